This design comes from an exercise in tuning for small area, a short achievable clock period and few clock cycles per item on the open sky130 flow, not from production work. RTL that was checked went through simulation tests only; none was proved equivalent to the original. Runs are listed by start time; runs that overlapped did not see each other's results, and the first one shown may already differ from the original design. The series may have gaps, and a smaller design here may also do less where the tests do not look. The RTL of runs 5 to 10, 12, 14 to 19, 24, 25, 30 to 33, 35 and 36 was laid out without a check of its function. Power is estimated from default activity; no workload was simulated.

## design/flow/design.v

```verilog
`timescale 1ns / 1ps
`default_nettype none
package plid_pkg;
  localparam int CAPACITY    = 16;
  localparam int MAX_RESULTS = 16;
  localparam int DATA_W  = 32;
  localparam int POS_W   = 5;
  localparam int OCNT_W  = 5;
  localparam int CNT_W   = $clog2(CAPACITY + 1);
  localparam int CMP_W   = (CNT_W > POS_W) ? CNT_W + 1 : POS_W + 1;
  localparam logic [1:0] CMD_APPEND = 2'd0;
  localparam logic [1:0] CMD_INSERT = 2'd1;
  localparam logic [1:0] CMD_DELETE = 2'd2;
  localparam logic [1:0] CMD_DUMP   = 2'd3;
  localparam logic [1:0] STAT_OK    = 2'd0;
  localparam logic [1:0] STAT_FULL  = 2'd1;
  localparam logic [1:0] STAT_RANGE = 2'd2;
  localparam logic [1:0] MODE_HOLD = 2'd0;
  localparam logic [1:0] MODE_LOW  = 2'd1;   
  localparam logic [1:0] MODE_HIGH = 2'd2;   
  localparam logic [1:0] MODE_LOAD = 2'd3;
  typedef struct packed {
    logic [1:0]               cmd;
    logic signed [DATA_W-1:0] elem_value;
    logic [POS_W-1:0]         position;
  } plid_in_t;
  typedef struct packed {
    logic [1:0]               status;
    logic signed [DATA_W-1:0] elem_out;
    logic [OCNT_W-1:0]        count_now;
    logic                     last;
  } plid_out_t;
endpackage
`default_nettype wire
`timescale 1ns / 1ps
`default_nettype none
module plid_cell (
  input  wire logic                               clk,
  input  wire logic [1:0]                         mode,
  input  wire logic signed [plid_pkg::DATA_W-1:0] low_val,
  input  wire logic signed [plid_pkg::DATA_W-1:0] high_val,
  input  wire logic signed [plid_pkg::DATA_W-1:0] load_val,
  output logic signed [plid_pkg::DATA_W-1:0]      q
);
  logic signed [plid_pkg::DATA_W-1:0] val_r, val_nxt;
  always_comb begin
    case (mode)
      plid_pkg::MODE_LOW:  val_nxt = low_val;
      plid_pkg::MODE_HIGH: val_nxt = high_val;
      plid_pkg::MODE_LOAD: val_nxt = load_val;
      default:             val_nxt = val_r;
    endcase
  end
  always_ff @(posedge clk) begin
    val_r <= val_nxt;
  end
  assign q = val_r;
endmodule
`default_nettype wire
`timescale 1ns / 1ps
`default_nettype none
module positional_list_insert_delete_unit (
  input  wire logic               clk,
  input  wire logic               rst_n,
  input  wire logic               in_valid,
  output logic                    in_ready,
  input  wire logic [38:0]       in_data,
  output logic                    out_valid,
  input  wire logic               out_ready,
  output logic [39:0]             out_data
);
  plid_pkg::plid_in_t in_pkt;
  assign in_pkt = in_data;
  localparam logic ST_IDLE = 1'b0;
  localparam logic ST_DUMP = 1'b1;
  logic [plid_pkg::CNT_W-1:0] cnt_r, cnt_nxt;
  logic [plid_pkg::CNT_W-1:0] idx_r, idx_nxt;
  logic                       st_r, st_nxt;
  logic                       out_valid_r, out_valid_nxt;
  plid_pkg::plid_out_t        out_r, out_nxt;
  logic signed [plid_pkg::DATA_W-1:0] cell_q   [plid_pkg::CAPACITY];
  logic signed [plid_pkg::DATA_W-1:0] cell_ld  [plid_pkg::CAPACITY];
  logic [1:0]                         cell_mode[plid_pkg::CAPACITY];
  logic                       slot_free, acc;
  logic                       do_ins, do_del, do_rot;
  logic [plid_pkg::CMP_W-1:0] pos_ext, cnt_ext, edit_pos;
  logic [plid_pkg::CNT_W-1:0] dump_n;
  logic [1:0]                 stat;
  always_comb begin
    slot_free     = !out_valid_r || out_ready;
    in_ready      = (st_r == ST_IDLE) && slot_free;
    acc           = in_valid && in_ready;
    pos_ext       = plid_pkg::CMP_W'(in_pkt.position);
    cnt_ext       = plid_pkg::CMP_W'(cnt_r);
    edit_pos      = (in_pkt.cmd == plid_pkg::CMD_APPEND) ? cnt_ext : pos_ext;
    dump_n        = (int'(cnt_r) > plid_pkg::MAX_RESULTS) ?
                    plid_pkg::CNT_W'(plid_pkg::MAX_RESULTS) : cnt_r;
    cnt_nxt       = cnt_r;
    idx_nxt       = idx_r;
    st_nxt        = st_r;
    out_valid_nxt = out_valid_r && !out_ready;
    out_nxt       = out_r;
    do_ins        = 1'b0;
    do_del        = 1'b0;
    do_rot        = 1'b0;
    stat          = plid_pkg::STAT_OK;
    if (acc) begin
      case (in_pkt.cmd)
        plid_pkg::CMD_APPEND, plid_pkg::CMD_INSERT: begin
          if (cnt_r == plid_pkg::CNT_W'(plid_pkg::CAPACITY)) begin
            stat = plid_pkg::STAT_FULL;
          end else if (edit_pos > cnt_ext) begin
            stat = plid_pkg::STAT_RANGE;
          end else begin
            do_ins  = 1'b1;
            cnt_nxt = cnt_r + 1'b1;
          end
        end
        plid_pkg::CMD_DELETE: begin
          if (pos_ext >= cnt_ext) begin
            stat = plid_pkg::STAT_RANGE;
          end else begin
            do_del  = 1'b1;
            cnt_nxt = cnt_r - 1'b1;
          end
        end
        default: begin
          if (cnt_r == '0) begin
            stat = plid_pkg::STAT_RANGE;
          end else begin
            st_nxt  = ST_DUMP;
            idx_nxt = '0;
          end
        end
      endcase
      if (!(in_pkt.cmd == plid_pkg::CMD_DUMP && cnt_r != '0)) begin
        out_valid_nxt     = 1'b1;
        out_nxt.status    = stat;
        out_nxt.elem_out  = '0;
        out_nxt.count_now = plid_pkg::OCNT_W'(cnt_nxt);
        out_nxt.last      = 1'b1;
      end
    end else if (st_r == ST_DUMP && slot_free) begin
      do_rot  = 1'b1;
      idx_nxt = idx_r + 1'b1;
      if (idx_r < dump_n) begin
        out_valid_nxt     = 1'b1;
        out_nxt.status    = plid_pkg::STAT_OK;
        out_nxt.elem_out  = cell_q[0];
        out_nxt.count_now = plid_pkg::OCNT_W'(cnt_r);
        out_nxt.last      = (idx_r + 1'b1 == dump_n);
      end
      if (idx_r + 1'b1 == cnt_r) begin
        st_nxt = ST_IDLE;
      end
    end
  end
  always_comb begin
    for (int i = 0; i < plid_pkg::CAPACITY; i++) begin
      cell_mode[i] = plid_pkg::MODE_HOLD;
      cell_ld[i]   = in_pkt.elem_value;
      if (do_ins) begin
        if (plid_pkg::CMP_W'(i) > edit_pos) begin
          cell_mode[i] = plid_pkg::MODE_LOW;
        end else if (plid_pkg::CMP_W'(i) == edit_pos) begin
          cell_mode[i] = plid_pkg::MODE_LOAD;
        end
      end else if (do_del) begin
        if (plid_pkg::CMP_W'(i) >= pos_ext) begin
          cell_mode[i] = plid_pkg::MODE_HIGH;
        end
      end else if (do_rot) begin
        if (plid_pkg::CMP_W'(i + 1) < cnt_ext) begin
          cell_mode[i] = plid_pkg::MODE_HIGH;
        end else if (plid_pkg::CMP_W'(i + 1) == cnt_ext) begin
          cell_mode[i] = plid_pkg::MODE_LOAD;
          cell_ld[i]   = cell_q[0];
        end
      end
    end
  end
  for (genvar g = 0; g < plid_pkg::CAPACITY; g++) begin : g_cell
    logic signed [plid_pkg::DATA_W-1:0] low_v, high_v;
    if (g == 0) begin : g_first
      assign low_v = cell_q[g];
    end else begin : g_low
      assign low_v = cell_q[g-1];
    end
    if (g == plid_pkg::CAPACITY - 1) begin : g_top
      assign high_v = cell_q[g];
    end else begin : g_high
      assign high_v = cell_q[g+1];
    end
    plid_cell u_cell (
      .clk      (clk),
      .mode     (cell_mode[g]),
      .low_val  (low_v),
      .high_val (high_v),
      .load_val (cell_ld[g]),
      .q        (cell_q[g])
    );
  end
  always_ff @(posedge clk) begin
    if (!rst_n) begin
      cnt_r       <= '0;
      idx_r       <= '0;
      st_r        <= ST_IDLE;
      out_valid_r <= 1'b0;
    end else begin
      cnt_r       <= cnt_nxt;
      idx_r       <= idx_nxt;
      st_r        <= st_nxt;
      out_valid_r <= out_valid_nxt;
    end
  end
  always_ff @(posedge clk) begin
    out_r <= out_nxt;
  end
  assign out_valid = out_valid_r;
  assign out_data  = out_r;
endmodule
`default_nettype wire
```

## design/flow/run.sh

```bash
#!/bin/bash
# synth_recipe.tcl (not shown) runs the flow's synth.tcl, then flattens the netlist and writes it again
# the make line also repeats each setting of config.mk as NAME=value (left out here)
make -C /OpenROAD-flow-scripts/flow DESIGN_CONFIG=/design/flow/config.mk WORK_HOME=/design/flow/orfs CLKGATE_MAP_FILE= SYNTH_SCRIPT=/design/flow/synth_recipe.tcl finish
```

## design/flow/config.mk

```make
export PLATFORM = sky130hd
export DESIGN_NAME = positional_list_insert_delete_unit
export DESIGN_NICKNAME = positional_list_insert_delete_unit
export VERILOG_FILES = /design/flow/design.v
export SDC_FILE = /design/flow/constraint.sdc
export NUM_CORES = 4
export LEC_CHECK = 0
export CAP_MARGIN = 20
export CORE_MARGIN = 2
export CORE_UTILIZATION = 40
export SLEW_MARGIN = 20
```

## design/flow/constraint.sdc

```tcl
create_clock -name core_clock -period 4.2 [get_ports {clk}]
set_input_delay 0.8400 -clock core_clock [delete_from_list [all_inputs] [get_ports {clk}]]
set_output_delay 0.8400 -clock core_clock [all_outputs]
set_load 0.01 [all_outputs]
```

==> results.sh, run 1 <==
export IMPL_slowest_stage="nor4_1"
export IMPL_pwr_share_clk=0.389
export IMPL_root_buffer="clkbuf_16"
export IMPL_final_cell_area_um2=39300
export IMPL_drc=0
export IMPL_grt_setup_unrepaired="false"
export IMPL_synthCells=3045
export IMPL_die_x_um=295
export IMPL_yosysTopAreaCellShare=0.491
export IMPL_clockBufferDepth=3
export IMPL_fillers=7485
export IMPL_wl_met2_um=45300
export IMPL_arrival_ns=4.37
export IMPL_path_cells="clkdlybuf4s50_1 > buf_4 > or2_4 > o21ai_0 > ha_1 > o211a_1 > o31ai_2 > a21oi_4 > nor4_1 > buf_4 > o2bb2ai_4 > buf_12 > mux2_1"
export IMPL_synth_distinct_cells=82
export IMPL_clock_latency_ns=0.66
export IMPL_setup_violations_final=0
export IMPL_synthFlopType="edfxtp_1"
export IMPL_seqPwrFrac=0.494
export IMPL_synth_xor_area_share=0.00130
export IMPL_period_needed_ns=3.96
export IMPL_cts_repair_resized=0
export IMPL_ff_latch_area_um2=16800
export IMPL_synth_edf_count=552
export IMPL_postCtsHoldBufs=0
export IMPL_intPower_mw=9.86
export IMPL_drv_cap=0
export IMPL_p_leak_nw=14.3
export IMPL_synth_compound_area_share=0.179
export IMPL_grt_pass1_vias=26200
export IMPL_powerDensity_nw_per_um2=337
export IMPL_cpMostUsedCell="buf_4"
export IMPL_syn_to_final_growth_pct=16.3
export IMPL_end_kind="flip-flop"
export IMPL_initialDrtViolationCount=2769
export IMPL_fmax_ghz=0.252
export IMPL_finalWeightedCongestion=0.897
export IMPL_tritoncts="built"
export IMPL_antenna_cells=0
export IMPL_layout_drive_gt1_share=0.196
export IMPL_cts_made_buffers=61
export IMPL_grt_pass1_wl_um=163000
export IMPL_die_area_um2=86800
export IMPL_met1_length_um=49600
export IMPL_status="timing/DRC/antenna clean"
export IMPL_path_clk_slew_ns=0.06
export IMPL_viasPerCell=6.18
export IMPL_hp_class="flip-flop to flip-flop"
export IMPL_route_met3_wl_um=8810
export IMPL_final_antenna_net_count=0
export IMPL_worstMarginPinSlew_ns=0.992
export IMPL_start_util=0.404
export IMPL_switching_share=0.256
export IMPL_placed_area_um2=37400
export IMPL_finalClockSkew_ns=0.0445
export IMPL_relSlewSlack=0.337
export IMPL_hold_viol=0
export IMPL_grt_max_degree=66
export IMPL_routed_wl_um=105000
export IMPL_synth_top_area_cell="edfxtp_1"
export IMPL_maxSlewViolCount=0
export IMPL_yosysMostFrequentCell="edfxtp_1"
export IMPL_synth_warnings=7
export IMPL_syn_area_um2=33800
export IMPL_antenna_found_initial=0
export IMPL_htreeDepth=2
export IMPL_p_sw_mw=3.38
export IMPL_synth_comb_area_leader="compound AO/OA/AOI/OAI gates"
export IMPL_cts_num_sinks=564
export IMPL_synth_seq_area_share=0.498
export IMPL_gr_total_overflow=0
export IMPL_top_layer="met4"
export IMPL_synthArstFlopShare=0
export IMPL_vias=26300
export IMPL_muxShareOfSynthArea=0.152
export IMPL_start_kind="input pin"
export IMPL_numPortBuffers=84
export IMPL_final_core_util=0.469
export IMPL_wire_per_inst_um=24.7
export IMPL_synthSimpleGateAreaFrac=0.102
export IMPL_boundaryPins=85
export IMPL_gr_usage_all_layers=0.238
export IMPL_die_h_um=295
export IMPL_worstPathMaxFanout=32
export IMPL_nets=3137
export IMPL_synthTopCellsByArea="edfxtp_1 (49%), mux2_2 (8.3%), mux2i_1 (6.9%), a221o_1 (4.5%), clkbuf_1 (3.0%)"
export IMPL_rows=106
export IMPL_critPathKind="input pin to flip-flop"
export IMPL_synth_seq_cells=564
export IMPL_avgSynthCellArea_um2=11.1
export IMPL_finalCritPeriodShare=0.944
export IMPL_peakVddDrop_mv=0.357
export IMPL_first_pass_iters=7
export IMPL_syn_num_nets=3109
export IMPL_synthAdderAreaFrac=0.00778
export IMPL_dpl_hpwl_um=75700
export IMPL_synthTopCellsByCount="edfxtp_1 (552), clkbuf_1 (273), mux2_2 (249)"
export IMPL_combPwrFrac=0.117
export IMPL_crit_required_ns=4.60
export IMPL_multi_input_area_um2=15300
export IMPL_max_stage_delay_ns=0.60
export IMPL_cts_setup_buffers=0
export IMPL_core_area_um2=83700
## final timing paths
kind / slack [ns] / to / cells after the start / startpoint
max: 0.24 / g_cell[0].u_cell.val_r[20]$_DFFE_PP_ / 13 / in_data[37]
min: 0.54 / idx_r[4]$_SDFFE_PN0P_ / 2 / idx_r[4]$_SDFFE_PN0P_
max reg2reg: 0.63 / g_cell[0].u_cell.val_r[20]$_DFFE_PP_ / 12 / cnt_r[2]$_SDFFE_PN0P_
min reg2reg: 0.54 / idx_r[4]$_SDFFE_PN0P_ / 2 / idx_r[4]$_SDFFE_PN0P_
## layout make-up
class,instances,area share
clock buffer,74,0.0406
clock inverter,38,0.00707
inverter,183,0.0176
multi-input combinational,1966,0.390
sequential,564,0.428
tap,1134,0.0361
timing repair buffer,297,0.0809
## flip-flops by register name, indices dropped and copies added (netlist names)
signal / flops
g_cell.u_cell.val_r: 512
out_valid_r: 1
cnt_r: 5
st_r: 1
out_r: 40
idx_r: 5
## per-stage QoR
| stage | setup slack [ns] | std cells | TNS (ns) | power (mW) | hold WS, ns |
|---|---|---|---|---|---|
| after global placement | -0.293 | 4144 | -29.53 | 8.15 | 0.530 |
| final | 0.236 | 4256 | 0 | 13.2 | 0.544 |
| after CTS | 0.340 | 4256 | 0 | 13.3 | 0.549 |
| after detailed placement | -0.351 | 4144 | -75.40 | 8.19 | 0.539 |
| after global routing | 0.129 | 4256 | 0 | 13.7 | 0.569 |
| after floorplan | -0.417 | 3045 | -23.85 | 7.49 | 0.503 |
## kinds of logic after synthesis
family / count (synthesis)
muxes: 483
DFF: 564
buffers and inverters: 515
AOI/OAI and AO/OA: 783
and+or+nand+nor: 674
adders and majority gates: 21
xor gates and xnor gates: 5
## critical path: cells and delay by family
family,cells,cell delay [ns]
fa+ha+maj,1,0.34
simple gates,2,0.85
compound gates,5,0.82
mux,1,0.35
buf+inv,4,1.10
## routing by layer
metal  vias to the layer above  GRT usage
li1                      11900          -
met1                     13100      0.361
met2                      1267      0.356
met3                        98     0.0391
met4                         0     0.0462
met5                         -          0
## power groups by stage
stage | clock network, mW | registers (mW) | logic (mW)
CTS | 5.23 | 6.55 | 1.53
floorplan | 0 | 6.62 | 0.872
global route | 5.43 | 6.57 | 1.66
finish | 5.15 | 6.55 | 1.55
global placement | 0 | 6.66 | 1.49
detailed placement | 0 | 6.66 | 1.52
## layout by cell type (no fill, tap or decap), types with 5 or more instances in the layout
| cell | count |
|---|---|
| clkinvlp_4 | 5 |
| nor4_1 | 8 |
| clkdlybuf4s50_1 | 84 |
| o21a_1 | 10 |
| o22ai_1 | 5 |
| nand2_1 | 95 |
| a221o_1 | 152 |
| a31oi_1 | 69 |
| and3_1 | 34 |
| nor2b_1 | 36 |
| mux2_2 | 249 |
| clkbuf_16 | 62 |
| a32oi_1 | 34 |
| a21oi_1 | 58 |
| clkbuf_1 | 12 |
| nand3_1 | 109 |
| ha_1 | 20 |
| mux2i_1 | 232 |
| o21ai_0 | 147 |
| nand3_2 | 5 |
| and2_1 | 68 |
| o221ai_1 | 96 |
| nor2_1 | 167 |
| edfxtp_1 | 552 |
| o31ai_1 | 5 |
| a221oi_1 | 70 |
| nor2_2 | 6 |
| a21o_1 | 6 |
| inv_1 | 179 |
| buf_12 | 59 |
| clkinv_2 | 5 |
| nand2b_1 | 16 |
| or3_1 | 38 |
| dfxtp_1 | 12 |
| clkinv_1 | 25 |
| buf_4 | 154 |
| a22o_1 | 65 |
| o21ai_1 | 7 |
| nand4_1 | 44 |
Testbench counts, summed over its fixed seeds: cycles 5,299, items 3,200.
==> run 2: changes to the inputs <==
==> design/flow/design.v (replaced) <==
`timescale 1ns / 1ps
`default_nettype none
package plid_pkg;
  localparam int CAPACITY = 16;
  localparam int DATA_W   = 32;
  localparam int POS_W    = 5;
  localparam int OCNT_W   = 5;
  localparam int SLOT_W   = $clog2(CAPACITY);
  localparam int CNT_W    = $clog2(CAPACITY + 1);
  localparam logic [1:0] CMD_APPEND = 2'd0;
  localparam logic [1:0] CMD_INSERT = 2'd1;
  localparam logic [1:0] CMD_DELETE = 2'd2;
  localparam logic [1:0] CMD_DUMP   = 2'd3;
  localparam logic [1:0] STAT_OK    = 2'd0;
  localparam logic [1:0] STAT_FULL  = 2'd1;
  localparam logic [1:0] STAT_RANGE = 2'd2;
  typedef struct packed {
    logic [1:0]               cmd;
    logic signed [DATA_W-1:0] elem_value;
    logic [POS_W-1:0]         position;
  } plid_in_t;
  typedef struct packed {
    logic [1:0]               status;
    logic signed [DATA_W-1:0] elem_out;
    logic [OCNT_W-1:0]        count_now;
    logic                     last;
  } plid_out_t;
endpackage
`default_nettype wire
`timescale 1ns / 1ps
`default_nettype none
module plid_cell (
  input  wire logic                               clk,
  input  wire logic                               we,
  input  wire logic signed [plid_pkg::DATA_W-1:0] wdata,
  output logic signed [plid_pkg::DATA_W-1:0]      q
);
  logic signed [plid_pkg::DATA_W-1:0] val_r;
  always_ff @(posedge clk) begin
    if (we) val_r <= wdata;
  end
  assign q = val_r;
endmodule
`default_nettype wire
`timescale 1ns / 1ps
`default_nettype none
module positional_list_insert_delete_unit (
  input  wire logic               clk,
  input  wire logic               rst_n,
  input  wire logic               in_valid,
  output logic                    in_ready,
  input  wire logic [38:0]        in_data,
  output logic                    out_valid,
  input  wire logic               out_ready,
  output logic [39:0]             out_data
);
  localparam int N  = plid_pkg::CAPACITY;
  localparam int SW = plid_pkg::SLOT_W;
  localparam int CW = plid_pkg::CNT_W;
  plid_pkg::plid_in_t in_pkt;
  assign in_pkt = in_data;
  logic [CW-1:0]                      cnt_r, cnt_nxt;
  logic [SW-1:0]                      ptr_r [N];
  logic signed [plid_pkg::DATA_W-1:0] mem_q [N];
  logic                               dmp_r;      
  logic [SW-1:0]                      didx_r;     
  logic [SW-1:0]                      rs_r;       
  logic                               out_valid_r;
  plid_pkg::plid_out_t                out_r, out_nxt;
  logic                slot_free, acc, full, emit;
  logic                is_app, is_ins, is_del, is_dmp;
  logic [CW-1:0]       eff_pos;
  logic                ins_ok, del_ok;
  logic [1:0]          stat;
  logic [SW-1:0]       rd_slot;
  logic [SW-1:0]       del_slot;
  always_comb begin
    slot_free = !out_valid_r || out_ready;
    in_ready  = slot_free && !dmp_r;
    acc       = in_valid && in_ready;
    full      = cnt_r[CW-1];
    is_app    = in_pkt.cmd == plid_pkg::CMD_APPEND;
    is_ins    = in_pkt.cmd == plid_pkg::CMD_INSERT;
    is_del    = in_pkt.cmd == plid_pkg::CMD_DELETE;
    is_dmp    = in_pkt.cmd == plid_pkg::CMD_DUMP;
    eff_pos   = is_app ? cnt_r : in_pkt.position;
    ins_ok    = acc && (is_app || is_ins) && !full && (eff_pos <= cnt_r);
    del_ok    = acc && is_del && (in_pkt.position < cnt_r);
    emit      = dmp_r && slot_free;
    del_slot  = ptr_r[in_pkt.position[SW-1:0]];
  end
  always_comb begin
    cnt_nxt = cnt_r;
    if (ins_ok) cnt_nxt = cnt_r + 1'b1;
    if (del_ok) cnt_nxt = cnt_r - 1'b1;
    stat = plid_pkg::STAT_OK;
    if (is_app || is_ins) begin
      if (full) stat = plid_pkg::STAT_FULL;
      else if (eff_pos > cnt_r) stat = plid_pkg::STAT_RANGE;
    end else if (is_del) begin
      if (in_pkt.position >= cnt_r) stat = plid_pkg::STAT_RANGE;
    end else begin
      if (cnt_r == '0) stat = plid_pkg::STAT_RANGE;
    end
    rd_slot = dmp_r ? rs_r : ptr_r[0];
    out_nxt = out_r;
    if (emit) begin
      out_nxt.status    = plid_pkg::STAT_OK;
      out_nxt.elem_out  = mem_q[rd_slot];
      out_nxt.count_now = plid_pkg::OCNT_W'(cnt_r);
      out_nxt.last      = (CW'(didx_r) + 1'b1 == cnt_r);
    end else if (acc) begin
      out_nxt.status    = stat;
      out_nxt.elem_out  = (is_dmp && cnt_r != '0) ? mem_q[rd_slot] : '0;
      out_nxt.count_now = plid_pkg::OCNT_W'(cnt_nxt);
      out_nxt.last      = !is_dmp || (cnt_r == CW'(1)) || (cnt_r == '0);
    end
  end
  always_ff @(posedge clk) begin
    if (emit || acc) out_r <= out_nxt;
  end
  always_ff @(posedge clk) begin
    if (!rst_n) begin
      cnt_r       <= '0;
      dmp_r       <= 1'b0;
      out_valid_r <= 1'b0;
    end else begin
      cnt_r <= cnt_nxt;
      if (emit || acc) out_valid_r <= 1'b1;
      else if (out_ready) out_valid_r <= 1'b0;
      if (emit) begin
        if (CW'(didx_r) + 1'b1 == cnt_r) dmp_r <= 1'b0;
      end else if (acc && is_dmp && cnt_r > CW'(1)) begin
        dmp_r <= 1'b1;
      end
    end
  end
  always_ff @(posedge clk) begin
    if (emit) begin
      didx_r <= didx_r + 1'b1;
      rs_r   <= ptr_r[didx_r + 1'b1];
    end else if (acc) begin
      didx_r <= SW'(1);
      rs_r   <= ptr_r[1];
    end
  end
  always_ff @(posedge clk) begin
    for (int i = 0; i < N; i++) begin
      if (!rst_n) begin
        ptr_r[i] <= SW'(i);
      end else if (ins_ok) begin
        if (CW'(i) > eff_pos) ptr_r[i] <= ptr_r[(i + N - 1) % N];
        else if (CW'(i) == eff_pos) ptr_r[i] <= ptr_r[N-1];
      end else if (del_ok) begin
        if (CW'(i) >= in_pkt.position) ptr_r[i] <= (i == N - 1) ? del_slot : ptr_r[(i + 1) % N];
      end
    end
  end
  for (genvar g = 0; g < N; g++) begin : g_slot
    plid_cell u_cell (
      .clk   (clk),
      .we    (!full && ptr_r[N-1] == SW'(g)),
      .wdata (in_pkt.elem_value),
      .q     (mem_q[g])
    );
  end
  assign out_valid = out_valid_r;
  assign out_data  = out_r;
endmodule
`default_nettype wire
==> run 2 against run 1 <==
Still clean; utilization rose by 0.38 points; non-clock buffer count fell by 108; die area fell by 20%; sequential power rose by 9.5%; routed wire length fell by 16%; design area fell by 19%; clock skew rose by 0.00077 ns; worst hold slack improved by 0.0040 ns; setup slack improved by 0.52 ns; register-to-register slack improved by 0.19 ns; total power rose by 11%; largest power group unchanged.
==> results.sh, run 2 <==
export IMPL_status="timing/DRC/antenna clean"
export IMPL_syn_num_nets=2104
export IMPL_die_area_um2=69500
export IMPL_synth_seq_cells=631
export IMPL_seqPwrFrac=0.488
export IMPL_nets=2207
export IMPL_clock_latency_ns=0.63
export IMPL_worstMarginPinSlew_ns=1.12
export IMPL_routed_wl_um=88600
export IMPL_numPortBuffers=84
export IMPL_synth_xor_area_share=0.00357
export IMPL_intPower_mw=11.1
export IMPL_synth_top_area_cell="edfxtp_1"
export IMPL_synth_seq_area_share=0.677
export IMPL_synthCells=2042
export IMPL_regToRegStartpoint="rs_r[3]$_DFFE_PP_"
export IMPL_synth_comb_area_leader="compound AO/OA/AOI/OAI gates"
export IMPL_hp_class="flip-flop to flip-flop"
export IMPL_cts_made_buffers=69
export IMPL_synthTopCellsByArea="edfxtp_1 (62%), dfxtp_1 (5.3%), a21oi_1 (2.8%), a22oi_1 (2.8%), a222oi_1 (2.0%)"
export IMPL_path_clk_slew_ns=0.05
export IMPL_peakVddDrop_mv=0.365
export IMPL_fillers=5866
export IMPL_postCtsHoldBufs=0
export IMPL_syn_area_um2=26900
export IMPL_avgSynthCellArea_um2=13.2
export IMPL_tritoncts="built"
export IMPL_final_cell_mix="edfxtp_1 (560), a21oi_1 (151), nor2_1 (121)"
export IMPL_yosysTopAreaCellShare=0.624
export IMPL_relSlewSlack=0.256
export IMPL_path_cells="clkdlybuf4s50_1 > or2_2 > buf_4 > o21ai_2 > ha_1 > and3_1 > mux2i_1 > o21a_1 > buf_4 > nor3_2 > or2_2 > a311oi_1"
export IMPL_synthFlopType="edfxtp_1"
export IMPL_initialDrtViolationCount=2352
export IMPL_grt_setup_unrepaired="false"
export IMPL_final_antenna_net_count=0
export IMPL_boundaryPins=85
export IMPL_synth_edf_count=560
export IMPL_gr_total_overflow=0
export IMPL_drc=0
export IMPL_synth_compound_area_share=0.168
export IMPL_htreeDepth=3
export IMPL_powerDensity_nw_per_um2=464
export IMPL_rows=95
export IMPL_first_pass_iters=6
export IMPL_yosysMostFrequentCell="edfxtp_1"
export IMPL_die_h_um=264
export IMPL_cts_num_sinks=631
export IMPL_largest_reg_flops=512
export IMPL_drv_cap=0
export IMPL_finalClockSkew_ns=0.0452
export IMPL_syn_to_final_growth_pct=17.5
export IMPL_grt_max_degree=42
export IMPL_critPathKind="input pin to flip-flop"
export IMPL_cts_setup_buffers=0
export IMPL_viasPerCell=6.32
export IMPL_power_mw=14.7
export IMPL_period_needed_ns=3.44
export IMPL_p_sw_mw=3.60
export IMPL_start_util=0.403
export IMPL_synthTopCellsByCount="edfxtp_1 (560), a21oi_1 (153), nor2_1 (138)"
export IMPL_p_leak_nw=10.3
export IMPL_slowest_stage="clkdlybuf4s50_1"
export IMPL_synth_distinct_cells=77
export IMPL_cp_endpoint="ptr_r[0][0]$_SDFFE_PN0P_"
export IMPL_antenna_cells=0
export IMPL_fin_tns_setup_ns=0
export IMPL_fmax_ghz=0.290
export IMPL_finalCritPeriodShare=0.820
export IMPL_clockBufferDepth=3
export IMPL_cp_startpoint="in_data[37]"
export IMPL_max_stage_delay_ns=0.53
export IMPL_finalWeightedCongestion=0.912
export IMPL_antenna_found_initial=2
export IMPL_setup_violations_final=0
export IMPL_grt_pass1_wl_um=130000
export IMPL_layout_drive_gt1_share=0.135
export IMPL_synth_warnings=5
export IMPL_wire_per_inst_um=28.9
export IMPL_hold_viol=0
export IMPL_core_area_um2=66900
export IMPL_cts_repair_resized=0
export IMPL_r2r_end="out_r[29]$_DFFE_PP_"
export IMPL_switching_share=0.245
export IMPL_start_kind="input pin"
export IMPL_die_x_um=264
export IMPL_crit_required_ns=4.68
export IMPL_synthAdderAreaFrac=0.00882
export IMPL_worstPathMaxFanout=9
export IMPL_pwr_share_clk=0.421
export IMPL_end_kind="flip-flop"
export IMPL_combPwrFrac=0.091
export IMPL_rr_worst_depth=6
export IMPL_mostFrequentLayoutCell="edfxtp_1"
export IMPL_vias=19400
export IMPL_reg_top3="g_slot.u_cell.val_r: 512 flops, ptr_r: 64 flops, out_r: 40 flops"
export IMPL_largest_register="g_slot.u_cell.val_r"
export IMPL_root_buffer="clkbuf_16"
export IMPL_muxShareOfSynthArea=0.0332
export IMPL_r2r_slack_ns=0.82
export IMPL_arrival_ns=3.93
export IMPL_grt_pass1_vias=19100
export IMPL_synthSimpleGateAreaFrac=0.0837
export IMPL_synthArstFlopShare=0
export IMPL_gr_usage_all_layers=0.252
export IMPL_maxSlewViolCount=0
export IMPL_dpl_hpwl_um=54000
[run 2: metal layers]
layer | vias up | routed length, um | GRT usage
met5 | - | 13 | 0
met1 | 9814 | 36700 | 0.350
met4 | 2 | 2810 | 0.0919
met3 | 181 | 8410 | 0.0527
li1 | 8393 | - | -
met2 | 1014 | 40700 | 0.393
[run 2: power groups by stage]
stage	Sequential [mW]	Clock (mW)	Combinational, mW
6_report	7.17	6.18	1.34
5_1_grt	7.18	6.52	1.43
4_1_cts	7.16	6.27	1.33
3_5_place_dp	7.29	0	1.33
3_3_place_gp	7.29	0	1.32
2_1_floorplan	7.26	0	0.686
[run 2: worst max-delay path: cells and delay by family]
| family | cells | cell delay, ns |
|---|---|---|
| fa+ha+maj | 1 | 0.26 |
| buf+inv | 3 | 0.93 |
| mux | 1 | 0.20 |
| compound gates | 3 | 0.73 |
| simple gates | 4 | 0.96 |
[run 2: kinds of logic (layout without fill, tap and decap cells)]
kind of cell / after synthesis / count (layout)
fa+ha+maj: 19 / 19
simple gates: 475 / 475
compound gates: 642 / 642
buf+inv: 181 / 338
xor+xnor: 11 / 11
flops: 631 / 631
mux: 83 / 83
[run 2: metrics by stage]
stage | worst slack, ns | util | hold WS [ns] | cells | cell area [um2]
floorplan | 0.487 | - | 0.462 | 2042 | 26900
global placement | 0.227 | 0.439 | 0.526 | 2947 | 29400
detailed placement | 0.164 | 0.439 | 0.534 | 2947 | 29400
CTS | 0.807 | 0.473 | 0.542 | 3072 | 31700
global route | 0.516 | 0.473 | 0.570 | 3072 | 31700
finish | 0.757 | 0.473 | 0.548 | 3072 | 31700
[run 2: layout make-up]
type,count,area (um2),share of cell area
inverters,24,90.1,0.00285
repair buffers,189,1740,0.0550
flip-flops and latches,631,18200,0.576
clock buffers,85,1840,0.0580
clock inverters,40,472,0.0149
well taps,873,1090,0.0345
multi-input cells,1230,8190,0.259
[run 2: how the worst min path moves through the flow]
| stage | startpoint | end | slack (ns) | cells past startpoint |
|---|---|---|---|---|
| floorplan | ptr_r[12][0]$_SDFFE_PN0P_ | ptr_r[12][0]$_SDFFE_PN0P_ | 0.46 | 2 |
| global placement | ptr_r[7][3]$_SDFFE_PN0P_ | ptr_r[7][3]$_SDFFE_PN0P_ | 0.53 | 2 |
| detailed placement | ptr_r[11][2]$_SDFFE_PN0P_ | ptr_r[11][2]$_SDFFE_PN0P_ | 0.53 | 2 |
| CTS | ptr_r[11][2]$_SDFFE_PN0P_ | ptr_r[11][2]$_SDFFE_PN0P_ | 0.54 | 2 |
| global route | ptr_r[4][0]$_SDFFE_PN0P_ | ptr_r[4][0]$_SDFFE_PN0P_ | 0.57 | 2 |
| finish | ptr_r[11][2]$_SDFFE_PN0P_ | ptr_r[11][2]$_SDFFE_PN0P_ | 0.55 | 2 |
Testbench counts for the RTL of run 2, summed over its fixed seeds: cycles 5,036, items 3,200.
==> run 3: changes to the inputs <==
--- a/design/flow/config.mk
+++ b/design/flow/config.mk
@@ -6,4 +6,5 @@
 export NUM_CORES = 4
 export LEC_CHECK = 0
+export ABC_AREA = 1
 export CAP_MARGIN = 20
 export CORE_MARGIN = 2
==> run 3 against run 2 <==
Register-to-register slack better by 0.05 ns; via count grew 11%; clock skew is 0.024 ns lower; design area rose by 4.4%; routed wire length fell by 0.22%; still clean; first-iteration DRC count is 2.0% lower; global-route usage down 1.3 points; total power increased by 1.3%; largest power group unchanged; combinational power rose by 27%; synthesized area is 5.2% higher.
==> results.sh, run 3 <==
export IMPL_syn_num_nets=2974
export IMPL_clockBufferDepth=3
export IMPL_p_leak_nw=13.0
export IMPL_grt_max_degree=59
export IMPL_peakVddDrop_mv=0.344
export IMPL_initialDrtViolationCount=2304
export IMPL_start_util=0.404
export IMPL_root_buffer="clkbuf_16"
export IMPL_final_antenna_net_count=0
export IMPL_multi_input_area_um2=8960
export IMPL_htreeDepth=3
export IMPL_power_mw=14.9
export IMPL_vias=21500
export IMPL_synthArstFlopShare=0
export IMPL_ff_latch_area_um2=18200
export IMPL_worstHoldStart="ptr_r[0][2]$_SDFFE_PN0P_"
export IMPL_grt_pass1_wl_um=131000
export IMPL_first_pass_iters=6
export IMPL_finalWeightedCongestion=0.948
export IMPL_hold_path_end="ptr_r[0][2]$_SDFFE_PN0P_"
export IMPL_fin_tns_setup_ns=0
export IMPL_synth_warnings=5
export IMPL_arrival_ns=3.84
export IMPL_synthFlopType="edfxtp_1"
export IMPL_mostFrequentLayoutCell="nand2_1"
export IMPL_grt_setup_unrepaired="false"
export IMPL_die_h_um=270
export IMPL_drc=0
export IMPL_rows=97
export IMPL_routed_wl_um=88400
export IMPL_synth_seq_area_share=0.643
export IMPL_synth_edf_count=560
export IMPL_critPathKind="input pin to flip-flop"
export IMPL_cts_made_buffers=71
export IMPL_clock_latency_ns=0.62
export IMPL_yosysTopAreaCellShare=0.593
export IMPL_largest_reg_flops=512
export IMPL_worstHoldPathCells=2
export IMPL_gr_usage_all_layers=0.239
export IMPL_synthTopCellsByArea="edfxtp_1 (59%), nand2_1 (14%), dfxtp_1 (5.0%), nand3_1 (4.2%), nor2_1 (4.0%)"
export IMPL_avgSynthCellArea_um2=9.74
export IMPL_relSlewSlack=0.298
export IMPL_antenna_found_initial=5
export IMPL_syn_to_final_growth_pct=16.6
export IMPL_path_clk_slew_ns=0.06
export IMPL_synth_top_area_cell="edfxtp_1"
export IMPL_wire_per_inst_um=22.0
export IMPL_synth_distinct_cells=39
export IMPL_setup_violations_final=0
export IMPL_dpl_hpwl_um=55000
export IMPL_maxSlewViolCount=0
export IMPL_status="timing/DRC/antenna clean"
export IMPL_powerDensity_nw_per_um2=450
export IMPL_die_x_um=270
export IMPL_crit_required_ns=4.66
export IMPL_r2r_end="out_r[11]$_DFFE_PP_"
export IMPL_grt_pass1_vias=20600
export IMPL_preCtsSetupSlack_ns=0.185
export IMPL_synth_seq_cells=631
export IMPL_period_needed_ns=3.38
export IMPL_gr_total_overflow=0
export IMPL_fillers=6594
export IMPL_end_kind="flip-flop"
export IMPL_fmax_ghz=0.296
export IMPL_synthCells=2912
export IMPL_core_area_um2=70100
export IMPL_numPortBuffers=84
export IMPL_drv_cap=0
export IMPL_syn_area_um2=28400
export IMPL_reg_top3="g_slot.u_cell.val_r: 512 flops, ptr_r: 64 flops, out_r: 40 flops"
export IMPL_synthTopCellsByCount="nand2_1 (1057), edfxtp_1 (560), nor2_1 (299)"
export IMPL_worstPathMaxFanout=19
export IMPL_dp_cells=3899
export IMPL_cts_repair_resized=0
export IMPL_largest_register="g_slot.u_cell.val_r"
export IMPL_cts_num_sinks=631
export IMPL_viasPerCell=5.34
export IMPL_cts_setup_buffers=0
export IMPL_hold_viol=0
export IMPL_postCtsHoldBufs=0
export IMPL_final_cell_mix="nand2_1 (1056), edfxtp_1 (560), nor2_1 (277)"
export IMPL_tritoncts="built"
export IMPL_finalCritPeriodShare=0.804
export IMPL_worstMarginPinSlew_ns=1.05
export IMPL_die_area_um2=73000
export IMPL_fin_cells=4029
export IMPL_start_kind="input pin"
export IMPL_finalClockSkew_ns=0.0217
export IMPL_rr_worst_depth=11
export IMPL_holdWs_ns=0.498
export IMPL_setup_ws_ns=0.824
export IMPL_r2r_slack_ns=0.87
export IMPL_regToRegStartpoint="dmp_r$_SDFFE_PN0P_"
export IMPL_yosysMostFrequentCell="nand2_1"
export IMPL_boundaryPins=85
export IMPL_hp_class="flip-flop to flip-flop"
export IMPL_layout_drive_gt1_share=0.0923
export IMPL_nets=3094
==> run 3: how the worst max path moves through the flow <==
stage | from | endpoint | cells past startpoint
4_1_cts | in_data[38] | ptr_r[10][1]$_SDFFE_PN1P_ | 16
5_1_grt | in_data[38] | ptr_r[10][1]$_SDFFE_PN1P_ | 16
3_3_place_gp | in_data[38] | ptr_r[10][1]$_SDFFE_PN1P_ | 16
2_1_floorplan | in_data[37] | ptr_r[7][0]$_SDFFE_PN1P_ | 15
3_5_place_dp | in_data[38] | ptr_r[10][1]$_SDFFE_PN1P_ | 16
6_report | in_data[38] | ptr_r[10][1]$_SDFFE_PN1P_ | 16
==> run 3: critical path, cell delays in order <==
cell	delay [ns]
clkdlybuf4s50_1	0.54
nor2_8	0.30
o21ai_0	0.22
ha_1	0.35
nand2_1	0.08
nor2_1	0.14
nand2_1	0.06
nand3_1	0.07
nand2_1	0.13
nand2_4	0.23
buf_4	0.33
nand3_1	0.18
nand3_4	0.13
clkinv_1	0.10
nand2_1	0.07
nand3_1	0.07
==> run 3: cell families after synthesis <==
group,Yosys count,share of synthesized area
buf+inv,329,0.0482
compound gates,170,0.0341
xor+xnor,7,0.00216
fa+ha+maj,19,0.00838
simple gates,1756,0.264
flops,631,0.643
==> run 3: area by class of cell <==
cell class	count	area share
antenna	1	0.0000757
clock buffer	88	0.0572
clock inverter	41	0.0105
inverter	210	0.0239
multi-input combinational	1952	0.271
sequential	631	0.552
tap	940	0.0356
timing repair buffer	166	0.0500
==> run 3: where the power goes <==
part	leakage [nW]	total (mW)	switching [mW]	internal, mW
combinational	6.15	1.70	1.20	0.500
clock	1.09	5.97	2.55	3.42
sequential	5.70	7.21	0.123	7.09
total	13.0	14.9	3.88	11.0
==> run 3: layer usage <==
metal | track usage | part of all wire | vias to the layer above
li1 | - | - | 10000
met1 | 0.336 | 0.44 | 10500
met2 | 0.381 | 0.46 | 846
met3 | 0.0379 | 0.069 | 167
met4 | 0.0769 | 0.030 | 6
met5 | 0 | 0.00042 | -
==> run 3: per-stage QoR <==
| stage | area, um2 | utilization |
|---|---|---|
| after CTS | 33100 | 0.471 |
| final | 33100 | 0.471 |
| after floorplan | 28400 | - |
| after global routing | 33100 | 0.471 |
| after global placement | 30800 | 0.439 |
| after detailed placement | 30800 | 0.439 |
==> run 4: changes to the inputs <==
--- a/design/flow/config.mk
+++ b/design/flow/config.mk
@@ -6,7 +6,7 @@
 export NUM_CORES = 4
 export LEC_CHECK = 0
-export ABC_AREA = 1
 export CAP_MARGIN = 20
 export CORE_MARGIN = 2
 export CORE_UTILIZATION = 40
+export SETUP_SLACK_MARGIN = 1.6
 export SLEW_MARGIN = 20
==> run 4 against run 3 <==
Synthesized area down 5.0%; design area up 3.0%; sequential cell count unchanged; utilization up 3.7 points; clock power up 2%; setup slack better by 0.67 ns; routed wire length up 7.9%; still clean on timing, DRC and antenna; combinational power up 2%; critical path depth down 8.
==> results.sh, run 4 <==
export IMPL_status="timing/DRC/antenna clean"
export IMPL_nets=2322
export IMPL_root_buffer="clkbuf_16"
export IMPL_vias=20800
export IMPL_dpl_hpwl_um=53800
export IMPL_final_cell_mix="edfxtp_1 (560), buf_4 (156), a21oi_1 (141)"
export IMPL_antenna_found_initial=1
export IMPL_finalWeightedCongestion=0.912
export IMPL_synthArstFlopShare=0
export IMPL_synth_top_area_cell="edfxtp_1"
export IMPL_postCtsHoldBufs=0
export IMPL_yosysMostFrequentCell="edfxtp_1"
export IMPL_relSlewSlack=0.324
export IMPL_grt_pass1_vias=19700
export IMPL_start_kind="flip-flop"
export IMPL_final_antenna_net_count=0
export IMPL_critPathKind="flip-flop to flip-flop"
export IMPL_rows=95
export IMPL_drv_cap=0
export IMPL_fin_tns_setup_ns=0
export IMPL_viasPerCell=6.53
export IMPL_clockBufferDepth=3
export IMPL_finalCritPeriodShare=0.643
export IMPL_max_stage_delay_ns=0.44
export IMPL_tritoncts="built"
export IMPL_worstPathMaxFanout=11
export IMPL_initialDrtViolationCount=2967
export IMPL_peakVddDrop_mv=0.291
export IMPL_fmax_ghz=0.370
export IMPL_synth_seq_area_share=0.677
export IMPL_routed_wl_um=95400
export IMPL_synthCells=2042
export IMPL_arrival_ns=3.05
export IMPL_synth_edf_count=560
export IMPL_syn_to_final_growth_pct=26.3
export IMPL_cpMostUsedCell="buf_4"
export IMPL_regToRegStartpoint="dmp_r$_SDFFE_PN0P_"
export IMPL_powerDensity_nw_per_um2=440
export IMPL_boundaryPins=85
export IMPL_largest_reg_flops=512
export IMPL_setup_violations_final=0
export IMPL_synth_seq_cells=631
export IMPL_synth_distinct_cells=77
export IMPL_die_x_um=264
export IMPL_synthTopCellsByCount="edfxtp_1 (560), a21oi_1 (153), nor2_1 (138)"
export IMPL_gr_usage_all_layers=0.264
export IMPL_crit_required_ns=4.55
export IMPL_layout_drive_gt1_share=0.244
export IMPL_numPortBuffers=84
export IMPL_finalClockSkew_ns=0.0349
export IMPL_critPathBufInv=2
export IMPL_largest_register="g_slot.u_cell.val_r"
export IMPL_grt_setup_unrepaired="true"
export IMPL_worstHoldStart="ptr_r[12][1]$_SDFFE_PN0P_"
export IMPL_start_util=0.403
export IMPL_first_pass_iters=8
export IMPL_final_cell_area_um2=34000
export IMPL_syn_num_nets=2104
export IMPL_p_leak_nw=11.2
export IMPL_reg_top3="g_slot.u_cell.val_r: 512 flops, ptr_r: 64 flops, out_r: 40 flops"
export IMPL_gr_total_overflow=0
export IMPL_maxSlewViolCount=0
export IMPL_cts_made_buffers=69
export IMPL_hold_viol=0
export IMPL_syn_area_um2=26900
export IMPL_worstMarginPinSlew_ns=1.01
export IMPL_synthFlopType="edfxtp_1"
export IMPL_slowest_stage="a31oi_1"
export IMPL_cts_num_sinks=631
export IMPL_placed_area_um2=29700
export IMPL_end_kind="flip-flop"
export IMPL_grt_pass1_wl_um=136000
export IMPL_hp_class="flip-flop to flip-flop"
export IMPL_period_needed_ns=2.70
export IMPL_cp_startpoint="dmp_r$_SDFFE_PN0P_"
export IMPL_core_area_um2=66900
export IMPL_drc=0
export IMPL_cpLargestDelayFamily="compound AO/OA/AOI/OAI gates"
export IMPL_htreeDepth=3
export IMPL_synth_warnings=5
export IMPL_die_area_um2=69500
export IMPL_mostFrequentLayoutCell="edfxtp_1"
export IMPL_avgSynthCellArea_um2=13.2
export IMPL_die_h_um=264
export IMPL_path_cells="buf_4 > nand2b_1 > o22a_2 > buf_4 > nor2_2 > a22oi_1 > o211a_1 > a31oi_1"
export IMPL_antenna_cells=0
export IMPL_clock_latency_ns=0.62
export IMPL_synthTopCellsByArea="edfxtp_1 (62%), dfxtp_1 (5.3%), a21oi_1 (2.8%), a22oi_1 (2.8%), a222oi_1 (2.0%)"
export IMPL_yosysTopAreaCellShare=0.624
export IMPL_grt_max_degree=49
export IMPL_wire_per_inst_um=29.9
export IMPL_path_clk_slew_ns=0.06
## run 4: where the power goes
| part | internal, mW | switching, mW |
|---|---|---|
| Combinational | 0.667 | 1.07 |
| Clock | 3.56 | 2.51 |
| Sequential | 7.04 | 0.125 |
## run 4: path summary, 6_finish.rpt
kind	endpoint	slack (ns)	cells after the start
min	ptr_r[12][1]$_SDFFE_PN0P_	0.55	2
max	out_r[18]$_DFFE_PP_	1.50	8
min reg2reg	ptr_r[12][1]$_SDFFE_PN0P_	0.55	2
max reg2reg	out_r[18]$_DFFE_PP_	1.50	8
## run 4: through the flow
step,std cells,util,setup slack [ns],hold WS (ns),total power [mW]
3_5_place_dp,2942,0.443,0.341,0.527,8.65
5_1_grt,3187,0.509,1.48,0.583,15.4
3_3_place_gp,2942,0.443,0.427,0.509,8.63
6_report,3187,0.509,1.50,0.550,15.0
4_1_cts,3139,0.492,1.59,0.535,14.8
2_1_floorplan,2042,-,1.05,0.462,8.05
## run 4: metal layers
layer  track usage  wire, um  vias up
li1              -         -     8674
met4        0.0985      3780        2
met1         0.370     38000    10400
met3        0.0451     10200      272
met5             0        10        -
met2         0.413     43500     1413
## run 4: repair_timing
action | in CTS | in global routing
gates resized for setup | 122 | 127
gates cloned | 11 | 12
endpoints found under the setup margin | 112 | 99
pin swaps | 18 | 75
setup buffers | 61 | 36
## run 4: cell families (layout without fill, tap and decap cells)
kind of cell | Yosys count | in the layout | synth area share
XOR/XNOR | 11 | 12 | 0.00358
AND/OR/NAND/NOR | 475 | 482 | 0.0837
adder cells (fa/ha/maj) | 19 | 19 | 0.00882
buffers and inverters | 181 | 441 | 0.0262
multiplexers | 83 | 83 | 0.0332
AO/OA/AOI/OAI | 642 | 646 | 0.168
flip-flops | 631 | 631 | 0.677
## run 4: area by class of cell
cell class / count / area (um2)
Tap cell: 873 / 1090
Timing Repair Buffer: 292 / 2880
Multi-Input combinational cell: 1242 / 9460
Fill cell: 5547 / 32900
Clock inverter: 41 / 403
Sequential cell: 631 / 18300
Clock buffer: 84 / 1840
Inverter: 24 / 101
## run 4: tightest hold or removal path, stage by stage, from the launching register on
cell	delay (ns)
dfxtp_1	0.36
nand2_1	0.09
a21oi_2	0.05
==> run 5: changes to the inputs <==
==> design/flow/design.v (replaced) <==
`timescale 1ns / 1ps
`default_nettype none
package plid_pkg;
  localparam int CAPACITY = 16;
  localparam int DATA_W   = 32;
  localparam int POS_W    = 5;
  localparam int OCNT_W   = 5;
  localparam int SLOT_W   = $clog2(CAPACITY);
  localparam int CNT_W    = $clog2(CAPACITY + 1);
  localparam logic [1:0] CMD_APPEND = 2'd0;
  localparam logic [1:0] CMD_INSERT = 2'd1;
  localparam logic [1:0] CMD_DELETE = 2'd2;
  localparam logic [1:0] CMD_DUMP   = 2'd3;
  localparam logic [1:0] STAT_OK    = 2'd0;
  localparam logic [1:0] STAT_FULL  = 2'd1;
  localparam logic [1:0] STAT_RANGE = 2'd2;
  typedef struct packed {
    logic [1:0]               cmd;
    logic signed [DATA_W-1:0] elem_value;
    logic [POS_W-1:0]         position;
  } plid_in_t;
  typedef struct packed {
    logic [1:0]               status;
    logic signed [DATA_W-1:0] elem_out;
    logic [OCNT_W-1:0]        count_now;
    logic                     last;
  } plid_out_t;
endpackage
`default_nettype wire
`timescale 1ns / 1ps
`default_nettype none
module plid_cell (
  input  wire logic                               clk,
  input  wire logic                               we,
  input  wire logic signed [plid_pkg::DATA_W-1:0] wdata,
  output logic signed [plid_pkg::DATA_W-1:0]      q
);
  logic signed [plid_pkg::DATA_W-1:0] val_r;
  always_ff @(posedge clk) begin
    if (we) val_r <= wdata;
  end
  assign q = val_r;
endmodule
`default_nettype wire
`timescale 1ns / 1ps
`default_nettype none
module positional_list_insert_delete_unit (
  input  wire logic               clk,
  input  wire logic               rst_n,
  input  wire logic               in_valid,
  output logic                    in_ready,
  input  wire logic [38:0]        in_data,
  output logic                    out_valid,
  input  wire logic               out_ready,
  output logic [39:0]             out_data
);
  localparam int N  = plid_pkg::CAPACITY;
  localparam int SW = plid_pkg::SLOT_W;
  localparam int CW = plid_pkg::CNT_W;
  localparam int OW = plid_pkg::OCNT_W;
  plid_pkg::plid_in_t in_pkt;
  assign in_pkt = in_data;
  logic [CW-1:0]                      cnt_r, cnt_nxt;
  logic [SW-1:0]                      ptr_r [N];
  logic signed [plid_pkg::DATA_W-1:0] mem_q [N];
  logic                               rdy_r;      
  logic                               dmp_r;      
  logic [SW-1:0]                      didx_r;     
  logic [SW-1:0]                      rs_r;       
  logic                               sk_v_r;     
  logic [1:0]                         sk_st_r;
  logic [OW-1:0]                      sk_cnt_r;
  logic                               out_valid_r;
  plid_pkg::plid_out_t                out_r;
  logic                slot_free, acc, full, empty;
  logic                is_app, is_ins, is_del, is_dmp, dmp_elems;
  logic                ins_ok, del_ok, pos_le_cnt, pos_lt_cnt;
  logic [N-1:0]        ins_gt, ins_eq, del_ge;
  logic [1:0]          stat;
  logic [CW-1:0]       eff_pos;
  logic [SW-1:0]       rd_slot, del_slot;
  logic                emit, take_cmd, load_sk, last_emit;
  logic                dmp_nxt, sk_v_nxt;
  always_comb begin
    slot_free  = !out_valid_r || out_ready;
    acc        = in_valid && rdy_r;
    full       = cnt_r[CW-1];
    empty      = cnt_r == '0;
    is_app     = in_pkt.cmd == plid_pkg::CMD_APPEND;
    is_ins     = in_pkt.cmd == plid_pkg::CMD_INSERT;
    is_del     = in_pkt.cmd == plid_pkg::CMD_DELETE;
    is_dmp     = in_pkt.cmd == plid_pkg::CMD_DUMP;
    pos_le_cnt = in_pkt.position <= cnt_r;
    pos_lt_cnt = in_pkt.position < cnt_r;
    ins_ok     = acc && !full && (is_app || (is_ins && pos_le_cnt));
    del_ok     = acc && is_del && pos_lt_cnt;
    eff_pos    = is_app ? cnt_r : in_pkt.position;
    for (int i = 0; i < N; i++) begin
      ins_gt[i] = CW'(i) > eff_pos;
      ins_eq[i] = CW'(i) == eff_pos;
      del_ge[i] = plid_pkg::POS_W'(i) >= in_pkt.position;
    end
    del_slot   = ptr_r[in_pkt.position[SW-1:0]];
    stat = plid_pkg::STAT_OK;
    if (is_app || is_ins) begin
      if (full) stat = plid_pkg::STAT_FULL;
      else if (!is_app && !pos_le_cnt) stat = plid_pkg::STAT_RANGE;
    end else if (is_del) begin
      if (!pos_lt_cnt) stat = plid_pkg::STAT_RANGE;
    end else begin
      if (empty) stat = plid_pkg::STAT_RANGE;
    end
    cnt_nxt = cnt_r;
    if (ins_ok) cnt_nxt = cnt_r + 1'b1;
    if (del_ok) cnt_nxt = cnt_r - 1'b1;
    dmp_elems = is_dmp && !empty;
    rd_slot   = dmp_r ? rs_r : ptr_r[0];
    last_emit = CW'(didx_r) + 1'b1 == cnt_r;
    emit      = slot_free && dmp_r;
    take_cmd  = slot_free && acc;
    load_sk   = !slot_free && acc && !dmp_elems;
    sk_v_nxt  = (sk_v_r && !slot_free) || load_sk;
    dmp_nxt   = (dmp_r && !(emit && last_emit)) ||
                (acc && dmp_elems && (!slot_free || cnt_r != CW'(1)));
  end
  always_ff @(posedge clk) begin
    if (!rst_n) begin
      cnt_r       <= '0;
      dmp_r       <= 1'b0;
      sk_v_r      <= 1'b0;
      rdy_r       <= 1'b1;
      out_valid_r <= 1'b0;
    end else begin
      cnt_r       <= cnt_nxt;
      dmp_r       <= dmp_nxt;
      sk_v_r      <= sk_v_nxt;
      rdy_r       <= !dmp_nxt && !sk_v_nxt;
      out_valid_r <= !slot_free || sk_v_r || dmp_r || acc;
    end
  end
  always_ff @(posedge clk) begin
    if (load_sk) begin
      sk_st_r  <= stat;
      sk_cnt_r <= OW'(cnt_nxt);
    end
  end
  always_ff @(posedge clk) begin
    if (slot_free) begin
      if (sk_v_r) begin
        out_r.status    <= sk_st_r;
        out_r.elem_out  <= '0;
        out_r.count_now <= sk_cnt_r;
        out_r.last      <= 1'b1;
      end else if (dmp_r) begin
        out_r.status    <= plid_pkg::STAT_OK;
        out_r.elem_out  <= mem_q[rd_slot];
        out_r.count_now <= OW'(cnt_r);
        out_r.last      <= last_emit;
      end else if (acc) begin
        out_r.status    <= stat;
        out_r.elem_out  <= dmp_elems ? mem_q[rd_slot] : '0;
        out_r.count_now <= OW'(cnt_nxt);
        out_r.last      <= !dmp_elems || cnt_r == CW'(1);
      end
    end
  end
  always_ff @(posedge clk) begin
    if (emit) begin
      didx_r <= didx_r + 1'b1;
      rs_r   <= ptr_r[didx_r + 1'b1];
    end else if (acc) begin
      didx_r <= slot_free ? SW'(1) : SW'(0);
      rs_r   <= slot_free ? ptr_r[1] : ptr_r[0];
    end
  end
  always_ff @(posedge clk) begin
    for (int i = 0; i < N; i++) begin
      if (!rst_n) begin
        ptr_r[i] <= SW'(i);
      end else if (ins_ok) begin
        if (ins_gt[i]) ptr_r[i] <= ptr_r[(i + N - 1) % N];
        else if (ins_eq[i]) ptr_r[i] <= ptr_r[N-1];
      end else if (del_ok) begin
        if (del_ge[i]) ptr_r[i] <= (i == N - 1) ? del_slot : ptr_r[(i + 1) % N];
      end
    end
  end
  for (genvar g = 0; g < N; g++) begin : g_slot
    plid_cell u_cell (
      .clk   (clk),
      .we    (!full && ptr_r[N-1] == SW'(g)),
      .wdata (in_pkt.elem_value),
      .q     (mem_q[g])
    );
  end
  assign in_ready  = rdy_r;
  assign out_valid = out_valid_r;
  assign out_data  = out_r;
endmodule
`default_nettype wire
--- a/design/flow/config.mk
+++ b/design/flow/config.mk
@@ -9,4 +9,4 @@
 export CORE_MARGIN = 2
 export CORE_UTILIZATION = 40
-export SETUP_SLACK_MARGIN = 1.6
+export SETUP_SLACK_MARGIN = 2.2
 export SLEW_MARGIN = 20
==> run 5 against run 4 <==
Clock power fell by 6.8%; critical path depth rose by 4; non-clock buffer count rose by 137; fmax rose by 4.8%; first-iteration DRC count rose by 5.7%; highest routed layer unchanged.
==> results.sh, run 5 <==
export IMPL_power_mw=14.6
export IMPL_synthCells=2017
export IMPL_worstMarginPinSlew_ns=0.699
export IMPL_core_area_um2=67200
export IMPL_end_kind="flip-flop"
export IMPL_postCtsHoldBufs=0
export IMPL_path_clk_slew_ns=0.06
export IMPL_maxSlewViolCount=0
export IMPL_largest_register="g_slot.u_cell.val_r"
export IMPL_grt_pass1_vias=20400
export IMPL_start_kind="input pin"
export IMPL_synthTopCellsByCount="edfxtp_1 (567), nor2_1 (186), a21oi_1 (116)"
export IMPL_synth_edf_count=567
export IMPL_arrival_ns=3.06
export IMPL_final_core_util=0.541
export IMPL_finalWeightedCongestion=0.947
export IMPL_wire_per_inst_um=30.1
export IMPL_crit_required_ns=4.68
export IMPL_die_x_um=265
export IMPL_nets=2434
export IMPL_tritoncts="built"
export IMPL_grt_setup_unrepaired="true"
export IMPL_reg_top3="g_slot.u_cell.val_r: 512 flops, ptr_r: 64 flops, out_r: 40 flops"
export IMPL_gr_total_overflow=0
export IMPL_root_buffer="clkbuf_16"
export IMPL_cpMostUsedCell="buf_8"
export IMPL_start_util=0.404
export IMPL_syn_num_nets=2074
export IMPL_numPortBuffers=84
export IMPL_finalCritPeriodShare=0.613
export IMPL_fin_cells=3296
export IMPL_boundaryPins=85
export IMPL_synth_warnings=5
export IMPL_dpl_hpwl_um=50600
export IMPL_first_pass_iters=9
export IMPL_slowest_stage="dlygate4sd2_1"
export IMPL_die_area_um2=70000
export IMPL_rows=95
export IMPL_finalClockSkew_ns=0.0210
export IMPL_hp_class="flip-flop to flip-flop"
export IMPL_mostFrequentLayoutCell="edfxtp_1"
export IMPL_viasPerCell=6.47
export IMPL_dp_cells=2895
export IMPL_synthArstFlopShare=0
export IMPL_gr_usage_all_layers=0.274
export IMPL_synthFlopType="edfxtp_1"
export IMPL_synthTopCellsByArea="edfxtp_1 (63%), dfxtp_1 (5.4%), a22oi_1 (3.1%), a222oi_1 (2.6%), nor2_1 (2.6%)"
export IMPL_placed_area_um2=29700
export IMPL_synth_seq_cells=640
export IMPL_yosysTopAreaCellShare=0.627
export IMPL_powerDensity_nw_per_um2=403
export IMPL_fmax_ghz=0.388
export IMPL_relSlewSlack=0.533
export IMPL_synth_distinct_cells=92
export IMPL_die_h_um=265
export IMPL_cts_num_sinks=640
export IMPL_routed_wl_um=99200
export IMPL_cts_made_buffers=67
export IMPL_yosysMostFrequentCell="edfxtp_1"
export IMPL_p_leak_nw=12.4
export IMPL_status="timing/DRC/antenna clean"
export IMPL_fin_tns_setup_ns=0
export IMPL_htreeDepth=3
export IMPL_critPathKind="input pin to flip-flop"
export IMPL_final_cell_mix="edfxtp_1 (567), buf_4 (206), nor2_1 (131)"
export IMPL_worstPathMaxFanout=6
export IMPL_grt_max_degree=48
export IMPL_initialDrtViolationCount=3136
export IMPL_hold_viol=0
export IMPL_met3_usage=0.0584
export IMPL_grt_util_met1=0.374
export IMPL_largest_reg_flops=512
export IMPL_drv_cap=0
export IMPL_setup_violations_final=0
export IMPL_grt_busiest_layer="met2"
export IMPL_synth_seq_area_share=0.681
export IMPL_antenna_cells=0
export IMPL_synth_top_area_cell="edfxtp_1"
export IMPL_syn_area_um2=27200
export IMPL_final_cell_area_um2=36300
export IMPL_drc=0
export IMPL_final_antenna_net_count=0
export IMPL_vias=21300
export IMPL_layout_drive_gt1_share=0.345
export IMPL_avgSynthCellArea_um2=13.5
export IMPL_syn_to_final_growth_pct=33.7
export IMPL_met2_usage=0.425
export IMPL_clock_latency_ns=0.61
export IMPL_peakVddDrop_mv=0.263
export IMPL_antenna_found_initial=2
export IMPL_period_needed_ns=2.58
export IMPL_max_stage_delay_ns=0.31
export IMPL_clockBufferDepth=3
export IMPL_path_cells="dlygate4sd2_1 > ha_4 > nand4_1 > o221ai_4 > buf_6 > a21oi_4 > buf_8 > buf_8 > buf_16 > nor2_1 > a211oi_1 > a211o_1"
export IMPL_grt_pass1_wl_um=141000
## run 5: cell count changes after synthesis, moves of 17 or more
cell | before | now
mux2_2 | 41 | 20
nand2_1 | 118 | 92
nand3_1 | 75 | 47
buf_2 | 9 | 55
a221oi_1 | 29 | 8
a21oi_1 | 153 | 116
clkbuf_1 | 137 | 89
nor2_1 | 138 | 186
a211oi_1 | 14 | 31
## run 5: path summary, 6_finish.rpt
kind | from | to | slack [ns] | depth (start not counted)
setup / recovery | in_data[3] | ptr_r[5][0]$_SDFFE_PN1P_ | 1.62 | 12
setup reg to reg | cnt_r[2]$_SDFF_PN0_ | ptr_r[5][0]$_SDFFE_PN1P_ | 1.63 | 13
hold / removal | ptr_r[7][3]$_SDFFE_PN0P_ | ptr_r[7][3]$_SDFFE_PN0P_ | 0.53 | 2
hold reg to reg | ptr_r[7][3]$_SDFFE_PN0P_ | ptr_r[7][3]$_SDFFE_PN0P_ | 0.53 | 2
## run 5: area by class of cell
cell class	instances	area (um2)
multi-input combinational	1212	10000
tap	873	1090
inverter	27	124
sequential	640	18500
fill	5320	30800
clock buffer	87	1780
timing repair buffer	429	4510
clock inverter	28	268
## run 5: per-stage QoR
stage | hold slack (ns) | setup slack, ns
6_report | 0.533 | 1.62
5_1_grt | 0.540 | 1.59
4_1_cts | 0.516 | 1.70
3_5_place_dp | 0.509 | 0.384
3_3_place_gp | 0.505 | 0.456
2_1_floorplan | 0.464 | 1.56
## run 5: layer usage
layer,routed length [um],part of all wire
met5,26,0.00026
met4,4200,0.042
met3,11200,0.11
met2,45300,0.46
met1,38500,0.39
## run 5: logic make-up after synthesis
kind of cell / after synthesis / synth area share
compound gates: 653 / 0.177
xor+xnor: 13 / 0.00470
fa+ha+maj: 14 / 0.00645
buf+inv: 183 / 0.0282
flops: 640 / 0.681
mux: 62 / 0.0242
simple gates: 452 / 0.0785
## run 5: repair_timing
item	4_1_cts	5_1_grt
resized for setup	468	190
setup buffers	185	64
pin swaps	129	133
endpoints found under the setup margin	614	300
gates cloned	29	8
## run 5: power breakdown
group          internal (mW)  switching [mW]
Combinational          0.757            1.04
Clock                   3.24            2.42
Sequential              7.08           0.102
## run 5: worst max-delay path: cells and delay by family
family | cells | cell delay [ns]
adders and majority gates | 1 | 0.30
AOI/OAI and AO/OA | 4 | 0.67
buffers and inverters | 5 | 0.90
and+or+nand+nor | 2 | 0.35
==> run 6: changes to the inputs <==
--- a/design/flow/design.v
+++ b/design/flow/design.v
@@ -67,5 +67,5 @@
   logic                               dmp_r;      
   logic [SW-1:0]                      didx_r;     
-  logic [SW-1:0]                      rs_r;       
+  logic [N-1:0]                       rs_oh_r;    
   logic                               sk_v_r;     
   logic [1:0]                         sk_st_r;
@@ -79,5 +79,6 @@
   logic [1:0]          stat;
   logic [CW-1:0]       eff_pos;
-  logic [SW-1:0]       rd_slot, del_slot;
+  logic [SW-1:0]       del_slot, head_nxt;
+  logic signed [plid_pkg::DATA_W-1:0] rd_val;
   logic                emit, take_cmd, load_sk, last_emit;
   logic                dmp_nxt, sk_v_nxt;
@@ -115,5 +116,9 @@
     if (del_ok) cnt_nxt = cnt_r - 1'b1;
     dmp_elems = is_dmp && !empty;
-    rd_slot   = dmp_r ? rs_r : ptr_r[0];
+    rd_val    = '0;
+    for (int i = 0; i < N; i++) rd_val |= {plid_pkg::DATA_W{rs_oh_r[i]}} & mem_q[i];
+    head_nxt  = ptr_r[0];
+    if (ins_ok && ins_eq[0]) head_nxt = ptr_r[N-1];
+    else if (del_ok && del_ge[0]) head_nxt = ptr_r[1];
     last_emit = CW'(didx_r) + 1'b1 == cnt_r;
     emit      = slot_free && dmp_r;
@@ -154,10 +159,10 @@
       end else if (dmp_r) begin
         out_r.status    <= plid_pkg::STAT_OK;
-        out_r.elem_out  <= mem_q[rd_slot];
+        out_r.elem_out  <= rd_val;
         out_r.count_now <= OW'(cnt_r);
         out_r.last      <= last_emit;
       end else if (acc) begin
         out_r.status    <= stat;
-        out_r.elem_out  <= dmp_elems ? mem_q[rd_slot] : '0;
+        out_r.elem_out  <= dmp_elems ? rd_val : '0;
         out_r.count_now <= OW'(cnt_nxt);
         out_r.last      <= !dmp_elems || cnt_r == CW'(1);
@@ -168,8 +173,19 @@
     if (emit) begin
       didx_r <= didx_r + 1'b1;
-      rs_r   <= ptr_r[didx_r + 1'b1];
     end else if (acc) begin
       didx_r <= slot_free ? SW'(1) : SW'(0);
-      rs_r   <= slot_free ? ptr_r[1] : ptr_r[0];
+    end
+  end
+  always_ff @(posedge clk) begin
+    if (!rst_n) begin
+      rs_oh_r <= N'(1);
+    end else if (emit) begin
+      rs_oh_r <= last_emit ? N'(1) << ptr_r[0] : N'(1) << ptr_r[didx_r + 1'b1];
+    end else if (acc) begin
+      if (dmp_elems) begin
+        if (slot_free && cnt_r != CW'(1)) rs_oh_r <= N'(1) << ptr_r[1];
+      end else begin
+        rs_oh_r <= N'(1) << head_nxt;
+      end
     end
   end
==> run 6 against run 5 <==
Die area down 1.6%; worst hold slack lost 0.0034 ns; still clean; via count fell by 13%; sequential share of layout area increased by 4.3 points.
==> results.sh, run 6 <==
export IMPL_cp_startpoint="cnt_r[2]$_SDFF_PN0_"
export IMPL_worstMarginPinSlew_ns=1.14
export IMPL_rr_worst_depth=14
export IMPL_worstHoldPathCells=2
export IMPL_grt_pass1_vias=18100
export IMPL_final_antenna_net_count=0
export IMPL_relSlewSlack=0.240
export IMPL_worstHoldStart="sk_cnt_r[4]$_DFFE_PP_"
export IMPL_finalClockSkew_ns=0.0324
export IMPL_boundaryPins=85
export IMPL_postCtsHoldBufs=0
export IMPL_synth_comb_area_leader="compound AO/OA/AOI/OAI gates"
export IMPL_final_cell_area_um2=33900
export IMPL_die_x_um=262
export IMPL_routed_wl_um=84900
export IMPL_syn_to_final_growth_pct=26.9
export IMPL_fin_tns_setup_ns=0
export IMPL_viasPerCell=6.21
export IMPL_yosysTopAreaCellShare=0.633
export IMPL_r2r_slack_ns=1.38
export IMPL_grt_setup_unrepaired="true"
export IMPL_critPathBufInv=5
export IMPL_synthTopCellsByCount="edfxtp_1 (563), nand2_1 (120), clkbuf_1 (115)"
export IMPL_core_area_um2=66000
export IMPL_vias=18600
export IMPL_synth_warnings=5
export IMPL_dp_cells=2733
export IMPL_first_pass_iters=7
export IMPL_root_buffer="clkbuf_16"
export IMPL_cts_num_sinks=652
export IMPL_gr_total_overflow=0
export IMPL_antenna_cells=0
export IMPL_p_sw_mw=3.58
export IMPL_route_met3_wl_um=6830
export IMPL_fin_cells=2992
export IMPL_period_needed_ns=2.82
export IMPL_clock_latency_ns=0.62
export IMPL_critPathKind="flip-flop to flip-flop"
export IMPL_path_cells="buf_6 > clkinvlp_4 > ha_4 > a21o_1 > a21oi_4 > buf_6 > buf_6 > buf_6 > a21oi_4 > nor2_4 > a41o_1 > nor2b_4 > xnor2_2 > mux2_2"
export IMPL_seqPwrFrac=0.500
export IMPL_final_cell_mix="edfxtp_1 (563), buf_4 (133), a22o_1 (105)"
export IMPL_drc=0
export IMPL_syn_num_nets=1909
export IMPL_setup_ws_ns=1.38
export IMPL_cp_depth=14
export IMPL_synthFlopType="edfxtp_1"
export IMPL_dpl_hpwl_um=46000
export IMPL_layout_drive_gt1_share=0.288
export IMPL_start_util=0.405
export IMPL_placed_area_um2=29200
export IMPL_htreeDepth=3
export IMPL_mostFrequentLayoutCell="edfxtp_1"
export IMPL_synthSimpleGateAreaFrac=0.0645
export IMPL_hold_path_end="out_r[5]$_DFFE_PP_"
export IMPL_reg_top3="g_slot.u_cell.val_r: 512 flops, ptr_r: 64 flops, out_r: 40 flops"
export IMPL_hp_class="flip-flop to flip-flop"
export IMPL_synth_distinct_cells=83
export IMPL_synthArstFlopShare=0
export IMPL_cts_made_buffers=68
export IMPL_largest_register="g_slot.u_cell.val_r"
export IMPL_synth_edf_count=563
export IMPL_synthAdderAreaFrac=0.00609
export IMPL_cpMostUsedCell="buf_6"
export IMPL_setup_violations_final=0
export IMPL_avgSynthCellArea_um2=14.4
export IMPL_synthCells=1853
export IMPL_worstPathMaxFanout=5
export IMPL_power_mw=14.9
export IMPL_start_kind="flip-flop"
export IMPL_fmax_ghz=0.355
export IMPL_arrival_ns=3.18
export IMPL_tritoncts="built"
export IMPL_grt_pass1_wl_um=124000
export IMPL_max_stage_delay_ns=0.32
export IMPL_muxShareOfSynthArea=0.0420
export IMPL_antenna_found_initial=2
export IMPL_synth_seq_cells=652
export IMPL_grt_max_degree=47
export IMPL_rows=94
export IMPL_pwr_share_clk=0.390
export IMPL_wl_met2_um=40400
export IMPL_wire_per_inst_um=28.4
export IMPL_met1_length_um=35300
export IMPL_syn_area_um2=26700
export IMPL_powerDensity_nw_per_um2=440
export IMPL_synth_xor_area_share=0.00483
export IMPL_end_kind="flip-flop"
export IMPL_drv_cap=0
export IMPL_peakVddDrop_mv=0.267
export IMPL_initialDrtViolationCount=2219
export IMPL_holdWs_ns=0.530
export IMPL_finalCritPeriodShare=0.671
export IMPL_intPower_mw=11.3
export IMPL_synth_top_area_cell="edfxtp_1"
export IMPL_crit_required_ns=4.56
export IMPL_cpLargestDelayFamily="compound AO/OA/AOI/OAI gates"
export IMPL_finalWeightedCongestion=0.937
export IMPL_die_h_um=262
export IMPL_clockBufferDepth=3
export IMPL_p_leak_nw=11.4
export IMPL_path_clk_slew_ns=0.06
export IMPL_yosysMostFrequentCell="edfxtp_1"
export IMPL_nets=2140
export IMPL_hold_viol=0
export IMPL_status="timing/DRC/antenna clean"
export IMPL_largest_reg_flops=512
export IMPL_gr_usage_all_layers=0.241
export IMPL_preCtsSetupSlack_ns=0.257
export IMPL_synthTopCellsByArea="edfxtp_1 (63%), dfxtp_1 (6.7%), a22o_1 (3.5%), a221oi_1 (3.2%), mux2i_1 (3.2%)"
export IMPL_final_core_util=0.514
export IMPL_slowest_stage="dfxtp_2"
export IMPL_numPortBuffers=84
export IMPL_die_area_um2=68900
export IMPL_switching_share=0.240
export IMPL_synth_compound_area_share=0.160
export IMPL_maxSlewViolCount=0
export IMPL_synth_seq_area_share=0.700
export IMPL_r2r_end="out_r[4]$_DFFE_PP_"
export IMPL_combPwrFrac=0.110
export IMPL_regToRegStartpoint="cnt_r[2]$_SDFF_PN0_"
export IMPL_top_layer="met5"
[run 6: cell types whose count changed after synthesis, moves of 28 or more]
cell	change
o21ai_0	-28
a22oi_1	-28
buf_2	-36
a221oi_1	+91
and3_1	+34
nand2_1	+28
nor2_1	-99
a22o_1	+94
mux2i_1	+44
a21oi_1	-68
o22ai_1	-32
a222oi_1	-68
[run 6: cells by family after synthesis]
kind of cell	count (synthesis)
DFF	652
AOI/OAI and AO/OA	559
adders and majority gates	13
and+or+nand+nor	355
muxes	106
buffers and inverters	155
xor gates and xnor gates	13
[run 6: final cells by class]
class,count,area [um2]
Tap cell,864,1080
Clock buffer,86,1830
Inverter,14,73.8
Fill cell,5303,32100
Sequential cell,652,18700
Multi-Input combinational cell,1046,8840
Clock inverter,28,317
Timing Repair Buffer,302,3020
[run 6: worst max path at each step]
| stage | end |
|---|---|
| 2_1_floorplan | rs_oh_r[2]$_SDFFE_PN0P_ |
| 3_3_place_gp | rs_oh_r[15]$_SDFFE_PN0P_ |
| 3_5_place_dp | rs_oh_r[7]$_SDFFE_PN0P_ |
| 4_1_cts | rs_oh_r[2]$_SDFFE_PN0P_ |
| 5_1_grt | out_r[4]$_DFFE_PP_ |
| 6_report | out_r[4]$_DFFE_PP_ |
[run 6: power by group through the flow]
stage	Clock, mW	Combinational (mW)	Sequential, mW
floorplan	0	0.755	7.50
global placement	0	1.21	7.58
detailed placement	0	1.22	7.59
CTS	5.91	1.51	7.44
global route	6.17	1.73	7.46
finish	5.82	1.64	7.45
[run 6: metal layers]
metal / GRT usage / vias to the layer above
met4: 0.0721 / 4
met1: 0.332 / 9645
li1: - / 7928
met5: 0 / -
met2: 0.392 / 848
met3: 0.0413 / 170
[run 6: what timing repair did]
| item | in CTS | in global routing |
|---|---|---|
| pin swaps | 62 | 69 |
| setup buffers | 104 | 30 |
| gates cloned | 9 | 2 |
| gates resized for setup | 400 | 94 |
| endpoints found under the setup margin | 698 | 225 |
[run 6: worst register-to-register path: stages (launching register included)]
cell and delay [ns]:
dfxtp_2 0.32, buf_6 0.10, clkinvlp_4 0.13, ha_4 0.18, a21o_1 0.21, a21oi_4 0.22
buf_6 0.13, buf_6 0.08, buf_6 0.10, a21oi_4 0.08, nor2_4 0.21, a41o_1 0.29
nor2b_4 0.19, xnor2_2 0.06, mux2_2 0.27
==> run 7: changes to the inputs <==
--- a/design/flow/design.v
+++ b/design/flow/design.v
@@ -76,4 +76,6 @@
   logic                is_app, is_ins, is_del, is_dmp, dmp_elems;
   logic                ins_ok, del_ok, pos_le_cnt, pos_lt_cnt;
+  logic                ins_do, del_do;
+  logic [CW-1:0]       cnt_inc, cnt_dec;
   logic [N-1:0]        ins_gt, ins_eq, del_ge;
   logic [1:0]          stat;
@@ -96,4 +98,6 @@
     ins_ok     = acc && !full && (is_app || (is_ins && pos_le_cnt));
     del_ok     = acc && is_del && pos_lt_cnt;
+    ins_do     = acc && !full && (is_app || is_ins);
+    del_do     = acc && is_del;
     eff_pos    = is_app ? cnt_r : in_pkt.position;
     for (int i = 0; i < N; i++) begin
@@ -112,13 +116,13 @@
       if (empty) stat = plid_pkg::STAT_RANGE;
     end
-    cnt_nxt = cnt_r;
-    if (ins_ok) cnt_nxt = cnt_r + 1'b1;
-    if (del_ok) cnt_nxt = cnt_r - 1'b1;
+    cnt_inc = cnt_r + 1'b1;
+    cnt_dec = cnt_r - 1'b1;
+    cnt_nxt = ins_ok ? cnt_inc : del_ok ? cnt_dec : cnt_r;
     dmp_elems = is_dmp && !empty;
     rd_val    = '0;
     for (int i = 0; i < N; i++) rd_val |= {plid_pkg::DATA_W{rs_oh_r[i]}} & mem_q[i];
     head_nxt  = ptr_r[0];
-    if (ins_ok && ins_eq[0]) head_nxt = ptr_r[N-1];
-    else if (del_ok && del_ge[0]) head_nxt = ptr_r[1];
+    if (ins_do && ins_eq[0]) head_nxt = ptr_r[N-1];
+    else if (del_do && del_ge[0]) head_nxt = ptr_r[1];
     last_emit = CW'(didx_r) + 1'b1 == cnt_r;
     emit      = slot_free && dmp_r;
@@ -194,8 +198,8 @@
       if (!rst_n) begin
         ptr_r[i] <= SW'(i);
-      end else if (ins_ok) begin
+      end else if (ins_do) begin
         if (ins_gt[i]) ptr_r[i] <= ptr_r[(i + N - 1) % N];
         else if (ins_eq[i]) ptr_r[i] <= ptr_r[N-1];
-      end else if (del_ok) begin
+      end else if (del_do) begin
         if (del_ge[i]) ptr_r[i] <= (i == N - 1) ? del_slot : ptr_r[(i + 1) % N];
       end
==> run 7 against run 6 <==
Register-to-register slack worse by 0.099 ns; setup slack worse by 0.099 ns; sequential power grew 1%; critical endpoint is now rs_oh_r[4]$_SDFFE_PN0P_; synthesized area up 0.67%; final cell count increased by 2.4%; clock-buffer cell count grew 2; largest cell class unchanged; die area up 0.66%; highest routed layer unchanged; still clean; clock skew is 0.0032 ns higher.
==> results.sh, run 7 <==
export IMPL_status="timing/DRC/antenna clean"
export IMPL_grt_pass1_vias=18600
export IMPL_r2r_slack_ns=1.28
export IMPL_setup_ws_ns=1.28
export IMPL_die_h_um=263
export IMPL_antenna_found_initial=4
export IMPL_avgSynthCellArea_um2=14.3
export IMPL_tritoncts="built"
export IMPL_rows=95
export IMPL_syn_num_nets=1941
export IMPL_period_needed_ns=2.92
export IMPL_synth_seq_cells=652
export IMPL_grt_setup_unrepaired="true"
export IMPL_synth_distinct_cells=89
export IMPL_largest_reg_flops=512
export IMPL_die_x_um=263
export IMPL_p_leak_nw=11.6
export IMPL_end_kind="flip-flop"
export IMPL_first_pass_iters=6
export IMPL_crit_required_ns=4.71
export IMPL_synthFlopType="edfxtp_1"
export IMPL_gr_usage_all_layers=0.245
export IMPL_drv_cap=0
export IMPL_placed_area_um2=29500
export IMPL_preCtsSetupSlack_ns=0.411
export IMPL_start_util=0.402
export IMPL_vias=19200
export IMPL_core_area_um2=66800
export IMPL_dpl_hpwl_um=47600
export IMPL_worstHoldPathCells=2
export IMPL_gr_total_overflow=0
export IMPL_maxSlewViolCount=0
export IMPL_hold_viol=0
export IMPL_clockBufferDepth=3
export IMPL_worstPathMaxFanout=6
export IMPL_clock_latency_ns=0.63
export IMPL_fin_cells=3065
export IMPL_grt_max_degree=54
export IMPL_synthTopCellsByArea="edfxtp_1 (63%), dfxtp_1 (6.6%), a22o_1 (3.5%), a221oi_1 (3.4%), mux2i_1 (3.1%)"
export IMPL_die_area_um2=69300
export IMPL_slowest_stage="edfxtp_1"
export IMPL_synthTopCellsByCount="edfxtp_1 (563), nand2_1 (124), clkbuf_1 (110)"
export IMPL_finalCritPeriodShare=0.695
export IMPL_synth_top_area_cell="edfxtp_1"
export IMPL_peakVddDrop_mv=0.309
export IMPL_routed_wl_um=87700
export IMPL_reg_top3="g_slot.u_cell.val_r: 512 flops, ptr_r: 64 flops, out_r: 40 flops"
export IMPL_viasPerCell=6.25
export IMPL_grt_pass1_wl_um=126000
export IMPL_final_cell_mix="edfxtp_1 (563), buf_4 (131), nand2_1 (109)"
export IMPL_root_buffer="clkbuf_16"
export IMPL_synth_edf_count=563
export IMPL_path_clk_slew_ns=0.06
export IMPL_synthCells=1885
export IMPL_critPathBufInv=2
export IMPL_fmax_ghz=0.343
export IMPL_final_cell_area_um2=34400
export IMPL_fin_tns_setup_ns=0
export IMPL_cts_made_buffers=68
export IMPL_cpLargestDelayFamily="compound AO/OA/AOI/OAI gates"
export IMPL_arrival_ns=3.43
export IMPL_synthArstFlopShare=0
export IMPL_synth_seq_area_share=0.695
export IMPL_path_cells="ha_4 > xnor2_4 > buf_12 > buf_6 > a221o_1 > a221oi_4 > o211a_1 > a211o_1 > nand3_2 > o41ai_1"
export IMPL_relSlewSlack=0.274
export IMPL_initialDrtViolationCount=2266
export IMPL_hp_class="flip-flop to flip-flop"
export IMPL_drc=0
export IMPL_critPathKind="flip-flop to flip-flop"
export IMPL_layout_drive_gt1_share=0.293
export IMPL_powerDensity_nw_per_um2=444
export IMPL_fillers=5473
export IMPL_dp_cells=2778
export IMPL_htreeDepth=3
export IMPL_synth_warnings=5
export IMPL_syn_to_final_growth_pct=28.0
export IMPL_yosysMostFrequentCell="edfxtp_1"
export IMPL_boundaryPins=85
export IMPL_setup_violations_final=0
export IMPL_hold_path_end="out_r[2]$_DFFE_PP_"
export IMPL_worstHoldStart="sk_cnt_r[1]$_DFFE_PP_"
export IMPL_start_kind="flip-flop"
export IMPL_max_stage_delay_ns=0.48
export IMPL_regToRegStartpoint="didx_r[1]$_SDFFCE_PN0P_"
export IMPL_syn_area_um2=26900
export IMPL_r2r_end="rs_oh_r[4]$_SDFFE_PN0P_"
export IMPL_finalClockSkew_ns=0.0356
export IMPL_cts_num_sinks=652
export IMPL_wire_per_inst_um=28.6
export IMPL_nets=2196
export IMPL_largest_register="g_slot.u_cell.val_r"
export IMPL_finalWeightedCongestion=0.935
export IMPL_yosysTopAreaCellShare=0.629
export IMPL_worstMarginPinSlew_ns=1.09
export IMPL_holdWs_ns=0.528
export IMPL_rr_worst_depth=10
export IMPL_final_antenna_net_count=0
export IMPL_numPortBuffers=84
export IMPL_mostFrequentLayoutCell="edfxtp_1"
## run 7: layout make-up
class	count	area, um2	area share
Antenna cell	2	5.00	0.000145
Clock buffer	88	1870	0.0542
Clock inverter	32	324	0.00942
Inverter	18	104	0.00302
Multi-Input combinational cell	1081	9100	0.264
Sequential cell	652	18800	0.545
Tap cell	873	1090	0.0317
Timing Repair Buffer	319	3150	0.0916
## run 7: metrics by stage
stage	total power, mW	utilization
5_1_grt	15.7	0.515
6_report	15.3	0.515
2_1_floorplan	8.45	-
3_3_place_gp	9.05	0.442
3_5_place_dp	9.07	0.442
4_1_cts	15.2	0.505
## run 7: how the worst max path moves through the flow
stage | end | slack [ns] | depth (start not counted) | from
4_1_cts | rs_oh_r[0]$_SDFFE_PN1P_ | 1.38 | 11 | didx_r[1]$_SDFFCE_PN0P_
3_3_place_gp | rs_oh_r[6]$_SDFFE_PN0P_ | 0.46 | 8 | in_data[38]
3_5_place_dp | rs_oh_r[6]$_SDFFE_PN0P_ | 0.41 | 8 | in_data[38]
6_report | rs_oh_r[4]$_SDFFE_PN0P_ | 1.28 | 10 | didx_r[1]$_SDFFCE_PN0P_
2_1_floorplan | out_r[4]$_DFFE_PP_ | 1.24 | 10 | in_data[0]
5_1_grt | rs_oh_r[6]$_SDFFE_PN0P_ | 1.24 | 10 | didx_r[1]$_SDFFCE_PN0P_
## run 7: where the power goes
part           internal (mW)  leakage [nW]  switching [mW]
Combinational          0.759          4.67            1.07
Sequential              7.33          5.90           0.217
Clock                   3.32          1.08            2.57
## run 7: logic make-up after synthesis
family                     after synthesis  synth area share
adders and majority gates               13           0.00605
muxes                                   96            0.0376
xor gates and xnor gates                15           0.00656
and+or+nand+nor                        375            0.0661
AOI/OAI and AO/OA                      580             0.166
buffers and inverters                  154            0.0230
DFF                                    652             0.695
## run 7: timing repair
item,in CTS,in global routing
cloned,5,5
setup endpoints to repair,727,500
gates resized for setup,475,81
setup buffers,124,31
pin swaps,88,69
hold buffers,0,0
## run 7: tightest hold or removal path, stage by stage (launching register included)
cell and delay (ns):
edfxtp_1 0.33, nand2_1 0.05, nand2_1 0.04
## run 7: routing by layer
layer,track usage,up-vias,share of wire
met5,0,-,0.00024
met4,0.0808,4,0.035
met3,0.0475,214,0.086
met2,0.393,1018,0.47
met1,0.335,9771,0.41
li1,-,8143,-
==> run 8: changes to the inputs <==
--- a/design/flow/config.mk
+++ b/design/flow/config.mk
@@ -8,5 +8,5 @@
 export CAP_MARGIN = 20
 export CORE_MARGIN = 2
-export CORE_UTILIZATION = 40
+export CORE_UTILIZATION = 55
 export SETUP_SLACK_MARGIN = 2.2
 export SLEW_MARGIN = 20
==> run 8 against run 7 <==
Sequential share of layout area is 0.57 points higher; setup slack better by 0.031 ns; combinational power hardly changed; critical path type unchanged; critical endpoint is now rs_oh_r[0]$_SDFFE_PN1P_; largest power group unchanged.
==> results.sh, run 8 <==
export IMPL_finalWeightedCongestion=0.980
export IMPL_fmax_ghz=0.346
export IMPL_start_kind="flip-flop"
export IMPL_largest_register="g_slot.u_cell.val_r"
export IMPL_finalCritPeriodShare=0.688
export IMPL_clockBufferDepth=3
export IMPL_htreeDepth=3
export IMPL_postCtsHoldBufs=0
export IMPL_worstHoldStart="sk_cnt_r[1]$_DFFE_PP_"
export IMPL_die_area_um2=50700
export IMPL_synth_seq_cells=652
export IMPL_period_needed_ns=2.89
export IMPL_rows=81
export IMPL_synth_seq_area_share=0.695
export IMPL_cts_num_sinks=652
export IMPL_synthTopCellsByArea="edfxtp_1 (63%), dfxtp_1 (6.6%), a22o_1 (3.5%), a221oi_1 (3.4%), mux2i_1 (3.1%)"
export IMPL_yosysTopAreaCellShare=0.629
export IMPL_numPortBuffers=84
export IMPL_mostFrequentLayoutCell="edfxtp_1"
export IMPL_hold_viol=0
export IMPL_vias=19100
export IMPL_grt_busiest_layer="met2"
export IMPL_largest_reg_flops=512
export IMPL_die_x_um=225
export IMPL_path_clk_slew_ns=0.06
export IMPL_finalClockSkew_ns=0.0155
export IMPL_drv_cap=0
export IMPL_synthCells=1885
export IMPL_tritoncts="built"
export IMPL_peakVddDrop_mv=0.461
export IMPL_setup_violations_final=0
export IMPL_synth_top_area_cell="edfxtp_1"
export IMPL_synthArstFlopShare=0
export IMPL_viasPerCell=6.84
export IMPL_die_h_um=225
export IMPL_routed_wl_um=86700
export IMPL_syn_area_um2=26900
export IMPL_arrival_ns=3.39
export IMPL_met2_usage=0.518
export IMPL_met3_usage=0.0774
export IMPL_cp_startpoint="didx_r[2]$_SDFFCE_PN0P_"
export IMPL_grt_pass1_vias=18000
export IMPL_reg_top3="g_slot.u_cell.val_r: 512 flops, ptr_r: 64 flops, out_r: 40 flops"
export IMPL_fin_tns_setup_ns=0
export IMPL_synth_warnings=5
export IMPL_regToRegStartpoint="didx_r[2]$_SDFFCE_PN0P_"
export IMPL_end_kind="flip-flop"
export IMPL_powerDensity_nw_per_um2=455
export IMPL_drc=0
export IMPL_maxSlewViolCount=0
export IMPL_critPathKind="flip-flop to flip-flop"
export IMPL_nets=2173
export IMPL_grt_setup_unrepaired="true"
export IMPL_gr_total_overflow=0
export IMPL_dpl_hpwl_um=47100
export IMPL_start_util=0.553
export IMPL_crit_required_ns=4.70
export IMPL_cts_made_buffers=69
export IMPL_final_antenna_net_count=0
export IMPL_syn_to_final_growth_pct=26.5
export IMPL_holdWs_ns=0.519
export IMPL_grt_pass1_wl_um=124000
export IMPL_root_buffer="clkbuf_16"
export IMPL_synthTopCellsByCount="edfxtp_1 (563), nand2_1 (124), clkbuf_1 (110)"
export IMPL_worstMarginPinSlew_ns=1.06
export IMPL_antenna_found_initial=3
export IMPL_synth_edf_count=563
export IMPL_yosysMostFrequentCell="edfxtp_1"
export IMPL_p_leak_nw=11.6
export IMPL_final_cell_mix="edfxtp_1 (563), buf_4 (115), nand2_1 (111)"
export IMPL_initialDrtViolationCount=2078
export IMPL_hp_class="flip-flop to flip-flop"
export IMPL_first_pass_iters=5
export IMPL_relSlewSlack=0.290
export IMPL_boundaryPins=85
export IMPL_layout_drive_gt1_share=0.282
export IMPL_syn_num_nets=1941
export IMPL_grt_util_met1=0.494
export IMPL_synthFlopType="edfxtp_1"
export IMPL_worstPathMaxFanout=5
export IMPL_synth_distinct_cells=89
export IMPL_wire_per_inst_um=31.1
export IMPL_gr_usage_all_layers=0.340
export IMPL_core_area_um2=48600
export IMPL_clock_latency_ns=0.61
export IMPL_grt_max_degree=48
export IMPL_status="timing/DRC/antenna clean"
export IMPL_avgSynthCellArea_um2=14.3
run 8: repair_timing:
item,4_1_cts,5_1_grt
setup buffers,104,33
cloned,5,0
endpoints found under the setup margin,735,322
hold endpoints to repair,0,0
gates resized for setup,429,118
pin swaps,87,61
run 8: worst max-delay path, stage by stage (launching register included):
cell and delay (ns):
edfxtp_1 0.50, buf_4 0.21, xnor2_4 0.21, buf_12 0.15
mux2_4 0.31, a221oi_4 0.35, o2111ai_2 0.23, nor3_2 0.23
buf_4 0.17, o32ai_4 0.08, o41ai_2 0.35
run 8: cells by family (layout without fill, tap and decap cells):
logic type      after synthesis  count (layout)  share of synthesized area
flops                       652             652                      0.695
compound gates              580             580                      0.166
simple gates                375             375                     0.0661
buf+inv                     154             439                     0.0230
mux                          96              96                     0.0376
xor+xnor                     15              15                    0.00656
fa+ha+maj                    13              13                    0.00605
other cells                   0               1                          0
run 8: layout make-up:
| class | count | area (um2) |
|---|---|---|
| Sequential cell | 652 | 18700 |
| Multi-Input combinational cell | 1079 | 9130 |
| Inverter | 18 | 106 |
| Antenna cell | 1 | 2.50 |
| Timing Repair Buffer | 297 | 2980 |
| Clock buffer | 90 | 1910 |
| Tap cell | 622 | 778 |
| Clock inverter | 34 | 359 |
| Fill cell | 3281 | 14600 |
run 8: metrics by stage:
stage	instances	worst slack [ns]	utilization	cell area (um2)	total power, mW
4_1_cts	2759	1.41	0.684	33300	15.4
3_3_place_gp	2526	0.500	0.601	29200	9.05
3_5_place_dp	2526	0.438	0.601	29200	9.08
5_1_grt	2793	1.23	0.699	34000	15.9
2_1_floorplan	1885	1.24	-	27700	8.45
6_report	2793	1.31	0.699	34000	15.5
run 8: worst paths after layout:
path                                                 to  slack [ns]  cells past startpoint
worst max-delay path            rs_oh_r[0]$_SDFFE_PN1P_        1.31                     10
worst min-delay path                 out_r[2]$_DFFE_PP_        0.52                      2
worst max register to register  rs_oh_r[0]$_SDFFE_PN1P_        1.31                     10
worst min register to register       out_r[2]$_DFFE_PP_        0.52                      2
run 8: per-layer routing:
metal / wire length (um) / share of wire / vias up
met3: 9030 / 0.10 / 149
met2: 39500 / 0.46 / 1096
met4: 2220 / 0.026 / 4
met5: 33 / 0.00038 / -
met1: 36000 / 0.41 / 9749
li1: - / - / 8106
run 8: where the power goes:
part | total, mW | leakage (nW) | switching (mW) | internal [mW]
clock | 6.09 | 1.11 | 2.54 | 3.55
sequential | 7.56 | 5.89 | 0.221 | 7.34
combinational | 1.84 | 4.58 | 1.07 | 0.777
==> run 9: changes to the inputs <==
--- a/design/flow/design.v
+++ b/design/flow/design.v
@@ -66,5 +66,5 @@
   logic                               rdy_r;      
   logic                               dmp_r;      
-  logic [SW-1:0]                      didx_r;     
+  logic [N:0]                         nx_oh_r;    
   logic [N-1:0]                       rs_oh_r;    
   logic                               sk_v_r;     
@@ -81,5 +81,5 @@
   logic [1:0]          stat;
   logic [CW-1:0]       eff_pos;
-  logic [SW-1:0]       del_slot, head_nxt;
+  logic [SW-1:0]       del_slot, head_nxt, nx_slot;
   logic signed [plid_pkg::DATA_W-1:0] rd_val;
   logic                emit, take_cmd, load_sk, last_emit;
@@ -125,5 +125,8 @@
     if (ins_do && ins_eq[0]) head_nxt = ptr_r[N-1];
     else if (del_do && del_ge[0]) head_nxt = ptr_r[1];
-    last_emit = CW'(didx_r) + 1'b1 == cnt_r;
+    last_emit = 1'b0;
+    nx_slot   = '0;
+    for (int i = 0; i <= N; i++) last_emit |= nx_oh_r[i] && cnt_r == CW'(i);
+    for (int i = 0; i < N; i++) nx_slot |= {SW{nx_oh_r[i]}} & ptr_r[i];
     emit      = slot_free && dmp_r;
     take_cmd  = slot_free && acc;
@@ -176,7 +179,7 @@
   always_ff @(posedge clk) begin
     if (emit) begin
-      didx_r <= didx_r + 1'b1;
+      nx_oh_r <= nx_oh_r << 1;
     end else if (acc) begin
-      didx_r <= slot_free ? SW'(1) : SW'(0);
+      nx_oh_r <= slot_free ? (N+1)'(4) : (N+1)'(2);
     end
   end
@@ -185,5 +188,5 @@
       rs_oh_r <= N'(1);
     end else if (emit) begin
-      rs_oh_r <= last_emit ? N'(1) << ptr_r[0] : N'(1) << ptr_r[didx_r + 1'b1];
+      rs_oh_r <= last_emit ? N'(1) << ptr_r[0] : N'(1) << nx_slot;
     end else if (acc) begin
       if (dmp_elems) begin
--- a/design/flow/config.mk
+++ b/design/flow/config.mk
@@ -8,5 +8,5 @@
 export CAP_MARGIN = 20
 export CORE_MARGIN = 2
-export CORE_UTILIZATION = 55
+export CORE_UTILIZATION = 40
 export SETUP_SLACK_MARGIN = 2.2
 export SLEW_MARGIN = 20
==> run 9 against run 8 <==
Register-to-register slack improved by 0.08 ns; clock power hardly changed; sequential cell count is 12 higher; critical path type unchanged; synthesized cell count is 1.0% lower; design area increased by 1.5%; critical endpoint is now rs_oh_r[4]$_SDFFE_PN0P_; routed wire length rose by 2.7%; clock-buffer cell count down 3; combinational power down 4%; fmax increased by 2.7%.
==> results.sh, run 9 <==
export IMPL_final_core_util=0.517
export IMPL_grt_pass1_wl_um=126000
export IMPL_die_x_um=263
export IMPL_first_pass_iters=6
export IMPL_drc=0
export IMPL_root_buffer="clkbuf_16"
export IMPL_routed_wl_um=89100
export IMPL_numPortBuffers=84
export IMPL_clockBufferDepth=3
export IMPL_cts_num_sinks=664
export IMPL_mostFrequentLayoutCell="edfxtp_1"
export IMPL_grt_max_degree=54
export IMPL_period_needed_ns=2.81
export IMPL_largest_register="g_slot.u_cell.val_r"
export IMPL_nets=2191
export IMPL_arrival_ns=3.34
export IMPL_hold_viol=0
export IMPL_relSlewSlack=0.274
export IMPL_critPathKind="flip-flop to flip-flop"
export IMPL_finalWeightedCongestion=0.949
export IMPL_avgSynthCellArea_um2=14.4
export IMPL_status="timing/DRC/antenna clean"
export IMPL_boundaryPins=85
export IMPL_power_mw=15.6
export IMPL_synth_distinct_cells=80
export IMPL_peakVddDrop_mv=0.367
export IMPL_gr_usage_all_layers=0.246
export IMPL_start_kind="flip-flop"
export IMPL_gr_total_overflow=0
export IMPL_synthTopCellsByArea="edfxtp_1 (64%), dfxtp_1 (6.6%), a22o_1 (3.5%), a221oi_1 (3.2%), a22oi_1 (2.9%)"
export IMPL_finalCritPeriodShare=0.670
export IMPL_worstPathMaxFanout=6
export IMPL_rows=95
export IMPL_preCtsSetupSlack_ns=0.242
export IMPL_antenna_found_initial=7
export IMPL_syn_to_final_growth_pct=28.5
export IMPL_reg_top3="g_slot.u_cell.val_r: 512 flops, ptr_r: 64 flops, out_r: 40 flops"
export IMPL_largest_reg_flops=512
export IMPL_postCtsHoldBufs=0
export IMPL_antenna_cells=0
export IMPL_placed_area_um2=29300
export IMPL_core_area_um2=66800
export IMPL_die_h_um=263
export IMPL_syn_area_um2=26900
export IMPL_synth_warnings=5
export IMPL_dpl_hpwl_um=47000
export IMPL_fin_tns_setup_ns=0
export IMPL_initialDrtViolationCount=2209
export IMPL_end_kind="flip-flop"
export IMPL_layout_drive_gt1_share=0.290
export IMPL_fmax_ghz=0.355
export IMPL_synth_seq_cells=664
export IMPL_powerDensity_nw_per_um2=451
export IMPL_synthTopCellsByCount="edfxtp_1 (575), nor2_1 (121), clkbuf_1 (113)"
export IMPL_synthArstFlopShare=0
export IMPL_setup_violations_final=0
export IMPL_synth_top_area_cell="edfxtp_1"
export IMPL_wire_per_inst_um=29.0
export IMPL_hp_class="flip-flop to flip-flop"
export IMPL_yosysTopAreaCellShare=0.643
export IMPL_path_clk_slew_ns=0.07
export IMPL_drv_cap=0
export IMPL_final_cell_mix="edfxtp_1 (575), buf_4 (139), a22o_1 (102)"
export IMPL_synthCells=1866
export IMPL_vias=19300
export IMPL_tritoncts="built"
export IMPL_grt_setup_unrepaired="true"
export IMPL_htreeDepth=3
export IMPL_grt_pass1_vias=18400
export IMPL_clock_latency_ns=0.62
export IMPL_synthFlopType="edfxtp_1"
export IMPL_start_util=0.402
export IMPL_synth_seq_area_share=0.709
export IMPL_p_leak_nw=11.8
export IMPL_viasPerCell=6.28
export IMPL_finalClockSkew_ns=0.0325
export IMPL_die_area_um2=69300
export IMPL_yosysMostFrequentCell="edfxtp_1"
export IMPL_synth_edf_count=575
export IMPL_syn_num_nets=1920
export IMPL_worstMarginPinSlew_ns=1.09
export IMPL_cts_made_buffers=71
export IMPL_final_cell_area_um2=34500
export IMPL_final_antenna_net_count=0
export IMPL_maxSlewViolCount=0
export IMPL_crit_required_ns=4.73
export IMPL_setup_ws_ns=1.39
-- run 9: cell count changes in the layout (fill, tap and decap cells not counted), moves of 13 or more --
cell / before / now
buf_4: 115 / 139
a22oi_1: 72 / 97
nor2_1: 80 / 95
clkinv_1: 11 / 24
nand2_1: 111 / 84
mux2i_1: 79 / 62
-- run 9: cell families after synthesis --
family | share of synthesized area
XOR/XNOR | 0.00196
adder cells (fa/ha/maj) | 0.00512
buffers and inverters | 0.0211
flip-flops | 0.709
AND/OR/NAND/NOR | 0.0685
multiplexers | 0.0318
AO/OA/AOI/OAI | 0.163
-- run 9: area by class of cell --
| cell class | count | area [um2] |
|---|---|---|
| fillers | 5484 | 32300 |
| flip-flops and latches | 664 | 19100 |
| multi-input cells | 1058 | 8630 |
| clock inverters | 45 | 365 |
| inverters | 16 | 118 |
| clock buffers | 87 | 1900 |
| well taps | 873 | 1090 |
| repair buffers | 326 | 3320 |
-- run 9: final timing paths --
kind / endpoint / slack, ns / start / depth (start not counted)
worst max-delay path: rs_oh_r[4]$_SDFFE_PN0P_ / 1.39 / cnt_r[1]$_SDFF_PN0_ / 12
worst min-delay path: out_r[2]$_DFFE_PP_ / 0.53 / sk_cnt_r[1]$_DFFE_PP_ / 2
worst max register to register: rs_oh_r[4]$_SDFFE_PN0P_ / 1.39 / cnt_r[1]$_SDFF_PN0_ / 12
worst min register to register: out_r[2]$_DFFE_PP_ / 0.53 / sk_cnt_r[1]$_DFFE_PP_ / 2
-- run 9: routing by layer --
metal  vias to the layer above  wire [um]  GRT usage
li1                       8098          -          -
met1                      9971      36600      0.339
met2                       990      42000      0.400
met3                       214       7600     0.0439
met4                        14       2750     0.0718
met5                         -         83          0
-- run 9: worst max-delay path, stage by stage (launching register included) --
cell and delay, ns:
dfxtp_4 0.39, inv_8 0.07, ha_4 0.13, or4b_4 0.50, a32oi_4 0.29, o21ai_2 0.10, a211oi_2 0.36, nor4_4 0.10
buf_4 0.15, buf_6 0.11, nor3_4 0.25, nand3_1 0.13, a21oi_1 0.14
-- run 9: stage by stage --
stage | std cells | hold slack, ns
after floorplan | 1866 | 0.465
final | 3069 | 0.527
after global routing | 3069 | 0.570
after CTS | 3008 | 0.525
after detailed placement | 2761 | 0.509
after global placement | 2761 | 0.499
-- run 9: where the power goes --
part	internal, mW	switching, mW	leakage [nW]
Combinational	0.781	0.991	4.67
Clock	3.49	2.59	1.10
Sequential	7.45	0.258	6.01
Total	11.7	3.84	11.8
-- run 9: repair_timing --
action / 4_1_cts / 5_1_grt
gates resized for setup: 459 / 137
cloned: 6 / 5
pin swaps: 74 / 79
setup buffers: 109 / 56
setup endpoints to repair: 727 / 269
==> run 10: changes to the inputs <==
--- a/design/flow/config.mk
+++ b/design/flow/config.mk
@@ -6,4 +6,5 @@
 export NUM_CORES = 4
 export LEC_CHECK = 0
+export ABC_CLOCK_PERIOD_IN_PS = 1800
 export CAP_MARGIN = 20
 export CORE_MARGIN = 2
==> run 10 against run 9 <==
Still clean; routed wire length unchanged; non-clock buffer count unchanged; synthesized cell count unchanged; total power unchanged; synthesized area unchanged; combinational power about the same; critical endpoint unchanged; largest cell class unchanged.
==> results.sh, run 10 <==
export IMPL_vias=19300
export IMPL_syn_to_final_growth_pct=28.5
export IMPL_synthArstFlopShare=0
export IMPL_grt_max_degree=54
export IMPL_power_mw=15.6
export IMPL_syn_area_um2=26900
export IMPL_worstMarginPinSlew_ns=1.09
export IMPL_hp_class="flip-flop to flip-flop"
export IMPL_slowest_stage="or4b_4"
export IMPL_syn_num_nets=1920
export IMPL_synth_distinct_cells=80
export IMPL_clock_latency_ns=0.62
export IMPL_r2r_slack_ns=1.39
export IMPL_tritoncts="built"
export IMPL_die_x_um=263
export IMPL_clockBufferDepth=3
export IMPL_grt_pass1_vias=18400
export IMPL_gr_total_overflow=0
export IMPL_synthTopCellsByCount="edfxtp_1 (575), nor2_1 (121), clkbuf_1 (113)"
export IMPL_layout_drive_gt1_share=0.290
export IMPL_synth_seq_cells=664
export IMPL_arrival_ns=3.34
export IMPL_initialDrtViolationCount=2209
export IMPL_finalCritPeriodShare=0.670
export IMPL_preCtsSetupSlack_ns=0.242
export IMPL_cpLargestDelayFamily="simple AND/OR/NAND/NOR gates"
export IMPL_max_stage_delay_ns=0.50
export IMPL_path_clk_slew_ns=0.07
export IMPL_yosysMostFrequentCell="edfxtp_1"
export IMPL_start_util=0.402
export IMPL_final_cell_mix="edfxtp_1 (575), buf_4 (139), a22o_1 (102)"
export IMPL_synth_edf_count=575
export IMPL_dpl_hpwl_um=47000
export IMPL_peakVddDrop_mv=0.367
export IMPL_synth_seq_area_share=0.709
export IMPL_drv_cap=0
export IMPL_synth_top_area_cell="edfxtp_1"
export IMPL_reg_top3="g_slot.u_cell.val_r: 512 flops, ptr_r: 64 flops, out_r: 40 flops"
export IMPL_p_leak_nw=11.8
export IMPL_final_antenna_net_count=0
export IMPL_critPathBufInv=3
export IMPL_first_pass_iters=6
export IMPL_largest_register="g_slot.u_cell.val_r"
export IMPL_critPathKind="flip-flop to flip-flop"
export IMPL_die_h_um=263
export IMPL_fmax_ghz=0.355
export IMPL_synthTopCellsByArea="edfxtp_1 (64%), dfxtp_1 (6.6%), a22o_1 (3.5%), a221oi_1 (3.2%), a22oi_1 (2.9%)"
export IMPL_path_cells="inv_8 > ha_4 > or4b_4 > a32oi_4 > o21ai_2 > a211oi_2 > nor4_4 > buf_4 > buf_6 > nor3_4 > nand3_1 > a21oi_1"
export IMPL_grt_pass1_wl_um=126000
export IMPL_cts_made_buffers=71
export IMPL_mostFrequentLayoutCell="edfxtp_1"
export IMPL_numPortBuffers=84
export IMPL_period_needed_ns=2.81
export IMPL_htreeDepth=3
export IMPL_routed_wl_um=89100
export IMPL_rows=95
export IMPL_powerDensity_nw_per_um2=451
export IMPL_synth_warnings=5
export IMPL_finalWeightedCongestion=0.949
export IMPL_antenna_cells=0
export IMPL_end_kind="flip-flop"
export IMPL_antenna_found_initial=7
export IMPL_wire_per_inst_um=29.0
export IMPL_largest_reg_flops=512
export IMPL_maxSlewViolCount=0
export IMPL_status="timing/DRC/antenna clean"
export IMPL_start_kind="flip-flop"
export IMPL_worstPathMaxFanout=6
export IMPL_grt_setup_unrepaired="true"
export IMPL_relSlewSlack=0.274
export IMPL_synthCells=1866
export IMPL_gr_usage_all_layers=0.246
export IMPL_avgSynthCellArea_um2=14.4
export IMPL_nets=2191
export IMPL_crit_required_ns=4.73
export IMPL_root_buffer="clkbuf_16"
export IMPL_postCtsHoldBufs=0
export IMPL_cts_num_sinks=664
export IMPL_synthFlopType="edfxtp_1"
export IMPL_setup_ws_ns=1.39
export IMPL_die_area_um2=69300
export IMPL_boundaryPins=85
export IMPL_yosysTopAreaCellShare=0.643
export IMPL_hold_viol=0
export IMPL_viasPerCell=6.28
export IMPL_core_area_um2=66800
export IMPL_drc=0
export IMPL_setup_violations_final=0
export IMPL_fin_tns_setup_ns=0
export IMPL_finalClockSkew_ns=0.0325
==> run 10: cell counts in the layout (fill, tap and decap cells not counted) <==
No cell type changed its count.
==> run 10: cells by family after synthesis <==
group,synth area share
flip-flops,0.709
AO/OA/AOI/OAI,0.163
AND/OR/NAND/NOR,0.0685
buffers and inverters,0.0211
multiplexers,0.0318
adder cells (fa/ha/maj),0.00512
XOR/XNOR,0.00196
==> run 10: report_power, final <==
part | switching (mW) | total (mW) | leakage (nW) | internal [mW]
clock | 2.59 | 6.08 | 1.10 | 3.49
sequential | 0.258 | 7.71 | 6.01 | 7.45
combinational | 0.991 | 1.77 | 4.67 | 0.781
==> run 10: path summary, 6_finish.rpt <==
check,startpoint,endpoint,cells after the start
hold / removal,sk_cnt_r[1]$_DFFE_PP_,out_r[2]$_DFFE_PP_,2
setup reg to reg,cnt_r[1]$_SDFF_PN0_,rs_oh_r[4]$_SDFFE_PN0P_,12
hold reg to reg,sk_cnt_r[1]$_DFFE_PP_,out_r[2]$_DFFE_PP_,2
setup / recovery,cnt_r[1]$_SDFF_PN0_,rs_oh_r[4]$_SDFFE_PN0P_,12
==> run 10: area by class of cell <==
class	count	area, um2
Multi-Input combinational cell	1058	8630
Sequential cell	664	19100
Clock buffer	87	1900
Timing Repair Buffer	326	3320
Tap cell	873	1090
Inverter	16	118
Fill cell	5484	32300
Clock inverter	45	365
==> run 10: per-layer routing <==
metal / track usage / wire [um] / vias to the layer above
met4: 0.0718 / 2750 / 14
met1: 0.339 / 36600 / 9971
met5: 0 / 83 / -
met3: 0.0439 / 7600 / 214
met2: 0.400 / 42000 / 990
li1: - / - / 8098
==> run 10: repair_timing <==
item                                   CTS  global route
pin swaps                               74            79
setup buffers                          109            56
endpoints found under the hold margin    0             0
setup endpoints to repair              727           269
cloned                                   6             5
gates resized for setup                459           137
==> run 10: worst min-delay path, delay by kind of cell (launching register included) <==
kind          cells  cell delay [ns]
simple gates      2             0.10
flops             1             0.33
==> run 10: metrics by stage <==
step | util | cell area, um2 | hold slack, ns | cells
after floorplan | - | 27500 | 0.465 | 1866
after global placement | 0.439 | 29300 | 0.499 | 2761
after detailed placement | 0.439 | 29300 | 0.509 | 2761
after CTS | 0.502 | 33600 | 0.525 | 3008
after global routing | 0.517 | 34500 | 0.570 | 3069
final | 0.517 | 34500 | 0.527 | 3069
==> run 11: changes to the inputs <==
--- a/design/flow/design.v
+++ b/design/flow/design.v
@@ -59,13 +59,16 @@
   localparam int CW = plid_pkg::CNT_W;
   localparam int OW = plid_pkg::OCNT_W;
+  localparam int PW = plid_pkg::POS_W;
   plid_pkg::plid_in_t in_pkt;
   assign in_pkt = in_data;
   logic [CW-1:0]                      cnt_r, cnt_nxt;
+  logic [N-1:0]                       cth_r, cth_nxt;  
   logic [SW-1:0]                      ptr_r [N];
   logic signed [plid_pkg::DATA_W-1:0] mem_q [N];
   logic                               rdy_r;      
   logic                               dmp_r;      
-  logic [N:0]                         nx_oh_r;    
+  logic [N-1:0]                       nx_oh_r;    
   logic [N-1:0]                       rs_oh_r;    
+  logic                               lst_r;      
   logic                               sk_v_r;     
   logic [1:0]                         sk_st_r;
@@ -73,36 +76,44 @@
   logic                               out_valid_r;
   plid_pkg::plid_out_t                out_r;
-  logic                slot_free, acc, full, empty;
+  logic                slot_free, acc, full, empty, one;
   logic                is_app, is_ins, is_del, is_dmp, dmp_elems;
   logic                ins_ok, del_ok, pos_le_cnt, pos_lt_cnt;
   logic                ins_do, del_do;
-  logic [CW-1:0]       cnt_inc, cnt_dec;
-  logic [N-1:0]        ins_gt, ins_eq, del_ge;
+  logic [N-1:0]        ins_gt, ins_eq, del_ge, cnt_eq;
   logic [1:0]          stat;
-  logic [CW-1:0]       eff_pos;
   logic [SW-1:0]       del_slot, head_nxt, nx_slot;
   logic signed [plid_pkg::DATA_W-1:0] rd_val;
-  logic                emit, take_cmd, load_sk, last_emit;
+  logic                emit, load_sk, nx_lst;
   logic                dmp_nxt, sk_v_nxt;
   always_comb begin
     slot_free  = !out_valid_r || out_ready;
     acc        = in_valid && rdy_r;
-    full       = cnt_r[CW-1];
-    empty      = cnt_r == '0;
+    full       = cth_r[N-1];
+    empty      = !cth_r[0];
+    one        = cth_r[0] && !cth_r[1];
+    for (int i = 0; i < N; i++) begin
+      cnt_eq[i] = (i == 0) ? !cth_r[0] : (cth_r[i-1] && !cth_r[i]);
+    end
     is_app     = in_pkt.cmd == plid_pkg::CMD_APPEND;
     is_ins     = in_pkt.cmd == plid_pkg::CMD_INSERT;
     is_del     = in_pkt.cmd == plid_pkg::CMD_DELETE;
     is_dmp     = in_pkt.cmd == plid_pkg::CMD_DUMP;
-    pos_le_cnt = in_pkt.position <= cnt_r;
-    pos_lt_cnt = in_pkt.position < cnt_r;
+    pos_lt_cnt = !in_pkt.position[PW-1] && cth_r[in_pkt.position[SW-1:0]];
+    pos_le_cnt = (in_pkt.position == '0) ||
+                 (!(in_pkt.position[PW-1] && in_pkt.position[SW-1:0] != '0) &&
+                  cth_r[SW'(in_pkt.position - 1'b1)]);
     ins_ok     = acc && !full && (is_app || (is_ins && pos_le_cnt));
     del_ok     = acc && is_del && pos_lt_cnt;
     ins_do     = acc && !full && (is_app || is_ins);
     del_do     = acc && is_del;
-    eff_pos    = is_app ? cnt_r : in_pkt.position;
-    for (int i = 0; i < N; i++) begin
-      ins_gt[i] = CW'(i) > eff_pos;
-      ins_eq[i] = CW'(i) == eff_pos;
-      del_ge[i] = plid_pkg::POS_W'(i) >= in_pkt.position;
+    for (int i = 0; i < N; i++) begin
+      if (is_app) begin
+        ins_gt[i] = (i == 0) ? 1'b0 : !cth_r[i-1];
+        ins_eq[i] = cnt_eq[i];
+      end else begin
+        ins_gt[i] = PW'(i) > in_pkt.position;
+        ins_eq[i] = PW'(i) == in_pkt.position;
+      end
+      del_ge[i] = PW'(i) >= in_pkt.position;
     end
     del_slot   = ptr_r[in_pkt.position[SW-1:0]];
@@ -116,7 +127,6 @@
       if (empty) stat = plid_pkg::STAT_RANGE;
     end
-    cnt_inc = cnt_r + 1'b1;
-    cnt_dec = cnt_r - 1'b1;
-    cnt_nxt = ins_ok ? cnt_inc : del_ok ? cnt_dec : cnt_r;
+    cnt_nxt = ins_ok ? cnt_r + 1'b1 : del_ok ? cnt_r - 1'b1 : cnt_r;
+    cth_nxt = ins_ok ? {cth_r[N-2:0], 1'b1} : del_ok ? {1'b0, cth_r[N-1:1]} : cth_r;
     dmp_elems = is_dmp && !empty;
     rd_val    = '0;
@@ -125,18 +135,21 @@
     if (ins_do && ins_eq[0]) head_nxt = ptr_r[N-1];
     else if (del_do && del_ge[0]) head_nxt = ptr_r[1];
-    last_emit = 1'b0;
     nx_slot   = '0;
-    for (int i = 0; i <= N; i++) last_emit |= nx_oh_r[i] && cnt_r == CW'(i);
-    for (int i = 0; i < N; i++) nx_slot |= {SW{nx_oh_r[i]}} & ptr_r[i];
+    nx_lst    = 1'b0;
+    for (int i = 0; i < N; i++) begin
+      nx_slot |= {SW{nx_oh_r[i]}} & ptr_r[i];
+      nx_lst  |= nx_oh_r[i] && cnt_eq[(i + 1) % N] && i != N - 1;
+    end
+    nx_lst   |= nx_oh_r[N-1] && full;
     emit      = slot_free && dmp_r;
-    take_cmd  = slot_free && acc;
     load_sk   = !slot_free && acc && !dmp_elems;
     sk_v_nxt  = (sk_v_r && !slot_free) || load_sk;
-    dmp_nxt   = (dmp_r && !(emit && last_emit)) ||
-                (acc && dmp_elems && (!slot_free || cnt_r != CW'(1)));
+    dmp_nxt   = (dmp_r && !(emit && lst_r)) ||
+                (acc && dmp_elems && (!slot_free || !one));
   end
   always_ff @(posedge clk) begin
     if (!rst_n) begin
       cnt_r       <= '0;
+      cth_r       <= '0;
       dmp_r       <= 1'b0;
       sk_v_r      <= 1'b0;
@@ -145,4 +158,5 @@
     end else begin
       cnt_r       <= cnt_nxt;
+      cth_r       <= cth_nxt;
       dmp_r       <= dmp_nxt;
       sk_v_r      <= sk_v_nxt;
@@ -168,10 +182,10 @@
         out_r.elem_out  <= rd_val;
         out_r.count_now <= OW'(cnt_r);
-        out_r.last      <= last_emit;
+        out_r.last      <= lst_r;
       end else if (acc) begin
         out_r.status    <= stat;
         out_r.elem_out  <= dmp_elems ? rd_val : '0;
         out_r.count_now <= OW'(cnt_nxt);
-        out_r.last      <= !dmp_elems || cnt_r == CW'(1);
+        out_r.last      <= !dmp_elems || one;
       end
     end
@@ -180,6 +194,8 @@
     if (emit) begin
       nx_oh_r <= nx_oh_r << 1;
+      lst_r   <= nx_lst;
     end else if (acc) begin
-      nx_oh_r <= slot_free ? (N+1)'(4) : (N+1)'(2);
+      nx_oh_r <= slot_free ? N'(4) : N'(2);
+      lst_r   <= slot_free ? cnt_eq[2] : one;
     end
   end
@@ -188,8 +204,8 @@
       rs_oh_r <= N'(1);
     end else if (emit) begin
-      rs_oh_r <= last_emit ? N'(1) << ptr_r[0] : N'(1) << nx_slot;
+      rs_oh_r <= lst_r ? N'(1) << ptr_r[0] : N'(1) << nx_slot;
     end else if (acc) begin
       if (dmp_elems) begin
-        if (slot_free && cnt_r != CW'(1)) rs_oh_r <= N'(1) << ptr_r[1];
+        if (slot_free && !one) rs_oh_r <= N'(1) << ptr_r[1];
       end else begin
         rs_oh_r <= N'(1) << head_nxt;
--- a/design/flow/config.mk
+++ b/design/flow/config.mk
@@ -6,5 +6,4 @@
 export NUM_CORES = 4
 export LEC_CHECK = 0
-export ABC_CLOCK_PERIOD_IN_PS = 1800
 export CAP_MARGIN = 20
 export CORE_MARGIN = 2
==> run 11 against run 10 <==
Combinational power is 24% lower; design area is 2.8% higher; first-iteration DRC count is 0.32% higher; clock-buffer cell count is 6 higher; highest routed layer unchanged.
==> results.sh, run 11 <==
export IMPL_power_mw=15.2
export IMPL_placed_area_um2=30800
export IMPL_path_clk_slew_ns=0.06
export IMPL_setup_violations_final=0
export IMPL_drv_cap=0
export IMPL_period_needed_ns=2.53
export IMPL_arrival_ns=3.01
export IMPL_cpLargestDelayFamily="compound AO/OA/AOI/OAI gates"
export IMPL_die_x_um=270
export IMPL_vias=20000
export IMPL_path_cells="buf_12 > buf_8 > or4_4 > and4_1 > a31oi_1 > a31o_2 > a21oi_4 > buf_12 > buf_6 > a2111o_1 > nand3_1"
export IMPL_htreeDepth=3
export IMPL_syn_to_final_growth_pct=25.6
export IMPL_hold_viol=0
export IMPL_cts_made_buffers=70
export IMPL_yosysMostFrequentCell="edfxtp_1"
export IMPL_synth_edf_count=575
export IMPL_clockBufferDepth=3
export IMPL_fmax_ghz=0.395
export IMPL_mostFrequentLayoutCell="edfxtp_1"
export IMPL_viasPerCell=6.22
export IMPL_slowest_stage="or4_4"
export IMPL_maxSlewViolCount=0
export IMPL_die_h_um=270
export IMPL_core_area_um2=70000
export IMPL_cts_num_sinks=680
export IMPL_relSlewSlack=0.440
export IMPL_fin_tns_setup_ns=0
export IMPL_reg_top3="g_slot.u_cell.val_r: 512 flops, ptr_r: 64 flops, out_r: 40 flops"
export IMPL_boundaryPins=85
export IMPL_final_cell_mix="edfxtp_1 (575), buf_4 (140), a22o_1 (112)"
export IMPL_antenna_found_initial=5
export IMPL_gr_total_overflow=0
export IMPL_first_pass_iters=8
export IMPL_synth_top_area_cell="edfxtp_1"
export IMPL_synthTopCellsByArea="edfxtp_1 (61%), dfxtp_1 (7.4%), a22o_1 (3.5%), a221oi_1 (3.2%), a22oi_1 (2.7%)"
export IMPL_avgSynthCellArea_um2=14.1
export IMPL_wire_per_inst_um=28.6
export IMPL_final_antenna_net_count=0
export IMPL_synth_seq_area_share=0.686
export IMPL_fillers=5814
export IMPL_synth_distinct_cells=92
export IMPL_largest_reg_flops=512
export IMPL_initialDrtViolationCount=2216
export IMPL_gr_usage_all_layers=0.245
export IMPL_finalCritPeriodShare=0.602
export IMPL_numPortBuffers=84
export IMPL_grt_pass1_vias=19400
export IMPL_postCtsHoldBufs=0
export IMPL_grt_setup_unrepaired="true"
export IMPL_crit_required_ns=4.68
export IMPL_finalWeightedCongestion=0.944
export IMPL_syn_num_nets=2047
export IMPL_peakVddDrop_mv=0.280
export IMPL_nets=2275
export IMPL_synthTopCellsByCount="edfxtp_1 (575), clkbuf_1 (123), nor2_1 (121)"
export IMPL_routed_wl_um=92200
export IMPL_layout_drive_gt1_share=0.292
export IMPL_clock_latency_ns=0.61
export IMPL_hp_class="flip-flop to flip-flop"
export IMPL_synthCells=1997
export IMPL_final_cell_area_um2=35500
export IMPL_syn_area_um2=28200
export IMPL_synthFlopType="edfxtp_1"
export IMPL_root_buffer="clkbuf_16"
export IMPL_synthArstFlopShare=0
export IMPL_die_area_um2=72800
export IMPL_end_kind="flip-flop"
export IMPL_rows=97
export IMPL_finalClockSkew_ns=0.0163
export IMPL_powerDensity_nw_per_um2=428
export IMPL_worstMarginPinSlew_ns=0.840
export IMPL_start_util=0.403
export IMPL_synth_seq_cells=680
export IMPL_yosysTopAreaCellShare=0.611
export IMPL_tritoncts="built"
export IMPL_critPathBufInv=4
export IMPL_grt_pass1_wl_um=132000
export IMPL_critPathKind="input pin to flip-flop"
export IMPL_grt_max_degree=50
export IMPL_cpMostUsedCell="buf_12"
export IMPL_dpl_hpwl_um=50500
export IMPL_synth_warnings=5
export IMPL_status="timing/DRC/antenna clean"
export IMPL_holdWs_ns=0.550
export IMPL_p_leak_nw=12.0
export IMPL_drc=0
export IMPL_worstPathMaxFanout=8
export IMPL_largest_register="g_slot.u_cell.val_r"
export IMPL_start_kind="input pin"
export IMPL_max_stage_delay_ns=0.52
run 11: worst paths after layout:
path,depth (start not counted),start,endpoint,slack [ns]
worst min register to register,2,cnt_r[4]$_SDFF_PN0_,cnt_r[4]$_SDFF_PN0_,0.55
worst max register to register,9,cth_r[4]$_SDFFE_PN0P_,out_r[5]$_DFFE_PP_,1.69
worst max-delay path,11,in_data[0],out_r[5]$_DFFE_PP_,1.67
worst min-delay path,2,cnt_r[4]$_SDFF_PN0_,cnt_r[4]$_SDFF_PN0_,0.55
run 11: final cells by class:
class                           count  area (um2)  share of cell area
Antenna cell                        2        5.00            0.000141
Clock buffer                       93        1960              0.0553
Clock inverter                     31         268             0.00754
Inverter                           19        92.6             0.00261
Multi-Input combinational cell   1144        9550               0.269
Sequential cell                   680       19500               0.548
Tap cell                          940        1180              0.0331
Timing Repair Buffer              310        2980              0.0839
run 11: routing by layer:
metal / wire (um) / global-route usage / up-vias
met1: 37500 / 0.335 / 10200
li1: - / - / 8558
met5: 20 / 0 / -
met4: 3150 / 0.0883 / 4
met3: 8070 / 0.0443 / 230
met2: 43400 / 0.393 / 1030
run 11: kinds of logic after synthesis:
group,after synthesis,share of synthesized area
AOI/OAI and AO/OA,633,0.177
adders and majority gates,7,0.00310
DFF,680,0.686
buffers and inverters,176,0.0262
and+or+nand+nor,406,0.0702
muxes,90,0.0357
xor gates and xnor gates,5,0.00182
run 11: metrics by stage:
step	worst slack [ns]	std cells	utilization
floorplan	1.19	1997	-
global placement	0.409	2926	0.439
detailed placement	0.395	2926	0.439
CTS	1.73	3135	0.487
global route	1.63	3219	0.507
finish	1.67	3219	0.507
run 11: worst min-delay path, stage by stage (launching register included):
cell	delay [ns]
dfxtp_1	0.37
nand2_1	0.08
mux2i_1	0.06
run 11: repair_timing:
| action | 4_1_cts | 5_1_grt |
|---|---|---|
| cloned | 3 | 4 |
| setup endpoints to repair | 759 | 243 |
| gates resized for setup | 365 | 171 |
| pin swaps | 65 | 114 |
| setup buffers | 82 | 78 |
run 11: report_power, final:
| group | leakage (nW) | switching [mW] | internal [mW] | total, mW |
|---|---|---|---|---|
| clock | 1.10 | 2.61 | 3.44 | 6.05 |
| sequential | 6.15 | 0.242 | 7.54 | 7.78 |
| combinational | 4.70 | 0.782 | 0.569 | 1.35 |
| total | 12.0 | 3.63 | 11.5 | 15.2 |
Testbench counts for the RTL of run 11, summed over its fixed seeds: cycles 5,036, items 3,200.
==> run 12: changes to the inputs <==
==> design/flow/design.v: back to that of run 9 <==
--- a/design/flow/config.mk
+++ b/design/flow/config.mk
@@ -9,4 +9,5 @@
 export CORE_MARGIN = 2
 export CORE_UTILIZATION = 40
+export CTS_BUF_LIST = sky130_fd_sc_hd__clkbuf_4 sky130_fd_sc_hd__clkbuf_8
 export SETUP_SLACK_MARGIN = 2.2
 export SLEW_MARGIN = 20
==> run 12 against run 11 <==
Total power is 1.6% lower; synthesized area is 4.9% lower; global-route usage hardly changed; sequential power is 0.9% lower; setup slack worse by 0.27 ns; design area is 4.3% lower; largest cell class unchanged; critical endpoint is now rs_oh_r[2]$_SDFFE_PN0P_; critical path type is now flip-flop to flip-flop; still clean on timing, DRC and antenna; sequential share of layout area is 1.4 points higher; synthesized cell count is 6.6% lower.
==> results.sh, run 12 <==
export IMPL_numPortBuffers=84
export IMPL_grt_setup_unrepaired="true"
export IMPL_status="timing/DRC/antenna clean"
export IMPL_synthArstFlopShare=0
export IMPL_boundaryPins=85
export IMPL_die_area_um2=69300
export IMPL_r2r_slack_ns=1.40
export IMPL_synth_comb_area_leader="compound AO/OA/AOI/OAI gates"
export IMPL_synth_seq_cells=664
export IMPL_maxSlewViolCount=0
export IMPL_dpl_hpwl_um=47000
export IMPL_mostFrequentLayoutCell="edfxtp_1"
export IMPL_final_cell_mix="edfxtp_1 (575), buf_4 (117), clkbuf_8 (112)"
export IMPL_root_buffer="clkbuf_8"
export IMPL_layout_drive_gt1_share=0.295
export IMPL_first_pass_iters=5
export IMPL_synthSimpleGateAreaFrac=0.0685
export IMPL_synth_edf_count=575
export IMPL_yosysTopAreaCellShare=0.643
export IMPL_synthAdderAreaFrac=0.00512
export IMPL_largest_register="g_slot.u_cell.val_r"
export IMPL_placed_area_um2=29300
export IMPL_clock_latency_ns=0.72
export IMPL_synth_xor_area_share=0.00196
export IMPL_path_cells="inv_8 > ha_4 > buf_4 > a222oi_1 > a21oi_1 > a22o_4 > and3_4 > nor4_4 > or3b_4 > a2bb2oi_2 > nor2_2"
export IMPL_final_antenna_net_count=0
export IMPL_cts_made_buffers=108
export IMPL_nets=2195
export IMPL_die_x_um=263
export IMPL_arrival_ns=3.45
export IMPL_syn_num_nets=1920
export IMPL_slowest_stage="dfxtp_4"
export IMPL_hp_class="flip-flop to flip-flop"
export IMPL_hold_viol=0
export IMPL_worstMarginPinSlew_ns=1.06
export IMPL_syn_area_um2=26900
export IMPL_synth_distinct_cells=80
export IMPL_p_leak_nw=11.6
export IMPL_period_needed_ns=2.80
export IMPL_grt_pass1_wl_um=126000
export IMPL_holdWs_ns=0.527
export IMPL_max_stage_delay_ns=0.44
export IMPL_peakVddDrop_mv=0.269
export IMPL_synthTopCellsByArea="edfxtp_1 (64%), dfxtp_1 (6.6%), a22o_1 (3.5%), a221oi_1 (3.2%), a22oi_1 (2.9%)"
export IMPL_clockBufferDepth=3
export IMPL_ff_latch_area_um2=19100
export IMPL_core_area_um2=66800
export IMPL_tritoncts="built"
export IMPL_yosysMostFrequentCell="edfxtp_1"
export IMPL_fin_tns_setup_ns=0
export IMPL_htreeDepth=3
export IMPL_dp_cells=2761
export IMPL_cpLargestDelayFamily="simple AND/OR/NAND/NOR gates"
export IMPL_largest_reg_flops=512
export IMPL_avgSynthCellArea_um2=14.4
export IMPL_antenna_found_initial=7
export IMPL_wire_per_inst_um=28.3
export IMPL_initialDrtViolationCount=2276
export IMPL_power_mw=14.9
export IMPL_critPathBufInv=2
export IMPL_postCtsHoldBufs=0
export IMPL_syn_to_final_growth_pct=26.4
export IMPL_setup_violations_final=0
export IMPL_die_h_um=263
export IMPL_viasPerCell=6.21
export IMPL_fmax_ghz=0.357
export IMPL_rows=95
export IMPL_gr_total_overflow=0
export IMPL_routed_wl_um=88000
export IMPL_finalClockSkew_ns=0.0518
export IMPL_worstPathMaxFanout=5
export IMPL_relSlewSlack=0.295
export IMPL_grt_pass1_vias=18800
export IMPL_cts_num_sinks=664
export IMPL_synth_compound_area_share=0.163
export IMPL_synth_warnings=5
export IMPL_drv_cap=0
export IMPL_synth_top_area_cell="edfxtp_1"
export IMPL_synthCells=1866
export IMPL_gr_usage_all_layers=0.245
export IMPL_reg_top3="g_slot.u_cell.val_r: 512 flops, ptr_r: 64 flops, out_r: 40 flops"
export IMPL_path_clk_slew_ns=0.06
export IMPL_muxShareOfSynthArea=0.0318
export IMPL_finalCritPeriodShare=0.667
export IMPL_crit_required_ns=4.85
export IMPL_grt_max_degree=54
export IMPL_antenna_cells=0
export IMPL_powerDensity_nw_per_um2=440
export IMPL_multi_input_area_um2=8540
export IMPL_critPathKind="flip-flop to flip-flop"
export IMPL_synthFlopType="edfxtp_1"
export IMPL_synth_seq_area_share=0.709
export IMPL_start_util=0.402
export IMPL_end_kind="flip-flop"
export IMPL_start_kind="flip-flop"
export IMPL_fillers=5570
export IMPL_synthTopCellsByCount="edfxtp_1 (575), nor2_1 (121), clkbuf_1 (113)"
export IMPL_fin_cells=3104
export IMPL_finalWeightedCongestion=0.949
export IMPL_vias=19300
export IMPL_final_cell_area_um2=34000
export IMPL_drc=0
## run 12: changes by cell type in the layout (fill, tap and decap cells not counted), sizes merged, moves of 12 or more
cell / before / now
a211o: 34 / 15
buf: 274 / 246
nand2: 120 / 100
clkinv: 25 / 40
clkbuf: 95 / 160
a311oi: 15 / 3
dfxtp: 105 / 89
## run 12: worst min-delay path, cell delays in order (launching register included)
cell      delay, ns
edfxtp_1       0.33
nand2_1        0.05
nand2_1        0.05
## run 12: timing repair
item | CTS | global route
pin swaps | 73 | 51
gates resized for setup | 446 | 88
cloned | 6 | 2
endpoints found under the setup margin | 726 | 265
setup buffers | 86 | 49
## run 12: where the power goes
group / total, mW / internal (mW) / switching [mW] / leakage (nW)
registers: 7.71 / 7.45 / 0.253 / 6.01
logic: 1.70 / 0.737 / 0.962 / 4.46
clock network: 5.53 / 2.95 / 2.58 / 1.14
total: 14.9 / 11.1 / 3.80 / 11.6
## run 12: logic make-up (layout without fill, tap and decap cells)
kind of cell               count (synthesis)  in the layout
xor gates and xnor gates                   6              6
buffers and inverters                    145            509
AOI/OAI and AO/OA                        577            578
adders and majority gates                 11             11
muxes                                     83             83
and+or+nand+nor                          380            380
DFF                                      664            664
## run 12: path summary, 6_finish.rpt
| path | startpoint | endpoint | cells after the start |
|---|---|---|---|
| max | cnt_r[0]$_SDFF_PN0_ | rs_oh_r[2]$_SDFFE_PN0P_ | 11 |
| min | sk_cnt_r[1]$_DFFE_PP_ | out_r[2]$_DFFE_PP_ | 2 |
| max reg2reg | cnt_r[0]$_SDFF_PN0_ | rs_oh_r[2]$_SDFFE_PN0P_ | 11 |
| min reg2reg | sk_cnt_r[1]$_DFFE_PP_ | out_r[2]$_DFFE_PP_ | 2 |
## run 12: through the flow
| step | utilization | setup WS (ns) |
|---|---|---|
| 2_1_floorplan | - | 1.21 |
| 5_1_grt | 0.509 | 1.35 |
| 4_1_cts | 0.497 | 1.47 |
| 3_5_place_dp | 0.439 | 0.242 |
| 3_3_place_gp | 0.439 | 0.265 |
| 6_report | 0.509 | 1.40 |
## run 12: routing by layer
layer / global-route usage / up-vias / share of wire
met5: 0 / - / 0.00081
met4: 0.0820 / 12 / 0.033
met3: 0.0427 / 218 / 0.087
met2: 0.394 / 992 / 0.47
met1: 0.337 / 9932 / 0.41
li1: - / 8136 / -
## run 12: area by class of cell
class | count | area share
flip-flops and latches | 664 | 0.563
multi-input cells | 1058 | 0.251
repair buffers | 293 | 0.0874
clock buffers | 157 | 0.0553
well taps | 873 | 0.0322
clock inverters | 43 | 0.00766
inverters | 16 | 0.00361
==> run 13: changes to the inputs <==
==> design/flow/design.v: back to that of run 11 <==
==> run 13 against run 12 <==
Non-clock buffer count is 42 higher; worst hold slack worse by 0.0052 ns; synthesized area is 5.1% higher; sequential cell count is 16 higher; synthesized cell count is 7.0% higher; via count is 5.7% higher; final cell count is 6.7% higher; total power is 1.5% lower; routed wire length is 6.3% higher; critical endpoint is now out_r[1]$_DFFE_PP_; highest routed layer unchanged.
==> results.sh, run 13 <==
export IMPL_status="timing/DRC/antenna clean"
export IMPL_final_antenna_net_count=0
export IMPL_final_cell_area_um2=35700
export IMPL_finalClockSkew_ns=0.0392
export IMPL_htreeDepth=3
export IMPL_cts_made_buffers=105
export IMPL_critPathKind="input pin to flip-flop"
export IMPL_dp_cells=2926
export IMPL_reg_top3="g_slot.u_cell.val_r: 512 flops, ptr_r: 64 flops, out_r: 40 flops"
export IMPL_end_kind="flip-flop"
export IMPL_multi_input_area_um2=9610
export IMPL_clockBufferDepth=3
export IMPL_grt_pass1_wl_um=134000
export IMPL_layout_drive_gt1_share=0.319
export IMPL_synthCells=1997
export IMPL_viasPerCell=6.15
export IMPL_crit_required_ns=4.66
export IMPL_numPortBuffers=84
export IMPL_fin_cells=3313
export IMPL_top_layer="met5"
export IMPL_largest_reg_flops=512
export IMPL_drv_cap=0
export IMPL_p_leak_nw=12.1
export IMPL_synth_seq_cells=680
export IMPL_grt_max_degree=50
export IMPL_setup_ws_ns=1.72
export IMPL_start_util=0.403
export IMPL_finalCritPeriodShare=0.590
export IMPL_clock_latency_ns=0.73
export IMPL_yosysTopAreaCellShare=0.611
export IMPL_synth_seq_area_share=0.686
export IMPL_hp_class="flip-flop to flip-flop"
export IMPL_die_h_um=270
export IMPL_ff_latch_area_um2=19500
export IMPL_vias=20400
export IMPL_route_met3_wl_um=8050
export IMPL_wl_met2_um=43600
export IMPL_grt_setup_unrepaired="true"
export IMPL_grt_pass1_vias=19900
export IMPL_boundaryPins=85
export IMPL_period_needed_ns=2.48
export IMPL_synth_edf_count=575
export IMPL_core_area_um2=70000
export IMPL_dpl_hpwl_um=50500
export IMPL_worstPathMaxFanout=7
export IMPL_start_kind="input pin"
export IMPL_drc=0
export IMPL_final_cell_mix="edfxtp_1 (575), buf_4 (157), clkbuf_8 (117)"
export IMPL_antenna_found_initial=5
export IMPL_syn_area_um2=28200
export IMPL_nets=2335
export IMPL_postCtsHoldBufs=0
export IMPL_cts_num_sinks=680
export IMPL_syn_to_final_growth_pct=26.4
export IMPL_preCtsSetupSlack_ns=0.395
export IMPL_met1_length_um=38300
export IMPL_first_pass_iters=6
export IMPL_die_area_um2=72800
export IMPL_hold_viol=0
export IMPL_synthTopCellsByArea="edfxtp_1 (61%), dfxtp_1 (7.4%), a22o_1 (3.5%), a221oi_1 (3.2%), a22oi_1 (2.7%)"
export IMPL_synth_distinct_cells=92
export IMPL_synthFlopType="edfxtp_1"
export IMPL_largest_register="g_slot.u_cell.val_r"
export IMPL_peakVddDrop_mv=0.230
export IMPL_fillers=5852
export IMPL_fin_tns_setup_ns=0
export IMPL_fmax_ghz=0.404
export IMPL_synth_warnings=5
export IMPL_wire_per_inst_um=28.2
export IMPL_arrival_ns=2.93
export IMPL_mostFrequentLayoutCell="edfxtp_1"
export IMPL_relSlewSlack=0.415
export IMPL_finalWeightedCongestion=0.944
export IMPL_gr_usage_all_layers=0.248
export IMPL_root_buffer="clkbuf_8"
export IMPL_synthTopCellsByCount="edfxtp_1 (575), clkbuf_1 (123), nor2_1 (121)"
export IMPL_synth_top_area_cell="edfxtp_1"
export IMPL_powerDensity_nw_per_um2=412
export IMPL_syn_num_nets=2047
export IMPL_initialDrtViolationCount=2072
export IMPL_placed_area_um2=30800
export IMPL_avgSynthCellArea_um2=14.1
export IMPL_tritoncts="built"
export IMPL_path_clk_slew_ns=0.06
export IMPL_rows=97
export IMPL_setup_violations_final=0
export IMPL_routed_wl_um=93500
export IMPL_worstMarginPinSlew_ns=0.877
export IMPL_maxSlewViolCount=0
export IMPL_gr_total_overflow=0
export IMPL_yosysMostFrequentCell="edfxtp_1"
export IMPL_die_x_um=270
export IMPL_synthArstFlopShare=0
[run 13: cell types whose count changed after synthesis, moves of 7 or more]
cell	previous run	this run
o21ai_0	53	44
o211ai_1	18	10
a311oi_2	0	8
buf_2	6	15
and2_1	11	4
a211o_1	15	34
mux4_2	1	8
a221oi_1	97	104
nand2_1	100	119
dfxtp_1	89	105
clkbuf_1	113	123
[run 13: kinds of logic (layout without fill, tap and decap cells)]
group / count (synthesis) / after routing / share of synthesized area
DFF: 680 / 680 / 0.686
AOI/OAI and AO/OA: 633 / 635 / 0.177
and+or+nand+nor: 406 / 407 / 0.0702
buffers and inverters: 176 / 547 / 0.0262
muxes: 90 / 90 / 0.0357
adders and majority gates: 7 / 7 / 0.00310
xor gates and xnor gates: 5 / 5 / 0.00182
other: 0 / 2 / 0
[run 13: repair_timing]
item | 4_1_cts | 5_1_grt
setup endpoints to repair | 747 | 179
setup buffers | 119 | 66
gates cloned | 4 | 3
pin swaps | 116 | 95
gates resized for setup | 458 | 100
[run 13: through the flow]
| stage | total power, mW | utilization | hold slack, ns |
|---|---|---|---|
| detailed placement | 9.00 | 0.439 | 0.512 |
| global route | 15.2 | 0.510 | 0.548 |
| global placement | 8.97 | 0.439 | 0.497 |
| finish | 14.7 | 0.510 | 0.522 |
| CTS | 14.7 | 0.495 | 0.522 |
| floorplan | 8.49 | - | 0.467 |
[run 13: per-layer routing]
metal,vias up,GRT usage
met5,-,0
met2,1024,0.393
li1,8683,-
met1,10400,0.336
met3,236,0.0516
met4,4,0.0937
[run 13: final timing paths]
| kind | start | cells after the start | end | slack, ns |
|---|---|---|---|---|
| worst max-delay path | in_data[0] | 12 | out_r[1]$_DFFE_PP_ | 1.72 |
| worst min-delay path | cnt_r[4]$_SDFF_PN0_ | 2 | cnt_r[4]$_SDFF_PN0_ | 0.52 |
| worst max register to register | cth_r[0]$_SDFFE_PN0P_ | 10 | out_r[1]$_DFFE_PP_ | 1.75 |
| worst min register to register | cnt_r[4]$_SDFF_PN0_ | 2 | cnt_r[4]$_SDFF_PN0_ | 0.52 |
[run 13: power by group]
group          total (mW)  internal, mW  switching (mW)
sequential           7.77          7.53           0.237
combinational        1.39         0.589           0.799
clock                5.56          2.93            2.63
[run 13: final cells by class]
| cell class | count | share of cell area |
|---|---|---|
| Multi-Input combinational cell | 1144 | 0.269 |
| Sequential cell | 680 | 0.546 |
| Clock inverter | 43 | 0.00760 |
| Antenna cell | 2 | 0.000140 |
| Inverter | 19 | 0.00249 |
| Tap cell | 940 | 0.0329 |
| Clock buffer | 150 | 0.0520 |
| Timing Repair Buffer | 335 | 0.0896 |
[run 13: critical path, stage by stage]
cell and delay (ns):
buf_12 0.11, buf_8 0.12, or4_4 0.56, and4_1 0.24
a31oi_4 0.18, a31o_4 0.22, a21oi_4 0.07, buf_12 0.15
buf_6 0.12, buf_6 0.12, nor4_4 0.14, nor4_2 0.06
Testbench counts for the RTL of run 13, summed over its fixed seeds: cycles 5,036, items 3,200.
==> run 14: changes to the inputs <==
--- a/design/flow/design.v
+++ b/design/flow/design.v
@@ -81,6 +81,10 @@
   logic                ins_do, del_do;
   logic [N-1:0]        ins_gt, ins_eq, del_ge, cnt_eq;
+  logic [N:0]          cge;
+  logic [CW-1:0]       cnt_inc, cnt_dec;
+  logic [N-1:0]        cth_inc, cth_dec;
+  logic [N-1:0]        oh_ptr0, oh_ptr1, oh_top, oh_nx;
   logic [1:0]          stat;
-  logic [SW-1:0]       del_slot, head_nxt, nx_slot;
+  logic [SW-1:0]       del_slot, nx_slot;
   logic signed [plid_pkg::DATA_W-1:0] rd_val;
   logic                emit, load_sk, nx_lst;
@@ -99,8 +103,8 @@
     is_del     = in_pkt.cmd == plid_pkg::CMD_DELETE;
     is_dmp     = in_pkt.cmd == plid_pkg::CMD_DUMP;
+    cge        = {cth_r, 1'b1};
     pos_lt_cnt = !in_pkt.position[PW-1] && cth_r[in_pkt.position[SW-1:0]];
-    pos_le_cnt = (in_pkt.position == '0) ||
-                 (!(in_pkt.position[PW-1] && in_pkt.position[SW-1:0] != '0) &&
-                  cth_r[SW'(in_pkt.position - 1'b1)]);
+    pos_le_cnt = in_pkt.position[PW-1] ? (in_pkt.position[SW-1:0] == '0 && full)
+                                       : cge[in_pkt.position[SW-1:0]];
     ins_ok     = acc && !full && (is_app || (is_ins && pos_le_cnt));
     del_ok     = acc && is_del && pos_lt_cnt;
@@ -127,12 +131,24 @@
       if (empty) stat = plid_pkg::STAT_RANGE;
     end
-    cnt_nxt = ins_ok ? cnt_r + 1'b1 : del_ok ? cnt_r - 1'b1 : cnt_r;
-    cth_nxt = ins_ok ? {cth_r[N-2:0], 1'b1} : del_ok ? {1'b0, cth_r[N-1:1]} : cth_r;
+    cnt_inc = cnt_r + 1'b1;
+    cnt_dec = cnt_r - 1'b1;
+    cth_inc = {cth_r[N-2:0], 1'b1};
+    cth_dec = {1'b0, cth_r[N-1:1]};
+    cnt_nxt = cnt_r;
+    cth_nxt = cth_r;
+    if (acc && !full && (is_app || (is_ins && pos_le_cnt))) begin
+      cnt_nxt = cnt_inc;
+      cth_nxt = cth_inc;
+    end
+    if (acc && is_del && pos_lt_cnt) begin
+      cnt_nxt = cnt_dec;
+      cth_nxt = cth_dec;
+    end
     dmp_elems = is_dmp && !empty;
     rd_val    = '0;
     for (int i = 0; i < N; i++) rd_val |= {plid_pkg::DATA_W{rs_oh_r[i]}} & mem_q[i];
-    head_nxt  = ptr_r[0];
-    if (ins_do && ins_eq[0]) head_nxt = ptr_r[N-1];
-    else if (del_do && del_ge[0]) head_nxt = ptr_r[1];
+    oh_ptr0   = N'(1) << ptr_r[0];
+    oh_ptr1   = N'(1) << ptr_r[1];
+    oh_top    = N'(1) << ptr_r[N-1];
     nx_slot   = '0;
     nx_lst    = 1'b0;
@@ -204,10 +220,12 @@
       rs_oh_r <= N'(1);
     end else if (emit) begin
-      rs_oh_r <= lst_r ? N'(1) << ptr_r[0] : N'(1) << nx_slot;
+      rs_oh_r <= lst_r ? oh_ptr0 : N'(1) << nx_slot;
     end else if (acc) begin
       if (dmp_elems) begin
-        if (slot_free && !one) rs_oh_r <= N'(1) << ptr_r[1];
-      end else begin
-        rs_oh_r <= N'(1) << head_nxt;
+        if (slot_free && !one) rs_oh_r <= oh_ptr1;
+      end else if (ins_do && ins_eq[0]) begin
+        rs_oh_r <= oh_top;
+      end else if (del_do && del_ge[0]) begin
+        rs_oh_r <= oh_ptr1;
       end
     end
@@ -228,5 +246,5 @@
     plid_cell u_cell (
       .clk   (clk),
-      .we    (!full && ptr_r[N-1] == SW'(g)),
+      .we    (!full && oh_top[g]),
       .wdata (in_pkt.elem_value),
       .q     (mem_q[g])
==> run 14 against run 13 <==
First-iteration DRC count increased by 29%; routed wire length rose by 4.4%; non-clock buffer count grew 22; worst hold slack better by 0.026 ns; via count is 4.3% higher; utilization rose by 0.64 points; largest power group unchanged; critical path depth fell by 6; sequential cell count stayed put.
==> results.sh, run 14 <==
export IMPL_avgSynthCellArea_um2=13.6
export IMPL_tritoncts="built"
export IMPL_intPower_mw=10.9
export IMPL_seqPwrFrac=0.531
export IMPL_grt_pass1_wl_um=141000
export IMPL_synth_seq_cells=680
export IMPL_largest_reg_flops=512
export IMPL_status="timing/DRC/antenna clean"
export IMPL_powerDensity_nw_per_um2=400
export IMPL_core_area_um2=70100
export IMPL_worstHoldStart="cnt_r[4]$_SDFF_PN0_"
export IMPL_period_needed_ns=2.48
export IMPL_numPortBuffers=84
export IMPL_rr_worst_depth=6
export IMPL_postCtsHoldBufs=0
export IMPL_gr_total_overflow=0
export IMPL_yosysTopAreaCellShare=0.609
export IMPL_muxShareOfSynthArea=0.0393
export IMPL_p_leak_nw=12.6
export IMPL_drv_cap=0
export IMPL_clock_latency_ns=0.75
export IMPL_rows=97
export IMPL_grt_pass1_vias=20800
export IMPL_start_util=0.404
export IMPL_root_buffer="clkbuf_8"
export IMPL_synthArstFlopShare=0
export IMPL_mostFrequentLayoutCell="edfxtp_1"
export IMPL_syn_area_um2=28400
export IMPL_fmax_ghz=0.403
export IMPL_fin_tns_setup_ns=0
export IMPL_gr_usage_all_layers=0.259
export IMPL_synth_seq_area_share=0.683
export IMPL_synth_edf_count=575
export IMPL_die_h_um=270
export IMPL_path_clk_slew_ns=0.06
export IMPL_finalWeightedCongestion=0.913
export IMPL_critPathKind="flip-flop to flip-flop"
export IMPL_crit_required_ns=4.82
export IMPL_die_area_um2=73000
export IMPL_placed_area_um2=30900
export IMPL_antenna_found_initial=4
export IMPL_switching_share=0.246
export IMPL_relSlewSlack=0.222
export IMPL_htreeDepth=3
export IMPL_grt_max_degree=56
export IMPL_synth_comb_area_leader="compound AO/OA/AOI/OAI gates"
export IMPL_final_antenna_net_count=0
export IMPL_die_x_um=270
export IMPL_synthTopCellsByArea="edfxtp_1 (61%), dfxtp_1 (7.4%), mux2i_1 (3.4%), a22o_1 (3.1%), a221oi_1 (3.1%)"
export IMPL_largest_register="g_slot.u_cell.val_r"
export IMPL_synthTopCellsByCount="edfxtp_1 (575), clkbuf_1 (129), nand2_1 (126)"
export IMPL_synth_distinct_cells=85
export IMPL_arrival_ns=3.10
export IMPL_boundaryPins=85
export IMPL_maxSlewViolCount=0
export IMPL_max_stage_delay_ns=0.58
export IMPL_path_cells="a22oi_1 > nand4_1 > or4_4 > o211a_1 > or3b_1 > a21oi_1"
export IMPL_syn_num_nets=2124
export IMPL_combPwrFrac=0.083
export IMPL_nets=2427
export IMPL_hp_class="flip-flop to flip-flop"
export IMPL_synthSimpleGateAreaFrac=0.0738
export IMPL_end_kind="flip-flop"
export IMPL_worstPathMaxFanout=3
export IMPL_reg_top3="g_slot.u_cell.val_r: 512 flops, ptr_r: 64 flops, out_r: 40 flops"
export IMPL_final_cell_mix="edfxtp_1 (575), buf_4 (160), nand2_1 (111)"
export IMPL_viasPerCell=6.23
export IMPL_yosysMostFrequentCell="edfxtp_1"
export IMPL_first_pass_iters=6
export IMPL_cp_startpoint="nx_oh_r[8]$_SDFFCE_PN0P_"
export IMPL_syn_to_final_growth_pct=27.7
export IMPL_synth_top_area_cell="edfxtp_1"
export IMPL_cts_made_buffers=106
export IMPL_clockBufferDepth=3
export IMPL_drc=0
export IMPL_setup_violations_final=0
export IMPL_dpl_hpwl_um=52500
export IMPL_slowest_stage="or4_4"
export IMPL_synthFlopType="edfxtp_1"
export IMPL_p_sw_mw=3.56
export IMPL_synth_warnings=5
export IMPL_synth_xor_area_share=0.000927
export IMPL_initialDrtViolationCount=2672
export IMPL_vias=21300
export IMPL_routed_wl_um=97600
export IMPL_regToRegStartpoint="nx_oh_r[8]$_SDFFCE_PN0P_"
export IMPL_worstHoldPathCells=2
export IMPL_hold_viol=0
export IMPL_start_kind="flip-flop"
export IMPL_grt_setup_unrepaired="true"
export IMPL_final_core_util=0.516
export IMPL_final_cell_area_um2=36200
export IMPL_finalClockSkew_ns=0.0541
export IMPL_synthAdderAreaFrac=0.000883
export IMPL_worstMarginPinSlew_ns=1.17
export IMPL_synthCells=2079
export IMPL_peakVddDrop_mv=0.254
export IMPL_layout_drive_gt1_share=0.319
export IMPL_finalCritPeriodShare=0.591
export IMPL_synth_compound_area_share=0.175
export IMPL_pwr_share_clk=0.387
export IMPL_fillers=5916
export IMPL_cts_num_sinks=680
export IMPL_wire_per_inst_um=28.6
[run 14: cell types whose count changed after synthesis, sizes merged, moves of 10 or more]
cell	previous run	this run
o21ai	50	83
o211a	2	12
a22o	112	101
o311ai	3	17
a211o	34	18
nand3	27	37
a21oi	66	91
a311oi	15	4
mux2i	76	96
[run 14: path summary, 6_finish.rpt]
kind,endpoint,slack (ns)
worst max register to register,rs_oh_r[14]$_SDFFE_PN0P_,1.72
worst max-delay path,rs_oh_r[14]$_SDFFE_PN0P_,1.72
worst min register to register,cnt_r[4]$_SDFF_PN0_,0.55
worst min-delay path,cnt_r[4]$_SDFF_PN0_,0.55
[run 14: cells by family after synthesis]
logic type,after synthesis
compound gates,664
xor+xnor,3
fa+ha+maj,2
buf+inv,187
flops,680
mux,105
simple gates,438
[run 14: repair_timing]
item,in CTS,in global routing
gates cloned,13,2
pin swaps,73,88
setup endpoints to repair,718,192
resized for setup,456,138
setup buffers,130,68
[run 14: per-layer routing]
layer	global-route usage	share of wire	up-vias
met5	0	0.00012	-
met4	0.0676	0.023	2
met3	0.0552	0.095	207
met2	0.419	0.47	1206
met1	0.356	0.41	10900
li1	-	-	8983
[run 14: critical path: cells and delay by family (launching register included)]
family           cells  cell delay, ns
flip-flops           1            0.53
AND/OR/NAND/NOR      3            1.18
AO/OA/AOI/OAI        3            0.68
[run 14: final cells by class]
| cell class | instances | area (um2) | share of cell area |
|---|---|---|---|
| Clock inverter | 53 | 379 | 0.0105 |
| Clock buffer | 140 | 1740 | 0.0480 |
| Multi-Input combinational cell | 1215 | 9680 | 0.267 |
| Inverter | 22 | 92.6 | 0.00256 |
| Tap cell | 940 | 1180 | 0.0325 |
| Antenna cell | 2 | 5.00 | 0.000138 |
| Sequential cell | 680 | 19500 | 0.538 |
| Timing Repair Buffer | 357 | 3650 | 0.101 |
[run 14: power groups by stage]
stage | clock network (mW) | logic [mW] | registers, mW
floorplan | 0 | 0.564 | 7.75
global placement | 0 | 0.897 | 7.82
detailed placement | 0 | 0.907 | 7.83
CTS | 5.68 | 1.08 | 7.67
global route | 5.97 | 1.27 | 7.68
finish | 5.59 | 1.20 | 7.68
[run 14: per-stage QoR]
stage,setup WS (ns),total power [mW],instances,hold WS (ns)
2_1_floorplan,1.51,8.31,2079,0.467
3_3_place_gp,0.268,8.72,3000,0.505
3_5_place_dp,0.197,8.74,3001,0.528
4_1_cts,1.78,14.4,3337,0.542
5_1_grt,1.68,14.9,3409,0.587
6_report,1.72,14.5,3409,0.547
==> run 15: changes to the inputs <==
--- a/design/flow/config.mk
+++ b/design/flow/config.mk
@@ -10,4 +10,4 @@
 export CORE_UTILIZATION = 40
 export CTS_BUF_LIST = sky130_fd_sc_hd__clkbuf_4 sky130_fd_sc_hd__clkbuf_8
-export SETUP_SLACK_MARGIN = 2.2
+export SETUP_SLACK_MARGIN = 1.9
 export SLEW_MARGIN = 20
==> run 15 against run 14 <==
Critical path depth rose by 2; critical endpoint unchanged; setup slack got worse by 0.098 ns; still clean; routed wire length fell by 5.0%; clock skew fell by 0.00081 ns; fmax fell by 3.8%; total power fell by 1.5%; sequential cell count did not move; non-clock buffer count fell by 129; sequential share of layout area rose by 2.8 points; final cell count fell by 4.0%.
==> results.sh, run 15 <==
export IMPL_start_util=0.404
export IMPL_syn_to_final_growth_pct=21.0
export IMPL_worstPathMaxFanout=6
export IMPL_synth_top_area_cell="edfxtp_1"
export IMPL_cp_startpoint="nx_oh_r[12]$_SDFFCE_PN0P_"
export IMPL_synth_warnings=5
export IMPL_grt_pass1_wl_um=134000
export IMPL_path_clk_slew_ns=0.07
export IMPL_start_kind="flip-flop"
export IMPL_finalWeightedCongestion=0.920
export IMPL_crit_required_ns=4.86
export IMPL_rr_worst_depth=8
export IMPL_hold_path_end="cnt_r[4]$_SDFF_PN0_"
export IMPL_die_h_um=270
export IMPL_fmax_ghz=0.388
export IMPL_root_buffer="clkbuf_8"
export IMPL_hp_class="flip-flop to flip-flop"
export IMPL_powerDensity_nw_per_um2=416
export IMPL_critPathKind="flip-flop to flip-flop"
export IMPL_rows=97
export IMPL_synthFlopType="edfxtp_1"
export IMPL_maxSlewViolCount=0
export IMPL_r2r_slack_ns=1.62
export IMPL_fin_tns_setup_ns=0
export IMPL_r2r_end="rs_oh_r[14]$_SDFFE_PN0P_"
export IMPL_boundaryPins=85
export IMPL_critPathBufInv=1
export IMPL_core_area_um2=70100
export IMPL_route_met3_wl_um=8150
export IMPL_wl_met2_um=43900
export IMPL_gr_total_overflow=0
export IMPL_die_area_um2=73000
export IMPL_worstHoldStart="cnt_r[4]$_SDFF_PN0_"
export IMPL_slowest_stage="edfxtp_1"
export IMPL_antenna_found_initial=5
export IMPL_clock_latency_ns=0.75
export IMPL_dpl_hpwl_um=51800
export IMPL_cts_num_sinks=680
export IMPL_largest_reg_flops=512
export IMPL_synthTopCellsByArea="edfxtp_1 (61%), dfxtp_1 (7.4%), mux2i_1 (3.4%), a22o_1 (3.1%), a221oi_1 (3.1%)"
export IMPL_final_cell_mix="edfxtp_1 (575), nand2_1 (122), clkbuf_8 (113)"
export IMPL_relSlewSlack=0.164
export IMPL_finalCritPeriodShare=0.614
export IMPL_syn_area_um2=28400
export IMPL_nets=2303
export IMPL_grt_max_degree=74
export IMPL_met1_length_um=38200
export IMPL_numPortBuffers=84
export IMPL_syn_num_nets=2124
export IMPL_routed_wl_um=92700
export IMPL_top_layer="met5"
export IMPL_largest_register="g_slot.u_cell.val_r"
export IMPL_drc=0
export IMPL_end_kind="flip-flop"
export IMPL_initialDrtViolationCount=2304
export IMPL_period_needed_ns=2.58
export IMPL_synth_seq_area_share=0.683
export IMPL_synth_seq_cells=680
export IMPL_synth_distinct_cells=85
export IMPL_first_pass_iters=5
export IMPL_postCtsHoldBufs=0
export IMPL_clockBufferDepth=3
export IMPL_max_stage_delay_ns=0.62
export IMPL_yosysMostFrequentCell="edfxtp_1"
export IMPL_synth_edf_count=575
export IMPL_htreeDepth=3
export IMPL_synthArstFlopShare=0
export IMPL_avgSynthCellArea_um2=13.6
export IMPL_cpLargestDelayFamily="simple AND/OR/NAND/NOR gates"
export IMPL_peakVddDrop_mv=0.257
export IMPL_setup_violations_final=0
export IMPL_mostFrequentLayoutCell="edfxtp_1"
export IMPL_status="timing/DRC/antenna clean"
export IMPL_reg_top3="g_slot.u_cell.val_r: 512 flops, ptr_r: 64 flops, out_r: 40 flops"
export IMPL_vias=20400
export IMPL_worstMarginPinSlew_ns=1.25
export IMPL_path_cells="a22oi_1 > nand2_1 > nor3_4 > buf_4 > or4_4 > o211a_1 > or3b_1 > a21oi_2"
export IMPL_layout_drive_gt1_share=0.230
export IMPL_arrival_ns=3.24
export IMPL_final_core_util=0.489
export IMPL_gr_usage_all_layers=0.247
export IMPL_die_x_um=270
export IMPL_final_antenna_net_count=0
export IMPL_viasPerCell=6.23
export IMPL_regToRegStartpoint="nx_oh_r[12]$_SDFFCE_PN0P_"
export IMPL_finalClockSkew_ns=0.0533
export IMPL_power_mw=14.3
export IMPL_synthTopCellsByCount="edfxtp_1 (575), clkbuf_1 (129), nand2_1 (126)"
export IMPL_synthCells=2079
export IMPL_tritoncts="built"
export IMPL_fillers=6122
export IMPL_wire_per_inst_um=28.3
export IMPL_hold_viol=0
export IMPL_yosysTopAreaCellShare=0.609
export IMPL_grt_pass1_vias=19900
export IMPL_cts_made_buffers=111
export IMPL_p_leak_nw=11.6
export IMPL_drv_cap=0
export IMPL_grt_setup_unrepaired="true"
export IMPL_worstHoldPathCells=2
## run 15: worst register-to-register path, cell delays in order, from the launching register on
cell and delay, ns:
edfxtp_1 0.62, a22oi_1 0.23, nand2_1 0.24, nor3_4 0.09, buf_4 0.14, or4_4 0.43, o211a_1 0.23, or3b_1 0.37
a21oi_2 0.13
## run 15: repair_timing
action | 4_1_cts | 5_1_grt
pin swaps | 18 | 39
hold endpoints to repair | 0 | 0
setup endpoints to repair | 589 | 157
cloned | 4 | 4
setup buffers | 44 | 26
resized for setup | 184 | 116
## run 15: worst max-delay path by stage
stage                     depth (start not counted)                             endpoint  slack, ns
after floorplan                                   4  g_slot[0].u_cell.val_r[0]$_DFFE_PP_       1.44
after global placement                            8              rs_oh_r[9]$_SDFFE_PN0P_       0.48
after detailed placement                          9                cth_r[5]$_SDFFE_PN0P_       0.37
after CTS                                         8                   out_r[4]$_DFFE_PP_       1.69
after global routing                              9              rs_oh_r[9]$_SDFFE_PN0P_       1.60
final                                             8             rs_oh_r[14]$_SDFFE_PN0P_       1.62
## run 15: area by class of cell
class                      count  area (um2)  share of cell area
multi-input combinational   1215        9190               0.268
clock buffer                 147        1810              0.0528
timing repair buffer         228        2300              0.0671
clock inverter                41         300             0.00876
antenna                        1        2.50           0.0000730
sequential                   680       19400               0.567
inverter                      22        83.8             0.00244
tap                          940        1180              0.0343
## run 15: stage by stage
step / instances / hold WS, ns / cell area [um2] / worst slack (ns)
floorplan: 2079 / 0.467 / 29000 / 1.44
global placement: 3005 / 0.513 / 30800 / 0.481
detailed placement: 3007 / 0.526 / 30800 / 0.373
CTS: 3243 / 0.538 / 33600 / 1.69
global route: 3274 / 0.576 / 34300 / 1.60
finish: 3274 / 0.538 / 34300 / 1.62
## run 15: per-layer routing
| layer | global-route usage | vias to the layer above |
|---|---|---|
| met5 | 0 | - |
| met4 | 0.0845 | 8 |
| met3 | 0.0542 | 193 |
| met2 | 0.392 | 1046 |
| met1 | 0.336 | 10400 |
| li1 | - | 8727 |
## run 15: kinds of logic (layout without fill, tap and decap cells)
| family | count (synthesis) | in the layout | share of synthesized area |
|---|---|---|---|
| other | 0 | 1 | 0 |
| muxes | 105 | 105 | 0.0393 |
| xor gates and xnor gates | 3 | 3 | 0.000927 |
| buffers and inverters | 187 | 438 | 0.0271 |
| AOI/OAI and AO/OA | 664 | 666 | 0.175 |
| DFF | 680 | 680 | 0.683 |
| and+or+nand+nor | 438 | 439 | 0.0738 |
| adders and majority gates | 2 | 2 | 0.000882 |
## run 15: power by group
part           total (mW)  leakage (nW)  switching [mW]  internal, mW
sequential           7.67          6.15           0.148          7.52
combinational        1.00          4.35           0.652         0.351
clock                5.58          1.12            2.69          2.89
==> run 16: changes to the inputs <==
--- a/design/flow/config.mk
+++ b/design/flow/config.mk
@@ -10,4 +10,4 @@
 export CORE_UTILIZATION = 40
 export CTS_BUF_LIST = sky130_fd_sc_hd__clkbuf_4 sky130_fd_sc_hd__clkbuf_8
-export SETUP_SLACK_MARGIN = 1.9
+export SETUP_SLACK_MARGIN = 2.5
 export SLEW_MARGIN = 20
==> run 16 against run 15 <==
Non-clock buffer count increased by 174; sequential power about the same; total power increased by 1.7%; fmax increased by 2.2%; critical endpoint unchanged; highest routed layer unchanged.
==> results.sh, run 16 <==
export IMPL_fillers=5770
export IMPL_nets=2474
export IMPL_gr_total_overflow=0
export IMPL_period_needed_ns=2.52
export IMPL_ff_latch_area_um2=19500
export IMPL_clockBufferDepth=3
export IMPL_root_buffer="clkbuf_8"
export IMPL_htreeDepth=3
export IMPL_mostFrequentLayoutCell="edfxtp_1"
export IMPL_synth_edf_count=575
export IMPL_powerDensity_nw_per_um2=387
export IMPL_grt_max_degree=73
export IMPL_vias=21600
export IMPL_gr_usage_all_layers=0.266
export IMPL_critPathKind="flip-flop to flip-flop"
export IMPL_muxShareOfSynthArea=0.0393
export IMPL_crit_required_ns=4.86
export IMPL_synth_warnings=5
export IMPL_synthSimpleGateAreaFrac=0.0738
export IMPL_postCtsHoldBufs=0
export IMPL_viasPerCell=6.25
export IMPL_worstMarginPinSlew_ns=1.10
export IMPL_largest_register="g_slot.u_cell.val_r"
export IMPL_cts_made_buffers=106
export IMPL_synthCells=2079
export IMPL_synth_seq_cells=680
export IMPL_final_cell_mix="edfxtp_1 (575), buf_4 (117), nand2_1 (112)"
export IMPL_grt_pass1_wl_um=143000
export IMPL_synth_top_area_cell="edfxtp_1"
export IMPL_hold_viol=0
export IMPL_synthArstFlopShare=0
export IMPL_antenna_found_initial=5
export IMPL_finalWeightedCongestion=0.929
export IMPL_synthTopCellsByArea="edfxtp_1 (61%), dfxtp_1 (7.4%), mux2i_1 (3.4%), a22o_1 (3.1%), a221oi_1 (3.1%)"
export IMPL_p_leak_nw=13.0
export IMPL_synth_comb_area_leader="compound AO/OA/AOI/OAI gates"
export IMPL_avgSynthCellArea_um2=13.6
export IMPL_grt_pass1_vias=20700
export IMPL_fmax_ghz=0.396
export IMPL_yosysMostFrequentCell="edfxtp_1"
export IMPL_relSlewSlack=0.267
export IMPL_drc=0
export IMPL_die_x_um=270
export IMPL_setup_ws_ns=1.68
export IMPL_hp_class="input pin to flip-flop"
export IMPL_cts_num_sinks=680
export IMPL_die_h_um=270
export IMPL_boundaryPins=85
export IMPL_initialDrtViolationCount=2457
export IMPL_final_antenna_net_count=0
export IMPL_synth_seq_area_share=0.683
export IMPL_synthFlopType="edfxtp_1"
export IMPL_peakVddDrop_mv=0.246
export IMPL_start_util=0.404
export IMPL_holdWs_ns=0.465
export IMPL_wire_per_inst_um=30.0
export IMPL_die_area_um2=73000
export IMPL_path_clk_slew_ns=0.06
export IMPL_synthTopCellsByCount="edfxtp_1 (575), clkbuf_1 (129), nand2_1 (126)"
export IMPL_numPortBuffers=84
export IMPL_synth_distinct_cells=85
export IMPL_yosysTopAreaCellShare=0.609
export IMPL_synth_xor_area_share=0.000927
export IMPL_maxSlewViolCount=0
export IMPL_rows=97
export IMPL_setup_violations_final=0
export IMPL_routed_wl_um=104000
export IMPL_syn_num_nets=2124
export IMPL_first_pass_iters=6
export IMPL_drv_cap=0
export IMPL_placed_area_um2=30900
export IMPL_end_kind="flip-flop"
export IMPL_syn_area_um2=28400
export IMPL_start_kind="flip-flop"
export IMPL_finalCritPeriodShare=0.601
export IMPL_status="timing/DRC/antenna clean"
export IMPL_syn_to_final_growth_pct=32.1
export IMPL_grt_setup_unrepaired="true"
export IMPL_fin_tns_setup_ns=0
export IMPL_largest_reg_flops=512
export IMPL_arrival_ns=3.18
export IMPL_worstPathMaxFanout=6
export IMPL_final_cell_area_um2=37500
export IMPL_tritoncts="built"
export IMPL_core_area_um2=70100
export IMPL_layout_drive_gt1_share=0.321
export IMPL_dpl_hpwl_um=52800
export IMPL_synthAdderAreaFrac=0.000883
export IMPL_finalClockSkew_ns=0.0476
export IMPL_reg_top3="g_slot.u_cell.val_r: 512 flops, ptr_r: 64 flops, out_r: 40 flops"
export IMPL_multi_input_area_um2=9620
export IMPL_preCtsSetupSlack_ns=0.343
export IMPL_synth_compound_area_share=0.175
export IMPL_clock_latency_ns=0.75
export IMPL_power_mw=14.5
## run 16: changes by cell type in the layout (fill, tap and decap cells not counted), moves of 22 or more
| cell | before | now |
|---|---|---|
| buf_16 | 1 | 29 |
| buf_12 | 17 | 60 |
| buf_2 | 5 | 44 |
| dlygate4sd2_1 | 23 | 0 |
| a211oi_1 | 25 | 3 |
| buf_4 | 95 | 117 |
| buf_6 | 19 | 90 |
| a211oi_2 | 3 | 25 |
## run 16: cell type report
cell class                      count  area share
Clock buffer                      152      0.0488
Sequential cell                   680       0.520
Clock inverter                     39     0.00661
Antenna cell                        3    0.000200
Timing Repair Buffer              402       0.133
Tap cell                          940      0.0314
Inverter                           22     0.00247
Multi-Input combinational cell   1217       0.257
## run 16: where the power goes
part / total, mW / internal, mW / leakage [nW] / switching (mW)
clock: 5.51 / 2.88 / 1.11 / 2.64
combinational: 1.31 / 0.543 / 5.77 / 0.763
sequential: 7.68 / 7.51 / 6.16 / 0.164
total: 14.5 / 10.9 / 13.0 / 3.56
## run 16: cell families (layout without fill, tap and decap cells)
group                      count (synthesis)  count (layout)
AOI/OAI and AO/OA                        664             665
xor gates and xnor gates                   3               3
adders and majority gates                  2               2
buffers and inverters                    187             615
DFF                                      680             680
muxes                                    105             105
other                                      0               3
and+or+nand+nor                          438             442
## run 16: stage by stage
step	cells	utilization
5_1_grt	3453	0.534
2_1_floorplan	2079	-
3_5_place_dp	3006	0.441
3_3_place_gp	3006	0.441
4_1_cts	3388	0.516
6_report	3455	0.534
## run 16: worst paths after layout
kind	end	startpoint	slack, ns	depth (start not counted)
setup / recovery	rs_oh_r[14]$_SDFFE_PN0P_	nx_oh_r[7]$_SDFFCE_PN0P_	1.68	6
hold / removal	out_valid_r$_SDFF_PN0_	in_valid	0.47	3
setup reg to reg	rs_oh_r[14]$_SDFFE_PN0P_	nx_oh_r[7]$_SDFFCE_PN0P_	1.68	6
hold reg to reg	out_r[2]$_DFFE_PP_	sk_cnt_r[1]$_DFFE_PP_	0.53	2
## run 16: worst max-delay path: stages (launching register included)
cell and delay [ns]:
edfxtp_1 0.57, a22oi_1 0.37, nand3_1 0.24, or4_4 0.54, o211a_1 0.24, or3b_1 0.36, a21oi_2 0.12
## run 16: per-layer routing
metal | routed length (um) | GRT usage | vias to the layer above
met5 | 37 | 0 | -
met4 | 4200 | 0.0926 | 6
met3 | 9860 | 0.0496 | 291
met2 | 49100 | 0.441 | 1310
met1 | 40500 | 0.351 | 10900
li1 | - | - | 9119
## run 16: what timing repair did
item,CTS,global route
setup buffers,157,49
pin swaps,102,82
gates resized for setup,539,116
endpoints found under the hold margin,0,0
endpoints found under the setup margin,740,712
gates cloned,34,15
==> run 17: changes to the inputs <==
--- a/design/flow/config.mk
+++ b/design/flow/config.mk
@@ -10,4 +10,4 @@
 export CORE_UTILIZATION = 40
 export CTS_BUF_LIST = sky130_fd_sc_hd__clkbuf_4 sky130_fd_sc_hd__clkbuf_8
-export SETUP_SLACK_MARGIN = 2.5
+export SETUP_SLACK_MARGIN = 1.6
 export SLEW_MARGIN = 20
==> run 17 against run 16 <==
Highest routed layer unchanged; design area down 11%; critical endpoint unchanged; setup slack worse by 0.094 ns; still clean; die area stayed put; sequential power about the same.
==> results.sh, run 17 <==
export IMPL_status="timing/DRC/antenna clean"
export IMPL_mostFrequentLayoutCell="edfxtp_1"
export IMPL_start_kind="flip-flop"
export IMPL_htreeDepth=3
export IMPL_fmax_ghz=0.382
export IMPL_viasPerCell=6.19
export IMPL_clockBufferDepth=3
export IMPL_powerDensity_nw_per_um2=430
export IMPL_synth_comb_area_leader="compound AO/OA/AOI/OAI gates"
export IMPL_grt_pass1_wl_um=132000
export IMPL_multi_input_area_um2=8640
export IMPL_path_clk_slew_ns=0.06
export IMPL_nets=2251
export IMPL_final_antenna_net_count=0
export IMPL_synthSimpleGateAreaFrac=0.0738
export IMPL_critPathKind="flip-flop to flip-flop"
export IMPL_period_needed_ns=2.62
export IMPL_hp_class="flip-flop to flip-flop"
export IMPL_arrival_ns=3.25
export IMPL_hold_viol=0
export IMPL_routed_wl_um=89800
export IMPL_drv_cap=0
export IMPL_setup_violations_final=0
export IMPL_peakVddDrop_mv=0.256
export IMPL_synth_seq_area_share=0.683
export IMPL_grt_setup_unrepaired="true"
export IMPL_tritoncts="built"
export IMPL_synth_edf_count=575
export IMPL_clock_latency_ns=0.73
export IMPL_drc=0
export IMPL_finalWeightedCongestion=0.974
export IMPL_root_buffer="clkbuf_8"
export IMPL_worstMarginPinSlew_ns=1.09
export IMPL_crit_required_ns=4.83
export IMPL_ff_latch_area_um2=19400
export IMPL_muxShareOfSynthArea=0.0393
export IMPL_worstPathMaxFanout=15
export IMPL_maxSlewViolCount=0
export IMPL_synthAdderAreaFrac=0.000883
export IMPL_boundaryPins=85
export IMPL_synthTopCellsByArea="edfxtp_1 (61%), dfxtp_1 (7.4%), mux2i_1 (3.4%), a22o_1 (3.1%), a221oi_1 (3.1%)"
export IMPL_slowest_stage="dfxtp_1"
export IMPL_synth_top_area_cell="edfxtp_1"
export IMPL_dpl_hpwl_um=52200
export IMPL_numPortBuffers=84
export IMPL_syn_to_final_growth_pct=17.2
export IMPL_largest_reg_flops=512
export IMPL_path_cells="buf_4 > a22oi_1 > nand4_1 > nor2_2 > or2_2 > o211a_1 > or3b_1 > a21oi_1"
export IMPL_synthFlopType="edfxtp_1"
export IMPL_grt_pass1_vias=19400
export IMPL_fin_cells=3236
export IMPL_end_kind="flip-flop"
export IMPL_initialDrtViolationCount=2233
export IMPL_yosysTopAreaCellShare=0.609
export IMPL_die_h_um=270
export IMPL_die_area_um2=73000
export IMPL_fillers=6183
export IMPL_synth_seq_cells=680
export IMPL_finalCritPeriodShare=0.623
export IMPL_reg_top3="g_slot.u_cell.val_r: 512 flops, ptr_r: 64 flops, out_r: 40 flops"
export IMPL_die_x_um=270
export IMPL_layout_drive_gt1_share=0.168
export IMPL_vias=20000
export IMPL_avgSynthCellArea_um2=13.6
export IMPL_synthTopCellsByCount="edfxtp_1 (575), clkbuf_1 (129), nand2_1 (126)"
export IMPL_gr_total_overflow=0
export IMPL_largest_register="g_slot.u_cell.val_r"
export IMPL_first_pass_iters=7
export IMPL_p_leak_nw=11.1
export IMPL_start_util=0.404
export IMPL_rows=97
export IMPL_wire_per_inst_um=27.8
export IMPL_cts_made_buffers=109
export IMPL_cts_num_sinks=680
export IMPL_core_area_um2=70100
export IMPL_syn_area_um2=28400
export IMPL_synth_distinct_cells=85
export IMPL_final_cell_area_um2=33200
export IMPL_synth_xor_area_share=0.000927
export IMPL_synth_warnings=5
export IMPL_dp_cells=3013
export IMPL_syn_num_nets=2124
export IMPL_finalClockSkew_ns=0.0436
export IMPL_grt_max_degree=54
export IMPL_gr_usage_all_layers=0.241
export IMPL_fin_tns_setup_ns=0
export IMPL_yosysMostFrequentCell="edfxtp_1"
export IMPL_synthCells=2079
export IMPL_relSlewSlack=0.273
export IMPL_antenna_found_initial=3
export IMPL_synthArstFlopShare=0
export IMPL_r2r_slack_ns=1.58
export IMPL_placed_area_um2=30700
export IMPL_max_stage_delay_ns=0.74
export IMPL_postCtsHoldBufs=0
export IMPL_synth_compound_area_share=0.175
export IMPL_final_cell_mix="edfxtp_1 (575), nand2_1 (126), clkbuf_8 (115)"
-- run 17: what timing repair did --
item	4_1_cts	5_1_grt
setup buffers	8	12
gates cloned	1	1
pin swaps	3	8
gates resized for setup	28	35
endpoints found under the setup margin	485	105
-- run 17: cells by family (layout without fill, tap and decap cells) --
kind of cell | Yosys count | count (layout)
flops | 680 | 680
compound gates | 664 | 664
simple gates | 438 | 440
buf+inv | 187 | 400
mux | 105 | 105
xor+xnor | 3 | 3
fa+ha+maj | 2 | 2
other cells | 0 | 2
-- run 17: cell type report --
type | instances | share of cell area
well taps | 940 | 0.0354
clock buffers | 148 | 0.0551
multi-input cells | 1214 | 0.260
inverters | 22 | 0.00249
clock inverters | 51 | 0.0107
repair buffers | 179 | 0.0520
flip-flops and latches | 680 | 0.584
diodes | 2 | 0.000151
-- run 17: stage by stage --
stage	worst slack [ns]	hold WS, ns	total power [mW]	util
floorplan	1.27	0.467	8.24	-
global placement	0.424	0.515	8.68	0.437
detailed placement	0.351	0.523	8.70	0.437
CTS	1.49	0.538	14.3	0.470
global route	1.49	0.555	14.7	0.473
finish	1.58	0.531	14.3	0.473
-- run 17: path summary, 6_finish.rpt --
check                                 start                  endpoint  depth (start not counted)
hold / removal        sk_cnt_r[1]$_DFFE_PP_        out_r[2]$_DFFE_PP_                          2
setup reg to reg  ptr_r[15][2]$_SDFFE_PN1P_  rs_oh_r[14]$_SDFFE_PN0P_                          8
setup / recovery  ptr_r[15][2]$_SDFFE_PN1P_  rs_oh_r[14]$_SDFFE_PN0P_                          8
hold reg to reg       sk_cnt_r[1]$_DFFE_PP_        out_r[2]$_DFFE_PP_                          2
-- run 17: worst max-delay path: cells and delay by family, from the launching register on --
| kind | cells | cell delay [ns] |
|---|---|---|
| buf+inv | 1 | 0.30 |
| simple gates | 4 | 0.99 |
| flops | 1 | 0.74 |
| compound gates | 3 | 0.47 |
-- run 17: routing by layer --
layer | track usage | vias to the layer above | wire [um]
li1 | - | 8629 | -
met1 | 0.344 | 10200 | 38900
met2 | 0.380 | 1041 | 41100
met3 | 0.0399 | 178 | 7530
met4 | 0.0718 | 4 | 2330
met5 | 0 | - | 31
-- run 17: power breakdown --
group	total (mW)	switching [mW]	leakage [nW]	internal [mW]
Sequential	7.69	0.163	6.14	7.53
Combinational	0.918	0.594	3.82	0.324
Clock	5.66	2.68	1.16	2.99
==> run 18: changes to the inputs <==
--- a/design/flow/config.mk
+++ b/design/flow/config.mk
@@ -10,4 +10,6 @@
 export CORE_UTILIZATION = 40
 export CTS_BUF_LIST = sky130_fd_sc_hd__clkbuf_4 sky130_fd_sc_hd__clkbuf_8
-export SETUP_SLACK_MARGIN = 1.6
+export CTS_CLUSTER_DIAMETER = 60
+export CTS_CLUSTER_SIZE = 16
+export SETUP_SLACK_MARGIN = 1.9
 export SLEW_MARGIN = 20
==> run 18 against run 17 <==
Still clean on timing, DRC and antenna; sequential share of layout area grew 0.31 points; global-route usage is 0.29 points higher; critical path depth is 2 lower; design area is 0.24% lower; clock-buffer cell count fell by 81; setup slack better by 0.091 ns; clock skew increased by 0.011 ns; non-clock buffer count grew 60; clock power is 31% lower.
==> results.sh, run 18 <==
export IMPL_muxShareOfSynthArea=0.0393
export IMPL_finalClockSkew_ns=0.0542
export IMPL_syn_area_um2=28400
export IMPL_numPortBuffers=84
export IMPL_die_area_um2=73000
export IMPL_mostFrequentLayoutCell="edfxtp_1"
export IMPL_drc=0
export IMPL_synthTopCellsByCount="edfxtp_1 (575), clkbuf_1 (129), nand2_1 (126)"
export IMPL_synth_edf_count=575
export IMPL_final_cell_mix="edfxtp_1 (575), nand2_1 (122), buf_4 (114)"
export IMPL_cpLargestDelayFamily="simple AND/OR/NAND/NOR gates"
export IMPL_final_antenna_net_count=0
export IMPL_boundaryPins=85
export IMPL_rows=97
export IMPL_grt_pass1_wl_um=132000
export IMPL_finalCritPeriodShare=0.602
export IMPL_avgSynthCellArea_um2=13.6
export IMPL_clock_latency_ns=0.75
export IMPL_die_x_um=270
export IMPL_gr_total_overflow=0
export IMPL_grt_pass1_vias=19200
export IMPL_power_mw=12.5
export IMPL_grt_max_degree=73
export IMPL_vias=20000
export IMPL_peakVddDrop_mv=0.255
export IMPL_path_cells="a222oi_1 > nand3_1 > or4_4 > o211a_1 > or3b_1 > a21oi_2"
export IMPL_yosysTopAreaCellShare=0.609
export IMPL_die_h_um=270
export IMPL_synth_seq_cells=680
export IMPL_end_kind="flip-flop"
export IMPL_synth_distinct_cells=85
export IMPL_period_needed_ns=2.53
export IMPL_dpl_hpwl_um=51800
export IMPL_clockBufferDepth=3
export IMPL_final_core_util=0.472
export IMPL_synth_xor_area_share=0.000927
export IMPL_fin_tns_setup_ns=0
export IMPL_relSlewSlack=0.248
export IMPL_critPathBufInv=0
export IMPL_maxSlewViolCount=0
export IMPL_finalWeightedCongestion=0.920
export IMPL_syn_to_final_growth_pct=16.9
export IMPL_antenna_found_initial=6
export IMPL_largest_reg_flops=512
export IMPL_nets=2256
export IMPL_synthArstFlopShare=0
export IMPL_start_kind="flip-flop"
export IMPL_start_util=0.404
export IMPL_root_buffer="clkbuf_8"
export IMPL_drv_cap=0
export IMPL_worstPathMaxFanout=21
export IMPL_syn_num_nets=2124
export IMPL_viasPerCell=6.30
export IMPL_synthTopCellsByArea="edfxtp_1 (61%), dfxtp_1 (7.4%), mux2i_1 (3.4%), a22o_1 (3.1%), a221oi_1 (3.1%)"
export IMPL_layout_drive_gt1_share=0.199
export IMPL_synth_warnings=5
export IMPL_path_clk_slew_ns=0.11
export IMPL_placed_area_um2=30800
export IMPL_crit_required_ns=4.85
export IMPL_tritoncts="built"
export IMPL_cts_num_sinks=680
export IMPL_gr_usage_all_layers=0.244
export IMPL_fmax_ghz=0.396
export IMPL_synth_comb_area_leader="compound AO/OA/AOI/OAI gates"
export IMPL_status="timing/DRC/antenna clean"
export IMPL_final_cell_area_um2=33100
export IMPL_yosysMostFrequentCell="edfxtp_1"
export IMPL_first_pass_iters=6
export IMPL_synth_seq_area_share=0.683
export IMPL_largest_register="g_slot.u_cell.val_r"
export IMPL_synthCells=2079
export IMPL_postCtsHoldBufs=0
export IMPL_hold_viol=0
export IMPL_powerDensity_nw_per_um2=378
export IMPL_grt_setup_unrepaired="true"
export IMPL_synthSimpleGateAreaFrac=0.0738
export IMPL_core_area_um2=70100
export IMPL_setup_violations_final=0
export IMPL_hp_class="flip-flop to flip-flop"
export IMPL_fin_cells=3182
export IMPL_initialDrtViolationCount=2557
export IMPL_synthFlopType="edfxtp_1"
export IMPL_critPathKind="flip-flop to flip-flop"
export IMPL_cts_made_buffers=55
export IMPL_routed_wl_um=91700
export IMPL_slowest_stage="or4_4"
export IMPL_synthAdderAreaFrac=0.000883
export IMPL_p_leak_nw=11.1
export IMPL_fillers=6240
export IMPL_reg_top3="g_slot.u_cell.val_r: 512 flops, ptr_r: 64 flops, out_r: 40 flops"
export IMPL_wire_per_inst_um=28.8
export IMPL_synth_top_area_cell="edfxtp_1"
export IMPL_synth_compound_area_share=0.175
export IMPL_dp_cells=3007
export IMPL_worstMarginPinSlew_ns=1.13
export IMPL_arrival_ns=3.18
export IMPL_htreeDepth=2
export IMPL_max_stage_delay_ns=0.57
-- run 18: cell counts after synthesis --
No cell type changed its count.
-- run 18: layout make-up --
| type | count | area, um2 | area share |
|---|---|---|---|
| inverter | 22 | 86.3 | 0.00261 |
| clock inverter | 20 | 277 | 0.00834 |
| sequential | 680 | 19500 | 0.587 |
| multi-input combinational | 1213 | 9040 | 0.273 |
| clock buffer | 67 | 847 | 0.0256 |
| timing repair buffer | 239 | 2250 | 0.0680 |
| antenna | 1 | 2.50 | 0.0000755 |
| tap | 940 | 1180 | 0.0355 |
-- run 18: power breakdown --
part,internal (mW),total (mW),switching [mW]
clock,1.58,3.90,2.32
sequential,7.50,7.65,0.150
combinational,0.341,0.985,0.644
-- run 18: metal layers --
| metal | vias to the layer above | GRT usage | wire length [um] |
|---|---|---|---|
| met5 | - | 0 | 66 |
| met4 | 10 | 0.0683 | 2590 |
| met3 | 177 | 0.0448 | 7920 |
| met2 | 1020 | 0.390 | 42500 |
| met1 | 10200 | 0.342 | 38600 |
| li1 | 8596 | - | - |
-- run 18: cells by family (layout without fill, tap and decap cells) --
family | Yosys count | count (layout)
adder cells (fa/ha/maj) | 2 | 2
XOR/XNOR | 3 | 3
other | 0 | 1
AO/OA/AOI/OAI | 664 | 664
buffers and inverters | 187 | 348
multiplexers | 105 | 105
AND/OR/NAND/NOR | 438 | 439
flip-flops | 680 | 680
-- run 18: timing repair --
item	in CTS	in global routing
pin swaps	19	35
gates resized for setup	177	82
endpoints found under the setup margin	547	98
gates cloned	1	1
setup buffers	48	37
-- run 18: tightest hold or removal path: cells and delay by family (launching register included) --
kind | cells | cell delay, ns
AOI/OAI and AO/OA | 1 | 0.05
DFF | 1 | 0.38
and+or+nand+nor | 1 | 0.08
-- run 18: worst paths after layout --
path	startpoint	to	slack (ns)	cells after the start
max reg2reg	ptr_r[15][0]$_SDFFE_PN1P_	rs_oh_r[14]$_SDFFE_PN0P_	1.67	6
max	ptr_r[15][0]$_SDFFE_PN1P_	rs_oh_r[14]$_SDFFE_PN0P_	1.67	6
min reg2reg	ptr_r[6][3]$_SDFFE_PN0P_	ptr_r[6][3]$_SDFFE_PN0P_	0.55	2
min	ptr_r[6][3]$_SDFFE_PN0P_	ptr_r[6][3]$_SDFFE_PN0P_	0.55	2
-- run 18: per-stage QoR --
stage	worst slack, ns	hold slack (ns)
3_3_place_gp	0.481	0.513
6_report	1.67	0.553
4_1_cts	1.73	0.554
5_1_grt	1.66	0.581
3_5_place_dp	0.373	0.526
2_1_floorplan	1.44	0.467
==> run 19: changes to the inputs <==
--- a/design/flow/config.mk
+++ b/design/flow/config.mk
@@ -9,7 +9,7 @@
 export CORE_MARGIN = 2
 export CORE_UTILIZATION = 40
-export CTS_BUF_LIST = sky130_fd_sc_hd__clkbuf_4 sky130_fd_sc_hd__clkbuf_8
-export CTS_CLUSTER_DIAMETER = 60
-export CTS_CLUSTER_SIZE = 16
+export CTS_BUF_LIST = sky130_fd_sc_hd__clkbuf_8 sky130_fd_sc_hd__clkbuf_16
+export CTS_CLUSTER_DIAMETER = 80
+export CTS_CLUSTER_SIZE = 20
 export SETUP_SLACK_MARGIN = 1.9
 export SLEW_MARGIN = 20
==> run 19 against run 18 <==
Largest power group unchanged; via count down 1.5%; clock power rose by 7.4%; register-to-register slack worse by 0.03 ns; combinational power is 0.4% lower.
==> results.sh, run 19 <==
export IMPL_die_area_um2=73000
export IMPL_fin_cells=3125
export IMPL_die_x_um=270
export IMPL_largest_register="g_slot.u_cell.val_r"
export IMPL_synth_comb_area_leader="compound AO/OA/AOI/OAI gates"
export IMPL_first_pass_iters=8
export IMPL_htreeDepth=2
export IMPL_clock_latency_ns=0.62
export IMPL_cpLargestDelayFamily="simple AND/OR/NAND/NOR gates"
export IMPL_hold_viol=0
export IMPL_arrival_ns=3.09
export IMPL_worstHoldPathCells=2
export IMPL_syn_area_um2=28400
export IMPL_root_buffer="clkbuf_16"
export IMPL_boundaryPins=85
export IMPL_cts_made_buffers=43
export IMPL_yosysMostFrequentCell="edfxtp_1"
export IMPL_die_h_um=270
export IMPL_grt_pass1_vias=19000
export IMPL_crit_required_ns=4.74
export IMPL_largest_reg_flops=512
export IMPL_rr_worst_depth=7
export IMPL_p_leak_nw=11.0
export IMPL_drv_cap=0
export IMPL_muxShareOfSynthArea=0.0393
export IMPL_nets=2217
export IMPL_antenna_found_initial=4
export IMPL_synthSimpleGateAreaFrac=0.0738
export IMPL_fillers=6239
export IMPL_worstPathMaxFanout=3
export IMPL_grt_pass1_wl_um=131000
export IMPL_powerDensity_nw_per_um2=388
export IMPL_finalClockSkew_ns=0.0316
export IMPL_fin_tns_setup_ns=0
export IMPL_r2r_slack_ns=1.65
export IMPL_critPathBufInv=1
export IMPL_maxSlewViolCount=0
export IMPL_syn_to_final_growth_pct=16.5
export IMPL_reg_top3="g_slot.u_cell.val_r: 512 flops, ptr_r: 64 flops, out_r: 40 flops"
export IMPL_tritoncts="built"
export IMPL_wire_per_inst_um=29.1
export IMPL_vias=19700
export IMPL_clockBufferDepth=3
export IMPL_peakVddDrop_mv=0.313
export IMPL_regToRegStartpoint="nx_oh_r[8]$_SDFFCE_PN0P_"
export IMPL_finalWeightedCongestion=0.920
export IMPL_rows=97
export IMPL_synthTopCellsByCount="edfxtp_1 (575), clkbuf_1 (129), nand2_1 (126)"
export IMPL_relSlewSlack=0.212
export IMPL_worstHoldStart="cnt_r[4]$_SDFF_PN0_"
export IMPL_synth_compound_area_share=0.175
export IMPL_dpl_hpwl_um=51800
export IMPL_grt_max_degree=73
export IMPL_initialDrtViolationCount=2367
export IMPL_drc=0
export IMPL_start_util=0.404
export IMPL_preCtsSetupSlack_ns=0.373
export IMPL_fmax_ghz=0.392
export IMPL_core_area_um2=70100
export IMPL_final_cell_area_um2=33000
export IMPL_avgSynthCellArea_um2=13.6
export IMPL_synth_distinct_cells=85
export IMPL_synth_edf_count=575
export IMPL_routed_wl_um=90900
export IMPL_path_clk_slew_ns=0.08
export IMPL_cts_num_sinks=680
export IMPL_status="timing/DRC/antenna clean"
export IMPL_layout_drive_gt1_share=0.173
export IMPL_start_kind="flip-flop"
export IMPL_dp_cells=3007
export IMPL_hp_class="flip-flop to flip-flop"
export IMPL_hold_path_end="cnt_r[4]$_SDFF_PN0_"
export IMPL_path_cells="buf_4 > a22oi_1 > nand4_1 > or4_4 > o211a_1 > or3b_1 > a21oi_2"
export IMPL_grt_setup_unrepaired="true"
export IMPL_max_stage_delay_ns=0.55
export IMPL_numPortBuffers=84
export IMPL_critPathKind="flip-flop to flip-flop"
export IMPL_gr_usage_all_layers=0.243
export IMPL_synthFlopType="edfxtp_1"
export IMPL_slowest_stage="or4_4"
export IMPL_synth_seq_cells=680
export IMPL_synthTopCellsByArea="edfxtp_1 (61%), dfxtp_1 (7.4%), mux2i_1 (3.4%), a22o_1 (3.1%), a221oi_1 (3.1%)"
export IMPL_mostFrequentLayoutCell="edfxtp_1"
export IMPL_gr_total_overflow=0
export IMPL_r2r_end="rs_oh_r[14]$_SDFFE_PN0P_"
export IMPL_viasPerCell=6.32
export IMPL_setup_violations_final=0
export IMPL_synthAdderAreaFrac=0.000883
export IMPL_power_mw=12.8
export IMPL_end_kind="flip-flop"
export IMPL_syn_num_nets=2124
export IMPL_worstMarginPinSlew_ns=1.18
export IMPL_synth_top_area_cell="edfxtp_1"
export IMPL_yosysTopAreaCellShare=0.609
export IMPL_antenna_cells=0
export IMPL_final_cell_mix="edfxtp_1 (575), nand2_1 (121), nor2_1 (101)"
export IMPL_synthArstFlopShare=0
export IMPL_synth_seq_area_share=0.683
export IMPL_placed_area_um2=30800
export IMPL_synthCells=2079
export IMPL_synth_warnings=5
export IMPL_finalCritPeriodShare=0.608
export IMPL_final_antenna_net_count=0
export IMPL_setup_ws_ns=1.65
export IMPL_synth_xor_area_share=0.000927
export IMPL_period_needed_ns=2.55
==> run 19: cell counts after synthesis <==
Identical to the previous run, type by type.
==> run 19: report_power, final <==
group	leakage (nW)	internal (mW)	switching, mW
Clock	0.608	1.90	2.29
Sequential	6.15	7.50	0.147
Combinational	4.21	0.336	0.644
Total	11.0	9.74	3.08
==> run 19: how the worst max path moves through the flow <==
stage                                          end  cells past startpoint                 startpoint
6_report                  rs_oh_r[14]$_SDFFE_PN0P_                      7   nx_oh_r[8]$_SDFFCE_PN0P_
5_1_grt                    rs_oh_r[9]$_SDFFE_PN0P_                      9   nx_oh_r[1]$_SDFFCE_PP0P_
4_1_cts                   rs_oh_r[14]$_SDFFE_PN0P_                      6   nx_oh_r[1]$_SDFFCE_PP0P_
3_5_place_dp                 cth_r[5]$_SDFFE_PN0P_                      9                 in_data[3]
3_3_place_gp               rs_oh_r[9]$_SDFFE_PN0P_                      8                 in_data[3]
2_1_floorplan  g_slot[0].u_cell.val_r[0]$_DFFE_PP_                      4  ptr_r[15][0]$_SDFFE_PN1P_
==> run 19: area by class of cell <==
| type | instances | area (um2) | share of cell area |
|---|---|---|---|
| multi-input cells | 1213 | 9020 | 0.273 |
| repair buffers | 212 | 2040 | 0.0619 |
| well taps | 940 | 1180 | 0.0356 |
| inverters | 22 | 86.3 | 0.00261 |
| clock inverters | 15 | 161 | 0.00489 |
| clock buffers | 43 | 1080 | 0.0326 |
| flip-flops and latches | 680 | 19500 | 0.589 |
==> run 19: through the flow <==
| stage | hold slack, ns | util |
|---|---|---|
| after floorplan | 0.467 | - |
| after detailed placement | 0.526 | 0.440 |
| after global routing | 0.579 | 0.471 |
| after CTS | 0.540 | 0.466 |
| final | 0.538 | 0.471 |
| after global placement | 0.513 | 0.439 |
==> run 19: what timing repair did <==
item | CTS | global route
setup buffers | 45 | 13
pin swaps | 19 | 22
resized for setup | 164 | 69
gates cloned | 2 | 0
setup endpoints to repair | 603 | 157
hold buffers | 0 | 0
==> run 19: worst min-delay path, stage by stage (launching register included) <==
cell,delay (ns)
dfxtp_1,0.36
nand2_1,0.08
mux2i_1,0.05
==> run 19: cell families (layout without fill, tap and decap cells) <==
logic type	after synthesis	after routing
buffers and inverters	187	292
adders and majority gates	2	2
muxes	105	105
and+or+nand+nor	438	439
DFF	680	680
xor gates and xnor gates	3	3
AOI/OAI and AO/OA	664	664
==> run 19: metal layers <==
layer / vias up / global-route usage / wire length (um)
li1: 8488 / - / -
met1: 10100 / 0.343 / 38500
met2: 938 / 0.388 / 42200
met3: 168 / 0.0420 / 7750
met4: 8 / 0.0634 / 2360
met5: - / 0 / 51
==> run 20: changes to the inputs <==
--- a/design/flow/design.v
+++ b/design/flow/design.v
@@ -70,4 +70,5 @@
   logic [N-1:0]                       nx_oh_r;    
   logic [N-1:0]                       rs_oh_r;    
+  logic [SW-1:0]                      nx_slot_r;  
   logic                               lst_r;      
   logic                               sk_v_r;     
@@ -154,5 +155,5 @@
     nx_lst    = 1'b0;
     for (int i = 0; i < N; i++) begin
-      nx_slot |= {SW{nx_oh_r[i]}} & ptr_r[i];
+      nx_slot |= {SW{nx_oh_r[i]}} & ptr_r[(i + 1) % N];
       nx_lst  |= nx_oh_r[i] && cnt_eq[(i + 1) % N] && i != N - 1;
     end
@@ -209,9 +210,11 @@
   always_ff @(posedge clk) begin
     if (emit) begin
-      nx_oh_r <= nx_oh_r << 1;
-      lst_r   <= nx_lst;
+      nx_oh_r   <= nx_oh_r << 1;
+      nx_slot_r <= nx_slot;
+      lst_r     <= nx_lst;
     end else if (acc) begin
-      nx_oh_r <= slot_free ? N'(4) : N'(2);
-      lst_r   <= slot_free ? cnt_eq[2] : one;
+      nx_oh_r   <= slot_free ? N'(4) : N'(2);
+      nx_slot_r <= slot_free ? ptr_r[2] : ptr_r[1];
+      lst_r     <= slot_free ? cnt_eq[2] : one;
     end
   end
@@ -220,5 +223,5 @@
       rs_oh_r <= N'(1);
     end else if (emit) begin
-      rs_oh_r <= lst_r ? oh_ptr0 : N'(1) << nx_slot;
+      rs_oh_r <= lst_r ? oh_ptr0 : N'(1) << nx_slot_r;
     end else if (acc) begin
       if (dmp_elems) begin
--- a/design/flow/config.mk
+++ b/design/flow/config.mk
@@ -9,7 +9,7 @@
 export CORE_MARGIN = 2
 export CORE_UTILIZATION = 40
-export CTS_BUF_LIST = sky130_fd_sc_hd__clkbuf_8 sky130_fd_sc_hd__clkbuf_16
-export CTS_CLUSTER_DIAMETER = 80
-export CTS_CLUSTER_SIZE = 20
+export CTS_BUF_LIST = sky130_fd_sc_hd__clkbuf_16
+export CTS_CLUSTER_DIAMETER = 100
+export CTS_CLUSTER_SIZE = 25
 export SETUP_SLACK_MARGIN = 1.9
 export SLEW_MARGIN = 20
==> run 20 against run 19 <==
Critical path type unchanged; total power shrank 1.4%; still clean; via count down 0.65%; clock-buffer cell count fell by 7; combinational power rose by 8%; fmax is 3.6% higher.
==> results.sh, run 20 <==
export IMPL_status="timing/DRC/antenna clean"
export IMPL_final_cell_mix="edfxtp_1 (579), a221oi_1 (108), a22o_1 (106)"
export IMPL_switching_share=0.241
export IMPL_slowest_stage="mux4_2"
export IMPL_synth_top_area_cell="edfxtp_1"
export IMPL_hold_path_end="cnt_r[4]$_SDFF_PN0_"
export IMPL_synthTopCellsByArea="edfxtp_1 (60%), dfxtp_1 (7.3%), mux2i_1 (3.5%), a221oi_1 (3.3%), a22o_1 (3.3%)"
export IMPL_worstHoldStart="cnt_r[4]$_SDFF_PN0_"
export IMPL_fin_tns_setup_ns=0
export IMPL_end_kind="flip-flop"
export IMPL_synth_edf_count=579
export IMPL_routed_wl_um=89500
export IMPL_r2r_slack_ns=1.74
export IMPL_worstPathMaxFanout=5
export IMPL_avgSynthCellArea_um2=13.6
export IMPL_syn_area_um2=28800
export IMPL_yosysMostFrequentCell="edfxtp_1"
export IMPL_powerDensity_nw_per_um2=381
export IMPL_intPower_mw=9.59
export IMPL_dpl_hpwl_um=52500
export IMPL_grt_pass1_wl_um=133000
export IMPL_synth_seq_area_share=0.677
export IMPL_fmax_ghz=0.406
export IMPL_grt_pass1_vias=19600
export IMPL_max_stage_delay_ns=0.48
export IMPL_reg_top3="g_slot.u_cell.val_r: 512 flops, ptr_r: 64 flops, out_r: 40 flops"
export IMPL_core_area_um2=71400
export IMPL_synth_warnings=5
export IMPL_fin_cells=3145
export IMPL_path_cells="buf_6 > mux4_2 > o2bb2ai_4 > a2111oi_4 > buf_4 > a21boi_4 > buf_12 > a22oi_2 > buf_4 > mux2i_1"
export IMPL_syn_to_final_growth_pct=15.3
export IMPL_drv_cap=0
export IMPL_fillers=6309
export IMPL_grt_setup_unrepaired="true"
export IMPL_synthTopCellsByCount="edfxtp_1 (579), clkbuf_1 (143), nor2_1 (127)"
export IMPL_worstMarginPinSlew_ns=1.24
export IMPL_final_cell_area_um2=33200
export IMPL_synthArstFlopShare=0
export IMPL_finalCritPeriodShare=0.587
export IMPL_ff_latch_area_um2=19500
export IMPL_setup_violations_final=0
export IMPL_synth_seq_cells=684
export IMPL_clockBufferDepth=3
export IMPL_boundaryPins=85
export IMPL_die_area_um2=74100
export IMPL_arrival_ns=2.99
export IMPL_finalWeightedCongestion=0.937
export IMPL_grt_max_degree=63
export IMPL_path_clk_slew_ns=0.09
export IMPL_finalClockSkew_ns=0.0432
export IMPL_mostFrequentLayoutCell="edfxtp_1"
export IMPL_numPortBuffers=84
export IMPL_synthCells=2113
export IMPL_nets=2220
export IMPL_wire_per_inst_um=28.4
export IMPL_clock_latency_ns=0.60
export IMPL_cp_startpoint="cth_r[4]$_SDFFE_PN0P_"
export IMPL_placed_area_um2=31200
export IMPL_start_kind="flip-flop"
export IMPL_rows=98
export IMPL_antenna_found_initial=2
export IMPL_p_sw_mw=3.05
export IMPL_preCtsSetupSlack_ns=0.446
export IMPL_rr_worst_depth=10
export IMPL_drc=0
export IMPL_r2r_end="cnt_r[3]$_SDFF_PN0_"
export IMPL_layout_drive_gt1_share=0.159
export IMPL_final_antenna_net_count=0
export IMPL_maxSlewViolCount=0
export IMPL_holdWs_ns=0.552
export IMPL_pwr_share_clk=0.301
export IMPL_syn_num_nets=2158
export IMPL_htreeDepth=2
export IMPL_seqPwrFrac=0.616
export IMPL_peakVddDrop_mv=0.202
export IMPL_final_core_util=0.465
export IMPL_cts_num_sinks=684
export IMPL_postCtsHoldBufs=0
export IMPL_synth_distinct_cells=87
export IMPL_die_x_um=272
export IMPL_yosysTopAreaCellShare=0.604
export IMPL_cpMostUsedCell="buf_4"
export IMPL_die_h_um=272
export IMPL_viasPerCell=6.24
export IMPL_tritoncts="built"
export IMPL_multi_input_area_um2=9260
export IMPL_crit_required_ns=4.73
export IMPL_combPwrFrac=0.084
export IMPL_setup_ws_ns=1.74
export IMPL_hold_viol=0
export IMPL_regToRegStartpoint="cth_r[4]$_SDFFE_PN0P_"
export IMPL_power_mw=12.6
export IMPL_hp_class="flip-flop to flip-flop"
export IMPL_gr_total_overflow=0
export IMPL_gr_usage_all_layers=0.239
export IMPL_cts_made_buffers=35
export IMPL_dp_cells=3034
export IMPL_initialDrtViolationCount=2109
export IMPL_critPathKind="flip-flop to flip-flop"
export IMPL_first_pass_iters=8
export IMPL_vias=19600
export IMPL_start_util=0.403
export IMPL_worstHoldPathCells=2
export IMPL_period_needed_ns=2.46
export IMPL_synthFlopType="edfxtp_1"
export IMPL_relSlewSlack=0.175
export IMPL_largest_register="g_slot.u_cell.val_r"
export IMPL_p_leak_nw=10.7
export IMPL_root_buffer="clkbuf_16"
export IMPL_largest_reg_flops=512
## run 20: cell type report
type | count | area share
flip-flops and latches | 684 | 0.589
multi-input cells | 1222 | 0.279
repair buffers | 201 | 0.0605
well taps | 950 | 0.0358
clock buffers | 36 | 0.0272
clock inverters | 20 | 0.00460
inverters | 31 | 0.00381
diodes | 1 | 0.0000754
## run 20: kinds of logic after synthesis
group / share of synthesized area
flip-flops: 0.677
AND/OR/NAND/NOR: 0.0736
AO/OA/AOI/OAI: 0.175
adder cells (fa/ha/maj): 0.000870
XOR/XNOR: 0.00152
multiplexers: 0.0419
buffers and inverters: 0.0292
## run 20: metal layers
layer  global-route usage  share of wire  vias up
li1                     -              -     8563
met2                0.399           0.49      773
met3               0.0280          0.060      160
met5                    0        0.00018        -
met1                0.328           0.42    10100
met4               0.0707          0.032        2
## run 20: worst max-delay path by stage
stage | endpoint | slack [ns] | depth (start not counted)
after detailed placement | ptr_r[7][2]$_SDFFE_PN1P_ | 0.45 | 8
after CTS | out_r[4]$_DFFE_PP_ | 1.71 | 9
after floorplan | g_slot[8].u_cell.val_r[0]$_DFFE_PP_ | 1.45 | 4
after global routing | cnt_r[3]$_SDFF_PN0_ | 1.66 | 10
final | cnt_r[3]$_SDFF_PN0_ | 1.74 | 10
after global placement | out_r[3]$_DFFE_PP_ | 0.53 | 7
## run 20: power by group through the flow
stage	Sequential (mW)	Combinational (mW)	Clock, mW
floorplan	7.86	0.594	0
CTS	7.78	1.03	3.88
global placement	7.93	0.977	0
detailed placement	7.94	0.995	0
global route	7.80	1.13	4.11
finish	7.78	1.06	3.80
## run 20: what timing repair did
action	in CTS	in global routing
gates cloned	3	2
endpoints found under the setup margin	398	128
setup buffers	39	10
resized for setup	149	24
pin swaps	24	12
## run 20: critical path: cells and delay by family (launching register included)
family / cells / cell delay (ns)
flops: 1 / 0.33
mux: 2 / 0.65
compound gates: 4 / 0.80
buf+inv: 4 / 0.63
Testbench counts for the RTL of run 20, summed over its fixed seeds: cycles 5,036, items 3,200.
==> run 21: changes to the inputs <==
--- a/design/flow/config.mk
+++ b/design/flow/config.mk
@@ -9,7 +9,7 @@
 export CORE_MARGIN = 2
 export CORE_UTILIZATION = 40
-export CTS_BUF_LIST = sky130_fd_sc_hd__clkbuf_16
-export CTS_CLUSTER_DIAMETER = 100
-export CTS_CLUSTER_SIZE = 25
+export CTS_BUF_LIST = sky130_fd_sc_hd__clkbuf_8 sky130_fd_sc_hd__clkbuf_16
+export CTS_CLUSTER_DIAMETER = 80
+export CTS_CLUSTER_SIZE = 20
 export SETUP_SLACK_MARGIN = 1.9
 export SLEW_MARGIN = 20
==> run 21 against run 20 <==
Synthesized area unchanged; largest cell class unchanged; total power increased by 5.5%; critical endpoint is now out_r[3]$_DFFE_PP_; still clean on timing, DRC and antenna; final cell count increased by 0.83%; synthesized cell count unchanged; design area increased by 1.2%; register-to-register slack improved by 0.11 ns; sequential cell count unchanged; clock skew decreased by 0.011 ns; sequential power about the same; routed wire length increased by 0.93%.
==> results.sh, run 21 <==
export IMPL_viasPerCell=6.22
export IMPL_cpLargestDelayFamily="multiplexers"
export IMPL_setup_violations_final=0
export IMPL_synth_seq_cells=684
export IMPL_htreeDepth=2
export IMPL_setup_ws_ns=1.85
export IMPL_largest_register="g_slot.u_cell.val_r"
export IMPL_finalClockSkew_ns=0.0320
export IMPL_grt_max_degree=63
export IMPL_route_met3_wl_um=5520
export IMPL_antenna_found_initial=2
export IMPL_fmax_ghz=0.425
export IMPL_rows=98
export IMPL_syn_to_final_growth_pct=16.7
export IMPL_wire_per_inst_um=28.5
export IMPL_clock_latency_ns=0.61
export IMPL_synth_compound_area_share=0.175
export IMPL_hold_viol=0
export IMPL_mostFrequentLayoutCell="edfxtp_1"
export IMPL_cts_num_sinks=684
export IMPL_largest_reg_flops=512
export IMPL_drc=0
export IMPL_arrival_ns=2.71
export IMPL_relSlewSlack=0.193
export IMPL_die_h_um=272
export IMPL_holdWs_ns=0.552
export IMPL_synthArstFlopShare=0
export IMPL_slowest_stage="mux4_2"
export IMPL_fin_tns_setup_ns=0
export IMPL_critPathBufInv=2
export IMPL_powerDensity_nw_per_um2=397
export IMPL_finalWeightedCongestion=0.937
export IMPL_preCtsSetupSlack_ns=0.446
export IMPL_gr_total_overflow=0
export IMPL_met1_length_um=38000
export IMPL_final_antenna_net_count=0
export IMPL_maxSlewViolCount=0
export IMPL_synth_seq_area_share=0.677
export IMPL_critPathKind="flip-flop to flip-flop"
export IMPL_drv_cap=0
export IMPL_worstMarginPinSlew_ns=1.21
export IMPL_grt_setup_unrepaired="true"
export IMPL_gr_usage_all_layers=0.241
export IMPL_clockBufferDepth=3
export IMPL_routed_wl_um=90300
export IMPL_synthCells=2113
export IMPL_period_needed_ns=2.35
export IMPL_muxShareOfSynthArea=0.0419
export IMPL_end_kind="flip-flop"
export IMPL_synth_distinct_cells=87
export IMPL_path_clk_slew_ns=0.07
export IMPL_synthTopCellsByCount="edfxtp_1 (579), clkbuf_1 (143), nor2_1 (127)"
export IMPL_nets=2228
export IMPL_tritoncts="built"
export IMPL_wl_met2_um=44100
export IMPL_start_util=0.403
export IMPL_die_area_um2=74100
export IMPL_top_layer="met5"
export IMPL_crit_required_ns=4.56
export IMPL_synth_top_area_cell="edfxtp_1"
export IMPL_synth_warnings=5
export IMPL_synthFlopType="edfxtp_1"
export IMPL_worstPathMaxFanout=5
export IMPL_synthTopCellsByArea="edfxtp_1 (60%), dfxtp_1 (7.3%), mux2i_1 (3.5%), a221oi_1 (3.3%), a22o_1 (3.3%)"
export IMPL_avgSynthCellArea_um2=13.6
export IMPL_synthAdderAreaFrac=0.000870
export IMPL_numPortBuffers=84
export IMPL_finalCritPeriodShare=0.561
export IMPL_initialDrtViolationCount=2169
export IMPL_core_area_um2=71400
export IMPL_synth_comb_area_leader="compound AO/OA/AOI/OAI gates"
export IMPL_yosysTopAreaCellShare=0.604
export IMPL_peakVddDrop_mv=0.267
export IMPL_layout_drive_gt1_share=0.164
export IMPL_yosysMostFrequentCell="edfxtp_1"
export IMPL_final_cell_mix="edfxtp_1 (579), a221oi_1 (108), a22o_1 (106)"
export IMPL_cpMostUsedCell="buf_6"
export IMPL_power_mw=13.3
export IMPL_root_buffer="clkbuf_16"
export IMPL_hp_class="flip-flop to flip-flop"
export IMPL_boundaryPins=85
export IMPL_die_x_um=272
export IMPL_syn_num_nets=2158
export IMPL_grt_pass1_vias=19700
export IMPL_path_cells="buf_6 > mux4_2 > o2bb2ai_4 > a2111oi_4 > buf_6 > a21o_1 > and2_4 > mux2_4"
export IMPL_synth_xor_area_share=0.00152
export IMPL_grt_pass1_wl_um=134000
export IMPL_start_kind="flip-flop"
export IMPL_status="timing/DRC/antenna clean"
export IMPL_max_stage_delay_ns=0.48
export IMPL_p_leak_nw=11.0
export IMPL_dpl_hpwl_um=52500
export IMPL_vias=19700
export IMPL_cts_made_buffers=45
export IMPL_syn_area_um2=28800
export IMPL_synth_edf_count=579
export IMPL_reg_top3="g_slot.u_cell.val_r: 512 flops, ptr_r: 64 flops, out_r: 40 flops"
export IMPL_synthSimpleGateAreaFrac=0.0736
export IMPL_first_pass_iters=6
-- run 21: logic make-up (layout without fill, tap and decap cells) --
| logic type | count (synthesis) | count (layout) |
|---|---|---|
| mux | 114 | 114 |
| flops | 684 | 684 |
| buf+inv | 208 | 313 |
| simple gates | 431 | 432 |
| compound gates | 669 | 670 |
| fa+ha+maj | 2 | 2 |
| xor+xnor | 5 | 5 |
| other cells | 0 | 1 |
-- run 21: layout make-up --
type / count / area [um2]
multi-input cells: 1223 / 9270
flip-flops and latches: 684 / 19500
clock inverters: 35 / 228
repair buffers: 198 / 2010
inverters: 31 / 126
diodes: 1 / 2.50
clock buffers: 49 / 1210
well taps: 950 / 1190
fillers: 6283 / 37800
-- run 21: worst register-to-register path, cell delays in order, from the launching register on --
cell and delay (ns):
dfxtp_2 0.32, buf_6 0.10, mux4_2 0.48, o2bb2ai_4 0.15, a2111oi_4 0.30, buf_6 0.19
a21o_1 0.14, and2_4 0.15, mux2_4 0.29
-- run 21: final timing paths --
| check | to | cells after the start | start | slack (ns) |
|---|---|---|---|---|
| worst max-delay path | out_r[3]$_DFFE_PP_ | 8 | cth_r[4]$_SDFFE_PN0P_ | 1.85 |
| worst min-delay path | cnt_r[4]$_SDFF_PN0_ | 2 | cnt_r[4]$_SDFF_PN0_ | 0.55 |
| worst max register to register | out_r[3]$_DFFE_PP_ | 8 | cth_r[4]$_SDFFE_PN0P_ | 1.85 |
| worst min register to register | cnt_r[4]$_SDFF_PN0_ | 2 | cnt_r[4]$_SDFF_PN0_ | 0.55 |
-- run 21: where the power goes --
part / leakage, nW / total, mW / switching [mW] / internal [mW]
clock network: 0.796 / 4.50 / 2.36 / 2.14
registers: 6.18 / 7.78 / 0.171 / 7.61
logic: 3.97 / 1.06 / 0.694 / 0.367
total: 11.0 / 13.3 / 3.22 / 10.1
-- run 21: routing by layer --
layer,vias up,GRT usage
met5,-,0
met4,2,0.0690
met3,154,0.0309
met2,767,0.403
met1,10200,0.329
li1,8611,-
-- run 21: through the flow --
stage	utilization	cell area (um2)	instances
finish	0.470	33600	3171
floorplan	-	29400	2113
global route	0.470	33600	3171
global placement	0.438	31200	3034
CTS	0.468	33400	3159
detailed placement	0.438	31200	3034
-- run 21: timing repair --
item	CTS	global route
cloned	4	2
setup buffers	37	9
resized for setup	140	39
endpoints found under the setup margin	388	151
hold buffers	0	0
pin swaps	21	22
==> run 22: changes to the inputs <==
--- a/design/flow/design.v
+++ b/design/flow/design.v
@@ -66,5 +66,4 @@
   logic [SW-1:0]                      ptr_r [N];
   logic signed [plid_pkg::DATA_W-1:0] mem_q [N];
-  logic                               rdy_r;      
   logic                               dmp_r;      
   logic [N-1:0]                       nx_oh_r;    
@@ -72,7 +71,4 @@
   logic [SW-1:0]                      nx_slot_r;  
   logic                               lst_r;      
-  logic                               sk_v_r;     
-  logic [1:0]                         sk_st_r;
-  logic [OW-1:0]                      sk_cnt_r;
   logic                               out_valid_r;
   plid_pkg::plid_out_t                out_r;
@@ -89,9 +85,10 @@
   logic [SW-1:0]       del_slot, nx_slot;
   logic signed [plid_pkg::DATA_W-1:0] rd_val;
-  logic                emit, load_sk, nx_lst;
-  logic                dmp_nxt, sk_v_nxt;
+  logic                emit, nx_lst;
+  logic                dmp_nxt;
   always_comb begin
     slot_free  = !out_valid_r || out_ready;
-    acc        = in_valid && rdy_r;
+    in_ready   = slot_free && !dmp_r;
+    acc        = in_valid && in_ready;
     full       = cth_r[N-1];
     empty      = !cth_r[0];
@@ -160,8 +157,5 @@
     nx_lst   |= nx_oh_r[N-1] && full;
     emit      = slot_free && dmp_r;
-    load_sk   = !slot_free && acc && !dmp_elems;
-    sk_v_nxt  = (sk_v_r && !slot_free) || load_sk;
-    dmp_nxt   = (dmp_r && !(emit && lst_r)) ||
-                (acc && dmp_elems && (!slot_free || !one));
+    dmp_nxt   = (dmp_r && !(emit && lst_r)) || (acc && dmp_elems && !one);
   end
   always_ff @(posedge clk) begin
@@ -170,6 +164,4 @@
       cth_r       <= '0;
       dmp_r       <= 1'b0;
-      sk_v_r      <= 1'b0;
-      rdy_r       <= 1'b1;
       out_valid_r <= 1'b0;
     end else begin
@@ -177,23 +169,10 @@
       cth_r       <= cth_nxt;
       dmp_r       <= dmp_nxt;
-      sk_v_r      <= sk_v_nxt;
-      rdy_r       <= !dmp_nxt && !sk_v_nxt;
-      out_valid_r <= !slot_free || sk_v_r || dmp_r || acc;
-    end
-  end
-  always_ff @(posedge clk) begin
-    if (load_sk) begin
-      sk_st_r  <= stat;
-      sk_cnt_r <= OW'(cnt_nxt);
+      out_valid_r <= !slot_free || dmp_r || acc;
     end
   end
   always_ff @(posedge clk) begin
     if (slot_free) begin
-      if (sk_v_r) begin
-        out_r.status    <= sk_st_r;
-        out_r.elem_out  <= '0;
-        out_r.count_now <= sk_cnt_r;
-        out_r.last      <= 1'b1;
-      end else if (dmp_r) begin
+      if (dmp_r) begin
         out_r.status    <= plid_pkg::STAT_OK;
         out_r.elem_out  <= rd_val;
@@ -214,7 +193,7 @@
       lst_r     <= nx_lst;
     end else if (acc) begin
-      nx_oh_r   <= slot_free ? N'(4) : N'(2);
-      nx_slot_r <= slot_free ? ptr_r[2] : ptr_r[1];
-      lst_r     <= slot_free ? cnt_eq[2] : one;
+      nx_oh_r   <= N'(4);
+      nx_slot_r <= ptr_r[2];
+      lst_r     <= cnt_eq[2];
     end
   end
@@ -226,5 +205,5 @@
     end else if (acc) begin
       if (dmp_elems) begin
-        if (slot_free && !one) rs_oh_r <= oh_ptr1;
+        if (!one) rs_oh_r <= oh_ptr1;
       end else if (ins_do && ins_eq[0]) begin
         rs_oh_r <= oh_top;
@@ -254,5 +233,4 @@
     );
   end
-  assign in_ready  = rdy_r;
   assign out_valid = out_valid_r;
   assign out_data  = out_r;
--- a/design/flow/config.mk
+++ b/design/flow/config.mk
@@ -12,4 +12,4 @@
 export CTS_CLUSTER_DIAMETER = 80
 export CTS_CLUSTER_SIZE = 20
-export SETUP_SLACK_MARGIN = 1.9
+export SETUP_SLACK_MARGIN = 2.1
 export SLEW_MARGIN = 20
==> run 22 against run 21 <==
Still clean; synthesized cell count fell by 3.9%; global-route usage is 0.24 points higher; worst hold slack lost 0.034 ns; design area down 2.4%; via count down 0.92%; sequential share of layout area rose by 0.63 points; fmax rose by 4.4%; final cell count shrank 2.9%; sequential cell count is 10 lower; non-clock buffer count grew 13; clock-buffer cell count down 8; critical path type is now input pin to output pin; largest power group unchanged.
==> results.sh, run 22 <==
export IMPL_cts_made_buffers=41
export IMPL_reg_top3="g_slot.u_cell.val_r: 512 flops, ptr_r: 64 flops, out_r: 40 flops"
export IMPL_grt_setup_unrepaired="true"
export IMPL_relSlewSlack=0.200
export IMPL_powerDensity_nw_per_um2=394
export IMPL_synth_seq_cells=674
export IMPL_yosysMostFrequentCell="edfxtp_1"
export IMPL_seqPwrFrac=0.594
export IMPL_drv_cap=0
export IMPL_period_needed_ns=2.26
export IMPL_die_area_um2=72800
export IMPL_boundaryPins=85
export IMPL_die_h_um=270
export IMPL_slowest_stage="nor2b_4"
export IMPL_finalCritPeriodShare=0.537
export IMPL_path_clk_slew_ns=0.08
export IMPL_core_area_um2=70000
export IMPL_peakVddDrop_mv=0.269
export IMPL_layout_drive_gt1_share=0.195
export IMPL_synth_seq_area_share=0.680
export IMPL_grt_pass1_wl_um=131000
export IMPL_drc=0
export IMPL_die_x_um=270
export IMPL_worstMarginPinSlew_ns=1.20
export IMPL_pwr_share_clk=0.323
export IMPL_nets=2169
export IMPL_largest_reg_flops=512
export IMPL_initialDrtViolationCount=2380
export IMPL_grt_busiest_layer="met2"
export IMPL_cpLargestDelayFamily="buffers and inverters"
export IMPL_dpl_hpwl_um=51800
export IMPL_synth_warnings=5
export IMPL_start_kind="input pin"
export IMPL_wire_per_inst_um=29.5
export IMPL_p_leak_nw=10.9
export IMPL_path_cells="buf_2 > nor2b_4 > buf_6 > nor2_4 > buf_6"
export IMPL_grt_util_met1=0.345
export IMPL_largest_register="g_slot.u_cell.val_r"
export IMPL_setup_violations_final=0
export IMPL_tritoncts="built"
export IMPL_finalWeightedCongestion=0.916
export IMPL_worstPathMaxFanout=3
export IMPL_yosysTopAreaCellShare=0.607
export IMPL_intPower_mw=9.79
export IMPL_root_buffer="clkbuf_16"
export IMPL_htreeDepth=2
export IMPL_gr_total_overflow=0
export IMPL_syn_num_nets=2076
export IMPL_maxSlewViolCount=0
export IMPL_cts_num_sinks=674
export IMPL_synth_distinct_cells=85
export IMPL_met3_usage=0.0419
export IMPL_gr_usage_all_layers=0.243
export IMPL_syn_area_um2=28200
export IMPL_numPortBuffers=84
export IMPL_syn_to_final_growth_pct=16.0
export IMPL_fin_tns_setup_ns=0
export IMPL_combPwrFrac=0.083
export IMPL_critPathBufInv=3
export IMPL_vias=19600
export IMPL_p_sw_mw=3.11
export IMPL_routed_wl_um=90800
export IMPL_clockBufferDepth=3
export IMPL_mostFrequentLayoutCell="edfxtp_1"
export IMPL_synthTopCellsByArea="edfxtp_1 (61%), dfxtp_1 (7.3%), mux2i_1 (3.5%), a221oi_1 (3.5%), a22o_1 (3.2%)"
export IMPL_holdWs_ns=0.517
export IMPL_crit_required_ns=3.36
export IMPL_cpMostUsedCell="buf_6"
export IMPL_synth_top_area_cell="edfxtp_1"
export IMPL_start_util=0.403
export IMPL_status="timing/DRC/antenna clean"
export IMPL_synthTopCellsByCount="edfxtp_1 (571), nand2_1 (121), nor2_1 (120)"
export IMPL_synth_edf_count=571
export IMPL_end_kind="output pin"
export IMPL_hold_viol=0
export IMPL_final_cell_mix="edfxtp_1 (571), a221oi_1 (110), nand2_1 (106)"
export IMPL_grt_max_degree=43
export IMPL_fmax_ghz=0.443
export IMPL_critPathKind="input pin to output pin"
export IMPL_grt_pass1_vias=18700
export IMPL_antenna_found_initial=4
export IMPL_met2_usage=0.388
export IMPL_clock_latency_ns=0.61
export IMPL_avgSynthCellArea_um2=13.9
export IMPL_max_stage_delay_ns=0.15
export IMPL_synthArstFlopShare=0
export IMPL_hp_class="flip-flop to flip-flop"
export IMPL_final_antenna_net_count=0
export IMPL_viasPerCell=6.35
export IMPL_power_mw=12.9
export IMPL_finalClockSkew_ns=0.0246
export IMPL_arrival_ns=1.42
export IMPL_rows=97
export IMPL_synthFlopType="edfxtp_1"
export IMPL_switching_share=0.241
export IMPL_synthCells=2031
export IMPL_first_pass_iters=7
-- run 22: cell type report --
class                   instances  area [um2]
inverters                      19        81.3
diodes                          1        2.50
clock buffers                  41        1030
repair buffers                211        1930
fillers                      6101       37300
repair inverters                1        5.00
multi-input cells            1176        9060
flip-flops and latches        674       19300
clock inverters                16         205
well taps                     940        1180
-- run 22: worst paths after layout --
path / from / to / slack, ns / cells after the start
min: cnt_r[4]$_SDFF_PN0_ / cnt_r[4]$_SDFF_PN0_ / 0.52 / 2
max reg2reg: cth_r[1]$_SDFFE_PN0P_ / out_r[4]$_DFFE_PP_ / 1.97 / 8
min reg2reg: cnt_r[4]$_SDFF_PN0_ / cnt_r[4]$_SDFF_PN0_ / 0.52 / 2
max: out_ready / in_ready / 1.94 / 5
-- run 22: routing by layer --
layer / wire length [um] / part of all wire
met2: 42300 / 0.47
met4: 2190 / 0.024
met5: 43 / 0.00047
met3: 6980 / 0.077
met1: 39300 / 0.43
-- run 22: per-stage QoR --
stage / std cells / cell area, um2 / util / setup WS [ns]
after floorplan: 2031 / 28800 / - / 1.62
after global placement: 2950 / 30500 / 0.436 / 0.632
after detailed placement: 2950 / 30500 / 0.436 / 0.466
after CTS: 3049 / 32200 / 0.460 / 1.79
after global routing: 3079 / 32800 / 0.468 / 1.90
final: 3079 / 32800 / 0.468 / 1.94
-- run 22: kinds of logic (layout without fill, tap and decap cells) --
kind of cell,count (synthesis),in the layout,share of synthesized area
DFF,674,674,0.680
AOI/OAI and AO/OA,604,605,0.170
and+or+nand+nor,451,457,0.0791
buffers and inverters,188,288,0.0288
muxes,110,110,0.0402
adders and majority gates,2,2,0.000886
xor gates and xnor gates,2,2,0.000620
other,0,1,0
-- run 22: timing repair --
| action | CTS | global route |
|---|---|---|
| setup buffers | 36 | 25 |
| hold buffers | 0 | 0 |
| endpoints found under the setup margin | 696 | 287 |
| gates resized for setup | 219 | 109 |
| cloned | 6 | 4 |
| pin swaps | 16 | 33 |
-- run 22: worst min-delay path, stage by stage (launching register included) --
cell	delay, ns
dfxtp_1	0.35
nand2_1	0.07
mux2i_1	0.06
-- run 22: power by group through the flow --
stage	Combinational (mW)	Sequential (mW)	Clock, mW
floorplan	0.618	7.71	0
global placement	0.957	7.81	0
detailed placement	0.971	7.82	0
CTS	1.01	7.66	4.25
global route	1.14	7.68	4.45
finish	1.07	7.66	4.17
Testbench counts for the RTL of run 22, summed over its fixed seeds: cycles 5,036, items 3,200.
==> run 23: changes to the inputs <==
--- a/design/flow/config.mk
+++ b/design/flow/config.mk
@@ -12,4 +12,4 @@
 export CTS_CLUSTER_DIAMETER = 80
 export CTS_CLUSTER_SIZE = 20
-export SETUP_SLACK_MARGIN = 2.1
+export SETUP_SLACK_MARGIN = 2.3
 export SLEW_MARGIN = 20
==> run 23 against run 22 <==
Combinational power grew about 20%; first-iteration DRC count rose by 4.2%; worst hold slack worse by 0.014 ns; design area increased by 5.8%; routed wire length increased by 4.1%; final cell count rose by 3.2%; fmax grew 6.2%; sequential share of layout area fell by 3.0 points; die area stayed put; setup slack better by 0.13 ns; highest routed layer unchanged; clock-buffer cell count rose by 1; critical path type unchanged; still clean on timing, DRC and antenna; register-to-register slack better by 0.17 ns; critical endpoint unchanged.
==> results.sh, run 23 <==
export IMPL_status="timing/DRC/antenna clean"
export IMPL_maxSlewViolCount=0
export IMPL_start_util=0.403
export IMPL_yosysMostFrequentCell="edfxtp_1"
export IMPL_r2r_slack_ns=2.14
export IMPL_die_area_um2=72800
export IMPL_vias=20300
export IMPL_yosysTopAreaCellShare=0.607
export IMPL_gr_total_overflow=0
export IMPL_crit_required_ns=3.36
export IMPL_start_kind="input pin"
export IMPL_p_leak_nw=11.6
export IMPL_cts_made_buffers=41
export IMPL_die_h_um=270
export IMPL_synthTopCellsByCount="edfxtp_1 (571), nand2_1 (121), nor2_1 (120)"
export IMPL_numPortBuffers=84
export IMPL_arrival_ns=1.28
export IMPL_clock_latency_ns=0.60
export IMPL_final_cell_area_um2=34700
export IMPL_gr_usage_all_layers=0.244
export IMPL_path_cells="buf_2 > nor2b_4 > nor2_4 > buf_6"
export IMPL_synthTopCellsByArea="edfxtp_1 (61%), dfxtp_1 (7.3%), mux2i_1 (3.5%), a221oi_1 (3.5%), a22o_1 (3.2%)"
export IMPL_regToRegStartpoint="dmp_r$_SDFF_PN0_"
export IMPL_cp_endpoint="in_ready"
export IMPL_core_area_um2=70000
export IMPL_fmax_ghz=0.471
export IMPL_path_clk_slew_ns=0.09
export IMPL_relSlewSlack=0.440
export IMPL_viasPerCell=6.37
export IMPL_grt_setup_unrepaired="true"
export IMPL_hp_class="flip-flop to flip-flop"
export IMPL_cp_startpoint="out_ready"
export IMPL_fillers=5919
export IMPL_placed_area_um2=30500
export IMPL_die_x_um=270
export IMPL_synth_seq_area_share=0.680
export IMPL_synth_warnings=5
export IMPL_tritoncts="built"
export IMPL_powerDensity_nw_per_um2=374
export IMPL_synthFlopType="edfxtp_1"
export IMPL_grt_pass1_vias=19300
export IMPL_end_kind="output pin"
export IMPL_synth_distinct_cells=85
export IMPL_largest_register="g_slot.u_cell.val_r"
export IMPL_peakVddDrop_mv=0.283
export IMPL_worstPathMaxFanout=3
export IMPL_fin_tns_setup_ns=0
export IMPL_finalWeightedCongestion=0.951
export IMPL_mostFrequentLayoutCell="edfxtp_1"
export IMPL_final_core_util=0.495
export IMPL_nets=2269
export IMPL_final_antenna_net_count=0
export IMPL_finalClockSkew_ns=0.0312
export IMPL_final_cell_mix="edfxtp_1 (571), buf_4 (136), a221oi_1 (110), nand2_1 (110), a22o_1 (104)"
export IMPL_r2r_end="out_r[4]$_DFFE_PP_"
export IMPL_syn_area_um2=28200
export IMPL_setup_violations_final=0
export IMPL_drv_cap=0
export IMPL_slowest_stage="buf_2"
export IMPL_avgSynthCellArea_um2=13.9
export IMPL_synth_edf_count=571
export IMPL_critPathKind="input pin to output pin"
export IMPL_first_pass_iters=8
export IMPL_cts_num_sinks=674
export IMPL_htreeDepth=2
export IMPL_worstHoldStart="cnt_r[4]$_SDFF_PN0_"
export IMPL_dpl_hpwl_um=51200
export IMPL_rr_worst_depth=8
export IMPL_wire_per_inst_um=29.7
export IMPL_root_buffer="clkbuf_16"
export IMPL_multi_input_area_um2=9480
export IMPL_grt_max_degree=56
export IMPL_boundaryPins=85
export IMPL_synthCells=2031
export IMPL_rows=97
export IMPL_routed_wl_um=94500
export IMPL_grt_pass1_wl_um=132000
export IMPL_period_needed_ns=2.12
export IMPL_layout_drive_gt1_share=0.260
export IMPL_drc=0
export IMPL_reg_top3="g_slot.u_cell.val_r: 512 flops, ptr_r: 64 flops, out_r: 40 flops"
export IMPL_ff_latch_area_um2=19300
export IMPL_max_stage_delay_ns=0.15
export IMPL_hold_viol=0
export IMPL_clockBufferDepth=3
export IMPL_synth_seq_cells=674
export IMPL_finalCritPeriodShare=0.506
export IMPL_postCtsHoldBufs=0
export IMPL_synth_top_area_cell="edfxtp_1"
export IMPL_largest_reg_flops=512
export IMPL_synthArstFlopShare=0
export IMPL_antenna_found_initial=2
export IMPL_syn_to_final_growth_pct=22.7
export IMPL_initialDrtViolationCount=2479
export IMPL_syn_num_nets=2076
export IMPL_worstMarginPinSlew_ns=0.839
run 23: cell count changes in the layout (fill, tap and decap cells not counted), sizes merged, moves of 3 or more:
cell           change
buf              +105
clkinvlp           +6
clkinv             -3
clkbuf             +3
bufbuf             +4
clkdlybuf4s15     -12
run 23: timing repair:
action | 4_1_cts | 5_1_grt
gates resized for setup | 386 | 160
pin swaps | 37 | 77
setup endpoints to repair | 737 | 519
hold endpoints to repair | 0 | 0
setup buffers | 61 | 89
cloned | 13 | 14
run 23: critical path: cells and delay by family:
| kind | cells | cell delay (ns) |
|---|---|---|
| buffers and inverters | 2 | 0.26 |
| AND/OR/NAND/NOR | 2 | 0.19 |
run 23: final cells by class:
cell class	instances	share of cell area
multi-input combinational	1177	0.273
timing repair inverter	2	0.000433
inverter	19	0.00285
timing repair buffer	309	0.0974
clock buffer	42	0.0303
sequential	674	0.558
antenna	1	0.0000722
tap	940	0.0339
clock inverter	15	0.00365
run 23: per-layer routing:
| layer | track usage | share of wire | vias up |
|---|---|---|---|
| met4 | 0.0681 | 0.031 | 4 |
| met2 | 0.397 | 0.47 | 1038 |
| met3 | 0.0380 | 0.081 | 203 |
| li1 | - | - | 8556 |
| met1 | 0.339 | 0.42 | 10500 |
| met5 | 0 | 0.00031 | - |
run 23: logic make-up (layout without fill, tap and decap cells):
| kind of cell | count (synthesis) | after routing | share of synthesized area |
|---|---|---|---|
| other | 0 | 1 | 0 |
| AND/OR/NAND/NOR | 451 | 456 | 0.0791 |
| buffers and inverters | 188 | 387 | 0.0288 |
| flip-flops | 674 | 674 | 0.680 |
| adder cells (fa/ha/maj) | 2 | 2 | 0.000886 |
| multiplexers | 110 | 110 | 0.0402 |
| XOR/XNOR | 2 | 2 | 0.000620 |
| AO/OA/AOI/OAI | 604 | 607 | 0.170 |
run 23: power by group:
group | leakage, nW | switching [mW] | internal (mW)
logic | 4.86 | 0.746 | 0.537
clock network | 0.607 | 2.18 | 1.84
registers | 6.10 | 0.200 | 7.45
total | 11.6 | 3.13 | 9.83
run 23: worst min path at each step:
stage                                to  slack, ns  cells past startpoint
finish              cnt_r[4]$_SDFF_PN0_       0.50                      2
global route        cnt_r[4]$_SDFF_PN0_       0.53                      2
CTS                 cnt_r[4]$_SDFF_PN0_       0.50                      2
detailed placement  cnt_r[4]$_SDFF_PN0_       0.49                      2
global placement    cnt_r[4]$_SDFF_PN0_       0.48                      2
floorplan           cnt_r[4]$_SDFF_PN0_       0.47                      2
run 23: through the flow:
step	std cells	hold WS (ns)	worst slack (ns)	power [mW]
2_1_floorplan	2031	0.468	1.79	8.33
3_3_place_gp	2944	0.479	0.614	8.76
3_5_place_dp	2944	0.488	0.503	8.79
4_1_cts	3075	0.503	2.06	12.8
5_1_grt	3178	0.528	2.04	13.3
6_report	3179	0.504	2.08	13.0
==> run 24: changes to the inputs <==
--- a/design/flow/design.v
+++ b/design/flow/design.v
@@ -67,24 +67,20 @@
   logic signed [plid_pkg::DATA_W-1:0] mem_q [N];
   logic                               dmp_r;      
-  logic [N-1:0]                       nx_oh_r;    
-  logic [N-1:0]                       rs_oh_r;    
-  logic [SW-1:0]                      nx_slot_r;  
-  logic                               lst_r;      
+  logic [SW-1:0]                      rem_r;      
   logic                               out_valid_r;
   plid_pkg::plid_out_t                out_r;
   logic                slot_free, acc, full, empty, one;
   logic                is_app, is_ins, is_del, is_dmp, dmp_elems;
-  logic                ins_ok, del_ok, pos_le_cnt, pos_lt_cnt;
-  logic                ins_do, del_do;
+  logic                pos_le_cnt, pos_lt_cnt;
+  logic                ins_do, del_do, rot;
   logic [N-1:0]        ins_gt, ins_eq, del_ge, cnt_eq;
   logic [N:0]          cge;
   logic [CW-1:0]       cnt_inc, cnt_dec;
   logic [N-1:0]        cth_inc, cth_dec;
-  logic [N-1:0]        oh_ptr0, oh_ptr1, oh_top, oh_nx;
+  logic [N-1:0]        oh_head, oh_top;
   logic [1:0]          stat;
-  logic [SW-1:0]       del_slot, nx_slot;
+  logic [SW-1:0]       del_slot;
   logic signed [plid_pkg::DATA_W-1:0] rd_val;
-  logic                emit, nx_lst;
-  logic                dmp_nxt;
+  logic                emit, lst;
   always_comb begin
     slot_free  = !out_valid_r || out_ready;
@@ -105,6 +101,4 @@
     pos_le_cnt = in_pkt.position[PW-1] ? (in_pkt.position[SW-1:0] == '0 && full)
                                        : cge[in_pkt.position[SW-1:0]];
-    ins_ok     = acc && !full && (is_app || (is_ins && pos_le_cnt));
-    del_ok     = acc && is_del && pos_lt_cnt;
     ins_do     = acc && !full && (is_app || is_ins);
     del_do     = acc && is_del;
@@ -144,18 +138,11 @@
     end
     dmp_elems = is_dmp && !empty;
+    oh_head   = N'(1) << ptr_r[0];
+    oh_top    = N'(1) << ptr_r[N-1];
     rd_val    = '0;
-    for (int i = 0; i < N; i++) rd_val |= {plid_pkg::DATA_W{rs_oh_r[i]}} & mem_q[i];
-    oh_ptr0   = N'(1) << ptr_r[0];
-    oh_ptr1   = N'(1) << ptr_r[1];
-    oh_top    = N'(1) << ptr_r[N-1];
-    nx_slot   = '0;
-    nx_lst    = 1'b0;
-    for (int i = 0; i < N; i++) begin
-      nx_slot |= {SW{nx_oh_r[i]}} & ptr_r[(i + 1) % N];
-      nx_lst  |= nx_oh_r[i] && cnt_eq[(i + 1) % N] && i != N - 1;
-    end
-    nx_lst   |= nx_oh_r[N-1] && full;
+    for (int i = 0; i < N; i++) rd_val |= {plid_pkg::DATA_W{oh_head[i]}} & mem_q[i];
     emit      = slot_free && dmp_r;
-    dmp_nxt   = (dmp_r && !(emit && lst_r)) || (acc && dmp_elems && !one);
+    lst       = rem_r == SW'(1);
+    rot       = emit || (acc && dmp_elems);
   end
   always_ff @(posedge clk) begin
@@ -168,7 +155,15 @@
       cnt_r       <= cnt_nxt;
       cth_r       <= cth_nxt;
-      dmp_r       <= dmp_nxt;
       out_valid_r <= !slot_free || dmp_r || acc;
-    end
+      if (emit) begin
+        if (lst) dmp_r <= 1'b0;
+      end else if (acc && dmp_elems && !one) begin
+        dmp_r <= 1'b1;
+      end
+    end
+  end
+  always_ff @(posedge clk) begin
+    if (emit) rem_r <= rem_r - 1'b1;
+    else if (acc) rem_r <= SW'(cnt_dec);
   end
   always_ff @(posedge clk) begin
@@ -178,5 +173,5 @@
         out_r.elem_out  <= rd_val;
         out_r.count_now <= OW'(cnt_r);
-        out_r.last      <= lst_r;
+        out_r.last      <= lst;
       end else if (acc) begin
         out_r.status    <= stat;
@@ -184,30 +179,4 @@
         out_r.count_now <= OW'(cnt_nxt);
         out_r.last      <= !dmp_elems || one;
-      end
-    end
-  end
-  always_ff @(posedge clk) begin
-    if (emit) begin
-      nx_oh_r   <= nx_oh_r << 1;
-      nx_slot_r <= nx_slot;
-      lst_r     <= nx_lst;
-    end else if (acc) begin
-      nx_oh_r   <= N'(4);
-      nx_slot_r <= ptr_r[2];
-      lst_r     <= cnt_eq[2];
-    end
-  end
-  always_ff @(posedge clk) begin
-    if (!rst_n) begin
-      rs_oh_r <= N'(1);
-    end else if (emit) begin
-      rs_oh_r <= lst_r ? oh_ptr0 : N'(1) << nx_slot_r;
-    end else if (acc) begin
-      if (dmp_elems) begin
-        if (!one) rs_oh_r <= oh_ptr1;
-      end else if (ins_do && ins_eq[0]) begin
-        rs_oh_r <= oh_top;
-      end else if (del_do && del_ge[0]) begin
-        rs_oh_r <= oh_ptr1;
       end
     end
@@ -222,4 +191,7 @@
       end else if (del_do) begin
         if (del_ge[i]) ptr_r[i] <= (i == N - 1) ? del_slot : ptr_r[(i + 1) % N];
+      end else if (rot) begin
+        if (i < N - 1 && cth_r[(i + 1) % N]) ptr_r[i] <= ptr_r[(i + 1) % N];
+        else if (i == N - 1 ? full : cnt_eq[(i + 1) % N]) ptr_r[i] <= ptr_r[0];
       end
     end
--- a/design/flow/config.mk
+++ b/design/flow/config.mk
@@ -12,4 +12,4 @@
 export CTS_CLUSTER_DIAMETER = 80
 export CTS_CLUSTER_SIZE = 20
-export SETUP_SLACK_MARGIN = 2.3
+export SETUP_SLACK_MARGIN = 1.9
 export SLEW_MARGIN = 20
==> run 24 against run 23 <==
First-iteration DRC count grew 2.2%; final cell count shrank 2.8%; worst hold slack gained 0.023 ns; register-to-register slack lost 0.21 ns; sequential power shrank 6.3%; critical endpoint is now ptr_r[0][1]$_SDFFE_PN0P_.
==> results.sh, run 24 <==
export IMPL_setup_violations_final=0
export IMPL_synth_seq_cells=643
export IMPL_hp_class="flip-flop to flip-flop"
export IMPL_syn_to_final_growth_pct=19.7
export IMPL_gr_usage_all_layers=0.255
export IMPL_synth_comb_area_leader="compound AO/OA/AOI/OAI gates"
export IMPL_reg_top3="g_slot.u_cell.val_r: 512 flops, ptr_r: 64 flops, out_r: 40 flops"
export IMPL_switching_share=0.243
export IMPL_finalCritPeriodShare=0.546
export IMPL_grt_pass1_wl_um=133000
export IMPL_antenna_found_initial=2
export IMPL_critPathBufInv=1
export IMPL_core_area_um2=67400
export IMPL_cts_num_sinks=643
export IMPL_boundaryPins=85
export IMPL_vias=19900
export IMPL_combPwrFrac=0.096
export IMPL_drc=0
export IMPL_grt_setup_unrepaired="true"
export IMPL_grt_pass1_vias=19200
export IMPL_mostFrequentLayoutCell="edfxtp_1"
export IMPL_synth_warnings=5
export IMPL_die_area_um2=70500
export IMPL_hold_viol=0
export IMPL_root_buffer="clkbuf_16"
export IMPL_viasPerCell=6.44
export IMPL_worstPathMaxFanout=11
export IMPL_status="timing/DRC/antenna clean"
export IMPL_syn_area_um2=27400
export IMPL_synthTopCellsByArea="edfxtp_1 (61%), dfxtp_1 (6.4%), mux2i_1 (2.7%), a22oi_1 (2.5%), nand2_1 (2.0%)"
export IMPL_final_core_util=0.486
export IMPL_gr_total_overflow=0
export IMPL_powerDensity_nw_per_um2=377
export IMPL_regToRegStartpoint="ptr_r[15][0]$_SDFFE_PN1P_"
export IMPL_fin_tns_setup_ns=0
export IMPL_seqPwrFrac=0.581
export IMPL_synth_distinct_cells=91
export IMPL_die_h_um=266
export IMPL_pwr_share_clk=0.323
export IMPL_start_util=0.406
export IMPL_max_stage_delay_ns=0.56
export IMPL_finalClockSkew_ns=0.0314
export IMPL_synthSimpleGateAreaFrac=0.0898
export IMPL_clockBufferDepth=3
export IMPL_cts_made_buffers=40
export IMPL_avgSynthCellArea_um2=13.4
export IMPL_relSlewSlack=0.367
export IMPL_yosysTopAreaCellShare=0.610
export IMPL_synth_seq_area_share=0.674
export IMPL_synthCells=2048
export IMPL_arrival_ns=2.77
export IMPL_peakVddDrop_mv=0.310
export IMPL_die_x_um=266
export IMPL_rows=95
export IMPL_layout_drive_gt1_share=0.216
export IMPL_start_kind="input pin"
export IMPL_synth_edf_count=556
export IMPL_cpLargestDelayFamily="simple AND/OR/NAND/NOR gates"
export IMPL_holdWs_ns=0.527
export IMPL_intPower_mw=9.35
export IMPL_path_cells="clkbuf_4 > nor2_2 > a31oi_1 > nand2_1 > or4b_4 > a211oi_2 > a211oi_1"
export IMPL_worstMarginPinSlew_ns=0.948
export IMPL_worstHoldStart="ptr_r[9][1]$_SDFFE_PN0P_"
export IMPL_final_cell_mix="edfxtp_1 (556), nand2_1 (142), buf_4 (136)"
export IMPL_maxSlewViolCount=0
export IMPL_p_sw_mw=3.00
export IMPL_wire_per_inst_um=29.8
export IMPL_largest_reg_flops=512
export IMPL_synthTopCellsByCount="edfxtp_1 (556), nand2_1 (148), nor2_1 (114)"
export IMPL_finalWeightedCongestion=0.921
export IMPL_end_kind="flip-flop"
export IMPL_tritoncts="built"
export IMPL_p_leak_nw=10.8
export IMPL_final_antenna_net_count=0
export IMPL_synth_compound_area_share=0.160
export IMPL_slowest_stage="or4b_4"
export IMPL_synthFlopType="edfxtp_1"
export IMPL_syn_num_nets=2095
export IMPL_drv_cap=0
export IMPL_dpl_hpwl_um=52400
export IMPL_synth_top_area_cell="edfxtp_1"
export IMPL_path_clk_slew_ns=0.09
export IMPL_clock_latency_ns=0.62
export IMPL_postCtsHoldBufs=0
export IMPL_synth_xor_area_share=0.00160
export IMPL_synthAdderAreaFrac=0.00183
export IMPL_numPortBuffers=84
export IMPL_cp_startpoint="in_data[0]"
export IMPL_initialDrtViolationCount=2534
export IMPL_synthArstFlopShare=0
export IMPL_largest_register="g_slot.u_cell.val_r"
export IMPL_yosysMostFrequentCell="edfxtp_1"
export IMPL_grt_max_degree=62
export IMPL_fillers=5765
export IMPL_period_needed_ns=2.29
export IMPL_first_pass_iters=6
export IMPL_muxShareOfSynthArea=0.0436
export IMPL_routed_wl_um=92000
export IMPL_crit_required_ns=4.68
export IMPL_critPathKind="input pin to flip-flop"
export IMPL_htreeDepth=2
export IMPL_nets=2253
export IMPL_fmax_ghz=0.436
run 24: cell types whose count changed in the layout (fill, tap and decap cells not counted), moves of 27 or more:
cell / before / now
o21ai_0: 13 / 70
a221oi_1: 110 / 58
a22o_1: 104 / 58
dlygate4sd2_1: 0 / 40
nand2_1: 110 / 142
buf_2: 36 / 5
dfxtp_4: 34 / 4
nand3_1: 18 / 45
run 24: cell type report:
cell class                      instances  area, um2  area share
Antenna cell                            1       2.50   0.0000764
Clock buffer                           40       1000      0.0306
Clock inverter                         12        166     0.00508
Inverter                               25        103     0.00313
Multi-Input combinational cell       1224       9300       0.284
Sequential cell                       643      18500       0.564
Tap cell                              873       1090      0.0333
Timing Repair Buffer                  272       2620      0.0800
run 24: worst paths after layout:
kind | endpoint | slack [ns] | cells past startpoint
worst max-delay path | ptr_r[0][1]$_SDFFE_PN0P_ | 1.91 | 7
worst min-delay path | ptr_r[9][1]$_SDFFE_PN0P_ | 0.53 | 2
worst max register to register | g_slot[6].u_cell.val_r[21]$_DFFE_PP_ | 1.93 | 5
worst min register to register | ptr_r[9][1]$_SDFFE_PN0P_ | 0.53 | 2
run 24: logic make-up (layout without fill, tap and decap cells):
family                     count (synthesis)  count (layout)
adders and majority gates                  4               4
buffers and inverters                    186             349
and+or+nand+nor                          502             507
xor gates and xnor gates                   5               5
other                                      0               1
muxes                                    112             112
DFF                                      643             643
AOI/OAI and AO/OA                        596             596
run 24: worst reg2reg max path, stage by stage, from the launching register on:
cell	delay, ns
dfxtp_1	0.47
buf_4	0.29
inv_1	0.16
nand2_1	0.28
nor2_4	0.20
buf_6	0.47
run 24: through the flow:
step	worst slack (ns)	instance area, um2	power [mW]	instances
6_report	1.91	32800	12.3	3090
2_1_floorplan	1.54	28100	7.92	2048
3_3_place_gp	0.403	30000	8.34	2936
4_1_cts	1.86	32200	12.3	3070
3_5_place_dp	0.342	30000	8.36	2936
5_1_grt	1.87	32800	12.7	3089
run 24: per-layer routing:
layer,GRT usage,share of wire
met1,0.345,0.40
met2,0.425,0.48
met3,0.0355,0.088
met4,0.0812,0.029
met5,0,0.00033
run 24: power groups by stage:
| stage | Clock, mW | Sequential (mW) | Combinational, mW |
|---|---|---|---|
| floorplan | 0 | 7.28 | 0.639 |
| global placement | 0 | 7.32 | 1.02 |
| detailed placement | 0 | 7.32 | 1.03 |
| CTS | 4.04 | 7.17 | 1.13 |
| global route | 4.23 | 7.19 | 1.26 |
| finish | 3.98 | 7.17 | 1.19 |
run 24: repair_timing:
item | CTS | global route
resized for setup | 191 | 86
endpoints found under the setup margin | 673 | 345
cloned | 5 | 2
setup buffers | 77 | 17
pin swaps | 32 | 15
==> run 25: changes to the inputs <==
--- a/design/flow/config.mk
+++ b/design/flow/config.mk
@@ -12,4 +12,4 @@
 export CTS_CLUSTER_DIAMETER = 80
 export CTS_CLUSTER_SIZE = 20
-export SETUP_SLACK_MARGIN = 1.9
+export SETUP_SLACK_MARGIN = 2.3
 export SLEW_MARGIN = 20
==> run 25 against run 24 <==
Still clean; worst hold slack lost 0.014 ns; register-to-register slack worse by 0.07 ns; first-iteration DRC count is 22% higher; routed wire length up 14%; synthesized area is the same; critical path depth is 6 higher; setup slack got worse by 0.044 ns; critical endpoint is now ptr_r[6][0]$_SDFFE_PN0P_; highest routed layer unchanged.
==> results.sh, run 25 <==
export IMPL_status="timing/DRC/antenna clean"
export IMPL_worstHoldStart="ptr_r[9][2]$_SDFFE_PN0P_"
export IMPL_ff_latch_area_um2=18500
export IMPL_antenna_found_initial=6
export IMPL_boundaryPins=85
export IMPL_path_clk_slew_ns=0.09
export IMPL_powerDensity_nw_per_um2=342
export IMPL_cts_num_sinks=643
export IMPL_tritoncts="built"
export IMPL_grt_pass1_wl_um=146000
export IMPL_yosysTopAreaCellShare=0.610
export IMPL_finalCritPeriodShare=0.557
export IMPL_gr_total_overflow=0
export IMPL_viasPerCell=6.58
export IMPL_p_leak_nw=13.0
export IMPL_syn_num_nets=2095
export IMPL_multi_input_area_um2=10900
export IMPL_crit_required_ns=4.71
export IMPL_final_core_util=0.562
export IMPL_peakVddDrop_mv=0.328
export IMPL_max_stage_delay_ns=0.36
export IMPL_largest_reg_flops=512
export IMPL_mostFrequentLayoutCell="edfxtp_1"
export IMPL_initialDrtViolationCount=3100
export IMPL_final_antenna_net_count=0
export IMPL_cpMostUsedCell="buf_6"
export IMPL_rows=95
export IMPL_vias=22100
export IMPL_synth_warnings=5
export IMPL_htreeDepth=2
export IMPL_root_buffer="clkbuf_16"
export IMPL_hold_path_end="ptr_r[9][2]$_SDFFE_PN0P_"
export IMPL_clockBufferDepth=3
export IMPL_worstPathMaxFanout=7
export IMPL_synthAdderAreaFrac=0.00183
export IMPL_arrival_ns=2.85
export IMPL_hp_class="flip-flop to flip-flop"
export IMPL_muxShareOfSynthArea=0.0436
export IMPL_synthSimpleGateAreaFrac=0.0898
export IMPL_worstMarginPinSlew_ns=0.793
export IMPL_drv_cap=0
export IMPL_avgSynthCellArea_um2=13.4
export IMPL_core_area_um2=67400
export IMPL_reg_top3="g_slot.u_cell.val_r: 512 flops, ptr_r: 64 flops, out_r: 40 flops"
export IMPL_numPortBuffers=84
export IMPL_hold_viol=0
export IMPL_layout_drive_gt1_share=0.405
export IMPL_synth_edf_count=556
export IMPL_cts_made_buffers=41
export IMPL_synth_top_area_cell="edfxtp_1"
export IMPL_fin_tns_setup_ns=0
export IMPL_clock_latency_ns=0.62
export IMPL_end_kind="flip-flop"
export IMPL_finalWeightedCongestion=0.939
export IMPL_setup_violations_final=0
export IMPL_maxSlewViolCount=0
export IMPL_synth_seq_cells=643
export IMPL_wire_per_inst_um=31.2
export IMPL_fillers=5105
export IMPL_power_mw=12.9
export IMPL_setup_ws_ns=1.86
export IMPL_routed_wl_um=105000
export IMPL_slowest_stage="dfxtp_4"
export IMPL_r2r_end="ptr_r[6][0]$_SDFFE_PN0P_"
export IMPL_grt_setup_unrepaired="true"
export IMPL_period_needed_ns=2.34
export IMPL_grt_max_degree=62
export IMPL_dpl_hpwl_um=53000
export IMPL_nets=2517
export IMPL_gr_usage_all_layers=0.282
export IMPL_largest_register="g_slot.u_cell.val_r"
export IMPL_synthTopCellsByCount="edfxtp_1 (556), nand2_1 (148), nor2_1 (114)"
export IMPL_final_cell_mix="edfxtp_1 (556), buf_4 (221), buf_6 (119)"
export IMPL_synthTopCellsByArea="edfxtp_1 (61%), dfxtp_1 (6.4%), mux2i_1 (2.7%), a22oi_1 (2.5%), nand2_1 (2.0%)"
export IMPL_synth_distinct_cells=91
export IMPL_syn_area_um2=27400
export IMPL_first_pass_iters=11
export IMPL_syn_to_final_growth_pct=38.5
export IMPL_preCtsSetupSlack_ns=0.275
export IMPL_r2r_slack_ns=1.86
export IMPL_holdWs_ns=0.513
export IMPL_synth_seq_area_share=0.674
export IMPL_relSlewSlack=0.471
export IMPL_critPathKind="flip-flop to flip-flop"
export IMPL_synth_xor_area_share=0.00160
export IMPL_drc=0
export IMPL_die_area_um2=70500
export IMPL_path_cells="buf_6 > nor2b_4 > buf_6 > buf_6 > buf_6 > buf_16 > buf_6 > a31oi_4 > nand3b_1 > nand4_1 > buf_6 > a211o_1 > a21oi_2"
export IMPL_start_kind="flip-flop"
export IMPL_regToRegStartpoint="dmp_r$_SDFFE_PN0P_"
export IMPL_die_h_um=266
export IMPL_cpLargestDelayFamily="buffers and inverters"
export IMPL_synthCells=2048
export IMPL_start_util=0.406
export IMPL_critPathBufInv=7
export IMPL_fmax_ghz=0.428
export IMPL_rr_worst_depth=13
export IMPL_yosysMostFrequentCell="edfxtp_1"
export IMPL_synthArstFlopShare=0
export IMPL_grt_pass1_vias=20900
export IMPL_worstHoldPathCells=2
export IMPL_synth_comb_area_leader="compound AO/OA/AOI/OAI gates"
export IMPL_die_x_um=266
export IMPL_synthFlopType="edfxtp_1"
export IMPL_synth_compound_area_share=0.160
export IMPL_finalClockSkew_ns=0.0442
==> run 25: cell count changes in the layout (fill, tap and decap cells not counted), moves of 19 or more <==
| cell | before | now |
|---|---|---|
| a221oi_1 | 58 | 12 |
| buf_8 | 3 | 22 |
| o21ai_0 | 70 | 43 |
| buf_12 | 21 | 69 |
| buf_4 | 136 | 221 |
| buf_6 | 26 | 119 |
| a221oi_2 | 4 | 45 |
| dlygate4sd2_1 | 40 | 0 |
| buf_2 | 5 | 43 |
| nand2_1 | 142 | 116 |
==> run 25: how the worst max path moves through the flow <==
stage | from | endpoint | slack, ns | cells past startpoint
finish | dmp_r$_SDFFE_PN0P_ | ptr_r[6][0]$_SDFFE_PN0P_ | 1.86 | 13
global route | dmp_r$_SDFFE_PN0P_ | ptr_r[6][0]$_SDFFE_PN0P_ | 1.85 | 13
CTS | dmp_r$_SDFFE_PN0P_ | ptr_r[4][0]$_SDFFE_PN0P_ | 1.92 | 8
detailed placement | out_ready | ptr_r[11][1]$_SDFFE_PN1P_ | 0.27 | 7
global placement | in_data[38] | ptr_r[6][3]$_SDFFE_PN0P_ | 0.37 | 8
floorplan | in_data[37] | ptr_r[4][3]$_SDFFE_PN0P_ | 1.54 | 9
==> run 25: worst register-to-register path, stage by stage (launching register included) <==
cell      delay (ns)
dfxtp_4         0.36
buf_6           0.12
nor2b_4         0.25
buf_6           0.14
buf_6           0.08
buf_6           0.09
buf_16          0.11
buf_6           0.10
a31oi_4         0.14
nand3b_1        0.15
nand4_1         0.14
buf_6           0.18
a211o_1         0.25
a21oi_2         0.11
==> run 25: repair_timing <==
action / in CTS / in global routing
setup endpoints to repair: 697 / 354
resized for setup: 761 / 199
hold endpoints to repair: 0 / 0
hold buffers: 0 / 0
gates cloned: 29 / 6
pin swaps: 192 / 154
setup buffers: 256 / 69
==> run 25: logic make-up after synthesis <==
logic type,count (synthesis)
compound gates,596
xor+xnor,5
fa+ha+maj,4
buf+inv,186
flops,643
mux,112
simple gates,502
==> run 25: layer usage <==
metal  vias up  part of all wire  global-route usage
li1       9033                 -                   -
met1     11100              0.37               0.366
met2      1501              0.46               0.459
met3       445              0.10              0.0518
met4         6             0.065               0.128
met5         -           0.00032                   0
==> run 25: where the power goes <==
group          internal (mW)  switching (mW)
Sequential              7.07           0.106
Clock                   1.94            2.20
Combinational          0.706           0.926
Total                   9.72            3.23
==> run 25: per-stage QoR <==
| stage | instance area [um2] | cells |
|---|---|---|
| 2_1_floorplan | 28400 | 2048 |
| 3_3_place_gp | 30100 | 2940 |
| 3_5_place_dp | 30100 | 2940 |
| 4_1_cts | 36300 | 3282 |
| 5_1_grt | 37900 | 3357 |
| 6_report | 37900 | 3359 |
==> run 25: layout make-up <==
class                   instances  area share
flip-flops and latches        643       0.489
multi-input cells            1227       0.288
clock buffers                  41      0.0271
diodes                          2    0.000132
well taps                     873      0.0288
clock inverters                16     0.00585
inverters                      25     0.00330
repair buffers                532       0.157
==> run 26: changes to the inputs <==
==> design/flow/design.v: back to that of run 22 <==
--- a/design/flow/config.mk
+++ b/design/flow/config.mk
@@ -12,4 +12,4 @@
 export CTS_CLUSTER_DIAMETER = 80
 export CTS_CLUSTER_SIZE = 20
-export SETUP_SLACK_MARGIN = 2.3
+export SETUP_SLACK_MARGIN = 1.9
 export SLEW_MARGIN = 20
==> run 26 against run 25 <==
Still clean; register-to-register slack improved by 0.08 ns; clock skew decreased by 0.011 ns; global-route usage decreased by 4.6 points; critical endpoint is now out_data[9]; largest cell class unchanged; largest power group unchanged; highest routed layer unchanged.
==> results.sh, run 26 <==
export IMPL_start_util=0.403
export IMPL_cts_made_buffers=41
export IMPL_end_kind="output pin"
export IMPL_max_stage_delay_ns=0.49
export IMPL_worstHoldStart="cnt_r[4]$_SDFF_PN0_"
export IMPL_antenna_found_initial=6
export IMPL_nets=2124
export IMPL_synth_seq_cells=674
export IMPL_hold_viol=0
export IMPL_finalWeightedCongestion=0.941
export IMPL_syn_to_final_growth_pct=13.4
export IMPL_wl_met2_um=41000
export IMPL_die_area_um2=72800
export IMPL_grt_setup_unrepaired="false"
export IMPL_top_layer="met5"
export IMPL_first_pass_iters=5
export IMPL_vias=19200
export IMPL_critPathKind="flip-flop to output pin"
export IMPL_largest_register="g_slot.u_cell.val_r"
export IMPL_mostFrequentLayoutCell="edfxtp_1"
export IMPL_final_cell_mix="edfxtp_1 (571), nand2_1 (114), a221oi_1 (109)"
export IMPL_setup_violations_final=0
export IMPL_fin_tns_setup_ns=0
export IMPL_yosysTopAreaCellShare=0.607
export IMPL_peakVddDrop_mv=0.342
export IMPL_routed_wl_um=88000
export IMPL_avgSynthCellArea_um2=13.9
export IMPL_gr_total_overflow=0
export IMPL_cp_startpoint="out_r[9]$_DFFE_PP_"
export IMPL_worstHoldPathCells=2
export IMPL_synthTopCellsByCount="edfxtp_1 (571), nand2_1 (121), nor2_1 (120)"
export IMPL_path_clk_slew_ns=0.09
export IMPL_layout_drive_gt1_share=0.144
export IMPL_yosysMostFrequentCell="edfxtp_1"
export IMPL_synthCells=2031
export IMPL_dp_cells=2945
export IMPL_grt_max_degree=50
export IMPL_crit_required_ns=3.36
export IMPL_syn_num_nets=2076
export IMPL_critPathBufInv=1
export IMPL_fin_cells=3035
export IMPL_cpLargestDelayFamily="flip-flops"
export IMPL_p_leak_nw=10.4
export IMPL_preCtsSetupSlack_ns=0.475
export IMPL_power_mw=12.7
export IMPL_core_area_um2=70000
export IMPL_synth_edf_count=571
export IMPL_synthArstFlopShare=0
export IMPL_met1_length_um=37300
export IMPL_final_antenna_net_count=0
export IMPL_htreeDepth=2
export IMPL_cp_depth=1
export IMPL_start_kind="flip-flop"
export IMPL_dpl_hpwl_um=51200
export IMPL_worstPathMaxFanout=1
export IMPL_regToRegStartpoint="ptr_r[15][1]$_SDFFE_PN1P_"
export IMPL_synthFlopType="edfxtp_1"
export IMPL_cts_num_sinks=674
export IMPL_synth_distinct_cells=85
export IMPL_tritoncts="built"
export IMPL_powerDensity_nw_per_um2=396
export IMPL_setup_ws_ns=1.93
export IMPL_finalCritPeriodShare=0.540
export IMPL_grt_pass1_vias=18500
export IMPL_syn_area_um2=28200
export IMPL_slowest_stage="edfxtp_1"
export IMPL_maxSlewViolCount=0
export IMPL_wire_per_inst_um=29.0
export IMPL_hp_class="flip-flop to flip-flop"
export IMPL_synth_warnings=5
export IMPL_route_met3_wl_um=7100
export IMPL_clock_latency_ns=0.62
export IMPL_gr_usage_all_layers=0.235
export IMPL_drv_cap=0
export IMPL_status="timing/DRC/antenna clean"
export IMPL_arrival_ns=1.43
export IMPL_fmax_ghz=0.441
export IMPL_die_x_um=270
export IMPL_synth_seq_area_share=0.680
export IMPL_finalClockSkew_ns=0.0335
export IMPL_reg_top3="g_slot.u_cell.val_r: 512 flops, ptr_r: 64 flops, out_r: 40 flops"
export IMPL_clockBufferDepth=3
export IMPL_rr_worst_depth=3
export IMPL_root_buffer="clkbuf_16"
export IMPL_period_needed_ns=2.27
export IMPL_largest_reg_flops=512
export IMPL_die_h_um=270
export IMPL_numPortBuffers=84
export IMPL_initialDrtViolationCount=1970
export IMPL_relSlewSlack=0.195
export IMPL_boundaryPins=85
export IMPL_grt_pass1_wl_um=127000
export IMPL_worstMarginPinSlew_ns=1.21
export IMPL_viasPerCell=6.32
export IMPL_synthTopCellsByArea="edfxtp_1 (61%), dfxtp_1 (7.3%), mux2i_1 (3.5%), a221oi_1 (3.5%), a22o_1 (3.2%)"
export IMPL_synth_top_area_cell="edfxtp_1"
export IMPL_path_cells="dlygate4sd2_1"
export IMPL_drc=0
export IMPL_rows=97
## run 26: cell count changes in the layout (fill, tap and decap cells not counted), sizes merged, moves of 26 or more
cell,before,now
a221oi,62,112
buf,489,90
o21ai,91,43
a22o,58,104
nand2,148,121
dlygate4sd2,0,42
mux2,34,8
## run 26: power breakdown
group	switching, mW	leakage, nW	total (mW)	internal [mW]
combinational	0.633	3.76	0.993	0.360
clock	2.21	0.596	4.02	1.81
sequential	0.206	6.09	7.67	7.47
## run 26: worst paths after layout
path / slack [ns] / endpoint
min reg2reg: 0.51 / cnt_r[4]$_SDFF_PN0_
max: 1.93 / out_data[9]
min: 0.51 / cnt_r[4]$_SDFF_PN0_
max reg2reg: 1.94 / g_slot[15].u_cell.val_r[4]$_DFFE_PP_
## run 26: layout make-up
| cell class | instances | area (um2) |
|---|---|---|
| antenna | 1 | 2.50 |
| clock buffer | 41 | 1030 |
| clock inverter | 17 | 149 |
| fill | 6224 | 38000 |
| inverter | 19 | 76.3 |
| multi-input combinational | 1172 | 8770 |
| sequential | 674 | 19300 |
| tap | 940 | 1180 |
| timing repair buffer | 170 | 1570 |
| timing repair inverter | 1 | 7.51 |
## run 26: timing repair
item | 4_1_cts | 5_1_grt
resized for setup | 107 | 39
pin swaps | 10 | 2
endpoints found under the setup margin | 659 | 228
setup buffers | 23 | 4
cloned | 3 | 1
hold buffers | 0 | 0
## run 26: through the flow
stage                util  area [um2]  hold slack, ns
CTS                 0.455       31900           0.522
finish              0.457       32000           0.510
floorplan               -       28600           0.468
detailed placement  0.434       30400           0.507
global placement    0.434       30400           0.477
global route        0.457       32000           0.554
## run 26: logic make-up after synthesis
kind of cell	share of synthesized area
AOI/OAI and AO/OA	0.170
buffers and inverters	0.0288
DFF	0.680
adders and majority gates	0.000886
and+or+nand+nor	0.0791
muxes	0.0402
xor gates and xnor gates	0.000620
## run 26: per-layer routing
metal | vias to the layer above | GRT usage
li1 | 8255 | -
met1 | 9880 | 0.329
met4 | 8 | 0.0684
met5 | - | 0
met2 | 882 | 0.376
met3 | 156 | 0.0420
Testbench counts for the RTL of run 26, summed over its fixed seeds: cycles 5,036, items 3,200.
==> run 27: changes to the inputs <==
--- a/design/flow/config.mk
+++ b/design/flow/config.mk
@@ -9,7 +9,7 @@
 export CORE_MARGIN = 2
 export CORE_UTILIZATION = 40
-export CTS_BUF_LIST = sky130_fd_sc_hd__clkbuf_8 sky130_fd_sc_hd__clkbuf_16
-export CTS_CLUSTER_DIAMETER = 80
-export CTS_CLUSTER_SIZE = 20
+export CTS_BUF_LIST = sky130_fd_sc_hd__clkbuf_16
+export CTS_CLUSTER_DIAMETER = 100
+export CTS_CLUSTER_SIZE = 30
 export SETUP_SLACK_MARGIN = 1.9
 export SLEW_MARGIN = 20
==> run 27 against run 26 <==
Sequential power about the same; setup slack worse by 0.011 ns; register-to-register slack about the same; fmax down 0.49%; non-clock buffer count down 6; critical path depth up 7; largest power group unchanged.
==> results.sh, run 27 <==
export IMPL_start_util=0.403
export IMPL_grt_max_degree=50
export IMPL_powerDensity_nw_per_um2=380
export IMPL_maxSlewViolCount=0
export IMPL_synthTopCellsByCount="edfxtp_1 (571), nand2_1 (121), nor2_1 (120)"
export IMPL_path_clk_slew_ns=0.11
export IMPL_synth_distinct_cells=85
export IMPL_drv_cap=0
export IMPL_synth_top_area_cell="edfxtp_1"
export IMPL_crit_required_ns=4.76
export IMPL_synth_edf_count=571
export IMPL_rr_worst_depth=3
export IMPL_relSlewSlack=0.212
export IMPL_peakVddDrop_mv=0.413
export IMPL_synthCells=2031
export IMPL_synth_seq_area_share=0.680
export IMPL_fmax_ghz=0.439
export IMPL_largest_reg_flops=512
export IMPL_worstPathMaxFanout=30
export IMPL_ff_latch_area_um2=19300
export IMPL_die_x_um=270
export IMPL_dpl_hpwl_um=51200
export IMPL_grt_pass1_wl_um=126000
export IMPL_boundaryPins=85
export IMPL_status="timing/DRC/antenna clean"
export IMPL_layout_drive_gt1_share=0.132
export IMPL_hold_viol=0
export IMPL_wire_per_inst_um=28.7
export IMPL_p_leak_nw=10.3
export IMPL_nets=2103
export IMPL_holdWs_ns=0.533
export IMPL_final_core_util=0.452
export IMPL_synthTopCellsByArea="edfxtp_1 (61%), dfxtp_1 (7.3%), mux2i_1 (3.5%), a221oi_1 (3.5%), a22o_1 (3.2%)"
export IMPL_hp_class="flip-flop to flip-flop"
export IMPL_finalClockSkew_ns=0.0366
export IMPL_final_antenna_net_count=0
export IMPL_synth_seq_cells=674
export IMPL_cts_num_sinks=674
export IMPL_syn_num_nets=2076
export IMPL_critPathBufInv=2
export IMPL_arrival_ns=2.84
export IMPL_power_mw=12.0
export IMPL_regToRegStartpoint="ptr_r[15][1]$_SDFFE_PN1P_"
export IMPL_r2r_end="g_slot[15].u_cell.val_r[20]$_DFFE_PP_"
export IMPL_grt_setup_unrepaired="true"
export IMPL_largest_register="g_slot.u_cell.val_r"
export IMPL_fillers=6264
export IMPL_worstHoldStart="cnt_r[4]$_SDFF_PN0_"
export IMPL_worstHoldPathCells=2
export IMPL_synthArstFlopShare=0
export IMPL_slowest_stage="o31ai_2"
export IMPL_clockBufferDepth=3
export IMPL_synthFlopType="edfxtp_1"
export IMPL_syn_area_um2=28200
export IMPL_max_stage_delay_ns=0.42
export IMPL_cts_made_buffers=28
export IMPL_syn_to_final_growth_pct=12.0
export IMPL_yosysTopAreaCellShare=0.607
export IMPL_synth_warnings=5
export IMPL_gr_total_overflow=0
export IMPL_setup_violations_final=0
export IMPL_critPathKind="input pin to flip-flop"
export IMPL_htreeDepth=1
export IMPL_grt_pass1_vias=18300
export IMPL_avgSynthCellArea_um2=13.9
export IMPL_root_buffer="clkbuf_16"
export IMPL_die_area_um2=72800
export IMPL_multi_input_area_um2=8710
export IMPL_tritoncts="built"
export IMPL_viasPerCell=6.30
export IMPL_drc=0
export IMPL_antenna_found_initial=6
export IMPL_period_needed_ns=2.28
export IMPL_end_kind="flip-flop"
export IMPL_cpLargestDelayFamily="compound AO/OA/AOI/OAI gates"
export IMPL_reg_top3="g_slot.u_cell.val_r: 512 flops, ptr_r: 64 flops, out_r: 40 flops"
export IMPL_path_cells="dlygate4sd2_1 > nand2b_4 > nand4_4 > buf_8 > o31ai_2 > a21oi_2 > a211o_1 > a21oi_1"
export IMPL_finalCritPeriodShare=0.542
export IMPL_numPortBuffers=84
export IMPL_yosysMostFrequentCell="edfxtp_1"
export IMPL_r2r_slack_ns=1.93
export IMPL_gr_usage_all_layers=0.232
export IMPL_rows=97
export IMPL_final_cell_mix="edfxtp_1 (571), nand2_1 (114), a221oi_1 (109)"
export IMPL_routed_wl_um=86800
export IMPL_placed_area_um2=30400
export IMPL_worstMarginPinSlew_ns=1.18
export IMPL_clock_latency_ns=0.65
export IMPL_start_kind="input pin"
export IMPL_initialDrtViolationCount=2127
export IMPL_hold_path_end="cnt_r[4]$_SDFF_PN0_"
export IMPL_finalWeightedCongestion=0.941
export IMPL_fin_tns_setup_ns=0
export IMPL_final_cell_area_um2=31600
export IMPL_die_h_um=270
export IMPL_first_pass_iters=5
export IMPL_core_area_um2=70000
export IMPL_mostFrequentLayoutCell="edfxtp_1"
export IMPL_vias=19000
[run 27: cell counts after synthesis]
Identical to the previous run, type by type.
[run 27: metrics by stage]
step,std cells,setup WS (ns)
after global routing,3021,1.88
after global placement,2945,0.515
after CTS,3017,1.90
after detailed placement,2945,0.475
final,3021,1.92
after floorplan,2031,1.53
[run 27: timing repair]
action | in CTS | in global routing
pin swaps | 8 | 1
hold buffers | 0 | 0
gates resized for setup | 106 | 28
gates cloned | 2 | 0
hold endpoints to repair | 0 | 0
endpoints found under the setup margin | 659 | 204
setup buffers | 18 | 3
[run 27: worst max path at each step]
stage / start / endpoint / depth (start not counted)
6_report: out_ready / ptr_r[3][3]$_SDFFE_PN0P_ / 8
5_1_grt: in_data[0] / out_r[4]$_DFFE_PP_ / 9
4_1_cts: ptr_r[15][1]$_SDFFE_PN1P_ / g_slot[11].u_cell.val_r[17]$_DFFE_PP_ / 3
3_5_place_dp: out_ready / rs_oh_r[2]$_SDFFE_PN0P_ / 7
3_3_place_gp: out_ready / ptr_r[15][2]$_SDFFE_PN1P_ / 8
2_1_floorplan: cth_r[15]$_SDFFE_PP0P_ / g_slot[3].u_cell.val_r[0]$_DFFE_PP_ / 4
[run 27: kinds of logic (layout without fill, tap and decap cells)]
group                    after synthesis  in the layout  synth area share
flip-flops                           674            674             0.680
XOR/XNOR                               2              2          0.000620
adder cells (fa/ha/maj)                2              2          0.000886
other                                  0              1                 0
AND/OR/NAND/NOR                      451            452            0.0791
buffers and inverters                188            236            0.0288
AO/OA/AOI/OAI                        604            604             0.170
multiplexers                         110            110            0.0402
[run 27: area by class of cell]
cell class	count	share of cell area
Antenna cell	1	0.0000791
Clock buffer	28	0.0221
Clock inverter	24	0.00581
Inverter	19	0.00241
Multi-Input combinational cell	1170	0.275
Sequential cell	674	0.609
Tap cell	940	0.0372
Timing Repair Buffer	164	0.0481
Timing Repair inverter	1	0.000237
[run 27: where the power goes]
group | switching (mW) | total (mW) | internal, mW | leakage (nW)
combinational | 0.626 | 0.979 | 0.353 | 3.72
clock | 2.09 | 3.37 | 1.29 | 0.487
sequential | 0.204 | 7.67 | 7.47 | 6.09
[run 27: tightest hold or removal path: cells and delay by family (launching register included)]
| family | cells | cell delay [ns] |
|---|---|---|
| flops | 1 | 0.34 |
| mux | 1 | 0.07 |
| simple gates | 1 | 0.07 |
[run 27: per-layer routing]
metal	vias to the layer above	routed length (um)	track usage
met5	-	47	0
met4	8	2270	0.0636
met3	138	6690	0.0370
met2	822	40800	0.373
met1	9863	37000	0.326
li1	8215	-	-
==> run 28: changes to the inputs <==
==> design/flow/flow/run.sh (new file) <==
#!/bin/bash
# The standard layout, with every port buffered by a buf_2 instead of the
# buffer cell buffer_ports picks on its own, and gate sizing not held to the
# cell's footprint. ORFS's output is in standard.log.
bash standard.sh 'BUFFER_PORTS_ARGS=-buffer_cell sky130_fd_sc_hd__buf_2' MATCH_CELL_FOOTPRINT=0 finish > standard.log 2>&1
==> design/flow/standard.sh (new file) <==
#!/bin/bash
# synth_recipe.tcl (not shown) runs the flow's synth.tcl, then flattens the netlist and writes it again
# the make line also repeats each setting of config.mk as NAME=value (left out here)
make -C /OpenROAD-flow-scripts/flow DESIGN_CONFIG=/design/flow/config.mk WORK_HOME=/design/flow/orfs CLKGATE_MAP_FILE= SYNTH_SCRIPT=/design/flow/synth_recipe.tcl "${@:-finish}"
--- a/design/flow/config.mk
+++ b/design/flow/config.mk
@@ -9,7 +9,7 @@
 export CORE_MARGIN = 2
 export CORE_UTILIZATION = 40
-export CTS_BUF_LIST = sky130_fd_sc_hd__clkbuf_16
-export CTS_CLUSTER_DIAMETER = 100
-export CTS_CLUSTER_SIZE = 30
+export CTS_BUF_LIST = sky130_fd_sc_hd__clkbuf_8 sky130_fd_sc_hd__clkbuf_16
+export CTS_CLUSTER_DIAMETER = 80
+export CTS_CLUSTER_SIZE = 20
 export SETUP_SLACK_MARGIN = 1.9
 export SLEW_MARGIN = 20
removed: design/flow/run.sh
==> run 28 against run 27 <==
Sequential power hardly changed; design area rose by 0.60%; die area unchanged; critical path type unchanged; register-to-register slack is essentially flat; worst hold slack lost 0.028 ns; largest cell class unchanged; sequential cell count unchanged; clock skew shrank 0.0098 ns.
==> results.sh, run 28 <==
export IMPL_status="timing/DRC/antenna clean"
export IMPL_synthArstFlopShare=0
export IMPL_initialDrtViolationCount=2021
export IMPL_combPwrFrac=0.078
export IMPL_synth_distinct_cells=85
export IMPL_maxSlewViolCount=0
export IMPL_grt_pass1_wl_um=131000
export IMPL_grt_max_degree=42
export IMPL_nets=2135
export IMPL_hp_class="flip-flop to flip-flop"
export IMPL_p_leak_nw=10.5
export IMPL_hold_viol=0
export IMPL_period_needed_ns=2.27
export IMPL_clockBufferDepth=3
export IMPL_crit_required_ns=4.74
export IMPL_critPathKind="input pin to flip-flop"
export IMPL_drv_cap=0
export IMPL_root_buffer="clkbuf_16"
export IMPL_finalWeightedCongestion=0.922
export IMPL_avgSynthCellArea_um2=13.9
export IMPL_cts_num_sinks=674
export IMPL_final_cell_mix="edfxtp_1 (571), nand2_1 (114), a221oi_1 (110)"
export IMPL_worstPathMaxFanout=18
export IMPL_start_util=0.403
export IMPL_end_kind="flip-flop"
export IMPL_wire_per_inst_um=29.6
export IMPL_drc=0
export IMPL_start_kind="input pin"
export IMPL_preCtsSetupSlack_ns=0.696
export IMPL_synthTopCellsByCount="edfxtp_1 (571), nand2_1 (121), nor2_1 (120)"
export IMPL_die_h_um=270
export IMPL_path_clk_slew_ns=0.08
export IMPL_yosysTopAreaCellShare=0.607
export IMPL_first_pass_iters=5
export IMPL_hold_path_end="cnt_r[4]$_SDFF_PN0_"
export IMPL_synth_seq_area_share=0.680
export IMPL_postCtsHoldBufs=0
export IMPL_synth_edf_count=571
export IMPL_boundaryPins=85
export IMPL_intPower_mw=9.65
export IMPL_fin_tns_setup_ns=0
export IMPL_pwr_share_clk=0.320
export IMPL_setup_violations_final=0
export IMPL_layout_drive_gt1_share=0.182
export IMPL_finalCritPeriodShare=0.541
export IMPL_final_antenna_net_count=0
export IMPL_rr_worst_depth=4
export IMPL_arrival_ns=2.82
export IMPL_fmax_ghz=0.440
export IMPL_worstHoldStart="cnt_r[4]$_SDFF_PN0_"
export IMPL_regToRegStartpoint="ptr_r[15][2]$_SDFFE_PN1P_"
export IMPL_switching_share=0.241
export IMPL_p_sw_mw=3.07
export IMPL_synthFlopType="edfxtp_1"
export IMPL_seqPwrFrac=0.603
export IMPL_tritoncts="built"
export IMPL_synthCells=2031
export IMPL_powerDensity_nw_per_um2=400
export IMPL_synth_seq_cells=674
export IMPL_final_core_util=0.455
export IMPL_peakVddDrop_mv=0.290
export IMPL_clock_latency_ns=0.62
export IMPL_largest_reg_flops=512
export IMPL_dp_cells=2944
export IMPL_grt_pass1_vias=18600
export IMPL_numPortBuffers=84
export IMPL_r2r_end="g_slot[11].u_cell.val_r[5]$_DFFE_PP_"
export IMPL_multi_input_area_um2=8730
export IMPL_r2r_slack_ns=1.93
export IMPL_gr_total_overflow=0
export IMPL_synth_warnings=5
export IMPL_cts_made_buffers=41
export IMPL_yosysMostFrequentCell="edfxtp_1"
export IMPL_synth_top_area_cell="edfxtp_1"
export IMPL_finalClockSkew_ns=0.0268
export IMPL_rows=97
export IMPL_antenna_found_initial=6
export IMPL_viasPerCell=6.28
export IMPL_gr_usage_all_layers=0.243
export IMPL_ff_latch_area_um2=19300
export IMPL_largest_register="g_slot.u_cell.val_r"
export IMPL_dpl_hpwl_um=53300
export IMPL_routed_wl_um=90500
export IMPL_syn_num_nets=2076
export IMPL_fin_cells=3058
export IMPL_htreeDepth=2
export IMPL_mostFrequentLayoutCell="edfxtp_1"
export IMPL_reg_top3="g_slot.u_cell.val_r: 512 flops, ptr_r: 64 flops, out_r: 40 flops"
export IMPL_synthTopCellsByArea="edfxtp_1 (61%), dfxtp_1 (7.3%), mux2i_1 (3.5%), a221oi_1 (3.5%), a22o_1 (3.2%)"
export IMPL_worstHoldPathCells=2
export IMPL_syn_area_um2=28200
export IMPL_syn_to_final_growth_pct=12.7
export IMPL_relSlewSlack=0.176
export IMPL_grt_setup_unrepaired="false"
export IMPL_die_x_um=270
export IMPL_fillers=6164
export IMPL_vias=19200
export IMPL_setup_ws_ns=1.93
export IMPL_core_area_um2=70000
export IMPL_worstMarginPinSlew_ns=1.24
export IMPL_die_area_um2=72800
export IMPL_cp_startpoint="in_data[38]"
## run 28: layer usage
layer | up-vias | global-route usage | routed length [um]
li1 | 8294 | - | -
met1 | 9884 | 0.342 | 38900
met2 | 868 | 0.395 | 42400
met3 | 153 | 0.0362 | 6700
met4 | 4 | 0.0642 | 2510
met5 | - | 0 | 23
## run 28: power groups by stage
stage               Sequential (mW)  Combinational (mW)  Clock [mW]
finish                         7.67               0.986        4.07
floorplan                      7.71               0.595           0
CTS                            7.66               0.964        4.14
global route                   7.68                1.05        4.35
global placement               7.81               0.912           0
detailed placement             7.81               0.927           0
## run 28: layout make-up
type / instances / area share
sequential: 674 / 0.605
multi-input combinational: 1174 / 0.274
timing repair buffer: 179 / 0.0426
tap: 940 / 0.0369
clock buffer: 42 / 0.0330
clock inverter: 25 / 0.00515
inverter: 19 / 0.00259
antenna: 4 / 0.000314
timing repair inverter: 1 / 0.000236
## run 28: worst max-delay path, stage by stage
cell	delay [ns]
clkbuf_4	0.24
or2_4	0.41
a31oi_4	0.31
nor2_2	0.09
or4b_1	0.54
o311ai_1	0.14
a32o_1	0.22
## run 28: metrics by stage
stage / cell area (um2) / hold WS [ns] / total power [mW]
2_1_floorplan: 28600 / 0.468 / 8.30
3_3_place_gp: 30100 / 0.478 / 8.72
3_5_place_dp: 30100 / 0.491 / 8.74
4_1_cts: 31600 / 0.503 / 12.8
5_1_grt: 31800 / 0.522 / 13.1
6_report: 31800 / 0.505 / 12.7
## run 28: repair_timing
item / in CTS / in global routing
setup buffers: 20 / 17
endpoints found under the setup margin: 592 / 197
gates resized for setup: 44 / 30
gates cloned: 5 / 1
pin swaps: 10 / 8
## run 28: logic make-up after synthesis
family,Yosys count,synth area share
simple gates,451,0.0791
mux,110,0.0402
compound gates,604,0.170
fa+ha+maj,2,0.000886
flops,674,0.680
xor+xnor,2,0.000620
buf+inv,188,0.0288
## run 28: worst max path at each step
stage,slack [ns],cells past startpoint,end
floorplan,1.53,4,g_slot[3].u_cell.val_r[0]$_DFFE_PP_
global placement,0.74,7,out_r[4]$_DFFE_PP_
detailed placement,0.70,7,out_r[3]$_DFFE_PP_
CTS,1.85,8,out_r[4]$_DFFE_PP_
global route,1.90,9,out_r[4]$_DFFE_PP_
finish,1.93,7,rs_oh_r[11]$_SDFFE_PN0P_
==> run 29: changes to the inputs <==
==> design/flow/flow/run.sh (replaced) <==
#!/bin/bash
# The standard layout, with every port buffered by a buf_2 instead of the
# buffer cell buffer_ports picks on its own. ORFS's output is in standard.log.
bash standard.sh 'BUFFER_PORTS_ARGS=-buffer_cell sky130_fd_sc_hd__buf_2' finish > standard.log 2>&1
==> run 29 against run 28 <==
Still clean on timing, DRC and antenna; register-to-register slack improved by 0.03 ns; sequential cell count unchanged; final cell count fell by 0.69%; synthesized area did not move; critical path depth grew 2; worst hold slack worse by 0.0029 ns; total power is 0.20% lower.
==> results.sh, run 29 <==
export IMPL_numPortBuffers=84
export IMPL_regToRegStartpoint="ptr_r[15][1]$_SDFFE_PN1P_"
export IMPL_worstMarginPinSlew_ns=1.11
export IMPL_yosysMostFrequentCell="edfxtp_1"
export IMPL_synth_seq_area_share=0.680
export IMPL_hp_class="flip-flop to flip-flop"
export IMPL_hold_viol=0
export IMPL_fmax_ghz=0.442
export IMPL_synth_top_area_cell="edfxtp_1"
export IMPL_core_area_um2=70000
export IMPL_maxSlewViolCount=0
export IMPL_grt_pass1_vias=18200
export IMPL_synthCells=2031
export IMPL_r2r_end="g_slot[6].u_cell.val_r[22]$_DFFE_PP_"
export IMPL_r2r_slack_ns=1.96
export IMPL_final_antenna_net_count=0
export IMPL_setup_violations_final=0
export IMPL_boundaryPins=85
export IMPL_reg_top3="g_slot.u_cell.val_r: 512 flops, ptr_r: 64 flops, out_r: 40 flops"
export IMPL_path_cells="buf_8 > buf_6 > nor4b_1 > a311o_1 > a211o_2 > o21ai_4 > buf_12 > a41oi_2 > o31a_1"
export IMPL_finalClockSkew_ns=0.0280
export IMPL_slowest_stage="a211o_2"
export IMPL_grt_pass1_wl_um=128000
export IMPL_syn_num_nets=2076
export IMPL_drc=0
export IMPL_powerDensity_nw_per_um2=401
export IMPL_die_x_um=270
export IMPL_hold_path_end="cnt_r[4]$_SDFF_PN0_"
export IMPL_vias=19200
export IMPL_gr_usage_all_layers=0.239
export IMPL_first_pass_iters=6
export IMPL_placed_area_um2=30000
export IMPL_worstHoldStart="cnt_r[4]$_SDFF_PN0_"
export IMPL_htreeDepth=2
export IMPL_synth_edf_count=571
export IMPL_final_cell_mix="edfxtp_1 (571), nand2_1 (114), a221oi_1 (110)"
export IMPL_dpl_hpwl_um=51500
export IMPL_root_buffer="clkbuf_16"
export IMPL_cts_made_buffers=41
export IMPL_cts_num_sinks=674
export IMPL_wire_per_inst_um=29.4
export IMPL_antenna_found_initial=6
export IMPL_syn_area_um2=28200
export IMPL_end_kind="flip-flop"
export IMPL_synth_warnings=5
export IMPL_grt_max_degree=43
export IMPL_gr_total_overflow=0
export IMPL_syn_to_final_growth_pct=12.1
export IMPL_synthArstFlopShare=0
export IMPL_synthTopCellsByCount="edfxtp_1 (571), nand2_1 (121), nor2_1 (120)"
export IMPL_drv_cap=0
export IMPL_rr_worst_depth=3
export IMPL_mostFrequentLayoutCell="edfxtp_1"
export IMPL_switching_share=0.240
export IMPL_start_util=0.403
export IMPL_clock_latency_ns=0.61
export IMPL_layout_drive_gt1_share=0.173
export IMPL_critPathKind="input pin to flip-flop"
export IMPL_combPwrFrac=0.077
export IMPL_fin_cells=3037
export IMPL_intPower_mw=9.64
export IMPL_die_h_um=270
export IMPL_p_sw_mw=3.05
export IMPL_pwr_share_clk=0.319
export IMPL_synth_distinct_cells=85
export IMPL_initialDrtViolationCount=2289
export IMPL_synthTopCellsByArea="edfxtp_1 (61%), dfxtp_1 (7.3%), mux2i_1 (3.5%), a221oi_1 (3.5%), a22o_1 (3.2%)"
export IMPL_finalWeightedCongestion=0.925
export IMPL_relSlewSlack=0.261
export IMPL_worstHoldPathCells=2
export IMPL_synth_seq_cells=674
export IMPL_grt_setup_unrepaired="true"
export IMPL_yosysTopAreaCellShare=0.607
export IMPL_path_clk_slew_ns=0.08
export IMPL_final_core_util=0.452
export IMPL_avgSynthCellArea_um2=13.9
export IMPL_crit_required_ns=4.55
export IMPL_routed_wl_um=89100
export IMPL_max_stage_delay_ns=0.38
export IMPL_status="timing/DRC/antenna clean"
export IMPL_p_leak_nw=10.4
export IMPL_worstPathMaxFanout=27
export IMPL_largest_reg_flops=512
export IMPL_preCtsSetupSlack_ns=0.640
export IMPL_seqPwrFrac=0.603
export IMPL_period_needed_ns=2.26
export IMPL_peakVddDrop_mv=0.260
export IMPL_arrival_ns=2.62
export IMPL_synthFlopType="edfxtp_1"
export IMPL_viasPerCell=6.31
export IMPL_dp_cells=2937
export IMPL_fin_tns_setup_ns=0
export IMPL_postCtsHoldBufs=0
export IMPL_finalCritPeriodShare=0.539
export IMPL_start_kind="input pin"
export IMPL_clockBufferDepth=3
export IMPL_largest_register="g_slot.u_cell.val_r"
export IMPL_rows=97
export IMPL_tritoncts="built"
export IMPL_setup_ws_ns=1.94
export IMPL_nets=2117
export IMPL_die_area_um2=72800
export IMPL_final_cell_area_um2=31700
## run 29: cell types whose count changed in the layout (fill, tap and decap cells not counted), moves of 3 or more
cell / previous run / this run
buf_4: 76 / 59
dfxtp_2: 27 / 23
diode_2: 4 / 1
dfxtp_1: 72 / 77
## run 29: cell families (layout without fill, tap and decap cells)
kind of cell	after synthesis	after routing	share of synthesized area
XOR/XNOR	2	2	0.000620
flip-flops	674	674	0.680
multiplexers	110	110	0.0402
AND/OR/NAND/NOR	451	455	0.0791
other	0	1	0
adder cells (fa/ha/maj)	2	2	0.000886
buffers and inverters	188	248	0.0288
AO/OA/AOI/OAI	604	605	0.170
## run 29: repair_timing
item,CTS,global route
setup buffers,9,17
gates resized for setup,40,24
cloned,4,2
pin swaps,6,8
setup endpoints to repair,585,112
## run 29: through the flow
step	hold WS [ns]	power, mW
6_report	0.502	12.7
5_1_grt	0.514	13.1
4_1_cts	0.506	12.7
3_5_place_dp	0.494	8.73
3_3_place_gp	0.477	8.71
2_1_floorplan	0.468	8.30
## run 29: area by class of cell
cell class              count  area, um2
flip-flops and latches    674      19200
fillers                  6209      38400
repair buffers            161       1210
repair inverters            1       7.51
inverters                  19       85.1
multi-input cells        1174       8720
well taps                 940       1180
clock inverters            25        161
clock buffers              42       1050
diodes                      1       2.50
## run 29: metal layers
metal | global-route usage | routed length (um) | vias up | part of all wire
met1 | 0.342 | 38100 | 9811 | 0.43
met5 | 0 | 48 | - | 0.00054
met4 | 0.0662 | 2300 | 8 | 0.026
met2 | 0.379 | 41200 | 959 | 0.46
li1 | - | - | 8241 | -
met3 | 0.0346 | 7530 | 151 | 0.085
## run 29: power by group through the flow
stage	registers, mW	logic [mW]	clock network [mW]
finish	7.66	0.979	4.06
global route	7.67	1.05	4.37
CTS	7.65	0.948	4.13
detailed placement	7.81	0.920	0
global placement	7.80	0.907	0
floorplan	7.71	0.595	0
## run 29: worst max path at each step
| stage | start | endpoint | cells after the start |
|---|---|---|---|
| after floorplan | cth_r[15]$_SDFFE_PP0P_ | g_slot[3].u_cell.val_r[0]$_DFFE_PP_ | 4 |
| after global placement | in_data[2] | out_r[4]$_DFFE_PP_ | 8 |
| after detailed placement | in_data[2] | out_r[4]$_DFFE_PP_ | 8 |
| after CTS | in_data[0] | out_r[4]$_DFFE_PP_ | 8 |
| after global routing | dmp_r$_SDFF_PN0_ | rs_oh_r[13]$_SDFFE_PN0P_ | 8 |
| final | in_data[2] | out_r[4]$_DFFE_PP_ | 9 |
## run 29: worst max-delay path, delay by kind of cell
family,cells,cell delay [ns]
compound gates,5,1.16
buf+inv,3,0.54
simple gates,1,0.06
==> run 30: changes to the inputs <==
--- a/design/flow/design.v
+++ b/design/flow/design.v
@@ -67,24 +67,22 @@
   logic signed [plid_pkg::DATA_W-1:0] mem_q [N];
   logic                               dmp_r;      
-  logic [N-1:0]                       nx_oh_r;    
-  logic [N-1:0]                       rs_oh_r;    
-  logic [SW-1:0]                      nx_slot_r;  
-  logic                               lst_r;      
+  logic [SW-1:0]                      rem_r;      
   logic                               out_valid_r;
   plid_pkg::plid_out_t                out_r;
   logic                slot_free, acc, full, empty, one;
   logic                is_app, is_ins, is_del, is_dmp, dmp_elems;
-  logic                ins_ok, del_ok, pos_le_cnt, pos_lt_cnt;
-  logic                ins_do, del_do;
+  logic                pos_le_cnt, pos_lt_cnt;
+  logic                ins_do, del_do, rot;
   logic [N-1:0]        ins_gt, ins_eq, del_ge, cnt_eq;
   logic [N:0]          cge;
   logic [CW-1:0]       cnt_inc, cnt_dec;
   logic [N-1:0]        cth_inc, cth_dec;
-  logic [N-1:0]        oh_ptr0, oh_ptr1, oh_top, oh_nx;
+  logic [N-1:0]        oh_head, oh_top;
   logic [1:0]          stat;
-  logic [SW-1:0]       del_slot, nx_slot;
+  logic [SW-1:0]       del_slot;
+  logic [N-1:0]        s_up, s_lt, s_dn, s_lh, s_hd;
+  logic [SW-1:0]       ptr_nxt [N];
   logic signed [plid_pkg::DATA_W-1:0] rd_val;
-  logic                emit, nx_lst;
-  logic                dmp_nxt;
+  logic                emit, lst;
   always_comb begin
     slot_free  = !out_valid_r || out_ready;
@@ -105,6 +103,4 @@
     pos_le_cnt = in_pkt.position[PW-1] ? (in_pkt.position[SW-1:0] == '0 && full)
                                        : cge[in_pkt.position[SW-1:0]];
-    ins_ok     = acc && !full && (is_app || (is_ins && pos_le_cnt));
-    del_ok     = acc && is_del && pos_lt_cnt;
     ins_do     = acc && !full && (is_app || is_ins);
     del_do     = acc && is_del;
@@ -144,18 +140,11 @@
     end
     dmp_elems = is_dmp && !empty;
+    oh_head   = N'(1) << ptr_r[0];
+    oh_top    = N'(1) << ptr_r[N-1];
     rd_val    = '0;
-    for (int i = 0; i < N; i++) rd_val |= {plid_pkg::DATA_W{rs_oh_r[i]}} & mem_q[i];
-    oh_ptr0   = N'(1) << ptr_r[0];
-    oh_ptr1   = N'(1) << ptr_r[1];
-    oh_top    = N'(1) << ptr_r[N-1];
-    nx_slot   = '0;
-    nx_lst    = 1'b0;
-    for (int i = 0; i < N; i++) begin
-      nx_slot |= {SW{nx_oh_r[i]}} & ptr_r[(i + 1) % N];
-      nx_lst  |= nx_oh_r[i] && cnt_eq[(i + 1) % N] && i != N - 1;
-    end
-    nx_lst   |= nx_oh_r[N-1] && full;
+    for (int i = 0; i < N; i++) rd_val |= {plid_pkg::DATA_W{oh_head[i]}} & mem_q[i];
     emit      = slot_free && dmp_r;
-    dmp_nxt   = (dmp_r && !(emit && lst_r)) || (acc && dmp_elems && !one);
+    lst       = rem_r == SW'(1);
+    rot       = emit || (acc && dmp_elems);
   end
   always_ff @(posedge clk) begin
@@ -168,7 +157,15 @@
       cnt_r       <= cnt_nxt;
       cth_r       <= cth_nxt;
-      dmp_r       <= dmp_nxt;
       out_valid_r <= !slot_free || dmp_r || acc;
-    end
+      if (emit) begin
+        if (lst) dmp_r <= 1'b0;
+      end else if (acc && dmp_elems && !one) begin
+        dmp_r <= 1'b1;
+      end
+    end
+  end
+  always_ff @(posedge clk) begin
+    if (emit) rem_r <= rem_r - 1'b1;
+    else if (acc) rem_r <= SW'(cnt_dec);
   end
   always_ff @(posedge clk) begin
@@ -178,5 +175,5 @@
         out_r.elem_out  <= rd_val;
         out_r.count_now <= OW'(cnt_r);
-        out_r.last      <= lst_r;
+        out_r.last      <= lst;
       end else if (acc) begin
         out_r.status    <= stat;
@@ -187,41 +184,20 @@
     end
   end
-  always_ff @(posedge clk) begin
-    if (emit) begin
-      nx_oh_r   <= nx_oh_r << 1;
-      nx_slot_r <= nx_slot;
-      lst_r     <= nx_lst;
-    end else if (acc) begin
-      nx_oh_r   <= N'(4);
-      nx_slot_r <= ptr_r[2];
-      lst_r     <= cnt_eq[2];
-    end
-  end
-  always_ff @(posedge clk) begin
-    if (!rst_n) begin
-      rs_oh_r <= N'(1);
-    end else if (emit) begin
-      rs_oh_r <= lst_r ? oh_ptr0 : N'(1) << nx_slot_r;
-    end else if (acc) begin
-      if (dmp_elems) begin
-        if (!one) rs_oh_r <= oh_ptr1;
-      end else if (ins_do && ins_eq[0]) begin
-        rs_oh_r <= oh_top;
-      end else if (del_do && del_ge[0]) begin
-        rs_oh_r <= oh_ptr1;
-      end
-    end
-  end
-  always_ff @(posedge clk) begin
+  always_comb begin
     for (int i = 0; i < N; i++) begin
-      if (!rst_n) begin
-        ptr_r[i] <= SW'(i);
-      end else if (ins_do) begin
-        if (ins_gt[i]) ptr_r[i] <= ptr_r[(i + N - 1) % N];
-        else if (ins_eq[i]) ptr_r[i] <= ptr_r[N-1];
-      end else if (del_do) begin
-        if (del_ge[i]) ptr_r[i] <= (i == N - 1) ? del_slot : ptr_r[(i + 1) % N];
-      end
-    end
+      s_up[i] = ins_do && ins_gt[i];
+      s_lt[i] = ins_do && ins_eq[i];
+      s_dn[i] = (del_do && del_ge[i]) || (rot && i < N - 1 && cth_r[(i + 1) % N]);
+      s_lh[i] = rot && ((i == N - 1) ? full : cnt_eq[(i + 1) % N]);
+      s_hd[i] = !(s_up[i] || s_lt[i] || s_dn[i] || s_lh[i]);
+      ptr_nxt[i] = ({SW{s_up[i]}} & ptr_r[(i + N - 1) % N]) |
+                   ({SW{s_lt[i]}} & ptr_r[N-1]) |
+                   ({SW{s_dn[i]}} & ((i == N - 1) ? del_slot : ptr_r[(i + 1) % N])) |
+                   ({SW{s_lh[i]}} & ptr_r[0]) |
+                   ({SW{s_hd[i]}} & ptr_r[i]);
+    end
+  end
+  always_ff @(posedge clk) begin
+    for (int i = 0; i < N; i++) ptr_r[i] <= rst_n ? ptr_nxt[i] : SW'(i);
   end
   for (genvar g = 0; g < N; g++) begin : g_slot
==> design/flow/run.sh (new file) <==
#!/bin/bash
# synth_recipe.tcl (not shown) runs the flow's synth.tcl, then flattens the netlist and writes it again
# the make line also repeats each setting of config.mk as NAME=value (left out here)
make -C /OpenROAD-flow-scripts/flow DESIGN_CONFIG=/design/flow/config.mk WORK_HOME=/design/flow/orfs CLKGATE_MAP_FILE= SYNTH_SCRIPT=/design/flow/synth_recipe.tcl finish
--- a/design/flow/config.mk
+++ b/design/flow/config.mk
@@ -12,4 +12,4 @@
 export CTS_CLUSTER_DIAMETER = 80
 export CTS_CLUSTER_SIZE = 20
-export SETUP_SLACK_MARGIN = 1.9
+export SETUP_SLACK_MARGIN = 2.2
 export SLEW_MARGIN = 20
removed: design/flow/flow/run.sh
removed: design/flow/standard.sh
==> run 30 against run 29 <==
Still clean; routed wire length rose by 14%; synthesized area fell by 5.5%; total power fell by 1.9%; clock skew barely moved; first-iteration DRC count rose by 19%; global-route usage rose by 4.2 points; final cell count rose by 3.7%; via count rose by 7.9%; sequential power fell by 5.2%; design area rose by 12%; setup slack got worse by 0.026 ns; worst hold slack improved by 0.037 ns.
==> results.sh, run 30 <==
export IMPL_root_buffer="clkbuf_16"
export IMPL_peakVddDrop_mv=0.286
export IMPL_yosysMostFrequentCell="edfxtp_1"
export IMPL_grt_pass1_vias=19800
export IMPL_dpl_hpwl_um=56500
export IMPL_period_needed_ns=2.29
export IMPL_multi_input_area_um2=9770
export IMPL_grt_pass1_wl_um=143000
export IMPL_worstHoldStart="ptr_r[2][0]$_SDFF_PN0_"
export IMPL_finalClockSkew_ns=0.0276
export IMPL_fin_tns_setup_ns=0
export IMPL_gr_total_overflow=0
export IMPL_synthArstFlopShare=0
export IMPL_final_antenna_net_count=0
export IMPL_fmax_ghz=0.437
export IMPL_synth_seq_cells=643
export IMPL_drc=0
export IMPL_hold_viol=0
export IMPL_yosysTopAreaCellShare=0.625
export IMPL_wire_per_inst_um=32.3
export IMPL_cp_endpoint="out_r[9]$_DFFE_PP_"
export IMPL_preCtsSetupSlack_ns=0.724
export IMPL_nets=2319
export IMPL_synth_seq_area_share=0.691
export IMPL_die_h_um=262
export IMPL_r2r_slack_ns=1.91
export IMPL_avgSynthCellArea_um2=13.9
export IMPL_reg_top3="g_slot.u_cell.val_r: 512 flops, ptr_r: 64 flops, out_r: 40 flops"
export IMPL_worstPathMaxFanout=8
export IMPL_cp_depth=7
export IMPL_first_pass_iters=7
export IMPL_boundaryPins=85
export IMPL_mostFrequentLayoutCell="edfxtp_1"
export IMPL_cts_made_buffers=40
export IMPL_slowest_stage="a222oi_1"
export IMPL_synth_warnings=7
export IMPL_cp_startpoint="ptr_r[0][2]$_SDFF_PN0_"
export IMPL_regToRegStartpoint="ptr_r[0][2]$_SDFF_PN0_"
export IMPL_synth_edf_count=556
export IMPL_crit_required_ns=4.54
export IMPL_status="timing/DRC/antenna clean"
export IMPL_path_clk_slew_ns=0.08
export IMPL_start_kind="flip-flop"
export IMPL_synthTopCellsByCount="edfxtp_1 (556), a22oi_1 (117), nor2_1 (112)"
export IMPL_die_area_um2=68800
export IMPL_clockBufferDepth=3
export IMPL_largest_register="g_slot.u_cell.val_r"
export IMPL_htreeDepth=2
export IMPL_tritoncts="built"
export IMPL_synthTopCellsByArea="edfxtp_1 (63%), dfxtp_1 (6.5%), a22oi_1 (3.3%), a221oi_1 (3.1%), a22o_1 (1.9%)"
export IMPL_grt_setup_unrepaired="true"
export IMPL_grt_max_degree=46
export IMPL_rr_worst_depth=7
export IMPL_initialDrtViolationCount=2720
export IMPL_drv_cap=0
export IMPL_cpMostUsedCell="buf_12"
export IMPL_syn_to_final_growth_pct=32.3
export IMPL_critPathKind="flip-flop to flip-flop"
export IMPL_vias=20700
export IMPL_powerDensity_nw_per_um2=353
export IMPL_finalCritPeriodShare=0.545
export IMPL_ff_latch_area_um2=18500
export IMPL_synthCells=1925
export IMPL_finalWeightedCongestion=0.938
export IMPL_synth_top_area_cell="edfxtp_1"
export IMPL_die_x_um=262
export IMPL_worstMarginPinSlew_ns=0.897
export IMPL_gr_usage_all_layers=0.281
export IMPL_syn_num_nets=1972
export IMPL_path_cells="buf_12 > buf_12 > buf_4 > and2_4 > a22o_1 > a222oi_1 > a31oi_2"
export IMPL_fillers=5415
export IMPL_layout_drive_gt1_share=0.352
export IMPL_syn_area_um2=26700
export IMPL_setup_violations_final=0
export IMPL_hp_class="flip-flop to flip-flop"
export IMPL_rows=94
export IMPL_maxSlewViolCount=0
export IMPL_cpLargestDelayFamily="compound AO/OA/AOI/OAI gates"
export IMPL_core_area_um2=65900
export IMPL_r2r_end="out_r[9]$_DFFE_PP_"
export IMPL_synth_distinct_cells=78
export IMPL_critPathBufInv=3
export IMPL_arrival_ns=2.63
export IMPL_viasPerCell=6.57
export IMPL_relSlewSlack=0.401
export IMPL_numPortBuffers=84
export IMPL_start_util=0.405
export IMPL_max_stage_delay_ns=0.61
export IMPL_final_cell_mix="edfxtp_1 (556), buf_4 (206), a22oi_1 (101)"
export IMPL_p_leak_nw=11.9
export IMPL_end_kind="flip-flop"
export IMPL_setup_ws_ns=1.91
export IMPL_antenna_found_initial=2
export IMPL_clock_latency_ns=0.62
export IMPL_cts_num_sinks=643
export IMPL_synthFlopType="edfxtp_1"
export IMPL_largest_reg_flops=512
export IMPL_routed_wl_um=102000
-- run 30: changes by cell type after synthesis, sizes merged, moves of 18 or more --
cell,change
mux2i,-79
a221oi,-18
a21oi,+34
a22o,-46
and3,-35
a22oi,+25
a222oi,+26
a221o,+20
-- run 30: how the worst min path moves through the flow --
stage,end,slack (ns),cells after the start
after floorplan,ptr_r[1][0]$_SDFF_PN1_,0.44,2
after global placement,ptr_r[14][0]$_SDFF_PN0_,0.51,2
after detailed placement,ptr_r[1][0]$_SDFF_PN1_,0.52,2
after CTS,out_valid_r$_SDFF_PN0_,0.49,3
after global routing,out_valid_r$_SDFF_PN0_,0.55,4
final,ptr_r[1][0]$_SDFF_PN1_,0.54,2
-- run 30: cell families (layout without fill, tap and decap cells) --
logic type / Yosys count / after routing / share of synthesized area
buffers and inverters: 169 / 519 / 0.0262
muxes: 44 / 44 / 0.0209
AOI/OAI and AO/OA: 633 / 634 / 0.179
and+or+nand+nor: 424 / 432 / 0.0789
DFF: 643 / 643 / 0.691
xor gates and xnor gates: 8 / 8 / 0.00291
adders and majority gates: 4 / 4 / 0.00187
other: 0 / 2 / 0
-- run 30: per-layer routing --
layer,vias up,share of wire,track usage
met5,-,0,0
met1,10600,0.39,0.370
met4,0,0.058,0.125
met2,1255,0.47,0.463
met3,319,0.083,0.0404
li1,8518,-,-
-- run 30: final cells by class --
cell class	instances	share of cell area
Clock buffer	40	0.0283
Sequential cell	643	0.524
Timing Repair Buffer	443	0.134
Clock inverter	14	0.00393
Multi-Input combinational cell	1122	0.277
Inverter	22	0.00234
Antenna cell	2	0.000142
Tap cell	864	0.0306
-- run 30: report_power, final --
| group | internal (mW) | total [mW] | switching, mW |
|---|---|---|---|
| Clock | 1.77 | 3.96 | 2.20 |
| Combinational | 0.470 | 1.23 | 0.755 |
| Sequential | 7.14 | 7.26 | 0.128 |
| Total | 9.37 | 12.5 | 3.08 |
-- run 30: repair_timing --
| item | CTS | global route |
|---|---|---|
| pin swaps | 102 | 101 |
| setup buffers | 175 | 83 |
| gates cloned | 15 | 5 |
| resized for setup | 506 | 178 |
| setup endpoints to repair | 542 | 257 |
| hold buffers | 0 | 0 |
-- run 30: worst min-delay path: stages (launching register included) --
cell and delay (ns):
dfxtp_1 0.37, nand2_1 0.08, nand2_1 0.05
-- run 30: through the flow --
stage | util | std cells | instance area (um2) | power (mW) | hold slack, ns
CTS | 0.512 | 3060 | 33700 | 12.4 | 0.489
detailed placement | 0.451 | 2816 | 29700 | 8.33 | 0.522
global route | 0.536 | 3148 | 35300 | 12.8 | 0.552
global placement | 0.451 | 2816 | 29700 | 8.32 | 0.513
floorplan | - | 1925 | 27800 | 7.87 | 0.444
finish | 0.536 | 3150 | 35300 | 12.5 | 0.539
==> run 31: changes to the inputs <==
--- a/design/flow/config.mk
+++ b/design/flow/config.mk
@@ -12,4 +12,4 @@
 export CTS_CLUSTER_DIAMETER = 80
 export CTS_CLUSTER_SIZE = 20
-export SETUP_SLACK_MARGIN = 2.2
+export SETUP_SLACK_MARGIN = 1.9
 export SLEW_MARGIN = 20
==> run 31 against run 30 <==
Sequential cell count unchanged; clock skew rose by 0.0058 ns; critical path depth fell by 3; register-to-register slack barely moved; synthesized cell count is the same; global-route usage fell by 2.2 points; clock-buffer cell count grew 1; largest cell class unchanged.
==> results.sh, run 31 <==
export IMPL_status="timing/DRC/antenna clean"
export IMPL_gr_usage_all_layers=0.259
export IMPL_hp_class="input pin to flip-flop"
export IMPL_die_x_um=262
export IMPL_finalWeightedCongestion=0.974
export IMPL_p_leak_nw=10.3
export IMPL_yosysMostFrequentCell="edfxtp_1"
export IMPL_syn_area_um2=26700
export IMPL_arrival_ns=1.51
export IMPL_grt_pass1_wl_um=132000
export IMPL_drv_cap=0
export IMPL_mostFrequentLayoutCell="edfxtp_1"
export IMPL_hold_viol=0
export IMPL_wire_per_inst_um=31.2
export IMPL_final_cell_mix="edfxtp_1 (556), a22oi_1 (115), nand2_1 (103)"
export IMPL_postCtsHoldBufs=0
export IMPL_synth_seq_cells=643
export IMPL_dpl_hpwl_um=53400
export IMPL_end_kind="output pin"
export IMPL_syn_to_final_growth_pct=18.5
export IMPL_maxSlewViolCount=0
export IMPL_synthTopCellsByCount="edfxtp_1 (556), a22oi_1 (117), nor2_1 (112)"
export IMPL_fin_tns_setup_ns=0
export IMPL_syn_num_nets=1972
export IMPL_finalClockSkew_ns=0.0333
export IMPL_finalCritPeriodShare=0.560
export IMPL_first_pass_iters=6
export IMPL_synth_warnings=7
export IMPL_gr_total_overflow=0
export IMPL_preCtsSetupSlack_ns=0.569
export IMPL_clockBufferDepth=3
export IMPL_setup_violations_final=0
export IMPL_relSlewSlack=0.498
export IMPL_fmax_ghz=0.426
export IMPL_rr_worst_depth=7
export IMPL_largest_register="g_slot.u_cell.val_r"
export IMPL_peakVddDrop_mv=0.329
export IMPL_cp_endpoint="in_ready"
export IMPL_die_area_um2=68800
export IMPL_antenna_cells=0
export IMPL_cts_made_buffers=40
export IMPL_synthArstFlopShare=0
export IMPL_layout_drive_gt1_share=0.189
export IMPL_antenna_found_initial=3
export IMPL_path_clk_slew_ns=0.09
export IMPL_dp_cells=2823
export IMPL_clock_latency_ns=0.63
export IMPL_grt_setup_unrepaired="true"
export IMPL_rows=94
export IMPL_period_needed_ns=2.35
export IMPL_largest_reg_flops=512
export IMPL_synth_top_area_cell="edfxtp_1"
export IMPL_nets=2105
export IMPL_r2r_end="out_r[11]$_DFFE_PP_"
export IMPL_cts_num_sinks=643
export IMPL_reg_top3="g_slot.u_cell.val_r: 512 flops, ptr_r: 64 flops, out_r: 40 flops"
export IMPL_power_mw=12.3
export IMPL_synth_seq_area_share=0.691
export IMPL_setup_ws_ns=1.85
export IMPL_final_antenna_net_count=0
export IMPL_initialDrtViolationCount=2862
export IMPL_core_area_um2=65900
export IMPL_boundaryPins=85
export IMPL_synth_edf_count=556
export IMPL_htreeDepth=2
export IMPL_final_core_util=0.480
export IMPL_synthTopCellsByArea="edfxtp_1 (63%), dfxtp_1 (6.5%), a22oi_1 (3.3%), a221oi_1 (3.1%), a22o_1 (1.9%)"
export IMPL_fin_cells=2936
export IMPL_viasPerCell=6.56
export IMPL_worstMarginPinSlew_ns=0.753
export IMPL_tritoncts="built"
export IMPL_grt_pass1_vias=18700
export IMPL_crit_required_ns=3.36
export IMPL_powerDensity_nw_per_um2=388
export IMPL_yosysTopAreaCellShare=0.625
export IMPL_regToRegStartpoint="ptr_r[0][1]$_SDFF_PN0_"
export IMPL_grt_max_degree=46
export IMPL_synthFlopType="edfxtp_1"
export IMPL_root_buffer="clkbuf_16"
export IMPL_vias=19300
export IMPL_avgSynthCellArea_um2=13.9
export IMPL_r2r_slack_ns=1.92
export IMPL_worstPathMaxFanout=2
export IMPL_numPortBuffers=84
export IMPL_start_util=0.405
export IMPL_critPathKind="input pin to output pin"
export IMPL_start_kind="input pin"
export IMPL_routed_wl_um=91600
export IMPL_synth_distinct_cells=78
export IMPL_synthCells=1925
export IMPL_die_h_um=262
export IMPL_cp_startpoint="out_ready"
export IMPL_drc=0
-- run 31: critical path, stage by stage --
cell and delay, ns:
dlygate4sd2_1 0.27, nor2b_4 0.12, nor2_1 0.04, clkdlybuf4s15_1 0.23
-- run 31: worst min-delay path by stage --
stage / startpoint / end / cells past startpoint / slack (ns)
finish: in_valid / out_valid_r$_SDFF_PN0_ / 3 / 0.53
global route: ptr_r[12][0]$_SDFF_PN0_ / ptr_r[12][0]$_SDFF_PN0_ / 2 / 0.56
CTS: ptr_r[12][0]$_SDFF_PN0_ / ptr_r[12][0]$_SDFF_PN0_ / 2 / 0.54
detailed placement: ptr_r[12][0]$_SDFF_PN0_ / ptr_r[12][0]$_SDFF_PN0_ / 2 / 0.52
global placement: ptr_r[12][0]$_SDFF_PN0_ / ptr_r[12][0]$_SDFF_PN0_ / 2 / 0.52
floorplan: ptr_r[2][0]$_SDFF_PN0_ / ptr_r[1][0]$_SDFF_PN1_ / 2 / 0.44
-- run 31: repair_timing --
item	CTS	global route
gates cloned	4	2
setup buffers	32	18
pin swaps	9	5
resized for setup	142	62
setup endpoints to repair	626	149
-- run 31: power by group --
part           leakage (nW)  internal, mW  switching [mW]
registers              5.80          7.14           0.118
clock network         0.595          1.85            2.19
logic                  3.92         0.327           0.650
total                  10.3          9.31            2.96
-- run 31: cell families after synthesis --
group	Yosys count	share of synthesized area
AO/OA/AOI/OAI	633	0.179
XOR/XNOR	8	0.00291
adder cells (fa/ha/maj)	4	0.00187
buffers and inverters	169	0.0262
flip-flops	643	0.691
multiplexers	44	0.0209
AND/OR/NAND/NOR	424	0.0789
-- run 31: metrics by stage --
step,instance area (um2),hold WS (ns)
finish,31600,0.534
global route,31600,0.561
CTS,31200,0.539
detailed placement,29400,0.525
global placement,29400,0.518
floorplan,27300,0.440
-- run 31: metal layers --
metal  track usage  part of all wire  up-vias
li1              -                 -     8059
met1         0.360              0.41     9874
met2         0.414              0.47     1103
met3        0.0429             0.090      221
met4        0.0851             0.033        6
met5             0           0.00037        -
-- run 31: layout make-up --
type,count,area [um2]
well taps,864,1080
clock buffers,41,1010
repair buffers,235,2320
inverters,22,82.6
fillers,5750,34200
flip-flops and latches,643,18500
clock inverters,15,180
multi-input cells,1116,8480
==> run 32: changes to the inputs <==
--- a/design/flow/design.v
+++ b/design/flow/design.v
@@ -78,5 +78,6 @@
   logic [CW-1:0]       cnt_inc, cnt_dec;
   logic [N-1:0]        cth_inc, cth_dec;
-  logic [N-1:0]        oh_head, oh_top;
+  logic [N-1:0]        oh_head;
+  logic [N-1:0]        we_r;
   logic [1:0]          stat;
   logic [SW-1:0]       del_slot;
@@ -141,5 +142,4 @@
     dmp_elems = is_dmp && !empty;
     oh_head   = N'(1) << ptr_r[0];
-    oh_top    = N'(1) << ptr_r[N-1];
     rd_val    = '0;
     for (int i = 0; i < N; i++) rd_val |= {plid_pkg::DATA_W{oh_head[i]}} & mem_q[i];
@@ -201,8 +201,11 @@
     for (int i = 0; i < N; i++) ptr_r[i] <= rst_n ? ptr_nxt[i] : SW'(i);
   end
+  always_ff @(posedge clk) begin
+    we_r <= rst_n ? (N'(1) << ptr_nxt[N-1]) & {N{!cth_nxt[N-1]}} : N'(1) << (N - 1);
+  end
   for (genvar g = 0; g < N; g++) begin : g_slot
     plid_cell u_cell (
       .clk   (clk),
-      .we    (!full && oh_top[g]),
+      .we    (we_r[g]),
       .wdata (in_pkt.elem_value),
       .q     (mem_q[g])
==> run 32 against run 31 <==
Routed wire length shrank 7.3%; die area shrank 2.0%; clock power grew 4%; design area is essentially flat; setup slack gained 0.061 ns; largest cell class unchanged.
==> results.sh, run 32 <==
export IMPL_synthTopCellsByArea="edfxtp_1 (64%), dfxtp_1 (7.9%), a221oi_1 (4.1%), a22oi_1 (3.8%), a22o_1 (3.2%)"
export IMPL_first_pass_iters=8
export IMPL_preCtsSetupSlack_ns=0.379
export IMPL_initialDrtViolationCount=2568
export IMPL_drv_cap=0
export IMPL_arrival_ns=2.84
export IMPL_slowest_stage="mux2i_1"
export IMPL_fmax_ghz=0.437
export IMPL_relSlewSlack=0.450
export IMPL_synthTopCellsByCount="edfxtp_1 (556), a22oi_1 (134), nand2_1 (128)"
export IMPL_die_area_um2=67500
export IMPL_wire_per_inst_um=30.0
export IMPL_largest_register="g_slot.u_cell.val_r"
export IMPL_synthFlopType="edfxtp_1"
export IMPL_vias=18200
export IMPL_core_area_um2=64600
export IMPL_synth_top_area_cell="edfxtp_1"
export IMPL_syn_num_nets=1852
export IMPL_synth_comb_area_leader="compound AO/OA/AOI/OAI gates"
export IMPL_hold_viol=0
export IMPL_gr_usage_all_layers=0.244
export IMPL_path_cells="buf_6 > buf_4 > mux2i_1 > o221a_2 > a21oi_1 > o21ai_1 > a32oi_2 > buf_4 > or2_4 > nor3_2"
export IMPL_critPathBufInv=3
export IMPL_end_kind="flip-flop"
export IMPL_viasPerCell=6.43
export IMPL_finalCritPeriodShare=0.545
export IMPL_die_x_um=260
export IMPL_reg_top3="g_slot.u_cell.val_r: 512 flops, ptr_r: 64 flops, out_r: 40 flops"
export IMPL_start_util=0.405
export IMPL_muxShareOfSynthArea=0.0121
export IMPL_grt_pass1_vias=17200
export IMPL_placed_area_um2=29000
export IMPL_synthArstFlopShare=0
export IMPL_critPathKind="input pin to flip-flop"
export IMPL_synth_compound_area_share=0.170
export IMPL_synthAdderAreaFrac=0.00191
export IMPL_max_stage_delay_ns=0.31
export IMPL_holdWs_ns=0.511
export IMPL_fin_tns_setup_ns=0
export IMPL_drc=0
export IMPL_syn_to_final_growth_pct=20.8
export IMPL_routed_wl_um=85000
export IMPL_clockBufferDepth=3
export IMPL_antenna_found_initial=8
export IMPL_largest_reg_flops=512
export IMPL_period_needed_ns=2.29
export IMPL_crit_required_ns=4.75
export IMPL_dp_cells=2699
export IMPL_finalClockSkew_ns=0.0383
export IMPL_layout_drive_gt1_share=0.219
export IMPL_finalWeightedCongestion=0.952
export IMPL_die_h_um=260
export IMPL_setup_ws_ns=1.91
export IMPL_path_clk_slew_ns=0.08
export IMPL_synth_xor_area_share=0.00268
export IMPL_fillers=5461
export IMPL_powerDensity_nw_per_um2=400
export IMPL_status="timing/DRC/antenna clean"
export IMPL_postCtsHoldBufs=0
export IMPL_start_kind="input pin"
export IMPL_numPortBuffers=84
export IMPL_synth_edf_count=556
export IMPL_gr_total_overflow=0
export IMPL_final_cell_mix="edfxtp_1 (556), a22oi_1 (124), nand2_1 (123)"
export IMPL_final_core_util=0.489
export IMPL_final_cell_area_um2=31600
export IMPL_cpMostUsedCell="buf_4"
export IMPL_synth_distinct_cells=69
export IMPL_clock_latency_ns=0.62
export IMPL_worstMarginPinSlew_ns=0.825
export IMPL_rows=93
export IMPL_setup_violations_final=0
export IMPL_worstPathMaxFanout=27
export IMPL_cpLargestDelayFamily="buffers and inverters"
export IMPL_syn_area_um2=26200
export IMPL_grt_setup_unrepaired="true"
export IMPL_dpl_hpwl_um=47200
export IMPL_peakVddDrop_mv=0.302
export IMPL_yosysTopAreaCellShare=0.638
export IMPL_grt_max_degree=44
export IMPL_maxSlewViolCount=0
export IMPL_fin_cells=2834
export IMPL_tritoncts="built"
export IMPL_boundaryPins=85
export IMPL_synthCells=1805
export IMPL_final_antenna_net_count=0
export IMPL_cts_made_buffers=43
export IMPL_synth_seq_area_share=0.717
export IMPL_htreeDepth=2
export IMPL_synth_seq_cells=659
export IMPL_p_leak_nw=10.1
export IMPL_avgSynthCellArea_um2=14.5
export IMPL_synth_warnings=7
export IMPL_yosysMostFrequentCell="edfxtp_1"
export IMPL_power_mw=12.7
export IMPL_synthSimpleGateAreaFrac=0.0719
export IMPL_root_buffer="clkbuf_16"
export IMPL_mostFrequentLayoutCell="edfxtp_1"
export IMPL_hp_class="flip-flop to flip-flop"
export IMPL_nets=2003
export IMPL_cts_num_sinks=659
export IMPL_grt_pass1_wl_um=120000
==> run 32: changes by cell type after synthesis, moves of 11 or more <==
cell	delta
a221o_1	-22
a221oi_1	+28
nor2_1	-21
clkbuf_1	-19
a21oi_1	-42
nor2b_1	-16
a22oi_1	+17
mux2i_1	-16
o21ai_0	-34
a32oi_1	+15
nand2_1	+17
a22o_1	+37
dfxtp_1	+16
a21o_1	-11
==> run 32: layer usage <==
metal  vias to the layer above  track usage  share of wire
li1                       7688            -              -
met1                      9354        0.351           0.42
met2                       997        0.376           0.46
met3                       175       0.0509          0.095
met4                        12       0.0639          0.026
met5                         -            0        0.00089
==> run 32: tightest hold or removal path: stages, from the launching register on <==
cell and delay (ns):
dfxtp_4 0.36, nand2_1 0.06, a21oi_1 0.05
==> run 32: repair_timing <==
| action | in CTS | in global routing |
|---|---|---|
| gates cloned | 8 | 3 |
| endpoints found under the setup margin | 181 | 112 |
| resized for setup | 170 | 68 |
| pin swaps | 28 | 21 |
| setup buffers | 35 | 21 |
==> run 32: logic make-up after synthesis <==
kind of cell	after synthesis
compound gates	568
xor+xnor	8
fa+ha+maj	4
buf+inv	152
flops	659
mux	21
simple gates	393
==> run 32: report_power, final <==
| group | switching, mW | internal (mW) | total (mW) |
|---|---|---|---|
| registers | 0.152 | 7.32 | 7.47 |
| clock network | 2.28 | 1.93 | 4.21 |
| logic | 0.620 | 0.352 | 0.971 |
| total | 3.05 | 9.60 | 12.7 |
==> run 32: path summary, 6_finish.rpt <==
check,startpoint,to,slack (ns),cells past startpoint
worst max-delay path,in_data[3],we_r[3]$_SDFF_PN0_,1.91,10
worst min register to register,cth_r[14]$_SDFFE_PN0P_,cth_r[14]$_SDFFE_PN0P_,0.51,2
worst min-delay path,cth_r[14]$_SDFFE_PN0P_,cth_r[14]$_SDFFE_PN0P_,0.51,2
worst max register to register,cth_r[4]$_SDFFE_PN0P_,we_r[12]$_SDFF_PN0_,1.94,10
==> run 32: layout make-up <==
type | count | area [um2] | share of cell area
sequential | 659 | 18800 | 0.596
multi-input combinational | 996 | 7850 | 0.248
timing repair buffer | 230 | 2440 | 0.0773
clock buffer | 43 | 1080 | 0.0340
tap | 855 | 1070 | 0.0339
clock inverter | 24 | 218 | 0.00689
inverter | 26 | 103 | 0.00325
antenna | 1 | 2.50 | 0.0000792
==> run 33: changes to the inputs <==
==> design/flow/flow/run.sh (new file) <==
#!/bin/bash
# The standard layout, with every port buffered by a buf_2 instead of the
# buffer cell buffer_ports picks on its own. ORFS's output is in standard.log.
bash standard.sh 'BUFFER_PORTS_ARGS=-buffer_cell sky130_fd_sc_hd__buf_2' finish > standard.log 2>&1
==> design/flow/standard.sh (new file) <==
#!/bin/bash
# synth_recipe.tcl (not shown) runs the flow's synth.tcl, then flattens the netlist and writes it again
# the make line also repeats each setting of config.mk as NAME=value (left out here)
make -C /OpenROAD-flow-scripts/flow DESIGN_CONFIG=/design/flow/config.mk WORK_HOME=/design/flow/orfs CLKGATE_MAP_FILE= SYNTH_SCRIPT=/design/flow/synth_recipe.tcl "${@:-finish}"
removed: design/flow/run.sh
==> run 33 against run 32 <==
Still clean; die area is the same; global-route usage shrank 0.84 points; fmax shrank 2.1%; final cell count shrank 0.78%; highest routed layer unchanged; critical path type unchanged; synthesized area is the same; clock power shrank 3%; routed wire length shrank 3.8%; sequential share of layout area grew 1.8 points; register-to-register slack lost 0.03 ns; largest cell class unchanged; total power shrank 1.7%.
==> results.sh, run 33 <==
export IMPL_crit_required_ns=4.72
export IMPL_boundaryPins=85
export IMPL_finalWeightedCongestion=0.939
export IMPL_grt_max_degree=41
export IMPL_cts_num_sinks=659
export IMPL_fillers=5560
export IMPL_cts_made_buffers=42
export IMPL_vias=17900
export IMPL_die_h_um=260
export IMPL_clockBufferDepth=3
export IMPL_setup_violations_final=0
export IMPL_drv_cap=0
export IMPL_largest_reg_flops=512
export IMPL_end_kind="flip-flop"
export IMPL_arrival_ns=2.86
export IMPL_yosysTopAreaCellShare=0.638
export IMPL_antenna_found_initial=7
export IMPL_syn_num_nets=1852
export IMPL_synthFlopType="edfxtp_1"
export IMPL_maxSlewViolCount=0
export IMPL_first_pass_iters=9
export IMPL_gr_usage_all_layers=0.235
export IMPL_viasPerCell=6.38
export IMPL_syn_area_um2=26200
export IMPL_grt_setup_unrepaired="true"
export IMPL_hp_class="flip-flop to flip-flop"
export IMPL_synthCells=1805
export IMPL_die_x_um=260
export IMPL_multi_input_area_um2=7680
export IMPL_synth_warnings=7
export IMPL_rows=93
export IMPL_htreeDepth=2
export IMPL_ff_latch_area_um2=18800
export IMPL_yosysMostFrequentCell="edfxtp_1"
export IMPL_finalCritPeriodShare=0.557
export IMPL_syn_to_final_growth_pct=17.2
export IMPL_final_antenna_net_count=0
export IMPL_fmax_ghz=0.427
export IMPL_critPathBufInv=2
export IMPL_mostFrequentLayoutCell="edfxtp_1"
export IMPL_worstMarginPinSlew_ns=0.911
export IMPL_synthArstFlopShare=0
export IMPL_reg_top3="g_slot.u_cell.val_r: 512 flops, ptr_r: 64 flops, out_r: 40 flops"
export IMPL_wire_per_inst_um=29.1
export IMPL_synth_distinct_cells=69
export IMPL_p_leak_nw=9.77
export IMPL_core_area_um2=64600
export IMPL_path_clk_slew_ns=0.08
export IMPL_start_kind="input pin"
export IMPL_period_needed_ns=2.34
export IMPL_root_buffer="clkbuf_16"
export IMPL_synthTopCellsByArea="edfxtp_1 (64%), dfxtp_1 (7.9%), a221oi_1 (4.1%), a22oi_1 (3.8%), a22o_1 (3.2%)"
export IMPL_finalClockSkew_ns=0.0328
export IMPL_fin_tns_setup_ns=0
export IMPL_preCtsSetupSlack_ns=0.735
export IMPL_largest_register="g_slot.u_cell.val_r"
export IMPL_cpLargestDelayFamily="compound AO/OA/AOI/OAI gates"
export IMPL_max_stage_delay_ns=0.41
export IMPL_routed_wl_um=81800
export IMPL_clock_latency_ns=0.62
export IMPL_drc=0
export IMPL_grt_pass1_wl_um=117000
export IMPL_nets=1992
export IMPL_relSlewSlack=0.391
export IMPL_setup_ws_ns=1.86
export IMPL_synthTopCellsByCount="edfxtp_1 (556), a22oi_1 (134), nand2_1 (128)"
export IMPL_status="timing/DRC/antenna clean"
export IMPL_path_cells="buf_2 > a41oi_4 > nor3_4 > buf_4 > a2111oi_1 > a221oi_1 > o21a_2 > or2_4 > o31ai_1"
export IMPL_die_area_um2=67500
export IMPL_synth_seq_cells=659
export IMPL_layout_drive_gt1_share=0.246
export IMPL_powerDensity_nw_per_um2=406
export IMPL_avgSynthCellArea_um2=14.5
export IMPL_synth_seq_area_share=0.717
export IMPL_peakVddDrop_mv=0.248
export IMPL_synth_top_area_cell="edfxtp_1"
export IMPL_grt_pass1_vias=17000
export IMPL_hold_viol=0
export IMPL_initialDrtViolationCount=2476
export IMPL_antenna_cells=0
export IMPL_numPortBuffers=84
export IMPL_synth_edf_count=556
export IMPL_start_util=0.405
export IMPL_dpl_hpwl_um=45500
export IMPL_tritoncts="built"
export IMPL_holdWs_ns=0.479
export IMPL_gr_total_overflow=0
export IMPL_worstPathMaxFanout=13
export IMPL_critPathKind="input pin to flip-flop"
export IMPL_final_cell_mix="edfxtp_1 (556), nand2_1 (123), a221oi_1 (120)"
export IMPL_slowest_stage="a2111oi_1"
## run 33: cell counts after synthesis
No cell type changed its count.
## run 33: per-stage QoR
step | utilization | std cells | power, mW | area [um2]
floorplan | - | 1805 | 8.01 | 26800
global placement | 0.439 | 2690 | 8.37 | 28400
detailed placement | 0.439 | 2690 | 8.39 | 28400
CTS | 0.464 | 2765 | 12.5 | 30000
global route | 0.475 | 2812 | 12.8 | 30600
finish | 0.475 | 2812 | 12.4 | 30600
## run 33: final timing paths
kind	end	slack, ns	cells after the start	from
max	we_r[15]$_SDFF_PN1_	1.86	9	in_data[37]
min	g_slot[0].u_cell.val_r[23]$_DFFE_PP_	0.48	0	we_r[0]$_SDFF_PN0_
max reg2reg	we_r[3]$_SDFF_PN0_	1.91	8	cth_r[9]$_SDFFE_PN0P_
min reg2reg	g_slot[0].u_cell.val_r[23]$_DFFE_PP_	0.48	0	we_r[0]$_SDFF_PN0_
## run 33: what timing repair did
item,4_1_cts,5_1_grt
cloned,3,2
resized for setup,67,72
setup endpoints to repair,124,99
setup buffers,16,45
hold buffers,0,0
pin swaps,10,18
## run 33: area by class of cell
class,count,share of cell area
sequential,659,0.614
multi-input combinational,997,0.251
timing repair buffer,219,0.0566
tap,855,0.0349
clock buffer,42,0.0343
clock inverter,14,0.00616
inverter,26,0.00327
## run 33: report_power, final
part / leakage (nW) / internal (mW) / total [mW] / switching [mW]
registers: 5.94 / 7.32 / 7.44 / 0.125
clock network: 0.617 / 1.88 / 4.10 / 2.22
logic: 3.21 / 0.288 / 0.895 / 0.608
## run 33: metal layers
layer	up-vias	track usage	part of all wire
met5	-	0.00499	0.0014
met4	14	0.0634	0.027
met3	181	0.0487	0.093
met2	989	0.372	0.46
met1	9098	0.330	0.41
li1	7649	-	-
## run 33: logic make-up after synthesis
group | share of synthesized area
DFF | 0.717
AOI/OAI and AO/OA | 0.170
and+or+nand+nor | 0.0719
buffers and inverters | 0.0241
muxes | 0.0121
xor gates and xnor gates | 0.00268
adders and majority gates | 0.00191
==> run 34: changes to the inputs <==
--- a/design/flow/design.v
+++ b/design/flow/design.v
@@ -80,5 +80,8 @@
   logic [N-1:0]        oh_head;
   logic [N-1:0]        we_r;
-  logic [1:0]          stat;
+  logic [1:0]          stat, stat_y, stat_n;
+  logic [CW-1:0]       cnt_y, cnt_n;
+  logic [N-1:0]        cth_y, cth_n;
+  logic                in_rng, full_nxt;
   logic [SW-1:0]       del_slot;
   logic [N-1:0]        s_up, s_lt, s_dn, s_lh, s_hd;
@@ -117,27 +120,50 @@
     end
     del_slot   = ptr_r[in_pkt.position[SW-1:0]];
-    stat = plid_pkg::STAT_OK;
-    if (is_app || is_ins) begin
-      if (full) stat = plid_pkg::STAT_FULL;
-      else if (!is_app && !pos_le_cnt) stat = plid_pkg::STAT_RANGE;
-    end else if (is_del) begin
-      if (!pos_lt_cnt) stat = plid_pkg::STAT_RANGE;
-    end else begin
-      if (empty) stat = plid_pkg::STAT_RANGE;
-    end
+    in_rng  = is_del ? pos_lt_cnt : pos_le_cnt;
     cnt_inc = cnt_r + 1'b1;
     cnt_dec = cnt_r - 1'b1;
     cth_inc = {cth_r[N-2:0], 1'b1};
     cth_dec = {1'b0, cth_r[N-1:1]};
-    cnt_nxt = cnt_r;
-    cth_nxt = cth_r;
-    if (acc && !full && (is_app || (is_ins && pos_le_cnt))) begin
-      cnt_nxt = cnt_inc;
-      cth_nxt = cth_inc;
-    end
-    if (acc && is_del && pos_lt_cnt) begin
-      cnt_nxt = cnt_dec;
-      cth_nxt = cth_dec;
-    end
+    stat_y = plid_pkg::STAT_OK;
+    cnt_y  = cnt_r;
+    cth_y  = cth_r;
+    stat_n = plid_pkg::STAT_OK;
+    cnt_n  = cnt_r;
+    cth_n  = cth_r;
+    if (is_app || is_ins) begin
+      if (full) begin
+        stat_y = plid_pkg::STAT_FULL;
+        stat_n = plid_pkg::STAT_FULL;
+      end else begin
+        if (acc) begin
+          cnt_y = cnt_inc;
+          cth_y = cth_inc;
+        end
+        if (is_app) begin
+          if (acc) begin
+            cnt_n = cnt_inc;
+            cth_n = cth_inc;
+          end
+        end else begin
+          stat_n = plid_pkg::STAT_RANGE;
+        end
+      end
+    end else if (is_del) begin
+      stat_n = plid_pkg::STAT_RANGE;
+      if (acc) begin
+        cnt_y = cnt_dec;
+        cth_y = cth_dec;
+      end
+    end else begin
+      if (empty) begin
+        stat_y = plid_pkg::STAT_RANGE;
+        stat_n = plid_pkg::STAT_RANGE;
+      end
+    end
+    stat    = in_rng ? stat_y : stat_n;
+    cnt_nxt = in_rng ? cnt_y : cnt_n;
+    cth_nxt = in_rng ? cth_y : cth_n;
+    full_nxt = (full && !(del_do && !in_pkt.position[PW-1])) ||
+               (cnt_eq[N-1] && ins_do && (is_app || !in_pkt.position[PW-1]));
     dmp_elems = is_dmp && !empty;
     oh_head   = N'(1) << ptr_r[0];
@@ -202,5 +228,5 @@
   end
   always_ff @(posedge clk) begin
-    we_r <= rst_n ? (N'(1) << ptr_nxt[N-1]) & {N{!cth_nxt[N-1]}} : N'(1) << (N - 1);
+    we_r <= rst_n ? (N'(1) << ptr_nxt[N-1]) & {N{!full_nxt}} : N'(1) << (N - 1);
   end
   for (genvar g = 0; g < N; g++) begin : g_slot
==> design/flow/run.sh (new file) <==
#!/bin/bash
# synth_recipe.tcl (not shown) runs the flow's synth.tcl, then flattens the netlist and writes it again
# the make line also repeats each setting of config.mk as NAME=value (left out here)
make -C /OpenROAD-flow-scripts/flow DESIGN_CONFIG=/design/flow/config.mk WORK_HOME=/design/flow/orfs CLKGATE_MAP_FILE= SYNTH_SCRIPT=/design/flow/synth_recipe.tcl finish
removed: design/flow/flow/run.sh
removed: design/flow/standard.sh
==> run 34 against run 33 <==
Critical path depth down 1; sequential share of layout area down 1.2 points; first-iteration DRC count rose by 9.4%; largest cell class unchanged; synthesized cell count is 4.5% higher; highest routed layer unchanged; non-clock buffer count decreased by 11; global-route usage rose by 0.056 points; still clean.
==> results.sh, run 34 <==
export IMPL_worstMarginPinSlew_ns=0.828
export IMPL_avgSynthCellArea_um2=14.1
export IMPL_peakVddDrop_mv=0.295
export IMPL_initialDrtViolationCount=2708
export IMPL_start_util=0.404
export IMPL_relSlewSlack=0.448
export IMPL_setup_violations_final=0
export IMPL_syn_num_nets=1933
export IMPL_maxSlewViolCount=0
export IMPL_die_area_um2=68600
export IMPL_synthTopCellsByCount="edfxtp_1 (556), nand2_1 (154), a221oi_1 (120)"
export IMPL_hp_class="flip-flop to flip-flop"
export IMPL_synth_seq_area_share=0.705
export IMPL_synthSimpleGateAreaFrac=0.0812
export IMPL_largest_register="g_slot.u_cell.val_r"
export IMPL_mostFrequentLayoutCell="edfxtp_1"
export IMPL_end_kind="flip-flop"
export IMPL_first_pass_iters=6
export IMPL_clockBufferDepth=3
export IMPL_muxShareOfSynthArea=0.0134
export IMPL_path_clk_slew_ns=0.09
export IMPL_p_sw_mw=3.00
export IMPL_synthArstFlopShare=0
export IMPL_finalWeightedCongestion=0.939
export IMPL_antenna_found_initial=4
export IMPL_clock_latency_ns=0.61
export IMPL_synth_seq_cells=659
export IMPL_grt_pass1_vias=17600
export IMPL_synth_edf_count=556
export IMPL_synth_top_area_cell="edfxtp_1"
export IMPL_dpl_hpwl_um=46700
export IMPL_grt_max_degree=44
export IMPL_intPower_mw=9.62
export IMPL_wl_met2_um=38300
export IMPL_crit_required_ns=4.67
export IMPL_fin_tns_setup_ns=0
export IMPL_routed_wl_um=82700
export IMPL_cts_made_buffers=40
export IMPL_gr_total_overflow=0
export IMPL_viasPerCell=6.46
export IMPL_path_cells="buf_12 > mux4_2 > mux2_4 > a22oi_2 > buf_6 > a21oi_4 > a311oi_1 > a211oi_1"
export IMPL_period_needed_ns=2.35
export IMPL_pwr_share_clk=0.322
export IMPL_synth_warnings=7
export IMPL_rows=94
export IMPL_arrival_ns=2.82
export IMPL_holdWs_ns=0.508
export IMPL_seqPwrFrac=0.594
export IMPL_htreeDepth=2
export IMPL_power_mw=12.6
export IMPL_critPathKind="input pin to flip-flop"
export IMPL_synth_xor_area_share=0.00230
export IMPL_worstPathMaxFanout=9
export IMPL_numPortBuffers=84
export IMPL_powerDensity_nw_per_um2=404
export IMPL_fmax_ghz=0.426
export IMPL_synthFlopType="edfxtp_1"
export IMPL_finalCritPeriodShare=0.559
export IMPL_final_antenna_net_count=0
export IMPL_syn_to_final_growth_pct=17.4
export IMPL_die_h_um=262
export IMPL_vias=18600
export IMPL_root_buffer="clkbuf_16"
export IMPL_syn_area_um2=26600
export IMPL_wire_per_inst_um=28.6
export IMPL_met1_length_um=34100
export IMPL_synthAdderAreaFrac=0.00188
export IMPL_synth_distinct_cells=76
export IMPL_yosysTopAreaCellShare=0.627
export IMPL_antenna_cells=0
export IMPL_max_stage_delay_ns=0.55
export IMPL_cts_num_sinks=659
export IMPL_die_x_um=262
export IMPL_drv_cap=0
export IMPL_route_met3_wl_um=8190
export IMPL_synth_compound_area_share=0.171
export IMPL_status="timing/DRC/antenna clean"
export IMPL_start_kind="input pin"
export IMPL_nets=2053
export IMPL_boundaryPins=85
export IMPL_hold_viol=0
export IMPL_postCtsHoldBufs=0
export IMPL_slowest_stage="mux4_2"
export IMPL_fillers=5679
export IMPL_synthCells=1886
export IMPL_reg_top3="g_slot.u_cell.val_r: 512 flops, ptr_r: 64 flops, out_r: 40 flops"
export IMPL_grt_setup_unrepaired="true"
export IMPL_switching_share=0.238
export IMPL_p_leak_nw=9.96
export IMPL_drc=0
export IMPL_combPwrFrac=0.085
export IMPL_synth_comb_area_leader="compound AO/OA/AOI/OAI gates"
export IMPL_top_layer="met5"
export IMPL_grt_pass1_wl_um=119000
export IMPL_final_cell_mix="edfxtp_1 (556), nand2_1 (151), a221oi_1 (120)"
export IMPL_core_area_um2=65900
export IMPL_largest_reg_flops=512
export IMPL_tritoncts="built"
export IMPL_finalClockSkew_ns=0.0248
export IMPL_layout_drive_gt1_share=0.187
export IMPL_yosysMostFrequentCell="edfxtp_1"
export IMPL_synthTopCellsByArea="edfxtp_1 (63%), dfxtp_1 (7.7%), a221oi_1 (3.9%), a22oi_1 (3.2%), a22o_1 (3.2%)"
export IMPL_gr_usage_all_layers=0.236
[run 34: stage by stage]
step           setup slack (ns)  instances  instance area (um2)  utilization
6_report                   1.85       2887                31200        0.474
5_1_grt                    1.80       2887                31200        0.474
4_1_cts                    1.87       2873                30800        0.468
3_5_place_dp              0.489       2780                29100        0.442
3_3_place_gp              0.527       2780                29100        0.442
2_1_floorplan              1.46       1886                27100            -
[run 34: area by class of cell]
| cell class | instances | area, um2 | share of cell area |
|---|---|---|---|
| repair buffers | 208 | 2040 | 0.0655 |
| flip-flops and latches | 659 | 18800 | 0.602 |
| multi-input cells | 1075 | 7990 | 0.256 |
| well taps | 864 | 1080 | 0.0346 |
| clock inverters | 18 | 200 | 0.00641 |
| clock buffers | 41 | 1010 | 0.0325 |
| inverters | 22 | 87.6 | 0.00280 |
[run 34: kinds of logic after synthesis]
logic type                 count (synthesis)
xor gates and xnor gates                   7
buffers and inverters                    157
muxes                                     26
AOI/OAI and AO/OA                        585
DFF                                      659
and+or+nand+nor                          448
adders and majority gates                  4
[run 34: metal layers]
metal | track usage | vias up
met5 | 0 | -
met4 | 0.0606 | 8
met3 | 0.0395 | 162
met2 | 0.372 | 1094
met1 | 0.340 | 9473
li1 | - | 7903
[run 34: worst max-delay path, delay by kind of cell]
kind | cells | cell delay, ns
muxes | 2 | 0.85
AOI/OAI and AO/OA | 4 | 0.83
buffers and inverters | 2 | 0.28
[run 34: what timing repair did]
item,4_1_cts,5_1_grt
setup buffers,31,9
resized for setup,139,84
endpoints found under the setup margin,181,101
pin swaps,18,23
gates cloned,3,5
[run 34: path summary, 6_finish.rpt]
path                                 from                       to  slack, ns  cells past startpoint
setup / recovery               in_data[1]   cth_r[13]$_SDFFE_PN0P_       1.85                      8
hold / removal    ptr_r[13][1]$_SDFF_PN0_  ptr_r[13][1]$_SDFF_PN0_       0.51                      2
setup reg to reg    cth_r[4]$_SDFFE_PN0P_   cth_r[13]$_SDFFE_PN0P_       1.86                      7
hold reg to reg   ptr_r[13][1]$_SDFF_PN0_  ptr_r[13][1]$_SDFF_PN0_       0.51                      2
[run 34: power groups by stage]
stage | sequential [mW] | combinational (mW) | clock, mW
finish | 7.49 | 1.07 | 4.06
global route | 7.51 | 1.14 | 4.34
CTS | 7.49 | 1.00 | 4.13
detailed placement | 7.64 | 0.976 | 0
global placement | 7.63 | 0.963 | 0
floorplan | 7.60 | 0.548 | 0
Testbench counts for the RTL of run 34, summed over its fixed seeds: cycles 5,036, items 3,200.
==> run 35: changes to the inputs <==
--- a/design/flow/design.v
+++ b/design/flow/design.v
@@ -69,4 +69,6 @@
   logic [SW-1:0]                      rem_r;      
   logic                               out_valid_r;
+  logic                               rdy_a_r;    
+  logic                               rdy_b_r;    
   plid_pkg::plid_out_t                out_r;
   logic                slot_free, acc, full, empty, one;
@@ -81,6 +83,5 @@
   logic [N-1:0]        we_r;
   logic [1:0]          stat, stat_y, stat_n;
-  logic [CW-1:0]       cnt_y, cnt_n;
-  logic [N-1:0]        cth_y, cth_n;
+  logic                c_up, c_dn, c_hd;
   logic                in_rng, full_nxt;
   logic [SW-1:0]       del_slot;
@@ -89,7 +90,8 @@
   logic signed [plid_pkg::DATA_W-1:0] rd_val;
   logic                emit, lst;
+  logic                out_valid_nxt, dmp_nxt;
   always_comb begin
     slot_free  = !out_valid_r || out_ready;
-    in_ready   = slot_free && !dmp_r;
+    in_ready   = rdy_a_r || (rdy_b_r && out_ready);
     acc        = in_valid && in_ready;
     full       = cth_r[N-1];
@@ -126,42 +128,24 @@
     cth_dec = {1'b0, cth_r[N-1:1]};
     stat_y = plid_pkg::STAT_OK;
-    cnt_y  = cnt_r;
-    cth_y  = cth_r;
     stat_n = plid_pkg::STAT_OK;
-    cnt_n  = cnt_r;
-    cth_n  = cth_r;
     if (is_app || is_ins) begin
       if (full) begin
         stat_y = plid_pkg::STAT_FULL;
         stat_n = plid_pkg::STAT_FULL;
-      end else begin
-        if (acc) begin
-          cnt_y = cnt_inc;
-          cth_y = cth_inc;
-        end
-        if (is_app) begin
-          if (acc) begin
-            cnt_n = cnt_inc;
-            cth_n = cth_inc;
-          end
-        end else begin
-          stat_n = plid_pkg::STAT_RANGE;
-        end
+      end else if (!is_app) begin
+        stat_n = plid_pkg::STAT_RANGE;
       end
     end else if (is_del) begin
       stat_n = plid_pkg::STAT_RANGE;
-      if (acc) begin
-        cnt_y = cnt_dec;
-        cth_y = cth_dec;
-      end
-    end else begin
-      if (empty) begin
-        stat_y = plid_pkg::STAT_RANGE;
-        stat_n = plid_pkg::STAT_RANGE;
-      end
-    end
-    stat    = in_rng ? stat_y : stat_n;
-    cnt_nxt = in_rng ? cnt_y : cnt_n;
-    cth_nxt = in_rng ? cth_y : cth_n;
+    end else if (empty) begin
+      stat_y = plid_pkg::STAT_RANGE;
+      stat_n = plid_pkg::STAT_RANGE;
+    end
+    stat   = in_rng ? stat_y : stat_n;
+    c_up   = acc && !full && (is_app || (is_ins && in_rng));
+    c_dn   = acc && is_del && in_rng;
+    c_hd   = !(c_up || c_dn);
+    cnt_nxt = ({CW{c_up}} & cnt_inc) | ({CW{c_dn}} & cnt_dec) | ({CW{c_hd}} & cnt_r);
+    cth_nxt = ({N{c_up}} & cth_inc) | ({N{c_dn}} & cth_dec) | ({N{c_hd}} & cth_r);
     full_nxt = (full && !(del_do && !in_pkt.position[PW-1])) ||
                (cnt_eq[N-1] && ins_do && (is_app || !in_pkt.position[PW-1]));
@@ -173,4 +157,10 @@
     lst       = rem_r == SW'(1);
     rot       = emit || (acc && dmp_elems);
+    out_valid_nxt = !slot_free || dmp_r || acc;
+    dmp_nxt   = (dmp_r && !(emit && lst)) || (acc && dmp_elems && !one);
+  end
+  always_ff @(posedge clk) begin
+    rdy_a_r <= !rst_n || (!dmp_nxt && !out_valid_nxt);
+    rdy_b_r <= !rst_n || !dmp_nxt;
   end
   always_ff @(posedge clk) begin
@@ -183,10 +173,6 @@
       cnt_r       <= cnt_nxt;
       cth_r       <= cth_nxt;
-      out_valid_r <= !slot_free || dmp_r || acc;
-      if (emit) begin
-        if (lst) dmp_r <= 1'b0;
-      end else if (acc && dmp_elems && !one) begin
-        dmp_r <= 1'b1;
-      end
+      out_valid_r <= out_valid_nxt;
+      dmp_r       <= dmp_nxt;
     end
   end
==> run 35 against run 34 <==
Total power fell by 1.3%; setup slack got worse by 0.070 ns; combinational power down 8%; routed wire length increased by 0.56%; critical endpoint is now out_r[3]$_DFFE_PP_; largest power group unchanged; highest routed layer unchanged; final cell count is 0.35% lower; still clean on timing, DRC and antenna; global-route usage rose by 0.33 points; critical path type unchanged.
==> results.sh, run 35 <==
export IMPL_maxSlewViolCount=0
export IMPL_arrival_ns=2.77
export IMPL_synthArstFlopShare=0
export IMPL_syn_num_nets=1876
export IMPL_worstMarginPinSlew_ns=1.07
export IMPL_period_needed_ns=2.42
export IMPL_synthAdderAreaFrac=0.00189
export IMPL_synthFlopType="edfxtp_1"
export IMPL_max_stage_delay_ns=0.48
export IMPL_boundaryPins=85
export IMPL_powerDensity_nw_per_um2=390
export IMPL_status="timing/DRC/antenna clean"
export IMPL_switching_share=0.235
export IMPL_rr_worst_depth=7
export IMPL_gr_total_overflow=0
export IMPL_dpl_hpwl_um=47200
export IMPL_setup_ws_ns=1.78
export IMPL_p_sw_mw=2.93
export IMPL_layout_drive_gt1_share=0.222
export IMPL_crit_required_ns=4.55
export IMPL_clockBufferDepth=3
export IMPL_core_area_um2=65700
export IMPL_synth_top_area_cell="edfxtp_1"
export IMPL_vias=18200
export IMPL_grt_pass1_wl_um=120000
export IMPL_yosysMostFrequentCell="edfxtp_1"
export IMPL_finalCritPeriodShare=0.576
export IMPL_end_kind="flip-flop"
export IMPL_grt_pass1_vias=18100
export IMPL_first_pass_iters=10
export IMPL_preCtsSetupSlack_ns=0.366
export IMPL_r2r_slack_ns=1.84
export IMPL_final_antenna_net_count=0
export IMPL_synthSimpleGateAreaFrac=0.0782
export IMPL_path_clk_slew_ns=0.08
export IMPL_multi_input_area_um2=8130
export IMPL_antenna_found_initial=3
export IMPL_fillers=5600
export IMPL_finalWeightedCongestion=0.934
export IMPL_synthTopCellsByArea="edfxtp_1 (63%), dfxtp_1 (7.9%), a221oi_1 (3.7%), a22o_1 (3.4%), a22oi_1 (2.7%)"
export IMPL_die_x_um=261
export IMPL_synth_comb_area_leader="compound AO/OA/AOI/OAI gates"
export IMPL_synth_xor_area_share=0.00363
export IMPL_critPathKind="input pin to flip-flop"
export IMPL_drc=0
export IMPL_ff_latch_area_um2=18800
export IMPL_final_core_util=0.486
export IMPL_hold_viol=0
export IMPL_rows=94
export IMPL_peakVddDrop_mv=0.287
export IMPL_numPortBuffers=84
export IMPL_synth_seq_cells=661
export IMPL_die_area_um2=68400
export IMPL_nets=2037
export IMPL_cts_made_buffers=40
export IMPL_clock_latency_ns=0.61
export IMPL_synth_warnings=7
export IMPL_grt_max_degree=39
export IMPL_start_util=0.403
export IMPL_root_buffer="clkbuf_16"
export IMPL_synthCells=1829
export IMPL_worstHoldPathCells=2
export IMPL_tritoncts="built"
export IMPL_gr_usage_all_layers=0.239
export IMPL_start_kind="input pin"
export IMPL_synth_compound_area_share=0.167
export IMPL_fin_tns_setup_ns=0
export IMPL_finalClockSkew_ns=0.0333
export IMPL_avgSynthCellArea_um2=14.5
export IMPL_synth_edf_count=556
export IMPL_intPower_mw=9.53
export IMPL_cp_depth=10
export IMPL_pwr_share_clk=0.321
export IMPL_cpLargestDelayFamily="multiplexers"
export IMPL_critPathBufInv=3
export IMPL_viasPerCell=6.33
export IMPL_path_cells="buf_12 > buf_12 > buf_6 > mux2i_1 > mux4_2 > mux2_4 > nor2_4 > nor2_4 > a2111oi_4 > xor2_1"
export IMPL_slowest_stage="mux4_2"
export IMPL_initialDrtViolationCount=2465
export IMPL_cts_num_sinks=661
export IMPL_setup_violations_final=0
export IMPL_fmax_ghz=0.413
export IMPL_antenna_cells=0
export IMPL_yosysTopAreaCellShare=0.630
export IMPL_combPwrFrac=0.079
export IMPL_synthTopCellsByCount="edfxtp_1 (556), nand2_1 (142), a221oi_1 (111)"
export IMPL_syn_to_final_growth_pct=20.6
export IMPL_synth_seq_area_share=0.709
export IMPL_p_leak_nw=10.4
export IMPL_hp_class="flip-flop to flip-flop"
export IMPL_synth_distinct_cells=81
export IMPL_routed_wl_um=83100
export IMPL_wl_met2_um=40200
export IMPL_largest_register="g_slot.u_cell.val_r"
export IMPL_regToRegStartpoint="cth_r[10]$_SDFF_PN0_"
export IMPL_largest_reg_flops=512
export IMPL_worstPathMaxFanout=8
export IMPL_syn_area_um2=26500
export IMPL_htreeDepth=2
export IMPL_reg_top3="g_slot.u_cell.val_r: 512 flops, ptr_r: 64 flops, out_r: 40 flops"
export IMPL_seqPwrFrac=0.600
export IMPL_worstHoldStart="ptr_r[13][1]$_SDFF_PN0_"
export IMPL_relSlewSlack=0.286
export IMPL_postCtsHoldBufs=0
export IMPL_drv_cap=0
export IMPL_route_met3_wl_um=7020
export IMPL_wire_per_inst_um=28.9
export IMPL_hold_path_end="ptr_r[13][1]$_SDFF_PN0_"
export IMPL_r2r_end="out_r[3]$_DFFE_PP_"
export IMPL_muxShareOfSynthArea=0.0138
export IMPL_met1_length_um=33300
export IMPL_top_layer="met5"
export IMPL_grt_setup_unrepaired="true"
export IMPL_mostFrequentLayoutCell="edfxtp_1"
export IMPL_die_h_um=261
export IMPL_final_cell_mix="edfxtp_1 (556), nand2_1 (133), buf_4 (118)"
## run 35: cell count changes in the layout (fill, tap and decap cells not counted), moves of 9 or more
cell,delta
a222oi_1,+20
nand4_1,+9
nand2_1,-18
a22oi_1,-18
nor2_1,-19
a21oi_1,-11
o21ai_0,-9
nand3_1,-14
a211oi_1,-12
a221oi_1,-14
buf_12,+9
buf_4,+28
a311oi_2,-9
## run 35: worst max path at each step
stage / startpoint / endpoint
finish: in_data[1] / out_r[3]$_DFFE_PP_
CTS: in_data[1] / out_r[3]$_DFFE_PP_
global placement: in_data[0] / we_r[0]$_SDFF_PN0_
global route: in_data[1] / out_r[3]$_DFFE_PP_
floorplan: in_data[1] / out_r[4]$_DFFE_PP_
detailed placement: in_data[0] / we_r[0]$_SDFF_PN0_
## run 35: tightest hold or removal path: cells and delay by family, from the launching register on
kind | cells | cell delay (ns)
compound gates | 1 | 0.05
flops | 1 | 0.37
simple gates | 1 | 0.08
## run 35: layout make-up
type | count | share of cell area
inverters | 25 | 0.00309
well taps | 864 | 0.0338
flip-flops and latches | 661 | 0.589
repair buffers | 251 | 0.0824
multi-input cells | 1011 | 0.254
clock buffers | 40 | 0.0313
clock inverters | 25 | 0.00563
## run 35: through the flow
step | cell area, um2 | std cells | hold WS [ns] | power (mW)
after floorplan | 27100 | 1829 | 0.449 | 8.01
after CTS | 31500 | 2859 | 0.535 | 12.4
after global placement | 29100 | 2727 | 0.515 | 8.42
after detailed placement | 29100 | 2727 | 0.522 | 8.44
after global routing | 32000 | 2877 | 0.562 | 12.8
final | 32000 | 2877 | 0.540 | 12.5
## run 35: cell families after synthesis
group,count (synthesis)
XOR/XNOR,11
flip-flops,661
adder cells (fa/ha/maj),4
AO/OA/AOI/OAI,551
buffers and inverters,157
multiplexers,29
AND/OR/NAND/NOR,416
## run 35: metal layers
metal / GRT usage / up-vias
li1: - / 7809
met1: 0.320 / 9288
met2: 0.398 / 940
met3: 0.0408 / 173
met4: 0.0759 / 6
met5: 0 / -
## run 35: repair_timing
item,CTS,global route
setup buffers,57,17
cloned,10,1
pin swaps,45,24
setup endpoints to repair,181,98
endpoints found under the hold margin,0,0
gates resized for setup,201,57
## run 35: power groups by stage
stage          sequential, mW  clock [mW]  combinational [mW]
6_report                 7.48        4.00               0.981
3_3_place_gp             7.62           0               0.796
4_1_cts                  7.48        4.05               0.917
3_5_place_dp             7.63           0               0.808
2_1_floorplan            7.58           0               0.435
5_1_grt                  7.49        4.28                1.04
==> run 36: changes to the inputs <==
==> design/flow/flow/run.sh (new file) <==
#!/bin/bash
# The standard layout, with every port buffered by a buf_2 instead of the
# buffer cell buffer_ports picks on its own. ORFS's output is in standard.log.
bash standard.sh 'BUFFER_PORTS_ARGS=-buffer_cell sky130_fd_sc_hd__buf_2' finish > standard.log 2>&1
==> design/flow/standard.sh (new file) <==
#!/bin/bash
# synth_recipe.tcl (not shown) runs the flow's synth.tcl, then flattens the netlist and writes it again
# the make line also repeats each setting of config.mk as NAME=value (left out here)
make -C /OpenROAD-flow-scripts/flow DESIGN_CONFIG=/design/flow/config.mk WORK_HOME=/design/flow/orfs CLKGATE_MAP_FILE= SYNTH_SCRIPT=/design/flow/synth_recipe.tcl "${@:-finish}"
removed: design/flow/run.sh
==> run 36 against run 35 <==
Non-clock buffer count down 18; sequential cell count unchanged; worst hold slack worse by 0.013 ns; clock-buffer cell count is 2 higher; via count decreased by 0.49%; fmax shrank 3.8%; global-route usage is 0.15 points lower; utilization decreased by 0.81 points; critical path depth increased by 2; register-to-register slack worse by 0.10 ns; synthesized area did not move; die area unchanged; critical path type unchanged; critical endpoint is now we_r[3]$_SDFF_PN0_; largest power group unchanged.
==> results.sh, run 36 <==
export IMPL_critPathKind="input pin to flip-flop"
export IMPL_multi_input_area_um2=7990
export IMPL_synth_compound_area_share=0.167
export IMPL_die_area_um2=68400
export IMPL_htreeDepth=2
export IMPL_hold_viol=0
export IMPL_wire_per_inst_um=29.1
export IMPL_fillers=5617
export IMPL_syn_to_final_growth_pct=18.6
export IMPL_postCtsHoldBufs=0
export IMPL_drv_cap=0
export IMPL_first_pass_iters=11
export IMPL_start_util=0.403
export IMPL_grt_pass1_wl_um=119000
export IMPL_antenna_found_initial=2
export IMPL_crit_required_ns=4.69
export IMPL_viasPerCell=6.32
export IMPL_finalWeightedCongestion=0.950
export IMPL_boundaryPins=85
export IMPL_clockBufferDepth=3
export IMPL_rows=94
export IMPL_yosysTopAreaCellShare=0.630
export IMPL_synth_seq_cells=661
export IMPL_ff_latch_area_um2=18900
export IMPL_worstHoldStart="ptr_r[7][3]$_SDFF_PN0_"
export IMPL_period_needed_ns=2.51
export IMPL_core_area_um2=65700
export IMPL_synth_xor_area_share=0.00363
export IMPL_relSlewSlack=0.384
export IMPL_synth_seq_area_share=0.709
export IMPL_peakVddDrop_mv=0.310
export IMPL_finalClockSkew_ns=0.0470
export IMPL_cts_num_sinks=661
export IMPL_worstHoldPathCells=2
export IMPL_synth_edf_count=556
export IMPL_die_x_um=261
export IMPL_preCtsSetupSlack_ns=0.321
export IMPL_largest_register="g_slot.u_cell.val_r"
export IMPL_cts_made_buffers=42
export IMPL_mostFrequentLayoutCell="edfxtp_1"
export IMPL_final_cell_mix="edfxtp_1 (556), nand2_1 (133), a221oi_1 (108)"
export IMPL_worstMarginPinSlew_ns=0.924
export IMPL_start_kind="input pin"
export IMPL_synthAdderAreaFrac=0.00189
export IMPL_r2r_slack_ns=1.74
export IMPL_hold_path_end="ptr_r[7][3]$_SDFF_PN0_"
export IMPL_max_stage_delay_ns=0.39
export IMPL_setup_ws_ns=1.69
export IMPL_drc=0
export IMPL_synth_comb_area_leader="compound AO/OA/AOI/OAI gates"
export IMPL_vias=18100
export IMPL_numPortBuffers=84
export IMPL_synthTopCellsByCount="edfxtp_1 (556), nand2_1 (142), a221oi_1 (111)"
export IMPL_fin_tns_setup_ns=0
export IMPL_hp_class="flip-flop to flip-flop"
export IMPL_synthCells=1829
export IMPL_root_buffer="clkbuf_16"
export IMPL_cpMostUsedCell="buf_4"
export IMPL_arrival_ns=3.01
export IMPL_regToRegStartpoint="ptr_r[8][2]$_SDFF_PN0_"
export IMPL_path_cells="buf_16 > buf_12 > or3b_4 > a211oi_4 > a2111oi_4 > buf_4 > o211ai_1 > a221oi_4 > buf_4 > buf_6 > nor2b_4 > and3_4"
export IMPL_rr_worst_depth=10
export IMPL_dpl_hpwl_um=47200
export IMPL_synthArstFlopShare=0
export IMPL_gr_usage_all_layers=0.238
export IMPL_clock_latency_ns=0.62
export IMPL_grt_max_degree=37
export IMPL_powerDensity_nw_per_um2=402
export IMPL_synthFlopType="edfxtp_1"
export IMPL_largest_reg_flops=512
export IMPL_muxShareOfSynthArea=0.0138
export IMPL_routed_wl_um=83300
export IMPL_tritoncts="built"
export IMPL_path_clk_slew_ns=0.08
export IMPL_status="timing/DRC/antenna clean"
export IMPL_syn_num_nets=1876
export IMPL_grt_setup_unrepaired="true"
export IMPL_final_core_util=0.478
export IMPL_fmax_ghz=0.398
export IMPL_finalCritPeriodShare=0.599
export IMPL_yosysMostFrequentCell="edfxtp_1"
export IMPL_synthTopCellsByArea="edfxtp_1 (63%), dfxtp_1 (7.9%), a221oi_1 (3.7%), a22o_1 (3.4%), a22oi_1 (2.7%)"
export IMPL_setup_violations_final=0
export IMPL_holdWs_ns=0.527
export IMPL_synth_warnings=7
export IMPL_synthSimpleGateAreaFrac=0.0782
export IMPL_synth_top_area_cell="edfxtp_1"
export IMPL_end_kind="flip-flop"
export IMPL_r2r_end="we_r[3]$_SDFF_PN0_"
export IMPL_initialDrtViolationCount=2404
export IMPL_layout_drive_gt1_share=0.247
export IMPL_reg_top3="g_slot.u_cell.val_r: 512 flops, ptr_r: 64 flops, out_r: 40 flops"
export IMPL_gr_total_overflow=0
export IMPL_slowest_stage="or3b_4"
export IMPL_avgSynthCellArea_um2=14.5
export IMPL_nets=2023
export IMPL_p_leak_nw=10.2
export IMPL_final_antenna_net_count=0
export IMPL_maxSlewViolCount=0
export IMPL_die_h_um=261
export IMPL_synth_distinct_cells=81
export IMPL_grt_pass1_vias=17400
export IMPL_worstPathMaxFanout=4
export IMPL_syn_area_um2=26500
## run 36: cell counts after synthesis
No cell type changed its count.
## run 36: where the power goes
part | leakage (nW) | total, mW | switching, mW | internal, mW
Sequential | 5.95 | 7.45 | 0.136 | 7.31
Combinational | 3.57 | 0.983 | 0.618 | 0.365
Clock | 0.682 | 4.20 | 2.26 | 1.94
## run 36: worst max-delay path by stage
stage,from,end,slack (ns),cells after the start
after floorplan,in_data[1],out_r[4]$_DFFE_PP_,1.43,10
after global placement,in_data[2],we_r[5]$_SDFF_PN0_,0.61,9
after detailed placement,in_data[2],we_r[0]$_SDFF_PN0_,0.32,9
after CTS,in_data[1],we_r[0]$_SDFF_PN0_,1.82,10
after global routing,in_data[2],we_r[15]$_SDFF_PN1_,1.64,11
final,in_data[2],we_r[3]$_SDFF_PN0_,1.69,12
## run 36: logic make-up (layout without fill, tap and decap cells)
group                    after synthesis  in the layout
adder cells (fa/ha/maj)                4              4
flip-flops                           661            661
AND/OR/NAND/NOR                      416            417
multiplexers                          29             29
AO/OA/AOI/OAI                        551            552
buffers and inverters                157            326
XOR/XNOR                              11             11
other                                  0              3
## run 36: routing by layer
| layer | wire length (um) | global-route usage |
|---|---|---|
| met1 | 32800 | 0.321 |
| met2 | 40700 | 0.398 |
| met3 | 7180 | 0.0376 |
| met4 | 2630 | 0.0702 |
| met5 | 30 | 0 |
## run 36: area by class of cell
type                            instances  area share
Antenna cell                            3    0.000239
Clock buffer                           42      0.0334
Clock inverter                         26     0.00760
Inverter                               25     0.00326
Multi-Input combinational cell       1013       0.254
Sequential cell                       661       0.600
Tap cell                              864      0.0344
Timing Repair Buffer                  233      0.0673
## run 36: through the flow
stage               std cells  power [mW]  cell area (um2)
floorplan                1829        8.01            27100
global placement         2714        8.36            28600
detailed placement       2714        8.39            28600
CTS                      2827        12.6            30700
global route             2864        13.0            31400
finish                   2867        12.6            31400
## run 36: critical path, delay by kind of cell
family | cells | cell delay [ns]
simple gates | 3 | 0.66
buf+inv | 5 | 0.70
compound gates | 4 | 0.80
## run 36: repair_timing
item,CTS,global route
endpoints found under the hold margin,0,0
gates resized for setup,91,81
setup endpoints to repair,136,87
setup buffers,39,34
gates cloned,6,3
pin swaps,17,35
==> run 37: changes to the inputs <==
==> design/flow/design.v: back to that of run 34 <==
==> run 37 against run 36 <==
Clock-buffer cell count is the same; setup slack better by 0.25 ns; die area up 0.36%; sequential share of layout area rose by 1.2 points; non-clock buffer count fell by 39; design area is 2.0% lower; still clean.
==> results.sh, run 37 <==
export IMPL_synthCells=1886
export IMPL_largest_register="g_slot.u_cell.val_r"
export IMPL_max_stage_delay_ns=0.53
export IMPL_preCtsSetupSlack_ns=0.753
export IMPL_power_mw=12.8
export IMPL_setup_violations_final=0
export IMPL_rr_worst_depth=7
export IMPL_regToRegStartpoint="cth_r[0]$_SDFFE_PN0P_"
export IMPL_end_kind="flip-flop"
export IMPL_synth_edf_count=556
export IMPL_layout_drive_gt1_share=0.216
export IMPL_finalWeightedCongestion=0.933
export IMPL_synth_distinct_cells=76
export IMPL_final_cell_area_um2=30800
export IMPL_yosysMostFrequentCell="edfxtp_1"
export IMPL_largest_reg_flops=512
export IMPL_p_leak_nw=9.83
export IMPL_cts_made_buffers=42
export IMPL_cts_num_sinks=659
export IMPL_synth_seq_cells=659
export IMPL_hold_viol=0
export IMPL_grt_setup_unrepaired="true"
export IMPL_synthFlopType="edfxtp_1"
export IMPL_vias=18700
export IMPL_maxSlewViolCount=0
export IMPL_start_util=0.404
export IMPL_grt_pass1_wl_um=120000
export IMPL_syn_area_um2=26600
export IMPL_synth_seq_area_share=0.705
export IMPL_final_cell_mix="edfxtp_1 (556), nand2_1 (149), a221oi_1 (120)"
export IMPL_syn_num_nets=1933
export IMPL_arrival_ns=2.78
export IMPL_numPortBuffers=84
export IMPL_viasPerCell=6.48
export IMPL_hp_class="flip-flop to flip-flop"
export IMPL_initialDrtViolationCount=2954
export IMPL_finalClockSkew_ns=0.0271
export IMPL_first_pass_iters=8
export IMPL_setup_ws_ns=1.93
export IMPL_nets=2043
export IMPL_syn_to_final_growth_pct=15.8
export IMPL_crit_required_ns=4.72
export IMPL_htreeDepth=2
export IMPL_fillers=5736
export IMPL_gr_usage_all_layers=0.238
export IMPL_start_kind="flip-flop"
export IMPL_clock_latency_ns=0.62
export IMPL_placed_area_um2=28600
export IMPL_root_buffer="clkbuf_16"
export IMPL_r2r_slack_ns=1.93
export IMPL_path_cells="a31oi_4 > or3_4 > o22ai_2 > a222oi_1 > and2b_2 > or2_4 > o31ai_2"
export IMPL_mostFrequentLayoutCell="edfxtp_1"
export IMPL_wire_per_inst_um=29.1
export IMPL_grt_pass1_vias=17700
export IMPL_rows=94
export IMPL_drv_cap=0
export IMPL_finalCritPeriodShare=0.540
export IMPL_drc=0
export IMPL_routed_wl_um=83800
export IMPL_die_h_um=262
export IMPL_clockBufferDepth=3
export IMPL_core_area_um2=65900
export IMPL_synth_warnings=7
export IMPL_fin_cells=2883
export IMPL_period_needed_ns=2.27
export IMPL_multi_input_area_um2=7970
export IMPL_synthTopCellsByCount="edfxtp_1 (556), nand2_1 (154), a221oi_1 (120)"
export IMPL_dpl_hpwl_um=46900
export IMPL_critPathKind="flip-flop to flip-flop"
export IMPL_r2r_end="we_r[15]$_SDFF_PN1_"
export IMPL_ff_latch_area_um2=18800
export IMPL_boundaryPins=85
export IMPL_cp_startpoint="cth_r[0]$_SDFFE_PN0P_"
export IMPL_cp_endpoint="we_r[15]$_SDFF_PN1_"
export IMPL_yosysTopAreaCellShare=0.627
export IMPL_relSlewSlack=0.335
export IMPL_powerDensity_nw_per_um2=414
export IMPL_synthTopCellsByArea="edfxtp_1 (63%), dfxtp_1 (7.7%), a221oi_1 (3.9%), a22oi_1 (3.2%), a22o_1 (3.2%)"
export IMPL_die_x_um=262
export IMPL_peakVddDrop_mv=0.265
export IMPL_worstMarginPinSlew_ns=0.996
export IMPL_path_clk_slew_ns=0.08
export IMPL_final_core_util=0.468
export IMPL_synthArstFlopShare=0
export IMPL_tritoncts="built"
export IMPL_reg_top3="g_slot.u_cell.val_r: 512 flops, ptr_r: 64 flops, out_r: 40 flops"
export IMPL_status="timing/DRC/antenna clean"
export IMPL_slowest_stage="or3_4"
export IMPL_dp_cells=2763
export IMPL_fin_tns_setup_ns=0
export IMPL_grt_max_degree=53
export IMPL_final_antenna_net_count=0
export IMPL_fmax_ghz=0.441
export IMPL_synth_top_area_cell="edfxtp_1"
export IMPL_gr_total_overflow=0
export IMPL_holdWs_ns=0.454
export IMPL_avgSynthCellArea_um2=14.1
export IMPL_worstPathMaxFanout=10
export IMPL_antenna_found_initial=7
export IMPL_die_area_um2=68600
## run 37: power breakdown
| group | total, mW | internal [mW] | switching (mW) |
|---|---|---|---|
| Sequential | 7.49 | 7.32 | 0.171 |
| Combinational | 1.03 | 0.353 | 0.680 |
| Clock | 4.23 | 1.95 | 2.28 |
| Total | 12.8 | 9.63 | 3.13 |
## run 37: per-layer routing
| metal | vias to the layer above | wire [um] | GRT usage | part of all wire |
|---|---|---|---|---|
| met5 | - | 57 | 0 | 0.00068 |
| met4 | 8 | 2100 | 0.0609 | 0.025 |
| met3 | 181 | 8390 | 0.0412 | 0.10 |
| met2 | 1108 | 39100 | 0.378 | 0.47 |
| met1 | 9486 | 34100 | 0.341 | 0.41 |
| li1 | 7894 | - | - | - |
## run 37: layout make-up
class                           count  share of cell area
Clock buffer                       42              0.0341
Sequential cell                   659               0.612
Clock inverter                     24             0.00784
Inverter                           22             0.00276
Antenna cell                        1           0.0000812
Multi-Input combinational cell   1077               0.258
Tap cell                          864              0.0351
Timing Repair Buffer              194              0.0501
## run 37: what timing repair did
| item | CTS | global route |
|---|---|---|
| setup buffers | 30 | 14 |
| cloned | 5 | 4 |
| setup endpoints to repair | 139 | 77 |
| hold buffers | 0 | 0 |
| gates resized for setup | 66 | 71 |
| pin swaps | 14 | 18 |
## run 37: critical path: cells and delay by family, from the launching register on
kind	cells	cell delay (ns)
AND/OR/NAND/NOR	3	1.07
AO/OA/AOI/OAI	4	0.65
flip-flops	1	0.46
## run 37: cells by family (layout without fill, tap and decap cells)
group	after synthesis	in the layout	synth area share
DFF	659	659	0.705
AOI/OAI and AO/OA	585	587	0.171
and+or+nand+nor	448	453	0.0812
buffers and inverters	157	282	0.0254
muxes	26	26	0.0134
xor gates and xnor gates	7	7	0.00230
adders and majority gates	4	4	0.00188
other	0	1	0
## run 37: how the worst min path moves through the flow
stage / from / endpoint / depth (start not counted) / slack (ns)
floorplan: ptr_r[8][3]$_SDFF_PN1_ / ptr_r[8][3]$_SDFF_PN1_ / 2 / 0.45
global placement: we_r[14]$_SDFF_PN0_ / g_slot[14].u_cell.val_r[11]$_DFFE_PP_ / 0 / 0.43
detailed placement: we_r[14]$_SDFF_PN0_ / g_slot[14].u_cell.val_r[11]$_DFFE_PP_ / 0 / 0.43
CTS: we_r[14]$_SDFF_PN0_ / g_slot[14].u_cell.val_r[11]$_DFFE_PP_ / 0 / 0.45
global route: we_r[14]$_SDFF_PN0_ / g_slot[14].u_cell.val_r[11]$_DFFE_PP_ / 0 / 0.47
finish: we_r[14]$_SDFF_PN0_ / g_slot[14].u_cell.val_r[11]$_DFFE_PP_ / 0 / 0.45
Testbench counts for the RTL of run 37, summed over its fixed seeds: cycles 5,036, items 3,200.
==> run 38: changes to the inputs <==
--- a/design/flow/config.mk
+++ b/design/flow/config.mk
@@ -12,4 +12,4 @@
 export CTS_CLUSTER_DIAMETER = 80
 export CTS_CLUSTER_SIZE = 20
-export SETUP_SLACK_MARGIN = 1.9
+export SETUP_SLACK_MARGIN = 2.1
 export SLEW_MARGIN = 20
==> run 38 against run 37 <==
Still clean on timing, DRC and antenna; synthesized area did not move; sequential cell count unchanged; sequential power barely moved; die area did not move; via count is 1.9% higher; combinational power up 15%; first-iteration DRC count down 7.4%; utilization rose by 2.0 points; worst hold slack gained 0.075 ns.
==> results.sh, run 38 <==
export IMPL_status="timing/DRC/antenna clean"
export IMPL_die_h_um=262
export IMPL_start_util=0.404
export IMPL_period_needed_ns=2.33
export IMPL_preCtsSetupSlack_ns=0.740
export IMPL_synth_distinct_cells=76
export IMPL_fin_cells=2942
export IMPL_final_cell_mix="edfxtp_1 (556), nand2_1 (148), buf_4 (129)"
export IMPL_relSlewSlack=0.469
export IMPL_gr_usage_all_layers=0.244
export IMPL_r2r_slack_ns=1.87
export IMPL_fin_tns_setup_ns=0
export IMPL_grt_setup_unrepaired="true"
export IMPL_synthCells=1886
export IMPL_placed_area_um2=28800
export IMPL_clockBufferDepth=3
export IMPL_synth_warnings=7
export IMPL_vias=19000
export IMPL_finalClockSkew_ns=0.0254
export IMPL_worstMarginPinSlew_ns=0.796
export IMPL_largest_reg_flops=512
export IMPL_regToRegStartpoint="cth_r[12]$_SDFFE_PN0P_"
export IMPL_arrival_ns=2.80
export IMPL_hold_viol=0
export IMPL_initialDrtViolationCount=2735
export IMPL_worstPathMaxFanout=7
export IMPL_synthFlopType="edfxtp_1"
export IMPL_synth_edf_count=556
export IMPL_cts_made_buffers=41
export IMPL_synth_top_area_cell="edfxtp_1"
export IMPL_met3_usage=0.0441
export IMPL_grt_pass1_vias=18000
export IMPL_cpMostUsedCell="buf_6"
export IMPL_crit_required_ns=4.67
export IMPL_largest_register="g_slot.u_cell.val_r"
export IMPL_cp_endpoint="cth_r[6]$_SDFFE_PN0P_"
export IMPL_yosysTopAreaCellShare=0.627
export IMPL_dp_cells=2775
export IMPL_syn_to_final_growth_pct=20.7
export IMPL_grt_max_degree=41
export IMPL_layout_drive_gt1_share=0.274
export IMPL_die_area_um2=68600
export IMPL_synth_seq_cells=659
export IMPL_boundaryPins=85
export IMPL_htreeDepth=2
export IMPL_synthTopCellsByCount="edfxtp_1 (556), nand2_1 (154), a221oi_1 (120)"
export IMPL_yosysMostFrequentCell="edfxtp_1"
export IMPL_slowest_stage="mux4_2"
export IMPL_reg_top3="g_slot.u_cell.val_r: 512 flops, ptr_r: 64 flops, out_r: 40 flops"
export IMPL_path_cells="buf_6 > mux4_2 > mux2_4 > a22oi_2 > a21oi_4 > buf_6 > a311oi_2 > a211oi_1"
export IMPL_powerDensity_nw_per_um2=401
export IMPL_die_x_um=262
export IMPL_grt_pass1_wl_um=123000
export IMPL_final_core_util=0.488
export IMPL_clock_latency_ns=0.62
export IMPL_p_leak_nw=10.4
export IMPL_tritoncts="built"
export IMPL_grt_busiest_layer="met2"
export IMPL_setup_ws_ns=1.87
export IMPL_hp_class="flip-flop to flip-flop"
export IMPL_drv_cap=0
export IMPL_synthTopCellsByArea="edfxtp_1 (63%), dfxtp_1 (7.7%), a221oi_1 (3.9%), a22oi_1 (3.2%), a22o_1 (3.2%)"
export IMPL_final_cell_area_um2=32100
export IMPL_cp_startpoint="cth_r[12]$_SDFFE_PN0P_"
export IMPL_finalCritPeriodShare=0.554
export IMPL_synth_seq_area_share=0.705
export IMPL_root_buffer="clkbuf_16"
export IMPL_final_antenna_net_count=0
export IMPL_grt_util_met1=0.349
export IMPL_start_kind="flip-flop"
export IMPL_finalWeightedCongestion=0.926
export IMPL_first_pass_iters=7
export IMPL_avgSynthCellArea_um2=14.1
export IMPL_peakVddDrop_mv=0.298
export IMPL_gr_total_overflow=0
export IMPL_maxSlewViolCount=0
export IMPL_end_kind="flip-flop"
export IMPL_viasPerCell=6.47
export IMPL_numPortBuffers=84
export IMPL_nets=2111
export IMPL_cts_num_sinks=659
export IMPL_wire_per_inst_um=29.6
export IMPL_met2_usage=0.384
export IMPL_drc=0
export IMPL_synthArstFlopShare=0
export IMPL_fmax_ghz=0.430
export IMPL_rows=94
export IMPL_dpl_hpwl_um=48700
export IMPL_antenna_found_initial=6
export IMPL_core_area_um2=65900
export IMPL_syn_num_nets=1933
export IMPL_path_clk_slew_ns=0.08
export IMPL_r2r_end="cth_r[6]$_SDFFE_PN0P_"
export IMPL_rr_worst_depth=8
export IMPL_postCtsHoldBufs=0
export IMPL_syn_area_um2=26600
export IMPL_fillers=5557
export IMPL_max_stage_delay_ns=0.49
export IMPL_mostFrequentLayoutCell="edfxtp_1"
export IMPL_critPathKind="flip-flop to flip-flop"
export IMPL_setup_violations_final=0
export IMPL_routed_wl_um=87000
[run 38: changes by cell type in the layout (fill, tap and decap cells not counted), moves of 5 or more]
cell / before / now
buf_4: 91 / 129
inv_1: 34 / 20
a221oi_1: 120 / 109
a221oi_2: 0 / 11
buf_6: 7 / 17
nor2_1: 78 / 70
a31oi_1: 63 / 56
dfxtp_2: 22 / 29
dfxtp_4: 16 / 9
nor3_4: 6 / 13
buf_12: 10 / 15
buf_8: 4 / 9
[run 38: kinds of logic after synthesis]
family                   after synthesis  synth area share
AO/OA/AOI/OAI                        585             0.171
XOR/XNOR                               7           0.00230
adder cells (fa/ha/maj)                4           0.00188
buffers and inverters                157            0.0254
flip-flops                           659             0.705
multiplexers                          26            0.0134
AND/OR/NAND/NOR                      448            0.0812
[run 38: per-layer routing]
metal,vias to the layer above,share of wire
met3,187,0.093
met4,8,0.028
met5,-,0.00055
met1,9670,0.41
li1,8032,-
met2,1137,0.46
[run 38: report_power, final]
group          internal [mW]  switching (mW)  total, mW  leakage (nW)
Sequential              7.32           0.174       7.50          5.95
Combinational          0.440           0.742       1.18          3.85
Clock                   2.00            2.21       4.21         0.612
[run 38: area by class of cell]
class	count	area (um2)	area share
multi-input cells	1076	8440	0.263
repair buffers	264	2440	0.0758
inverters	22	87.6	0.00273
clock inverters	13	226	0.00705
flip-flops and latches	659	18800	0.586
well taps	864	1080	0.0336
diodes	3	7.51	0.000234
clock buffers	41	1030	0.0319
[run 38: how the worst min path moves through the flow]
stage	start	to	slack [ns]	depth (start not counted)
global placement	ptr_r[10][0]$_SDFF_PN0_	ptr_r[10][0]$_SDFF_PN0_	0.51	2
finish	ptr_r[13][1]$_SDFF_PN0_	ptr_r[13][1]$_SDFF_PN0_	0.53	2
CTS	ptr_r[10][0]$_SDFF_PN0_	ptr_r[10][0]$_SDFF_PN0_	0.52	2
floorplan	ptr_r[8][3]$_SDFF_PN1_	ptr_r[8][3]$_SDFF_PN1_	0.45	2
detailed placement	ptr_r[10][0]$_SDFF_PN0_	ptr_r[10][0]$_SDFF_PN0_	0.51	2
global route	ptr_r[7][1]$_SDFF_PN1_	ptr_r[7][1]$_SDFF_PN1_	0.55	2
[run 38: critical path, delay by kind of cell (launching register included)]
family,cells,cell delay (ns)
compound gates,4,0.80
mux,2,0.79
flops,1,0.32
buf+inv,2,0.28
[run 38: through the flow]
| stage | hold WS [ns] | power (mW) |
|---|---|---|
| 2_1_floorplan | 0.447 | 8.16 |
| 3_3_place_gp | 0.511 | 8.55 |
| 3_5_place_dp | 0.513 | 8.58 |
| 4_1_cts | 0.525 | 12.8 |
| 5_1_grt | 0.552 | 13.2 |
| 6_report | 0.528 | 12.9 |
[run 38: repair_timing]
| item | 4_1_cts | 5_1_grt |
|---|---|---|
| setup buffers | 55 | 38 |
| resized for setup | 152 | 89 |
| pin swaps | 61 | 53 |
| cloned | 10 | 7 |
| endpoints found under the setup margin | 141 | 101 |
==> run 39: changes to the inputs <==
--- a/design/flow/config.mk
+++ b/design/flow/config.mk
@@ -9,7 +9,7 @@
 export CORE_MARGIN = 2
 export CORE_UTILIZATION = 40
-export CTS_BUF_LIST = sky130_fd_sc_hd__clkbuf_8 sky130_fd_sc_hd__clkbuf_16
-export CTS_CLUSTER_DIAMETER = 80
-export CTS_CLUSTER_SIZE = 20
-export SETUP_SLACK_MARGIN = 2.1
+export CTS_BUF_LIST = sky130_fd_sc_hd__clkbuf_16
+export CTS_CLUSTER_DIAMETER = 100
+export CTS_CLUSTER_SIZE = 30
+export SETUP_SLACK_MARGIN = 1.9
 export SLEW_MARGIN = 20
==> run 39 against run 38 <==
Still clean; register-to-register slack improved by 0.04 ns; utilization decreased by 2.7 points; sequential cell count did not move; sequential power hardly changed; non-clock buffer count is 66 lower; sequential share of layout area is 3.5 points higher; fmax up 1.8%; clock-buffer cell count decreased by 12; final cell count down 2.7%; via count is 2.6% lower; design area is 5.6% lower; critical endpoint is now we_r[15]$_SDFF_PN1_.
==> results.sh, run 39 <==
export IMPL_synthFlopType="edfxtp_1"
export IMPL_synthCells=1886
export IMPL_final_core_util=0.460
export IMPL_synth_warnings=7
export IMPL_fmax_ghz=0.438
export IMPL_cts_num_sinks=659
export IMPL_start_kind="flip-flop"
export IMPL_status="timing/DRC/antenna clean"
export IMPL_fillers=5763
export IMPL_routed_wl_um=83100
export IMPL_max_stage_delay_ns=0.52
export IMPL_die_area_um2=68600
export IMPL_initialDrtViolationCount=2598
export IMPL_first_pass_iters=7
export IMPL_finalCritPeriodShare=0.544
export IMPL_clockBufferDepth=3
export IMPL_setup_violations_final=0
export IMPL_critPathKind="flip-flop to flip-flop"
export IMPL_maxSlewViolCount=0
export IMPL_p_leak_nw=9.57
export IMPL_synth_seq_area_share=0.705
export IMPL_peakVddDrop_mv=0.328
export IMPL_die_x_um=262
export IMPL_drc=0
export IMPL_yosysTopAreaCellShare=0.627
export IMPL_htreeDepth=1
export IMPL_syn_area_um2=26600
export IMPL_worstMarginPinSlew_ns=0.989
export IMPL_grt_pass1_wl_um=120000
export IMPL_holdWs_ns=0.458
export IMPL_rows=94
export IMPL_worstHoldStart="we_r[14]$_SDFF_PN0_"
export IMPL_slowest_stage="or3_4"
export IMPL_vias=18500
export IMPL_core_area_um2=65900
export IMPL_final_cell_mix="edfxtp_1 (556), nand2_1 (151), a221oi_1 (120)"
export IMPL_layout_drive_gt1_share=0.208
export IMPL_powerDensity_nw_per_um2=391
export IMPL_postCtsHoldBufs=0
export IMPL_grt_pass1_vias=17500
export IMPL_largest_register="g_slot.u_cell.val_r"
export IMPL_drv_cap=0
export IMPL_cpLargestDelayFamily="simple AND/OR/NAND/NOR gates"
export IMPL_synth_distinct_cells=76
export IMPL_clock_latency_ns=0.65
export IMPL_finalWeightedCongestion=0.933
export IMPL_syn_num_nets=1933
export IMPL_antenna_found_initial=7
export IMPL_die_h_um=262
export IMPL_cts_made_buffers=28
export IMPL_multi_input_area_um2=7920
export IMPL_crit_required_ns=4.77
export IMPL_relSlewSlack=0.340
export IMPL_synthArstFlopShare=0
export IMPL_dpl_hpwl_um=46900
export IMPL_synth_edf_count=556
export IMPL_regToRegStartpoint="cth_r[0]$_SDFFE_PN0P_"
export IMPL_synth_top_area_cell="edfxtp_1"
export IMPL_hold_viol=0
export IMPL_end_kind="flip-flop"
export IMPL_hp_class="flip-flop to flip-flop"
export IMPL_syn_to_final_growth_pct=13.9
export IMPL_worstPathMaxFanout=10
export IMPL_mostFrequentLayoutCell="edfxtp_1"
export IMPL_finalClockSkew_ns=0.0335
export IMPL_path_cells="a31oi_4 > or3_4 > o22ai_1 > a222oi_1 > and2b_2 > or2_4 > o31ai_2"
export IMPL_boundaryPins=85
export IMPL_yosysMostFrequentCell="edfxtp_1"
export IMPL_fin_tns_setup_ns=0
export IMPL_final_antenna_net_count=0
export IMPL_tritoncts="built"
export IMPL_root_buffer="clkbuf_16"
export IMPL_gr_usage_all_layers=0.236
export IMPL_cp_startpoint="cth_r[0]$_SDFFE_PN0P_"
export IMPL_critPathBufInv=0
export IMPL_avgSynthCellArea_um2=14.1
export IMPL_preCtsSetupSlack_ns=0.753
export IMPL_nets=2035
export IMPL_synthTopCellsByCount="edfxtp_1 (556), nand2_1 (154), a221oi_1 (120)"
export IMPL_gr_total_overflow=0
export IMPL_setup_ws_ns=1.92
export IMPL_arrival_ns=2.85
export IMPL_reg_top3="g_slot.u_cell.val_r: 512 flops, ptr_r: 64 flops, out_r: 40 flops"
export IMPL_numPortBuffers=84
export IMPL_grt_setup_unrepaired="true"
export IMPL_synthTopCellsByArea="edfxtp_1 (63%), dfxtp_1 (7.7%), a221oi_1 (3.9%), a22oi_1 (3.2%), a22o_1 (3.2%)"
export IMPL_period_needed_ns=2.28
export IMPL_start_util=0.404
export IMPL_largest_reg_flops=512
export IMPL_wire_per_inst_um=29.0
export IMPL_grt_max_degree=53
export IMPL_synth_seq_cells=659
export IMPL_path_clk_slew_ns=0.11
export IMPL_ff_latch_area_um2=18800
export IMPL_viasPerCell=6.47
==> run 39: timing repair <==
item,in CTS,in global routing
pin swaps,14,8
gates cloned,6,3
setup buffers,33,17
resized for setup,62,54
setup endpoints to repair,131,85
==> run 39: routing by layer <==
metal,vias up,part of all wire,global-route usage
met3,142,0.096,0.0316
met5,-,0.00045,0
met1,9443,0.41,0.344
li1,7868,-,-
met4,6,0.020,0.0485
met2,1081,0.47,0.380
==> run 39: logic make-up (layout without fill, tap and decap cells) <==
logic type      after synthesis  after routing  synth area share
flops                       659            659             0.705
xor+xnor                      7              7           0.00230
fa+ha+maj                     4              4           0.00188
buf+inv                     157            259            0.0254
simple gates                448            453            0.0812
compound gates              585            589             0.171
mux                          26             26            0.0134
other cells                   0              3                 0
==> run 39: metrics by stage <==
step / area [um2] / total power [mW] / std cells
after floorplan: 27100 / 8.15 / 1886
after global placement: 28600 / 8.55 / 2763
after detailed placement: 28600 / 8.57 / 2763
after CTS: 30000 / 11.9 / 2841
after global routing: 30300 / 12.2 / 2861
final: 30300 / 11.9 / 2864
==> run 39: layout make-up <==
cell class | instances | area share
Antenna cell | 3 | 0.000248
Clock buffer | 29 | 0.0239
Clock inverter | 10 | 0.00475
Inverter | 22 | 0.00289
Multi-Input combinational cell | 1079 | 0.261
Sequential cell | 659 | 0.621
Tap cell | 864 | 0.0356
Timing Repair Buffer | 198 | 0.0504
==> run 39: path summary, 6_finish.rpt <==
check        cells past startpoint  slack [ns]                                     to
max                              7        1.92                    we_r[15]$_SDFF_PN1_
min                              0        0.46  g_slot[14].u_cell.val_r[11]$_DFFE_PP_
max reg2reg                      7        1.92                    we_r[15]$_SDFF_PN1_
min reg2reg                      0        0.46  g_slot[14].u_cell.val_r[11]$_DFFE_PP_
==> run 39: where the power goes <==
part | switching (mW) | leakage, nW | internal, mW
clock network | 2.05 | 0.430 | 1.31
registers | 0.173 | 5.95 | 7.32
logic | 0.672 | 3.19 | 0.340
total | 2.89 | 9.57 | 8.97
==> run 40: changes to the inputs <==
--- a/design/flow/config.mk
+++ b/design/flow/config.mk
@@ -8,8 +8,9 @@
 export CAP_MARGIN = 20
 export CORE_MARGIN = 2
-export CORE_UTILIZATION = 40
-export CTS_BUF_LIST = sky130_fd_sc_hd__clkbuf_16
-export CTS_CLUSTER_DIAMETER = 100
-export CTS_CLUSTER_SIZE = 30
+export CORE_UTILIZATION = 50
+export CTS_BUF_LIST = sky130_fd_sc_hd__clkbuf_8 sky130_fd_sc_hd__clkbuf_16
+export CTS_CLUSTER_DIAMETER = 80
+export CTS_CLUSTER_SIZE = 20
+export PLACE_DENSITY = 0.7
 export SETUP_SLACK_MARGIN = 1.9
 export SLEW_MARGIN = 20
==> run 40 against run 39 <==
Synthesized cell count unchanged; setup slack got worse by 0.032 ns; sequential power about the same; utilization increased by 12 points; sequential cell count unchanged; clock-buffer cell count increased by 11; clock skew decreased by 0.0053 ns; critical path depth decreased by 1; register-to-register slack got worse by 0.03 ns; final cell count decreased by 6.3%; sequential share of layout area decreased by 0.19 points; still clean; global-route usage increased by 4.4 points.
==> results.sh, run 40 <==
export IMPL_wire_per_inst_um=29.7
export IMPL_nets=2029
export IMPL_crit_required_ns=4.72
export IMPL_cp_startpoint="ptr_r[15][3]$_SDFF_PN1_"
export IMPL_cp_depth=6
export IMPL_root_buffer="clkbuf_16"
export IMPL_grt_pass1_vias=17800
export IMPL_dpl_hpwl_um=44100
export IMPL_reg_top3="g_slot.u_cell.val_r: 512 flops, ptr_r: 64 flops, out_r: 40 flops"
export IMPL_peakVddDrop_mv=0.329
export IMPL_synth_top_area_cell="edfxtp_1"
export IMPL_finalClockSkew_ns=0.0281
export IMPL_final_cell_mix="edfxtp_1 (556), nand2_1 (153), a221oi_1 (120)"
export IMPL_drc=0
export IMPL_period_needed_ns=2.32
export IMPL_synthFlopType="edfxtp_1"
export IMPL_synth_edf_count=556
export IMPL_path_cells="mux2i_1 > o221ai_1 > a21oi_1 > o21a_2 > or2_4 > o31ai_2"
export IMPL_cts_made_buffers=40
export IMPL_critPathBufInv=0
export IMPL_fin_tns_setup_ns=0
export IMPL_synthArstFlopShare=0
export IMPL_initialDrtViolationCount=2811
export IMPL_cp_endpoint="we_r[15]$_SDFF_PN1_"
export IMPL_r2r_end="we_r[15]$_SDFF_PN1_"
export IMPL_syn_num_nets=1933
export IMPL_powerDensity_nw_per_um2=409
export IMPL_gr_usage_all_layers=0.280
export IMPL_avgSynthCellArea_um2=14.1
export IMPL_die_h_um=235
export IMPL_die_x_um=235
export IMPL_tritoncts="built"
export IMPL_worstPathMaxFanout=17
export IMPL_slowest_stage="dfxtp_1"
export IMPL_grt_pass1_wl_um=116000
export IMPL_path_clk_slew_ns=0.08
export IMPL_largest_reg_flops=512
export IMPL_status="timing/DRC/antenna clean"
export IMPL_rows=84
export IMPL_regToRegStartpoint="ptr_r[15][3]$_SDFF_PN1_"
export IMPL_layout_drive_gt1_share=0.214
export IMPL_grt_setup_unrepaired="true"
export IMPL_drv_cap=0
export IMPL_end_kind="flip-flop"
export IMPL_syn_area_um2=26600
export IMPL_worstMarginPinSlew_ns=1.05
export IMPL_grt_max_degree=55
export IMPL_finalCritPeriodShare=0.552
export IMPL_relSlewSlack=0.302
export IMPL_critPathKind="flip-flop to flip-flop"
export IMPL_vias=18700
export IMPL_synthCells=1886
export IMPL_synthTopCellsByCount="edfxtp_1 (556), nand2_1 (154), a221oi_1 (120)"
export IMPL_synth_seq_cells=659
export IMPL_rr_worst_depth=6
export IMPL_p_leak_nw=9.68
export IMPL_max_stage_delay_ns=1.02
export IMPL_largest_register="g_slot.u_cell.val_r"
export IMPL_start_kind="flip-flop"
export IMPL_start_util=0.506
export IMPL_core_area_um2=52600
export IMPL_syn_to_final_growth_pct=14.2
export IMPL_maxSlewViolCount=0
export IMPL_die_area_um2=55100
export IMPL_numPortBuffers=84
export IMPL_final_antenna_net_count=0
export IMPL_setup_violations_final=0
export IMPL_yosysTopAreaCellShare=0.627
export IMPL_boundaryPins=85
export IMPL_synth_distinct_cells=76
export IMPL_clockBufferDepth=3
export IMPL_hp_class="flip-flop to flip-flop"
export IMPL_first_pass_iters=10
export IMPL_synth_seq_area_share=0.705
export IMPL_power_mw=12.4
export IMPL_gr_total_overflow=0
export IMPL_clock_latency_ns=0.61
export IMPL_htreeDepth=2
export IMPL_postCtsHoldBufs=0
export IMPL_arrival_ns=2.83
export IMPL_routed_wl_um=79800
export IMPL_mostFrequentLayoutCell="edfxtp_1"
export IMPL_synth_warnings=7
export IMPL_synthTopCellsByArea="edfxtp_1 (63%), dfxtp_1 (7.7%), a221oi_1 (3.9%), a22oi_1 (3.2%), a22o_1 (3.2%)"
export IMPL_r2r_slack_ns=1.88
export IMPL_cts_num_sinks=659
export IMPL_viasPerCell=6.98
export IMPL_cpLargestDelayFamily="flip-flops"
export IMPL_finalWeightedCongestion=0.956
export IMPL_yosysMostFrequentCell="edfxtp_1"
export IMPL_hold_viol=0
export IMPL_antenna_found_initial=5
export IMPL_fmax_ghz=0.432
==> run 40: cell counts after synthesis <==
No cell type changed its count.
==> run 40: worst min path at each step <==
stage                                       from                                   end  slack [ns]  cells after the start
final                         we_r[6]$_SDFF_PN0_  g_slot[6].u_cell.val_r[12]$_DFFE_PP_        0.47                      0
after floorplan           ptr_r[8][3]$_SDFF_PN1_                ptr_r[8][3]$_SDFF_PN1_        0.45                      2
after CTS                     we_r[6]$_SDFF_PN0_  g_slot[6].u_cell.val_r[12]$_DFFE_PP_        0.47                      0
after detailed placement      we_r[6]$_SDFF_PN0_  g_slot[6].u_cell.val_r[12]$_DFFE_PP_        0.44                      0
after global routing          we_r[6]$_SDFF_PN0_  g_slot[6].u_cell.val_r[12]$_DFFE_PP_        0.48                      0
after global placement        we_r[6]$_SDFF_PN0_  g_slot[6].u_cell.val_r[12]$_DFFE_PP_        0.43                      0
==> run 40: layer usage <==
layer | vias up | global-route usage | share of wire
li1 | 7859 | - | -
met1 | 9485 | 0.404 | 0.40
met2 | 1221 | 0.436 | 0.46
met3 | 167 | 0.0578 | 0.11
met4 | 8 | 0.0721 | 0.025
met5 | - | 0 | 0.00054
==> run 40: kinds of logic after synthesis <==
family | Yosys count | synth area share
muxes | 26 | 0.0134
buffers and inverters | 157 | 0.0254
and+or+nand+nor | 448 | 0.0812
AOI/OAI and AO/OA | 585 | 0.171
adders and majority gates | 4 | 0.00188
DFF | 659 | 0.705
xor gates and xnor gates | 7 | 0.00230
==> run 40: stage by stage <==
step	util	hold slack, ns	area [um2]	cells	worst slack, ns
after floorplan	-	0.447	27100	1886	1.46
after global placement	0.540	0.433	28400	2585	0.734
after detailed placement	0.540	0.444	28400	2585	0.733
after CTS	0.571	0.468	30000	2673	1.90
after global routing	0.578	0.478	30400	2685	1.84
final	0.578	0.472	30400	2685	1.88
==> run 40: cell type report <==
cell class	instances	area [um2]
Antenna cell	1	2.50
Clock buffer	40	1000
Clock inverter	16	144
Fill cell	4038	22200
Inverter	22	83.8
Multi-Input combinational cell	1075	8000
Sequential cell	659	18800
Tap cell	688	861
Timing Repair Buffer	184	1490
==> run 40: timing repair <==
item                                   in CTS  in global routing
setup buffers                              27                  9
setup endpoints to repair                 138                119
endpoints found under the hold margin       0                  0
pin swaps                                  13                 14
gates resized for setup                    63                 72
gates cloned                                5                  2
==> run 40: power by group <==
group          switching (mW)  leakage, nW  internal [mW]
clock network            2.13        0.586           1.77
registers               0.164         5.95           7.33
logic                   0.682         3.15          0.347
total                    2.98         9.68           9.44
==> run 41: changes to the inputs <==
--- a/design/flow/config.mk
+++ b/design/flow/config.mk
@@ -6,11 +6,10 @@
 export NUM_CORES = 4
 export LEC_CHECK = 0
-export CAP_MARGIN = 20
+export CAP_MARGIN = 10
 export CORE_MARGIN = 2
-export CORE_UTILIZATION = 50
+export CORE_UTILIZATION = 40
 export CTS_BUF_LIST = sky130_fd_sc_hd__clkbuf_8 sky130_fd_sc_hd__clkbuf_16
 export CTS_CLUSTER_DIAMETER = 80
 export CTS_CLUSTER_SIZE = 20
-export PLACE_DENSITY = 0.7
 export SETUP_SLACK_MARGIN = 1.9
-export SLEW_MARGIN = 20
+export SLEW_MARGIN = 10
==> run 41 against run 40 <==
Total power is 2.7% higher; highest routed layer unchanged; via count is 0.34% lower; routed wire length is 5.0% higher; sequential cell count stayed put; clock power is 8.5% higher; utilization is 11 points lower; sequential power hardly changed.
==> results.sh, run 41 <==
export IMPL_fmax_ghz=0.441
export IMPL_hp_class="flip-flop to flip-flop"
export IMPL_fillers=5736
export IMPL_synth_seq_cells=659
export IMPL_layout_drive_gt1_share=0.216
export IMPL_dpl_hpwl_um=46900
export IMPL_avgSynthCellArea_um2=14.1
export IMPL_path_clk_slew_ns=0.08
export IMPL_status="timing/DRC/antenna clean"
export IMPL_synthTopCellsByArea="edfxtp_1 (63%), dfxtp_1 (7.7%), a221oi_1 (3.9%), a22oi_1 (3.2%), a22o_1 (3.2%)"
export IMPL_htreeDepth=2
export IMPL_finalClockSkew_ns=0.0271
export IMPL_largest_reg_flops=512
export IMPL_start_kind="flip-flop"
export IMPL_synthCells=1886
export IMPL_yosysTopAreaCellShare=0.627
export IMPL_first_pass_iters=8
export IMPL_synthArstFlopShare=0
export IMPL_gr_total_overflow=0
export IMPL_relSlewSlack=0.335
export IMPL_cts_num_sinks=659
export IMPL_period_needed_ns=2.27
export IMPL_power_mw=12.8
export IMPL_grt_max_degree=53
export IMPL_syn_area_um2=26600
export IMPL_p_leak_nw=9.83
export IMPL_rows=94
export IMPL_peakVddDrop_mv=0.265
export IMPL_largest_register="g_slot.u_cell.val_r"
export IMPL_drc=0
export IMPL_arrival_ns=2.78
export IMPL_synth_edf_count=556
export IMPL_clockBufferDepth=3
export IMPL_start_util=0.404
export IMPL_wire_per_inst_um=29.1
export IMPL_synthFlopType="edfxtp_1"
export IMPL_final_cell_mix="edfxtp_1 (556), nand2_1 (149), a221oi_1 (120)"
export IMPL_boundaryPins=85
export IMPL_clock_latency_ns=0.62
export IMPL_drv_cap=0
export IMPL_synthTopCellsByCount="edfxtp_1 (556), nand2_1 (154), a221oi_1 (120)"
export IMPL_fin_tns_setup_ns=0
export IMPL_tritoncts="built"
export IMPL_die_x_um=262
export IMPL_root_buffer="clkbuf_16"
export IMPL_worstMarginPinSlew_ns=0.996
export IMPL_synth_warnings=7
export IMPL_core_area_um2=65900
export IMPL_gr_usage_all_layers=0.238
export IMPL_syn_num_nets=1933
export IMPL_synth_top_area_cell="edfxtp_1"
export IMPL_grt_setup_unrepaired="true"
export IMPL_critPathKind="flip-flop to flip-flop"
export IMPL_finalCritPeriodShare=0.540
export IMPL_reg_top3="g_slot.u_cell.val_r: 512 flops, ptr_r: 64 flops, out_r: 40 flops"
export IMPL_nets=2043
export IMPL_yosysMostFrequentCell="edfxtp_1"
export IMPL_grt_pass1_vias=17700
export IMPL_numPortBuffers=84
export IMPL_setup_violations_final=0
export IMPL_maxSlewViolCount=0
export IMPL_routed_wl_um=83800
export IMPL_mostFrequentLayoutCell="edfxtp_1"
export IMPL_crit_required_ns=4.72
export IMPL_antenna_found_initial=7
export IMPL_synth_seq_area_share=0.705
export IMPL_syn_to_final_growth_pct=15.8
export IMPL_powerDensity_nw_per_um2=414
export IMPL_worstPathMaxFanout=10
export IMPL_die_h_um=262
export IMPL_grt_pass1_wl_um=120000
export IMPL_cts_made_buffers=42
export IMPL_die_area_um2=68600
export IMPL_end_kind="flip-flop"
export IMPL_final_antenna_net_count=0
export IMPL_viasPerCell=6.48
export IMPL_vias=18700
export IMPL_finalWeightedCongestion=0.933
export IMPL_hold_viol=0
export IMPL_initialDrtViolationCount=2954
export IMPL_synth_distinct_cells=76
run 41: cell counts after synthesis:
No cell type changed its count.
run 41: through the flow:
| stage | instance area (um2) | util | std cells | setup slack, ns | hold slack [ns] |
|---|---|---|---|---|---|
| 6_report | 30800 | 0.468 | 2883 | 1.93 | 0.454 |
| 5_1_grt | 30800 | 0.468 | 2882 | 1.85 | 0.467 |
| 4_1_cts | 30400 | 0.461 | 2864 | 1.90 | 0.455 |
| 3_5_place_dp | 28600 | 0.434 | 2763 | 0.753 | 0.434 |
| 3_3_place_gp | 28600 | 0.434 | 2763 | 0.786 | 0.433 |
| 2_1_floorplan | 27100 | - | 1886 | 1.46 | 0.447 |
run 41: timing repair:
action | in CTS | in global routing
pin swaps | 14 | 18
hold buffers | 0 | 0
gates cloned | 5 | 4
setup endpoints to repair | 139 | 77
setup buffers | 30 | 14
gates resized for setup | 66 | 71
run 41: layer usage:
layer,vias to the layer above,share of wire,wire (um),GRT usage
li1,7894,-,-,-
met1,9486,0.41,34100,0.341
met2,1108,0.47,39100,0.378
met3,181,0.10,8390,0.0412
met4,8,0.025,2100,0.0609
met5,-,0.00068,57,0
run 41: worst max-delay path, cell delays in order (launching register included):
cell and delay [ns]:
dfxtp_4 0.46, a31oi_4 0.17, or3_4 0.53, o22ai_2 0.23, a222oi_1 0.09, and2b_2 0.27, or2_4 0.27, o31ai_2 0.16
run 41: final cells by class:
type	instances	area, um2	share of cell area
multi-input combinational	1077	7970	0.258
inverter	22	85.1	0.00276
antenna	1	2.50	0.0000812
tap	864	1080	0.0351
clock inverter	24	241	0.00784
timing repair buffer	194	1550	0.0501
sequential	659	18800	0.612
clock buffer	42	1050	0.0341
run 41: path summary, 6_finish.rpt:
check / start / to / slack (ns) / cells past startpoint
setup reg to reg: cth_r[0]$_SDFFE_PN0P_ / we_r[15]$_SDFF_PN1_ / 1.93 / 7
hold reg to reg: we_r[14]$_SDFF_PN0_ / g_slot[14].u_cell.val_r[11]$_DFFE_PP_ / 0.45 / 0
hold / removal: we_r[14]$_SDFF_PN0_ / g_slot[14].u_cell.val_r[11]$_DFFE_PP_ / 0.45 / 0
setup / recovery: cth_r[0]$_SDFFE_PN0P_ / we_r[15]$_SDFF_PN1_ / 1.93 / 7
run 41: kinds of logic after synthesis:
group	count (synthesis)	share of synthesized area
AND/OR/NAND/NOR	448	0.0812
XOR/XNOR	7	0.00230
buffers and inverters	157	0.0254
flip-flops	659	0.705
AO/OA/AOI/OAI	585	0.171
multiplexers	26	0.0134
adder cells (fa/ha/maj)	4	0.00188
run 41: where the power goes:
part | total, mW | internal, mW | switching [mW]
clock | 4.23 | 1.95 | 2.28
sequential | 7.49 | 7.32 | 0.171
combinational | 1.03 | 0.353 | 0.680
total | 12.8 | 9.63 | 3.13
==> run 42: changes to the inputs <==
--- a/design/flow/config.mk
+++ b/design/flow/config.mk
@@ -6,5 +6,5 @@
 export NUM_CORES = 4
 export LEC_CHECK = 0
-export CAP_MARGIN = 10
+export CAP_MARGIN = 20
 export CORE_MARGIN = 2
 export CORE_UTILIZATION = 40
@@ -12,4 +12,4 @@
 export CTS_CLUSTER_DIAMETER = 80
 export CTS_CLUSTER_SIZE = 20
-export SETUP_SLACK_MARGIN = 1.9
-export SLEW_MARGIN = 10
+export SETUP_SLACK_MARGIN = 1.7
+export SLEW_MARGIN = 20
==> run 42 against run 41 <==
Still clean; first-iteration DRC count shrank 7.6%; sequential power about the same; final cell count decreased by 1.1%; clock power decreased by 3%; critical path depth is the same; largest cell class unchanged.
==> results.sh, run 42 <==
export IMPL_status="timing/DRC/antenna clean"
export IMPL_largest_register="g_slot.u_cell.val_r"
export IMPL_hold_path_end="out_valid_r$_SDFF_PN0_"
export IMPL_antenna_cells=0
export IMPL_start_util=0.404
export IMPL_setup_violations_final=0
export IMPL_tritoncts="built"
export IMPL_intPower_mw=9.50
export IMPL_r2r_end="out_r[2]$_DFFE_PP_"
export IMPL_cts_made_buffers=41
export IMPL_worstMarginPinSlew_ns=1.03
export IMPL_yosysMostFrequentCell="edfxtp_1"
export IMPL_synth_edf_count=556
export IMPL_gr_total_overflow=0
export IMPL_wire_per_inst_um=28.6
export IMPL_gr_usage_all_layers=0.234
export IMPL_rr_worst_depth=7
export IMPL_grt_busiest_layer="met2"
export IMPL_grt_pass1_wl_um=119000
export IMPL_grt_setup_unrepaired="true"
export IMPL_relSlewSlack=0.312
export IMPL_regToRegStartpoint="cth_r[12]$_SDFFE_PN0P_"
export IMPL_critPathKind="flip-flop to flip-flop"
export IMPL_crit_required_ns=4.57
export IMPL_synth_warnings=7
export IMPL_p_leak_nw=9.50
export IMPL_synthTopCellsByArea="edfxtp_1 (63%), dfxtp_1 (7.7%), a221oi_1 (3.9%), a22oi_1 (3.2%), a22o_1 (3.2%)"
export IMPL_worstHoldStart="in_valid"
export IMPL_ff_latch_area_um2=18800
export IMPL_vias=18500
export IMPL_met2_usage=0.365
export IMPL_grt_util_met1=0.342
export IMPL_finalCritPeriodShare=0.588
export IMPL_core_area_um2=65900
export IMPL_worstHoldPathCells=3
export IMPL_pwr_share_clk=0.327
export IMPL_largest_reg_flops=512
export IMPL_period_needed_ns=2.47
export IMPL_postCtsHoldBufs=0
export IMPL_arrival_ns=2.84
export IMPL_peakVddDrop_mv=0.289
export IMPL_end_kind="flip-flop"
export IMPL_drc=0
export IMPL_hp_class="input pin to flip-flop"
export IMPL_p_sw_mw=3.03
export IMPL_layout_drive_gt1_share=0.174
export IMPL_switching_share=0.242
export IMPL_start_kind="flip-flop"
export IMPL_syn_to_final_growth_pct=12.8
export IMPL_fmax_ghz=0.405
export IMPL_antenna_found_initial=7
export IMPL_synthFlopType="edfxtp_1"
export IMPL_first_pass_iters=8
export IMPL_hold_viol=0
export IMPL_clockBufferDepth=3
export IMPL_powerDensity_nw_per_um2=417
export IMPL_synthTopCellsByCount="edfxtp_1 (556), nand2_1 (154), a221oi_1 (120)"
export IMPL_synth_seq_cells=659
export IMPL_viasPerCell=6.50
export IMPL_path_clk_slew_ns=0.08
export IMPL_grt_max_degree=47
export IMPL_rows=94
export IMPL_routed_wl_um=81600
export IMPL_fillers=5858
export IMPL_finalWeightedCongestion=0.961
export IMPL_seqPwrFrac=0.599
export IMPL_synth_top_area_cell="edfxtp_1"
export IMPL_syn_num_nets=1933
export IMPL_root_buffer="clkbuf_16"
export IMPL_avgSynthCellArea_um2=14.1
export IMPL_synth_distinct_cells=76
export IMPL_met3_usage=0.0410
export IMPL_drv_cap=0
export IMPL_die_x_um=262
export IMPL_fin_tns_setup_ns=0
export IMPL_worstPathMaxFanout=10
export IMPL_holdWs_ns=0.517
export IMPL_combPwrFrac=0.074
export IMPL_r2r_slack_ns=1.73
export IMPL_yosysTopAreaCellShare=0.627
export IMPL_syn_area_um2=26600
export IMPL_reg_top3="g_slot.u_cell.val_r: 512 flops, ptr_r: 64 flops, out_r: 40 flops"
export IMPL_finalClockSkew_ns=0.0351
export IMPL_multi_input_area_um2=7540
export IMPL_clock_latency_ns=0.62
export IMPL_htreeDepth=2
export IMPL_mostFrequentLayoutCell="edfxtp_1"
export IMPL_final_antenna_net_count=0
export IMPL_initialDrtViolationCount=2729
export IMPL_die_h_um=262
export IMPL_grt_pass1_vias=17500
export IMPL_synth_seq_area_share=0.705
export IMPL_numPortBuffers=84
export IMPL_final_core_util=0.456
export IMPL_synthCells=1886
export IMPL_cts_num_sinks=659
export IMPL_die_area_um2=68600
export IMPL_synthArstFlopShare=0
export IMPL_final_cell_mix="edfxtp_1 (556), nand2_1 (154), a221oi_1 (120)"
export IMPL_boundaryPins=85
export IMPL_dpl_hpwl_um=46600
export IMPL_maxSlewViolCount=0
export IMPL_nets=2023
-- run 42: cell counts after synthesis --
No cell type changed its count.
-- run 42: metal layers --
layer  routed length (um)  part of all wire
met1                34000              0.42
met2                37400              0.46
met3                 8090             0.099
met4                 2000             0.025
met5                   54           0.00066
-- run 42: power by group through the flow --
stage	registers [mW]	logic (mW)	clock network, mW
after floorplan	7.60	0.516	0
after global placement	7.64	0.872	0
after detailed placement	7.64	0.887	0
after CTS	7.49	0.899	4.16
after global routing	7.52	1.00	4.37
final	7.50	0.931	4.09
-- run 42: area by class of cell --
class / count / area share
Inverter: 22 / 0.00288
Sequential cell: 659 / 0.626
Clock inverter: 14 / 0.00600
Timing Repair Buffer: 181 / 0.0438
Clock buffer: 41 / 0.0342
Multi-Input combinational cell: 1071 / 0.251
Tap cell: 864 / 0.0360
-- run 42: how the worst max path moves through the flow --
| stage | to | cells past startpoint | slack, ns | from |
|---|---|---|---|---|
| CTS | we_r[15]$_SDFF_PN1_ | 8 | 1.66 | in_data[38] |
| floorplan | out_r[2]$_DFFE_PP_ | 8 | 1.46 | in_data[1] |
| finish | out_r[2]$_DFFE_PP_ | 7 | 1.73 | cth_r[12]$_SDFFE_PN0P_ |
| global placement | we_r[15]$_SDFF_PN1_ | 8 | 0.74 | in_data[38] |
| detailed placement | we_r[15]$_SDFF_PN1_ | 8 | 0.63 | in_data[38] |
| global route | out_r[2]$_DFFE_PP_ | 7 | 1.67 | cth_r[4]$_SDFFE_PN0P_ |
-- run 42: cell families after synthesis --
family	share of synthesized area
buffers and inverters	0.0254
adder cells (fa/ha/maj)	0.00188
flip-flops	0.705
AO/OA/AOI/OAI	0.171
multiplexers	0.0134
XOR/XNOR	0.00230
AND/OR/NAND/NOR	0.0812
-- run 42: critical path, cell delays in order, from the launching register on --
cell      delay, ns
dfxtp_1        0.58
mux4_2         0.33
mux2i_1        0.07
a21oi_1        0.40
a211oi_4       0.17
a21oi_4        0.34
mux2i_1        0.28
a21oi_1        0.06
-- run 42: timing repair --
action,4_1_cts,5_1_grt
setup buffers,16,7
gates resized for setup,18,42
gates cloned,1,0
endpoints found under the setup margin,127,89
pin swaps,4,6
endpoints found under the hold margin,0,0
-- run 42: metrics by stage --
step / setup slack (ns) / power (mW) / instance area, um2 / instances
after global placement: 0.735 / 8.51 / 28400 / 2773
after detailed placement: 0.626 / 8.53 / 28400 / 2773
after global routing: 1.67 / 12.9 / 30000 / 2852
after CTS: 1.66 / 12.6 / 29800 / 2845
final: 1.73 / 12.5 / 30000 / 2852
after floorplan: 1.46 / 8.12 / 26700 / 1886

what the ideal ports hide:
How much do the figures lean on ideal ports? The routed layouts below were timed once more, with nothing changed but the port constraints. Step 1 assumes that a clkbuf_16 drives the clock port and a buf_2 every other input. Step 2, shift: input delay + t, output delay - t, t = (earliest + latest rising clock arrival at the registers) / 2. This alone moves slack from input paths to output paths. Three values: ideal, step 1, step 2; two values: the first two.
| run | t, ns | setup slack, ns | hold slack, ns | worst slew at a driven data input, ns |
|---|---|---|---|---|
| run 1 | 0.703 | 0.236 / 0.279 / -0.423 | 0.544 / 0.544 / 0.544 | 0.07 |
| run 2 | 0.674 | 0.757 / 0.799 / 0.124 | 0.548 / 0.548 / 0.548 | 0.09 |
| run 3 | 0.678 | 0.824 / 0.868 / 0.189 | 0.498 / 0.498 / 0.498 | 0.14 |
| run 4 | 0.673 | 1.499 / 1.499 / 0.966 | 0.550 / 0.550 / 0.550 | 0.11 |
| run 5 | 0.665 | 1.623 / 1.633 / 1.005 | 0.533 / 0.533 / 0.533 | 0.15 |
| run 6 | 0.669 | 1.380 / 1.380 / 0.817 | 0.530 / 0.530 / 0.530 | 0.09 |
| run 7 | 0.675 | 1.281 / 1.281 / 0.785 | 0.528 / 0.528 / 0.528 | 0.10 |
| run 8 | 0.662 | 1.312 / 1.312 / 0.897 | 0.519 / 0.519 / 0.519 | 0.11 |
| run 9 | 0.670 | 1.387 / 1.387 / 0.915 | 0.527 / 0.527 / 0.527 | 0.13 |
| run 10 | 0.670 | 1.387 / 1.387 / 0.915 | 0.527 / 0.527 / 0.527 | 0.13 |
| run 11 | 0.667 | 1.670 / 1.664 / 0.997 | 0.550 / 0.550 / 0.550 | 0.09 |
| run 12 | 0.762 | 1.399 / 1.399 / 0.760 | 0.527 / 0.527 / 0.527 | 0.13 |
| run 13 | 0.775 | 1.724 / 1.742 / 0.967 | 0.522 / 0.522 / 0.522 | 0.09 |
| run 14 | 0.784 | 1.719 / 1.719 / 1.145 | 0.547 / 0.547 / 0.547 | 0.09 |
| run 15 | 0.794 | 1.621 / 1.621 / 0.955 | 0.538 / 0.538 / 0.538 | 0.12 |
| run 16 | 0.792 | 1.676 / 1.676 / 1.098 | 0.465 / 0.426 / 0.530 | 0.11 |
| run 17 | 0.786 | 1.582 / 1.582 / 0.890 | 0.531 / 0.531 / 0.531 | 0.13 |
| run 18 | 0.782 | 1.673 / 1.673 / 1.070 | 0.553 / 0.553 / 0.553 | 0.12 |
| run 19 | 0.673 | 1.648 / 1.648 / 1.238 | 0.538 / 0.538 / 0.538 | 0.13 |
| run 20 | 0.637 | 1.736 / 1.736 / 1.135 | 0.552 / 0.552 / 0.552 | 0.11 |
| run 21 | 0.665 | 1.846 / 1.846 / 1.203 | 0.552 / 0.552 / 0.552 | 0.11 |
| run 22 | 0.665 | 1.944 / 1.899 / 1.309 | 0.517 / 0.517 / 0.517 | 0.11 |
| run 23 | 0.653 | 2.076 / 2.020 / 1.392 | 0.504 / 0.504 / 0.504 | 0.20 |
| run 24 | 0.672 | 1.906 / 1.860 / 1.251 | 0.527 / 0.527 / 0.527 | 0.17 |
| run 25 | 0.665 | 1.861 / 1.784 / 1.119 | 0.513 / 0.513 / 0.513 | 0.30 |
| run 26 | 0.667 | 1.933 / 1.866 / 1.325 | 0.510 / 0.510 / 0.510 | 0.11 |
| run 27 | 0.693 | 1.922 / 1.861 / 1.268 | 0.533 / 0.533 / 0.533 | 0.11 |
| run 28 | 0.673 | 1.927 / 1.928 / 1.296 | 0.505 / 0.505 / 0.505 | 0.17 |
| run 29 | 0.665 | 1.937 / 1.911 / 1.287 | 0.502 / 0.502 / 0.502 | 0.09 |
| run 30 | 0.669 | 1.911 / 1.911 / 1.335 | 0.539 / 0.539 / 0.539 | 0.11 |
| run 31 | 0.675 | 1.850 / 1.826 / 1.258 | 0.534 / 0.499 / 0.544 | 0.11 |
| run 32 | 0.672 | 1.910 / 1.919 / 1.269 | 0.511 / 0.511 / 0.511 | 0.12 |
| run 33 | 0.666 | 1.860 / 1.803 / 1.137 | 0.479 / 0.479 / 0.479 | 0.19 |
| run 34 | 0.664 | 1.851 / 1.853 / 1.189 | 0.508 / 0.508 / 0.508 | 0.12 |
| run 35 | 0.651 | 1.781 / 1.795 / 1.143 | 0.540 / 0.540 / 0.540 | 0.09 |
| run 36 | 0.663 | 1.686 / 1.644 / 0.982 | 0.527 / 0.527 / 0.527 | 0.24 |
| run 37 | 0.670 | 1.934 / 1.850 / 1.180 | 0.454 / 0.454 / 0.454 | 0.17 |
| run 38 | 0.673 | 1.873 / 1.776 / 1.104 | 0.528 / 0.528 / 0.528 | 0.19 |
| run 39 | 0.701 | 1.915 / 1.881 / 1.236 | 0.458 / 0.458 / 0.458 | 0.11 |
| run 40 | 0.659 | 1.884 / 1.747 / 1.089 | 0.472 / 0.472 / 0.472 | 0.22 |
| run 41 | 0.670 | 1.934 / 1.850 / 1.180 | 0.454 / 0.454 / 0.454 | 0.17 |
| run 42 | 0.667 | 1.732 / 1.732 / 1.122 | 0.517 / 0.478 / 0.517 | 0.13 |
With both steps, setup timing fails in run 1, where it was met with ideal ports. For run 40, which loses most, drivers alone change the setup slack by -0.137 ns; drivers and shift together by -0.795 ns.
